What follows belongs to an exercise in optimizing a design on an open flow for small area, a short achievable clock period and few clock cycles per item; a production flow would make more cautious choices. Where RTL was checked, it was by simulation tests only, not by an equivalence proof against the original. Order is by start time. A run may have started before the one above it ended, and the first run may already hold edits. The series may have gaps, and a smaller design here may also do less where the tests do not look. Only the layout flow was run in runs 6 to 10 and 12 to 16; the RTL was not checked for function there. No activity file was given, so power comes from the tool's default toggle rates.

File: run.sh
#!/bin/bash
# synth_recipe.tcl (not shown) runs the flow's synth.tcl, then flattens the netlist and writes it again
# the make line also repeats each setting of config.mk as NAME=value (left out here)
make -C /OpenROAD-flow-scripts/flow DESIGN_CONFIG=/design/flow/config.mk WORK_HOME=/design/flow/orfs CLKGATE_MAP_FILE= SYNTH_SCRIPT=/design/flow/synth_recipe.tcl finish
File: config.mk
export PLATFORM = sky130hd
export DESIGN_NAME = fpu_top
export DESIGN_NICKNAME = fpu_top
export VERILOG_FILES = /design/flow/design.v
export SDC_FILE = /design/flow/constraint.sdc
export NUM_CORES = 4
export LEC_CHECK = 0
export CAP_MARGIN = 20
export CORE_MARGIN = 2
export CORE_UTILIZATION = 45
export PLACE_DENSITY = 0.6
export SLEW_MARGIN = 20
File: constraint.sdc
create_clock -name core_clock -period 13.0 [get_ports {clk}]
set_input_delay 2.6000 -clock core_clock [delete_from_list [all_inputs] [get_ports {clk}]]
set_output_delay 2.6000 -clock core_clock [all_outputs]
set_load 0.01 [all_outputs]
File: design.v
`default_nettype none
package fpu_pkg;
    localparam int FP_WIDTH   = 32;
    localparam int EXP_WIDTH  = 8;
    localparam int MANT_WIDTH = 23;
    localparam int SIG_WIDTH  = 24;    
    localparam int EXT_WIDTH  = 27;    
    localparam int EXPX_WIDTH = 10;    
    localparam int FLAG_WIDTH = 4;
    localparam int PIPE_DEPTH = 3;
    typedef logic        [FP_WIDTH-1:0]   fp32_t;
    typedef logic        [EXP_WIDTH-1:0]  exp_t;
    typedef logic        [MANT_WIDTH-1:0] mant_t;
    typedef logic        [SIG_WIDTH-1:0]  sig_t;
    typedef logic        [EXT_WIDTH-1:0]  ext_sig_t;
    typedef logic signed [EXPX_WIDTH-1:0] exp_ext_t;
    typedef logic        [FLAG_WIDTH-1:0] flags_t;
    localparam int FLAG_INVALID   = 3;
    localparam int FLAG_OVERFLOW  = 2;
    localparam int FLAG_UNDERFLOW = 1;
    localparam int FLAG_INEXACT   = 0;
    localparam exp_ext_t EXP_BIAS     = 10'sd127;
    localparam exp_ext_t EXP_MAX_NORM = 10'sd254;   
    localparam exp_t     EXP_ALL_ONES = 8'hFF;
    localparam fp32_t    QNAN         = 32'h7FC0_0000;
    typedef enum logic [1:0] {
        OP_ADD  = 2'd0,
        OP_SUB  = 2'd1,
        OP_MUL  = 2'd2,
        OP_RSVD = 2'd3    
    } op_t;
    typedef enum logic [1:0] {
        CLS_ZERO   = 2'd0,
        CLS_NORMAL = 2'd1,
        CLS_INF    = 2'd2,
        CLS_NAN    = 2'd3
    } fp_class_t;
endpackage
`default_nettype wire
`timescale 1ns/1ps
`default_nettype none
module fp_unpack (
    input  fpu_pkg::fp32_t     op_a,
    input  fpu_pkg::fp32_t     op_b,
    output logic               sign_a,
    output logic               sign_b,
    output fpu_pkg::exp_t      exp_a,
    output fpu_pkg::exp_t      exp_b,
    output fpu_pkg::sig_t      sig_a,
    output fpu_pkg::sig_t      sig_b,
    output fpu_pkg::fp_class_t cls_a,
    output fpu_pkg::fp_class_t cls_b
);
    fpu_pkg::mant_t frac_a;
    fpu_pkg::mant_t frac_b;
    function automatic fpu_pkg::fp_class_t classify(input fpu_pkg::exp_t e,
                                                    input fpu_pkg::mant_t f);
        if (e == '0) begin
            classify = fpu_pkg::CLS_ZERO;    
        end else if (e == fpu_pkg::EXP_ALL_ONES) begin
            classify = (f == '0) ? fpu_pkg::CLS_INF : fpu_pkg::CLS_NAN;
        end else begin
            classify = fpu_pkg::CLS_NORMAL;
        end
    endfunction
    assign sign_a = op_a[31];
    assign exp_a  = op_a[30:23];
    assign frac_a = op_a[22:0];
    assign sign_b = op_b[31];
    assign exp_b  = op_b[30:23];
    assign frac_b = op_b[22:0];
    assign sig_a = (exp_a == '0) ? '0 : {1'b1, frac_a};
    assign sig_b = (exp_b == '0) ? '0 : {1'b1, frac_b};
    assign cls_a = classify(exp_a, frac_a);
    assign cls_b = classify(exp_b, frac_b);
endmodule
`default_nettype wire
`timescale 1ns/1ps
`default_nettype none
module fp_special (
    input  fpu_pkg::op_t       op,
    input  logic               sign_a,
    input  logic               sign_b,
    input  fpu_pkg::fp_class_t cls_a,
    input  fpu_pkg::fp_class_t cls_b,
    input  fpu_pkg::fp32_t     op_a,
    input  fpu_pkg::fp32_t     op_b,
    output logic               special,
    output fpu_pkg::fp32_t     special_result,
    output fpu_pkg::flags_t    special_flags
);
    logic eff_sign_b;    
    logic a_inf, b_inf, a_zero, b_zero;
    function automatic fpu_pkg::fp32_t make_inf(input logic s);
        make_inf = {s, fpu_pkg::EXP_ALL_ONES, {fpu_pkg::MANT_WIDTH{1'b0}}};
    endfunction
    assign eff_sign_b = sign_b ^ (op == fpu_pkg::OP_SUB);
    assign a_inf      = (cls_a == fpu_pkg::CLS_INF);
    assign b_inf      = (cls_b == fpu_pkg::CLS_INF);
    assign a_zero     = (cls_a == fpu_pkg::CLS_ZERO);
    assign b_zero     = (cls_b == fpu_pkg::CLS_ZERO);
    always_comb begin
        special        = 1'b1;
        special_result = fpu_pkg::QNAN;
        special_flags  = '0;
        if (op == fpu_pkg::OP_RSVD || cls_a == fpu_pkg::CLS_NAN ||
            cls_b == fpu_pkg::CLS_NAN) begin
            special_flags[fpu_pkg::FLAG_INVALID] = 1'b1;
        end else if (op != fpu_pkg::OP_MUL) begin
            if (a_inf && b_inf) begin
                if (sign_a != eff_sign_b) begin
                    special_flags[fpu_pkg::FLAG_INVALID] = 1'b1;   
                end else begin
                    special_result = make_inf(sign_a);
                end
            end else if (a_inf) begin
                special_result = make_inf(sign_a);
            end else if (b_inf) begin
                special_result = make_inf(eff_sign_b);
            end else if (a_zero && b_zero) begin
                special_result = {sign_a & eff_sign_b, 31'b0};
            end else if (a_zero) begin
                special_result = {eff_sign_b, op_b[30:0]};
            end else if (b_zero) begin
                special_result = op_a;
            end else begin
                special = 1'b0;
            end
        end else begin
            if ((a_inf && b_zero) || (b_inf && a_zero)) begin
                special_flags[fpu_pkg::FLAG_INVALID] = 1'b1;
            end else if (a_inf || b_inf) begin
                special_result = make_inf(sign_a ^ sign_b);
            end else if (a_zero || b_zero) begin
                special_result = {sign_a ^ sign_b, 31'b0};
            end else begin
                special = 1'b0;
            end
        end
    end
endmodule
`default_nettype wire
`timescale 1ns/1ps
`default_nettype none
module fp_add_core (
    input  logic                sub,
    input  logic                sign_a,
    input  logic                sign_b,
    input  fpu_pkg::exp_t       exp_a,
    input  fpu_pkg::exp_t       exp_b,
    input  fpu_pkg::sig_t       sig_a,
    input  fpu_pkg::sig_t       sig_b,
    output logic                sum_sign,
    output fpu_pkg::exp_ext_t   sum_exp,
    output fpu_pkg::ext_sig_t   sum_sig,
    output logic                sum_zero
);
    logic              eff_sign_b;
    logic              a_big;
    logic              eff_sub;
    logic              sign_big, sign_small;
    fpu_pkg::exp_t     exp_big, exp_small;
    fpu_pkg::sig_t     sig_big, sig_small;
    fpu_pkg::exp_ext_t exp_big_x;
    logic [7:0]        exp_diff;
    logic [4:0]        shamt;
    logic [49:0]       small_wide;
    fpu_pkg::ext_sig_t big_ext;
    fpu_pkg::ext_sig_t aligned;
    logic [27:0]       raw_sum;    
    logic [4:0]        lz;
    assign eff_sign_b = sign_b ^ sub;
    assign a_big      = ({exp_a, sig_a} >= {exp_b, sig_b});
    assign sign_big   = a_big ? sign_a : eff_sign_b;
    assign sign_small = a_big ? eff_sign_b : sign_a;
    assign exp_big    = a_big ? exp_a : exp_b;
    assign exp_small  = a_big ? exp_b : exp_a;
    assign sig_big    = a_big ? sig_a : sig_b;
    assign sig_small  = a_big ? sig_b : sig_a;
    assign exp_diff = exp_big - exp_small;
    assign shamt = (exp_diff > 8'd27) ? 5'd27 : exp_diff[4:0];
    assign small_wide = {sig_small, 26'b0} >> shamt;
    assign aligned    = {small_wide[49:24], |small_wide[23:0]};
    assign big_ext    = {sig_big, 3'b000};
    assign eff_sub = sign_big ^ sign_small;
    assign raw_sum = eff_sub ? ({1'b0, big_ext} - {1'b0, aligned})
                             : ({1'b0, big_ext} + {1'b0, aligned});
    always_comb begin
        lz = 5'd0;
        for (int i = 0; i < 27; i++) begin
            if (raw_sum[i]) begin
                lz = 5'(26 - i);    
            end
        end
    end
    assign exp_big_x = $signed({2'b00, exp_big});
    always_comb begin
        if (raw_sum[27]) begin
            sum_sig = {raw_sum[27:2], raw_sum[1] | raw_sum[0]};
            sum_exp = exp_big_x + 10'sd1;
        end else begin
            sum_sig = raw_sum[26:0] << lz;    
            sum_exp = exp_big_x - $signed({5'b00000, lz});
        end
    end
    assign sum_sign = sign_big;
    assign sum_zero = (raw_sum == '0);
endmodule
`default_nettype wire
`timescale 1ns/1ps
`default_nettype none
module fp_mul_core (
    input  logic                sign_a,
    input  logic                sign_b,
    input  fpu_pkg::exp_t       exp_a,
    input  fpu_pkg::exp_t       exp_b,
    input  fpu_pkg::sig_t       sig_a,
    input  fpu_pkg::sig_t       sig_b,
    output logic                prod_sign,
    output fpu_pkg::exp_ext_t   prod_exp,
    output fpu_pkg::ext_sig_t   prod_sig
);
    logic [47:0]       prod;
    fpu_pkg::exp_ext_t exp_sum;
    assign prod      = sig_a * sig_b;    
    assign prod_sign = sign_a ^ sign_b;
    assign exp_sum = $signed({2'b00, exp_a}) + $signed({2'b00, exp_b}) - fpu_pkg::EXP_BIAS;
    always_comb begin
        if (prod[47]) begin
            prod_sig = {prod[47:22], |prod[21:0]};
            prod_exp = exp_sum + 10'sd1;
        end else begin
            prod_sig = {prod[46:21], |prod[20:0]};
            prod_exp = exp_sum;
        end
    end
endmodule
`default_nettype wire
`timescale 1ns/1ps
`default_nettype none
module fp_round_pack (
    input  logic                sign,
    input  fpu_pkg::exp_ext_t   exp,
    input  fpu_pkg::ext_sig_t   sig,
    output fpu_pkg::fp32_t      result,
    output fpu_pkg::flags_t     flags
);
    logic              lsb;
    logic              guard;
    logic              round_bit;
    logic              sticky;
    logic              round_up;
    logic [24:0]       sig_rnd;    
    fpu_pkg::exp_ext_t exp_rnd;
    fpu_pkg::mant_t    frac;
    assign lsb       = sig[3];
    assign guard     = sig[2];
    assign round_bit = sig[1];
    assign sticky    = sig[0];
    assign round_up = guard & (round_bit | sticky | lsb);
    assign sig_rnd  = {1'b0, sig[26:3]} + {24'b0, round_up};
    assign exp_rnd = sig_rnd[24] ? (exp + 10'sd1) : exp;
    assign frac    = sig_rnd[22:0];
    always_comb begin
        flags                        = '0;
        flags[fpu_pkg::FLAG_INEXACT] = |sig[2:0];
        if (exp_rnd > fpu_pkg::EXP_MAX_NORM) begin
            result = {sign, fpu_pkg::EXP_ALL_ONES, {fpu_pkg::MANT_WIDTH{1'b0}}};
            flags[fpu_pkg::FLAG_OVERFLOW] = 1'b1;
            flags[fpu_pkg::FLAG_INEXACT]  = 1'b1;
        end else if (exp_rnd < 10'sd1) begin
            result = {sign, 31'b0};    
            flags[fpu_pkg::FLAG_UNDERFLOW] = 1'b1;
            flags[fpu_pkg::FLAG_INEXACT]   = 1'b1;
        end else begin
            result = {sign, exp_rnd[7:0], frac};
        end
    end
endmodule
`default_nettype wire
`timescale 1ns/1ps
`default_nettype none
module fpu_top (
    input  logic            clk,
    input  logic            rst,
    input  logic            in_valid,
    output logic            in_ready,
    input  logic [31:0]     op_a,
    input  logic [31:0]     op_b,
    input  logic [1:0]      op,
    output logic            out_valid,
    input  logic            out_ready,
    output logic [31:0]     result,
    output logic [3:0]      flags
);
    localparam int LAST = fpu_pkg::PIPE_DEPTH - 1;
    logic [fpu_pkg::PIPE_DEPTH-1:0] vld;    
    logic                           advance;
    fpu_pkg::fp32_t     s1_a, s1_b;
    fpu_pkg::op_t       s1_op;
    logic               sign_a, sign_b;
    fpu_pkg::exp_t      exp_a, exp_b;
    fpu_pkg::sig_t      sig_a, sig_b;
    fpu_pkg::fp_class_t cls_a, cls_b;
    logic               special;
    fpu_pkg::fp32_t     special_result;
    fpu_pkg::flags_t    special_flags;
    logic               add_sign, add_zero;
    fpu_pkg::exp_ext_t  add_exp;
    fpu_pkg::ext_sig_t  add_sig;
    logic               mul_sign;
    fpu_pkg::exp_ext_t  mul_exp;
    fpu_pkg::ext_sig_t  mul_sig;
    logic               s2_special;
    fpu_pkg::fp32_t     s2_special_result;
    fpu_pkg::flags_t    s2_special_flags;
    fpu_pkg::op_t       s2_op;
    logic               s2_sign;
    fpu_pkg::exp_ext_t  s2_exp;
    fpu_pkg::ext_sig_t  s2_sig;
    logic               s2_sum_zero;
    logic               s2_cancel;
    fpu_pkg::fp32_t     rp_result;
    fpu_pkg::flags_t    rp_flags;
    assign advance   = !vld[LAST] || out_ready;
    assign in_ready  = advance;
    assign out_valid = vld[LAST];
    always_ff @(posedge clk) begin
        if (rst) begin
            vld <= '0;
        end else if (advance) begin
            vld <= {vld[LAST-1:0], in_valid};
        end
    end
    always_ff @(posedge clk) begin
        if (advance && in_valid) begin
            s1_a  <= op_a;
            s1_b  <= op_b;
            s1_op <= fpu_pkg::op_t'(op);
        end
    end
    fp_unpack u_unpack (
        .op_a   (s1_a),
        .op_b   (s1_b),
        .sign_a (sign_a),
        .sign_b (sign_b),
        .exp_a  (exp_a),
        .exp_b  (exp_b),
        .sig_a  (sig_a),
        .sig_b  (sig_b),
        .cls_a  (cls_a),
        .cls_b  (cls_b)
    );
    fp_special u_special (
        .op             (s1_op),
        .sign_a         (sign_a),
        .sign_b         (sign_b),
        .cls_a          (cls_a),
        .cls_b          (cls_b),
        .op_a           (s1_a),
        .op_b           (s1_b),
        .special        (special),
        .special_result (special_result),
        .special_flags  (special_flags)
    );
    fp_add_core u_add (
        .sub      (s1_op == fpu_pkg::OP_SUB),
        .sign_a   (sign_a),
        .sign_b   (sign_b),
        .exp_a    (exp_a),
        .exp_b    (exp_b),
        .sig_a    (sig_a),
        .sig_b    (sig_b),
        .sum_sign (add_sign),
        .sum_exp  (add_exp),
        .sum_sig  (add_sig),
        .sum_zero (add_zero)
    );
    fp_mul_core u_mul (
        .sign_a    (sign_a),
        .sign_b    (sign_b),
        .exp_a     (exp_a),
        .exp_b     (exp_b),
        .sig_a     (sig_a),
        .sig_b     (sig_b),
        .prod_sign (mul_sign),
        .prod_exp  (mul_exp),
        .prod_sig  (mul_sig)
    );
    always_ff @(posedge clk) begin
        if (advance && vld[0]) begin
            s2_special        <= special;
            s2_special_result <= special_result;
            s2_special_flags  <= special_flags;
            s2_op             <= s1_op;
            s2_sum_zero       <= add_zero;
            if (s1_op == fpu_pkg::OP_MUL) begin
                s2_sign <= mul_sign;
                s2_exp  <= mul_exp;
                s2_sig  <= mul_sig;
            end else begin
                s2_sign <= add_sign;
                s2_exp  <= add_exp;
                s2_sig  <= add_sig;
            end
        end
    end
    fp_round_pack u_round (
        .sign   (s2_sign),
        .exp    (s2_exp),
        .sig    (s2_sig),
        .result (rp_result),
        .flags  (rp_flags)
    );
    assign s2_cancel = s2_sum_zero &&
                       (s2_op == fpu_pkg::OP_ADD || s2_op == fpu_pkg::OP_SUB);
    always_ff @(posedge clk) begin
        if (rst) begin
            result <= '0;
            flags  <= '0;
        end else if (advance && vld[LAST-1]) begin
            if (s2_special) begin
                result <= s2_special_result;
                flags  <= s2_special_flags;
            end else if (s2_cancel) begin
                result <= '0;
                flags  <= '0;
            end else begin
                result <= rp_result;
                flags  <= rp_flags;
            end
        end
    end
endmodule
`default_nettype wire
==> out/summary.txt, run 1 <==
Area Overhead vs Synth: 9.80%
HP Class: register to register
Cell variety after synth: 98
synthesized area: 0.0360 mm²
Post-Route WL: 137000 µm
Crit path required time: 13.18 ns
asr flop ratio synth: 0%
met1 usage: 47.6%
Clock Pin Slew Worst Setup and Hold Paths: 0.08 ns
Clock Path Buffers: 2
Die Span Y: 287 µm
Pre-Repair DR Iteration Count: 6
Buffers on Ports: 107
layout cell share with drive strength beyond 1: 6.93%
global route hottest layer: met2
post-synthesis area per instance: 8.33 µm²
Register-to-Register Setup Slack: 0.72 ns
Ports: 108
DRC: 0
Register-to-Register Path Depth: 59
max-slew violations: 0
die area: 0.0824 mm²
HP Start: flags[3]
flops & latches, synth: 179
initial DRC count: 3396
Setup CP Type: register to register
Ys Warns: 6
CTS Hold Bufs: 0
CP Max Fanout: 25
Setup TNS: 0 ns
global route overflow: 0
vias per cell: 5.94
Final Hold Fails: 0
initial antenna violation count: 2
Starting Density: 45.5%
worst hold endpoint: flags[3]
Non-Filler Instances: 5421
sequential share of the synthesized area: 13.8%
Multi-input gate area: 0.0278 mm²
Rows: 103
placed cells: 5379
slew of the pin with the lowest slew margin: 1.30 ns
GPL Wtd Cong: 1.02
Syn Nets: 5180
Rel. slew slack: 12.2%
clock skew: 0.0269 ns
CTS tree: built
met2 Resource Use GR: 50.8%
Tmin final: 12.28 ns
final worst slack: 0.720 ns
DP Wirelength: 108000 µm
Tcrit/Tclk final: 94.5%
WL per Instance: 25.2 µm
CP startpoint kind: register
total CTS buffers: 17
# H-tree levels: 4
Most used DFF post-synth: edfxtp_1
clk latency of the worst-skew pair: 0.47 ns
status: finished clean
Die X: 287 µm
hold depth: 2
vias in the first global route: 31100
crit end category: register
CTS sink cnt: 179
core footprint: 0.0791 mm²
FF/Latch Area: 0.00498 mm²
crit path DAT: 12.46 ns
Fill cells: 7742
GRT Util Overall: 33.1%
DRT antenna net count: 0
clk root buf: clkbuf_16
largest net degree at the start of global routing: 76
Max-Cap Viols: 0
EDFF count, synth: 140
ant diodes: 0
FMAX: 81.4 MHz
NumNets Final: 5213
# setup viols final: 0
Placement Setup Slack: 0.0995 ns
via count: 32200
CP max-delay cell: or4_1
worst reg2reg path startpoint: s1_a[28]
Cells after Synth: 4325
first-pass GRT wire length: 204000 µm
reg2reg end: s2_exp[6]
met3 Track Usage GR: 6.84%
slowest stage delay, CP: 0.57 ns
fin util: 50.0%
==> layer usage <==
layer  up-vias  share of wire [%]
li1      14400                  -
met1     16000                 43
met2      1605                 44
met3       202                 10
met4         0                3.2
met5         -                  0
==> metrics by stage <==
stage | instance area, µm² | hold WS, ns
after floorplan | 36100 | 0.452
after global placement | 38700 | 0.438
after detailed placement | 38700 | 0.444
after CTS | 39300 | 0.462
after global routing | 39600 | 0.511
final | 39600 | 0.462
==> cell usage in the layout, fill, tap and decap left out, types with 15 or more instances in the layout <==
cell type / n
xor2_1: 34
buf_4: 155
a31oi_1: 23
and3_1: 110
o221ai_1: 15
nand4_1: 29
a211oi_1: 42
nor4_1: 24
clkdlybuf4s50_1: 107
mux2i_1: 90
a22oi_1: 31
fa_1: 485
a21o_1: 25
clkbuf_16: 18
and2_1: 139
a21oi_1: 178
a221oi_1: 35
inv_1: 664
o21ai_1: 17
edfxtp_1: 140
o21ai_0: 136
ha_1: 297
xnor2_1: 91
nor3_1: 85
o31ai_1: 17
or3_1: 19
dfxtp_1: 39
nor2_1: 278
mux2_2: 15
nand2_1: 574
o21bai_1: 30
o211ai_1: 19
nand3_1: 104
nor2b_1: 17
o22ai_1: 20
nand2b_1: 24
==> critical path, delay by kind of cell (launching register included) <==
kind | cells | cell delay (ns)
adders and majority gates | 6 | 1.93
and+or+nand+nor | 17 | 3.56
muxes | 1 | 0.32
DFF | 1 | 0.44
buffers and inverters | 4 | 0.59
AOI/OAI and AO/OA | 30 | 4.93
xor gates and xnor gates | 1 | 0.20
==> registers in the layout (all words and copies together), names as in the netlist, 3 cells and up <==
| register | cells |
|---|---|
| result | 32 |
| s1_a | 32 |
| s1_b | 32 |
| s2_special_result | 32 |
| s2_sig | 27 |
| s2_exp | 10 |
| flags | 4 |
| vld | 3 |
==> cells in the mapped netlist, drive strengths merged (14+ instances only) <==
cell | count | area share [%]
a311oi | 15 | 0.38
and3 | 113 | 2.0
clkbuf | 222 | 2.3
nor4 | 30 | 0.58
a31oi | 23 | 0.40
fa | 485 | 27
nand4 | 30 | 0.54
mux2 | 22 | 0.71
o21bai | 33 | 0.71
nor2b | 18 | 0.31
xnor2 | 94 | 2.3
o21ai | 155 | 2.2
buf | 31 | 0.53
or3 | 20 | 0.35
ha | 300 | 10
nand3 | 104 | 1.4
o221ai | 16 | 0.39
o22ai | 22 | 0.38
edfxtp | 140 | 12
a21o | 25 | 0.52
dfxtp | 39 | 2.2
and2 | 143 | 2.5
or2 | 14 | 0.24
inv | 670 | 7.0
a22oi | 32 | 0.67
o211ai | 19 | 0.40
o31ai | 19 | 0.41
a211oi | 48 | 1.0
a221oi | 39 | 0.98
nand2 | 576 | 6.0
xor2 | 34 | 0.83
nor2 | 283 | 3.0
nand2b | 25 | 0.43
a21oi | 182 | 2.5
nor3 | 86 | 1.2
mux2i | 90 | 2.5
==> logic make-up after synthesis <==
| kind of cell | Yosys count | share of synthesized area (%) |
|---|---|---|
| AO/OA/AOI/OAI | 735 | 13.6 |
| XOR/XNOR | 128 | 3.13 |
| adder cells (fa/ha/maj) | 785 | 37.4 |
| buffers and inverters | 925 | 9.84 |
| flip-flops | 179 | 13.8 |
| multiplexers | 113 | 3.27 |
| AND/OR/NAND/NOR | 1460 | 19.0 |
==> timing repair <==
| item | CTS | global route |
|---|---|---|
| setup buffers | 0 | 9 |
| endpoints found under the setup margin | 0 | 37 |
| resized for setup | 0 | 33 |
==> layout make-up <==
class,count,share of cell area [%]
multi-input cells,3221,70.3
flip-flops and latches,179,12.6
inverters,672,6.39
repair buffers,267,5.87
well taps,1050,3.32
clock buffers,18,1.14
clock inverters,14,0.417
==> worst max-delay path by stage <==
stage | from | end | slack, ns | depth (start not counted)
after floorplan | s1_a[27] | s2_exp[6] | 0.02 | 69
after global placement | s1_a[27] | s2_exp[6] | 0.27 | 55
after detailed placement | s1_a[27] | s2_exp[6] | 0.1 | 55
after CTS | s1_a[27] | s2_exp[6] | 0.02 | 55
after global routing | s1_a[28] | s2_exp[6] | -0.09 | 59
final | s1_a[28] | s2_exp[6] | 0.72 | 59
Testbench counts, summed over its fixed seeds: cycles 16,024, items 16,000.
Power of run 1 is left out: the tool's default activity adds up to more than one toggle a clock period on the data nets, which glitch-free logic cannot reach.
==> run 2: too many edits to list; what changed since run 1 <==
design.v: 435 -> 1914 lines; modules unchanged: 0
  fp_mul_core: edited, 26 -> 1644 lines, shown in part
  fpu_top: edited, 152 -> 225 lines, not shown
  removed: fp_unpack, fp_special, fp_add_core, fp_round_pack
  code outside the modules changed too, not shown
==> module fp_mul_core, changes in run 2, first 53 of 1668 lines <==
@@ -1,26 +1,1644 @@
 module fp_mul_core (
-    input  logic                sign_a,
-    input  logic                sign_b,
-    input  fpu_pkg::exp_t       exp_a,
-    input  fpu_pkg::exp_t       exp_b,
-    input  fpu_pkg::sig_t       sig_a,
-    input  fpu_pkg::sig_t       sig_b,
-    output logic                prod_sign,
-    output fpu_pkg::exp_ext_t   prod_exp,
-    output fpu_pkg::ext_sig_t   prod_sig
+    input  wire [22:0] a,
+    input  wire [22:0] b,
+    output wire [47:0] cs_s,
+    output wire [47:0] cs_c
 );
-    logic [47:0]       prod;
-    fpu_pkg::exp_ext_t exp_sum;
-    assign prod      = sig_a * sig_b;    
-    assign prod_sign = sign_a ^ sign_b;
-    assign exp_sum = $signed({2'b00, exp_a}) + $signed({2'b00, exp_b}) - fpu_pkg::EXP_BIAS;
-    always_comb begin
-        if (prod[47]) begin
-            prod_sig = {prod[47:22], |prod[21:0]};
-            prod_exp = exp_sum + 10'sd1;
-        end else begin
-            prod_sig = {prod[46:21], |prod[20:0]};
-            prod_exp = exp_sum;
-        end
-    end
+    wire pp0_0 = a[0] & b[0];
+    wire pp0_1 = a[0] & b[1];
+    wire pp0_2 = a[0] & b[2];
+    wire pp0_3 = a[0] & b[3];
+    wire pp0_4 = a[0] & b[4];
+    wire pp0_5 = a[0] & b[5];
+    wire pp0_6 = a[0] & b[6];
+    wire pp0_7 = a[0] & b[7];
+    wire pp0_8 = a[0] & b[8];
+    wire pp0_9 = a[0] & b[9];
+    wire pp0_10 = a[0] & b[10];
+    wire pp0_11 = a[0] & b[11];
+    wire pp0_12 = a[0] & b[12];
+    wire pp0_13 = a[0] & b[13];
+    wire pp0_14 = a[0] & b[14];
+    wire pp0_15 = a[0] & b[15];
+    wire pp0_16 = a[0] & b[16];
+    wire pp0_17 = a[0] & b[17];
+    wire pp0_18 = a[0] & b[18];
+    wire pp0_19 = a[0] & b[19];
+    wire pp0_20 = a[0] & b[20];
+    wire pp0_21 = a[0] & b[21];
+    wire pp0_22 = a[0] & b[22];
==> run 2 against run 1 <==
Against the previous run:
- still clean on timing, DRC and antenna
- routed wire length down 4.5%
- synthesized cell count fell by 2.6%
- utilization down 0.95 points
- clock skew rose by 0.020 ns
- global-route usage down 2.3 points
- critical endpoint is now r2_s[26]
- highest routed layer is now met5
==> out/summary.txt, run 2 <==
asr flop ratio synth: 0% (unchanged)
Syn Nets: 4958 (-4.3%)
crit path DAT: 10.00 ns (-2.46 ns)
Rows: 105 (+1.9%)
core footprint: 0.0817 mm² (+3.3%)
die area: 0.0843 mm² (+2.4%)
Ys Warns: 1 (-5)
Cells after Synth: 4211 (-2.6%)
Starting Density: 45.2% (-0.36 points)
largest net degree at the start of global routing: 66 (-13%)
RSZ-0062 raised after global routing: no
area leader, netlist: fa_1
GPL Wtd Cong: 1.00 (-2.2%)
WL per Instance: 24.6 µm (-2.5%)
CP max-delay cell: a211oi_1
FMAX: 104 MHz (+27%)
top sig layer: met5
Tmin final: 9.63 ns (-2.65 ns)
combinational family with the most area after synthesis: adder cells
crit end category: register
Cell variety after synth: 107 (+9.2%)
Buffers on Ports: 107 (unchanged)
vias in the first global route: 31300 (+0.37%)
Fill cells: 7929 (+2.4%)
GRT Util Overall: 30.8% (-2.3 points)
vias per cell: 5.86 (-1.4%)
clk latency of the worst-skew pair: 0.65 ns (+0.18 ns)
Tcrit/Tclk final: 74.1% (-20 points)
CTS Hold Bufs: 0 (unchanged)
Final Hold Fails: 0 (unchanged)
status: finished clean
max-slew violations: 0 (unchanged)
Clock Pin Slew Worst Setup and Hold Paths: 0.06 ns (-0.02 ns)
clock skew: 0.0465 ns (+0.0196 ns)
proportion of synthesized area in mux cells: 3.20% (-0.075 points)
initial DRC count: 3182 (-6.3%)
Max-Cap Viols: 0 (unchanged)
global route overflow: 0 (unchanged)
first-pass GRT wire length: 196000 µm (-3.8%)
CTS tree: built
Buffers & Inverters on Critical Path: 3 (-1)
Die X: 290 µm (+1.2%)
CTS sink cnt: 249 (+39%)
Rel. slew slack: 28.3% (+16 points)
post-synthesis area per instance: 8.77 µm² (+5.2%)
Placement Setup Slack: 3.57 ns (+3.47 ns)
M1 WL: 52200 µm (-11%)
# H-tree levels: 1 (-3)
DRT antenna net count: 0 (unchanged)
layout cell share with drive strength beyond 1: 5.35% (-1.6 points)
CP startpoint kind: register
synth top area cells: fa_1 26%, edfxtp_1 20%, inv_1 6.5%
P per Cell Area: 232 mW/mm²
synthesized area: 0.0369 mm² (+2.5%)
count leader, synth: inv_1
Synth top area share: 26.5% (-0.48 points)
most frequent cells in the layout: 637 x inv_1, 488 x fa_1, 458 x nor2_1, 401 x nand2_1, 245 x edfxtp_1
top cell types by occurrence after synthesis: 638 x inv_1, 488 x fa_1, 460 x nor2_1, 402 x nand2_1, 245 x edfxtp_1
slowest stage delay, CP: 0.87 ns (+0.30 ns)
Adder-Cell Fraction of Synth Area: 32.9% (-4.5 points)
Die Span Y: 290 µm (+1.2%)
Setup TNS: 0 ns (unchanged)
final worst slack: 3.37 ns (+2.65 ns)
largest registers: r2_s x47, r2_c x45, k_data x36
EDFF count, synth: 245 (+75%)
flops & latches, synth: 249 (+39%)
Ports: 108 (unchanged)
Simple-Gate Fraction of Synth Area: 17.7% (-1.2 points)
Clock Path Buffers: 3 (+1)
max reg flops: 47
cell family with most CP delay: compound AO/OA/AOI/OAI gates
Biggest register: r2_s
Post-Route WL: 130000 µm (-4.5%)
DRC: 0 (unchanged)
sequential share of the synthesized area: 20.1% (+6.3 points)
P_leak: 17.7 nW
Area Overhead vs Synth: 8.58%
Crit path required time: 13.37 ns (+0.19 ns)
Setup CP Type: register to register
setup repair bufs after CTS: 0 (unchanged)
clk root buf: clkbuf_16
via count: 31100 (-3.4%)
commonest non-fill, non-tap cell in the layout: inv_1
post-CTS sizing: 0 (unchanged)
XOR/XNOR share of the synthesized area: 3.06% (-0.072 points)
peak supply drop: 360 µV
Most used DFF post-synth: edfxtp_1
Pre-Repair DR Iteration Count: 7 (+1)
initial antenna violation count: 13 (+11)
total CTS buffers: 31 (+14)
NumNets Final: 4962 (-4.8%)
met2 WL: 59400 µm (-0.31%)
# setup viols final: 0 (unchanged)
DR WL met3: 11300 µm (-18%)
compound-gate portion of the synthesized area: 14.1% (+0.49 points)
HP Class: register to register
DP Wirelength: 101000 µm (-7.2%)
CP Max Fanout: 23 (-8.0%)
slew of the pin with the lowest slew margin: 1.07 ns (-0.237 ns)
[run 2: power by group]
part | leakage, nW | switching, mW | internal [mW]
sequential | 2.66 | 0.205 | 1.30
clock | 0.458 | 0.392 | 0.444
combinational | 14.6 | 4.41 | 2.56
[run 2: final cells by class]
| cell class | count | area, µm² | area share, % |
|---|---|---|---|
| Antenna cell | 1 | 2.50 | 0.00624 |
| Clock buffer | 36 | 795 | 1.98 |
| Clock inverter | 22 | 159 | 0.396 |
| Inverter | 650 | 2450 | 6.11 |
| Multi-Input combinational cell | 3095 | 26200 | 65.4 |
| Sequential cell | 249 | 7440 | 18.6 |
| Tap cell | 1070 | 1340 | 3.34 |
| Timing Repair Buffer | 188 | 1680 | 4.19 |
[run 2: cells by family after synthesis]
| kind of cell | after synthesis |
|---|---|
| compound gates | 781 |
| flops | 249 |
| buf+inv | 867 |
| mux | 110 |
| xor+xnor | 129 |
| fa+ha+maj | 677 |
| simple gates | 1398 |
[run 2: per-stage QoR]
step | hold WS (ns) | cell area, µm² | power [mW] | cells | utilization (%)
2_1_floorplan | 0.460 | 36900 | 5.55 | 4211 | -
3_3_place_gp | 0.483 | 39100 | 8.29 | 5252 | 47.9
3_5_place_dp | 0.507 | 39100 | 8.31 | 5252 | 47.9
4_1_cts | 0.521 | 40100 | 9.18 | 5310 | 49.1
5_1_grt | 0.539 | 40100 | 10.0 | 5310 | 49.1
6_report | 0.514 | 40100 | 9.32 | 5311 | 49.1
[run 2: per-layer routing]
metal / global-route usage (%) / vias up
met5: 0 / -
met4: 14.5 / 8
met3: 5.91 / 393
met2: 49.4 / 1516
met1: 40.3 / 15300
li1: - / 13900
[run 2: worst paths after layout]
| kind | from | endpoint | slack, ns | depth (start not counted) |
|---|---|---|---|---|
| min | v2 | v2 | 0.51 | 2 |
| min reg2reg | v2 | v2 | 0.51 | 2 |
| max reg2reg | r1_b[5] | r2_s[26] | 3.37 | 29 |
| max | r1_b[5] | r2_s[26] | 3.37 | 29 |
[run 2: tightest hold or removal path: cells and delay by family (launching register included)]
| family | cells | cell delay, ns |
|---|---|---|
| flops | 1 | 0.33 |
| simple gates | 1 | 0.08 |
| mux | 1 | 0.07 |
Testbench counts for the RTL of run 2, summed over its fixed seeds: cycles 16,024, items 16,000.
==> run 3: changes to the inputs <==
==> design.v (replaced) <==
`default_nettype none
package fpu_pkg;
    localparam int FP_WIDTH   = 32;
    localparam int EXP_WIDTH  = 8;
    localparam int MANT_WIDTH = 23;
    localparam int SIG_WIDTH  = 24;    
    localparam int EXT_WIDTH  = 27;    
    localparam int EXPX_WIDTH = 10;    
    localparam int FLAG_WIDTH = 4;
    localparam int PIPE_DEPTH = 3;
    typedef logic        [FP_WIDTH-1:0]   fp32_t;
    typedef logic        [EXP_WIDTH-1:0]  exp_t;
    typedef logic        [MANT_WIDTH-1:0] mant_t;
    typedef logic        [SIG_WIDTH-1:0]  sig_t;
    typedef logic        [EXT_WIDTH-1:0]  ext_sig_t;
    typedef logic signed [EXPX_WIDTH-1:0] exp_ext_t;
    typedef logic        [FLAG_WIDTH-1:0] flags_t;
    localparam int FLAG_INVALID   = 3;
    localparam int FLAG_OVERFLOW  = 2;
    localparam int FLAG_UNDERFLOW = 1;
    localparam int FLAG_INEXACT   = 0;
    localparam exp_ext_t EXP_BIAS     = 10'sd127;
    localparam exp_ext_t EXP_MAX_NORM = 10'sd254;   
    localparam exp_t     EXP_ALL_ONES = 8'hFF;
    localparam fp32_t    QNAN         = 32'h7FC0_0000;
    typedef enum logic [1:0] {
        OP_ADD  = 2'd0,
        OP_SUB  = 2'd1,
        OP_MUL  = 2'd2,
        OP_RSVD = 2'd3    
    } op_t;
    typedef enum logic [1:0] {
        CLS_ZERO   = 2'd0,
        CLS_NORMAL = 2'd1,
        CLS_INF    = 2'd2,
        CLS_NAN    = 2'd3
    } fp_class_t;
endpackage
`default_nettype wire
`timescale 1ns/1ps
`default_nettype none
module fp_mul_core (
    input  wire [22:0] a,
    input  wire [22:0] b,
    output wire [47:0] cs_s,
    output wire [47:0] cs_c
);
    wire one0 = b[0] ^ 1'b0;
    wire two0 = (b[1] & ~b[0] & ~1'b0) | (~b[1] & b[0] & 1'b0);
    wire neg0 = b[1] & ~(b[0] & 1'b0);
    wire pp0_0 = ((a[0] & one0)) ^ neg0;
    wire pp0_1 = ((a[1] & one0) | (a[0] & two0)) ^ neg0;
    wire pp0_2 = ((a[2] & one0) | (a[1] & two0)) ^ neg0;
    wire pp0_3 = ((a[3] & one0) | (a[2] & two0)) ^ neg0;
    wire pp0_4 = ((a[4] & one0) | (a[3] & two0)) ^ neg0;
    wire pp0_5 = ((a[5] & one0) | (a[4] & two0)) ^ neg0;
    wire pp0_6 = ((a[6] & one0) | (a[5] & two0)) ^ neg0;
    wire pp0_7 = ((a[7] & one0) | (a[6] & two0)) ^ neg0;
    wire pp0_8 = ((a[8] & one0) | (a[7] & two0)) ^ neg0;
    wire pp0_9 = ((a[9] & one0) | (a[8] & two0)) ^ neg0;
    wire pp0_10 = ((a[10] & one0) | (a[9] & two0)) ^ neg0;
    wire pp0_11 = ((a[11] & one0) | (a[10] & two0)) ^ neg0;
    wire pp0_12 = ((a[12] & one0) | (a[11] & two0)) ^ neg0;
    wire pp0_13 = ((a[13] & one0) | (a[12] & two0)) ^ neg0;
    wire pp0_14 = ((a[14] & one0) | (a[13] & two0)) ^ neg0;
    wire pp0_15 = ((a[15] & one0) | (a[14] & two0)) ^ neg0;
    wire pp0_16 = ((a[16] & one0) | (a[15] & two0)) ^ neg0;
    wire pp0_17 = ((a[17] & one0) | (a[16] & two0)) ^ neg0;
    wire pp0_18 = ((a[18] & one0) | (a[17] & two0)) ^ neg0;
    wire pp0_19 = ((a[19] & one0) | (a[18] & two0)) ^ neg0;
    wire pp0_20 = ((a[20] & one0) | (a[19] & two0)) ^ neg0;
    wire pp0_21 = ((a[21] & one0) | (a[20] & two0)) ^ neg0;
    wire pp0_22 = ((a[22] & one0) | (a[21] & two0)) ^ neg0;
    wire pp0_23 = (one0 | (a[22] & two0)) ^ neg0;
    wire pp0_24 = (two0) ^ neg0;
    wire sn0 = ~neg0;
    wire one1 = b[2] ^ b[1];
    wire two1 = (b[3] & ~b[2] & ~b[1]) | (~b[3] & b[2] & b[1]);
    wire neg1 = b[3] & ~(b[2] & b[1]);
    wire pp1_0 = ((a[0] & one1)) ^ neg1;
    wire pp1_1 = ((a[1] & one1) | (a[0] & two1)) ^ neg1;
    wire pp1_2 = ((a[2] & one1) | (a[1] & two1)) ^ neg1;
    wire pp1_3 = ((a[3] & one1) | (a[2] & two1)) ^ neg1;
    wire pp1_4 = ((a[4] & one1) | (a[3] & two1)) ^ neg1;
    wire pp1_5 = ((a[5] & one1) | (a[4] & two1)) ^ neg1;
    wire pp1_6 = ((a[6] & one1) | (a[5] & two1)) ^ neg1;
    wire pp1_7 = ((a[7] & one1) | (a[6] & two1)) ^ neg1;
    wire pp1_8 = ((a[8] & one1) | (a[7] & two1)) ^ neg1;
    wire pp1_9 = ((a[9] & one1) | (a[8] & two1)) ^ neg1;
    wire pp1_10 = ((a[10] & one1) | (a[9] & two1)) ^ neg1;
    wire pp1_11 = ((a[11] & one1) | (a[10] & two1)) ^ neg1;
    wire pp1_12 = ((a[12] & one1) | (a[11] & two1)) ^ neg1;
    wire pp1_13 = ((a[13] & one1) | (a[12] & two1)) ^ neg1;
    wire pp1_14 = ((a[14] & one1) | (a[13] & two1)) ^ neg1;
    wire pp1_15 = ((a[15] & one1) | (a[14] & two1)) ^ neg1;
    wire pp1_16 = ((a[16] & one1) | (a[15] & two1)) ^ neg1;
    wire pp1_17 = ((a[17] & one1) | (a[16] & two1)) ^ neg1;
    wire pp1_18 = ((a[18] & one1) | (a[17] & two1)) ^ neg1;
    wire pp1_19 = ((a[19] & one1) | (a[18] & two1)) ^ neg1;
    wire pp1_20 = ((a[20] & one1) | (a[19] & two1)) ^ neg1;
    wire pp1_21 = ((a[21] & one1) | (a[20] & two1)) ^ neg1;
    wire pp1_22 = ((a[22] & one1) | (a[21] & two1)) ^ neg1;
    wire pp1_23 = (one1 | (a[22] & two1)) ^ neg1;
    wire pp1_24 = (two1) ^ neg1;
    wire sn1 = ~neg1;
    wire one2 = b[4] ^ b[3];
    wire two2 = (b[5] & ~b[4] & ~b[3]) | (~b[5] & b[4] & b[3]);
    wire neg2 = b[5] & ~(b[4] & b[3]);
    wire pp2_0 = ((a[0] & one2)) ^ neg2;
    wire pp2_1 = ((a[1] & one2) | (a[0] & two2)) ^ neg2;
    wire pp2_2 = ((a[2] & one2) | (a[1] & two2)) ^ neg2;
    wire pp2_3 = ((a[3] & one2) | (a[2] & two2)) ^ neg2;
    wire pp2_4 = ((a[4] & one2) | (a[3] & two2)) ^ neg2;
    wire pp2_5 = ((a[5] & one2) | (a[4] & two2)) ^ neg2;
    wire pp2_6 = ((a[6] & one2) | (a[5] & two2)) ^ neg2;
    wire pp2_7 = ((a[7] & one2) | (a[6] & two2)) ^ neg2;
    wire pp2_8 = ((a[8] & one2) | (a[7] & two2)) ^ neg2;
    wire pp2_9 = ((a[9] & one2) | (a[8] & two2)) ^ neg2;
    wire pp2_10 = ((a[10] & one2) | (a[9] & two2)) ^ neg2;
    wire pp2_11 = ((a[11] & one2) | (a[10] & two2)) ^ neg2;
    wire pp2_12 = ((a[12] & one2) | (a[11] & two2)) ^ neg2;
    wire pp2_13 = ((a[13] & one2) | (a[12] & two2)) ^ neg2;
    wire pp2_14 = ((a[14] & one2) | (a[13] & two2)) ^ neg2;
    wire pp2_15 = ((a[15] & one2) | (a[14] & two2)) ^ neg2;
    wire pp2_16 = ((a[16] & one2) | (a[15] & two2)) ^ neg2;
    wire pp2_17 = ((a[17] & one2) | (a[16] & two2)) ^ neg2;
    wire pp2_18 = ((a[18] & one2) | (a[17] & two2)) ^ neg2;
    wire pp2_19 = ((a[19] & one2) | (a[18] & two2)) ^ neg2;
    wire pp2_20 = ((a[20] & one2) | (a[19] & two2)) ^ neg2;
    wire pp2_21 = ((a[21] & one2) | (a[20] & two2)) ^ neg2;
    wire pp2_22 = ((a[22] & one2) | (a[21] & two2)) ^ neg2;
    wire pp2_23 = (one2 | (a[22] & two2)) ^ neg2;
    wire pp2_24 = (two2) ^ neg2;
    wire sn2 = ~neg2;
    wire one3 = b[6] ^ b[5];
    wire two3 = (b[7] & ~b[6] & ~b[5]) | (~b[7] & b[6] & b[5]);
    wire neg3 = b[7] & ~(b[6] & b[5]);
    wire pp3_0 = ((a[0] & one3)) ^ neg3;
    wire pp3_1 = ((a[1] & one3) | (a[0] & two3)) ^ neg3;
    wire pp3_2 = ((a[2] & one3) | (a[1] & two3)) ^ neg3;
    wire pp3_3 = ((a[3] & one3) | (a[2] & two3)) ^ neg3;
    wire pp3_4 = ((a[4] & one3) | (a[3] & two3)) ^ neg3;
    wire pp3_5 = ((a[5] & one3) | (a[4] & two3)) ^ neg3;
    wire pp3_6 = ((a[6] & one3) | (a[5] & two3)) ^ neg3;
    wire pp3_7 = ((a[7] & one3) | (a[6] & two3)) ^ neg3;
    wire pp3_8 = ((a[8] & one3) | (a[7] & two3)) ^ neg3;
    wire pp3_9 = ((a[9] & one3) | (a[8] & two3)) ^ neg3;
    wire pp3_10 = ((a[10] & one3) | (a[9] & two3)) ^ neg3;
    wire pp3_11 = ((a[11] & one3) | (a[10] & two3)) ^ neg3;
    wire pp3_12 = ((a[12] & one3) | (a[11] & two3)) ^ neg3;
    wire pp3_13 = ((a[13] & one3) | (a[12] & two3)) ^ neg3;
    wire pp3_14 = ((a[14] & one3) | (a[13] & two3)) ^ neg3;
    wire pp3_15 = ((a[15] & one3) | (a[14] & two3)) ^ neg3;
    wire pp3_16 = ((a[16] & one3) | (a[15] & two3)) ^ neg3;
    wire pp3_17 = ((a[17] & one3) | (a[16] & two3)) ^ neg3;
    wire pp3_18 = ((a[18] & one3) | (a[17] & two3)) ^ neg3;
    wire pp3_19 = ((a[19] & one3) | (a[18] & two3)) ^ neg3;
    wire pp3_20 = ((a[20] & one3) | (a[19] & two3)) ^ neg3;
    wire pp3_21 = ((a[21] & one3) | (a[20] & two3)) ^ neg3;
    wire pp3_22 = ((a[22] & one3) | (a[21] & two3)) ^ neg3;
    wire pp3_23 = (one3 | (a[22] & two3)) ^ neg3;
    wire pp3_24 = (two3) ^ neg3;
    wire sn3 = ~neg3;
    wire one4 = b[8] ^ b[7];
    wire two4 = (b[9] & ~b[8] & ~b[7]) | (~b[9] & b[8] & b[7]);
    wire neg4 = b[9] & ~(b[8] & b[7]);
    wire pp4_0 = ((a[0] & one4)) ^ neg4;
    wire pp4_1 = ((a[1] & one4) | (a[0] & two4)) ^ neg4;
    wire pp4_2 = ((a[2] & one4) | (a[1] & two4)) ^ neg4;
    wire pp4_3 = ((a[3] & one4) | (a[2] & two4)) ^ neg4;
    wire pp4_4 = ((a[4] & one4) | (a[3] & two4)) ^ neg4;
    wire pp4_5 = ((a[5] & one4) | (a[4] & two4)) ^ neg4;
    wire pp4_6 = ((a[6] & one4) | (a[5] & two4)) ^ neg4;
    wire pp4_7 = ((a[7] & one4) | (a[6] & two4)) ^ neg4;
    wire pp4_8 = ((a[8] & one4) | (a[7] & two4)) ^ neg4;
    wire pp4_9 = ((a[9] & one4) | (a[8] & two4)) ^ neg4;
    wire pp4_10 = ((a[10] & one4) | (a[9] & two4)) ^ neg4;
    wire pp4_11 = ((a[11] & one4) | (a[10] & two4)) ^ neg4;
    wire pp4_12 = ((a[12] & one4) | (a[11] & two4)) ^ neg4;
    wire pp4_13 = ((a[13] & one4) | (a[12] & two4)) ^ neg4;
    wire pp4_14 = ((a[14] & one4) | (a[13] & two4)) ^ neg4;
    wire pp4_15 = ((a[15] & one4) | (a[14] & two4)) ^ neg4;
    wire pp4_16 = ((a[16] & one4) | (a[15] & two4)) ^ neg4;
    wire pp4_17 = ((a[17] & one4) | (a[16] & two4)) ^ neg4;
    wire pp4_18 = ((a[18] & one4) | (a[17] & two4)) ^ neg4;
    wire pp4_19 = ((a[19] & one4) | (a[18] & two4)) ^ neg4;
    wire pp4_20 = ((a[20] & one4) | (a[19] & two4)) ^ neg4;
    wire pp4_21 = ((a[21] & one4) | (a[20] & two4)) ^ neg4;
    wire pp4_22 = ((a[22] & one4) | (a[21] & two4)) ^ neg4;
    wire pp4_23 = (one4 | (a[22] & two4)) ^ neg4;
    wire pp4_24 = (two4) ^ neg4;
    wire sn4 = ~neg4;
    wire one5 = b[10] ^ b[9];
    wire two5 = (b[11] & ~b[10] & ~b[9]) | (~b[11] & b[10] & b[9]);
    wire neg5 = b[11] & ~(b[10] & b[9]);
    wire pp5_0 = ((a[0] & one5)) ^ neg5;
    wire pp5_1 = ((a[1] & one5) | (a[0] & two5)) ^ neg5;
    wire pp5_2 = ((a[2] & one5) | (a[1] & two5)) ^ neg5;
    wire pp5_3 = ((a[3] & one5) | (a[2] & two5)) ^ neg5;
    wire pp5_4 = ((a[4] & one5) | (a[3] & two5)) ^ neg5;
    wire pp5_5 = ((a[5] & one5) | (a[4] & two5)) ^ neg5;
    wire pp5_6 = ((a[6] & one5) | (a[5] & two5)) ^ neg5;
    wire pp5_7 = ((a[7] & one5) | (a[6] & two5)) ^ neg5;
    wire pp5_8 = ((a[8] & one5) | (a[7] & two5)) ^ neg5;
    wire pp5_9 = ((a[9] & one5) | (a[8] & two5)) ^ neg5;
    wire pp5_10 = ((a[10] & one5) | (a[9] & two5)) ^ neg5;
    wire pp5_11 = ((a[11] & one5) | (a[10] & two5)) ^ neg5;
    wire pp5_12 = ((a[12] & one5) | (a[11] & two5)) ^ neg5;
    wire pp5_13 = ((a[13] & one5) | (a[12] & two5)) ^ neg5;
    wire pp5_14 = ((a[14] & one5) | (a[13] & two5)) ^ neg5;
    wire pp5_15 = ((a[15] & one5) | (a[14] & two5)) ^ neg5;
    wire pp5_16 = ((a[16] & one5) | (a[15] & two5)) ^ neg5;
    wire pp5_17 = ((a[17] & one5) | (a[16] & two5)) ^ neg5;
    wire pp5_18 = ((a[18] & one5) | (a[17] & two5)) ^ neg5;
    wire pp5_19 = ((a[19] & one5) | (a[18] & two5)) ^ neg5;
    wire pp5_20 = ((a[20] & one5) | (a[19] & two5)) ^ neg5;
    wire pp5_21 = ((a[21] & one5) | (a[20] & two5)) ^ neg5;
    wire pp5_22 = ((a[22] & one5) | (a[21] & two5)) ^ neg5;
    wire pp5_23 = (one5 | (a[22] & two5)) ^ neg5;
    wire pp5_24 = (two5) ^ neg5;
    wire sn5 = ~neg5;
    wire one6 = b[12] ^ b[11];
    wire two6 = (b[13] & ~b[12] & ~b[11]) | (~b[13] & b[12] & b[11]);
    wire neg6 = b[13] & ~(b[12] & b[11]);
    wire pp6_0 = ((a[0] & one6)) ^ neg6;
    wire pp6_1 = ((a[1] & one6) | (a[0] & two6)) ^ neg6;
    wire pp6_2 = ((a[2] & one6) | (a[1] & two6)) ^ neg6;
    wire pp6_3 = ((a[3] & one6) | (a[2] & two6)) ^ neg6;
    wire pp6_4 = ((a[4] & one6) | (a[3] & two6)) ^ neg6;
    wire pp6_5 = ((a[5] & one6) | (a[4] & two6)) ^ neg6;
    wire pp6_6 = ((a[6] & one6) | (a[5] & two6)) ^ neg6;
    wire pp6_7 = ((a[7] & one6) | (a[6] & two6)) ^ neg6;
    wire pp6_8 = ((a[8] & one6) | (a[7] & two6)) ^ neg6;
    wire pp6_9 = ((a[9] & one6) | (a[8] & two6)) ^ neg6;
    wire pp6_10 = ((a[10] & one6) | (a[9] & two6)) ^ neg6;
    wire pp6_11 = ((a[11] & one6) | (a[10] & two6)) ^ neg6;
    wire pp6_12 = ((a[12] & one6) | (a[11] & two6)) ^ neg6;
    wire pp6_13 = ((a[13] & one6) | (a[12] & two6)) ^ neg6;
    wire pp6_14 = ((a[14] & one6) | (a[13] & two6)) ^ neg6;
    wire pp6_15 = ((a[15] & one6) | (a[14] & two6)) ^ neg6;
    wire pp6_16 = ((a[16] & one6) | (a[15] & two6)) ^ neg6;
    wire pp6_17 = ((a[17] & one6) | (a[16] & two6)) ^ neg6;
    wire pp6_18 = ((a[18] & one6) | (a[17] & two6)) ^ neg6;
    wire pp6_19 = ((a[19] & one6) | (a[18] & two6)) ^ neg6;
    wire pp6_20 = ((a[20] & one6) | (a[19] & two6)) ^ neg6;
    wire pp6_21 = ((a[21] & one6) | (a[20] & two6)) ^ neg6;
    wire pp6_22 = ((a[22] & one6) | (a[21] & two6)) ^ neg6;
    wire pp6_23 = (one6 | (a[22] & two6)) ^ neg6;
    wire pp6_24 = (two6) ^ neg6;
    wire sn6 = ~neg6;
    wire one7 = b[14] ^ b[13];
    wire two7 = (b[15] & ~b[14] & ~b[13]) | (~b[15] & b[14] & b[13]);
    wire neg7 = b[15] & ~(b[14] & b[13]);
    wire pp7_0 = ((a[0] & one7)) ^ neg7;
    wire pp7_1 = ((a[1] & one7) | (a[0] & two7)) ^ neg7;
    wire pp7_2 = ((a[2] & one7) | (a[1] & two7)) ^ neg7;
    wire pp7_3 = ((a[3] & one7) | (a[2] & two7)) ^ neg7;
    wire pp7_4 = ((a[4] & one7) | (a[3] & two7)) ^ neg7;
    wire pp7_5 = ((a[5] & one7) | (a[4] & two7)) ^ neg7;
    wire pp7_6 = ((a[6] & one7) | (a[5] & two7)) ^ neg7;
    wire pp7_7 = ((a[7] & one7) | (a[6] & two7)) ^ neg7;
    wire pp7_8 = ((a[8] & one7) | (a[7] & two7)) ^ neg7;
    wire pp7_9 = ((a[9] & one7) | (a[8] & two7)) ^ neg7;
    wire pp7_10 = ((a[10] & one7) | (a[9] & two7)) ^ neg7;
    wire pp7_11 = ((a[11] & one7) | (a[10] & two7)) ^ neg7;
    wire pp7_12 = ((a[12] & one7) | (a[11] & two7)) ^ neg7;
    wire pp7_13 = ((a[13] & one7) | (a[12] & two7)) ^ neg7;
    wire pp7_14 = ((a[14] & one7) | (a[13] & two7)) ^ neg7;
    wire pp7_15 = ((a[15] & one7) | (a[14] & two7)) ^ neg7;
    wire pp7_16 = ((a[16] & one7) | (a[15] & two7)) ^ neg7;
    wire pp7_17 = ((a[17] & one7) | (a[16] & two7)) ^ neg7;
    wire pp7_18 = ((a[18] & one7) | (a[17] & two7)) ^ neg7;
    wire pp7_19 = ((a[19] & one7) | (a[18] & two7)) ^ neg7;
    wire pp7_20 = ((a[20] & one7) | (a[19] & two7)) ^ neg7;
    wire pp7_21 = ((a[21] & one7) | (a[20] & two7)) ^ neg7;
    wire pp7_22 = ((a[22] & one7) | (a[21] & two7)) ^ neg7;
    wire pp7_23 = (one7 | (a[22] & two7)) ^ neg7;
    wire pp7_24 = (two7) ^ neg7;
    wire sn7 = ~neg7;
    wire one8 = b[16] ^ b[15];
    wire two8 = (b[17] & ~b[16] & ~b[15]) | (~b[17] & b[16] & b[15]);
    wire neg8 = b[17] & ~(b[16] & b[15]);
    wire pp8_0 = ((a[0] & one8)) ^ neg8;
    wire pp8_1 = ((a[1] & one8) | (a[0] & two8)) ^ neg8;
    wire pp8_2 = ((a[2] & one8) | (a[1] & two8)) ^ neg8;
    wire pp8_3 = ((a[3] & one8) | (a[2] & two8)) ^ neg8;
    wire pp8_4 = ((a[4] & one8) | (a[3] & two8)) ^ neg8;
    wire pp8_5 = ((a[5] & one8) | (a[4] & two8)) ^ neg8;
    wire pp8_6 = ((a[6] & one8) | (a[5] & two8)) ^ neg8;
    wire pp8_7 = ((a[7] & one8) | (a[6] & two8)) ^ neg8;
    wire pp8_8 = ((a[8] & one8) | (a[7] & two8)) ^ neg8;
    wire pp8_9 = ((a[9] & one8) | (a[8] & two8)) ^ neg8;
    wire pp8_10 = ((a[10] & one8) | (a[9] & two8)) ^ neg8;
    wire pp8_11 = ((a[11] & one8) | (a[10] & two8)) ^ neg8;
    wire pp8_12 = ((a[12] & one8) | (a[11] & two8)) ^ neg8;
    wire pp8_13 = ((a[13] & one8) | (a[12] & two8)) ^ neg8;
    wire pp8_14 = ((a[14] & one8) | (a[13] & two8)) ^ neg8;
    wire pp8_15 = ((a[15] & one8) | (a[14] & two8)) ^ neg8;
    wire pp8_16 = ((a[16] & one8) | (a[15] & two8)) ^ neg8;
    wire pp8_17 = ((a[17] & one8) | (a[16] & two8)) ^ neg8;
    wire pp8_18 = ((a[18] & one8) | (a[17] & two8)) ^ neg8;
    wire pp8_19 = ((a[19] & one8) | (a[18] & two8)) ^ neg8;
    wire pp8_20 = ((a[20] & one8) | (a[19] & two8)) ^ neg8;
    wire pp8_21 = ((a[21] & one8) | (a[20] & two8)) ^ neg8;
    wire pp8_22 = ((a[22] & one8) | (a[21] & two8)) ^ neg8;
    wire pp8_23 = (one8 | (a[22] & two8)) ^ neg8;
    wire pp8_24 = (two8) ^ neg8;
    wire sn8 = ~neg8;
    wire one9 = b[18] ^ b[17];
    wire two9 = (b[19] & ~b[18] & ~b[17]) | (~b[19] & b[18] & b[17]);
    wire neg9 = b[19] & ~(b[18] & b[17]);
    wire pp9_0 = ((a[0] & one9)) ^ neg9;
    wire pp9_1 = ((a[1] & one9) | (a[0] & two9)) ^ neg9;
    wire pp9_2 = ((a[2] & one9) | (a[1] & two9)) ^ neg9;
    wire pp9_3 = ((a[3] & one9) | (a[2] & two9)) ^ neg9;
    wire pp9_4 = ((a[4] & one9) | (a[3] & two9)) ^ neg9;
    wire pp9_5 = ((a[5] & one9) | (a[4] & two9)) ^ neg9;
    wire pp9_6 = ((a[6] & one9) | (a[5] & two9)) ^ neg9;
    wire pp9_7 = ((a[7] & one9) | (a[6] & two9)) ^ neg9;
    wire pp9_8 = ((a[8] & one9) | (a[7] & two9)) ^ neg9;
    wire pp9_9 = ((a[9] & one9) | (a[8] & two9)) ^ neg9;
    wire pp9_10 = ((a[10] & one9) | (a[9] & two9)) ^ neg9;
    wire pp9_11 = ((a[11] & one9) | (a[10] & two9)) ^ neg9;
    wire pp9_12 = ((a[12] & one9) | (a[11] & two9)) ^ neg9;
    wire pp9_13 = ((a[13] & one9) | (a[12] & two9)) ^ neg9;
    wire pp9_14 = ((a[14] & one9) | (a[13] & two9)) ^ neg9;
    wire pp9_15 = ((a[15] & one9) | (a[14] & two9)) ^ neg9;
    wire pp9_16 = ((a[16] & one9) | (a[15] & two9)) ^ neg9;
    wire pp9_17 = ((a[17] & one9) | (a[16] & two9)) ^ neg9;
    wire pp9_18 = ((a[18] & one9) | (a[17] & two9)) ^ neg9;
    wire pp9_19 = ((a[19] & one9) | (a[18] & two9)) ^ neg9;
    wire pp9_20 = ((a[20] & one9) | (a[19] & two9)) ^ neg9;
    wire pp9_21 = ((a[21] & one9) | (a[20] & two9)) ^ neg9;
    wire pp9_22 = ((a[22] & one9) | (a[21] & two9)) ^ neg9;
    wire pp9_23 = (one9 | (a[22] & two9)) ^ neg9;
    wire pp9_24 = (two9) ^ neg9;
    wire sn9 = ~neg9;
    wire one10 = b[20] ^ b[19];
    wire two10 = (b[21] & ~b[20] & ~b[19]) | (~b[21] & b[20] & b[19]);
    wire neg10 = b[21] & ~(b[20] & b[19]);
    wire pp10_0 = ((a[0] & one10)) ^ neg10;
    wire pp10_1 = ((a[1] & one10) | (a[0] & two10)) ^ neg10;
    wire pp10_2 = ((a[2] & one10) | (a[1] & two10)) ^ neg10;
    wire pp10_3 = ((a[3] & one10) | (a[2] & two10)) ^ neg10;
    wire pp10_4 = ((a[4] & one10) | (a[3] & two10)) ^ neg10;
    wire pp10_5 = ((a[5] & one10) | (a[4] & two10)) ^ neg10;
    wire pp10_6 = ((a[6] & one10) | (a[5] & two10)) ^ neg10;
    wire pp10_7 = ((a[7] & one10) | (a[6] & two10)) ^ neg10;
    wire pp10_8 = ((a[8] & one10) | (a[7] & two10)) ^ neg10;
    wire pp10_9 = ((a[9] & one10) | (a[8] & two10)) ^ neg10;
    wire pp10_10 = ((a[10] & one10) | (a[9] & two10)) ^ neg10;
    wire pp10_11 = ((a[11] & one10) | (a[10] & two10)) ^ neg10;
    wire pp10_12 = ((a[12] & one10) | (a[11] & two10)) ^ neg10;
    wire pp10_13 = ((a[13] & one10) | (a[12] & two10)) ^ neg10;
    wire pp10_14 = ((a[14] & one10) | (a[13] & two10)) ^ neg10;
    wire pp10_15 = ((a[15] & one10) | (a[14] & two10)) ^ neg10;
    wire pp10_16 = ((a[16] & one10) | (a[15] & two10)) ^ neg10;
    wire pp10_17 = ((a[17] & one10) | (a[16] & two10)) ^ neg10;
    wire pp10_18 = ((a[18] & one10) | (a[17] & two10)) ^ neg10;
    wire pp10_19 = ((a[19] & one10) | (a[18] & two10)) ^ neg10;
    wire pp10_20 = ((a[20] & one10) | (a[19] & two10)) ^ neg10;
    wire pp10_21 = ((a[21] & one10) | (a[20] & two10)) ^ neg10;
    wire pp10_22 = ((a[22] & one10) | (a[21] & two10)) ^ neg10;
    wire pp10_23 = (one10 | (a[22] & two10)) ^ neg10;
    wire pp10_24 = (two10) ^ neg10;
    wire sn10 = ~neg10;
    wire one11 = b[22] ^ b[21];
    wire two11 = (1'b1 & ~b[22] & ~b[21]) | (~1'b1 & b[22] & b[21]);
    wire neg11 = 1'b1 & ~(b[22] & b[21]);
    wire pp11_0 = ((a[0] & one11)) ^ neg11;
    wire pp11_1 = ((a[1] & one11) | (a[0] & two11)) ^ neg11;
    wire pp11_2 = ((a[2] & one11) | (a[1] & two11)) ^ neg11;
    wire pp11_3 = ((a[3] & one11) | (a[2] & two11)) ^ neg11;
    wire pp11_4 = ((a[4] & one11) | (a[3] & two11)) ^ neg11;
    wire pp11_5 = ((a[5] & one11) | (a[4] & two11)) ^ neg11;
    wire pp11_6 = ((a[6] & one11) | (a[5] & two11)) ^ neg11;
    wire pp11_7 = ((a[7] & one11) | (a[6] & two11)) ^ neg11;
    wire pp11_8 = ((a[8] & one11) | (a[7] & two11)) ^ neg11;
    wire pp11_9 = ((a[9] & one11) | (a[8] & two11)) ^ neg11;
    wire pp11_10 = ((a[10] & one11) | (a[9] & two11)) ^ neg11;
    wire pp11_11 = ((a[11] & one11) | (a[10] & two11)) ^ neg11;
    wire pp11_12 = ((a[12] & one11) | (a[11] & two11)) ^ neg11;
    wire pp11_13 = ((a[13] & one11) | (a[12] & two11)) ^ neg11;
    wire pp11_14 = ((a[14] & one11) | (a[13] & two11)) ^ neg11;
    wire pp11_15 = ((a[15] & one11) | (a[14] & two11)) ^ neg11;
    wire pp11_16 = ((a[16] & one11) | (a[15] & two11)) ^ neg11;
    wire pp11_17 = ((a[17] & one11) | (a[16] & two11)) ^ neg11;
    wire pp11_18 = ((a[18] & one11) | (a[17] & two11)) ^ neg11;
    wire pp11_19 = ((a[19] & one11) | (a[18] & two11)) ^ neg11;
    wire pp11_20 = ((a[20] & one11) | (a[19] & two11)) ^ neg11;
    wire pp11_21 = ((a[21] & one11) | (a[20] & two11)) ^ neg11;
    wire pp11_22 = ((a[22] & one11) | (a[21] & two11)) ^ neg11;
    wire pp11_23 = (one11 | (a[22] & two11)) ^ neg11;
    wire pp11_24 = (two11) ^ neg11;
    wire sn11 = ~neg11;
    wire s1 = sn0 ^ pp1_23;
    wire c2 = sn0 & pp1_23;
    wire s3 = pp1_24 ^ pp2_22;
    wire c4 = pp1_24 & pp2_22;
    wire s5 = pp0_16 ^ pp1_14;
    wire c6 = pp0_16 & pp1_14;
    wire s7 = pp0_17 ^ pp1_15;
    wire c8 = pp0_17 & pp1_15;
    wire s9 = pp0_18 ^ pp1_16 ^ pp2_14;
    wire c10 = (pp0_18 & pp1_16) | (pp0_18 & pp2_14) | (pp1_16 & pp2_14);
    wire s11 = pp3_12 ^ pp4_10;
    wire c12 = pp3_12 & pp4_10;
    wire s13 = pp0_19 ^ pp1_17 ^ pp2_15;
    wire c14 = (pp0_19 & pp1_17) | (pp0_19 & pp2_15) | (pp1_17 & pp2_15);
    wire s15 = pp3_13 ^ pp4_11;
    wire c16 = pp3_13 & pp4_11;
    wire s17 = pp0_20 ^ pp1_18 ^ pp2_16;
    wire c18 = (pp0_20 & pp1_18) | (pp0_20 & pp2_16) | (pp1_18 & pp2_16);
    wire s19 = pp3_14 ^ pp4_12 ^ pp5_10;
    wire c20 = (pp3_14 & pp4_12) | (pp3_14 & pp5_10) | (pp4_12 & pp5_10);
    wire s21 = pp6_8 ^ pp7_6;
    wire c22 = pp6_8 & pp7_6;
    wire s23 = pp0_21 ^ pp1_19 ^ pp2_17;
    wire c24 = (pp0_21 & pp1_19) | (pp0_21 & pp2_17) | (pp1_19 & pp2_17);
    wire s25 = pp3_15 ^ pp4_13 ^ pp5_11;
    wire c26 = (pp3_15 & pp4_13) | (pp3_15 & pp5_11) | (pp4_13 & pp5_11);
    wire s27 = pp6_9 ^ pp7_7;
    wire c28 = pp6_9 & pp7_7;
    wire s29 = pp0_22 ^ pp1_20 ^ pp2_18;
    wire c30 = (pp0_22 & pp1_20) | (pp0_22 & pp2_18) | (pp1_20 & pp2_18);
    wire s31 = pp3_16 ^ pp4_14 ^ pp5_12;
    wire c32 = (pp3_16 & pp4_14) | (pp3_16 & pp5_12) | (pp4_14 & pp5_12);
    wire s33 = pp6_10 ^ pp7_8 ^ pp8_6;
    wire c34 = (pp6_10 & pp7_8) | (pp6_10 & pp8_6) | (pp7_8 & pp8_6);
    wire s35 = pp9_4 ^ pp10_2;
    wire c36 = pp9_4 & pp10_2;
    wire s37 = pp0_23 ^ pp1_21 ^ pp2_19;
    wire c38 = (pp0_23 & pp1_21) | (pp0_23 & pp2_19) | (pp1_21 & pp2_19);
    wire s39 = pp3_17 ^ pp4_15 ^ pp5_13;
    wire c40 = (pp3_17 & pp4_15) | (pp3_17 & pp5_13) | (pp4_15 & pp5_13);
    wire s41 = pp6_11 ^ pp7_9 ^ pp8_7;
    wire c42 = (pp6_11 & pp7_9) | (pp6_11 & pp8_7) | (pp7_9 & pp8_7);
    wire s43 = pp9_5 ^ pp10_3;
    wire c44 = pp9_5 & pp10_3;
    wire s45 = pp0_24 ^ pp1_22 ^ pp2_20;
    wire c46 = (pp0_24 & pp1_22) | (pp0_24 & pp2_20) | (pp1_22 & pp2_20);
    wire s47 = pp3_18 ^ pp4_16 ^ pp5_14;
    wire c48 = (pp3_18 & pp4_16) | (pp3_18 & pp5_14) | (pp4_16 & pp5_14);
    wire s49 = pp6_12 ^ pp7_10 ^ pp8_8;
    wire c50 = (pp6_12 & pp7_10) | (pp6_12 & pp8_8) | (pp7_10 & pp8_8);
    wire s51 = pp9_6 ^ pp10_4 ^ pp11_2;
    wire c52 = (pp9_6 & pp10_4) | (pp9_6 & pp11_2) | (pp10_4 & pp11_2);
    wire s53 = s1 ^ pp2_21 ^ pp3_19;
    wire c54 = (s1 & pp2_21) | (s1 & pp3_19) | (pp2_21 & pp3_19);
    wire s55 = pp4_17 ^ pp5_15 ^ pp6_13;
    wire c56 = (pp4_17 & pp5_15) | (pp4_17 & pp6_13) | (pp5_15 & pp6_13);
    wire s57 = pp7_11 ^ pp8_9 ^ pp9_7;
    wire c58 = (pp7_11 & pp8_9) | (pp7_11 & pp9_7) | (pp8_9 & pp9_7);
    wire s59 = pp10_5 ^ pp11_3 ^ a[1];
    wire c60 = (pp10_5 & pp11_3) | (pp10_5 & a[1]) | (pp11_3 & a[1]);
    wire s61 = c2 ^ s3 ^ pp3_20;
    wire c62 = (c2 & s3) | (c2 & pp3_20) | (s3 & pp3_20);
    wire s63 = pp4_18 ^ pp5_16 ^ pp6_14;
    wire c64 = (pp4_18 & pp5_16) | (pp4_18 & pp6_14) | (pp5_16 & pp6_14);
    wire s65 = pp7_12 ^ pp8_10 ^ pp9_8;
    wire c66 = (pp7_12 & pp8_10) | (pp7_12 & pp9_8) | (pp8_10 & pp9_8);
    wire s67 = pp10_6 ^ pp11_4 ^ a[2];
    wire c68 = (pp10_6 & pp11_4) | (pp10_6 & a[2]) | (pp11_4 & a[2]);
    wire s69 = c4 ^ sn1 ^ pp2_23;
    wire c70 = (c4 & sn1) | (c4 & pp2_23) | (sn1 & pp2_23);
    wire s71 = pp3_21 ^ pp4_19 ^ pp5_17;
    wire c72 = (pp3_21 & pp4_19) | (pp3_21 & pp5_17) | (pp4_19 & pp5_17);
    wire s73 = pp6_15 ^ pp7_13 ^ pp8_11;
    wire c74 = (pp6_15 & pp7_13) | (pp6_15 & pp8_11) | (pp7_13 & pp8_11);
    wire s75 = pp9_9 ^ pp10_7 ^ pp11_5;
    wire c76 = (pp9_9 & pp10_7) | (pp9_9 & pp11_5) | (pp10_7 & pp11_5);
    wire s77 = pp2_24 ^ pp3_22 ^ pp4_20;
    wire c78 = (pp2_24 & pp3_22) | (pp2_24 & pp4_20) | (pp3_22 & pp4_20);
    wire s79 = pp5_18 ^ pp6_16 ^ pp7_14;
    wire c80 = (pp5_18 & pp6_16) | (pp5_18 & pp7_14) | (pp6_16 & pp7_14);
    wire s81 = pp8_12 ^ pp9_10 ^ pp10_8;
    wire c82 = (pp8_12 & pp9_10) | (pp8_12 & pp10_8) | (pp9_10 & pp10_8);
    wire s83 = pp11_6 ^ a[4];
    wire c84 = pp11_6 & a[4];
    wire s85 = sn2 ^ pp3_23 ^ pp4_21;
    wire c86 = (sn2 & pp3_23) | (sn2 & pp4_21) | (pp3_23 & pp4_21);
    wire s87 = pp5_19 ^ pp6_17 ^ pp7_15;
    wire c88 = (pp5_19 & pp6_17) | (pp5_19 & pp7_15) | (pp6_17 & pp7_15);
    wire s89 = pp8_13 ^ pp9_11 ^ pp10_9;
    wire c90 = (pp8_13 & pp9_11) | (pp8_13 & pp10_9) | (pp9_11 & pp10_9);
    wire s91 = pp3_24 ^ pp4_22 ^ pp5_20;
    wire c92 = (pp3_24 & pp4_22) | (pp3_24 & pp5_20) | (pp4_22 & pp5_20);
    wire s93 = pp6_18 ^ pp7_16 ^ pp8_14;
    wire c94 = (pp6_18 & pp7_16) | (pp6_18 & pp8_14) | (pp7_16 & pp8_14);
    wire s95 = pp9_12 ^ pp10_10;
    wire c96 = pp9_12 & pp10_10;
    wire s97 = sn3 ^ pp4_23 ^ pp5_21;
    wire c98 = (sn3 & pp4_23) | (sn3 & pp5_21) | (pp4_23 & pp5_21);
    wire s99 = pp6_19 ^ pp7_17 ^ pp8_15;
    wire c100 = (pp6_19 & pp7_17) | (pp6_19 & pp8_15) | (pp7_17 & pp8_15);
    wire s101 = pp4_24 ^ pp5_22 ^ pp6_20;
    wire c102 = (pp4_24 & pp5_22) | (pp4_24 & pp6_20) | (pp5_22 & pp6_20);
    wire s103 = pp7_18 ^ pp8_16;
    wire c104 = pp7_18 & pp8_16;
    wire s105 = sn4 ^ pp5_23 ^ pp6_21;
    wire c106 = (sn4 & pp5_23) | (sn4 & pp6_21) | (pp5_23 & pp6_21);
    wire s107 = pp5_24 ^ pp6_22;
    wire c108 = pp5_24 & pp6_22;
    wire s109 = pp0_10 ^ pp1_8;
    wire c110 = pp0_10 & pp1_8;
    wire s111 = pp0_11 ^ pp1_9;
    wire c112 = pp0_11 & pp1_9;
    wire s113 = pp0_12 ^ pp1_10 ^ pp2_8;
    wire c114 = (pp0_12 & pp1_10) | (pp0_12 & pp2_8) | (pp1_10 & pp2_8);
    wire s115 = pp3_6 ^ pp4_4;
    wire c116 = pp3_6 & pp4_4;
    wire s117 = pp0_13 ^ pp1_11 ^ pp2_9;
    wire c118 = (pp0_13 & pp1_11) | (pp0_13 & pp2_9) | (pp1_11 & pp2_9);
    wire s119 = pp3_7 ^ pp4_5;
    wire c120 = pp3_7 & pp4_5;
    wire s121 = pp0_14 ^ pp1_12 ^ pp2_10;
    wire c122 = (pp0_14 & pp1_12) | (pp0_14 & pp2_10) | (pp1_12 & pp2_10);
    wire s123 = pp3_8 ^ pp4_6 ^ pp5_4;
    wire c124 = (pp3_8 & pp4_6) | (pp3_8 & pp5_4) | (pp4_6 & pp5_4);
    wire s125 = pp6_2 ^ pp7_0;
    wire c126 = pp6_2 & pp7_0;
    wire s127 = pp0_15 ^ pp1_13 ^ pp2_11;
    wire c128 = (pp0_15 & pp1_13) | (pp0_15 & pp2_11) | (pp1_13 & pp2_11);
    wire s129 = pp3_9 ^ pp4_7 ^ pp5_5;
    wire c130 = (pp3_9 & pp4_7) | (pp3_9 & pp5_5) | (pp4_7 & pp5_5);
    wire s131 = pp6_3 ^ pp7_1;
    wire c132 = pp6_3 & pp7_1;
    wire s133 = s5 ^ pp2_12 ^ pp3_10;
    wire c134 = (s5 & pp2_12) | (s5 & pp3_10) | (pp2_12 & pp3_10);
    wire s135 = pp4_8 ^ pp5_6 ^ pp6_4;
    wire c136 = (pp4_8 & pp5_6) | (pp4_8 & pp6_4) | (pp5_6 & pp6_4);
    wire s137 = pp7_2 ^ pp8_0 ^ neg8;
    wire c138 = (pp7_2 & pp8_0) | (pp7_2 & neg8) | (pp8_0 & neg8);
    wire s139 = c6 ^ s7 ^ pp2_13;
    wire c140 = (c6 & s7) | (c6 & pp2_13) | (s7 & pp2_13);
    wire s141 = pp3_11 ^ pp4_9 ^ pp5_7;
    wire c142 = (pp3_11 & pp4_9) | (pp3_11 & pp5_7) | (pp4_9 & pp5_7);
    wire s143 = pp6_5 ^ pp7_3 ^ pp8_1;
    wire c144 = (pp6_5 & pp7_3) | (pp6_5 & pp8_1) | (pp7_3 & pp8_1);
    wire s145 = c8 ^ s9 ^ s11;
    wire c146 = (c8 & s9) | (c8 & s11) | (s9 & s11);
    wire s147 = pp5_8 ^ pp6_6 ^ pp7_4;
    wire c148 = (pp5_8 & pp6_6) | (pp5_8 & pp7_4) | (pp6_6 & pp7_4);
    wire s149 = pp8_2 ^ pp9_0 ^ neg9;
    wire c150 = (pp8_2 & pp9_0) | (pp8_2 & neg9) | (pp9_0 & neg9);
    wire s151 = c10 ^ c12 ^ s13;
    wire c152 = (c10 & c12) | (c10 & s13) | (c12 & s13);
    wire s153 = s15 ^ pp5_9 ^ pp6_7;
    wire c154 = (s15 & pp5_9) | (s15 & pp6_7) | (pp5_9 & pp6_7);
    wire s155 = pp7_5 ^ pp8_3 ^ pp9_1;
    wire c156 = (pp7_5 & pp8_3) | (pp7_5 & pp9_1) | (pp8_3 & pp9_1);
    wire s157 = c14 ^ c16 ^ s17;
    wire c158 = (c14 & c16) | (c14 & s17) | (c16 & s17);
    wire s159 = s19 ^ s21 ^ pp8_4;
    wire c160 = (s19 & s21) | (s19 & pp8_4) | (s21 & pp8_4);
    wire s161 = pp9_2 ^ pp10_0 ^ neg10;
    wire c162 = (pp9_2 & pp10_0) | (pp9_2 & neg10) | (pp10_0 & neg10);
    wire s163 = c18 ^ c20 ^ c22;
    wire c164 = (c18 & c20) | (c18 & c22) | (c20 & c22);
    wire s165 = s23 ^ s25 ^ s27;
    wire c166 = (s23 & s25) | (s23 & s27) | (s25 & s27);
    wire s167 = pp8_5 ^ pp9_3 ^ pp10_1;
    wire c168 = (pp8_5 & pp9_3) | (pp8_5 & pp10_1) | (pp9_3 & pp10_1);
    wire s169 = c24 ^ c26 ^ c28;
    wire c170 = (c24 & c26) | (c24 & c28) | (c26 & c28);
    wire s171 = s29 ^ s31 ^ s33;
    wire c172 = (s29 & s31) | (s29 & s33) | (s31 & s33);
    wire s173 = s35 ^ pp11_0 ^ neg11;
    wire c174 = (s35 & pp11_0) | (s35 & neg11) | (pp11_0 & neg11);
    wire s175 = c30 ^ c32 ^ c34;
    wire c176 = (c30 & c32) | (c30 & c34) | (c32 & c34);
    wire s177 = c36 ^ s37 ^ s39;
    wire c178 = (c36 & s37) | (c36 & s39) | (s37 & s39);
    wire s179 = s41 ^ s43 ^ pp11_1;
    wire c180 = (s41 & s43) | (s41 & pp11_1) | (s43 & pp11_1);
    wire s181 = c38 ^ c40 ^ c42;
    wire c182 = (c38 & c40) | (c38 & c42) | (c40 & c42);
    wire s183 = c44 ^ s45 ^ s47;
    wire c184 = (c44 & s45) | (c44 & s47) | (s45 & s47);
    wire s185 = s49 ^ s51 ^ a[0];
    wire c186 = (s49 & s51) | (s49 & a[0]) | (s51 & a[0]);
    wire s187 = c46 ^ c48 ^ c50;
    wire c188 = (c46 & c48) | (c46 & c50) | (c48 & c50);
    wire s189 = c52 ^ s53 ^ s55;
    wire c190 = (c52 & s53) | (c52 & s55) | (s53 & s55);
    wire s191 = s57 ^ s59 ^ 1'b1;
    wire c192 = (s57 & s59) | (s57 & 1'b1) | (s59 & 1'b1);
    wire s193 = c54 ^ c56 ^ c58;
    wire c194 = (c54 & c56) | (c54 & c58) | (c56 & c58);
    wire s195 = c60 ^ s61 ^ s63;
    wire c196 = (c60 & s61) | (c60 & s63) | (s61 & s63);
    wire s197 = s65 ^ s67 ^ 1'b1;
    wire c198 = (s65 & s67) | (s65 & 1'b1) | (s67 & 1'b1);
    wire s199 = c62 ^ c64 ^ c66;
    wire c200 = (c62 & c64) | (c62 & c66) | (c64 & c66);
    wire s201 = c68 ^ s69 ^ s71;
    wire c202 = (c68 & s69) | (c68 & s71) | (s69 & s71);
    wire s203 = s73 ^ s75 ^ a[3];
    wire c204 = (s73 & s75) | (s73 & a[3]) | (s75 & a[3]);
    wire s205 = c70 ^ c72 ^ c74;
    wire c206 = (c70 & c72) | (c70 & c74) | (c72 & c74);
    wire s207 = c76 ^ s77 ^ s79;
    wire c208 = (c76 & s77) | (c76 & s79) | (s77 & s79);
    wire s209 = s81 ^ s83 ^ 1'b1;
    wire c210 = (s81 & s83) | (s81 & 1'b1) | (s83 & 1'b1);
    wire s211 = c78 ^ c80 ^ c82;
    wire c212 = (c78 & c80) | (c78 & c82) | (c80 & c82);
    wire s213 = c84 ^ s85 ^ s87;
    wire c214 = (c84 & s85) | (c84 & s87) | (s85 & s87);
    wire s215 = s89 ^ pp11_7 ^ a[5];
    wire c216 = (s89 & pp11_7) | (s89 & a[5]) | (pp11_7 & a[5]);
    wire s217 = c86 ^ c88 ^ c90;
    wire c218 = (c86 & c88) | (c86 & c90) | (c88 & c90);
    wire s219 = s91 ^ s93 ^ s95;
    wire c220 = (s91 & s93) | (s91 & s95) | (s93 & s95);
    wire s221 = pp11_8 ^ a[6] ^ 1'b1;
    wire c222 = (pp11_8 & a[6]) | (pp11_8 & 1'b1) | (a[6] & 1'b1);
    wire s223 = c92 ^ c94 ^ c96;
    wire c224 = (c92 & c94) | (c92 & c96) | (c94 & c96);
    wire s225 = s97 ^ s99 ^ pp9_13;
    wire c226 = (s97 & s99) | (s97 & pp9_13) | (s99 & pp9_13);
    wire s227 = pp10_11 ^ pp11_9 ^ a[7];
    wire c228 = (pp10_11 & pp11_9) | (pp10_11 & a[7]) | (pp11_9 & a[7]);
    wire s229 = c98 ^ c100 ^ s101;
    wire c230 = (c98 & c100) | (c98 & s101) | (c100 & s101);
    wire s231 = s103 ^ pp9_14 ^ pp10_12;
    wire c232 = (s103 & pp9_14) | (s103 & pp10_12) | (pp9_14 & pp10_12);
    wire s233 = pp11_10 ^ a[8] ^ 1'b1;
    wire c234 = (pp11_10 & a[8]) | (pp11_10 & 1'b1) | (a[8] & 1'b1);
    wire s235 = c102 ^ c104 ^ s105;
    wire c236 = (c102 & c104) | (c102 & s105) | (c104 & s105);
    wire s237 = pp7_19 ^ pp8_17 ^ pp9_15;
    wire c238 = (pp7_19 & pp8_17) | (pp7_19 & pp9_15) | (pp8_17 & pp9_15);
    wire s239 = pp10_13 ^ pp11_11 ^ a[9];
    wire c240 = (pp10_13 & pp11_11) | (pp10_13 & a[9]) | (pp11_11 & a[9]);
    wire s241 = c106 ^ s107 ^ pp7_20;
    wire c242 = (c106 & s107) | (c106 & pp7_20) | (s107 & pp7_20);
    wire s243 = pp8_18 ^ pp9_16 ^ pp10_14;
    wire c244 = (pp8_18 & pp9_16) | (pp8_18 & pp10_14) | (pp9_16 & pp10_14);
    wire s245 = pp11_12 ^ a[10] ^ 1'b1;
    wire c246 = (pp11_12 & a[10]) | (pp11_12 & 1'b1) | (a[10] & 1'b1);
    wire s247 = c108 ^ sn5 ^ pp6_23;
    wire c248 = (c108 & sn5) | (c108 & pp6_23) | (sn5 & pp6_23);
    wire s249 = pp7_21 ^ pp8_19 ^ pp9_17;
    wire c250 = (pp7_21 & pp8_19) | (pp7_21 & pp9_17) | (pp8_19 & pp9_17);
    wire s251 = pp10_15 ^ pp11_13 ^ a[11];
    wire c252 = (pp10_15 & pp11_13) | (pp10_15 & a[11]) | (pp11_13 & a[11]);
    wire s253 = pp6_24 ^ pp7_22 ^ pp8_20;
    wire c254 = (pp6_24 & pp7_22) | (pp6_24 & pp8_20) | (pp7_22 & pp8_20);
    wire s255 = pp9_18 ^ pp10_16 ^ pp11_14;
    wire c256 = (pp9_18 & pp10_16) | (pp9_18 & pp11_14) | (pp10_16 & pp11_14);
    wire s257 = a[12] ^ 1'b1;
    wire c258 = a[12] & 1'b1;
    wire s259 = sn6 ^ pp7_23 ^ pp8_21;
    wire c260 = (sn6 & pp7_23) | (sn6 & pp8_21) | (pp7_23 & pp8_21);
    wire s261 = pp9_19 ^ pp10_17 ^ pp11_15;
    wire c262 = (pp9_19 & pp10_17) | (pp9_19 & pp11_15) | (pp10_17 & pp11_15);
    wire s263 = pp7_24 ^ pp8_22 ^ pp9_20;
    wire c264 = (pp7_24 & pp8_22) | (pp7_24 & pp9_20) | (pp8_22 & pp9_20);
    wire s265 = pp10_18 ^ pp11_16;
    wire c266 = pp10_18 & pp11_16;
    wire s267 = sn7 ^ pp8_23 ^ pp9_21;
    wire c268 = (sn7 & pp8_23) | (sn7 & pp9_21) | (pp8_23 & pp9_21);
    wire s269 = pp8_24 ^ pp9_22;
    wire c270 = pp8_24 & pp9_22;
    wire s271 = pp0_6 ^ pp1_4;
    wire c272 = pp0_6 & pp1_4;
    wire s273 = pp0_7 ^ pp1_5;
    wire c274 = pp0_7 & pp1_5;
    wire s275 = pp0_8 ^ pp1_6 ^ pp2_4;
    wire c276 = (pp0_8 & pp1_6) | (pp0_8 & pp2_4) | (pp1_6 & pp2_4);
    wire s277 = pp3_2 ^ pp4_0;
    wire c278 = pp3_2 & pp4_0;
    wire s279 = pp0_9 ^ pp1_7 ^ pp2_5;
    wire c280 = (pp0_9 & pp1_7) | (pp0_9 & pp2_5) | (pp1_7 & pp2_5);
    wire s281 = pp3_3 ^ pp4_1;
    wire c282 = pp3_3 & pp4_1;
    wire s283 = s109 ^ pp2_6 ^ pp3_4;
    wire c284 = (s109 & pp2_6) | (s109 & pp3_4) | (pp2_6 & pp3_4);
    wire s285 = pp4_2 ^ pp5_0 ^ neg5;
    wire c286 = (pp4_2 & pp5_0) | (pp4_2 & neg5) | (pp5_0 & neg5);
    wire s287 = c110 ^ s111 ^ pp2_7;
    wire c288 = (c110 & s111) | (c110 & pp2_7) | (s111 & pp2_7);
    wire s289 = pp3_5 ^ pp4_3 ^ pp5_1;
    wire c290 = (pp3_5 & pp4_3) | (pp3_5 & pp5_1) | (pp4_3 & pp5_1);
    wire s291 = c112 ^ s113 ^ s115;
    wire c292 = (c112 & s113) | (c112 & s115) | (s113 & s115);
    wire s293 = pp5_2 ^ pp6_0 ^ neg6;
    wire c294 = (pp5_2 & pp6_0) | (pp5_2 & neg6) | (pp6_0 & neg6);
    wire s295 = c114 ^ c116 ^ s117;
    wire c296 = (c114 & c116) | (c114 & s117) | (c116 & s117);
    wire s297 = s119 ^ pp5_3 ^ pp6_1;
    wire c298 = (s119 & pp5_3) | (s119 & pp6_1) | (pp5_3 & pp6_1);
    wire s299 = c118 ^ c120 ^ s121;
    wire c300 = (c118 & c120) | (c118 & s121) | (c120 & s121);
    wire s301 = s123 ^ s125 ^ neg7;
    wire c302 = (s123 & s125) | (s123 & neg7) | (s125 & neg7);
    wire s303 = c122 ^ c124 ^ c126;
    wire c304 = (c122 & c124) | (c122 & c126) | (c124 & c126);
    wire s305 = s127 ^ s129 ^ s131;
    wire c306 = (s127 & s129) | (s127 & s131) | (s129 & s131);
    wire s307 = c128 ^ c130 ^ c132;
    wire c308 = (c128 & c130) | (c128 & c132) | (c130 & c132);
    wire s309 = s133 ^ s135 ^ s137;
    wire c310 = (s133 & s135) | (s133 & s137) | (s135 & s137);
    wire s311 = c134 ^ c136 ^ c138;
    wire c312 = (c134 & c136) | (c134 & c138) | (c136 & c138);
    wire s313 = s139 ^ s141 ^ s143;
    wire c314 = (s139 & s141) | (s139 & s143) | (s141 & s143);
    wire s315 = c140 ^ c142 ^ c144;
    wire c316 = (c140 & c142) | (c140 & c144) | (c142 & c144);
    wire s317 = s145 ^ s147 ^ s149;
    wire c318 = (s145 & s147) | (s145 & s149) | (s147 & s149);
    wire s319 = c146 ^ c148 ^ c150;
    wire c320 = (c146 & c148) | (c146 & c150) | (c148 & c150);
    wire s321 = s151 ^ s153 ^ s155;
    wire c322 = (s151 & s153) | (s151 & s155) | (s153 & s155);
    wire s323 = c152 ^ c154 ^ c156;
    wire c324 = (c152 & c154) | (c152 & c156) | (c154 & c156);
    wire s325 = s157 ^ s159 ^ s161;
    wire c326 = (s157 & s159) | (s157 & s161) | (s159 & s161);
    wire s327 = c158 ^ c160 ^ c162;
    wire c328 = (c158 & c160) | (c158 & c162) | (c160 & c162);
    wire s329 = s163 ^ s165 ^ s167;
    wire c330 = (s163 & s165) | (s163 & s167) | (s165 & s167);
    wire s331 = c164 ^ c166 ^ c168;
    wire c332 = (c164 & c166) | (c164 & c168) | (c166 & c168);
    wire s333 = s169 ^ s171 ^ s173;
    wire c334 = (s169 & s171) | (s169 & s173) | (s171 & s173);
    wire s335 = c170 ^ c172 ^ c174;
    wire c336 = (c170 & c172) | (c170 & c174) | (c172 & c174);
    wire s337 = s175 ^ s177 ^ s179;
    wire c338 = (s175 & s177) | (s175 & s179) | (s177 & s179);
    wire s339 = c176 ^ c178 ^ c180;
    wire c340 = (c176 & c178) | (c176 & c180) | (c178 & c180);
    wire s341 = s181 ^ s183 ^ s185;
    wire c342 = (s181 & s183) | (s181 & s185) | (s183 & s185);
    wire s343 = c182 ^ c184 ^ c186;
    wire c344 = (c182 & c184) | (c182 & c186) | (c184 & c186);
    wire s345 = s187 ^ s189 ^ s191;
    wire c346 = (s187 & s189) | (s187 & s191) | (s189 & s191);
    wire s347 = c188 ^ c190 ^ c192;
    wire c348 = (c188 & c190) | (c188 & c192) | (c190 & c192);
    wire s349 = s193 ^ s195 ^ s197;
    wire c350 = (s193 & s195) | (s193 & s197) | (s195 & s197);
    wire s351 = c194 ^ c196 ^ c198;
    wire c352 = (c194 & c196) | (c194 & c198) | (c196 & c198);
    wire s353 = s199 ^ s201 ^ s203;
    wire c354 = (s199 & s201) | (s199 & s203) | (s201 & s203);
    wire s355 = c200 ^ c202 ^ c204;
    wire c356 = (c200 & c202) | (c200 & c204) | (c202 & c204);
    wire s357 = s205 ^ s207 ^ s209;
    wire c358 = (s205 & s207) | (s205 & s209) | (s207 & s209);
    wire s359 = c206 ^ c208 ^ c210;
    wire c360 = (c206 & c208) | (c206 & c210) | (c208 & c210);
    wire s361 = s211 ^ s213 ^ s215;
    wire c362 = (s211 & s213) | (s211 & s215) | (s213 & s215);
    wire s363 = c212 ^ c214 ^ c216;
    wire c364 = (c212 & c214) | (c212 & c216) | (c214 & c216);
    wire s365 = s217 ^ s219 ^ s221;
    wire c366 = (s217 & s219) | (s217 & s221) | (s219 & s221);
    wire s367 = c218 ^ c220 ^ c222;
    wire c368 = (c218 & c220) | (c218 & c222) | (c220 & c222);
    wire s369 = s223 ^ s225 ^ s227;
    wire c370 = (s223 & s225) | (s223 & s227) | (s225 & s227);
    wire s371 = c224 ^ c226 ^ c228;
    wire c372 = (c224 & c226) | (c224 & c228) | (c226 & c228);
    wire s373 = s229 ^ s231 ^ s233;
    wire c374 = (s229 & s231) | (s229 & s233) | (s231 & s233);
    wire s375 = c230 ^ c232 ^ c234;
    wire c376 = (c230 & c232) | (c230 & c234) | (c232 & c234);
    wire s377 = s235 ^ s237 ^ s239;
    wire c378 = (s235 & s237) | (s235 & s239) | (s237 & s239);
    wire s379 = c236 ^ c238 ^ c240;
    wire c380 = (c236 & c238) | (c236 & c240) | (c238 & c240);
    wire s381 = s241 ^ s243 ^ s245;
    wire c382 = (s241 & s243) | (s241 & s245) | (s243 & s245);
    wire s383 = c242 ^ c244 ^ c246;
    wire c384 = (c242 & c244) | (c242 & c246) | (c244 & c246);
    wire s385 = s247 ^ s249 ^ s251;
    wire c386 = (s247 & s249) | (s247 & s251) | (s249 & s251);
    wire s387 = c248 ^ c250 ^ c252;
    wire c388 = (c248 & c250) | (c248 & c252) | (c250 & c252);
    wire s389 = s253 ^ s255 ^ s257;
    wire c390 = (s253 & s255) | (s253 & s257) | (s255 & s257);
    wire s391 = c254 ^ c256 ^ c258;
    wire c392 = (c254 & c256) | (c254 & c258) | (c256 & c258);
    wire s393 = s259 ^ s261 ^ a[13];
    wire c394 = (s259 & s261) | (s259 & a[13]) | (s261 & a[13]);
    wire s395 = c260 ^ c262 ^ s263;
    wire c396 = (c260 & c262) | (c260 & s263) | (c262 & s263);
    wire s397 = s265 ^ a[14] ^ 1'b1;
    wire c398 = (s265 & a[14]) | (s265 & 1'b1) | (a[14] & 1'b1);
    wire s399 = c264 ^ c266 ^ s267;
    wire c400 = (c264 & c266) | (c264 & s267) | (c266 & s267);
    wire s401 = pp10_19 ^ pp11_17 ^ a[15];
    wire c402 = (pp10_19 & pp11_17) | (pp10_19 & a[15]) | (pp11_17 & a[15]);
    wire s403 = c268 ^ s269 ^ pp10_20;
    wire c404 = (c268 & s269) | (c268 & pp10_20) | (s269 & pp10_20);
    wire s405 = pp11_18 ^ a[16] ^ 1'b1;
    wire c406 = (pp11_18 & a[16]) | (pp11_18 & 1'b1) | (a[16] & 1'b1);
    wire s407 = c270 ^ sn8 ^ pp9_23;
    wire c408 = (c270 & sn8) | (c270 & pp9_23) | (sn8 & pp9_23);
    wire s409 = pp10_21 ^ pp11_19 ^ a[17];
    wire c410 = (pp10_21 & pp11_19) | (pp10_21 & a[17]) | (pp11_19 & a[17]);
    wire s411 = pp9_24 ^ pp10_22 ^ pp11_20;
    wire c412 = (pp9_24 & pp10_22) | (pp9_24 & pp11_20) | (pp10_22 & pp11_20);
    wire s413 = a[18] ^ 1'b1;
    wire c414 = a[18] & 1'b1;
    wire s415 = sn9 ^ pp10_23 ^ pp11_21;
    wire c416 = (sn9 & pp10_23) | (sn9 & pp11_21) | (pp10_23 & pp11_21);
    wire s417 = pp10_24 ^ pp11_22;
    wire c418 = pp10_24 & pp11_22;
    wire s419 = pp0_4 ^ pp1_2;
    wire c420 = pp0_4 & pp1_2;
    wire s421 = pp0_5 ^ pp1_3;
    wire c422 = pp0_5 & pp1_3;
    wire s423 = s271 ^ pp2_2 ^ pp3_0;
    wire c424 = (s271 & pp2_2) | (s271 & pp3_0) | (pp2_2 & pp3_0);
    wire s425 = c272 ^ s273 ^ pp2_3;
    wire c426 = (c272 & s273) | (c272 & pp2_3) | (s273 & pp2_3);
    wire s427 = c274 ^ s275 ^ s277;
    wire c428 = (c274 & s275) | (c274 & s277) | (s275 & s277);
    wire s429 = c276 ^ c278 ^ s279;
    wire c430 = (c276 & c278) | (c276 & s279) | (c278 & s279);
    wire s431 = c280 ^ c282 ^ s283;
    wire c432 = (c280 & c282) | (c280 & s283) | (c282 & s283);
    wire s433 = c284 ^ c286 ^ s287;
    wire c434 = (c284 & c286) | (c284 & s287) | (c286 & s287);
    wire s435 = c288 ^ c290 ^ s291;
    wire c436 = (c288 & c290) | (c288 & s291) | (c290 & s291);
    wire s437 = c292 ^ c294 ^ s295;
    wire c438 = (c292 & c294) | (c292 & s295) | (c294 & s295);
    wire s439 = c296 ^ c298 ^ s299;
    wire c440 = (c296 & c298) | (c296 & s299) | (c298 & s299);
    wire s441 = c300 ^ c302 ^ s303;
    wire c442 = (c300 & c302) | (c300 & s303) | (c302 & s303);
    wire s443 = c304 ^ c306 ^ s307;
    wire c444 = (c304 & c306) | (c304 & s307) | (c306 & s307);
    wire s445 = c308 ^ c310 ^ s311;
    wire c446 = (c308 & c310) | (c308 & s311) | (c310 & s311);
    wire s447 = c312 ^ c314 ^ s315;
    wire c448 = (c312 & c314) | (c312 & s315) | (c314 & s315);
    wire s449 = c316 ^ c318 ^ s319;
    wire c450 = (c316 & c318) | (c316 & s319) | (c318 & s319);
    wire s451 = c320 ^ c322 ^ s323;
    wire c452 = (c320 & c322) | (c320 & s323) | (c322 & s323);
    wire s453 = c324 ^ c326 ^ s327;
    wire c454 = (c324 & c326) | (c324 & s327) | (c326 & s327);
    wire s455 = c328 ^ c330 ^ s331;
    wire c456 = (c328 & c330) | (c328 & s331) | (c330 & s331);
    wire s457 = c332 ^ c334 ^ s335;
    wire c458 = (c332 & c334) | (c332 & s335) | (c334 & s335);
    wire s459 = c336 ^ c338 ^ s339;
    wire c460 = (c336 & c338) | (c336 & s339) | (c338 & s339);
    wire s461 = c340 ^ c342 ^ s343;
    wire c462 = (c340 & c342) | (c340 & s343) | (c342 & s343);
    wire s463 = c344 ^ c346 ^ s347;
    wire c464 = (c344 & c346) | (c344 & s347) | (c346 & s347);
    wire s465 = c348 ^ c350 ^ s351;
    wire c466 = (c348 & c350) | (c348 & s351) | (c350 & s351);
    wire s467 = c352 ^ c354 ^ s355;
    wire c468 = (c352 & c354) | (c352 & s355) | (c354 & s355);
    wire s469 = c356 ^ c358 ^ s359;
    wire c470 = (c356 & c358) | (c356 & s359) | (c358 & s359);
    wire s471 = c360 ^ c362 ^ s363;
    wire c472 = (c360 & c362) | (c360 & s363) | (c362 & s363);
    wire s473 = c364 ^ c366 ^ s367;
    wire c474 = (c364 & c366) | (c364 & s367) | (c366 & s367);
    wire s475 = c368 ^ c370 ^ s371;
    wire c476 = (c368 & c370) | (c368 & s371) | (c370 & s371);
    wire s477 = c372 ^ c374 ^ s375;
    wire c478 = (c372 & c374) | (c372 & s375) | (c374 & s375);
    wire s479 = c376 ^ c378 ^ s379;
    wire c480 = (c376 & c378) | (c376 & s379) | (c378 & s379);
    wire s481 = c380 ^ c382 ^ s383;
    wire c482 = (c380 & c382) | (c380 & s383) | (c382 & s383);
    wire s483 = c384 ^ c386 ^ s387;
    wire c484 = (c384 & c386) | (c384 & s387) | (c386 & s387);
    wire s485 = c388 ^ c390 ^ s391;
    wire c486 = (c388 & c390) | (c388 & s391) | (c390 & s391);
    wire s487 = c392 ^ c394 ^ s395;
    wire c488 = (c392 & c394) | (c392 & s395) | (c394 & s395);
    wire s489 = c396 ^ c398 ^ s399;
    wire c490 = (c396 & c398) | (c396 & s399) | (c398 & s399);
    wire s491 = c400 ^ c402 ^ s403;
    wire c492 = (c400 & c402) | (c400 & s403) | (c402 & s403);
    wire s493 = c404 ^ c406 ^ s407;
    wire c494 = (c404 & c406) | (c404 & s407) | (c406 & s407);
    wire s495 = c408 ^ c410 ^ s411;
    wire c496 = (c408 & c410) | (c408 & s411) | (c410 & s411);
    wire s497 = c412 ^ c414 ^ s415;
    wire c498 = (c412 & c414) | (c412 & s415) | (c414 & s415);
    wire s499 = c416 ^ s417 ^ a[20];
    wire c500 = (c416 & s417) | (c416 & a[20]) | (s417 & a[20]);
    wire s501 = c418 ^ sn10 ^ pp11_23;
    wire c502 = (c418 & sn10) | (c418 & pp11_23) | (sn10 & pp11_23);
    wire s503 = pp11_24 ^ a[22];
    wire c504 = pp11_24 & a[22];
    wire s505 = pp0_2 ^ pp1_0;
    wire c506 = pp0_2 & pp1_0;
    wire s507 = pp0_3 ^ pp1_1;
    wire c508 = pp0_3 & pp1_1;
    wire s509 = s419 ^ pp2_0 ^ neg2;
    wire c510 = (s419 & pp2_0) | (s419 & neg2) | (pp2_0 & neg2);
    wire s511 = c420 ^ s421 ^ pp2_1;
    wire c512 = (c420 & s421) | (c420 & pp2_1) | (s421 & pp2_1);
    wire s513 = c422 ^ s423 ^ neg3;
    wire c514 = (c422 & s423) | (c422 & neg3) | (s423 & neg3);
    wire s515 = c424 ^ s425 ^ pp3_1;
    wire c516 = (c424 & s425) | (c424 & pp3_1) | (s425 & pp3_1);
    wire s517 = c426 ^ s427 ^ neg4;
    wire c518 = (c426 & s427) | (c426 & neg4) | (s427 & neg4);
    wire s519 = c428 ^ s429 ^ s281;
    wire c520 = (c428 & s429) | (c428 & s281) | (s429 & s281);
    wire s521 = c430 ^ s431 ^ s285;
    wire c522 = (c430 & s431) | (c430 & s285) | (s431 & s285);
    wire s523 = c432 ^ s433 ^ s289;
    wire c524 = (c432 & s433) | (c432 & s289) | (s433 & s289);
    wire s525 = c434 ^ s435 ^ s293;
    wire c526 = (c434 & s435) | (c434 & s293) | (s435 & s293);
    wire s527 = c436 ^ s437 ^ s297;
    wire c528 = (c436 & s437) | (c436 & s297) | (s437 & s297);
    wire s529 = c438 ^ s439 ^ s301;
    wire c530 = (c438 & s439) | (c438 & s301) | (s439 & s301);
    wire s531 = c440 ^ s441 ^ s305;
    wire c532 = (c440 & s441) | (c440 & s305) | (s441 & s305);
    wire s533 = c442 ^ s443 ^ s309;
    wire c534 = (c442 & s443) | (c442 & s309) | (s443 & s309);
    wire s535 = c444 ^ s445 ^ s313;
    wire c536 = (c444 & s445) | (c444 & s313) | (s445 & s313);
    wire s537 = c446 ^ s447 ^ s317;
    wire c538 = (c446 & s447) | (c446 & s317) | (s447 & s317);
    wire s539 = c448 ^ s449 ^ s321;
    wire c540 = (c448 & s449) | (c448 & s321) | (s449 & s321);
    wire s541 = c450 ^ s451 ^ s325;
    wire c542 = (c450 & s451) | (c450 & s325) | (s451 & s325);
    wire s543 = c452 ^ s453 ^ s329;
    wire c544 = (c452 & s453) | (c452 & s329) | (s453 & s329);
    wire s545 = c454 ^ s455 ^ s333;
    wire c546 = (c454 & s455) | (c454 & s333) | (s455 & s333);
    wire s547 = c456 ^ s457 ^ s337;
    wire c548 = (c456 & s457) | (c456 & s337) | (s457 & s337);
    wire s549 = c458 ^ s459 ^ s341;
    wire c550 = (c458 & s459) | (c458 & s341) | (s459 & s341);
    wire s551 = c460 ^ s461 ^ s345;
    wire c552 = (c460 & s461) | (c460 & s345) | (s461 & s345);
    wire s553 = c462 ^ s463 ^ s349;
    wire c554 = (c462 & s463) | (c462 & s349) | (s463 & s349);
    wire s555 = c464 ^ s465 ^ s353;
    wire c556 = (c464 & s465) | (c464 & s353) | (s465 & s353);
    wire s557 = c466 ^ s467 ^ s357;
    wire c558 = (c466 & s467) | (c466 & s357) | (s467 & s357);
    wire s559 = c468 ^ s469 ^ s361;
    wire c560 = (c468 & s469) | (c468 & s361) | (s469 & s361);
    wire s561 = c470 ^ s471 ^ s365;
    wire c562 = (c470 & s471) | (c470 & s365) | (s471 & s365);
    wire s563 = c472 ^ s473 ^ s369;
    wire c564 = (c472 & s473) | (c472 & s369) | (s473 & s369);
    wire s565 = c474 ^ s475 ^ s373;
    wire c566 = (c474 & s475) | (c474 & s373) | (s475 & s373);
    wire s567 = c476 ^ s477 ^ s377;
    wire c568 = (c476 & s477) | (c476 & s377) | (s477 & s377);
    wire s569 = c478 ^ s479 ^ s381;
    wire c570 = (c478 & s479) | (c478 & s381) | (s479 & s381);
    wire s571 = c480 ^ s481 ^ s385;
    wire c572 = (c480 & s481) | (c480 & s385) | (s481 & s385);
    wire s573 = c482 ^ s483 ^ s389;
    wire c574 = (c482 & s483) | (c482 & s389) | (s483 & s389);
    wire s575 = c484 ^ s485 ^ s393;
    wire c576 = (c484 & s485) | (c484 & s393) | (s485 & s393);
    wire s577 = c486 ^ s487 ^ s397;
    wire c578 = (c486 & s487) | (c486 & s397) | (s487 & s397);
    wire s579 = c488 ^ s489 ^ s401;
    wire c580 = (c488 & s489) | (c488 & s401) | (s489 & s401);
    wire s581 = c490 ^ s491 ^ s405;
    wire c582 = (c490 & s491) | (c490 & s405) | (s491 & s405);
    wire s583 = c492 ^ s493 ^ s409;
    wire c584 = (c492 & s493) | (c492 & s409) | (s493 & s409);
    wire s585 = c494 ^ s495 ^ s413;
    wire c586 = (c494 & s495) | (c494 & s413) | (s495 & s413);
    wire s587 = c496 ^ s497 ^ a[19];
    wire c588 = (c496 & s497) | (c496 & a[19]) | (s497 & a[19]);
    wire s589 = c498 ^ s499 ^ 1'b1;
    wire c590 = (c498 & s499) | (c498 & 1'b1) | (s499 & 1'b1);
    wire s591 = c500 ^ s501 ^ a[21];
    wire c592 = (c500 & s501) | (c500 & a[21]) | (s501 & a[21]);
    wire s593 = c502 ^ s503 ^ 1'b1;
    wire c594 = (c502 & s503) | (c502 & 1'b1) | (s503 & 1'b1);
    wire s595 = c504 ^ sn11 ^ 1'b1;
    wire c596 = (c504 & sn11) | (c504 & 1'b1) | (sn11 & 1'b1);
    assign cs_s[0] = pp0_0;
    assign cs_c[0] = neg0;
    assign cs_s[1] = pp0_1;
    assign cs_c[1] = 1'b0;
    assign cs_s[2] = s505;
    assign cs_c[2] = neg1;
    assign cs_s[3] = c506;
    assign cs_c[3] = s507;
    assign cs_s[4] = c508;
    assign cs_c[4] = s509;
    assign cs_s[5] = c510;
    assign cs_c[5] = s511;
    assign cs_s[6] = c512;
    assign cs_c[6] = s513;
    assign cs_s[7] = c514;
    assign cs_c[7] = s515;
    assign cs_s[8] = c516;
    assign cs_c[8] = s517;
    assign cs_s[9] = c518;
    assign cs_c[9] = s519;
    assign cs_s[10] = c520;
    assign cs_c[10] = s521;
    assign cs_s[11] = c522;
    assign cs_c[11] = s523;
    assign cs_s[12] = c524;
    assign cs_c[12] = s525;
    assign cs_s[13] = c526;
    assign cs_c[13] = s527;
    assign cs_s[14] = c528;
    assign cs_c[14] = s529;
    assign cs_s[15] = c530;
    assign cs_c[15] = s531;
    assign cs_s[16] = c532;
    assign cs_c[16] = s533;
    assign cs_s[17] = c534;
    assign cs_c[17] = s535;
    assign cs_s[18] = c536;
    assign cs_c[18] = s537;
    assign cs_s[19] = c538;
    assign cs_c[19] = s539;
    assign cs_s[20] = c540;
    assign cs_c[20] = s541;
    assign cs_s[21] = c542;
    assign cs_c[21] = s543;
    assign cs_s[22] = c544;
    assign cs_c[22] = s545;
    assign cs_s[23] = c546;
    assign cs_c[23] = s547;
    assign cs_s[24] = c548;
    assign cs_c[24] = s549;
    assign cs_s[25] = c550;
    assign cs_c[25] = s551;
    assign cs_s[26] = c552;
    assign cs_c[26] = s553;
    assign cs_s[27] = c554;
    assign cs_c[27] = s555;
    assign cs_s[28] = c556;
    assign cs_c[28] = s557;
    assign cs_s[29] = c558;
    assign cs_c[29] = s559;
    assign cs_s[30] = c560;
    assign cs_c[30] = s561;
    assign cs_s[31] = c562;
    assign cs_c[31] = s563;
    assign cs_s[32] = c564;
    assign cs_c[32] = s565;
    assign cs_s[33] = c566;
    assign cs_c[33] = s567;
    assign cs_s[34] = c568;
    assign cs_c[34] = s569;
    assign cs_s[35] = c570;
    assign cs_c[35] = s571;
    assign cs_s[36] = c572;
    assign cs_c[36] = s573;
    assign cs_s[37] = c574;
    assign cs_c[37] = s575;
    assign cs_s[38] = c576;
    assign cs_c[38] = s577;
    assign cs_s[39] = c578;
    assign cs_c[39] = s579;
    assign cs_s[40] = c580;
    assign cs_c[40] = s581;
    assign cs_s[41] = c582;
    assign cs_c[41] = s583;
    assign cs_s[42] = c584;
    assign cs_c[42] = s585;
    assign cs_s[43] = c586;
    assign cs_c[43] = s587;
    assign cs_s[44] = c588;
    assign cs_c[44] = s589;
    assign cs_s[45] = c590;
    assign cs_c[45] = s591;
    assign cs_s[46] = c592;
    assign cs_c[46] = s593;
    assign cs_s[47] = c594;
    assign cs_c[47] = s595;
endmodule
`default_nettype wire
`timescale 1ns/1ps
`default_nettype none
module fpu_top (
    input  logic            clk,
    input  logic            rst,
    input  logic            in_valid,
    output logic            in_ready,
    input  logic [31:0]     op_a,
    input  logic [31:0]     op_b,
    input  logic [1:0]      op,
    output logic            out_valid,
    input  logic            out_ready,
    output logic [31:0]     result,
    output logic [3:0]      flags
);
    localparam logic [1:0] SP_NONE = 2'd0;
    localparam logic [1:0] SP_NAN  = 2'd1;
    localparam logic [1:0] SP_INF  = 2'd2;
    localparam logic [1:0] SP_ZERO = 2'd3;
    logic v1, v2, ov, kv;
    logic go;
    assign go        = !kv;       
    assign in_ready  = go;
    assign out_valid = ov;
    logic [31:0] r1_a, r1_b;
    logic [1:0]  r1_op;
    always_ff @(posedge clk) begin
        if (rst)     v1 <= 1'b0;
        else if (go) v1 <= in_valid;
    end
    always_ff @(posedge clk) begin
        if (go) begin
            r1_a  <= op_a;
            r1_b  <= op_b;
            r1_op <= op;
        end
    end
    logic        sa, sb, esb;
    logic [7:0]  ea, eb;
    logic [22:0] fa, fb;
    logic        za, zb, inf_a, inf_b, nan_a, nan_b;
    logic        is_mul, is_rsvd;
    logic        a_ge, a_eq;
    assign sa = r1_a[31];
    assign sb = r1_b[31];
    assign ea = r1_a[30:23];
    assign eb = r1_b[30:23];
    assign fa = r1_a[22:0];
    assign fb = r1_b[22:0];
    assign za    = (ea == 8'd0);
    assign zb    = (eb == 8'd0);
    assign inf_a = (&ea) && (fa == 23'd0);
    assign inf_b = (&eb) && (fb == 23'd0);
    assign nan_a = (&ea) && (fa != 23'd0);
    assign nan_b = (&eb) && (fb != 23'd0);
    assign is_mul  = (r1_op == 2'd2);
    assign is_rsvd = (r1_op == 2'd3);
    assign esb     = sb ^ r1_op[0];    
    assign a_ge = (r1_a[30:0] >= r1_b[30:0]);
    assign a_eq = (r1_a[30:0] == r1_b[30:0]);
    logic [1:0] spk;
    logic       sps;
    always_comb begin
        spk = SP_NONE;
        sps = 1'b0;
        if (is_rsvd || nan_a || nan_b) begin
            spk = SP_NAN;
        end else if (!is_mul) begin
            if (inf_a && inf_b) begin
                if (sa != esb) begin
                    spk = SP_NAN;
                end else begin
                    spk = SP_INF;
                    sps = sa;
                end
            end else if (inf_a) begin
                spk = SP_INF;
                sps = sa;
            end else if (inf_b) begin
                spk = SP_INF;
                sps = esb;
            end else if (za && zb) begin
                spk = SP_ZERO;
                sps = sa & esb;
            end else if (a_eq && (sa != esb)) begin
                spk = SP_ZERO;    
            end
        end else begin
            if ((inf_a && zb) || (inf_b && za)) begin
                spk = SP_NAN;
            end else if (inf_a || inf_b) begin
                spk = SP_INF;
                sps = sa ^ sb;
            end else if (za || zb) begin
                spk = SP_ZERO;
                sps = sa ^ sb;
            end
        end
    end
    logic [7:0]  e_big, ediff;
    logic [22:0] f_big, f_small;
    logic        small_z, s_big, eff_sub;
    logic [23:0] sig_small;
    logic [4:0]  shamt;
    assign e_big     = a_ge ? ea : eb;
    assign ediff     = a_ge ? (ea - eb) : (eb - ea);
    assign f_big     = a_ge ? fa : fb;
    assign f_small   = a_ge ? fb : fa;
    assign small_z   = a_ge ? zb : za;
    assign s_big     = a_ge ? sa : esb;
    assign eff_sub   = sa ^ esb;
    assign sig_small = small_z ? 24'd0 : {1'b1, f_small};
    assign shamt     = (ediff[7:5] != 3'd0) ? 5'd31 : ediff[4:0];
    logic [47:0] cs_s, cs_c;
    logic [9:0]  mexp;
    fp_mul_core u_mul (
        .a    (fa),
        .b    (fb),
        .cs_s (cs_s),
        .cs_c (cs_c)
    );
    assign mexp = {2'b00, ea} + {2'b00, eb} - 10'd127;
    logic [47:0] r2_s, r2_c;
    logic [9:0]  r2_e;
    logic [4:0]  r2_sh;
    logic        r2_sgn, r2_mul, r2_sps;
    logic [1:0]  r2_spk;
    always_ff @(posedge clk) begin
        if (rst)     v2 <= 1'b0;
        else if (go) v2 <= v1;
    end
    always_ff @(posedge clk) begin
        if (go) begin
            r2_s   <= is_mul ? cs_s : {eff_sub, f_big, sig_small};
            r2_c   <= cs_c;
            r2_sh  <= shamt;
            r2_e   <= is_mul ? mexp : {2'b00, e_big};
            r2_sgn <= is_mul ? (sa ^ sb) : s_big;
            r2_mul <= is_mul;
            r2_spk <= spk;
            r2_sps <= sps;
        end
    end
    logic [26:0] sh_v [0:5];
    logic        sh_st [0:5];
    logic [26:0] aligned;
    logic [27:0] raw_sum;
    logic        r2_eff_sub;
    assign r2_eff_sub = r2_s[47];
    assign sh_v[5]    = {r2_s[23:0], 3'b000};
    assign sh_st[5]   = 1'b0;
    for (genvar k = 4; k >= 0; k--) begin : g_align
        localparam int D = 1 << k;
        assign sh_v[k]  = r2_sh[k] ? (sh_v[k+1] >> D) : sh_v[k+1];
        assign sh_st[k] = sh_st[k+1] | (r2_sh[k] && (sh_v[k+1][D-1:0] != '0));
    end
    assign aligned = {sh_v[0][26:1], sh_v[0][0] | sh_st[0]};
    assign raw_sum = {2'b01, r2_s[46:24], 3'b000}
                     + ({1'b0, aligned} ^ {28{r2_eff_sub}})
                     + {27'd0, r2_eff_sub};
    logic [47:0] prod;
    logic [27:0] m_x;
    assign prod = r2_s + r2_c;
    assign m_x  = {prod[47:21], |prod[20:0]};
    logic        v3;
    logic [27:0] r3_x;
    logic [9:0]  r3_e;
    logic        r3_sgn, r3_sps;
    logic [1:0]  r3_spk;
    always_ff @(posedge clk) begin
        if (rst)     v3 <= 1'b0;
        else if (go) v3 <= v2;
    end
    always_ff @(posedge clk) begin
        if (go) begin
            r3_x   <= r2_mul ? m_x : raw_sum;
            r3_e   <= r2_e;
            r3_sgn <= r2_sgn;
            r3_spk <= r2_spk;
            r3_sps <= r2_sps;
        end
    end
    logic [4:0]  lz;
    logic [26:0] n_sig;
    logic [9:0]  n_exp;
    always_comb begin
        lz = 5'd0;
        for (int i = 0; i < 27; i++) begin
            if (r3_x[i]) begin
                lz = 5'(26 - i);
            end
        end
    end
    assign n_sig = r3_x[27] ? {r3_x[27:2], r3_x[1] | r3_x[0]} : (r3_x[26:0] << lz);
    assign n_exp = r3_x[27] ? (r3_e + 10'd1) : (r3_e - {5'd0, lz});
    logic        v4;
    logic [26:0] sig;
    logic [9:0]  exp;
    logic        r4_sgn, r4_sps;
    logic [1:0]  r4_spk;
    always_ff @(posedge clk) begin
        if (rst)     v4 <= 1'b0;
        else if (go) v4 <= v3;
    end
    always_ff @(posedge clk) begin
        if (go) begin
            sig    <= n_sig;
            exp    <= n_exp;
            r4_sgn <= r3_sgn;
            r4_spk <= r3_spk;
            r4_sps <= r3_sps;
        end
    end
    logic        round_up;
    logic [24:0] sig_rnd;
    logic [9:0]  exp_rnd;
    logic [31:0] rp_result;
    logic [3:0]  rp_flags;
    assign round_up = sig[2] & (sig[1] | sig[0] | sig[3]);
    assign sig_rnd  = {1'b0, sig[26:3]} + {24'd0, round_up};
    assign exp_rnd  = sig_rnd[24] ? (exp + 10'd1) : exp;
    always_comb begin
        rp_flags    = 4'd0;
        rp_flags[0] = |sig[2:0];
        if ($signed(exp_rnd) > $signed(10'sd254)) begin
            rp_result   = {r4_sgn, 8'hFF, 23'd0};
            rp_flags[2] = 1'b1;
            rp_flags[0] = 1'b1;
        end else if ($signed(exp_rnd) < $signed(10'sd1)) begin
            rp_result   = {r4_sgn, 31'd0};
            rp_flags[1] = 1'b1;
            rp_flags[0] = 1'b1;
        end else begin
            rp_result = {r4_sgn, exp_rnd[7:0], sig_rnd[22:0]};
        end
    end
    logic [35:0] st_out;
    always_comb begin
        case (r4_spk)
            SP_NAN:  st_out = {32'h7FC0_0000, 4'b1000};
            SP_INF:  st_out = {r4_sps, 8'hFF, 23'd0, 4'b0000};
            SP_ZERO: st_out = {r4_sps, 31'd0, 4'b0000};
            default: st_out = {rp_result, rp_flags};
        endcase
    end
    logic        incoming, o_free;
    logic [35:0] k_data;
    assign incoming = go && v4;
    assign o_free   = !ov || out_ready;
    always_ff @(posedge clk) begin
        if (rst) begin
            ov <= 1'b0;
            kv <= 1'b0;
        end else begin
            if (o_free) ov <= kv || incoming;
            if (kv) begin
                if (o_free) kv <= 1'b0;
            end else if (incoming && !o_free) begin
                kv <= 1'b1;
            end
        end
    end
    always_ff @(posedge clk) begin
        if (o_free) {result, flags} <= kv ? k_data : st_out;
        if (!kv && !o_free) k_data <= st_out;
    end
endmodule
`default_nettype wire
==> run 3 against run 2 <==
Against the previous run:
- combinational power down 16%
- clock power rose by 36%
- global-route usage fell by 3.9 points
- highest routed layer is now met4
- via count shrank 11%
- synthesized area decreased by 4.8%
==> out/summary.txt, run 3 <==
area leader, netlist: edfxtp_1
count leader, synth: inv_1
Tmin final: 5.75 ns (-3.88 ns)
CP Max Fanout: 53 (+130%)
DRC: 0 (unchanged)
CP startpoint kind: register
DP Wirelength: 79100 µm (-21%)
ant diodes: 0 (-1)
core footprint: 0.0773 mm² (-5.4%)
via count: 27800 (-11%)
flops & latches, synth: 342 (+37%)
Rows: 102 (-2.9%)
Rel. slew slack: 23.6% (-4.7 points)
post-synthesis area per instance: 9.69 µm² (+10%)
Clock Path Buffers: 3 (unchanged)
status: finished clean
crit end category: register
hold depth: 0 (-2)
XOR/XNOR share of the synthesized area: 11.0% (+7.9 points)
vias per cell: 5.95 (+1.5%)
Biggest register: r2_s
max-slew violations: 0 (unchanged)
Fill cells: 7323 (-7.6%)
vias in the first global route: 27100 (-13%)
CTS sink cnt: 342 (+37%)
top cell types by occurrence after synthesis: 356 x inv_1, 336 x edfxtp_1, 296 x xnor2_1, 255 x nand2_1
reg2reg end: r2_sh[2]
sequential share of the synthesized area: 29.1% (+8.9 points)
Starting Density: 45.4% (+0.24 points)
Placed Area: 0.0372 mm² (-5.0%)
Cells after Synth: 3627 (-14%)
total CTS buffers: 40 (+29%)
Simple-Gate Fraction of Synth Area: 9.37% (-8.4 points)
initial DRC count: 2867 (-9.9%)
combinational family with the most area after synthesis: adder cells
synth top area cells: edfxtp_1 29%, fa_1 14%, xnor2_1 7.4%
most frequent cells in the layout: 355 x inv_1, 336 x edfxtp_1, 296 x xnor2_1, 255 x nand2_1
asr flop ratio synth: 0% (unchanged)
Register-to-Register Setup Slack: 7.25 ns (+3.88 ns)
setup repair bufs after CTS: 0 (unchanged)
Most used DFF post-synth: edfxtp_1
P per Cell Area: 239 mW/mm² (+2.6%)
clock skew: 0.0303 ns (-0.0162 ns)
Max-Cap Viols: 0 (unchanged)
clk latency of the worst-skew pair: 0.60 ns (-0.05 ns)
Die Span Y: 283 µm (-2.4%)
Setup TNS: 0 ns (unchanged)
slowest stage delay, CP: 0.74 ns (-0.13 ns)
HP Class: register to register
crit path DAT: 6.04 ns (-3.96 ns)
critical path, cell by cell: buf_4 -> inv_1 -> ha_1 -> nor2b_1 -> o21a_1 -> o21a_1 -> o21a_1 -> o21ai_0 -> a311oi_1 -> nor4_2 -> buf_4 -> buf_4 -> o21ai_0 -> a21oi_1 -> a31oi_1 -> xnor2_1 -> nand4_1
P_leak: 15.9 nW (-10%)
Adder-Cell Fraction of Synth Area: 21.2% (-12 points)
Crit path required time: 13.29 ns (-0.08 ns)
Cell variety after synth: 83 (-22%)
die area: 0.0803 mm² (-4.8%)
Post-Route WL: 110000 µm (-16%)
initial antenna violation count: 1 (-12)
EDFF count, synth: 336 (+37%)
synthesized area: 0.0351 mm² (-4.8%)
clk root buf: clkbuf_16
Finished Cell Area: 0.0385 mm² (-3.9%)
Register-to-Register Path Depth: 17 (-41%)
peak supply drop: 153 µV (-58%)
Setup CP Type: register to register
max reg flops: 48 (+2.1%)
GPL Wtd Cong: 0.960 (-4.0%)
# H-tree levels: 2 (+1)
worst reg2reg path startpoint: r1_b[1]
# setup viols final: 0 (unchanged)
global route overflow: 0 (unchanged)
RSZ-0062 raised after global routing: no
Pre-Repair DR Iteration Count: 6 (-1)
Tcrit/Tclk final: 44.2% (-30 points)
worst hold endpoint: r3_spk[0]
GRT Util Overall: 26.9% (-3.9 points)
FMAX: 174 MHz (+67%)
slew of the pin with the lowest slew margin: 1.15 ns (+0.0803 ns)
CP max-delay cell: buf_4
CTS Hold Bufs: 0 (unchanged)
compound-gate portion of the synthesized area: 16.8% (+2.7 points)
Die X: 283 µm (-2.4%)
DRT antenna net count: 0 (unchanged)
first-pass GRT wire length: 167000 µm (-15%)
post-CTS sizing: 0 (unchanged)
WL per Instance: 23.5 µm (-4.2%)
Final Hold Fails: 0 (unchanged)
Synth top area share: 28.7% (+2.3 points)
largest registers: r2_s x48, r2_c x47, k_data x36
Buffers on Ports: 107 (unchanged)
Ys Warns: 3 (+2)
final worst slack: 7.25 ns (+3.88 ns)
Area Overhead vs Synth: 9.69%
fin util: 49.8% (+0.77 points)
CTS tree: built
Clock Pin Slew Worst Setup and Hold Paths: 0.06 ns (about the same)
commonest non-fill, non-tap cell in the layout: inv_1
proportion of synthesized area in mux cells: 5.97% (+2.8 points)
Placement Setup Slack: 7.34 ns (+3.77 ns)
Syn Nets: 4143 (-16%)
HP Start: r2_spk[0]
NumNets Final: 4122 (-17%)
Ports: 108 (unchanged)
layout cell share with drive strength beyond 1: 6.35% (+1.0 points)
largest net degree at the start of global routing: 104 (+58%)
-- run 3: cell types whose count changed in the layout (fill, tap and decap cells not counted), sizes merged, moves of 182 or more --
cell   before  now
xnor2      85  296
nor2      462  187
fa        488  247
a22oi       4  247
and2      193   11
inv       648  368
-- run 3: worst max path at each step --
| stage | startpoint | to | slack (ns) | cells after the start |
|---|---|---|---|---|
| finish | r1_b[1] | r2_sh[2] | 7.25 | 17 |
| global route | r1_b[1] | r2_sh[4] | 6.81 | 17 |
| CTS | r1_b[1] | r2_sh[4] | 7.33 | 17 |
| detailed placement | r1_b[1] | r2_sh[4] | 7.34 | 17 |
| global placement | r1_b[1] | r2_sh[1] | 7.31 | 17 |
| floorplan | kv | in_ready | 2.39 | 3 |
-- run 3: logic make-up after synthesis --
group	count (synthesis)
adders and majority gates	447
and+or+nand+nor	710
DFF	342
xor gates and xnor gates	440
muxes	193
AOI/OAI and AO/OA	884
buffers and inverters	611
-- run 3: power breakdown --
part	switching (mW)	internal (mW)
Combinational	3.42	2.44
Sequential	0.380	1.82
Clock	0.495	0.640
-- run 3: per-layer routing --
layer	part of all wire, %	track usage, %	up-vias
li1	-	-	12700
met1	42	36.6	13500
met2	46	42.9	1244
met3	7.7	3.66	282
met4	4.6	11.5	0
met5	0	0	-
-- run 3: worst max-delay path: cells and delay by family, from the launching register on --
| family | cells | cell delay [ns] |
|---|---|---|
| XOR/XNOR | 1 | 0.35 |
| adder cells (fa/ha/maj) | 1 | 0.42 |
| AO/OA/AOI/OAI | 8 | 1.59 |
| AND/OR/NAND/NOR | 3 | 0.77 |
| buffers and inverters | 4 | 1.98 |
| flip-flops | 1 | 0.32 |
-- run 3: area by class of cell --
cell class	instances	area, µm²	share of cell area, %
clock inverters	28	303	0.786
inverters	365	1380	3.57
repair buffers	183	1660	4.31
multi-input cells	2674	22700	58.8
well taps	1040	1300	3.38
clock buffers	45	1020	2.65
flip-flops and latches	342	10200	26.5
-- run 3: through the flow --
stage               total power [mW]  hold WS [ns]  instances
floorplan                       5.93         0.400       3627
global placement                7.90         0.401       4603
detailed placement              7.94         0.405       4603
CTS                             9.11         0.392       4676
global route                    9.90         0.397       4677
finish                          9.19         0.400       4677
Testbench counts for the RTL of run 3, summed over its fixed seeds: cycles 16,040, items 16,000.
==> run 4: changes to the inputs <==
==> flow/run.sh (new file) <==
#!/bin/bash
# Standard layout, with timing repair aiming below the clock period:
# repair_timing works until every path has SETUP_SLACK_MARGIN ns to spare.
set -o pipefail
bash standard.sh SETUP_SLACK_MARGIN=8 finish > flow.log 2>&1
==> standard.sh (new file) <==
#!/bin/bash
# synth_recipe.tcl (not shown) runs the flow's synth.tcl, then flattens the netlist and writes it again
# the make line also repeats each setting of config.mk as NAME=value (left out here)
make -C /OpenROAD-flow-scripts/flow DESIGN_CONFIG=/design/flow/config.mk WORK_HOME=/design/flow/orfs CLKGATE_MAP_FILE= SYNTH_SCRIPT=/design/flow/synth_recipe.tcl "${@:-finish}"
removed: run.sh
==> run 4 against run 3 <==
Against the previous run:
- first-iteration DRC count shrank 12%
- total power shrank 0.18%
- clock skew shrank 0.0034 ns
- critical path depth shrank 3
- sequential cell count is the same
- die area is the same
- sequential power is essentially flat
- sequential share of layout area shrank 0.24 points
- non-clock buffer count grew 23
- via count grew 0.31%
- critical path type unchanged
- highest routed layer unchanged
==> out/summary.txt, run 4 <==
status: finished clean
clk root buf: clkbuf_16
CP max-delay cell: edfxtp_1
EDFF count, synth: 336 (unchanged)
total CTS buffers: 42 (+5.0%)
sequential share of the synthesized area: 29.1% (unchanged)
FF/Latch Area: 0.0102 mm² (unchanged)
Crit path required time: 13.29 ns (about the same)
CTS tree: built
crit end category: register
Clock Pin Slew Worst Setup and Hold Paths: 0.07 ns (about the same)
Most used DFF post-synth: edfxtp_1
Tcrit/Tclk final: 37.3% (-6.9 points)
Rows: 102 (unchanged)
synth top area cells: edfxtp_1 29%, fa_1 14%, xnor2_1 7.4%
WL per Instance: 23.3 µm (-0.88%)
DRT antenna net count: 0 (unchanged)
Fill cells: 7254 (-0.94%)
count leader, synth: inv_1
flops & latches, synth: 342 (unchanged)
Setup CP Type: register to register
Ys Warns: 3 (unchanged)
P_leak: 16.1 nW (+0.97%)
slew of the pin with the lowest slew margin: 1.10 ns (-0.0508 ns)
Sw Share: 46.7% (-0.084 points)
Placed Area: 0.0372 mm² (about the same)
Syn Nets: 4143 (unchanged)
initial antenna violation count: 0 (-1)
Synth top area share: 28.7% (unchanged)
GRT Util Overall: 26.8% (-0.069 points)
placed cells: 4604 (+0.022%)
HP Start: r2_spk[0]
GPL Wtd Cong: 0.939 (-2.2%)
synthesized area: 0.0351 mm² (unchanged)
global route overflow: 0 (unchanged)
vias in the first global route: 27100 (+0.15%)
ant diodes: 0 (unchanged)
FMAX: 206 MHz (+18%)
worst reg2reg path startpoint: r1_b[10]
Buffers on Ports: 107 (unchanged)
# setup viols final: 0 (unchanged)
RSZ-0062 raised after global routing: yes
Ports: 108 (unchanged)
core footprint: 0.0773 mm² (unchanged)
NetSw: 4.28 mW (-0.36%)
Die Span Y: 283 µm (unchanged)
Pre-Repair DR Iteration Count: 5 (-1)
vias per cell: 5.93 (-0.31%)
# H-tree levels: 2 (unchanged)
fin util: 50.3% (+0.45 points)
Non-Filler Instances: 4706 (+0.62%)
Multi-input gate area: 0.0227 mm² (+0.38%)
CP startpoint kind: register
P_int: 4.89 mW (about the same)
Biggest register: r2_s
largest registers: r2_s x48, r2_c x47, k_data x36
Tot Pwr: 9.18 mW (-0.18%)
CP startpoint: r1_b[10]
CP Max Fanout: 13 (-75%)
P per Cell Area: 236 mW/mm² (-1.1%)
final worst slack: 8.14 ns (+0.897 ns)
CTS sink cnt: 342 (unchanged)
Clock Path Buffers: 3 (unchanged)
largest net degree at the start of global routing: 90 (-13%)
Cell variety after synth: 83 (unchanged)
Post-Route WL: 110000 µm (-0.26%)
clock skew: 0.0269 ns (-0.00340 ns)
Area Overhead vs Synth: 10.7%
HP Class: register to register
top cell types by occurrence after synthesis: 356 x inv_1, 336 x edfxtp_1, 296 x xnor2_1, 255 x nand2_1
most used cell along the critical path: fa_1
critical path, cell by cell: nand3_2 -> o21ai_4 -> buf_12 -> a21oi_1 -> xnor2_1 -> fa_1 -> inv_1 -> fa_1 -> fa_1 -> fa_1 -> inv_1 -> fa_1 -> nand2_1 -> o21ai_0
first-pass GRT wire length: 167000 µm (-0.11%)
most frequent cells in the layout: 353 x inv_1, 336 x edfxtp_1, 296 x xnor2_1, 255 x nand2_1, 247 x fa_1
Tmin final: 4.86 ns (-0.897 ns)
Die X: 283 µm (unchanged)
slowest stage delay, CP: 0.80 ns (+0.06 ns)
asr flop ratio synth: 0% (unchanged)
die area: 0.0803 mm² (unchanged)
DRC: 0 (unchanged)
via count: 27900 (+0.31%)
Max-Cap Viols: 0 (unchanged)
commonest non-fill, non-tap cell in the layout: inv_1
DP Wirelength: 78400 µm (-0.90%)
max reg flops: 48 (unchanged)
Final Hold Fails: 0 (unchanged)
Starting Density: 45.4% (unchanged)
clock share of power: 12.8% (+0.4 points)
layout cell share with drive strength beyond 1: 7.45% (+1.1 points)
Finished Cell Area: 0.0389 mm² (+0.91%)
Rel. slew slack: 26.3% (+2.7 points)
area leader, netlist: edfxtp_1
max-slew violations: 0 (unchanged)
Cells after Synth: 3627 (unchanged)
share of power burned in registers: 23.9% (about the same)
peak supply drop: 134 µV (-13%)
combinational fraction of design power: 63.3% (-0.5 points)
Placement Setup Slack: 7.52 ns (+0.180 ns)
initial DRC count: 2537 (-12%)
NumNets Final: 4148 (+0.63%)
CTS Hold Bufs: 0 (unchanged)
Setup TNS: 0 ns (unchanged)
Fin Hold WS: 0.418 ns (+0.0179 ns)
crit path DAT: 5.14 ns (-0.90 ns)
clk latency of the worst-skew pair: 0.60 ns (about the same)
post-synthesis area per instance: 9.69 µm² (unchanged)
-- run 4: cell counts after synthesis --
No cell type changed its count.
-- run 4: logic make-up after synthesis --
kind of cell	after synthesis	synth area share, %
adders and majority gates	447	21.2
buffers and inverters	611	6.60
AOI/OAI and AO/OA	884	16.8
DFF	342	29.1
xor gates and xnor gates	440	11.0
and+or+nand+nor	710	9.37
muxes	193	5.97
-- run 4: layout make-up --
class / instances / share of cell area (%)
sequential: 342 / 26.3
tap: 1040 / 3.35
timing repair buffer: 206 / 4.78
multi-input combinational: 2675 / 58.5
inverter: 365 / 3.61
clock buffer: 46 / 2.74
clock inverter: 32 / 0.769
-- run 4: layer usage --
layer	GRT usage (%)	up-vias	routed length, µm
met5	0	-	0
met4	13.4	0	5690
met3	3.66	269	7480
met2	42.2	1180	49500
met1	36.2	13600	47100
li1	-	12800	-
-- run 4: path summary, 6_finish.rpt --
check	slack [ns]	endpoint	cells past startpoint
min	0.42	r3_spk[0]	0
max	8.14	r2_s[35]	14
max reg2reg	8.14	r2_s[35]	14
min reg2reg	0.42	r3_spk[0]	0
-- run 4: worst max-delay path, delay by kind of cell, from the launching register on --
| family | cells | cell delay [ns] |
|---|---|---|
| buf+inv | 3 | 0.33 |
| flops | 1 | 0.80 |
| simple gates | 2 | 0.49 |
| fa+ha+maj | 5 | 2.27 |
| compound gates | 3 | 0.39 |
| xor+xnor | 1 | 0.26 |
-- run 4: repair_timing --
item                       in CTS  in global routing
cloned                          1                  0
setup endpoints to repair      45                 38
setup buffers                   7                 16
resized for setup              10                 31
pin swaps                       1                  2
-- run 4: power by group through the flow --
stage | Clock, mW | Combinational [mW] | Sequential (mW)
after global routing | 1.24 | 6.43 | 2.22
after CTS | 1.20 | 5.69 | 2.18
after floorplan | 0 | 3.91 | 2.02
final | 1.18 | 5.81 | 2.19
after global placement | 0 | 5.62 | 2.21
after detailed placement | 0 | 5.65 | 2.20
==> run 5: changes to the inputs <==
--- a/flow/run.sh
+++ b/flow/run.sh
@@ -4,2 +4,2 @@
 set -o pipefail
-bash standard.sh SETUP_SLACK_MARGIN=8 finish > flow.log 2>&1
+bash standard.sh SETUP_SLACK_MARGIN=9.2 finish > flow.log 2>&1
==> run 5 against run 4 <==
Against the previous run:
- utilization up 7.1 points
- sequential cell count unchanged
- critical path depth up 3
- maximum frequency up 8.5%
- routed wire length up 14%
- sequential share of layout area down 3.2 points
- total power up 11%
- combinational power up 16%
- first-iteration DRC count up 23%
- worst setup slack better by 0.38 ns
- global-route usage up 3.6 points
- clock skew up 0.032 ns
==> out/summary.txt, run 5 <==
Non-Filler Instances: 4986 (+5.9%)
synthesized area: 0.0351 mm² (unchanged)
Die Span Y: 283 µm (unchanged)
Fill cells: 6636 (-8.5%)
# setup viols final: 0 (unchanged)
# H-tree levels: 2 (unchanged)
Sw Share: 45.8% (-0.84 points)
Ys Warns: 3 (unchanged)
clock skew: 0.0591 ns (+0.0322 ns)
Setup CP Type: register to register
critical path, cell by cell: buf_6 -> nor2_4 -> a21o_1 -> buf_12 -> buf_12 -> a22oi_2 -> xnor2_2 -> fa_2 -> inv_2 -> fa_2 -> inv_2 -> fa_2 -> fa_1 -> inv_2 -> fa_2 -> nand2_1 -> o21ai_1
placed cells: 4595 (-0.20%)
HP Class: register to register
clock share of power: 12.2% (-0.6 points)
FMAX: 224 MHz (+8.5%)
max-slew violations: 0 (unchanged)
slew of the pin with the lowest slew margin: 1.02 ns (-0.0708 ns)
Post-Route WL: 126000 µm (+14%)
total CTS buffers: 44 (+4.8%)
met2 WL: 58500 µm (+18%)
Buffers on Ports: 107 (unchanged)
largest net degree at the start of global routing: 71 (-21%)
CP Max Fanout: 6 (-7)
Most used DFF post-synth: edfxtp_1
Clock Pin Slew Worst Setup and Hold Paths: 0.06 ns (about the same)
DRC: 0 (unchanged)
max reg flops: 48 (unchanged)
Cells after Synth: 3627 (unchanged)
vias in the first global route: 30200 (+11%)
peak supply drop: 147 µV (+9.7%)
initial DRC count: 3131 (+23%)
Tmin final: 4.47 ns (-0.382 ns)
synth top area cells: edfxtp_1 29%, fa_1 14%, xnor2_1 7.4%
most used cell along the critical path: fa_2
CP startpoint kind: register
top cell types by occurrence after synthesis: 356 x inv_1, 336 x edfxtp_1, 296 x xnor2_1, 255 x nand2_1
DR WL met3: 10900 µm (+46%)
sequential share of the synthesized area: 29.1% (unchanged)
worst reg2reg path startpoint: r1_b[14]
EDFF count, synth: 336 (unchanged)
DRT antenna net count: 0 (unchanged)
Crit path required time: 13.33 ns (+0.04 ns)
Biggest register: r2_s
Finished Cell Area: 0.0444 mm² (+14%)
core footprint: 0.0773 mm² (unchanged)
Rel. slew slack: 31.0% (+4.8 points)
Setup TNS: 0 ns (unchanged)
most frequent cells in the layout: 336 x edfxtp_1, 262 x xnor2_1, 244 x inv_1, 229 x nand2_1, 218 x buf_4
Die X: 283 µm (unchanged)
Clock Path Buffers: 3 (unchanged)
initial antenna violation count: 4 (+4)
Final Hold Fails: 0 (unchanged)
Placed Area: 0.0375 mm² (+0.75%)
Tcrit/Tclk final: 34.4% (-2.9 points)
Register-to-Register Setup Slack: 8.53 ns (+0.38 ns)
commonest non-fill, non-tap cell in the layout: edfxtp_1
Rows: 102 (unchanged)
Area Overhead vs Synth: 26.3%
via count: 30300 (+8.4%)
P_leak: 18.2 nW (+13%)
share of power burned in registers: 21.3% (-2.6 points)
worst hold endpoint: r4_sgn
vias per cell: 6.07 (+2.3%)
P per Cell Area: 229 mW/mm² (-3.0%)
CTS tree: built
Register-to-Register Path Depth: 17 (+3)
GRT Util Overall: 30.4% (+3.6 points)
largest registers: r2_s x48, r2_c x47, k_data x36
combinational fraction of design power: 66.4% (+3.1 points)
top sig layer: met5
global route overflow: 0 (unchanged)
hold depth: 0 (unchanged)
count leader, synth: inv_1
post-synthesis area per instance: 9.69 µm² (unchanged)
die area: 0.0803 mm² (unchanged)
M1 WL: 47800 µm (+1.5%)
first-pass GRT wire length: 186000 µm (+11%)
Fin Hold WS: 0.418 ns (+0.000497 ns)
clk latency of the worst-skew pair: 0.62 ns (+0.02 ns)
asr flop ratio synth: 0% (unchanged)
RSZ-0062 raised after global routing: yes
CTS sink cnt: 342 (unchanged)
crit end category: register
layout cell share with drive strength beyond 1: 28.2% (+21 points)
Starting Density: 45.4% (unchanged)
area leader, netlist: edfxtp_1
WL per Instance: 25.2 µm (+8.0%)
Cell variety after synth: 83 (unchanged)
clk root buf: clkbuf_16
CTS Hold Bufs: 0 (unchanged)
final worst slack: 8.53 ns (+0.382 ns)
Placement Setup Slack: 7.75 ns (+0.236 ns)
DP Wirelength: 78000 µm (-0.50%)
Syn Nets: 4143 (unchanged)
status: finished clean
Synth top area share: 28.7% (unchanged)
reg2reg end: r2_s[31]
Max-Cap Viols: 0 (unchanged)
Pre-Repair DR Iteration Count: 6 (+1)
slowest stage delay, CP: 0.55 ns (-0.25 ns)
HP Start: r3_sgn
Tot Pwr: 10.2 mW (+11%)
NetSw: 4.65 mW (+8.7%)
NumNets Final: 4428 (+6.8%)
fin util: 57.4% (+7.1 points)
Ports: 108 (unchanged)
P_int: 5.50 mW (+12%)
CP max-delay cell: edfxtp_1
crit path DAT: 4.80 ns (-0.34 ns)
flops & latches, synth: 342 (unchanged)
GPL Wtd Cong: 0.933 (-0.59%)
run 5: cell types whose count changed in the layout (fill, tap and decap cells not counted), moves of 61 or more:
cell | before | now
inv_2 | 3 | 110
fa_1 | 247 | 113
buf_6 | 3 | 73
buf_4 | 93 | 218
o21ai_0 | 155 | 94
fa_2 | 0 | 134
inv_1 | 353 | 244
run 5: worst max path at each step:
stage,start,to,slack [ns]
2_1_floorplan,r1_b[3],r2_s[29],8.77
3_3_place_gp,r1_b[1],r2_s[27],7.85
3_5_place_dp,r1_b[1],r2_s[25],7.75
4_1_cts,r2_sh[3],r3_x[19],8.65
5_1_grt,r2_sh[4],r3_x[26],8.31
6_report,r1_b[14],r2_s[31],8.53
run 5: logic make-up (layout without fill, tap and decap cells):
| logic type | after synthesis | after routing | synth area share [%] |
|---|---|---|---|
| compound gates | 884 | 888 | 16.8 |
| simple gates | 710 | 716 | 9.37 |
| buf+inv | 611 | 919 | 6.60 |
| fa+ha+maj | 447 | 447 | 21.2 |
| xor+xnor | 440 | 440 | 11.0 |
| flops | 342 | 342 | 29.1 |
| mux | 193 | 193 | 5.97 |
| other cells | 0 | 1 | 0 |
run 5: worst max-delay path: cells and delay by family, from the launching register on:
kind,cells,cell delay (ns)
fa+ha+maj,5,2.27
xor+xnor,1,0.17
compound gates,3,0.36
simple gates,2,0.21
buf+inv,6,0.65
flops,1,0.55
run 5: area by class of cell:
| cell class | instances | area [µm²] | area share, % |
|---|---|---|---|
| diodes | 1 | 2.50 | 0.00564 |
| clock buffers | 48 | 1120 | 2.52 |
| clock inverters | 31 | 353 | 0.795 |
| inverters | 365 | 1450 | 3.26 |
| multi-input cells | 2684 | 25000 | 56.3 |
| flip-flops and latches | 342 | 10200 | 23.0 |
| well taps | 1040 | 1300 | 2.93 |
| repair buffers | 471 | 4910 | 11.1 |
| repair inverters | 4 | 30.0 | 0.0677 |
run 5: power by group through the flow:
stage          clock, mW  combinational, mW  sequential [mW]
6_report            1.24               6.75             2.16
3_3_place_gp           0               5.62             2.18
4_1_cts             1.27               6.24             2.16
2_1_floorplan          0               4.01             2.02
5_1_grt             1.31               7.34             2.20
3_5_place_dp           0               5.67             2.19
run 5: repair_timing:
action	in CTS	in global routing
setup buffers	222	54
gates resized for setup	656	250
pin swaps	224	194
setup endpoints to repair	274	222
gates cloned	30	5
hold endpoints to repair	0	0
run 5: routing by layer:
| metal | track usage, % | vias to the layer above |
|---|---|---|
| met5 | 0 | - |
| met4 | 17.7 | 4 |
| met3 | 5.24 | 458 |
| met2 | 49.5 | 1660 |
| met1 | 38.1 | 14700 |
| li1 | - | 13400 |
==> run 6: changes to the inputs <==
--- a/design.v
+++ b/design.v
@@ -41,2 +41,70 @@
 `default_nettype none
+module fp_pfx_add #(
+    parameter int W = 8
+) (
+    input  wire [W-1:0] a,
+    input  wire [W-1:0] b,
+    input  wire         cin,
+    output wire [W-1:0] s,
+    output wire         co
+);
+    localparam int L = (W > 1) ? $clog2(W) : 1;
+    wire [W-1:0] x = a ^ b;
+    wire [W-1:0] g [0:L];
+    wire [W-1:0] p [0:L];
+    assign g[0] = (a & b) | {{(W-1){1'b0}}, x[0] & cin};
+    assign p[0] = x;
+    for (genvar l = 0; l < L; l++) begin : g_lvl
+        for (genvar i = 0; i < W; i++) begin : g_bit
+            if (((i >> l) & 1) == 1) begin : g_op
+                localparam int J = ((i >> l) << l) - 1;
+                assign g[l+1][i] = g[l][i] | (p[l][i] & g[l][J]);
+                assign p[l+1][i] = p[l][i] & p[l][J];
+            end else begin : g_pass
+                assign g[l+1][i] = g[l][i];
+                assign p[l+1][i] = p[l][i];
+            end
+        end
+    end
+    if (W > 1) begin : g_sum
+        assign s = x ^ {g[L][W-2:0], cin};
+    end else begin : g_sum1
+        assign s = x ^ cin;
+    end
+    assign co = g[L][W-1];
+endmodule
+module fp_lzc27 (
+    input  wire [26:0] x,
+    output wire [4:0]  lz
+);
+    wire [31:0] y = {x, 5'b11111};
+    wire [15:0] v1;
+    wire        c1 [0:15];
+    wire [7:0]  v2;
+    wire [1:0]  c2 [0:7];
+    wire [3:0]  v3;
+    wire [2:0]  c3 [0:3];
+    wire [1:0]  v4;
+    wire [3:0]  c4 [0:1];
+    for (genvar i = 0; i < 16; i++) begin : g_l1
+        assign v1[i] = y[2*i+1] | y[2*i];
+        assign c1[i] = ~y[2*i+1];
+    end
+    for (genvar i = 0; i < 8; i++) begin : g_l2
+        assign v2[i] = v1[2*i+1] | v1[2*i];
+        assign c2[i] = v1[2*i+1] ? {1'b0, c1[2*i+1]} : {1'b1, c1[2*i]};
+    end
+    for (genvar i = 0; i < 4; i++) begin : g_l3
+        assign v3[i] = v2[2*i+1] | v2[2*i];
+        assign c3[i] = v2[2*i+1] ? {1'b0, c2[2*i+1]} : {1'b1, c2[2*i]};
+    end
+    for (genvar i = 0; i < 2; i++) begin : g_l4
+        assign v4[i] = v3[2*i+1] | v3[2*i];
+        assign c4[i] = v3[2*i+1] ? {1'b0, c3[2*i+1]} : {1'b1, c3[2*i]};
+    end
+    assign lz = v4[1] ? {1'b0, c4[1]} : {1'b1, c4[0]};
+endmodule
+`default_nettype wire
+`timescale 1ns/1ps
+`default_nettype none
 module fp_mul_core (
@@ -1147,3 +1215,5 @@
     assign esb     = sb ^ r1_op[0];    
-    assign a_ge = (r1_a[30:0] >= r1_b[30:0]);
+    fp_pfx_add #(.W(31)) u_cmp (
+        .a (r1_a[30:0]), .b (~r1_b[30:0]), .cin (1'b1), .s (), .co (a_ge)
+    );
     assign a_eq = (r1_a[30:0] == r1_b[30:0]);
@@ -1193,4 +1263,7 @@
     logic [4:0]  shamt;
+    logic [7:0]  d_ab, d_ba;
+    fp_pfx_add #(.W(8)) u_dab (.a (ea), .b (~eb), .cin (1'b1), .s (d_ab), .co ());
+    fp_pfx_add #(.W(8)) u_dba (.a (eb), .b (~ea), .cin (1'b1), .s (d_ba), .co ());
     assign e_big     = a_ge ? ea : eb;
-    assign ediff     = a_ge ? (ea - eb) : (eb - ea);
+    assign ediff     = a_ge ? d_ab : d_ba;
     assign f_big     = a_ge ? fa : fb;
@@ -1210,3 +1283,9 @@
     );
-    assign mexp = {2'b00, ea} + {2'b00, eb} - 10'd127;
+    localparam logic [9:0] MINUS_BIAS = 10'h381;
+    logic [9:0] me_s, me_c;
+    assign me_s = {2'b00, ea} ^ {2'b00, eb} ^ MINUS_BIAS;
+    assign me_c = {(({1'b0, ea[7:0]} & {1'b0, eb[7:0]}) |
+                    ({1'b0, ea[7:0]} & MINUS_BIAS[8:0]) |
+                    ({1'b0, eb[7:0]} & MINUS_BIAS[8:0])), 1'b0};
+    fp_pfx_add #(.W(10)) u_mexp (.a (me_s), .b (me_c), .cin (1'b0), .s (mexp), .co ());
     logic [47:0] r2_s, r2_c;
@@ -1246,8 +1325,12 @@
     assign aligned = {sh_v[0][26:1], sh_v[0][0] | sh_st[0]};
-    assign raw_sum = {2'b01, r2_s[46:24], 3'b000}
-                     + ({1'b0, aligned} ^ {28{r2_eff_sub}})
-                     + {27'd0, r2_eff_sub};
+    fp_pfx_add #(.W(28)) u_sum (
+        .a   ({2'b01, r2_s[46:24], 3'b000}),
+        .b   ({1'b0, aligned} ^ {28{r2_eff_sub}}),
+        .cin (r2_eff_sub),
+        .s   (raw_sum),
+        .co  ()
+    );
     logic [47:0] prod;
     logic [27:0] m_x;
-    assign prod = r2_s + r2_c;
+    fp_pfx_add #(.W(48)) u_prod (.a (r2_s), .b (r2_c), .cin (1'b0), .s (prod), .co ());
     assign m_x  = {prod[47:21], |prod[20:0]};
@@ -1274,12 +1357,8 @@
     logic [9:0]  n_exp;
-    always_comb begin
-        lz = 5'd0;
-        for (int i = 0; i < 27; i++) begin
-            if (r3_x[i]) begin
-                lz = 5'(26 - i);
-            end
-        end
-    end
+    logic [9:0]  e_inc, e_dec;
+    fp_lzc27 u_lzc (.x (r3_x[26:0]), .lz (lz));
+    fp_pfx_add #(.W(10)) u_einc (.a (r3_e), .b (10'd0), .cin (1'b1), .s (e_inc), .co ());
+    fp_pfx_add #(.W(10)) u_edec (.a (r3_e), .b (~{5'd0, lz}), .cin (1'b1), .s (e_dec), .co ());
     assign n_sig = r3_x[27] ? {r3_x[27:2], r3_x[1] | r3_x[0]} : (r3_x[26:0] << lz);
-    assign n_exp = r3_x[27] ? (r3_e + 10'd1) : (r3_e - {5'd0, lz});
+    assign n_exp = r3_x[27] ? e_inc : e_dec;
     logic        v4;
@@ -1302,5 +1381,6 @@
     end
-    logic        round_up;
-    logic [24:0] sig_rnd;
-    logic [9:0]  exp_rnd;
+    logic        round_up, rnd_co;
+    logic [23:0] sig_rnd;
+    logic [9:0]  exp_p1, exp_rnd;
+    logic        ovf, unf;
     logic [31:0] rp_result;
@@ -1308,4 +1388,7 @@
     assign round_up = sig[2] & (sig[1] | sig[0] | sig[3]);
-    assign sig_rnd  = {1'b0, sig[26:3]} + {24'd0, round_up};
-    assign exp_rnd  = sig_rnd[24] ? (exp + 10'd1) : exp;
+    fp_pfx_add #(.W(24)) u_rnd (.a (sig[26:3]), .b (24'd0), .cin (round_up), .s (sig_rnd), .co (rnd_co));
+    fp_pfx_add #(.W(10)) u_ep1 (.a (exp), .b (10'd0), .cin (1'b1), .s (exp_p1), .co ());
+    assign exp_rnd = rnd_co ? exp_p1 : exp;
+    assign ovf = !exp[9] && (exp[8] || (&exp[7:0]) || (rnd_co && exp[7:0] == 8'hFE));
+    assign unf = exp[9] || (exp[8:0] == 9'd0 && !rnd_co);
     always_comb begin
@@ -1313,3 +1396,3 @@
         rp_flags[0] = |sig[2:0];
-        if ($signed(exp_rnd) > $signed(10'sd254)) begin
+        if (ovf) begin
             rp_result   = {r4_sgn, 8'hFF, 23'd0};
@@ -1317,3 +1400,3 @@
             rp_flags[0] = 1'b1;
-        end else if ($signed(exp_rnd) < $signed(10'sd1)) begin
+        end else if (unf) begin
             rp_result   = {r4_sgn, 31'd0};
==> run 6 against run 5 <==
Against the previous run:
- still clean
- routed wire length decreased by 0.57%
- non-clock buffer count increased by 125
- total power decreased by 2.8%
- critical path depth decreased by 2
- first-iteration DRC count decreased by 4.2%
- worst setup slack improved by 0.027 ns
- sequential power decreased by 2%
- final area increased by 0.93%
- sequential cell count unchanged
- synthesized cell count decreased by 5.1%
- combinational power decreased by 4.0%
- count of clock-buffer cells in the layout increased by 4
- critical path type unchanged
- largest power group unchanged
==> out/summary.txt, run 6 <==
status: finished clean
Crit path required time: 13.29 ns (-0.04 ns)
HP Class: register to register
Clock Pin Slew Worst Setup and Hold Paths: 0.06 ns (about the same)
NumNets Final: 4403 (-0.56%)
Pre-Repair DR Iteration Count: 5 (-1)
most frequent cells in the layout: 336 x edfxtp_1, 327 x buf_4, 261 x inv_1, 255 x xnor2_1, 186 x ha_1
FMAX: 225 MHz (+0.60%)
# setup viols final: 0 (unchanged)
CTS tree: built
largest net degree at the start of global routing: 77 (+8.5%)
Post-Route WL: 125000 µm (-0.57%)
Rows: 101 (-0.98%)
DRC: 0 (unchanged)
initial antenna violation count: 2 (-2)
Area Overhead vs Synth: 31.0%
Placed Area: 0.0365 mm² (-2.5%)
Buffers on Ports: 107 (unchanged)
Non-Filler Instances: 4878 (-2.2%)
DP Wirelength: 77400 µm (-0.71%)
Die Span Y: 280 µm (-1.4%)
Syn Nets: 3981 (-3.9%)
Cell variety after synth: 82 (-1.2%)
global route overflow: 0 (unchanged)
core footprint: 0.0756 mm² (-2.3%)
top cell types by occurrence after synthesis: 375 x inv_1, 336 x edfxtp_1, 297 x xnor2_1, 260 x fa_1, 246 x a22oi_1
Ys Warns: 10 (+7)
Finished Cell Area: 0.0448 mm² (+0.93%)
synthesized area: 0.0342 mm² (-2.7%)
max-slew violations: 0 (unchanged)
clock skew: 0.0267 ns (-0.0324 ns)
Max-Cap Viols: 0 (unchanged)
Most used DFF post-synth: edfxtp_1
Ports: 108 (unchanged)
area leader, netlist: edfxtp_1
slew of the pin with the lowest slew margin: 0.983 ns (-0.0419 ns)
Setup CP Type: register to register
first-pass GRT wire length: 180000 µm (-3.4%)
clk latency of the worst-skew pair: 0.61 ns (about the same)
Starting Density: 45.2% (-0.20 points)
commonest non-fill, non-tap cell in the layout: edfxtp_1
GPL Wtd Cong: 0.946 (+1.4%)
CP Max Fanout: 6 (unchanged)
Die X: 280 µm (-1.4%)
met1 usage: 40.2% (+2.1 points)
flops & latches, synth: 342 (unchanged)
post-synthesis area per instance: 9.93 µm² (+2.5%)
layout cell share with drive strength beyond 1: 32.4% (+4.3 points)
P per Cell Area: 220 mW/mm² (-3.7%)
largest registers: r2_s x48, r2_c x47, k_data x36
synth top area cells: edfxtp_1 30%, fa_1 15%, ha_1 7.6%
P_leak: 18.6 nW (+2.2%)
clk root buf: clkbuf_16
total CTS buffers: 42 (-4.5%)
vias in the first global route: 28300 (-6.2%)
count leader, synth: inv_1
placed cells: 4353 (-5.3%)
CTS sink cnt: 342 (unchanged)
met3 Track Usage GR: 4.89% (-0.35 points)
peak supply drop: 239 µV (+63%)
# H-tree levels: 2 (unchanged)
initial DRC count: 3001 (-4.2%)
vias per cell: 6.03 (-0.60%)
Rel. slew slack: 34.5% (+3.4 points)
Clock Path Buffers: 3 (unchanged)
Tot Pwr: 9.87 mW (-2.8%)
die area: 0.0782 mm² (-2.7%)
max reg flops: 48 (unchanged)
Tcrit/Tclk final: 34.2% (-0.20 points)
Cells after Synth: 3443 (-5.1%)
Setup TNS: 0 ns (unchanged)
DRT antenna net count: 0 (unchanged)
via count: 29400 (-2.8%)
RSZ-0062 raised after global routing: yes
EDFF count, synth: 336 (unchanged)
Tmin final: 4.45 ns (-0.0266 ns)
global route hottest layer: met2
crit end category: register
Synth top area share: 29.5% (+0.80 points)
GRT Util Overall: 30.6% (+0.22 points)
asr flop ratio synth: 0% (unchanged)
met2 Resource Use GR: 49.1% (-0.43 points)
Final Hold Fails: 0 (unchanged)
Biggest register: r2_s
crit path DAT: 4.74 ns (-0.06 ns)
CP startpoint kind: register
WL per Instance: 25.6 µm (+1.6%)
sequential share of the synthesized area: 29.9% (+0.81 points)
[run 6: changes by cell type after synthesis, sizes merged, moves of 18 or more]
cell | previous run | this run
nand2 | 255 | 209
xor2 | 144 | 87
inv | 363 | 383
nand3 | 49 | 29
clkbuf | 183 | 151
a21oi | 176 | 158
a21o | 67 | 49
buf | 63 | 82
[run 6: power breakdown]
part / total [mW] / switching, mW / internal, mW
combinational: 6.48 / 3.64 / 2.84
clock: 1.27 / 0.526 / 0.748
sequential: 2.11 / 0.301 / 1.81
total: 9.87 / 4.47 / 5.40
[run 6: critical path: stages, from the launching register on]
cell      delay, ns
edfxtp_1       0.65
nand2_2        0.14
o21ai_4        0.23
buf_12         0.17
buf_4          0.12
a22oi_2        0.05
xor2_1         0.26
fa_2           0.50
fa_2           0.37
inv_2          0.06
fa_1           0.42
fa_2           0.54
inv_2          0.04
fa_2           0.35
nand2_1        0.10
o21ai_2        0.14
[run 6: cell type report]
type,instances,area [µm²]
timing repair inverter,2,17.5
clock buffer,52,1130
sequential,342,10200
antenna,1,2.50
fill,6189,30800
clock inverter,26,365
timing repair buffer,596,5960
tap,978,1220
multi-input combinational,2494,24300
inverter,387,1580
[run 6: kinds of logic (layout without fill, tap and decap cells)]
kind of cell / after synthesis / after routing / share of synthesized area (%)
other cells: 0 / 1 / 0
mux: 201 / 201 / 6.32
buf+inv: 620 / 1063 / 6.88
compound gates: 809 / 817 / 15.7
flops: 342 / 342 / 29.9
fa+ha+maj: 470 / 470 / 22.9
simple gates: 617 / 622 / 8.49
xor+xnor: 384 / 384 / 9.84
[run 6: metal layers]
metal / up-vias / wire [µm]
met5: - / 29
met4: 4 / 8840
met3: 491 / 11300
met2: 1726 / 56500
met1: 14300 / 48300
li1: 12900 / -
[run 6: timing repair]
item / 4_1_cts / 5_1_grt
setup buffers: 254 / 156
setup endpoints to repair: 244 / 225
pin swaps: 151 / 210
hold buffers: 0 / 0
cloned: 29 / 7
resized for setup: 586 / 394
[run 6: stage by stage]
stage	hold slack (ns)	utilization (%)	setup WS, ns
2_1_floorplan	0.400	-	8.92
3_3_place_gp	0.401	48.3	7.83
3_5_place_dp	0.405	48.3	7.74
4_1_cts	0.417	55.6	8.75
5_1_grt	0.422	59.3	8.49
6_report	0.417	59.3	8.55
[run 6: path summary, 6_finish.rpt]
check / start / cells past startpoint / slack (ns) / endpoint
max reg2reg: r1_b[12] / 15 / 8.55 / r2_s[35]
max: r1_b[12] / 15 / 8.55 / r2_s[35]
min: r2_e[8] / 0 / 0.42 / r3_e[8]
min reg2reg: r2_e[8] / 0 / 0.42 / r3_e[8]
==> run 7: changes to the inputs <==
==> design.v (replaced) <==
`default_nettype none
package fpu_pkg;
    localparam int FP_WIDTH   = 32;
    localparam int EXP_WIDTH  = 8;
    localparam int MANT_WIDTH = 23;
    localparam int SIG_WIDTH  = 24;    
    localparam int EXT_WIDTH  = 27;    
    localparam int EXPX_WIDTH = 10;    
    localparam int FLAG_WIDTH = 4;
    localparam int PIPE_DEPTH = 3;
    typedef logic        [FP_WIDTH-1:0]   fp32_t;
    typedef logic        [EXP_WIDTH-1:0]  exp_t;
    typedef logic        [MANT_WIDTH-1:0] mant_t;
    typedef logic        [SIG_WIDTH-1:0]  sig_t;
    typedef logic        [EXT_WIDTH-1:0]  ext_sig_t;
    typedef logic signed [EXPX_WIDTH-1:0] exp_ext_t;
    typedef logic        [FLAG_WIDTH-1:0] flags_t;
    localparam int FLAG_INVALID   = 3;
    localparam int FLAG_OVERFLOW  = 2;
    localparam int FLAG_UNDERFLOW = 1;
    localparam int FLAG_INEXACT   = 0;
    localparam exp_ext_t EXP_BIAS     = 10'sd127;
    localparam exp_ext_t EXP_MAX_NORM = 10'sd254;   
    localparam exp_t     EXP_ALL_ONES = 8'hFF;
    localparam fp32_t    QNAN         = 32'h7FC0_0000;
    typedef enum logic [1:0] {
        OP_ADD  = 2'd0,
        OP_SUB  = 2'd1,
        OP_MUL  = 2'd2,
        OP_RSVD = 2'd3    
    } op_t;
    typedef enum logic [1:0] {
        CLS_ZERO   = 2'd0,
        CLS_NORMAL = 2'd1,
        CLS_INF    = 2'd2,
        CLS_NAN    = 2'd3
    } fp_class_t;
endpackage
`default_nettype wire
`timescale 1ns/1ps
`default_nettype none
module fp_pfx_add #(
    parameter int W = 8
) (
    input  wire [W-1:0] a,
    input  wire [W-1:0] b,
    input  wire         cin,
    output wire [W-1:0] s,
    output wire         co
);
    localparam int L = (W > 1) ? $clog2(W) : 1;
    wire [W-1:0] x = a ^ b;
    wire [W-1:0] g [0:L];
    wire [W-1:0] p [0:L];
    assign g[0] = (a & b) | {{(W-1){1'b0}}, x[0] & cin};
    assign p[0] = x;
    for (genvar l = 0; l < L; l++) begin : g_lvl
        for (genvar i = 0; i < W; i++) begin : g_bit
            if (((i >> l) & 1) == 1) begin : g_op
                localparam int J = ((i >> l) << l) - 1;
                assign g[l+1][i] = g[l][i] | (p[l][i] & g[l][J]);
                assign p[l+1][i] = p[l][i] & p[l][J];
            end else begin : g_pass
                assign g[l+1][i] = g[l][i];
                assign p[l+1][i] = p[l][i];
            end
        end
    end
    if (W > 1) begin : g_sum
        assign s = x ^ {g[L][W-2:0], cin};
    end else begin : g_sum1
        assign s = x ^ cin;
    end
    assign co = g[L][W-1];
endmodule
module fp_lzc27 (
    input  wire [26:0] x,
    output wire [4:0]  lz
);
    wire [31:0] y = {x, 5'b11111};
    wire [15:0] v1;
    wire        c1 [0:15];
    wire [7:0]  v2;
    wire [1:0]  c2 [0:7];
    wire [3:0]  v3;
    wire [2:0]  c3 [0:3];
    wire [1:0]  v4;
    wire [3:0]  c4 [0:1];
    for (genvar i = 0; i < 16; i++) begin : g_l1
        assign v1[i] = y[2*i+1] | y[2*i];
        assign c1[i] = ~y[2*i+1];
    end
    for (genvar i = 0; i < 8; i++) begin : g_l2
        assign v2[i] = v1[2*i+1] | v1[2*i];
        assign c2[i] = v1[2*i+1] ? {1'b0, c1[2*i+1]} : {1'b1, c1[2*i]};
    end
    for (genvar i = 0; i < 4; i++) begin : g_l3
        assign v3[i] = v2[2*i+1] | v2[2*i];
        assign c3[i] = v2[2*i+1] ? {1'b0, c2[2*i+1]} : {1'b1, c2[2*i]};
    end
    for (genvar i = 0; i < 2; i++) begin : g_l4
        assign v4[i] = v3[2*i+1] | v3[2*i];
        assign c4[i] = v3[2*i+1] ? {1'b0, c3[2*i+1]} : {1'b1, c3[2*i]};
    end
    assign lz = v4[1] ? {1'b0, c4[1]} : {1'b1, c4[0]};
endmodule
`default_nettype wire
`timescale 1ns/1ps
`default_nettype none
module fp_mul_core (
    input  wire [22:0] a,
    input  wire [22:0] b,
    output wire [47:0] cs_s,
    output wire [47:0] cs_c
);
    wire one0 = b[0] ^ 1'b0;
    wire two0 = (b[1] & ~b[0] & ~1'b0) | (~b[1] & b[0] & 1'b0);
    wire neg0 = b[1] & ~(b[0] & 1'b0);
    wire pp0_0 = ((a[0] & one0)) ^ neg0;
    wire pp0_1 = ((a[1] & one0) | (a[0] & two0)) ^ neg0;
    wire pp0_2 = ((a[2] & one0) | (a[1] & two0)) ^ neg0;
    wire pp0_3 = ((a[3] & one0) | (a[2] & two0)) ^ neg0;
    wire pp0_4 = ((a[4] & one0) | (a[3] & two0)) ^ neg0;
    wire pp0_5 = ((a[5] & one0) | (a[4] & two0)) ^ neg0;
    wire pp0_6 = ((a[6] & one0) | (a[5] & two0)) ^ neg0;
    wire pp0_7 = ((a[7] & one0) | (a[6] & two0)) ^ neg0;
    wire pp0_8 = ((a[8] & one0) | (a[7] & two0)) ^ neg0;
    wire pp0_9 = ((a[9] & one0) | (a[8] & two0)) ^ neg0;
    wire pp0_10 = ((a[10] & one0) | (a[9] & two0)) ^ neg0;
    wire pp0_11 = ((a[11] & one0) | (a[10] & two0)) ^ neg0;
    wire pp0_12 = ((a[12] & one0) | (a[11] & two0)) ^ neg0;
    wire pp0_13 = ((a[13] & one0) | (a[12] & two0)) ^ neg0;
    wire pp0_14 = ((a[14] & one0) | (a[13] & two0)) ^ neg0;
    wire pp0_15 = ((a[15] & one0) | (a[14] & two0)) ^ neg0;
    wire pp0_16 = ((a[16] & one0) | (a[15] & two0)) ^ neg0;
    wire pp0_17 = ((a[17] & one0) | (a[16] & two0)) ^ neg0;
    wire pp0_18 = ((a[18] & one0) | (a[17] & two0)) ^ neg0;
    wire pp0_19 = ((a[19] & one0) | (a[18] & two0)) ^ neg0;
    wire pp0_20 = ((a[20] & one0) | (a[19] & two0)) ^ neg0;
    wire pp0_21 = ((a[21] & one0) | (a[20] & two0)) ^ neg0;
    wire pp0_22 = ((a[22] & one0) | (a[21] & two0)) ^ neg0;
    wire pp0_23 = (one0 | (a[22] & two0)) ^ neg0;
    wire pp0_24 = (two0) ^ neg0;
    wire sn0 = ~neg0;
    wire one1 = b[2] ^ b[1];
    wire two1 = (b[3] & ~b[2] & ~b[1]) | (~b[3] & b[2] & b[1]);
    wire neg1 = b[3] & ~(b[2] & b[1]);
    wire pp1_0 = ((a[0] & one1)) ^ neg1;
    wire pp1_1 = ((a[1] & one1) | (a[0] & two1)) ^ neg1;
    wire pp1_2 = ((a[2] & one1) | (a[1] & two1)) ^ neg1;
    wire pp1_3 = ((a[3] & one1) | (a[2] & two1)) ^ neg1;
    wire pp1_4 = ((a[4] & one1) | (a[3] & two1)) ^ neg1;
    wire pp1_5 = ((a[5] & one1) | (a[4] & two1)) ^ neg1;
    wire pp1_6 = ((a[6] & one1) | (a[5] & two1)) ^ neg1;
    wire pp1_7 = ((a[7] & one1) | (a[6] & two1)) ^ neg1;
    wire pp1_8 = ((a[8] & one1) | (a[7] & two1)) ^ neg1;
    wire pp1_9 = ((a[9] & one1) | (a[8] & two1)) ^ neg1;
    wire pp1_10 = ((a[10] & one1) | (a[9] & two1)) ^ neg1;
    wire pp1_11 = ((a[11] & one1) | (a[10] & two1)) ^ neg1;
    wire pp1_12 = ((a[12] & one1) | (a[11] & two1)) ^ neg1;
    wire pp1_13 = ((a[13] & one1) | (a[12] & two1)) ^ neg1;
    wire pp1_14 = ((a[14] & one1) | (a[13] & two1)) ^ neg1;
    wire pp1_15 = ((a[15] & one1) | (a[14] & two1)) ^ neg1;
    wire pp1_16 = ((a[16] & one1) | (a[15] & two1)) ^ neg1;
    wire pp1_17 = ((a[17] & one1) | (a[16] & two1)) ^ neg1;
    wire pp1_18 = ((a[18] & one1) | (a[17] & two1)) ^ neg1;
    wire pp1_19 = ((a[19] & one1) | (a[18] & two1)) ^ neg1;
    wire pp1_20 = ((a[20] & one1) | (a[19] & two1)) ^ neg1;
    wire pp1_21 = ((a[21] & one1) | (a[20] & two1)) ^ neg1;
    wire pp1_22 = ((a[22] & one1) | (a[21] & two1)) ^ neg1;
    wire pp1_23 = (one1 | (a[22] & two1)) ^ neg1;
    wire pp1_24 = (two1) ^ neg1;
    wire sn1 = ~neg1;
    wire one2 = b[4] ^ b[3];
    wire two2 = (b[5] & ~b[4] & ~b[3]) | (~b[5] & b[4] & b[3]);
    wire neg2 = b[5] & ~(b[4] & b[3]);
    wire pp2_0 = ((a[0] & one2)) ^ neg2;
    wire pp2_1 = ((a[1] & one2) | (a[0] & two2)) ^ neg2;
    wire pp2_2 = ((a[2] & one2) | (a[1] & two2)) ^ neg2;
    wire pp2_3 = ((a[3] & one2) | (a[2] & two2)) ^ neg2;
    wire pp2_4 = ((a[4] & one2) | (a[3] & two2)) ^ neg2;
    wire pp2_5 = ((a[5] & one2) | (a[4] & two2)) ^ neg2;
    wire pp2_6 = ((a[6] & one2) | (a[5] & two2)) ^ neg2;
    wire pp2_7 = ((a[7] & one2) | (a[6] & two2)) ^ neg2;
    wire pp2_8 = ((a[8] & one2) | (a[7] & two2)) ^ neg2;
    wire pp2_9 = ((a[9] & one2) | (a[8] & two2)) ^ neg2;
    wire pp2_10 = ((a[10] & one2) | (a[9] & two2)) ^ neg2;
    wire pp2_11 = ((a[11] & one2) | (a[10] & two2)) ^ neg2;
    wire pp2_12 = ((a[12] & one2) | (a[11] & two2)) ^ neg2;
    wire pp2_13 = ((a[13] & one2) | (a[12] & two2)) ^ neg2;
    wire pp2_14 = ((a[14] & one2) | (a[13] & two2)) ^ neg2;
    wire pp2_15 = ((a[15] & one2) | (a[14] & two2)) ^ neg2;
    wire pp2_16 = ((a[16] & one2) | (a[15] & two2)) ^ neg2;
    wire pp2_17 = ((a[17] & one2) | (a[16] & two2)) ^ neg2;
    wire pp2_18 = ((a[18] & one2) | (a[17] & two2)) ^ neg2;
    wire pp2_19 = ((a[19] & one2) | (a[18] & two2)) ^ neg2;
    wire pp2_20 = ((a[20] & one2) | (a[19] & two2)) ^ neg2;
    wire pp2_21 = ((a[21] & one2) | (a[20] & two2)) ^ neg2;
    wire pp2_22 = ((a[22] & one2) | (a[21] & two2)) ^ neg2;
    wire pp2_23 = (one2 | (a[22] & two2)) ^ neg2;
    wire pp2_24 = (two2) ^ neg2;
    wire sn2 = ~neg2;
    wire one3 = b[6] ^ b[5];
    wire two3 = (b[7] & ~b[6] & ~b[5]) | (~b[7] & b[6] & b[5]);
    wire neg3 = b[7] & ~(b[6] & b[5]);
    wire pp3_0 = ((a[0] & one3)) ^ neg3;
    wire pp3_1 = ((a[1] & one3) | (a[0] & two3)) ^ neg3;
    wire pp3_2 = ((a[2] & one3) | (a[1] & two3)) ^ neg3;
    wire pp3_3 = ((a[3] & one3) | (a[2] & two3)) ^ neg3;
    wire pp3_4 = ((a[4] & one3) | (a[3] & two3)) ^ neg3;
    wire pp3_5 = ((a[5] & one3) | (a[4] & two3)) ^ neg3;
    wire pp3_6 = ((a[6] & one3) | (a[5] & two3)) ^ neg3;
    wire pp3_7 = ((a[7] & one3) | (a[6] & two3)) ^ neg3;
    wire pp3_8 = ((a[8] & one3) | (a[7] & two3)) ^ neg3;
    wire pp3_9 = ((a[9] & one3) | (a[8] & two3)) ^ neg3;
    wire pp3_10 = ((a[10] & one3) | (a[9] & two3)) ^ neg3;
    wire pp3_11 = ((a[11] & one3) | (a[10] & two3)) ^ neg3;
    wire pp3_12 = ((a[12] & one3) | (a[11] & two3)) ^ neg3;
    wire pp3_13 = ((a[13] & one3) | (a[12] & two3)) ^ neg3;
    wire pp3_14 = ((a[14] & one3) | (a[13] & two3)) ^ neg3;
    wire pp3_15 = ((a[15] & one3) | (a[14] & two3)) ^ neg3;
    wire pp3_16 = ((a[16] & one3) | (a[15] & two3)) ^ neg3;
    wire pp3_17 = ((a[17] & one3) | (a[16] & two3)) ^ neg3;
    wire pp3_18 = ((a[18] & one3) | (a[17] & two3)) ^ neg3;
    wire pp3_19 = ((a[19] & one3) | (a[18] & two3)) ^ neg3;
    wire pp3_20 = ((a[20] & one3) | (a[19] & two3)) ^ neg3;
    wire pp3_21 = ((a[21] & one3) | (a[20] & two3)) ^ neg3;
    wire pp3_22 = ((a[22] & one3) | (a[21] & two3)) ^ neg3;
    wire pp3_23 = (one3 | (a[22] & two3)) ^ neg3;
    wire pp3_24 = (two3) ^ neg3;
    wire sn3 = ~neg3;
    wire one4 = b[8] ^ b[7];
    wire two4 = (b[9] & ~b[8] & ~b[7]) | (~b[9] & b[8] & b[7]);
    wire neg4 = b[9] & ~(b[8] & b[7]);
    wire pp4_0 = ((a[0] & one4)) ^ neg4;
    wire pp4_1 = ((a[1] & one4) | (a[0] & two4)) ^ neg4;
    wire pp4_2 = ((a[2] & one4) | (a[1] & two4)) ^ neg4;
    wire pp4_3 = ((a[3] & one4) | (a[2] & two4)) ^ neg4;
    wire pp4_4 = ((a[4] & one4) | (a[3] & two4)) ^ neg4;
    wire pp4_5 = ((a[5] & one4) | (a[4] & two4)) ^ neg4;
    wire pp4_6 = ((a[6] & one4) | (a[5] & two4)) ^ neg4;
    wire pp4_7 = ((a[7] & one4) | (a[6] & two4)) ^ neg4;
    wire pp4_8 = ((a[8] & one4) | (a[7] & two4)) ^ neg4;
    wire pp4_9 = ((a[9] & one4) | (a[8] & two4)) ^ neg4;
    wire pp4_10 = ((a[10] & one4) | (a[9] & two4)) ^ neg4;
    wire pp4_11 = ((a[11] & one4) | (a[10] & two4)) ^ neg4;
    wire pp4_12 = ((a[12] & one4) | (a[11] & two4)) ^ neg4;
    wire pp4_13 = ((a[13] & one4) | (a[12] & two4)) ^ neg4;
    wire pp4_14 = ((a[14] & one4) | (a[13] & two4)) ^ neg4;
    wire pp4_15 = ((a[15] & one4) | (a[14] & two4)) ^ neg4;
    wire pp4_16 = ((a[16] & one4) | (a[15] & two4)) ^ neg4;
    wire pp4_17 = ((a[17] & one4) | (a[16] & two4)) ^ neg4;
    wire pp4_18 = ((a[18] & one4) | (a[17] & two4)) ^ neg4;
    wire pp4_19 = ((a[19] & one4) | (a[18] & two4)) ^ neg4;
    wire pp4_20 = ((a[20] & one4) | (a[19] & two4)) ^ neg4;
    wire pp4_21 = ((a[21] & one4) | (a[20] & two4)) ^ neg4;
    wire pp4_22 = ((a[22] & one4) | (a[21] & two4)) ^ neg4;
    wire pp4_23 = (one4 | (a[22] & two4)) ^ neg4;
    wire pp4_24 = (two4) ^ neg4;
    wire sn4 = ~neg4;
    wire one5 = b[10] ^ b[9];
    wire two5 = (b[11] & ~b[10] & ~b[9]) | (~b[11] & b[10] & b[9]);
    wire neg5 = b[11] & ~(b[10] & b[9]);
    wire pp5_0 = ((a[0] & one5)) ^ neg5;
    wire pp5_1 = ((a[1] & one5) | (a[0] & two5)) ^ neg5;
    wire pp5_2 = ((a[2] & one5) | (a[1] & two5)) ^ neg5;
    wire pp5_3 = ((a[3] & one5) | (a[2] & two5)) ^ neg5;
    wire pp5_4 = ((a[4] & one5) | (a[3] & two5)) ^ neg5;
    wire pp5_5 = ((a[5] & one5) | (a[4] & two5)) ^ neg5;
    wire pp5_6 = ((a[6] & one5) | (a[5] & two5)) ^ neg5;
    wire pp5_7 = ((a[7] & one5) | (a[6] & two5)) ^ neg5;
    wire pp5_8 = ((a[8] & one5) | (a[7] & two5)) ^ neg5;
    wire pp5_9 = ((a[9] & one5) | (a[8] & two5)) ^ neg5;
    wire pp5_10 = ((a[10] & one5) | (a[9] & two5)) ^ neg5;
    wire pp5_11 = ((a[11] & one5) | (a[10] & two5)) ^ neg5;
    wire pp5_12 = ((a[12] & one5) | (a[11] & two5)) ^ neg5;
    wire pp5_13 = ((a[13] & one5) | (a[12] & two5)) ^ neg5;
    wire pp5_14 = ((a[14] & one5) | (a[13] & two5)) ^ neg5;
    wire pp5_15 = ((a[15] & one5) | (a[14] & two5)) ^ neg5;
    wire pp5_16 = ((a[16] & one5) | (a[15] & two5)) ^ neg5;
    wire pp5_17 = ((a[17] & one5) | (a[16] & two5)) ^ neg5;
    wire pp5_18 = ((a[18] & one5) | (a[17] & two5)) ^ neg5;
    wire pp5_19 = ((a[19] & one5) | (a[18] & two5)) ^ neg5;
    wire pp5_20 = ((a[20] & one5) | (a[19] & two5)) ^ neg5;
    wire pp5_21 = ((a[21] & one5) | (a[20] & two5)) ^ neg5;
    wire pp5_22 = ((a[22] & one5) | (a[21] & two5)) ^ neg5;
    wire pp5_23 = (one5 | (a[22] & two5)) ^ neg5;
    wire pp5_24 = (two5) ^ neg5;
    wire sn5 = ~neg5;
    wire one6 = b[12] ^ b[11];
    wire two6 = (b[13] & ~b[12] & ~b[11]) | (~b[13] & b[12] & b[11]);
    wire neg6 = b[13] & ~(b[12] & b[11]);
    wire pp6_0 = ((a[0] & one6)) ^ neg6;
    wire pp6_1 = ((a[1] & one6) | (a[0] & two6)) ^ neg6;
    wire pp6_2 = ((a[2] & one6) | (a[1] & two6)) ^ neg6;
    wire pp6_3 = ((a[3] & one6) | (a[2] & two6)) ^ neg6;
    wire pp6_4 = ((a[4] & one6) | (a[3] & two6)) ^ neg6;
    wire pp6_5 = ((a[5] & one6) | (a[4] & two6)) ^ neg6;
    wire pp6_6 = ((a[6] & one6) | (a[5] & two6)) ^ neg6;
    wire pp6_7 = ((a[7] & one6) | (a[6] & two6)) ^ neg6;
    wire pp6_8 = ((a[8] & one6) | (a[7] & two6)) ^ neg6;
    wire pp6_9 = ((a[9] & one6) | (a[8] & two6)) ^ neg6;
    wire pp6_10 = ((a[10] & one6) | (a[9] & two6)) ^ neg6;
    wire pp6_11 = ((a[11] & one6) | (a[10] & two6)) ^ neg6;
    wire pp6_12 = ((a[12] & one6) | (a[11] & two6)) ^ neg6;
    wire pp6_13 = ((a[13] & one6) | (a[12] & two6)) ^ neg6;
    wire pp6_14 = ((a[14] & one6) | (a[13] & two6)) ^ neg6;
    wire pp6_15 = ((a[15] & one6) | (a[14] & two6)) ^ neg6;
    wire pp6_16 = ((a[16] & one6) | (a[15] & two6)) ^ neg6;
    wire pp6_17 = ((a[17] & one6) | (a[16] & two6)) ^ neg6;
    wire pp6_18 = ((a[18] & one6) | (a[17] & two6)) ^ neg6;
    wire pp6_19 = ((a[19] & one6) | (a[18] & two6)) ^ neg6;
    wire pp6_20 = ((a[20] & one6) | (a[19] & two6)) ^ neg6;
    wire pp6_21 = ((a[21] & one6) | (a[20] & two6)) ^ neg6;
    wire pp6_22 = ((a[22] & one6) | (a[21] & two6)) ^ neg6;
    wire pp6_23 = (one6 | (a[22] & two6)) ^ neg6;
    wire pp6_24 = (two6) ^ neg6;
    wire sn6 = ~neg6;
    wire one7 = b[14] ^ b[13];
    wire two7 = (b[15] & ~b[14] & ~b[13]) | (~b[15] & b[14] & b[13]);
    wire neg7 = b[15] & ~(b[14] & b[13]);
    wire pp7_0 = ((a[0] & one7)) ^ neg7;
    wire pp7_1 = ((a[1] & one7) | (a[0] & two7)) ^ neg7;
    wire pp7_2 = ((a[2] & one7) | (a[1] & two7)) ^ neg7;
    wire pp7_3 = ((a[3] & one7) | (a[2] & two7)) ^ neg7;
    wire pp7_4 = ((a[4] & one7) | (a[3] & two7)) ^ neg7;
    wire pp7_5 = ((a[5] & one7) | (a[4] & two7)) ^ neg7;
    wire pp7_6 = ((a[6] & one7) | (a[5] & two7)) ^ neg7;
    wire pp7_7 = ((a[7] & one7) | (a[6] & two7)) ^ neg7;
    wire pp7_8 = ((a[8] & one7) | (a[7] & two7)) ^ neg7;
    wire pp7_9 = ((a[9] & one7) | (a[8] & two7)) ^ neg7;
    wire pp7_10 = ((a[10] & one7) | (a[9] & two7)) ^ neg7;
    wire pp7_11 = ((a[11] & one7) | (a[10] & two7)) ^ neg7;
    wire pp7_12 = ((a[12] & one7) | (a[11] & two7)) ^ neg7;
    wire pp7_13 = ((a[13] & one7) | (a[12] & two7)) ^ neg7;
    wire pp7_14 = ((a[14] & one7) | (a[13] & two7)) ^ neg7;
    wire pp7_15 = ((a[15] & one7) | (a[14] & two7)) ^ neg7;
    wire pp7_16 = ((a[16] & one7) | (a[15] & two7)) ^ neg7;
    wire pp7_17 = ((a[17] & one7) | (a[16] & two7)) ^ neg7;
    wire pp7_18 = ((a[18] & one7) | (a[17] & two7)) ^ neg7;
    wire pp7_19 = ((a[19] & one7) | (a[18] & two7)) ^ neg7;
    wire pp7_20 = ((a[20] & one7) | (a[19] & two7)) ^ neg7;
    wire pp7_21 = ((a[21] & one7) | (a[20] & two7)) ^ neg7;
    wire pp7_22 = ((a[22] & one7) | (a[21] & two7)) ^ neg7;
    wire pp7_23 = (one7 | (a[22] & two7)) ^ neg7;
    wire pp7_24 = (two7) ^ neg7;
    wire sn7 = ~neg7;
    wire one8 = b[16] ^ b[15];
    wire two8 = (b[17] & ~b[16] & ~b[15]) | (~b[17] & b[16] & b[15]);
    wire neg8 = b[17] & ~(b[16] & b[15]);
    wire pp8_0 = ((a[0] & one8)) ^ neg8;
    wire pp8_1 = ((a[1] & one8) | (a[0] & two8)) ^ neg8;
    wire pp8_2 = ((a[2] & one8) | (a[1] & two8)) ^ neg8;
    wire pp8_3 = ((a[3] & one8) | (a[2] & two8)) ^ neg8;
    wire pp8_4 = ((a[4] & one8) | (a[3] & two8)) ^ neg8;
    wire pp8_5 = ((a[5] & one8) | (a[4] & two8)) ^ neg8;
    wire pp8_6 = ((a[6] & one8) | (a[5] & two8)) ^ neg8;
    wire pp8_7 = ((a[7] & one8) | (a[6] & two8)) ^ neg8;
    wire pp8_8 = ((a[8] & one8) | (a[7] & two8)) ^ neg8;
    wire pp8_9 = ((a[9] & one8) | (a[8] & two8)) ^ neg8;
    wire pp8_10 = ((a[10] & one8) | (a[9] & two8)) ^ neg8;
    wire pp8_11 = ((a[11] & one8) | (a[10] & two8)) ^ neg8;
    wire pp8_12 = ((a[12] & one8) | (a[11] & two8)) ^ neg8;
    wire pp8_13 = ((a[13] & one8) | (a[12] & two8)) ^ neg8;
    wire pp8_14 = ((a[14] & one8) | (a[13] & two8)) ^ neg8;
    wire pp8_15 = ((a[15] & one8) | (a[14] & two8)) ^ neg8;
    wire pp8_16 = ((a[16] & one8) | (a[15] & two8)) ^ neg8;
    wire pp8_17 = ((a[17] & one8) | (a[16] & two8)) ^ neg8;
    wire pp8_18 = ((a[18] & one8) | (a[17] & two8)) ^ neg8;
    wire pp8_19 = ((a[19] & one8) | (a[18] & two8)) ^ neg8;
    wire pp8_20 = ((a[20] & one8) | (a[19] & two8)) ^ neg8;
    wire pp8_21 = ((a[21] & one8) | (a[20] & two8)) ^ neg8;
    wire pp8_22 = ((a[22] & one8) | (a[21] & two8)) ^ neg8;
    wire pp8_23 = (one8 | (a[22] & two8)) ^ neg8;
    wire pp8_24 = (two8) ^ neg8;
    wire sn8 = ~neg8;
    wire one9 = b[18] ^ b[17];
    wire two9 = (b[19] & ~b[18] & ~b[17]) | (~b[19] & b[18] & b[17]);
    wire neg9 = b[19] & ~(b[18] & b[17]);
    wire pp9_0 = ((a[0] & one9)) ^ neg9;
    wire pp9_1 = ((a[1] & one9) | (a[0] & two9)) ^ neg9;
    wire pp9_2 = ((a[2] & one9) | (a[1] & two9)) ^ neg9;
    wire pp9_3 = ((a[3] & one9) | (a[2] & two9)) ^ neg9;
    wire pp9_4 = ((a[4] & one9) | (a[3] & two9)) ^ neg9;
    wire pp9_5 = ((a[5] & one9) | (a[4] & two9)) ^ neg9;
    wire pp9_6 = ((a[6] & one9) | (a[5] & two9)) ^ neg9;
    wire pp9_7 = ((a[7] & one9) | (a[6] & two9)) ^ neg9;
    wire pp9_8 = ((a[8] & one9) | (a[7] & two9)) ^ neg9;
    wire pp9_9 = ((a[9] & one9) | (a[8] & two9)) ^ neg9;
    wire pp9_10 = ((a[10] & one9) | (a[9] & two9)) ^ neg9;
    wire pp9_11 = ((a[11] & one9) | (a[10] & two9)) ^ neg9;
    wire pp9_12 = ((a[12] & one9) | (a[11] & two9)) ^ neg9;
    wire pp9_13 = ((a[13] & one9) | (a[12] & two9)) ^ neg9;
    wire pp9_14 = ((a[14] & one9) | (a[13] & two9)) ^ neg9;
    wire pp9_15 = ((a[15] & one9) | (a[14] & two9)) ^ neg9;
    wire pp9_16 = ((a[16] & one9) | (a[15] & two9)) ^ neg9;
    wire pp9_17 = ((a[17] & one9) | (a[16] & two9)) ^ neg9;
    wire pp9_18 = ((a[18] & one9) | (a[17] & two9)) ^ neg9;
    wire pp9_19 = ((a[19] & one9) | (a[18] & two9)) ^ neg9;
    wire pp9_20 = ((a[20] & one9) | (a[19] & two9)) ^ neg9;
    wire pp9_21 = ((a[21] & one9) | (a[20] & two9)) ^ neg9;
    wire pp9_22 = ((a[22] & one9) | (a[21] & two9)) ^ neg9;
    wire pp9_23 = (one9 | (a[22] & two9)) ^ neg9;
    wire pp9_24 = (two9) ^ neg9;
    wire sn9 = ~neg9;
    wire one10 = b[20] ^ b[19];
    wire two10 = (b[21] & ~b[20] & ~b[19]) | (~b[21] & b[20] & b[19]);
    wire neg10 = b[21] & ~(b[20] & b[19]);
    wire pp10_0 = ((a[0] & one10)) ^ neg10;
    wire pp10_1 = ((a[1] & one10) | (a[0] & two10)) ^ neg10;
    wire pp10_2 = ((a[2] & one10) | (a[1] & two10)) ^ neg10;
    wire pp10_3 = ((a[3] & one10) | (a[2] & two10)) ^ neg10;
    wire pp10_4 = ((a[4] & one10) | (a[3] & two10)) ^ neg10;
    wire pp10_5 = ((a[5] & one10) | (a[4] & two10)) ^ neg10;
    wire pp10_6 = ((a[6] & one10) | (a[5] & two10)) ^ neg10;
    wire pp10_7 = ((a[7] & one10) | (a[6] & two10)) ^ neg10;
    wire pp10_8 = ((a[8] & one10) | (a[7] & two10)) ^ neg10;
    wire pp10_9 = ((a[9] & one10) | (a[8] & two10)) ^ neg10;
    wire pp10_10 = ((a[10] & one10) | (a[9] & two10)) ^ neg10;
    wire pp10_11 = ((a[11] & one10) | (a[10] & two10)) ^ neg10;
    wire pp10_12 = ((a[12] & one10) | (a[11] & two10)) ^ neg10;
    wire pp10_13 = ((a[13] & one10) | (a[12] & two10)) ^ neg10;
    wire pp10_14 = ((a[14] & one10) | (a[13] & two10)) ^ neg10;
    wire pp10_15 = ((a[15] & one10) | (a[14] & two10)) ^ neg10;
    wire pp10_16 = ((a[16] & one10) | (a[15] & two10)) ^ neg10;
    wire pp10_17 = ((a[17] & one10) | (a[16] & two10)) ^ neg10;
    wire pp10_18 = ((a[18] & one10) | (a[17] & two10)) ^ neg10;
    wire pp10_19 = ((a[19] & one10) | (a[18] & two10)) ^ neg10;
    wire pp10_20 = ((a[20] & one10) | (a[19] & two10)) ^ neg10;
    wire pp10_21 = ((a[21] & one10) | (a[20] & two10)) ^ neg10;
    wire pp10_22 = ((a[22] & one10) | (a[21] & two10)) ^ neg10;
    wire pp10_23 = (one10 | (a[22] & two10)) ^ neg10;
    wire pp10_24 = (two10) ^ neg10;
    wire sn10 = ~neg10;
    wire one11 = b[22] ^ b[21];
    wire two11 = (1'b1 & ~b[22] & ~b[21]) | (~1'b1 & b[22] & b[21]);
    wire neg11 = 1'b1 & ~(b[22] & b[21]);
    wire pp11_0 = ((a[0] & one11)) ^ neg11;
    wire pp11_1 = ((a[1] & one11) | (a[0] & two11)) ^ neg11;
    wire pp11_2 = ((a[2] & one11) | (a[1] & two11)) ^ neg11;
    wire pp11_3 = ((a[3] & one11) | (a[2] & two11)) ^ neg11;
    wire pp11_4 = ((a[4] & one11) | (a[3] & two11)) ^ neg11;
    wire pp11_5 = ((a[5] & one11) | (a[4] & two11)) ^ neg11;
    wire pp11_6 = ((a[6] & one11) | (a[5] & two11)) ^ neg11;
    wire pp11_7 = ((a[7] & one11) | (a[6] & two11)) ^ neg11;
    wire pp11_8 = ((a[8] & one11) | (a[7] & two11)) ^ neg11;
    wire pp11_9 = ((a[9] & one11) | (a[8] & two11)) ^ neg11;
    wire pp11_10 = ((a[10] & one11) | (a[9] & two11)) ^ neg11;
    wire pp11_11 = ((a[11] & one11) | (a[10] & two11)) ^ neg11;
    wire pp11_12 = ((a[12] & one11) | (a[11] & two11)) ^ neg11;
    wire pp11_13 = ((a[13] & one11) | (a[12] & two11)) ^ neg11;
    wire pp11_14 = ((a[14] & one11) | (a[13] & two11)) ^ neg11;
    wire pp11_15 = ((a[15] & one11) | (a[14] & two11)) ^ neg11;
    wire pp11_16 = ((a[16] & one11) | (a[15] & two11)) ^ neg11;
    wire pp11_17 = ((a[17] & one11) | (a[16] & two11)) ^ neg11;
    wire pp11_18 = ((a[18] & one11) | (a[17] & two11)) ^ neg11;
    wire pp11_19 = ((a[19] & one11) | (a[18] & two11)) ^ neg11;
    wire pp11_20 = ((a[20] & one11) | (a[19] & two11)) ^ neg11;
    wire pp11_21 = ((a[21] & one11) | (a[20] & two11)) ^ neg11;
    wire pp11_22 = ((a[22] & one11) | (a[21] & two11)) ^ neg11;
    wire pp11_23 = (one11 | (a[22] & two11)) ^ neg11;
    wire pp11_24 = (two11) ^ neg11;
    wire sn11 = ~neg11;
    wire s1 = pp0_16 ^ pp1_14;
    wire c2 = pp0_16 & pp1_14;
    wire s3 = pp0_17 ^ pp1_15;
    wire c4 = pp0_17 & pp1_15;
    wire s5 = pp0_18 ^ pp1_16 ^ pp2_14;
    wire c6 = (pp0_18 & pp1_16) | (pp0_18 & pp2_14) | (pp1_16 & pp2_14);
    wire s7 = pp3_12 ^ pp4_10;
    wire c8 = pp3_12 & pp4_10;
    wire s9 = pp0_19 ^ pp1_17 ^ pp2_15;
    wire c10 = (pp0_19 & pp1_17) | (pp0_19 & pp2_15) | (pp1_17 & pp2_15);
    wire s11 = pp3_13 ^ pp4_11;
    wire c12 = pp3_13 & pp4_11;
    wire s13 = pp0_20 ^ pp1_18 ^ pp2_16;
    wire c14 = (pp0_20 & pp1_18) | (pp0_20 & pp2_16) | (pp1_18 & pp2_16);
    wire s15 = pp3_14 ^ pp4_12 ^ pp5_10;
    wire c16 = (pp3_14 & pp4_12) | (pp3_14 & pp5_10) | (pp4_12 & pp5_10);
    wire s17 = pp6_8 ^ pp7_6;
    wire c18 = pp6_8 & pp7_6;
    wire s19 = pp0_21 ^ pp1_19 ^ pp2_17;
    wire c20 = (pp0_21 & pp1_19) | (pp0_21 & pp2_17) | (pp1_19 & pp2_17);
    wire s21 = pp3_15 ^ pp4_13 ^ pp5_11;
    wire c22 = (pp3_15 & pp4_13) | (pp3_15 & pp5_11) | (pp4_13 & pp5_11);
    wire s23 = pp6_9 ^ pp7_7;
    wire c24 = pp6_9 & pp7_7;
    wire s25 = pp0_22 ^ pp1_20 ^ pp2_18;
    wire c26 = (pp0_22 & pp1_20) | (pp0_22 & pp2_18) | (pp1_20 & pp2_18);
    wire s27 = pp3_16 ^ pp4_14 ^ pp5_12;
    wire c28 = (pp3_16 & pp4_14) | (pp3_16 & pp5_12) | (pp4_14 & pp5_12);
    wire s29 = pp6_10 ^ pp7_8 ^ pp8_6;
    wire c30 = (pp6_10 & pp7_8) | (pp6_10 & pp8_6) | (pp7_8 & pp8_6);
    wire s31 = pp9_4 ^ pp10_2;
    wire c32 = pp9_4 & pp10_2;
    wire s33 = pp0_23 ^ pp1_21 ^ pp2_19;
    wire c34 = (pp0_23 & pp1_21) | (pp0_23 & pp2_19) | (pp1_21 & pp2_19);
    wire s35 = pp3_17 ^ pp4_15 ^ pp5_13;
    wire c36 = (pp3_17 & pp4_15) | (pp3_17 & pp5_13) | (pp4_15 & pp5_13);
    wire s37 = pp6_11 ^ pp7_9 ^ pp8_7;
    wire c38 = (pp6_11 & pp7_9) | (pp6_11 & pp8_7) | (pp7_9 & pp8_7);
    wire s39 = pp9_5 ^ pp10_3;
    wire c40 = pp9_5 & pp10_3;
    wire s41 = pp0_24 ^ pp1_22 ^ pp2_20;
    wire c42 = (pp0_24 & pp1_22) | (pp0_24 & pp2_20) | (pp1_22 & pp2_20);
    wire s43 = pp3_18 ^ pp4_16 ^ pp5_14;
    wire c44 = (pp3_18 & pp4_16) | (pp3_18 & pp5_14) | (pp4_16 & pp5_14);
    wire s45 = pp6_12 ^ pp7_10 ^ pp8_8;
    wire c46 = (pp6_12 & pp7_10) | (pp6_12 & pp8_8) | (pp7_10 & pp8_8);
    wire s47 = pp9_6 ^ pp10_4 ^ pp11_2;
    wire c48 = (pp9_6 & pp10_4) | (pp9_6 & pp11_2) | (pp10_4 & pp11_2);
    wire s49 = pp1_23 ^ pp2_21 ^ pp3_19;
    wire c50 = (pp1_23 & pp2_21) | (pp1_23 & pp3_19) | (pp2_21 & pp3_19);
    wire s51 = pp4_17 ^ pp5_15 ^ pp6_13;
    wire c52 = (pp4_17 & pp5_15) | (pp4_17 & pp6_13) | (pp5_15 & pp6_13);
    wire s53 = pp7_11 ^ pp8_9 ^ pp9_7;
    wire c54 = (pp7_11 & pp8_9) | (pp7_11 & pp9_7) | (pp8_9 & pp9_7);
    wire s55 = pp10_5 ^ pp11_3 ^ a[1];
    wire c56 = (pp10_5 & pp11_3) | (pp10_5 & a[1]) | (pp11_3 & a[1]);
    wire s57 = pp1_24 ^ pp2_22 ^ pp3_20;
    wire c58 = (pp1_24 & pp2_22) | (pp1_24 & pp3_20) | (pp2_22 & pp3_20);
    wire s59 = pp4_18 ^ pp5_16 ^ pp6_14;
    wire c60 = (pp4_18 & pp5_16) | (pp4_18 & pp6_14) | (pp5_16 & pp6_14);
    wire s61 = pp7_12 ^ pp8_10 ^ pp9_8;
    wire c62 = (pp7_12 & pp8_10) | (pp7_12 & pp9_8) | (pp8_10 & pp9_8);
    wire s63 = pp10_6 ^ pp11_4 ^ a[2];
    wire c64 = (pp10_6 & pp11_4) | (pp10_6 & a[2]) | (pp11_4 & a[2]);
    wire s65 = sn1 ^ pp2_23 ^ pp3_21;
    wire c66 = (sn1 & pp2_23) | (sn1 & pp3_21) | (pp2_23 & pp3_21);
    wire s67 = pp4_19 ^ pp5_17 ^ pp6_15;
    wire c68 = (pp4_19 & pp5_17) | (pp4_19 & pp6_15) | (pp5_17 & pp6_15);
    wire s69 = pp7_13 ^ pp8_11 ^ pp9_9;
    wire c70 = (pp7_13 & pp8_11) | (pp7_13 & pp9_9) | (pp8_11 & pp9_9);
    wire s71 = pp10_7 ^ pp11_5 ^ a[3];
    wire c72 = (pp10_7 & pp11_5) | (pp10_7 & a[3]) | (pp11_5 & a[3]);
    wire s73 = pp2_24 ^ pp3_22 ^ pp4_20;
    wire c74 = (pp2_24 & pp3_22) | (pp2_24 & pp4_20) | (pp3_22 & pp4_20);
    wire s75 = pp5_18 ^ pp6_16 ^ pp7_14;
    wire c76 = (pp5_18 & pp6_16) | (pp5_18 & pp7_14) | (pp6_16 & pp7_14);
    wire s77 = pp8_12 ^ pp9_10 ^ pp10_8;
    wire c78 = (pp8_12 & pp9_10) | (pp8_12 & pp10_8) | (pp9_10 & pp10_8);
    wire s79 = pp11_6 ^ a[4];
    wire c80 = pp11_6 & a[4];
    wire s81 = sn2 ^ pp3_23 ^ pp4_21;
    wire c82 = (sn2 & pp3_23) | (sn2 & pp4_21) | (pp3_23 & pp4_21);
    wire s83 = pp5_19 ^ pp6_17 ^ pp7_15;
    wire c84 = (pp5_19 & pp6_17) | (pp5_19 & pp7_15) | (pp6_17 & pp7_15);
    wire s85 = pp8_13 ^ pp9_11 ^ pp10_9;
    wire c86 = (pp8_13 & pp9_11) | (pp8_13 & pp10_9) | (pp9_11 & pp10_9);
    wire s87 = pp3_24 ^ pp4_22 ^ pp5_20;
    wire c88 = (pp3_24 & pp4_22) | (pp3_24 & pp5_20) | (pp4_22 & pp5_20);
    wire s89 = pp6_18 ^ pp7_16 ^ pp8_14;
    wire c90 = (pp6_18 & pp7_16) | (pp6_18 & pp8_14) | (pp7_16 & pp8_14);
    wire s91 = pp9_12 ^ pp10_10;
    wire c92 = pp9_12 & pp10_10;
    wire s93 = sn3 ^ pp4_23 ^ pp5_21;
    wire c94 = (sn3 & pp4_23) | (sn3 & pp5_21) | (pp4_23 & pp5_21);
    wire s95 = pp6_19 ^ pp7_17 ^ pp8_15;
    wire c96 = (pp6_19 & pp7_17) | (pp6_19 & pp8_15) | (pp7_17 & pp8_15);
    wire s97 = pp4_24 ^ pp5_22 ^ pp6_20;
    wire c98 = (pp4_24 & pp5_22) | (pp4_24 & pp6_20) | (pp5_22 & pp6_20);
    wire s99 = pp7_18 ^ pp8_16;
    wire c100 = pp7_18 & pp8_16;
    wire s101 = sn4 ^ pp5_23 ^ pp6_21;
    wire c102 = (sn4 & pp5_23) | (sn4 & pp6_21) | (pp5_23 & pp6_21);
    wire s103 = pp5_24 ^ pp6_22;
    wire c104 = pp5_24 & pp6_22;
    wire s105 = pp0_10 ^ pp1_8;
    wire c106 = pp0_10 & pp1_8;
    wire s107 = pp0_11 ^ pp1_9;
    wire c108 = pp0_11 & pp1_9;
    wire s109 = pp0_12 ^ pp1_10 ^ pp2_8;
    wire c110 = (pp0_12 & pp1_10) | (pp0_12 & pp2_8) | (pp1_10 & pp2_8);
    wire s111 = pp3_6 ^ pp4_4;
    wire c112 = pp3_6 & pp4_4;
    wire s113 = pp0_13 ^ pp1_11 ^ pp2_9;
    wire c114 = (pp0_13 & pp1_11) | (pp0_13 & pp2_9) | (pp1_11 & pp2_9);
    wire s115 = pp3_7 ^ pp4_5;
    wire c116 = pp3_7 & pp4_5;
    wire s117 = pp0_14 ^ pp1_12 ^ pp2_10;
    wire c118 = (pp0_14 & pp1_12) | (pp0_14 & pp2_10) | (pp1_12 & pp2_10);
    wire s119 = pp3_8 ^ pp4_6 ^ pp5_4;
    wire c120 = (pp3_8 & pp4_6) | (pp3_8 & pp5_4) | (pp4_6 & pp5_4);
    wire s121 = pp6_2 ^ pp7_0;
    wire c122 = pp6_2 & pp7_0;
    wire s123 = pp0_15 ^ pp1_13 ^ pp2_11;
    wire c124 = (pp0_15 & pp1_13) | (pp0_15 & pp2_11) | (pp1_13 & pp2_11);
    wire s125 = pp3_9 ^ pp4_7 ^ pp5_5;
    wire c126 = (pp3_9 & pp4_7) | (pp3_9 & pp5_5) | (pp4_7 & pp5_5);
    wire s127 = pp6_3 ^ pp7_1;
    wire c128 = pp6_3 & pp7_1;
    wire s129 = s1 ^ pp2_12 ^ pp3_10;
    wire c130 = (s1 & pp2_12) | (s1 & pp3_10) | (pp2_12 & pp3_10);
    wire s131 = pp4_8 ^ pp5_6 ^ pp6_4;
    wire c132 = (pp4_8 & pp5_6) | (pp4_8 & pp6_4) | (pp5_6 & pp6_4);
    wire s133 = pp7_2 ^ pp8_0 ^ neg8;
    wire c134 = (pp7_2 & pp8_0) | (pp7_2 & neg8) | (pp8_0 & neg8);
    wire s135 = c2 ^ s3 ^ pp2_13;
    wire c136 = (c2 & s3) | (c2 & pp2_13) | (s3 & pp2_13);
    wire s137 = pp3_11 ^ pp4_9 ^ pp5_7;
    wire c138 = (pp3_11 & pp4_9) | (pp3_11 & pp5_7) | (pp4_9 & pp5_7);
    wire s139 = pp6_5 ^ pp7_3 ^ pp8_1;
    wire c140 = (pp6_5 & pp7_3) | (pp6_5 & pp8_1) | (pp7_3 & pp8_1);
    wire s141 = c4 ^ s5 ^ s7;
    wire c142 = (c4 & s5) | (c4 & s7) | (s5 & s7);
    wire s143 = pp5_8 ^ pp6_6 ^ pp7_4;
    wire c144 = (pp5_8 & pp6_6) | (pp5_8 & pp7_4) | (pp6_6 & pp7_4);
    wire s145 = pp8_2 ^ pp9_0 ^ neg9;
    wire c146 = (pp8_2 & pp9_0) | (pp8_2 & neg9) | (pp9_0 & neg9);
    wire s147 = c6 ^ c8 ^ s9;
    wire c148 = (c6 & c8) | (c6 & s9) | (c8 & s9);
    wire s149 = s11 ^ pp5_9 ^ pp6_7;
    wire c150 = (s11 & pp5_9) | (s11 & pp6_7) | (pp5_9 & pp6_7);
    wire s151 = pp7_5 ^ pp8_3 ^ pp9_1;
    wire c152 = (pp7_5 & pp8_3) | (pp7_5 & pp9_1) | (pp8_3 & pp9_1);
    wire s153 = c10 ^ c12 ^ s13;
    wire c154 = (c10 & c12) | (c10 & s13) | (c12 & s13);
    wire s155 = s15 ^ s17 ^ pp8_4;
    wire c156 = (s15 & s17) | (s15 & pp8_4) | (s17 & pp8_4);
    wire s157 = pp9_2 ^ pp10_0 ^ neg10;
    wire c158 = (pp9_2 & pp10_0) | (pp9_2 & neg10) | (pp10_0 & neg10);
    wire s159 = c14 ^ c16 ^ c18;
    wire c160 = (c14 & c16) | (c14 & c18) | (c16 & c18);
    wire s161 = s19 ^ s21 ^ s23;
    wire c162 = (s19 & s21) | (s19 & s23) | (s21 & s23);
    wire s163 = pp8_5 ^ pp9_3 ^ pp10_1;
    wire c164 = (pp8_5 & pp9_3) | (pp8_5 & pp10_1) | (pp9_3 & pp10_1);
    wire s165 = c20 ^ c22 ^ c24;
    wire c166 = (c20 & c22) | (c20 & c24) | (c22 & c24);
    wire s167 = s25 ^ s27 ^ s29;
    wire c168 = (s25 & s27) | (s25 & s29) | (s27 & s29);
    wire s169 = s31 ^ pp11_0 ^ neg11;
    wire c170 = (s31 & pp11_0) | (s31 & neg11) | (pp11_0 & neg11);
    wire s171 = c26 ^ c28 ^ c30;
    wire c172 = (c26 & c28) | (c26 & c30) | (c28 & c30);
    wire s173 = c32 ^ s33 ^ s35;
    wire c174 = (c32 & s33) | (c32 & s35) | (s33 & s35);
    wire s175 = s37 ^ s39 ^ pp11_1;
    wire c176 = (s37 & s39) | (s37 & pp11_1) | (s39 & pp11_1);
    wire s177 = c34 ^ c36 ^ c38;
    wire c178 = (c34 & c36) | (c34 & c38) | (c36 & c38);
    wire s179 = c40 ^ s41 ^ s43;
    wire c180 = (c40 & s41) | (c40 & s43) | (s41 & s43);
    wire s181 = s45 ^ s47 ^ a[0];
    wire c182 = (s45 & s47) | (s45 & a[0]) | (s47 & a[0]);
    wire s183 = c42 ^ c44 ^ c46;
    wire c184 = (c42 & c44) | (c42 & c46) | (c44 & c46);
    wire s185 = c48 ^ s49 ^ s51;
    wire c186 = (c48 & s49) | (c48 & s51) | (s49 & s51);
    wire s187 = s53 ^ s55 ^ neg0;
    wire c188 = (s53 & s55) | (s53 & neg0) | (s55 & neg0);
    wire s189 = c50 ^ c52 ^ c54;
    wire c190 = (c50 & c52) | (c50 & c54) | (c52 & c54);
    wire s191 = c56 ^ s57 ^ s59;
    wire c192 = (c56 & s57) | (c56 & s59) | (s57 & s59);
    wire s193 = s61 ^ s63 ^ neg0;
    wire c194 = (s61 & s63) | (s61 & neg0) | (s63 & neg0);
    wire s195 = c58 ^ c60 ^ c62;
    wire c196 = (c58 & c60) | (c58 & c62) | (c60 & c62);
    wire s197 = c64 ^ s65 ^ s67;
    wire c198 = (c64 & s65) | (c64 & s67) | (s65 & s67);
    wire s199 = s69 ^ s71 ^ sn0;
    wire c200 = (s69 & s71) | (s69 & sn0) | (s71 & sn0);
    wire s201 = c66 ^ c68 ^ c70;
    wire c202 = (c66 & c68) | (c66 & c70) | (c68 & c70);
    wire s203 = c72 ^ s73 ^ s75;
    wire c204 = (c72 & s73) | (c72 & s75) | (s73 & s75);
    wire s205 = s77 ^ s79 ^ 1'b1;
    wire c206 = (s77 & s79) | (s77 & 1'b1) | (s79 & 1'b1);
    wire s207 = c74 ^ c76 ^ c78;
    wire c208 = (c74 & c76) | (c74 & c78) | (c76 & c78);
    wire s209 = c80 ^ s81 ^ s83;
    wire c210 = (c80 & s81) | (c80 & s83) | (s81 & s83);
    wire s211 = s85 ^ pp11_7 ^ a[5];
    wire c212 = (s85 & pp11_7) | (s85 & a[5]) | (pp11_7 & a[5]);
    wire s213 = c82 ^ c84 ^ c86;
    wire c214 = (c82 & c84) | (c82 & c86) | (c84 & c86);
    wire s215 = s87 ^ s89 ^ s91;
    wire c216 = (s87 & s89) | (s87 & s91) | (s89 & s91);
    wire s217 = pp11_8 ^ a[6] ^ 1'b1;
    wire c218 = (pp11_8 & a[6]) | (pp11_8 & 1'b1) | (a[6] & 1'b1);
    wire s219 = c88 ^ c90 ^ c92;
    wire c220 = (c88 & c90) | (c88 & c92) | (c90 & c92);
    wire s221 = s93 ^ s95 ^ pp9_13;
    wire c222 = (s93 & s95) | (s93 & pp9_13) | (s95 & pp9_13);
    wire s223 = pp10_11 ^ pp11_9 ^ a[7];
    wire c224 = (pp10_11 & pp11_9) | (pp10_11 & a[7]) | (pp11_9 & a[7]);
    wire s225 = c94 ^ c96 ^ s97;
    wire c226 = (c94 & c96) | (c94 & s97) | (c96 & s97);
    wire s227 = s99 ^ pp9_14 ^ pp10_12;
    wire c228 = (s99 & pp9_14) | (s99 & pp10_12) | (pp9_14 & pp10_12);
    wire s229 = pp11_10 ^ a[8] ^ 1'b1;
    wire c230 = (pp11_10 & a[8]) | (pp11_10 & 1'b1) | (a[8] & 1'b1);
    wire s231 = c98 ^ c100 ^ s101;
    wire c232 = (c98 & c100) | (c98 & s101) | (c100 & s101);
    wire s233 = pp7_19 ^ pp8_17 ^ pp9_15;
    wire c234 = (pp7_19 & pp8_17) | (pp7_19 & pp9_15) | (pp8_17 & pp9_15);
    wire s235 = pp10_13 ^ pp11_11 ^ a[9];
    wire c236 = (pp10_13 & pp11_11) | (pp10_13 & a[9]) | (pp11_11 & a[9]);
    wire s237 = c102 ^ s103 ^ pp7_20;
    wire c238 = (c102 & s103) | (c102 & pp7_20) | (s103 & pp7_20);
    wire s239 = pp8_18 ^ pp9_16 ^ pp10_14;
    wire c240 = (pp8_18 & pp9_16) | (pp8_18 & pp10_14) | (pp9_16 & pp10_14);
    wire s241 = pp11_12 ^ a[10] ^ 1'b1;
    wire c242 = (pp11_12 & a[10]) | (pp11_12 & 1'b1) | (a[10] & 1'b1);
    wire s243 = c104 ^ sn5 ^ pp6_23;
    wire c244 = (c104 & sn5) | (c104 & pp6_23) | (sn5 & pp6_23);
    wire s245 = pp7_21 ^ pp8_19 ^ pp9_17;
    wire c246 = (pp7_21 & pp8_19) | (pp7_21 & pp9_17) | (pp8_19 & pp9_17);
    wire s247 = pp10_15 ^ pp11_13 ^ a[11];
    wire c248 = (pp10_15 & pp11_13) | (pp10_15 & a[11]) | (pp11_13 & a[11]);
    wire s249 = pp6_24 ^ pp7_22 ^ pp8_20;
    wire c250 = (pp6_24 & pp7_22) | (pp6_24 & pp8_20) | (pp7_22 & pp8_20);
    wire s251 = pp9_18 ^ pp10_16 ^ pp11_14;
    wire c252 = (pp9_18 & pp10_16) | (pp9_18 & pp11_14) | (pp10_16 & pp11_14);
    wire s253 = a[12] ^ 1'b1;
    wire c254 = a[12] & 1'b1;
    wire s255 = sn6 ^ pp7_23 ^ pp8_21;
    wire c256 = (sn6 & pp7_23) | (sn6 & pp8_21) | (pp7_23 & pp8_21);
    wire s257 = pp9_19 ^ pp10_17 ^ pp11_15;
    wire c258 = (pp9_19 & pp10_17) | (pp9_19 & pp11_15) | (pp10_17 & pp11_15);
    wire s259 = pp7_24 ^ pp8_22 ^ pp9_20;
    wire c260 = (pp7_24 & pp8_22) | (pp7_24 & pp9_20) | (pp8_22 & pp9_20);
    wire s261 = pp10_18 ^ pp11_16;
    wire c262 = pp10_18 & pp11_16;
    wire s263 = sn7 ^ pp8_23 ^ pp9_21;
    wire c264 = (sn7 & pp8_23) | (sn7 & pp9_21) | (pp8_23 & pp9_21);
    wire s265 = pp8_24 ^ pp9_22;
    wire c266 = pp8_24 & pp9_22;
    wire s267 = pp0_6 ^ pp1_4;
    wire c268 = pp0_6 & pp1_4;
    wire s269 = pp0_7 ^ pp1_5;
    wire c270 = pp0_7 & pp1_5;
    wire s271 = pp0_8 ^ pp1_6 ^ pp2_4;
    wire c272 = (pp0_8 & pp1_6) | (pp0_8 & pp2_4) | (pp1_6 & pp2_4);
    wire s273 = pp3_2 ^ pp4_0;
    wire c274 = pp3_2 & pp4_0;
    wire s275 = pp0_9 ^ pp1_7 ^ pp2_5;
    wire c276 = (pp0_9 & pp1_7) | (pp0_9 & pp2_5) | (pp1_7 & pp2_5);
    wire s277 = pp3_3 ^ pp4_1;
    wire c278 = pp3_3 & pp4_1;
    wire s279 = s105 ^ pp2_6 ^ pp3_4;
    wire c280 = (s105 & pp2_6) | (s105 & pp3_4) | (pp2_6 & pp3_4);
    wire s281 = pp4_2 ^ pp5_0 ^ neg5;
    wire c282 = (pp4_2 & pp5_0) | (pp4_2 & neg5) | (pp5_0 & neg5);
    wire s283 = c106 ^ s107 ^ pp2_7;
    wire c284 = (c106 & s107) | (c106 & pp2_7) | (s107 & pp2_7);
    wire s285 = pp3_5 ^ pp4_3 ^ pp5_1;
    wire c286 = (pp3_5 & pp4_3) | (pp3_5 & pp5_1) | (pp4_3 & pp5_1);
    wire s287 = c108 ^ s109 ^ s111;
    wire c288 = (c108 & s109) | (c108 & s111) | (s109 & s111);
    wire s289 = pp5_2 ^ pp6_0 ^ neg6;
    wire c290 = (pp5_2 & pp6_0) | (pp5_2 & neg6) | (pp6_0 & neg6);
    wire s291 = c110 ^ c112 ^ s113;
    wire c292 = (c110 & c112) | (c110 & s113) | (c112 & s113);
    wire s293 = s115 ^ pp5_3 ^ pp6_1;
    wire c294 = (s115 & pp5_3) | (s115 & pp6_1) | (pp5_3 & pp6_1);
    wire s295 = c114 ^ c116 ^ s117;
    wire c296 = (c114 & c116) | (c114 & s117) | (c116 & s117);
    wire s297 = s119 ^ s121 ^ neg7;
    wire c298 = (s119 & s121) | (s119 & neg7) | (s121 & neg7);
    wire s299 = c118 ^ c120 ^ c122;
    wire c300 = (c118 & c120) | (c118 & c122) | (c120 & c122);
    wire s301 = s123 ^ s125 ^ s127;
    wire c302 = (s123 & s125) | (s123 & s127) | (s125 & s127);
    wire s303 = c124 ^ c126 ^ c128;
    wire c304 = (c124 & c126) | (c124 & c128) | (c126 & c128);
    wire s305 = s129 ^ s131 ^ s133;
    wire c306 = (s129 & s131) | (s129 & s133) | (s131 & s133);
    wire s307 = c130 ^ c132 ^ c134;
    wire c308 = (c130 & c132) | (c130 & c134) | (c132 & c134);
    wire s309 = s135 ^ s137 ^ s139;
    wire c310 = (s135 & s137) | (s135 & s139) | (s137 & s139);
    wire s311 = c136 ^ c138 ^ c140;
    wire c312 = (c136 & c138) | (c136 & c140) | (c138 & c140);
    wire s313 = s141 ^ s143 ^ s145;
    wire c314 = (s141 & s143) | (s141 & s145) | (s143 & s145);
    wire s315 = c142 ^ c144 ^ c146;
    wire c316 = (c142 & c144) | (c142 & c146) | (c144 & c146);
    wire s317 = s147 ^ s149 ^ s151;
    wire c318 = (s147 & s149) | (s147 & s151) | (s149 & s151);
    wire s319 = c148 ^ c150 ^ c152;
    wire c320 = (c148 & c150) | (c148 & c152) | (c150 & c152);
    wire s321 = s153 ^ s155 ^ s157;
    wire c322 = (s153 & s155) | (s153 & s157) | (s155 & s157);
    wire s323 = c154 ^ c156 ^ c158;
    wire c324 = (c154 & c156) | (c154 & c158) | (c156 & c158);
    wire s325 = s159 ^ s161 ^ s163;
    wire c326 = (s159 & s161) | (s159 & s163) | (s161 & s163);
    wire s327 = c160 ^ c162 ^ c164;
    wire c328 = (c160 & c162) | (c160 & c164) | (c162 & c164);
    wire s329 = s165 ^ s167 ^ s169;
    wire c330 = (s165 & s167) | (s165 & s169) | (s167 & s169);
    wire s331 = c166 ^ c168 ^ c170;
    wire c332 = (c166 & c168) | (c166 & c170) | (c168 & c170);
    wire s333 = s171 ^ s173 ^ s175;
    wire c334 = (s171 & s173) | (s171 & s175) | (s173 & s175);
    wire s335 = c172 ^ c174 ^ c176;
    wire c336 = (c172 & c174) | (c172 & c176) | (c174 & c176);
    wire s337 = s177 ^ s179 ^ s181;
    wire c338 = (s177 & s179) | (s177 & s181) | (s179 & s181);
    wire s339 = c178 ^ c180 ^ c182;
    wire c340 = (c178 & c180) | (c178 & c182) | (c180 & c182);
    wire s341 = s183 ^ s185 ^ s187;
    wire c342 = (s183 & s185) | (s183 & s187) | (s185 & s187);
    wire s343 = c184 ^ c186 ^ c188;
    wire c344 = (c184 & c186) | (c184 & c188) | (c186 & c188);
    wire s345 = s189 ^ s191 ^ s193;
    wire c346 = (s189 & s191) | (s189 & s193) | (s191 & s193);
    wire s347 = c190 ^ c192 ^ c194;
    wire c348 = (c190 & c192) | (c190 & c194) | (c192 & c194);
    wire s349 = s195 ^ s197 ^ s199;
    wire c350 = (s195 & s197) | (s195 & s199) | (s197 & s199);
    wire s351 = c196 ^ c198 ^ c200;
    wire c352 = (c196 & c198) | (c196 & c200) | (c198 & c200);
    wire s353 = s201 ^ s203 ^ s205;
    wire c354 = (s201 & s203) | (s201 & s205) | (s203 & s205);
    wire s355 = c202 ^ c204 ^ c206;
    wire c356 = (c202 & c204) | (c202 & c206) | (c204 & c206);
    wire s357 = s207 ^ s209 ^ s211;
    wire c358 = (s207 & s209) | (s207 & s211) | (s209 & s211);
    wire s359 = c208 ^ c210 ^ c212;
    wire c360 = (c208 & c210) | (c208 & c212) | (c210 & c212);
    wire s361 = s213 ^ s215 ^ s217;
    wire c362 = (s213 & s215) | (s213 & s217) | (s215 & s217);
    wire s363 = c214 ^ c216 ^ c218;
    wire c364 = (c214 & c216) | (c214 & c218) | (c216 & c218);
    wire s365 = s219 ^ s221 ^ s223;
    wire c366 = (s219 & s221) | (s219 & s223) | (s221 & s223);
    wire s367 = c220 ^ c222 ^ c224;
    wire c368 = (c220 & c222) | (c220 & c224) | (c222 & c224);
    wire s369 = s225 ^ s227 ^ s229;
    wire c370 = (s225 & s227) | (s225 & s229) | (s227 & s229);
    wire s371 = c226 ^ c228 ^ c230;
    wire c372 = (c226 & c228) | (c226 & c230) | (c228 & c230);
    wire s373 = s231 ^ s233 ^ s235;
    wire c374 = (s231 & s233) | (s231 & s235) | (s233 & s235);
    wire s375 = c232 ^ c234 ^ c236;
    wire c376 = (c232 & c234) | (c232 & c236) | (c234 & c236);
    wire s377 = s237 ^ s239 ^ s241;
    wire c378 = (s237 & s239) | (s237 & s241) | (s239 & s241);
    wire s379 = c238 ^ c240 ^ c242;
    wire c380 = (c238 & c240) | (c238 & c242) | (c240 & c242);
    wire s381 = s243 ^ s245 ^ s247;
    wire c382 = (s243 & s245) | (s243 & s247) | (s245 & s247);
    wire s383 = c244 ^ c246 ^ c248;
    wire c384 = (c244 & c246) | (c244 & c248) | (c246 & c248);
    wire s385 = s249 ^ s251 ^ s253;
    wire c386 = (s249 & s251) | (s249 & s253) | (s251 & s253);
    wire s387 = c250 ^ c252 ^ c254;
    wire c388 = (c250 & c252) | (c250 & c254) | (c252 & c254);
    wire s389 = s255 ^ s257 ^ a[13];
    wire c390 = (s255 & s257) | (s255 & a[13]) | (s257 & a[13]);
    wire s391 = c256 ^ c258 ^ s259;
    wire c392 = (c256 & c258) | (c256 & s259) | (c258 & s259);
    wire s393 = s261 ^ a[14] ^ 1'b1;
    wire c394 = (s261 & a[14]) | (s261 & 1'b1) | (a[14] & 1'b1);
    wire s395 = c260 ^ c262 ^ s263;
    wire c396 = (c260 & c262) | (c260 & s263) | (c262 & s263);
    wire s397 = pp10_19 ^ pp11_17 ^ a[15];
    wire c398 = (pp10_19 & pp11_17) | (pp10_19 & a[15]) | (pp11_17 & a[15]);
    wire s399 = c264 ^ s265 ^ pp10_20;
    wire c400 = (c264 & s265) | (c264 & pp10_20) | (s265 & pp10_20);
    wire s401 = pp11_18 ^ a[16] ^ 1'b1;
    wire c402 = (pp11_18 & a[16]) | (pp11_18 & 1'b1) | (a[16] & 1'b1);
    wire s403 = c266 ^ sn8 ^ pp9_23;
    wire c404 = (c266 & sn8) | (c266 & pp9_23) | (sn8 & pp9_23);
    wire s405 = pp10_21 ^ pp11_19 ^ a[17];
    wire c406 = (pp10_21 & pp11_19) | (pp10_21 & a[17]) | (pp11_19 & a[17]);
    wire s407 = pp9_24 ^ pp10_22 ^ pp11_20;
    wire c408 = (pp9_24 & pp10_22) | (pp9_24 & pp11_20) | (pp10_22 & pp11_20);
    wire s409 = a[18] ^ 1'b1;
    wire c410 = a[18] & 1'b1;
    wire s411 = sn9 ^ pp10_23 ^ pp11_21;
    wire c412 = (sn9 & pp10_23) | (sn9 & pp11_21) | (pp10_23 & pp11_21);
    wire s413 = pp10_24 ^ pp11_22;
    wire c414 = pp10_24 & pp11_22;
    wire s415 = pp0_4 ^ pp1_2;
    wire c416 = pp0_4 & pp1_2;
    wire s417 = pp0_5 ^ pp1_3;
    wire c418 = pp0_5 & pp1_3;
    wire s419 = s267 ^ pp2_2 ^ pp3_0;
    wire c420 = (s267 & pp2_2) | (s267 & pp3_0) | (pp2_2 & pp3_0);
    wire s421 = c268 ^ s269 ^ pp2_3;
    wire c422 = (c268 & s269) | (c268 & pp2_3) | (s269 & pp2_3);
    wire s423 = c270 ^ s271 ^ s273;
    wire c424 = (c270 & s271) | (c270 & s273) | (s271 & s273);
    wire s425 = c272 ^ c274 ^ s275;
    wire c426 = (c272 & c274) | (c272 & s275) | (c274 & s275);
    wire s427 = c276 ^ c278 ^ s279;
    wire c428 = (c276 & c278) | (c276 & s279) | (c278 & s279);
    wire s429 = c280 ^ c282 ^ s283;
    wire c430 = (c280 & c282) | (c280 & s283) | (c282 & s283);
    wire s431 = c284 ^ c286 ^ s287;
    wire c432 = (c284 & c286) | (c284 & s287) | (c286 & s287);
    wire s433 = c288 ^ c290 ^ s291;
    wire c434 = (c288 & c290) | (c288 & s291) | (c290 & s291);
    wire s435 = c292 ^ c294 ^ s295;
    wire c436 = (c292 & c294) | (c292 & s295) | (c294 & s295);
    wire s437 = c296 ^ c298 ^ s299;
    wire c438 = (c296 & c298) | (c296 & s299) | (c298 & s299);
    wire s439 = c300 ^ c302 ^ s303;
    wire c440 = (c300 & c302) | (c300 & s303) | (c302 & s303);
    wire s441 = c304 ^ c306 ^ s307;
    wire c442 = (c304 & c306) | (c304 & s307) | (c306 & s307);
    wire s443 = c308 ^ c310 ^ s311;
    wire c444 = (c308 & c310) | (c308 & s311) | (c310 & s311);
    wire s445 = c312 ^ c314 ^ s315;
    wire c446 = (c312 & c314) | (c312 & s315) | (c314 & s315);
    wire s447 = c316 ^ c318 ^ s319;
    wire c448 = (c316 & c318) | (c316 & s319) | (c318 & s319);
    wire s449 = c320 ^ c322 ^ s323;
    wire c450 = (c320 & c322) | (c320 & s323) | (c322 & s323);
    wire s451 = c324 ^ c326 ^ s327;
    wire c452 = (c324 & c326) | (c324 & s327) | (c326 & s327);
    wire s453 = c328 ^ c330 ^ s331;
    wire c454 = (c328 & c330) | (c328 & s331) | (c330 & s331);
    wire s455 = c332 ^ c334 ^ s335;
    wire c456 = (c332 & c334) | (c332 & s335) | (c334 & s335);
    wire s457 = c336 ^ c338 ^ s339;
    wire c458 = (c336 & c338) | (c336 & s339) | (c338 & s339);
    wire s459 = c340 ^ c342 ^ s343;
    wire c460 = (c340 & c342) | (c340 & s343) | (c342 & s343);
    wire s461 = c344 ^ c346 ^ s347;
    wire c462 = (c344 & c346) | (c344 & s347) | (c346 & s347);
    wire s463 = c348 ^ c350 ^ s351;
    wire c464 = (c348 & c350) | (c348 & s351) | (c350 & s351);
    wire s465 = c352 ^ c354 ^ s355;
    wire c466 = (c352 & c354) | (c352 & s355) | (c354 & s355);
    wire s467 = c356 ^ c358 ^ s359;
    wire c468 = (c356 & c358) | (c356 & s359) | (c358 & s359);
    wire s469 = c360 ^ c362 ^ s363;
    wire c470 = (c360 & c362) | (c360 & s363) | (c362 & s363);
    wire s471 = c364 ^ c366 ^ s367;
    wire c472 = (c364 & c366) | (c364 & s367) | (c366 & s367);
    wire s473 = c368 ^ c370 ^ s371;
    wire c474 = (c368 & c370) | (c368 & s371) | (c370 & s371);
    wire s475 = c372 ^ c374 ^ s375;
    wire c476 = (c372 & c374) | (c372 & s375) | (c374 & s375);
    wire s477 = c376 ^ c378 ^ s379;
    wire c478 = (c376 & c378) | (c376 & s379) | (c378 & s379);
    wire s479 = c380 ^ c382 ^ s383;
    wire c480 = (c380 & c382) | (c380 & s383) | (c382 & s383);
    wire s481 = c384 ^ c386 ^ s387;
    wire c482 = (c384 & c386) | (c384 & s387) | (c386 & s387);
    wire s483 = c388 ^ c390 ^ s391;
    wire c484 = (c388 & c390) | (c388 & s391) | (c390 & s391);
    wire s485 = c392 ^ c394 ^ s395;
    wire c486 = (c392 & c394) | (c392 & s395) | (c394 & s395);
    wire s487 = c396 ^ c398 ^ s399;
    wire c488 = (c396 & c398) | (c396 & s399) | (c398 & s399);
    wire s489 = c400 ^ c402 ^ s403;
    wire c490 = (c400 & c402) | (c400 & s403) | (c402 & s403);
    wire s491 = c404 ^ c406 ^ s407;
    wire c492 = (c404 & c406) | (c404 & s407) | (c406 & s407);
    wire s493 = c408 ^ c410 ^ s411;
    wire c494 = (c408 & c410) | (c408 & s411) | (c410 & s411);
    wire s495 = c412 ^ s413 ^ a[20];
    wire c496 = (c412 & s413) | (c412 & a[20]) | (s413 & a[20]);
    wire s497 = c414 ^ sn10 ^ pp11_23;
    wire c498 = (c414 & sn10) | (c414 & pp11_23) | (sn10 & pp11_23);
    wire s499 = pp11_24 ^ a[22];
    wire c500 = pp11_24 & a[22];
    wire s501 = pp0_2 ^ pp1_0;
    wire c502 = pp0_2 & pp1_0;
    wire s503 = pp0_3 ^ pp1_1;
    wire c504 = pp0_3 & pp1_1;
    wire s505 = s415 ^ pp2_0 ^ neg2;
    wire c506 = (s415 & pp2_0) | (s415 & neg2) | (pp2_0 & neg2);
    wire s507 = c416 ^ s417 ^ pp2_1;
    wire c508 = (c416 & s417) | (c416 & pp2_1) | (s417 & pp2_1);
    wire s509 = c418 ^ s419 ^ neg3;
    wire c510 = (c418 & s419) | (c418 & neg3) | (s419 & neg3);
    wire s511 = c420 ^ s421 ^ pp3_1;
    wire c512 = (c420 & s421) | (c420 & pp3_1) | (s421 & pp3_1);
    wire s513 = c422 ^ s423 ^ neg4;
    wire c514 = (c422 & s423) | (c422 & neg4) | (s423 & neg4);
    wire s515 = c424 ^ s425 ^ s277;
    wire c516 = (c424 & s425) | (c424 & s277) | (s425 & s277);
    wire s517 = c426 ^ s427 ^ s281;
    wire c518 = (c426 & s427) | (c426 & s281) | (s427 & s281);
    wire s519 = c428 ^ s429 ^ s285;
    wire c520 = (c428 & s429) | (c428 & s285) | (s429 & s285);
    wire s521 = c430 ^ s431 ^ s289;
    wire c522 = (c430 & s431) | (c430 & s289) | (s431 & s289);
    wire s523 = c432 ^ s433 ^ s293;
    wire c524 = (c432 & s433) | (c432 & s293) | (s433 & s293);
    wire s525 = c434 ^ s435 ^ s297;
    wire c526 = (c434 & s435) | (c434 & s297) | (s435 & s297);
    wire s527 = c436 ^ s437 ^ s301;
    wire c528 = (c436 & s437) | (c436 & s301) | (s437 & s301);
    wire s529 = c438 ^ s439 ^ s305;
    wire c530 = (c438 & s439) | (c438 & s305) | (s439 & s305);
    wire s531 = c440 ^ s441 ^ s309;
    wire c532 = (c440 & s441) | (c440 & s309) | (s441 & s309);
    wire s533 = c442 ^ s443 ^ s313;
    wire c534 = (c442 & s443) | (c442 & s313) | (s443 & s313);
    wire s535 = c444 ^ s445 ^ s317;
    wire c536 = (c444 & s445) | (c444 & s317) | (s445 & s317);
    wire s537 = c446 ^ s447 ^ s321;
    wire c538 = (c446 & s447) | (c446 & s321) | (s447 & s321);
    wire s539 = c448 ^ s449 ^ s325;
    wire c540 = (c448 & s449) | (c448 & s325) | (s449 & s325);
    wire s541 = c450 ^ s451 ^ s329;
    wire c542 = (c450 & s451) | (c450 & s329) | (s451 & s329);
    wire s543 = c452 ^ s453 ^ s333;
    wire c544 = (c452 & s453) | (c452 & s333) | (s453 & s333);
    wire s545 = c454 ^ s455 ^ s337;
    wire c546 = (c454 & s455) | (c454 & s337) | (s455 & s337);
    wire s547 = c456 ^ s457 ^ s341;
    wire c548 = (c456 & s457) | (c456 & s341) | (s457 & s341);
    wire s549 = c458 ^ s459 ^ s345;
    wire c550 = (c458 & s459) | (c458 & s345) | (s459 & s345);
    wire s551 = c460 ^ s461 ^ s349;
    wire c552 = (c460 & s461) | (c460 & s349) | (s461 & s349);
    wire s553 = c462 ^ s463 ^ s353;
    wire c554 = (c462 & s463) | (c462 & s353) | (s463 & s353);
    wire s555 = c464 ^ s465 ^ s357;
    wire c556 = (c464 & s465) | (c464 & s357) | (s465 & s357);
    wire s557 = c466 ^ s467 ^ s361;
    wire c558 = (c466 & s467) | (c466 & s361) | (s467 & s361);
    wire s559 = c468 ^ s469 ^ s365;
    wire c560 = (c468 & s469) | (c468 & s365) | (s469 & s365);
    wire s561 = c470 ^ s471 ^ s369;
    wire c562 = (c470 & s471) | (c470 & s369) | (s471 & s369);
    wire s563 = c472 ^ s473 ^ s373;
    wire c564 = (c472 & s473) | (c472 & s373) | (s473 & s373);
    wire s565 = c474 ^ s475 ^ s377;
    wire c566 = (c474 & s475) | (c474 & s377) | (s475 & s377);
    wire s567 = c476 ^ s477 ^ s381;
    wire c568 = (c476 & s477) | (c476 & s381) | (s477 & s381);
    wire s569 = c478 ^ s479 ^ s385;
    wire c570 = (c478 & s479) | (c478 & s385) | (s479 & s385);
    wire s571 = c480 ^ s481 ^ s389;
    wire c572 = (c480 & s481) | (c480 & s389) | (s481 & s389);
    wire s573 = c482 ^ s483 ^ s393;
    wire c574 = (c482 & s483) | (c482 & s393) | (s483 & s393);
    wire s575 = c484 ^ s485 ^ s397;
    wire c576 = (c484 & s485) | (c484 & s397) | (s485 & s397);
    wire s577 = c486 ^ s487 ^ s401;
    wire c578 = (c486 & s487) | (c486 & s401) | (s487 & s401);
    wire s579 = c488 ^ s489 ^ s405;
    wire c580 = (c488 & s489) | (c488 & s405) | (s489 & s405);
    wire s581 = c490 ^ s491 ^ s409;
    wire c582 = (c490 & s491) | (c490 & s409) | (s491 & s409);
    wire s583 = c492 ^ s493 ^ a[19];
    wire c584 = (c492 & s493) | (c492 & a[19]) | (s493 & a[19]);
    wire s585 = c494 ^ s495 ^ 1'b1;
    wire c586 = (c494 & s495) | (c494 & 1'b1) | (s495 & 1'b1);
    wire s587 = c496 ^ s497 ^ a[21];
    wire c588 = (c496 & s497) | (c496 & a[21]) | (s497 & a[21]);
    wire s589 = c498 ^ s499 ^ 1'b1;
    wire c590 = (c498 & s499) | (c498 & 1'b1) | (s499 & 1'b1);
    wire s591 = c500 ^ sn11 ^ 1'b1;
    wire c592 = (c500 & sn11) | (c500 & 1'b1) | (sn11 & 1'b1);
    assign cs_s[0] = pp0_0;
    assign cs_c[0] = neg0;
    assign cs_s[1] = pp0_1;
    assign cs_c[1] = 1'b0;
    assign cs_s[2] = s501;
    assign cs_c[2] = neg1;
    assign cs_s[3] = c502;
    assign cs_c[3] = s503;
    assign cs_s[4] = c504;
    assign cs_c[4] = s505;
    assign cs_s[5] = c506;
    assign cs_c[5] = s507;
    assign cs_s[6] = c508;
    assign cs_c[6] = s509;
    assign cs_s[7] = c510;
    assign cs_c[7] = s511;
    assign cs_s[8] = c512;
    assign cs_c[8] = s513;
    assign cs_s[9] = c514;
    assign cs_c[9] = s515;
    assign cs_s[10] = c516;
    assign cs_c[10] = s517;
    assign cs_s[11] = c518;
    assign cs_c[11] = s519;
    assign cs_s[12] = c520;
    assign cs_c[12] = s521;
    assign cs_s[13] = c522;
    assign cs_c[13] = s523;
    assign cs_s[14] = c524;
    assign cs_c[14] = s525;
    assign cs_s[15] = c526;
    assign cs_c[15] = s527;
    assign cs_s[16] = c528;
    assign cs_c[16] = s529;
    assign cs_s[17] = c530;
    assign cs_c[17] = s531;
    assign cs_s[18] = c532;
    assign cs_c[18] = s533;
    assign cs_s[19] = c534;
    assign cs_c[19] = s535;
    assign cs_s[20] = c536;
    assign cs_c[20] = s537;
    assign cs_s[21] = c538;
    assign cs_c[21] = s539;
    assign cs_s[22] = c540;
    assign cs_c[22] = s541;
    assign cs_s[23] = c542;
    assign cs_c[23] = s543;
    assign cs_s[24] = c544;
    assign cs_c[24] = s545;
    assign cs_s[25] = c546;
    assign cs_c[25] = s547;
    assign cs_s[26] = c548;
    assign cs_c[26] = s549;
    assign cs_s[27] = c550;
    assign cs_c[27] = s551;
    assign cs_s[28] = c552;
    assign cs_c[28] = s553;
    assign cs_s[29] = c554;
    assign cs_c[29] = s555;
    assign cs_s[30] = c556;
    assign cs_c[30] = s557;
    assign cs_s[31] = c558;
    assign cs_c[31] = s559;
    assign cs_s[32] = c560;
    assign cs_c[32] = s561;
    assign cs_s[33] = c562;
    assign cs_c[33] = s563;
    assign cs_s[34] = c564;
    assign cs_c[34] = s565;
    assign cs_s[35] = c566;
    assign cs_c[35] = s567;
    assign cs_s[36] = c568;
    assign cs_c[36] = s569;
    assign cs_s[37] = c570;
    assign cs_c[37] = s571;
    assign cs_s[38] = c572;
    assign cs_c[38] = s573;
    assign cs_s[39] = c574;
    assign cs_c[39] = s575;
    assign cs_s[40] = c576;
    assign cs_c[40] = s577;
    assign cs_s[41] = c578;
    assign cs_c[41] = s579;
    assign cs_s[42] = c580;
    assign cs_c[42] = s581;
    assign cs_s[43] = c582;
    assign cs_c[43] = s583;
    assign cs_s[44] = c584;
    assign cs_c[44] = s585;
    assign cs_s[45] = c586;
    assign cs_c[45] = s587;
    assign cs_s[46] = c588;
    assign cs_c[46] = s589;
    assign cs_s[47] = c590;
    assign cs_c[47] = s591;
endmodule
`default_nettype wire
`timescale 1ns/1ps
`default_nettype none
module fpu_top (
    input  logic            clk,
    input  logic            rst,
    input  logic            in_valid,
    output logic            in_ready,
    input  logic [31:0]     op_a,
    input  logic [31:0]     op_b,
    input  logic [1:0]      op,
    output logic            out_valid,
    input  logic            out_ready,
    output logic [31:0]     result,
    output logic [3:0]      flags
);
    localparam logic [1:0] SP_NONE = 2'd0;
    localparam logic [1:0] SP_NAN  = 2'd1;
    localparam logic [1:0] SP_INF  = 2'd2;
    localparam logic [1:0] SP_ZERO = 2'd3;
    logic v1, v2, ov, kv;
    logic go;
    assign go        = !kv;       
    assign in_ready  = go;
    assign out_valid = ov;
    logic [31:0] r1_a, r1_b;
    logic [1:0]  r1_op;
    always_ff @(posedge clk) begin
        if (rst)     v1 <= 1'b0;
        else if (go) v1 <= in_valid;
    end
    always_ff @(posedge clk) begin
        if (go) begin
            r1_a  <= op_a;
            r1_b  <= op_b;
            r1_op <= op;
        end
    end
    logic        sa, sb, esb;
    logic [7:0]  ea, eb;
    logic [22:0] fa, fb;
    logic        za, zb, inf_a, inf_b, nan_a, nan_b;
    logic        is_mul, is_rsvd;
    logic        a_ge, a_eq;
    assign sa = r1_a[31];
    assign sb = r1_b[31];
    assign ea = r1_a[30:23];
    assign eb = r1_b[30:23];
    assign fa = r1_a[22:0];
    assign fb = r1_b[22:0];
    assign za    = (ea == 8'd0);
    assign zb    = (eb == 8'd0);
    assign inf_a = (&ea) && (fa == 23'd0);
    assign inf_b = (&eb) && (fb == 23'd0);
    assign nan_a = (&ea) && (fa != 23'd0);
    assign nan_b = (&eb) && (fb != 23'd0);
    assign is_mul  = (r1_op == 2'd2);
    assign is_rsvd = (r1_op == 2'd3);
    assign esb     = sb ^ r1_op[0];    
    fp_pfx_add #(.W(31)) u_cmp (
        .a (r1_a[30:0]), .b (~r1_b[30:0]), .cin (1'b1), .s (), .co (a_ge)
    );
    assign a_eq = (r1_a[30:0] == r1_b[30:0]);
    logic [1:0] spk;
    logic       sps;
    always_comb begin
        spk = SP_NONE;
        sps = 1'b0;
        if (is_rsvd || nan_a || nan_b) begin
            spk = SP_NAN;
        end else if (!is_mul) begin
            if (inf_a && inf_b) begin
                if (sa != esb) begin
                    spk = SP_NAN;
                end else begin
                    spk = SP_INF;
                    sps = sa;
                end
            end else if (inf_a) begin
                spk = SP_INF;
                sps = sa;
            end else if (inf_b) begin
                spk = SP_INF;
                sps = esb;
            end else if (za && zb) begin
                spk = SP_ZERO;
                sps = sa & esb;
            end else if (a_eq && (sa != esb)) begin
                spk = SP_ZERO;    
            end
        end else begin
            if ((inf_a && zb) || (inf_b && za)) begin
                spk = SP_NAN;
            end else if (inf_a || inf_b) begin
                spk = SP_INF;
                sps = sa ^ sb;
            end else if (za || zb) begin
                spk = SP_ZERO;
                sps = sa ^ sb;
            end
        end
    end
    logic [7:0]  e_big, ediff;
    logic [22:0] f_big, f_small;
    logic        small_z, s_big, eff_sub;
    logic [23:0] sig_small;
    logic [4:0]  shamt;
    logic [7:0]  d_ab, d_ba;
    fp_pfx_add #(.W(8)) u_dab (.a (ea), .b (~eb), .cin (1'b1), .s (d_ab), .co ());
    fp_pfx_add #(.W(8)) u_dba (.a (eb), .b (~ea), .cin (1'b1), .s (d_ba), .co ());
    assign e_big     = a_ge ? ea : eb;
    assign ediff     = a_ge ? d_ab : d_ba;
    assign f_big     = a_ge ? fa : fb;
    assign f_small   = a_ge ? fb : fa;
    assign small_z   = a_ge ? zb : za;
    assign s_big     = a_ge ? sa : esb;
    assign eff_sub   = sa ^ esb;
    assign sig_small = small_z ? 24'd0 : {1'b1, f_small};
    assign shamt     = (ediff[7:5] != 3'd0) ? 5'd31 : ediff[4:0];
    logic [47:0] cs_s, cs_c;
    logic [9:0]  mexp;
    fp_mul_core u_mul (
        .a    (fa),
        .b    (fb),
        .cs_s (cs_s),
        .cs_c (cs_c)
    );
    localparam logic [9:0] MINUS_BIAS = 10'h381;
    logic [9:0] me_s, me_c;
    assign me_s = {2'b00, ea} ^ {2'b00, eb} ^ MINUS_BIAS;
    assign me_c = {(({1'b0, ea[7:0]} & {1'b0, eb[7:0]}) |
                    ({1'b0, ea[7:0]} & MINUS_BIAS[8:0]) |
                    ({1'b0, eb[7:0]} & MINUS_BIAS[8:0])), 1'b0};
    fp_pfx_add #(.W(10)) u_mexp (.a (me_s), .b (me_c), .cin (1'b0), .s (mexp), .co ());
    logic [47:0] r2_s, r2_c;
    logic [9:0]  r2_e;
    logic [4:0]  r2_sh;
    logic        r2_sgn, r2_mul, r2_sps;
    logic [1:0]  r2_spk;
    always_ff @(posedge clk) begin
        if (rst)     v2 <= 1'b0;
        else if (go) v2 <= v1;
    end
    always_ff @(posedge clk) begin
        if (go) begin
            r2_s   <= is_mul ? cs_s : {eff_sub, f_big, sig_small};
            r2_c   <= cs_c;
            r2_sh  <= shamt;
            r2_e   <= is_mul ? mexp : {2'b00, e_big};
            r2_sgn <= is_mul ? (sa ^ sb) : s_big;
            r2_mul <= is_mul;
            r2_spk <= spk;
            r2_sps <= sps;
        end
    end
    logic [26:0] sh_v [0:5];
    logic        sh_st [0:5];
    logic [26:0] aligned;
    logic [27:0] raw_sum;
    logic        r2_eff_sub;
    assign r2_eff_sub = r2_s[47];
    assign sh_v[5]    = {r2_s[23:0], 3'b000};
    assign sh_st[5]   = 1'b0;
    for (genvar k = 4; k >= 0; k--) begin : g_align
        localparam int D = 1 << k;
        assign sh_v[k]  = r2_sh[k] ? (sh_v[k+1] >> D) : sh_v[k+1];
        assign sh_st[k] = sh_st[k+1] | (r2_sh[k] && (sh_v[k+1][D-1:0] != '0));
    end
    assign aligned = {sh_v[0][26:1], sh_v[0][0] | sh_st[0]};
    fp_pfx_add #(.W(28)) u_sum (
        .a   ({2'b01, r2_s[46:24], 3'b000}),
        .b   ({1'b0, aligned} ^ {28{r2_eff_sub}}),
        .cin (r2_eff_sub),
        .s   (raw_sum),
        .co  ()
    );
    logic [47:0] prod;
    logic [27:0] m_x;
    fp_pfx_add #(.W(48)) u_prod (.a (r2_s), .b (r2_c), .cin (1'b0), .s (prod), .co ());
    assign m_x  = {prod[47:21], |prod[20:0]};
    logic        v3;
    logic [27:0] r3_x;
    logic [9:0]  r3_e;
    logic        r3_sgn, r3_sps;
    logic [1:0]  r3_spk;
    always_ff @(posedge clk) begin
        if (rst)     v3 <= 1'b0;
        else if (go) v3 <= v2;
    end
    always_ff @(posedge clk) begin
        if (go) begin
            r3_x   <= r2_mul ? m_x : raw_sum;
            r3_e   <= r2_e;
            r3_sgn <= r2_sgn;
            r3_spk <= r2_spk;
            r3_sps <= r2_sps;
        end
    end
    logic [4:0]  lz;
    logic [26:0] n_sig;
    logic [9:0]  n_exp;
    logic [9:0]  e_inc, e_dec;
    fp_lzc27 u_lzc (.x (r3_x[26:0]), .lz (lz));
    fp_pfx_add #(.W(10)) u_einc (.a (r3_e), .b (10'd0), .cin (1'b1), .s (e_inc), .co ());
    fp_pfx_add #(.W(10)) u_edec (.a (r3_e), .b (~{5'd0, lz}), .cin (1'b1), .s (e_dec), .co ());
    assign n_sig = r3_x[27] ? {r3_x[27:2], r3_x[1] | r3_x[0]} : (r3_x[26:0] << lz);
    assign n_exp = r3_x[27] ? e_inc : e_dec;
    logic        v4;
    logic [26:0] sig;
    logic [9:0]  exp;
    logic        r4_sgn, r4_sps;
    logic [1:0]  r4_spk;
    always_ff @(posedge clk) begin
        if (rst)     v4 <= 1'b0;
        else if (go) v4 <= v3;
    end
    always_ff @(posedge clk) begin
        if (go) begin
            sig    <= n_sig;
            exp    <= n_exp;
            r4_sgn <= r3_sgn;
            r4_spk <= r3_spk;
            r4_sps <= r3_sps;
        end
    end
    logic        round_up, rnd_co;
    logic [23:0] sig_rnd;
    logic [9:0]  exp_p1, exp_rnd;
    logic        ovf, unf;
    logic [31:0] rp_result;
    logic [3:0]  rp_flags;
    assign round_up = sig[2] & (sig[1] | sig[0] | sig[3]);
    fp_pfx_add #(.W(24)) u_rnd (.a (sig[26:3]), .b (24'd0), .cin (round_up), .s (sig_rnd), .co (rnd_co));
    fp_pfx_add #(.W(10)) u_ep1 (.a (exp), .b (10'd0), .cin (1'b1), .s (exp_p1), .co ());
    assign exp_rnd = rnd_co ? exp_p1 : exp;
    assign ovf = !exp[9] && (exp[8] || (&exp[7:0]) || (rnd_co && exp[7:0] == 8'hFE));
    assign unf = exp[9] || (exp[8:0] == 9'd0 && !rnd_co);
    always_comb begin
        rp_flags    = 4'd0;
        rp_flags[0] = |sig[2:0];
        if (ovf) begin
            rp_result   = {r4_sgn, 8'hFF, 23'd0};
            rp_flags[2] = 1'b1;
            rp_flags[0] = 1'b1;
        end else if (unf) begin
            rp_result   = {r4_sgn, 31'd0};
            rp_flags[1] = 1'b1;
            rp_flags[0] = 1'b1;
        end else begin
            rp_result = {r4_sgn, exp_rnd[7:0], sig_rnd[22:0]};
        end
    end
    logic [35:0] st_out;
    always_comb begin
        case (r4_spk)
            SP_NAN:  st_out = {32'h7FC0_0000, 4'b1000};
            SP_INF:  st_out = {r4_sps, 8'hFF, 23'd0, 4'b0000};
            SP_ZERO: st_out = {r4_sps, 31'd0, 4'b0000};
            default: st_out = {rp_result, rp_flags};
        endcase
    end
    logic        incoming, o_free;
    logic [35:0] k_data;
    assign incoming = go && v4;
    assign o_free   = !ov || out_ready;
    always_ff @(posedge clk) begin
        if (rst) begin
            ov <= 1'b0;
            kv <= 1'b0;
        end else begin
            if (o_free) ov <= kv || incoming;
            if (kv) begin
                if (o_free) kv <= 1'b0;
            end else if (incoming && !o_free) begin
                kv <= 1'b1;
            end
        end
    end
    always_ff @(posedge clk) begin
        if (o_free) {result, flags} <= kv ? k_data : st_out;
        if (!kv && !o_free) k_data <= st_out;
    end
endmodule
`default_nettype wire
--- a/flow/run.sh
+++ b/flow/run.sh
@@ -4,2 +4,2 @@
 set -o pipefail
-bash standard.sh SETUP_SLACK_MARGIN=9.2 finish > flow.log 2>&1
+bash standard.sh SETUP_SLACK_MARGIN=8.7 finish > flow.log 2>&1
==> run 7 against run 6 <==
Against the previous run:
- register-to-register slack improved by 0.04 ns
- maximum frequency rose by 0.86%
- largest cell class unchanged
- cell count fell by 3.0%
- synthesized cell count rose by 2.2%
- synthesized area rose by 0.26%
- non-clock buffer count fell by 200
- total power fell by 10%
- sequential share of layout area rose by 2.0 points
- highest routed layer is now met4
- global-route usage fell by 1.1 points
- clock skew rose by 0.0056 ns
==> out/summary.txt, run 7 <==
sequential share of the synthesized area: 29.8% (-0.077 points)
crit path DAT: 4.71 ns (-0.03 ns)
flops & latches, synth: 342 (unchanged)
Tcrit/Tclk final: 33.9% (-0.29 points)
Post-Route WL: 119000 µm (-4.6%)
# setup viols final: 0 (unchanged)
slew of the pin with the lowest slew margin: 1.01 ns (+0.0312 ns)
die area: 0.0784 mm² (+0.26%)
total CTS buffers: 41 (-2.4%)
Register-to-Register Setup Slack: 8.59 ns (+0.04 ns)
P_leak: 17.2 nW (-7.6%)
Rel. slew slack: 32.2% (-2.2 points)
layout cell share with drive strength beyond 1: 17.9% (-14 points)
CP startpoint kind: register
Non-Filler Instances: 4734 (-3.0%)
GPL Wtd Cong: 0.963 (+1.8%)
vias in the first global route: 28100 (-0.65%)
reg2reg end: r2_s[28]
Die Span Y: 280 µm (+0.13%)
Tmin final: 4.41 ns (-0.0380 ns)
largest net degree at the start of global routing: 75 (-2.6%)
placed cells: 4431 (+1.8%)
DP Wirelength: 77300 µm (-0.17%)
Setup CP Type: register to register
Tot Pwr: 8.87 mW (-10%)
top cell types by occurrence after synthesis: 383 x inv_1, 336 x edfxtp_1, 283 x xnor2_1, 263 x a22oi_1, 263 x fa_1
FMAX: 227 MHz (+0.86%)
clock skew: 0.0323 ns (+0.00561 ns)
Final Hold Fails: 0 (unchanged)
most frequent cells in the layout: 346 x inv_1, 336 x edfxtp_1, 270 x xnor2_1, 225 x nand2_1, 224 x a22oi_1
initial DRC count: 3075 (+2.5%)
clk latency of the worst-skew pair: 0.61 ns (about the same)
DRT antenna net count: 0 (unchanged)
Die X: 280 µm (+0.13%)
most used cell along the critical path: fa_1
area leader, netlist: edfxtp_1
Clock Path Buffers: 3 (unchanged)
P per Cell Area: 215 mW/mm² (-2.4%)
RSZ-0062 raised after global routing: yes
largest registers: r2_s x48, r2_c x47, k_data x36
first-pass GRT wire length: 175000 µm (-2.8%)
CP startpoint: r1_b[11]
Most used DFF post-synth: edfxtp_1
EDFF count, synth: 336 (unchanged)
Crit path required time: 13.30 ns (about the same)
Pre-Repair DR Iteration Count: 12 (+7)
peak supply drop: 124 µV (-48%)
Fill cells: 6565 (+6.1%)
Area Overhead vs Synth: 20.3%
worst reg2reg path startpoint: r1_b[11]
Register-to-Register Path Depth: 15 (unchanged)
Syn Nets: 4055 (+1.9%)
global route overflow: 0 (unchanged)
Rows: 101 (unchanged)
CTS Hold Bufs: 0 (unchanged)
synth top area cells: edfxtp_1 29%, fa_1 15%, ha_1 7.4%
Biggest register: r2_s
Cells after Synth: 3518 (+2.2%)
Buffers on Ports: 107 (unchanged)
count leader, synth: inv_1
HP Class: register to register
post-synthesis area per instance: 9.74 µm² (-1.9%)
Ports: 108 (unchanged)
CP max-delay cell: fa_1
GRT Util Overall: 29.5% (-1.1 points)
vias per cell: 6.05 (+0.32%)
FF/Latch Area: 0.0102 mm² (about the same)
CP Max Fanout: 6 (unchanged)
DRC: 0 (unchanged)
initial antenna violation count: 4 (+2)
Setup TNS: 0 ns (unchanged)
crit end category: register
status: finished clean
asr flop ratio synth: 0% (unchanged)
Synth top area share: 29.4% (-0.077 points)
worst setup path endpoint: r2_s[28]
Cell variety after synth: 89 (+8.5%)
clk root buf: clkbuf_16
max reg flops: 48 (unchanged)
CTS sink cnt: 342 (unchanged)
Clock Pin Slew Worst Setup and Hold Paths: 0.05 ns (about the same)
core footprint: 0.0757 mm² (+0.17%)
Starting Density: 45.3% (about the same)
WL per Instance: 25.2 µm (-1.7%)
Ys Warns: 10 (unchanged)
CTS tree: built
slowest stage delay, CP: 0.55 ns (-0.10 ns)
Max-Cap Viols: 0 (unchanged)
NumNets Final: 4261 (-3.2%)
Multi-input gate area: 0.0228 mm² (-6.0%)
critical path, cell by cell: buf_4 -> nor3_4 -> a21o_4 -> a22oi_1 -> xor2_1 -> fa_1 -> inv_1 -> fa_1 -> inv_1 -> fa_2 -> fa_1 -> inv_2 -> fa_1 -> nand2_1 -> o21ai_0
via count: 28600 (-2.6%)
# H-tree levels: 2 (unchanged)
max-slew violations: 0 (unchanged)
commonest non-fill, non-tap cell in the layout: inv_1
synthesized area: 0.0343 mm² (+0.26%)
[run 7: metal layers]
layer / global-route usage (%) / share of wire [%] / routed length (µm) / up-vias
met1: 38.0 / 39 / 46200 / 13900
met3: 4.84 / 8.9 / 10600 / 430
met5: 0 / 0 / 0 / -
met4: 16.7 / 6.9 / 8270 / 0
met2: 47.3 / 45 / 54100 / 1559
li1: - / - / - / 12700
[run 7: worst min path at each step]
stage | start | end | depth (start not counted)
finish | r2_e[5] | r3_e[5] | 0
global route | r3_spk[0] | r4_spk[0] | 0
CTS | r2_e[5] | r3_e[5] | 0
detailed placement | r2_e[5] | r3_e[5] | 0
global placement | r2_spk[0] | r3_spk[0] | 0
floorplan | r2_e[0] | r3_e[0] | 0
[run 7: layout make-up]
type                            instances  share of cell area (%)
Clock inverter                         27                   0.634
Inverter                              396                    3.96
Clock buffer                           46                    2.53
Antenna cell                            2                  0.0121
Tap cell                              978                    2.97
Sequential cell                       342                    24.8
Multi-Input combinational cell       2546                    55.4
Timing Repair inverter                  1                  0.0213
Timing Repair Buffer                  396                    9.71
[run 7: critical path, delay by kind of cell (launching register included)]
kind | cells | cell delay [ns]
DFF | 1 | 0.49
AOI/OAI and AO/OA | 3 | 0.43
and+or+nand+nor | 2 | 0.32
xor gates and xnor gates | 1 | 0.20
adders and majority gates | 5 | 2.29
buffers and inverters | 4 | 0.39
[run 7: cell families (layout without fill, tap and decap cells)]
| kind of cell | after synthesis | in the layout | synth area share, % |
|---|---|---|---|
| XOR/XNOR | 387 | 387 | 9.89 |
| AND/OR/NAND/NOR | 693 | 695 | 9.26 |
| adder cells (fa/ha/maj) | 468 | 468 | 22.8 |
| multiplexers | 131 | 131 | 4.20 |
| other | 0 | 2 | 0 |
| flip-flops | 342 | 342 | 29.8 |
| buffers and inverters | 638 | 866 | 7.15 |
| AO/OA/AOI/OAI | 859 | 865 | 16.9 |
[run 7: report_power, final]
group	leakage, nW	internal, mW	switching [mW]
logic	12.9	2.35	3.24
clock network	0.630	0.627	0.515
registers	3.62	1.81	0.323
[run 7: timing repair]
item / CTS / global route
pin swaps: 53 / 126
endpoints found under the setup margin: 146 / 99
setup buffers: 118 / 82
resized for setup: 251 / 189
cloned: 19 / 9
[run 7: stage by stage]
stage	hold slack, ns	utilization, %	worst slack [ns]	instance area, µm²
floorplan	0.400	-	8.52	34300
global placement	0.401	47.8	7.70	36200
detailed placement	0.405	47.8	7.62	36200
CTS	0.417	52.5	8.62	39800
global route	0.423	54.4	8.48	41200
finish	0.416	54.4	8.59	41200
==> run 8: changes to the inputs <==
--- a/flow/run.sh
+++ b/flow/run.sh
@@ -4,2 +4,2 @@
 set -o pipefail
-bash standard.sh SETUP_SLACK_MARGIN=8.7 finish > flow.log 2>&1
+bash standard.sh SETUP_SLACK_MARGIN=8.3 finish > flow.log 2>&1
==> run 8 against run 7 <==
Against the previous run:
- utilization shrank 3.7 points
- global-route usage down 1.9 points
- largest cell class unchanged
- synthesized cell count stayed put
- count of clock-buffer cells in the layout fell by 1
==> out/summary.txt, run 8 <==
status: finished clean
Post-Route WL: 110000 µm (-7.8%)
top cell types by occurrence after synthesis: 383 x inv_1, 336 x edfxtp_1, 283 x xnor2_1, 263 x a22oi_1, 263 x fa_1
FMAX: 216 MHz (-4.7%)
Biggest register: r2_s
sequential share of the synthesized area: 29.8% (unchanged)
CP startpoint kind: register
Rows: 101 (unchanged)
via count: 27100 (-5.3%)
largest registers: r2_s x48, r2_c x47, k_data x36
Tmin final: 4.63 ns (+0.217 ns)
CTS tree: built
final worst slack: 8.37 ns (-0.217 ns)
area leader, netlist: edfxtp_1
synthesized area: 0.0343 mm² (unchanged)
initial DRC count: 2622 (-15%)
count leader, synth: inv_1
Most used DFF post-synth: edfxtp_1
initial antenna violation count: 3 (-1)
Buffers on Ports: 107 (unchanged)
crit path DAT: 4.93 ns (+0.22 ns)
most frequent cells in the layout: 379 x inv_1, 336 x edfxtp_1, 283 x xnor2_1, 263 x fa_1, 262 x a22oi_1
NumNets Final: 4077 (-4.3%)
Die X: 280 µm (unchanged)
# setup viols final: 0 (unchanged)
Clock Pin Slew Worst Setup and Hold Paths: 0.06 ns (about the same)
Tot Pwr: 8.50 mW (-4.2%)
CTS Hold Bufs: 0 (unchanged)
Max-Cap Viols: 0 (unchanged)
Placed Area: 0.0362 mm² (about the same)
global route overflow: 0 (unchanged)
Non-Filler Instances: 4550 (-3.9%)
Rel. slew slack: 18.2% (-14 points)
Ports: 108 (unchanged)
Tcrit/Tclk final: 35.6% (+1.7 points)
Ys Warns: 10 (unchanged)
flops & latches, synth: 342 (unchanged)
GPL Wtd Cong: 0.957 (-0.64%)
synth top area cells: edfxtp_1 29%, fa_1 15%, ha_1 7.4%
Fin Hold WS: 0.419 ns (+0.00308 ns)
Placement Setup Slack: 7.66 ns (+0.0398 ns)
P per Cell Area: 221 mW/mm² (+2.8%)
Crit path required time: 13.31 ns (about the same)
HP Class: register to register
core footprint: 0.0757 mm² (unchanged)
max-slew violations: 0 (unchanged)
ant diodes: 0 (-2)
asr flop ratio synth: 0% (unchanged)
EDFF count, synth: 336 (unchanged)
Cell variety after synth: 89 (unchanged)
Syn Nets: 4055 (unchanged)
Finished Cell Area: 0.0384 mm² (-6.7%)
clk root buf: clkbuf_16
Area Overhead vs Synth: 12.2%
Register-to-Register Setup Slack: 8.37 ns (-0.22 ns)
# H-tree levels: 2 (unchanged)
P_leak: 15.9 nW (-7.2%)
vias per cell: 5.96 (-1.5%)
largest net degree at the start of global routing: 77 (+2.7%)
WL per Instance: 24.1 µm (-4.0%)
vias in the first global route: 26600 (-5.4%)
placed cells: 4431 (unchanged)
CP max-delay cell: fa_1
commonest non-fill, non-tap cell in the layout: inv_1
DRT antenna net count: 0 (unchanged)
Clock Path Buffers: 3 (unchanged)
RSZ-0062 raised after global routing: yes
Synth top area share: 29.4% (unchanged)
most used cell along the critical path: fa_1
Final Hold Fails: 0 (unchanged)
Die Span Y: 280 µm (unchanged)
GRT Util Overall: 27.6% (-1.9 points)
Fill cells: 6926 (+5.5%)
die area: 0.0784 mm² (unchanged)
DP Wirelength: 77200 µm (-0.12%)
crit end category: register
CTS sink cnt: 342 (unchanged)
slowest stage delay, CP: 0.60 ns (+0.05 ns)
Cells after Synth: 3518 (unchanged)
CP Max Fanout: 23 (+17)
clock skew: 0.0294 ns (-0.00289 ns)
DRC: 0 (unchanged)
Setup TNS: 0 ns (unchanged)
max reg flops: 48 (unchanged)
first-pass GRT wire length: 165000 µm (-5.6%)
Starting Density: 45.3% (unchanged)
Setup CP Type: register to register
clk latency of the worst-skew pair: 0.60 ns (about the same)
critical path, cell by cell: buf_4 -> ha_4 -> nor2_2 -> buf_12 -> xnor2_1 -> fa_1 -> fa_1 -> inv_1 -> fa_1 -> fa_1 -> inv_1 -> fa_1 -> nand2_1 -> o21ai_0
post-synthesis area per instance: 9.74 µm² (unchanged)
fin util: 50.8% (-3.7 points)
layout cell share with drive strength beyond 1: 8.54% (-9.4 points)
slew of the pin with the lowest slew margin: 1.21 ns (+0.197 ns)
Pre-Repair DR Iteration Count: 6 (-6)
total CTS buffers: 40 (-2.4%)
peak supply drop: 129 µV (+3.9%)
run 8: cell counts after synthesis:
Identical to the previous run, type by type.
run 8: cell families (layout without fill, tap and decap cells):
kind of cell / after synthesis / count (layout) / synth area share, %
muxes: 131 / 131 / 4.20
adders and majority gates: 468 / 468 / 22.8
DFF: 342 / 342 / 29.8
buffers and inverters: 638 / 688 / 7.15
xor gates and xnor gates: 387 / 387 / 9.89
AOI/OAI and AO/OA: 859 / 862 / 16.9
and+or+nand+nor: 693 / 694 / 9.26
run 8: worst max-delay path: cells and delay by family, from the launching register on:
kind,cells,cell delay (ns)
simple gates,2,0.36
compound gates,1,0.10
xor+xnor,1,0.18
fa+ha+maj,6,2.56
buf+inv,4,0.62
flops,1,0.51
run 8: cell type report:
type | count | area, µm² | area share (%)
multi-input combinational | 2542 | 22000 | 57.2
timing repair buffer | 216 | 2050 | 5.33
tap | 978 | 1220 | 3.18
sequential | 342 | 10200 | 26.6
timing repair inverter | 2 | 17.5 | 0.0456
clock inverter | 29 | 375 | 0.977
clock buffer | 45 | 1020 | 2.65
inverter | 396 | 1560 | 4.06
run 8: where the power goes:
part           total [mW]  switching, mW  internal [mW]
sequential           2.15          0.344           1.81
clock                1.19          0.499          0.695
combinational        5.15           3.04           2.11
run 8: per-layer routing:
| layer | part of all wire (%) | track usage (%) |
|---|---|---|
| met5 | 0.025 | 0 |
| met1 | 40 | 36.6 |
| met3 | 8.0 | 4.40 |
| met2 | 46 | 44.3 |
| met4 | 5.6 | 13.1 |
run 8: path summary, 6_finish.rpt:
check             depth (start not counted)       end    start
setup reg to reg                         14  r2_s[22]  r1_b[9]
setup / recovery                         14  r2_s[22]  r1_b[9]
hold / removal                            0   r3_e[0]  r2_e[0]
hold reg to reg                           0   r3_e[0]  r2_e[0]
run 8: what timing repair did:
action,in CTS,in global routing
endpoints found under the setup margin,68,62
pin swaps,3,5
setup buffers,6,30
gates cloned,3,5
hold endpoints to repair,0,0
gates resized for setup,58,66
==> run 9: changes to the inputs <==
--- a/design.v
+++ b/design.v
@@ -41,2 +41,55 @@
 `default_nettype none
+module fp_booth_enc (
+    input  wire [22:0] f,
+    output wire [11:0] one,
+    output wire [11:0] two,
+    output wire [11:0] neg
+);
+    wire [25:0] x = {2'b01, f, 1'b0};    
+    for (genvar i = 0; i < 12; i++) begin : g_dig
+        wire x2 = x[2*i+2];
+        wire x1 = x[2*i+1];
+        wire x0 = x[2*i];
+        assign one[i] = x1 ^ x0;
+        assign two[i] = (x2 & ~x1 & ~x0) | (~x2 & x1 & x0);
+        assign neg[i] = x2 & ~(x1 & x0);
+    end
+endmodule
+`default_nettype wire
+`timescale 1ns/1ps
+`default_nettype none
+module fp_tz24 (
+    input  wire [22:0] f,
+    output wire [4:0]  tz
+);
+    wire [31:0] y = {8'hFF, 1'b1, f};
+    wire [15:0] v1;
+    wire        c1 [0:15];
+    wire [7:0]  v2;
+    wire [1:0]  c2 [0:7];
+    wire [3:0]  v3;
+    wire [2:0]  c3 [0:3];
+    wire [1:0]  v4;
+    wire [3:0]  c4 [0:1];
+    for (genvar i = 0; i < 16; i++) begin : g_l1
+        assign v1[i] = y[2*i+1] | y[2*i];
+        assign c1[i] = ~y[2*i];
+    end
+    for (genvar i = 0; i < 8; i++) begin : g_l2
+        assign v2[i] = v1[2*i+1] | v1[2*i];
+        assign c2[i] = v1[2*i] ? {1'b0, c1[2*i]} : {1'b1, c1[2*i+1]};
+    end
+    for (genvar i = 0; i < 4; i++) begin : g_l3
+        assign v3[i] = v2[2*i+1] | v2[2*i];
+        assign c3[i] = v2[2*i] ? {1'b0, c2[2*i]} : {1'b1, c2[2*i+1]};
+    end
+    for (genvar i = 0; i < 2; i++) begin : g_l4
+        assign v4[i] = v3[2*i+1] | v3[2*i];
+        assign c4[i] = v3[2*i] ? {1'b0, c3[2*i]} : {1'b1, c3[2*i+1]};
+    end
+    assign tz = v4[0] ? {1'b0, c4[0]} : {1'b1, c4[1]};
+endmodule
+`default_nettype wire
+`timescale 1ns/1ps
+`default_nettype none
 module fp_pfx_add #(
@@ -111,3 +164,5 @@
     input  wire [22:0] a,
-    input  wire [22:0] b,
+    input  wire [11:0] bd_one,    
+    input  wire [11:0] bd_two,
+    input  wire [11:0] bd_neg,
     output wire [47:0] cs_s,
@@ -115,5 +170,5 @@
 );
-    wire one0 = b[0] ^ 1'b0;
-    wire two0 = (b[1] & ~b[0] & ~1'b0) | (~b[1] & b[0] & 1'b0);
-    wire neg0 = b[1] & ~(b[0] & 1'b0);
+    wire one0 = bd_one[0];
+    wire two0 = bd_two[0];
+    wire neg0 = bd_neg[0];
     wire pp0_0 = ((a[0] & one0)) ^ neg0;
@@ -144,5 +199,5 @@
     wire sn0 = ~neg0;
-    wire one1 = b[2] ^ b[1];
-    wire two1 = (b[3] & ~b[2] & ~b[1]) | (~b[3] & b[2] & b[1]);
-    wire neg1 = b[3] & ~(b[2] & b[1]);
+    wire one1 = bd_one[1];
+    wire two1 = bd_two[1];
+    wire neg1 = bd_neg[1];
     wire pp1_0 = ((a[0] & one1)) ^ neg1;
@@ -173,5 +228,5 @@
     wire sn1 = ~neg1;
-    wire one2 = b[4] ^ b[3];
-    wire two2 = (b[5] & ~b[4] & ~b[3]) | (~b[5] & b[4] & b[3]);
-    wire neg2 = b[5] & ~(b[4] & b[3]);
+    wire one2 = bd_one[2];
+    wire two2 = bd_two[2];
+    wire neg2 = bd_neg[2];
     wire pp2_0 = ((a[0] & one2)) ^ neg2;
@@ -202,5 +257,5 @@
     wire sn2 = ~neg2;
-    wire one3 = b[6] ^ b[5];
-    wire two3 = (b[7] & ~b[6] & ~b[5]) | (~b[7] & b[6] & b[5]);
-    wire neg3 = b[7] & ~(b[6] & b[5]);
+    wire one3 = bd_one[3];
+    wire two3 = bd_two[3];
+    wire neg3 = bd_neg[3];
     wire pp3_0 = ((a[0] & one3)) ^ neg3;
@@ -231,5 +286,5 @@
     wire sn3 = ~neg3;
-    wire one4 = b[8] ^ b[7];
-    wire two4 = (b[9] & ~b[8] & ~b[7]) | (~b[9] & b[8] & b[7]);
-    wire neg4 = b[9] & ~(b[8] & b[7]);
+    wire one4 = bd_one[4];
+    wire two4 = bd_two[4];
+    wire neg4 = bd_neg[4];
     wire pp4_0 = ((a[0] & one4)) ^ neg4;
@@ -260,5 +315,5 @@
     wire sn4 = ~neg4;
-    wire one5 = b[10] ^ b[9];
-    wire two5 = (b[11] & ~b[10] & ~b[9]) | (~b[11] & b[10] & b[9]);
-    wire neg5 = b[11] & ~(b[10] & b[9]);
+    wire one5 = bd_one[5];
+    wire two5 = bd_two[5];
+    wire neg5 = bd_neg[5];
     wire pp5_0 = ((a[0] & one5)) ^ neg5;
@@ -289,5 +344,5 @@
     wire sn5 = ~neg5;
-    wire one6 = b[12] ^ b[11];
-    wire two6 = (b[13] & ~b[12] & ~b[11]) | (~b[13] & b[12] & b[11]);
-    wire neg6 = b[13] & ~(b[12] & b[11]);
+    wire one6 = bd_one[6];
+    wire two6 = bd_two[6];
+    wire neg6 = bd_neg[6];
     wire pp6_0 = ((a[0] & one6)) ^ neg6;
@@ -318,5 +373,5 @@
     wire sn6 = ~neg6;
-    wire one7 = b[14] ^ b[13];
-    wire two7 = (b[15] & ~b[14] & ~b[13]) | (~b[15] & b[14] & b[13]);
-    wire neg7 = b[15] & ~(b[14] & b[13]);
+    wire one7 = bd_one[7];
+    wire two7 = bd_two[7];
+    wire neg7 = bd_neg[7];
     wire pp7_0 = ((a[0] & one7)) ^ neg7;
@@ -347,5 +402,5 @@
     wire sn7 = ~neg7;
-    wire one8 = b[16] ^ b[15];
-    wire two8 = (b[17] & ~b[16] & ~b[15]) | (~b[17] & b[16] & b[15]);
-    wire neg8 = b[17] & ~(b[16] & b[15]);
+    wire one8 = bd_one[8];
+    wire two8 = bd_two[8];
+    wire neg8 = bd_neg[8];
     wire pp8_0 = ((a[0] & one8)) ^ neg8;
@@ -376,5 +431,5 @@
     wire sn8 = ~neg8;
-    wire one9 = b[18] ^ b[17];
-    wire two9 = (b[19] & ~b[18] & ~b[17]) | (~b[19] & b[18] & b[17]);
-    wire neg9 = b[19] & ~(b[18] & b[17]);
+    wire one9 = bd_one[9];
+    wire two9 = bd_two[9];
+    wire neg9 = bd_neg[9];
     wire pp9_0 = ((a[0] & one9)) ^ neg9;
@@ -405,5 +460,5 @@
     wire sn9 = ~neg9;
-    wire one10 = b[20] ^ b[19];
-    wire two10 = (b[21] & ~b[20] & ~b[19]) | (~b[21] & b[20] & b[19]);
-    wire neg10 = b[21] & ~(b[20] & b[19]);
+    wire one10 = bd_one[10];
+    wire two10 = bd_two[10];
+    wire neg10 = bd_neg[10];
     wire pp10_0 = ((a[0] & one10)) ^ neg10;
@@ -434,5 +489,5 @@
     wire sn10 = ~neg10;
-    wire one11 = b[22] ^ b[21];
-    wire two11 = (1'b1 & ~b[22] & ~b[21]) | (~1'b1 & b[22] & b[21]);
-    wire neg11 = 1'b1 & ~(b[22] & b[21]);
+    wire one11 = bd_one[11];
+    wire two11 = bd_two[11];
+    wire neg11 = bd_neg[11];
     wire pp11_0 = ((a[0] & one11)) ^ neg11;
@@ -1173,8 +1228,11 @@
     logic v1, v2, ov, kv;
+    logic ir, ovn;                
     logic go;
     assign go        = !kv;       
-    assign in_ready  = go;
-    assign out_valid = ov;
+    assign in_ready  = ir;
+    assign out_valid = !ovn;
     logic [31:0] r1_a, r1_b;
     logic [1:0]  r1_op;
+    logic [11:0] bd_one, bd_two, bd_neg, r1_one, r1_two, r1_neg;
+    fp_booth_enc u_benc (.f (op_b[22:0]), .one (bd_one), .two (bd_two), .neg (bd_neg));
     always_ff @(posedge clk) begin
@@ -1188,2 +1246,5 @@
             r1_op <= op;
+            r1_one <= bd_one;
+            r1_two <= bd_two;
+            r1_neg <= bd_neg;
         end
@@ -1256,13 +1317,17 @@
     logic [22:0] f_big, f_small;
-    logic        small_z, s_big, eff_sub;
-    logic [23:0] sig_small;
-    logic [4:0]  shamt;
+    logic        e_ge, small_z, s_big, eff_sub;
+    logic [23:0] sig_small, sig_x;
+    logic [4:0]  shamt, tz_a, tz_b, tz_s;
+    logic [5:0]  lo_pos;
     logic [7:0]  d_ab, d_ba;
-    fp_pfx_add #(.W(8)) u_dab (.a (ea), .b (~eb), .cin (1'b1), .s (d_ab), .co ());
+    fp_pfx_add #(.W(8)) u_dab (.a (ea), .b (~eb), .cin (1'b1), .s (d_ab), .co (e_ge));
     fp_pfx_add #(.W(8)) u_dba (.a (eb), .b (~ea), .cin (1'b1), .s (d_ba), .co ());
-    assign e_big     = a_ge ? ea : eb;
-    assign ediff     = a_ge ? d_ab : d_ba;
+    fp_tz24 u_tza (.f (fa), .tz (tz_a));
+    fp_tz24 u_tzb (.f (fb), .tz (tz_b));
+    assign e_big     = e_ge ? ea : eb;
+    assign ediff     = e_ge ? d_ab : d_ba;
+    assign small_z   = e_ge ? zb : za;
     assign f_big     = a_ge ? fa : fb;
     assign f_small   = a_ge ? fb : fa;
-    assign small_z   = a_ge ? zb : za;
+    assign tz_s      = a_ge ? tz_b : tz_a;
     assign s_big     = a_ge ? sa : esb;
@@ -1270,3 +1335,5 @@
     assign sig_small = small_z ? 24'd0 : {1'b1, f_small};
+    assign sig_x     = sig_small ^ {24{eff_sub}};
     assign shamt     = (ediff[7:5] != 3'd0) ? 5'd31 : ediff[4:0];
+    assign lo_pos    = small_z ? 6'd32 : ({1'b0, tz_s} + 6'd3);
     logic [47:0] cs_s, cs_c;
@@ -1274,6 +1341,8 @@
     fp_mul_core u_mul (
-        .a    (fa),
-        .b    (fb),
-        .cs_s (cs_s),
-        .cs_c (cs_c)
+        .a      (fa),
+        .bd_one (r1_one),
+        .bd_two (r1_two),
+        .bd_neg (r1_neg),
+        .cs_s   (cs_s),
+        .cs_c   (cs_c)
     );
@@ -1288,3 +1357,2 @@
     logic [9:0]  r2_e;
-    logic [4:0]  r2_sh;
     logic        r2_sgn, r2_mul, r2_sps;
@@ -1297,5 +1365,4 @@
         if (go) begin
-            r2_s   <= is_mul ? cs_s : {eff_sub, f_big, sig_small};
-            r2_c   <= cs_c;
-            r2_sh  <= shamt;
+            r2_s   <= is_mul ? cs_s : {eff_sub, f_big, sig_x};
+            r2_c   <= {cs_c[47:11], is_mul ? cs_c[10:0] : {shamt, lo_pos}};
             r2_e   <= is_mul ? mexp : {2'b00, e_big};
@@ -1308,18 +1375,18 @@
     logic [26:0] sh_v [0:5];
-    logic        sh_st [0:5];
-    logic [26:0] aligned;
+    logic [4:0]  r2_sh;
+    logic [5:0]  r2_lo;
+    logic        r2_eff_sub, st0;
     logic [27:0] raw_sum;
-    logic        r2_eff_sub;
     assign r2_eff_sub = r2_s[47];
-    assign sh_v[5]    = {r2_s[23:0], 3'b000};
-    assign sh_st[5]   = 1'b0;
+    assign r2_sh      = r2_c[10:6];
+    assign r2_lo      = r2_c[5:0];
+    assign sh_v[5]    = {r2_s[23:0], {3{r2_eff_sub}}};
     for (genvar k = 4; k >= 0; k--) begin : g_align
         localparam int D = 1 << k;
-        assign sh_v[k]  = r2_sh[k] ? (sh_v[k+1] >> D) : sh_v[k+1];
-        assign sh_st[k] = sh_st[k+1] | (r2_sh[k] && (sh_v[k+1][D-1:0] != '0));
+        assign sh_v[k] = r2_sh[k] ? {{D{r2_eff_sub}}, sh_v[k+1][26:D]} : sh_v[k+1];
     end
-    assign aligned = {sh_v[0][26:1], sh_v[0][0] | sh_st[0]};
+    assign st0 = ({1'b0, r2_sh} >= r2_lo);
     fp_pfx_add #(.W(28)) u_sum (
         .a   ({2'b01, r2_s[46:24], 3'b000}),
-        .b   ({1'b0, aligned} ^ {28{r2_eff_sub}}),
+        .b   ({r2_eff_sub, sh_v[0][26:1], st0 ^ r2_eff_sub}),
         .cin (r2_eff_sub),
@@ -1417,13 +1484,16 @@
     assign o_free   = !ov || out_ready;
+    logic ov_next, kv_next;
+    assign ov_next = o_free ? (kv || incoming) : ov;
+    assign kv_next = kv ? !o_free : (incoming && !o_free);
     always_ff @(posedge clk) begin
         if (rst) begin
-            ov <= 1'b0;
-            kv <= 1'b0;
+            ov  <= 1'b0;
+            kv  <= 1'b0;
+            ovn <= 1'b1;
+            ir  <= 1'b1;
         end else begin
-            if (o_free) ov <= kv || incoming;
-            if (kv) begin
-                if (o_free) kv <= 1'b0;
-            end else if (incoming && !o_free) begin
-                kv <= 1'b1;
-            end
+            ov  <= ov_next;
+            kv  <= kv_next;
+            ovn <= !ov_next;
+            ir  <= !kv_next;
         end
==> flow/run.sh (replaced) <==
#!/bin/bash
# Standard layout with two changes:
#  - after the standard synthesis, flow/fixinv.py removes inverters between
#    full-adder cells (a full adder is self-dual, so a cell can work on
#    complemented inputs and give complemented outputs); registers and all
#    other cells are untouched;
#  - timing repair aims below the clock period: repair_timing works until
#    every path has SETUP_SLACK_MARGIN ns to spare.
set -euo pipefail
M=8.3
R=orfs/results/sky130hd/fpu_top/base
bash standard.sh SETUP_SLACK_MARGIN=$M synth > synth.log 2>&1
cp $R/1_2_yosys.v synth_netlist_orig.log
python3 flow/fixinv.py synth_netlist_orig.log $R/1_2_yosys.v > fixinv.log 2>&1
touch $R/1_2_yosys.v
bash standard.sh SETUP_SLACK_MARGIN=$M finish > flow.log 2>&1
==> flow/fixinv.py (new file) <==
#!/usr/bin/env python3
"""Remove inverters around full-adder cells in a mapped sky130 netlist.

A full adder is self-dual: FA(~a, ~b, ~c) = (~sum, ~cout). Each fa cell may
therefore work on complemented signals, its outputs then carrying the
complement of their original values. This picks that choice per cell by
local search so that as few inverters as possible are needed, drops the
netlist's free inverters (internal nets, loads only on cell pins) and adds one
inverter per net whose complement is still needed. Registers and every other
cell are left as they are; each of their pins still sees its original value.

usage: fixinv.py IN.v OUT.v
"""
import re
import sys
from collections import defaultdict

OUT_PINS = {"X", "Y", "Q", "Q_N", "SUM", "COUT", "HI", "LO"}
INV_RE = re.compile(r"^sky130_fd_sc_hd__(inv|clkinv)_\d+$")
FA_RE = re.compile(r"^sky130_fd_sc_hd__fa_\d+$")

src = open(sys.argv[1]).read()
mod_start = src.index("module ")
body_end = src.rindex("endmodule")
if "assign " in src[mod_start:body_end]:
    sys.stderr.write("fixinv: netlist has assign statements, left unchanged\n")
    open(sys.argv[2], "w").write(src)
    sys.exit(0)

cell_re = re.compile(r"^  (sky130_fd_sc_hd__\w+) (\\\S+ |\S+) +\((.*?)\n  \);\n", re.S | re.M)
pin_re = re.compile(r"\.(\w+)\(((?:\\\S+ )|[^()]*?)\)")

cells = []  # [type, name, {pin: net}, span]
n_inst = len(re.findall(r"^  sky130_fd_sc_hd__", src, re.M))
for m in cell_re.finditer(src):
    pins = {}
    for pm in pin_re.finditer(m.group(3)):
        pins[pm.group(1)] = pm.group(2).strip()
    cells.append([m.group(1), m.group(2), pins, m.span()])

if len(cells) != n_inst:
    sys.stderr.write(f"fixinv: parsed {len(cells)} of {n_inst} cells, netlist left unchanged\n")
    open(sys.argv[2], "w").write(src)
    sys.exit(0)

ports = set()
for m in re.finditer(r"^\s*(input|output)\s+(\[\d+:\d+\]\s+)?(\S+);", src, re.M):
    ports.add(m.group(3))

def is_port_net(n):
    base = n.lstrip("\\").split("[")[0].strip()
    return base in ports

driver = {}
loads = defaultdict(list)
for ci, (typ, name, pins, _) in enumerate(cells):
    for p, n in pins.items():
        if p in OUT_PINS:
            driver[n] = (ci, p)
        else:
            loads[n].append((ci, p))

free_inv = set()
for ci, (typ, name, pins, _) in enumerate(cells):
    if INV_RE.match(typ):
        y = pins["Y"]
        if not is_port_net(y) and loads[y]:
            free_inv.add(ci)

def lit(n):
    """(base net, polarity) of net n through free inverters."""
    pol = 0
    while n in driver and driver[n][0] in free_inv:
        pol ^= 1
        n = cells[driver[n][0]][2]["A"]
    return n, pol

fa_cells = [ci for ci, c in enumerate(cells) if FA_RE.match(c[0])]
flip = defaultdict(int)

# Every load pin of a kept cell, with the literal it needs (before flips)
pin_req = []  # (ci, pin, base, pol)
for ci, (typ, name, pins, _) in enumerate(cells):
    if ci in free_inv:
        continue
    for p, n in pins.items():
        if p in OUT_PINS:
            continue
        b, pol = lit(n)
        pin_req.append((ci, p, b, pol))

by_base = defaultdict(list)
for k, (ci, p, b, pol) in enumerate(pin_req):
    by_base[b].append(k)

def phys(b):
    d = driver.get(b)
    if d is not None and FA_RE.match(cells[d[0]][0]):
        return flip[d[0]]
    return 0

def need_inv(b):
    ph = phys(b)
    for k in by_base[b]:
        ci, p, _, pol = pin_req[k]
        want = pol ^ (flip[ci] if FA_RE.match(cells[ci][0]) else 0)
        if want != ph:
            return 1
    return 0

def touched(ci):
    pins = cells[ci][2]
    s = set()
    for p in ("A", "B", "CIN"):
        s.add(lit(pins[p])[0])
    for p in ("SUM", "COUT"):
        s.add(pins[p])
    return s

before = sum(need_inv(b) for b in by_base)
n_free = len(free_inv)
improved = True
passes = 0
while improved and passes < 50:
    improved = False
    passes += 1
    for ci in fa_cells:
        nets = touched(ci)
        old = sum(need_inv(b) for b in nets)
        flip[ci] ^= 1
        new = sum(need_inv(b) for b in nets)
        if new < old:
            improved = True
        else:
            flip[ci] ^= 1
after = sum(need_inv(b) for b in by_base)

# Rebuild: new pin connections
inv_net = {}
new_cells = []
for b in sorted(by_base):
    if need_inv(b):
        k = len(inv_net)
        y = f"fixinv_n{k}"
        inv_net[b] = y
        bn = b if not b.startswith("\\") else b + " "
        new_cells.append(f"  sky130_fd_sc_hd__inv_1 fixinv_c{k} (\n    .A({bn}),\n    .Y({y})\n  );\n")

newpins = defaultdict(dict)
for ci, p, b, pol in pin_req:
    want = pol ^ (flip[ci] if FA_RE.match(cells[ci][0]) else 0)
    n = b if want == phys(b) else inv_net[b]
    newpins[ci][p] = n

out = []
pos = 0
for ci, (typ, name, pins, span) in enumerate(cells):
    out.append(src[pos:span[0]])
    pos = span[1]
    if ci in free_inv:
        continue
    conns = []
    for p, n in pins.items():
        if p not in OUT_PINS:
            n = newpins[ci][p]
        tok = n + " " if n.startswith("\\") else n
        conns.append(f"    .{p}({tok})")
    out.append(f"  {typ} {name} (\n" + ",\n".join(conns) + "\n  );\n")
tail = src[pos:]
ei = tail.rindex("endmodule")
out.append(tail[:ei] + "".join(new_cells) + tail[ei:])
text = "".join(out)
# declare the new nets after the first wire declaration
decl = "".join(f"  wire {v};\n" for v in inv_net.values())
wi = text.index("  wire ", text.index("module "))
text = text[:wi] + decl + text[wi:]
open(sys.argv[2], "w").write(text)
sys.stderr.write(f"fixinv: {len(fa_cells)} full adders, {sum(flip.values())} flipped, "
                 f"free inverters {n_free} -> {after} (start {before}), {passes} passes\n")
==> run 9 against run 8 <==
Against the previous run:
- count of clock-buffer cells in the layout grew 12
- via count grew 0.15%
- register-to-register slack gained 0.14 ns
- critical path type unchanged
==> out/summary.txt, run 9 <==
Tmin final: 4.49 ns (-0.141 ns)
CP startpoint kind: register
slew of the pin with the lowest slew margin: 1.18 ns (-0.0322 ns)
die area: 0.0812 mm² (+3.7%)
worst reg2reg path startpoint: r1_a[11]
HP Class: register to register
peak supply drop: 161 µV (+25%)
combinational fraction of design power: 61.9% (+1.3 points)
CP startpoint: r1_a[11]
Die X: 285 µm (+1.8%)
# setup viols final: 0 (unchanged)
Setup TNS: 0 ns (unchanged)
Buffers & Inverters on Critical Path: 1 (-3)
first-pass GRT wire length: 166000 µm (+0.33%)
initial antenna violation count: 1 (-2)
WL per Instance: 24.1 µm (-0.29%)
core footprint: 0.0786 mm² (+3.9%)
Tot Pwr: 9.45 mW (+11%)
Max-Cap Viols: 0 (unchanged)
Buffers on Ports: 107 (unchanged)
Setup CP Type: register to register
CP max-delay cell: edfxtp_1
Tcrit/Tclk final: 34.5% (-1.1 points)
CTS sink cnt: 374 (+9.4%)
global route overflow: 0 (unchanged)
Rows: 103 (+2.0%)
Stages on worst setup path: 10 (-4)
worst setup path endpoint: r2_s[22]
GPL Wtd Cong: 0.976 (+2.1%)
CTS tree: built
largest registers: r2_c x48, r2_s x48, k_data x36
Crit path required time: 13.33 ns (+0.02 ns)
Die Span Y: 285 µm (+1.8%)
GRT Util Overall: 26.6% (-1.0 points)
max-slew violations: 0 (unchanged)
DP Wirelength: 76900 µm (-0.47%)
placed cells: 4441 (+0.23%)
Sw Share: 44.7% (-0.96 points)
critical path, cell by cell: buf_4 -> a22oi_1 -> xnor2_1 -> fa_1 -> fa_1 -> fa_1 -> fa_1 -> fa_1 -> nor2_1 -> a31oi_1
Register-to-Register Setup Slack: 8.51 ns (+0.14 ns)
initial DRC count: 2697 (+2.9%)
total CTS buffers: 46 (+15%)
Rel. slew slack: 21.4% (+3.2 points)
clock skew: 0.0245 ns (-0.00492 ns)
NumNets Final: 3989 (-2.2%)
P_leak: 15.7 nW (-1.5%)
P_int: 5.22 mW (+13%)
P per Cell Area: 241 mW/mm² (+8.8%)
share of power burned in registers: 24.1% (-1.2 points)
CP Max Fanout: 23 (unchanged)
vias in the first global route: 26900 (+1.1%)
# H-tree levels: 2 (unchanged)
Pre-Repair DR Iteration Count: 6 (unchanged)
NetSw: 4.23 mW (+8.8%)
clk root buf: clkbuf_16
Clock Pin Slew Worst Setup and Hold Paths: 0.06 ns (about the same)
most frequent cells in the layout: 366 x edfxtp_1, 277 x inv_1, 269 x xnor2_1, 267 x a22oi_1, 262 x fa_1
Syn Nets: 3992 (-1.6%)
Cells after Synth: 3450 (-1.9%)
commonest non-fill, non-tap cell in the layout: edfxtp_1
ant diodes: 0 (unchanged)
crit end category: register
FF/Latch Area: 0.0112 mm² (+9.2%)
Register-to-Register Path Depth: 10 (-4)
clock share of power: 14.0% (about the same)
Clock Path Buffers: 3 (unchanged)
Starting Density: 45.2% (-0.056 points)
Multi-input gate area: 0.0224 mm² (+1.9%)
status: finished clean
Non-Filler Instances: 4531 (-0.42%)
Ports: 108 (unchanged)
reg2reg end: r2_s[22]
via count: 27200 (+0.15%)
FMAX: 223 MHz (+3.1%)
Area Overhead vs Synth: 10.5%
most used cell along the critical path: fa_1
DRC: 0 (unchanged)
Post-Route WL: 109000 µm (-0.70%)
DRT antenna net count: 0 (unchanged)
RSZ-0062 raised after global routing: no
clk latency of the worst-skew pair: 0.62 ns (+0.02 ns)
vias per cell: 5.99 (+0.57%)
cell family with most CP delay: adder cells
layout cell share with drive strength beyond 1: 7.87% (-0.67 points)
crit path DAT: 4.81 ns (-0.12 ns)
Ys Warns: 10 (unchanged)
synthesized area: 0.0355 mm² (+3.7%)
largest net degree at the start of global routing: 75 (-2.6%)
post-synthesis area per instance: 10.3 µm² (+5.8%)
slowest stage delay, CP: 0.65 ns (+0.05 ns)
Fill cells: 7225 (+4.3%)
Fin Hold WS: 0.419 ns (-0.000287 ns)
Final Hold Fails: 0 (unchanged)
run 9: cell types whose count changed in the layout (fill, tap and decap cells not counted), sizes merged, moves of 15 or more:
cell    delta
nor2      -29
inv      -108
xor2      +24
or3       +21
mux4      +15
nand2     -62
a31oi     +24
edfxtp    +30
buf       -18
nor3      -16
mux2      +22
mux2i     +32
run 9: cell type report:
class	count	share of cell area [%]
well taps	1050	3.35
inverters	281	2.72
flip-flops and latches	374	28.4
repair buffers	195	4.50
multi-input cells	2549	57.1
clock inverters	25	0.644
clock buffers	57	3.33
run 9: power by group through the flow:
stage	Combinational (mW)	Sequential [mW]	Clock, mW
3_3_place_gp	5.68	2.30	0
3_5_place_dp	5.74	2.30	0
5_1_grt	6.46	2.31	1.39
2_1_floorplan	4.00	2.16	0
4_1_cts	5.76	2.27	1.34
6_report	5.85	2.28	1.32
run 9: worst min-delay path by stage:
stage,from,to,slack (ns),depth (start not counted)
after detailed placement,r2_e[8],r3_e[8],0.41,0
final,r2_e[6],r3_e[6],0.42,0
after CTS,r2_e[8],r3_e[8],0.42,0
after floorplan,r2_e[0],r3_e[0],0.40,0
after global placement,r2_sgn,r3_sgn,0.40,0
after global routing,r2_e[6],r3_e[6],0.43,0
run 9: what timing repair did:
action,4_1_cts,5_1_grt
setup buffers,0,7
pin swaps,0,1
resized for setup,1,14
setup endpoints to repair,1,20
hold buffers,0,0
run 9: through the flow:
stage | utilization [%] | setup WS, ns | instance area [µm²]
finish | 49.9 | 8.51 | 39300
global route | 49.9 | 8.29 | 39300
CTS | 49.8 | 8.33 | 39200
detailed placement | 47.8 | 8.28 | 37600
global placement | 47.8 | 8.31 | 37600
floorplan | - | 8.35 | 35600
run 9: per-layer routing:
metal	up-vias	routed length, µm	global-route usage, %
met5	-	17	0
met2	1232	51700	43.7
met4	2	5290	12.4
met1	13300	44200	34.8
met3	291	7890	3.86
li1	12300	-	-
run 9: worst reg2reg max path: stages, from the launching register on:
cell,delay (ns)
edfxtp_1,0.65
buf_4,0.47
a22oi_1,0.16
xnor2_1,0.23
fa_1,0.49
fa_1,0.55
fa_1,0.43
fa_1,0.49
fa_1,0.43
nor2_1,0.23
a31oi_1,0.07
==> run 10: changes to the inputs <==
--- a/flow/run.sh
+++ b/flow/run.sh
@@ -7,3 +7,5 @@
 #  - timing repair aims below the clock period: repair_timing works until
-#    every path has SETUP_SLACK_MARGIN ns to spare.
+#    every path has SETUP_SLACK_MARGIN ns to spare;
+#  - every input and output port still gets a buffer, a buf_2 rather than
+#    the slow clkdlybuf4s50 delay cell that buffer_ports picks by default.
 set -euo pipefail
@@ -15,2 +17,2 @@
 touch $R/1_2_yosys.v
-bash standard.sh SETUP_SLACK_MARGIN=$M finish > flow.log 2>&1
+bash standard.sh SETUP_SLACK_MARGIN=$M "BUFFER_PORTS_ARGS=-buffer_cell sky130_fd_sc_hd__buf_2" finish > flow.log 2>&1
==> run 10 against run 9 <==
Against the previous run:
- still clean
- combinational power is 0.7% higher
- sequential cell count unchanged
- critical path depth fell by 1
- routed wire length is 0.17% higher
- maximum frequency hardly changed
- worst hold slack lost 0.0021 ns
- critical endpoint is now r2_s[33]
==> out/summary.txt, run 10 <==
total CTS buffers: 45 (-2.2%)
peak supply drop: 130 µV (-19%)
global route overflow: 0 (unchanged)
die area: 0.0812 mm² (unchanged)
WL per Instance: 24.1 µm (+0.17%)
CP startpoint kind: register
HP Start: r2_e[8]
Die Span Y: 285 µm (unchanged)
Die X: 285 µm (unchanged)
Register-to-Register Setup Slack: 8.52 ns (about the same)
Area Overhead vs Synth: 8.61%
Setup CP Type: register to register
CTS sink cnt: 374 (unchanged)
Ys Warns: 10 (unchanged)
CP Max Fanout: 24 (+4.3%)
P_leak: 15.7 nW (-0.27%)
GRT Util Overall: 26.6% (about the same)
post-synthesis area per instance: 10.3 µm² (unchanged)
Pre-Repair DR Iteration Count: 6 (unchanged)
final worst slack: 8.52 ns (+0.00161 ns)
FMAX: 223 MHz (about the same)
slew of the pin with the lowest slew margin: 1.12 ns (-0.0602 ns)
clk root buf: clkbuf_16
Rel. slew slack: 25.4% (+4.0 points)
CP max-delay cell: edfxtp_1
first-pass GRT wire length: 165000 µm (-0.44%)
initial DRC count: 2511 (-6.9%)
max-slew violations: 0 (unchanged)
via count: 27000 (-0.49%)
Tcrit/Tclk final: 34.5% (about the same)
placed cells: 4438 (-0.068%)
GPL Wtd Cong: 0.948 (-2.9%)
DRC: 0 (unchanged)
vias in the first global route: 26700 (-0.73%)
largest net degree at the start of global routing: 107 (+43%)
cell family with most CP delay: adder cells
Crit path required time: 13.31 ns (-0.02 ns)
combinational fraction of design power: 62.7% (+0.8 points)
commonest non-fill, non-tap cell in the layout: edfxtp_1
NetSw: 4.26 mW (+0.73%)
initial antenna violation count: 2 (+1)
hold depth: 0 (unchanged)
NumNets Final: 3987 (-0.050%)
Syn Nets: 3992 (unchanged)
CTS Hold Bufs: 0 (unchanged)
Tot Pwr: 9.39 mW (-0.55%)
clock share of power: 13.0% (-1.0 points)
worst hold endpoint: r3_e[8]
Cells after Synth: 3450 (unchanged)
Register-to-Register Path Depth: 9 (-1)
HP Class: register to register
P per Cell Area: 243 mW/mm² (+1.2%)
RSZ-0062 raised after global routing: no
most used cell along the critical path: fa_1
# setup viols final: 0 (unchanged)
Placement Setup Slack: 8.24 ns (-0.0361 ns)
Sw Share: 45.3% (+0.57 points)
Post-Route WL: 109000 µm (+0.17%)
ant diodes: 0 (unchanged)
synthesized area: 0.0355 mm² (unchanged)
Starting Density: 45.2% (unchanged)
vias per cell: 5.96 (-0.49%)
Buffers on Ports: 107 (unchanged)
Clock Pin Slew Worst Setup and Hold Paths: 0.06 ns (about the same)
Tmin final: 4.48 ns (-0.00161 ns)
share of power burned in registers: 24.3% (+0.2 points)
Rows: 103 (unchanged)
Clock Path Buffers: 3 (unchanged)
critical path, cell by cell: a22oi_1 -> xnor2_1 -> fa_1 -> fa_1 -> fa_1 -> fa_1 -> fa_1 -> nand2_1 -> o21ai_0
most frequent cells in the layout: 366 x edfxtp_1, 276 x inv_1, 269 x xnor2_1, 267 x a22oi_1, 262 x fa_1
DRT antenna net count: 0 (unchanged)
crit path DAT: 4.79 ns (-0.02 ns)
Buffers & Inverters on Critical Path: 0 (-1)
P_int: 5.14 mW (-1.6%)
core footprint: 0.0786 mm² (unchanged)
clock skew: 0.0195 ns (-0.00505 ns)
Ports: 108 (unchanged)
Placed Area: 0.0370 mm² (-1.5%)
crit end category: register
layout cell share with drive strength beyond 1: 10.7% (+2.9 points)
Finished Cell Area: 0.0386 mm² (-1.7%)
CTS tree: built
worst reg2reg path startpoint: r1_two[7]
largest registers: r2_c x48, r2_s x48, k_data x36
Max-Cap Viols: 0 (unchanged)
DP Wirelength: 77300 µm (+0.51%)
Final Hold Fails: 0 (unchanged)
clk latency of the worst-skew pair: 0.61 ns (about the same)
Non-Filler Instances: 4531 (unchanged)
status: finished clean
Setup TNS: 0 ns (unchanged)
# H-tree levels: 2 (unchanged)
slowest stage delay, CP: 1.08 ns (+0.43 ns)
Fill cells: 7344 (+1.6%)
reg2reg end: r2_s[33]
## run 10: layout make-up
class	count	area [µm²]	share of cell area [%]
clock inverters	20	211	0.548
inverters	281	1070	2.78
repair buffers	194	1220	3.16
well taps	1050	1310	3.40
flip-flops and latches	374	11200	28.9
multi-input cells	2549	22400	58.1
clock buffers	63	1210	3.14
## run 10: timing repair
item,4_1_cts,5_1_grt
pin swaps,0,1
gates resized for setup,1,17
setup buffers,1,9
endpoints found under the setup margin,2,27
## run 10: worst max path at each step
stage | startpoint | to | slack [ns] | cells after the start
after floorplan | out_ready | k_data[0] | 8.35 | 2
after global placement | r1_neg[0] | r2_c[4] | 8.22 | 19
after detailed placement | r1_neg[0] | r2_c[4] | 8.24 | 19
after CTS | r1_neg[6] | r2_s[24] | 8.34 | 10
after global routing | r2_c[6] | r3_x[14] | 8.35 | 19
final | r1_two[7] | r2_s[33] | 8.52 | 9
## run 10: through the flow
stage                     utilization (%)  hold slack (ns)
after global placement               47.1            0.400
after CTS                            48.9            0.418
final                                49.1            0.417
after detailed placement             47.1            0.405
after floorplan                         -            0.400
after global routing                 49.1            0.420
## run 10: layer usage
layer | share of wire (%) | track usage (%)
met5 | 0 | 0
met3 | 7.7 | 3.93
met4 | 5.5 | 13.4
met2 | 47 | 43.3
met1 | 40 | 34.7
## run 10: power groups by stage
stage	Clock [mW]	Sequential [mW]	Combinational [mW]
after floorplan	0	2.16	4.00
after global placement	0	2.30	5.74
after detailed placement	0	2.30	5.78
after CTS	1.25	2.28	5.80
after global routing	1.29	2.32	6.53
final	1.22	2.28	5.89
==> run 11: changes to the inputs <==
--- a/design.v
+++ b/design.v
@@ -103,3 +103,3 @@
 );
-    localparam int L = (W > 1) ? $clog2(W) : 1;
+    localparam int L = (W > 32) ? 6 : (W > 16) ? 5 : (W > 8) ? 4 : (W > 4) ? 3 : (W > 2) ? 2 : 1;
     wire [W-1:0] x = a ^ b;
--- a/flow/run.sh
+++ b/flow/run.sh
@@ -7,5 +7,3 @@
 #  - timing repair aims below the clock period: repair_timing works until
-#    every path has SETUP_SLACK_MARGIN ns to spare;
-#  - every input and output port still gets a buffer, a buf_2 rather than
-#    the slow clkdlybuf4s50 delay cell that buffer_ports picks by default.
+#    every path has SETUP_SLACK_MARGIN ns to spare.
 set -euo pipefail
@@ -17,2 +15,2 @@
 touch $R/1_2_yosys.v
-bash standard.sh SETUP_SLACK_MARGIN=$M "BUFFER_PORTS_ARGS=-buffer_cell sky130_fd_sc_hd__buf_2" finish > flow.log 2>&1
+bash standard.sh SETUP_SLACK_MARGIN=$M finish > flow.log 2>&1
==> run 11 against run 10 <==
Against the previous run:
- cell count stayed put
- sequential cell count is the same
- sequential share of layout area is 0.49 points lower
- final area rose by 1.7%
- critical endpoint is now r2_s[22]
==> out/summary.txt, run 11 <==
Sw Share: 44.7% (-0.57 points)
placed cells: 4441 (+0.068%)
FMAX: 223 MHz (about the same)
HP Class: register to register
via count: 27200 (+0.49%)
Cells after Synth: 3450 (unchanged)
core footprint: 0.0786 mm² (unchanged)
Setup TNS: 0 ns (unchanged)
Ys Warns: 10 (unchanged)
ant diodes: 0 (unchanged)
Max-Cap Viols: 0 (unchanged)
most used cell along the critical path: fa_1
DRT antenna net count: 0 (unchanged)
synthesized area: 0.0355 mm² (unchanged)
Buffers & Inverters on Critical Path: 1 (+1)
clk latency of the worst-skew pair: 0.62 ns (about the same)
Pre-Repair DR Iteration Count: 6 (unchanged)
Crit path required time: 13.33 ns (+0.02 ns)
slowest stage delay, CP: 0.65 ns (-0.43 ns)
Rows: 103 (unchanged)
largest registers: r2_c x48, r2_s x48, k_data x36
Fill cells: 7225 (-1.6%)
Starting Density: 45.2% (unchanged)
vias per cell: 5.99 (+0.49%)
clock skew: 0.0245 ns (+0.00505 ns)
worst hold endpoint: r3_e[6]
CTS tree: built
initial antenna violation count: 1 (-1)
GRT Util Overall: 26.6% (about the same)
DP Wirelength: 76900 µm (-0.51%)
max-slew violations: 0 (unchanged)
CP startpoint kind: register
CP Max Fanout: 23 (-4.2%)
initial DRC count: 2697 (+7.4%)
Multi-input gate area: 0.0224 mm² (about the same)
Final Hold Fails: 0 (unchanged)
fin util: 49.9% (+0.85 points)
Non-Filler Instances: 4531 (unchanged)
first-pass GRT wire length: 166000 µm (+0.44%)
Tcrit/Tclk final: 34.5% (about the same)
total CTS buffers: 46 (+2.2%)
Buffers on Ports: 107 (unchanged)
CTS Hold Bufs: 0 (unchanged)
Die Span Y: 285 µm (unchanged)
CTS sink cnt: 374 (unchanged)
P_leak: 15.7 nW (+0.27%)
crit path DAT: 4.81 ns (+0.02 ns)
die area: 0.0812 mm² (unchanged)
most frequent cells in the layout: 366 x edfxtp_1, 277 x inv_1, 269 x xnor2_1, 267 x a22oi_1, 262 x fa_1
Clock Path Buffers: 3 (unchanged)
GPL Wtd Cong: 0.976 (+3.0%)
Ports: 108 (unchanged)
worst reg2reg path startpoint: r1_a[11]
HP Start: r2_e[6]
Syn Nets: 3992 (unchanged)
hold depth: 0 (unchanged)
P per Cell Area: 241 mW/mm² (-1.2%)
commonest non-fill, non-tap cell in the layout: edfxtp_1
# H-tree levels: 2 (unchanged)
critical path, cell by cell: buf_4 -> a22oi_1 -> xnor2_1 -> fa_1 -> fa_1 -> fa_1 -> fa_1 -> fa_1 -> nor2_1 -> a31oi_1
vias in the first global route: 26900 (+0.73%)
DRC: 0 (unchanged)
post-synthesis area per instance: 10.3 µm² (unchanged)
CP max-delay cell: edfxtp_1
reg2reg end: r2_s[22]
Tmin final: 4.49 ns (+0.00161 ns)
combinational fraction of design power: 61.9% (-0.8 points)
peak supply drop: 161 µV (+24%)
Post-Route WL: 109000 µm (-0.17%)
FF/Latch Area: 0.0112 mm² (unchanged)
clock share of power: 14.0% (+1.0 points)
NumNets Final: 3989 (+0.050%)
global route overflow: 0 (unchanged)
cell family with most CP delay: adder cells
Tot Pwr: 9.45 mW (+0.55%)
Die X: 285 µm (unchanged)
WL per Instance: 24.1 µm (-0.17%)
layout cell share with drive strength beyond 1: 7.87% (-2.9 points)
Clock Pin Slew Worst Setup and Hold Paths: 0.06 ns (about the same)
Register-to-Register Path Depth: 10 (+1)
Area Overhead vs Synth: 10.5%
status: finished clean
P_int: 5.22 mW (+1.6%)
RSZ-0062 raised after global routing: no
clk root buf: clkbuf_16
Rel. slew slack: 21.4% (-4.0 points)
# setup viols final: 0 (unchanged)
Register-to-Register Setup Slack: 8.51 ns (about the same)
NetSw: 4.23 mW (-0.72%)
slew of the pin with the lowest slew margin: 1.18 ns (+0.0602 ns)
crit end category: register
Setup CP Type: register to register
share of power burned in registers: 24.1% (-0.2 points)
largest net degree at the start of global routing: 75 (-30%)
## run 11: per-stage QoR
stage / hold slack, ns / area [µm²] / setup WS, ns
after floorplan: 0.400 / 35600 / 8.35
after global routing: 0.429 / 39300 / 8.29
after CTS: 0.422 / 39200 / 8.33
after global placement: 0.402 / 37600 / 8.31
after detailed placement: 0.407 / 37600 / 8.28
final: 0.419 / 39300 / 8.51
## run 11: power by group through the flow
stage | Combinational [mW] | Clock [mW] | Sequential, mW
after global routing | 6.46 | 1.39 | 2.31
after global placement | 5.68 | 0 | 2.30
after floorplan | 4.00 | 0 | 2.16
after CTS | 5.76 | 1.34 | 2.27
final | 5.85 | 1.32 | 2.28
after detailed placement | 5.74 | 0 | 2.30
## run 11: routing by layer
| metal | global-route usage [%] | part of all wire, % | up-vias |
|---|---|---|---|
| met1 | 34.8 | 41 | 13300 |
| met5 | 0 | 0.016 | - |
| li1 | - | - | 12300 |
| met3 | 3.86 | 7.2 | 291 |
| met2 | 43.7 | 47 | 1232 |
| met4 | 12.4 | 4.8 | 2 |
## run 11: timing repair
item,4_1_cts,5_1_grt
endpoints found under the setup margin,1,20
setup buffers,0,7
pin swaps,0,1
gates resized for setup,1,14
## run 11: cell type report
class,instances,area share [%]
repair buffers,195,4.50
multi-input cells,2549,57.1
clock buffers,57,3.33
clock inverters,25,0.644
inverters,281,2.72
well taps,1050,3.35
flip-flops and latches,374,28.4
## run 11: how the worst max path moves through the flow
| stage | start | endpoint | slack, ns | cells past startpoint |
|---|---|---|---|---|
| floorplan | out_ready | k_data[0] | 8.35 | 2 |
| CTS | r1_neg[6] | r2_s[24] | 8.33 | 10 |
| global route | r2_c[10] | r3_x[24] | 8.29 | 16 |
| detailed placement | r1_neg[0] | r2_c[4] | 8.28 | 19 |
| finish | r1_a[11] | r2_s[22] | 8.51 | 10 |
| global placement | out_ready | k_data[28] | 8.31 | 4 |
Testbench counts for the RTL of run 11, summed over its fixed seeds: cycles 16,040, items 16,000.
==> run 12: changes to the inputs <==
--- a/design.v
+++ b/design.v
@@ -41,21 +41,2 @@
 `default_nettype none
-module fp_booth_enc (
-    input  wire [22:0] f,
-    output wire [11:0] one,
-    output wire [11:0] two,
-    output wire [11:0] neg
-);
-    wire [25:0] x = {2'b01, f, 1'b0};    
-    for (genvar i = 0; i < 12; i++) begin : g_dig
-        wire x2 = x[2*i+2];
-        wire x1 = x[2*i+1];
-        wire x0 = x[2*i];
-        assign one[i] = x1 ^ x0;
-        assign two[i] = (x2 & ~x1 & ~x0) | (~x2 & x1 & x0);
-        assign neg[i] = x2 & ~(x1 & x0);
-    end
-endmodule
-`default_nettype wire
-`timescale 1ns/1ps
-`default_nettype none
 module fp_tz24 (
@@ -164,11 +145,10 @@
     input  wire [22:0] a,
-    input  wire [11:0] bd_one,    
-    input  wire [11:0] bd_two,
-    input  wire [11:0] bd_neg,
+    input  wire [22:0] b,
     output wire [47:0] cs_s,
-    output wire [47:0] cs_c
+    output wire [47:0] cs_c,
+    output wire [47:0] cs_t
 );
-    wire one0 = bd_one[0];
-    wire two0 = bd_two[0];
-    wire neg0 = bd_neg[0];
+    wire one0 = b[0] ^ 1'b0;
+    wire two0 = (b[1] & ~b[0] & ~1'b0) | (~b[1] & b[0] & 1'b0);
+    wire neg0 = b[1] & ~(b[0] & 1'b0);
     wire pp0_0 = ((a[0] & one0)) ^ neg0;
@@ -199,5 +179,5 @@
     wire sn0 = ~neg0;
-    wire one1 = bd_one[1];
-    wire two1 = bd_two[1];
-    wire neg1 = bd_neg[1];
+    wire one1 = b[2] ^ b[1];
+    wire two1 = (b[3] & ~b[2] & ~b[1]) | (~b[3] & b[2] & b[1]);
+    wire neg1 = b[3] & ~(b[2] & b[1]);
     wire pp1_0 = ((a[0] & one1)) ^ neg1;
@@ -228,5 +208,5 @@
     wire sn1 = ~neg1;
-    wire one2 = bd_one[2];
-    wire two2 = bd_two[2];
-    wire neg2 = bd_neg[2];
+    wire one2 = b[4] ^ b[3];
+    wire two2 = (b[5] & ~b[4] & ~b[3]) | (~b[5] & b[4] & b[3]);
+    wire neg2 = b[5] & ~(b[4] & b[3]);
     wire pp2_0 = ((a[0] & one2)) ^ neg2;
@@ -257,5 +237,5 @@
     wire sn2 = ~neg2;
-    wire one3 = bd_one[3];
-    wire two3 = bd_two[3];
-    wire neg3 = bd_neg[3];
+    wire one3 = b[6] ^ b[5];
+    wire two3 = (b[7] & ~b[6] & ~b[5]) | (~b[7] & b[6] & b[5]);
+    wire neg3 = b[7] & ~(b[6] & b[5]);
     wire pp3_0 = ((a[0] & one3)) ^ neg3;
@@ -286,5 +266,5 @@
     wire sn3 = ~neg3;
-    wire one4 = bd_one[4];
-    wire two4 = bd_two[4];
-    wire neg4 = bd_neg[4];
+    wire one4 = b[8] ^ b[7];
+    wire two4 = (b[9] & ~b[8] & ~b[7]) | (~b[9] & b[8] & b[7]);
+    wire neg4 = b[9] & ~(b[8] & b[7]);
     wire pp4_0 = ((a[0] & one4)) ^ neg4;
@@ -315,5 +295,5 @@
     wire sn4 = ~neg4;
-    wire one5 = bd_one[5];
-    wire two5 = bd_two[5];
-    wire neg5 = bd_neg[5];
+    wire one5 = b[10] ^ b[9];
+    wire two5 = (b[11] & ~b[10] & ~b[9]) | (~b[11] & b[10] & b[9]);
+    wire neg5 = b[11] & ~(b[10] & b[9]);
     wire pp5_0 = ((a[0] & one5)) ^ neg5;
@@ -344,5 +324,5 @@
     wire sn5 = ~neg5;
-    wire one6 = bd_one[6];
-    wire two6 = bd_two[6];
-    wire neg6 = bd_neg[6];
+    wire one6 = b[12] ^ b[11];
+    wire two6 = (b[13] & ~b[12] & ~b[11]) | (~b[13] & b[12] & b[11]);
+    wire neg6 = b[13] & ~(b[12] & b[11]);
     wire pp6_0 = ((a[0] & one6)) ^ neg6;
@@ -373,5 +353,5 @@
     wire sn6 = ~neg6;
-    wire one7 = bd_one[7];
-    wire two7 = bd_two[7];
-    wire neg7 = bd_neg[7];
+    wire one7 = b[14] ^ b[13];
+    wire two7 = (b[15] & ~b[14] & ~b[13]) | (~b[15] & b[14] & b[13]);
+    wire neg7 = b[15] & ~(b[14] & b[13]);
     wire pp7_0 = ((a[0] & one7)) ^ neg7;
@@ -402,5 +382,5 @@
     wire sn7 = ~neg7;
-    wire one8 = bd_one[8];
-    wire two8 = bd_two[8];
-    wire neg8 = bd_neg[8];
+    wire one8 = b[16] ^ b[15];
+    wire two8 = (b[17] & ~b[16] & ~b[15]) | (~b[17] & b[16] & b[15]);
+    wire neg8 = b[17] & ~(b[16] & b[15]);
     wire pp8_0 = ((a[0] & one8)) ^ neg8;
@@ -431,5 +411,5 @@
     wire sn8 = ~neg8;
-    wire one9 = bd_one[9];
-    wire two9 = bd_two[9];
-    wire neg9 = bd_neg[9];
+    wire one9 = b[18] ^ b[17];
+    wire two9 = (b[19] & ~b[18] & ~b[17]) | (~b[19] & b[18] & b[17]);
+    wire neg9 = b[19] & ~(b[18] & b[17]);
     wire pp9_0 = ((a[0] & one9)) ^ neg9;
@@ -460,5 +440,5 @@
     wire sn9 = ~neg9;
-    wire one10 = bd_one[10];
-    wire two10 = bd_two[10];
-    wire neg10 = bd_neg[10];
+    wire one10 = b[20] ^ b[19];
+    wire two10 = (b[21] & ~b[20] & ~b[19]) | (~b[21] & b[20] & b[19]);
+    wire neg10 = b[21] & ~(b[20] & b[19]);
     wire pp10_0 = ((a[0] & one10)) ^ neg10;
@@ -489,5 +469,5 @@
     wire sn10 = ~neg10;
-    wire one11 = bd_one[11];
-    wire two11 = bd_two[11];
-    wire neg11 = bd_neg[11];
+    wire one11 = b[22] ^ b[21];
+    wire two11 = (1'b1 & ~b[22] & ~b[21]) | (~1'b1 & b[22] & b[21]);
+    wire neg11 = 1'b1 & ~(b[22] & b[21]);
     wire pp11_0 = ((a[0] & one11)) ^ neg11;
@@ -1018,190 +998,146 @@
     wire c500 = pp11_24 & a[22];
-    wire s501 = pp0_2 ^ pp1_0;
-    wire c502 = pp0_2 & pp1_0;
-    wire s503 = pp0_3 ^ pp1_1;
-    wire c504 = pp0_3 & pp1_1;
-    wire s505 = s415 ^ pp2_0 ^ neg2;
-    wire c506 = (s415 & pp2_0) | (s415 & neg2) | (pp2_0 & neg2);
-    wire s507 = c416 ^ s417 ^ pp2_1;
-    wire c508 = (c416 & s417) | (c416 & pp2_1) | (s417 & pp2_1);
-    wire s509 = c418 ^ s419 ^ neg3;
-    wire c510 = (c418 & s419) | (c418 & neg3) | (s419 & neg3);
-    wire s511 = c420 ^ s421 ^ pp3_1;
-    wire c512 = (c420 & s421) | (c420 & pp3_1) | (s421 & pp3_1);
-    wire s513 = c422 ^ s423 ^ neg4;
-    wire c514 = (c422 & s423) | (c422 & neg4) | (s423 & neg4);
-    wire s515 = c424 ^ s425 ^ s277;
-    wire c516 = (c424 & s425) | (c424 & s277) | (s425 & s277);
-    wire s517 = c426 ^ s427 ^ s281;
-    wire c518 = (c426 & s427) | (c426 & s281) | (s427 & s281);
-    wire s519 = c428 ^ s429 ^ s285;
-    wire c520 = (c428 & s429) | (c428 & s285) | (s429 & s285);
-    wire s521 = c430 ^ s431 ^ s289;
-    wire c522 = (c430 & s431) | (c430 & s289) | (s431 & s289);
-    wire s523 = c432 ^ s433 ^ s293;
-    wire c524 = (c432 & s433) | (c432 & s293) | (s433 & s293);
-    wire s525 = c434 ^ s435 ^ s297;
-    wire c526 = (c434 & s435) | (c434 & s297) | (s435 & s297);
-    wire s527 = c436 ^ s437 ^ s301;
-    wire c528 = (c436 & s437) | (c436 & s301) | (s437 & s301);
-    wire s529 = c438 ^ s439 ^ s305;
-    wire c530 = (c438 & s439) | (c438 & s305) | (s439 & s305);
-    wire s531 = c440 ^ s441 ^ s309;
-    wire c532 = (c440 & s441) | (c440 & s309) | (s441 & s309);
-    wire s533 = c442 ^ s443 ^ s313;
-    wire c534 = (c442 & s443) | (c442 & s313) | (s443 & s313);
-    wire s535 = c444 ^ s445 ^ s317;
-    wire c536 = (c444 & s445) | (c444 & s317) | (s445 & s317);
-    wire s537 = c446 ^ s447 ^ s321;
-    wire c538 = (c446 & s447) | (c446 & s321) | (s447 & s321);
-    wire s539 = c448 ^ s449 ^ s325;
-    wire c540 = (c448 & s449) | (c448 & s325) | (s449 & s325);
-    wire s541 = c450 ^ s451 ^ s329;
-    wire c542 = (c450 & s451) | (c450 & s329) | (s451 & s329);
-    wire s543 = c452 ^ s453 ^ s333;
-    wire c544 = (c452 & s453) | (c452 & s333) | (s453 & s333);
-    wire s545 = c454 ^ s455 ^ s337;
-    wire c546 = (c454 & s455) | (c454 & s337) | (s455 & s337);
-    wire s547 = c456 ^ s457 ^ s341;
-    wire c548 = (c456 & s457) | (c456 & s341) | (s457 & s341);
-    wire s549 = c458 ^ s459 ^ s345;
-    wire c550 = (c458 & s459) | (c458 & s345) | (s459 & s345);
-    wire s551 = c460 ^ s461 ^ s349;
-    wire c552 = (c460 & s461) | (c460 & s349) | (s461 & s349);
-    wire s553 = c462 ^ s463 ^ s353;
-    wire c554 = (c462 & s463) | (c462 & s353) | (s463 & s353);
-    wire s555 = c464 ^ s465 ^ s357;
-    wire c556 = (c464 & s465) | (c464 & s357) | (s465 & s357);
-    wire s557 = c466 ^ s467 ^ s361;
-    wire c558 = (c466 & s467) | (c466 & s361) | (s467 & s361);
-    wire s559 = c468 ^ s469 ^ s365;
-    wire c560 = (c468 & s469) | (c468 & s365) | (s469 & s365);
-    wire s561 = c470 ^ s471 ^ s369;
-    wire c562 = (c470 & s471) | (c470 & s369) | (s471 & s369);
-    wire s563 = c472 ^ s473 ^ s373;
-    wire c564 = (c472 & s473) | (c472 & s373) | (s473 & s373);
-    wire s565 = c474 ^ s475 ^ s377;
-    wire c566 = (c474 & s475) | (c474 & s377) | (s475 & s377);
-    wire s567 = c476 ^ s477 ^ s381;
-    wire c568 = (c476 & s477) | (c476 & s381) | (s477 & s381);
-    wire s569 = c478 ^ s479 ^ s385;
-    wire c570 = (c478 & s479) | (c478 & s385) | (s479 & s385);
-    wire s571 = c480 ^ s481 ^ s389;
-    wire c572 = (c480 & s481) | (c480 & s389) | (s481 & s389);
-    wire s573 = c482 ^ s483 ^ s393;
-    wire c574 = (c482 & s483) | (c482 & s393) | (s483 & s393);
-    wire s575 = c484 ^ s485 ^ s397;
-    wire c576 = (c484 & s485) | (c484 & s397) | (s485 & s397);
-    wire s577 = c486 ^ s487 ^ s401;
-    wire c578 = (c486 & s487) | (c486 & s401) | (s487 & s401);
-    wire s579 = c488 ^ s489 ^ s405;
-    wire c580 = (c488 & s489) | (c488 & s405) | (s489 & s405);
-    wire s581 = c490 ^ s491 ^ s409;
-    wire c582 = (c490 & s491) | (c490 & s409) | (s491 & s409);
-    wire s583 = c492 ^ s493 ^ a[19];
-    wire c584 = (c492 & s493) | (c492 & a[19]) | (s493 & a[19]);
-    wire s585 = c494 ^ s495 ^ 1'b1;
-    wire c586 = (c494 & s495) | (c494 & 1'b1) | (s495 & 1'b1);
-    wire s587 = c496 ^ s497 ^ a[21];
-    wire c588 = (c496 & s497) | (c496 & a[21]) | (s497 & a[21]);
-    wire s589 = c498 ^ s499 ^ 1'b1;
-    wire c590 = (c498 & s499) | (c498 & 1'b1) | (s499 & 1'b1);
-    wire s591 = c500 ^ sn11 ^ 1'b1;
-    wire c592 = (c500 & sn11) | (c500 & 1'b1) | (sn11 & 1'b1);
     assign cs_s[0] = pp0_0;
     assign cs_c[0] = neg0;
+    assign cs_t[0] = 1'b0;
     assign cs_s[1] = pp0_1;
     assign cs_c[1] = 1'b0;
-    assign cs_s[2] = s501;
-    assign cs_c[2] = neg1;
-    assign cs_s[3] = c502;
-    assign cs_c[3] = s503;
-    assign cs_s[4] = c504;
-    assign cs_c[4] = s505;
-    assign cs_s[5] = c506;
-    assign cs_c[5] = s507;
-    assign cs_s[6] = c508;
-    assign cs_c[6] = s509;
-    assign cs_s[7] = c510;
-    assign cs_c[7] = s511;
-    assign cs_s[8] = c512;
-    assign cs_c[8] = s513;
-    assign cs_s[9] = c514;
-    assign cs_c[9] = s515;
-    assign cs_s[10] = c516;
-    assign cs_c[10] = s517;
-    assign cs_s[11] = c518;
-    assign cs_c[11] = s519;
-    assign cs_s[12] = c520;
-    assign cs_c[12] = s521;
-    assign cs_s[13] = c522;
-    assign cs_c[13] = s523;
-    assign cs_s[14] = c524;
-    assign cs_c[14] = s525;
-    assign cs_s[15] = c526;
-    assign cs_c[15] = s527;
-    assign cs_s[16] = c528;
-    assign cs_c[16] = s529;
-    assign cs_s[17] = c530;
-    assign cs_c[17] = s531;
-    assign cs_s[18] = c532;
-    assign cs_c[18] = s533;
-    assign cs_s[19] = c534;
-    assign cs_c[19] = s535;
-    assign cs_s[20] = c536;
-    assign cs_c[20] = s537;
-    assign cs_s[21] = c538;
-    assign cs_c[21] = s539;
-    assign cs_s[22] = c540;
-    assign cs_c[22] = s541;
-    assign cs_s[23] = c542;
-    assign cs_c[23] = s543;
-    assign cs_s[24] = c544;
-    assign cs_c[24] = s545;
-    assign cs_s[25] = c546;
-    assign cs_c[25] = s547;
-    assign cs_s[26] = c548;
-    assign cs_c[26] = s549;
-    assign cs_s[27] = c550;
-    assign cs_c[27] = s551;
-    assign cs_s[28] = c552;
-    assign cs_c[28] = s553;
-    assign cs_s[29] = c554;
-    assign cs_c[29] = s555;
-    assign cs_s[30] = c556;
-    assign cs_c[30] = s557;
-    assign cs_s[31] = c558;
-    assign cs_c[31] = s559;
-    assign cs_s[32] = c560;
-    assign cs_c[32] = s561;
-    assign cs_s[33] = c562;
-    assign cs_c[33] = s563;
-    assign cs_s[34] = c564;
-    assign cs_c[34] = s565;
-    assign cs_s[35] = c566;
-    assign cs_c[35] = s567;
-    assign cs_s[36] = c568;
-    assign cs_c[36] = s569;
-    assign cs_s[37] = c570;
-    assign cs_c[37] = s571;
-    assign cs_s[38] = c572;
-    assign cs_c[38] = s573;
-    assign cs_s[39] = c574;
-    assign cs_c[39] = s575;
-    assign cs_s[40] = c576;
-    assign cs_c[40] = s577;
-    assign cs_s[41] = c578;
-    assign cs_c[41] = s579;
-    assign cs_s[42] = c580;
-    assign cs_c[42] = s581;
-    assign cs_s[43] = c582;
-    assign cs_c[43] = s583;
-    assign cs_s[44] = c584;
-    assign cs_c[44] = s585;
-    assign cs_s[45] = c586;
-    assign cs_c[45] = s587;
-    assign cs_s[46] = c588;
-    assign cs_c[46] = s589;
-    assign cs_s[47] = c590;
-    assign cs_c[47] = s591;
+    assign cs_t[1] = 1'b0;
+    assign cs_s[2] = pp0_2;
+    assign cs_c[2] = pp1_0;
+    assign cs_t[2] = neg1;
+    assign cs_s[3] = pp0_3;
+    assign cs_c[3] = pp1_1;
+    assign cs_t[3] = 1'b0;
+    assign cs_s[4] = s415;
+    assign cs_c[4] = pp2_0;
+    assign cs_t[4] = neg2;
+    assign cs_s[5] = c416;
+    assign cs_c[5] = s417;
+    assign cs_t[5] = pp2_1;
+    assign cs_s[6] = c418;
+    assign cs_c[6] = s419;
+    assign cs_t[6] = neg3;
+    assign cs_s[7] = c420;
+    assign cs_c[7] = s421;
+    assign cs_t[7] = pp3_1;
+    assign cs_s[8] = c422;
+    assign cs_c[8] = s423;
+    assign cs_t[8] = neg4;
+    assign cs_s[9] = c424;
+    assign cs_c[9] = s425;
+    assign cs_t[9] = s277;
+    assign cs_s[10] = c426;
+    assign cs_c[10] = s427;
+    assign cs_t[10] = s281;
+    assign cs_s[11] = c428;
+    assign cs_c[11] = s429;
+    assign cs_t[11] = s285;
+    assign cs_s[12] = c430;
+    assign cs_c[12] = s431;
+    assign cs_t[12] = s289;
+    assign cs_s[13] = c432;
+    assign cs_c[13] = s433;
+    assign cs_t[13] = s293;
+    assign cs_s[14] = c434;
+    assign cs_c[14] = s435;
+    assign cs_t[14] = s297;
+    assign cs_s[15] = c436;
+    assign cs_c[15] = s437;
+    assign cs_t[15] = s301;
+    assign cs_s[16] = c438;
+    assign cs_c[16] = s439;
+    assign cs_t[16] = s305;
+    assign cs_s[17] = c440;
+    assign cs_c[17] = s441;
+    assign cs_t[17] = s309;
+    assign cs_s[18] = c442;
+    assign cs_c[18] = s443;
+    assign cs_t[18] = s313;
+    assign cs_s[19] = c444;
+    assign cs_c[19] = s445;
+    assign cs_t[19] = s317;
+    assign cs_s[20] = c446;
+    assign cs_c[20] = s447;
+    assign cs_t[20] = s321;
+    assign cs_s[21] = c448;
+    assign cs_c[21] = s449;
+    assign cs_t[21] = s325;
+    assign cs_s[22] = c450;
+    assign cs_c[22] = s451;
+    assign cs_t[22] = s329;
+    assign cs_s[23] = c452;
+    assign cs_c[23] = s453;
+    assign cs_t[23] = s333;
+    assign cs_s[24] = c454;
+    assign cs_c[24] = s455;
+    assign cs_t[24] = s337;
+    assign cs_s[25] = c456;
+    assign cs_c[25] = s457;
+    assign cs_t[25] = s341;
+    assign cs_s[26] = c458;
+    assign cs_c[26] = s459;
+    assign cs_t[26] = s345;
+    assign cs_s[27] = c460;
+    assign cs_c[27] = s461;
+    assign cs_t[27] = s349;
+    assign cs_s[28] = c462;
+    assign cs_c[28] = s463;
+    assign cs_t[28] = s353;
+    assign cs_s[29] = c464;
+    assign cs_c[29] = s465;
+    assign cs_t[29] = s357;
+    assign cs_s[30] = c466;
+    assign cs_c[30] = s467;
+    assign cs_t[30] = s361;
+    assign cs_s[31] = c468;
+    assign cs_c[31] = s469;
+    assign cs_t[31] = s365;
+    assign cs_s[32] = c470;
+    assign cs_c[32] = s471;
+    assign cs_t[32] = s369;
+    assign cs_s[33] = c472;
+    assign cs_c[33] = s473;
+    assign cs_t[33] = s373;
+    assign cs_s[34] = c474;
+    assign cs_c[34] = s475;
+    assign cs_t[34] = s377;
+    assign cs_s[35] = c476;
+    assign cs_c[35] = s477;
+    assign cs_t[35] = s381;
+    assign cs_s[36] = c478;
+    assign cs_c[36] = s479;
+    assign cs_t[36] = s385;
+    assign cs_s[37] = c480;
+    assign cs_c[37] = s481;
+    assign cs_t[37] = s389;
+    assign cs_s[38] = c482;
+    assign cs_c[38] = s483;
+    assign cs_t[38] = s393;
+    assign cs_s[39] = c484;
+    assign cs_c[39] = s485;
+    assign cs_t[39] = s397;
+    assign cs_s[40] = c486;
+    assign cs_c[40] = s487;
+    assign cs_t[40] = s401;
+    assign cs_s[41] = c488;
+    assign cs_c[41] = s489;
+    assign cs_t[41] = s405;
+    assign cs_s[42] = c490;
+    assign cs_c[42] = s491;
+    assign cs_t[42] = s409;
+    assign cs_s[43] = c492;
+    assign cs_c[43] = s493;
+    assign cs_t[43] = a[19];
+    assign cs_s[44] = c494;
+    assign cs_c[44] = s495;
+    assign cs_t[44] = 1'b1;
+    assign cs_s[45] = c496;
+    assign cs_c[45] = s497;
+    assign cs_t[45] = a[21];
+    assign cs_s[46] = c498;
+    assign cs_c[46] = s499;
+    assign cs_t[46] = 1'b1;
+    assign cs_s[47] = c500;
+    assign cs_c[47] = sn11;
+    assign cs_t[47] = 1'b1;
 endmodule
@@ -1235,4 +1171,2 @@
     logic [1:0]  r1_op;
-    logic [11:0] bd_one, bd_two, bd_neg, r1_one, r1_two, r1_neg;
-    fp_booth_enc u_benc (.f (op_b[22:0]), .one (bd_one), .two (bd_two), .neg (bd_neg));
     always_ff @(posedge clk) begin
@@ -1246,5 +1180,2 @@
             r1_op <= op;
-            r1_one <= bd_one;
-            r1_two <= bd_two;
-            r1_neg <= bd_neg;
         end
@@ -1321,2 +1252,4 @@
     logic [5:0]  lo_pos;
+    logic [26:0] al0, al16, al8;
+    logic        st0;
     logic [7:0]  d_ab, d_ba;
@@ -1338,11 +1271,14 @@
     assign lo_pos    = small_z ? 6'd32 : ({1'b0, tz_s} + 6'd3);
-    logic [47:0] cs_s, cs_c;
+    assign st0       = ({1'b0, shamt} >= lo_pos);
+    assign al0       = {sig_x, {3{eff_sub}}};
+    assign al16      = shamt[4] ? {{16{eff_sub}}, al0[26:16]} : al0;
+    assign al8       = shamt[3] ? {{8{eff_sub}}, al16[26:8]} : al16;
+    logic [47:0] cs_s, cs_c, cs_t;
     logic [9:0]  mexp;
     fp_mul_core u_mul (
-        .a      (fa),
-        .bd_one (r1_one),
-        .bd_two (r1_two),
-        .bd_neg (r1_neg),
-        .cs_s   (cs_s),
-        .cs_c   (cs_c)
+        .a    (fa),
+        .b    (fb),
+        .cs_s (cs_s),
+        .cs_c (cs_c),
+        .cs_t (cs_t)
     );
@@ -1355,3 +1291,3 @@
     fp_pfx_add #(.W(10)) u_mexp (.a (me_s), .b (me_c), .cin (1'b0), .s (mexp), .co ());
-    logic [47:0] r2_s, r2_c;
+    logic [47:0] r2_s, r2_c, r2_t;
     logic [9:0]  r2_e;
@@ -1365,4 +1301,5 @@
         if (go) begin
-            r2_s   <= is_mul ? cs_s : {eff_sub, f_big, sig_x};
-            r2_c   <= {cs_c[47:11], is_mul ? cs_c[10:0] : {shamt, lo_pos}};
+            r2_s   <= is_mul ? cs_s : {eff_sub, f_big, al8[26:3]};
+            r2_c   <= cs_c;
+            r2_t   <= {cs_t[47:7], is_mul ? cs_t[6:0] : {al8[2:0], shamt[2:0], st0}};
             r2_e   <= is_mul ? mexp : {2'b00, e_big};
@@ -1374,12 +1311,11 @@
     end
-    logic [26:0] sh_v [0:5];
-    logic [4:0]  r2_sh;
-    logic [5:0]  r2_lo;
-    logic        r2_eff_sub, st0;
+    logic [26:0] sh_v [0:3];
+    logic [2:0]  r2_sh;
+    logic        r2_eff_sub, r2_st0;
     logic [27:0] raw_sum;
     assign r2_eff_sub = r2_s[47];
-    assign r2_sh      = r2_c[10:6];
-    assign r2_lo      = r2_c[5:0];
-    assign sh_v[5]    = {r2_s[23:0], {3{r2_eff_sub}}};
-    for (genvar k = 4; k >= 0; k--) begin : g_align
+    assign r2_sh      = r2_t[3:1];
+    assign r2_st0     = r2_t[0];
+    assign sh_v[3]    = {r2_s[23:0], r2_t[6:4]};
+    for (genvar k = 2; k >= 0; k--) begin : g_align
         localparam int D = 1 << k;
@@ -1387,6 +1323,5 @@
     end
-    assign st0 = ({1'b0, r2_sh} >= r2_lo);
     fp_pfx_add #(.W(28)) u_sum (
         .a   ({2'b01, r2_s[46:24], 3'b000}),
-        .b   ({r2_eff_sub, sh_v[0][26:1], st0 ^ r2_eff_sub}),
+        .b   ({r2_eff_sub, sh_v[0][26:1], r2_st0 ^ r2_eff_sub}),
         .cin (r2_eff_sub),
@@ -1397,3 +1332,7 @@
     logic [27:0] m_x;
-    fp_pfx_add #(.W(48)) u_prod (.a (r2_s), .b (r2_c), .cin (1'b0), .s (prod), .co ());
+    logic [47:0] p3_s, p3_c;
+    assign p3_s = r2_s ^ r2_c ^ r2_t;
+    assign p3_c = {(r2_s[46:0] & r2_c[46:0]) | (r2_s[46:0] & r2_t[46:0]) |
+                   (r2_c[46:0] & r2_t[46:0]), 1'b0};
+    fp_pfx_add #(.W(48)) u_prod (.a (p3_s), .b (p3_c), .cin (1'b0), .s (prod), .co ());
     assign m_x  = {prod[47:21], |prod[20:0]};
--- a/flow/run.sh
+++ b/flow/run.sh
@@ -7,3 +7,5 @@
 #  - timing repair aims below the clock period: repair_timing works until
-#    every path has SETUP_SLACK_MARGIN ns to spare.
+#    every path has SETUP_SLACK_MARGIN ns to spare;
+#  - every input and output port still gets a buffer, a buf_2 rather than
+#    the slow clkdlybuf4s50 delay cell that buffer_ports picks by default.
 set -euo pipefail
@@ -15,2 +17,2 @@
 touch $R/1_2_yosys.v
-bash standard.sh SETUP_SLACK_MARGIN=$M finish > flow.log 2>&1
+bash standard.sh SETUP_SLACK_MARGIN=$M "BUFFER_PORTS_ARGS=-buffer_cell sky130_fd_sc_hd__buf_2" finish > flow.log 2>&1
==> run 12 against run 11 <==
Against the previous run:
- still clean
- sequential share of layout area increased by 0.60 points
- maximum frequency shrank 0.70%
- first-iteration DRC count rose by 20%
- synthesized cell count fell by 0.14%
- highest routed layer unchanged
==> out/summary.txt, run 12 <==
max-slew violations: 0 (unchanged)
Die Span Y: 286 µm (+0.45%)
Starting Density: 45.4% (+0.19 points)
worst reg2reg path startpoint: r1_b[0]
final worst slack: 8.48 ns (-0.0318 ns)
Crit path required time: 13.33 ns (about the same)
total CTS buffers: 47 (+2.2%)
Post-Route WL: 121000 µm (+11%)
Placement Setup Slack: 7.93 ns (-0.351 ns)
P_leak: 15.9 nW (+1.6%)
Pre-Repair DR Iteration Count: 6 (unchanged)
crit path DAT: 4.85 ns (+0.04 ns)
CP max-delay cell: nor2b_2
CTS tree: built
reg2reg end: r2_s[22]
critical path, cell by cell: buf_4 -> nor2b_2 -> buf_4 -> a22oi_1 -> fa_1 -> inv_1 -> fa_1 -> fa_1 -> fa_1 -> nor2_1 -> a31oi_1
hold depth: 0 (unchanged)
Tmin final: 4.52 ns (+0.0318 ns)
GPL Wtd Cong: 0.970 (-0.69%)
DRC: 0 (unchanged)
clk latency of the worst-skew pair: 0.63 ns (about the same)
status: finished clean
Syn Nets: 3991 (-0.025%)
die area: 0.0820 mm² (+0.89%)
Buffers on Ports: 107 (unchanged)
Register-to-Register Path Depth: 11 (+1)
via count: 28200 (+3.9%)
GRT Util Overall: 29.1% (+2.5 points)
Cells after Synth: 3445 (-0.14%)
Final Hold Fails: 0 (unchanged)
Fin Hold WS: 0.419 ns (-0.000122 ns)
max reg flops: 48
vias per cell: 6.18 (+3.2%)
DRT antenna net count: 0 (unchanged)
Buffers & Inverters on Critical Path: 3 (+2)
Rel. slew slack: 31.8% (+10 points)
Max-Cap Viols: 0 (unchanged)
Rows: 103 (unchanged)
placed cells: 4442 (+0.023%)
initial DRC count: 3229 (+20%)
first-pass GRT wire length: 179000 µm (+7.8%)
HP Start: r2_e[7]
slowest stage delay, CP: 0.74 ns (+0.09 ns)
RSZ-0062 raised after global routing: yes
Area Overhead vs Synth: 10.1%
commonest non-fill, non-tap cell in the layout: edfxtp_1
peak supply drop: 124 µV (-23%)
synthesized area: 0.0359 mm² (+0.90%)
CTS sink cnt: 384 (+2.7%)
Non-Filler Instances: 4562 (+0.68%)
cell family with most CP delay: adder cells
Ports: 108 (unchanged)
CP Max Fanout: 32 (+39%)
post-synthesis area per instance: 10.4 µm² (+1.1%)
Register-to-Register Setup Slack: 8.48 ns (-0.03 ns)
Setup CP Type: register to register
layout cell share with drive strength beyond 1: 12.8% (+4.9 points)
Clock Pin Slew Worst Setup and Hold Paths: 0.06 ns (about the same)
FMAX: 221 MHz (-0.70%)
ant diodes: 0 (unchanged)
CP startpoint kind: register
largest registers: r2_s x48, r2_c x47, r2_t x41
HP Class: register to register
# setup viols final: 0 (unchanged)
Clock Path Buffers: 3 (unchanged)
Ys Warns: 10 (unchanged)
core footprint: 0.0790 mm² (+0.49%)
Setup TNS: 0 ns (unchanged)
clk root buf: clkbuf_16
initial antenna violation count: 3 (+2)
WL per Instance: 26.5 µm (+10%)
NumNets Final: 4020 (+0.78%)
largest net degree at the start of global routing: 120 (+60%)
# H-tree levels: 2 (unchanged)
P per Cell Area: 233 mW/mm² (-3.0%)
DP Wirelength: 83600 µm (+8.7%)
global route overflow: 0 (unchanged)
Tcrit/Tclk final: 34.7% (+0.24 points)
crit end category: register
most frequent cells in the layout: 376 x edfxtp_1, 279 x xnor2_1, 268 x fa_1, 266 x inv_1, 261 x a22oi_1
clock skew: 0.0471 ns (+0.0226 ns)
worst hold endpoint: r3_e[7]
Biggest register: r2_s
CTS Hold Bufs: 0 (unchanged)
Die X: 286 µm (+0.45%)
most used cell along the critical path: fa_1
slew of the pin with the lowest slew margin: 1.02 ns (-0.157 ns)
vias in the first global route: 27800 (+3.3%)
## run 12: how the worst max path moves through the flow
stage,cells past startpoint,start,endpoint
3_5_place_dp,13,r1_a[28],r2_s[10]
3_3_place_gp,14,r1_a[28],r2_st0
2_1_floorplan,2,out_ready,k_data[0]
5_1_grt,14,r3_x[26],exp[9]
4_1_cts,13,r1_b[1],r2_s[23]
6_report,11,r1_b[0],r2_s[22]
## run 12: worst register-to-register path: cells and delay by family (launching register included)
family                     cells  cell delay [ns]
buffers and inverters          3             0.87
and+or+nand+nor                2             1.00
DFF                            1             0.32
AOI/OAI and AO/OA              2             0.20
adders and majority gates      4             1.87
## run 12: layout make-up
cell class / instances / area, µm²
Fill cell: 7083 / 39500
Clock buffer: 55 / 1210
Tap cell: 1050 / 1310
Inverter: 275 / 1070
Timing Repair Buffer: 222 / 1510
Clock inverter: 32 / 395
Multi-Input combinational cell: 2544 / 22500
Sequential cell: 384 / 11500
## run 12: through the flow
stage	power, mW	utilization, %	cell area, µm²
2_1_floorplan	5.91	-	35900
3_3_place_gp	7.70	47.4	37400
3_5_place_dp	7.74	47.4	37500
4_1_cts	9.15	49.5	39100
5_1_grt	9.86	50.0	39500
6_report	9.22	50.0	39500
## run 12: repair_timing
action / in CTS / in global routing
cloned: 1 / 0
resized for setup: 9 / 17
pin swaps: 1 / 2
setup endpoints to repair: 30 / 53
setup buffers: 0 / 31
## run 12: layer usage
metal | part of all wire, % | wire, µm | vias up | GRT usage (%)
li1 | - | - | 12400 | -
met1 | 40 | 47900 | 13800 | 38.6
met2 | 44 | 53700 | 1635 | 44.7
met3 | 10 | 12600 | 348 | 6.90
met4 | 5.5 | 6630 | 2 | 14.7
met5 | 0.0099 | 12 | - | 0
## run 12: where the power goes
| group | internal, mW | switching (mW) | total (mW) |
|---|---|---|---|
| Sequential | 1.95 | 0.364 | 2.32 |
| Combinational | 2.30 | 3.23 | 5.53 |
| Clock | 0.793 | 0.579 | 1.37 |
==> run 13: changes to the inputs <==
--- a/design.v
+++ b/design.v
@@ -1358,12 +1358,19 @@
     logic [26:0] n_sig;
-    logic [9:0]  n_exp;
-    logic [9:0]  e_inc, e_dec;
+    logic [26:0] nsh [0:5];
+    logic [9:0]  e_inc, n_eb;
+    logic [4:0]  n_dec;
     fp_lzc27 u_lzc (.x (r3_x[26:0]), .lz (lz));
     fp_pfx_add #(.W(10)) u_einc (.a (r3_e), .b (10'd0), .cin (1'b1), .s (e_inc), .co ());
-    fp_pfx_add #(.W(10)) u_edec (.a (r3_e), .b (~{5'd0, lz}), .cin (1'b1), .s (e_dec), .co ());
-    assign n_sig = r3_x[27] ? {r3_x[27:2], r3_x[1] | r3_x[0]} : (r3_x[26:0] << lz);
-    assign n_exp = r3_x[27] ? e_inc : e_dec;
+    assign nsh[5] = r3_x[26:0];
+    for (genvar k = 4; k >= 0; k--) begin : g_norm
+        localparam int D = 1 << k;
+        assign nsh[k] = lz[k] ? {nsh[k+1][26-D:0], {D{1'b0}}} : nsh[k+1];
+    end
+    assign n_sig = r3_x[27] ? {r3_x[27:2], r3_x[1] | r3_x[0]} : nsh[0];
+    assign n_eb  = r3_x[27] ? e_inc : r3_e;
+    assign n_dec = r3_x[27] ? 5'd0 : lz;
     logic        v4;
     logic [26:0] sig;
-    logic [9:0]  exp;
+    logic [9:0]  r4_eb;
+    logic [4:0]  r4_dec;
     logic        r4_sgn, r4_sps;
@@ -1377,3 +1384,4 @@
             sig    <= n_sig;
-            exp    <= n_exp;
+            r4_eb  <= n_eb;
+            r4_dec <= n_dec;
             r4_sgn <= r3_sgn;
@@ -1385,3 +1393,3 @@
     logic [23:0] sig_rnd;
-    logic [9:0]  exp_p1, exp_rnd;
+    logic [9:0]  exp, exp_p1, exp_rnd;
     logic        ovf, unf;
@@ -1391,2 +1399,3 @@
     fp_pfx_add #(.W(24)) u_rnd (.a (sig[26:3]), .b (24'd0), .cin (round_up), .s (sig_rnd), .co (rnd_co));
+    fp_pfx_add #(.W(10)) u_exp (.a (r4_eb), .b (~{5'd0, r4_dec}), .cin (1'b1), .s (exp), .co ());
     fp_pfx_add #(.W(10)) u_ep1 (.a (exp), .b (10'd0), .cin (1'b1), .s (exp_p1), .co ());
==> run 13 against run 12 <==
Against the previous run:
- critical path type unchanged
- synthesized area down 1.3%
- clock skew shrank 0.015 ns
- sequential share of layout area is 0.93 points higher
- non-clock buffer count is 18 lower
- worst hold slack worse by 0.0029 ns
- total power shrank 3.3%
- utilization shrank 0.11 points
- cell count is 1.1% lower
- synthesized cell count is 0.67% lower
- still clean
- register-to-register slack worse by 0.19 ns
==> out/summary.txt, run 13 <==
Multi-input gate area: 0.0219 mm² (-3.1%)
Tcrit/Tclk final: 36.2% (+1.4 points)
Area Overhead vs Synth: 9.50%
largest net degree at the start of global routing: 120 (unchanged)
DRT antenna net count: 0 (unchanged)
# H-tree levels: 2 (unchanged)
Clock Pin Slew Worst Setup and Hold Paths: 0.06 ns (about the same)
Buffers on Ports: 107 (unchanged)
CTS sink cnt: 389 (+1.3%)
Max-Cap Viols: 0 (unchanged)
Non-Filler Instances: 4512 (-1.1%)
Tot Pwr: 8.91 mW (-3.3%)
first-pass GRT wire length: 170000 µm (-4.8%)
max reg flops: 48 (unchanged)
# setup viols final: 0 (unchanged)
clk root buf: clkbuf_16
Setup TNS: 0 ns (unchanged)
ant diodes: 0 (unchanged)
Crit path required time: 13.36 ns (+0.03 ns)
P_leak: 15.6 nW (-1.9%)
via count: 26900 (-4.5%)
clock skew: 0.0323 ns (-0.0148 ns)
Cells after Synth: 3422 (-0.67%)
status: finished clean
Rel. slew slack: 27.6% (-4.3 points)
Fill cells: 7144 (+0.86%)
crit end category: register
Final Hold Fails: 0 (unchanged)
Rows: 102 (-0.97%)
Clock Path Buffers: 3 (unchanged)
DRC: 0 (unchanged)
vias in the first global route: 26700 (-3.9%)
DP Wirelength: 79500 µm (-4.8%)
post-synthesis area per instance: 10.3 µm² (-0.60%)
Biggest register: r2_s
clk latency of the worst-skew pair: 0.63 ns (about the same)
layout cell share with drive strength beyond 1: 11.1% (-1.6 points)
P per Cell Area: 230 mW/mm² (-1.5%)
global route overflow: 0 (unchanged)
GRT Util Overall: 27.8% (-1.4 points)
Setup CP Type: register to register
Ys Warns: 11 (+1)
Pre-Repair DR Iteration Count: 6 (unchanged)
Post-Route WL: 113000 µm (-6.3%)
crit path DAT: 5.07 ns (+0.22 ns)
FMAX: 213 MHz (-4.0%)
WL per Instance: 25.1 µm (-5.2%)
CTS Hold Bufs: 0 (unchanged)
max-slew violations: 0 (unchanged)
fin util: 49.9% (-0.11 points)
HP Class: register to register
NumNets Final: 3981 (-0.97%)
Die X: 285 µm (-0.63%)
Syn Nets: 3968 (-0.58%)
CTS tree: built
slew of the pin with the lowest slew margin: 1.08 ns (+0.0600 ns)
synthesized area: 0.0354 mm² (-1.3%)
total CTS buffers: 47 (unchanged)
initial antenna violation count: 4 (+1)
placed cells: 4407 (-0.79%)
Ports: 108 (unchanged)
peak supply drop: 130 µV (+4.9%)
Die Span Y: 285 µm (-0.63%)
most frequent cells in the layout: 381 x edfxtp_1, 305 x xnor2_1, 280 x inv_1, 268 x fa_1, 266 x a22oi_1
Tmin final: 4.70 ns (+0.187 ns)
GPL Wtd Cong: 0.935 (-3.6%)
initial DRC count: 3010 (-6.8%)
largest registers: r2_s x48, r2_c x47, r2_t x41
CP startpoint kind: register
Starting Density: 45.6% (+0.16 points)
vias per cell: 5.97 (-3.5%)
core footprint: 0.0777 mm² (-1.6%)
commonest non-fill, non-tap cell in the layout: edfxtp_1
FF/Latch Area: 0.0116 mm² (+1.3%)
RSZ-0062 raised after global routing: yes
die area: 0.0809 mm² (-1.3%)
CP Max Fanout: 10 (-69%)
[run 13: through the flow]
stage                     hold WS (ns)  instance area, µm²  setup slack [ns]
after floorplan                  0.400               35400              8.35
after global placement           0.403               36900              8.21
after detailed placement         0.405               37000              8.19
after CTS                        0.415               38600              8.31
after global routing             0.423               38800              8.11
final                            0.416               38800              8.30
[run 13: what timing repair did]
| item | CTS | global route |
|---|---|---|
| setup endpoints to repair | 1 | 103 |
| gates resized for setup | 1 | 12 |
| hold endpoints to repair | 0 | 0 |
| setup buffers | 0 | 19 |
| pin swaps | 0 | 1 |
[run 13: final timing paths]
path,start,end,slack [ns],cells past startpoint
hold reg to reg,r2_spk[0],r3_spk[0],0.42,0
hold / removal,r2_spk[0],r3_spk[0],0.42,0
setup reg to reg,r1_b[17],r2_st0,8.30,17
setup / recovery,r1_b[17],r2_st0,8.30,17
[run 13: area by class of cell]
class | instances | share of cell area, %
clock buffer | 51 | 3.07
tap | 1040 | 3.36
sequential | 389 | 29.9
inverter | 285 | 2.81
timing repair buffer | 204 | 3.38
clock inverter | 35 | 1.08
multi-input combinational | 2508 | 56.4
[run 13: routing by layer]
layer	track usage [%]	up-vias	share of wire [%]
met4	14.7	4	5.9
li1	-	12200	-
met5	0	-	0.024
met2	42.5	1448	44
met1	36.7	13000	41
met3	6.20	315	9.8
[run 13: worst max-delay path, cell delays in order, from the launching register on]
cell	delay (ns)
edfxtp_1	0.63
inv_1	0.20
ha_1	0.33
a21o_1	0.16
a21o_1	0.17
a21oi_1	0.37
o221ai_1	0.28
or2_2	0.39
o41a_1	0.46
ha_1	0.28
or2_2	0.29
ha_1	0.27
a21oi_1	0.14
nor2b_1	0.06
o21ai_0	0.14
nand2b_1	0.07
a21oi_1	0.14
nor3_1	0.06
[run 13: power breakdown]
group | switching, mW | total [mW] | internal [mW] | leakage, nW
registers | 0.355 | 2.34 | 1.98 | 4.12
logic | 3.02 | 5.20 | 2.18 | 10.8
clock network | 0.582 | 1.37 | 0.791 | 0.764
==> run 14: changes to the inputs <==
--- a/design.v
+++ b/design.v
@@ -41,2 +41,21 @@
 `default_nettype none
+module fp_booth_enc (
+    input  wire [22:0] f,
+    output wire [11:0] one,
+    output wire [11:0] two,
+    output wire [11:0] neg
+);
+    wire [25:0] x = {2'b01, f, 1'b0};    
+    for (genvar i = 0; i < 12; i++) begin : g_dig
+        wire x2 = x[2*i+2];
+        wire x1 = x[2*i+1];
+        wire x0 = x[2*i];
+        assign one[i] = x1 ^ x0;
+        assign two[i] = (x2 & ~x1 & ~x0) | (~x2 & x1 & x0);
+        assign neg[i] = x2 & ~(x1 & x0);
+    end
+endmodule
+`default_nettype wire
+`timescale 1ns/1ps
+`default_nettype none
 module fp_tz24 (
@@ -145,3 +164,5 @@
     input  wire [22:0] a,
-    input  wire [22:0] b,
+    input  wire [11:0] bd_one,    
+    input  wire [11:0] bd_two,
+    input  wire [11:0] bd_neg,
     output wire [47:0] cs_s,
@@ -150,5 +171,5 @@
 );
-    wire one0 = b[0] ^ 1'b0;
-    wire two0 = (b[1] & ~b[0] & ~1'b0) | (~b[1] & b[0] & 1'b0);
-    wire neg0 = b[1] & ~(b[0] & 1'b0);
+    wire one0 = bd_one[0];
+    wire two0 = bd_two[0];
+    wire neg0 = bd_neg[0];
     wire pp0_0 = ((a[0] & one0)) ^ neg0;
@@ -179,5 +200,5 @@
     wire sn0 = ~neg0;
-    wire one1 = b[2] ^ b[1];
-    wire two1 = (b[3] & ~b[2] & ~b[1]) | (~b[3] & b[2] & b[1]);
-    wire neg1 = b[3] & ~(b[2] & b[1]);
+    wire one1 = bd_one[1];
+    wire two1 = bd_two[1];
+    wire neg1 = bd_neg[1];
     wire pp1_0 = ((a[0] & one1)) ^ neg1;
@@ -208,5 +229,5 @@
     wire sn1 = ~neg1;
-    wire one2 = b[4] ^ b[3];
-    wire two2 = (b[5] & ~b[4] & ~b[3]) | (~b[5] & b[4] & b[3]);
-    wire neg2 = b[5] & ~(b[4] & b[3]);
+    wire one2 = bd_one[2];
+    wire two2 = bd_two[2];
+    wire neg2 = bd_neg[2];
     wire pp2_0 = ((a[0] & one2)) ^ neg2;
@@ -237,5 +258,5 @@
     wire sn2 = ~neg2;
-    wire one3 = b[6] ^ b[5];
-    wire two3 = (b[7] & ~b[6] & ~b[5]) | (~b[7] & b[6] & b[5]);
-    wire neg3 = b[7] & ~(b[6] & b[5]);
+    wire one3 = bd_one[3];
+    wire two3 = bd_two[3];
+    wire neg3 = bd_neg[3];
     wire pp3_0 = ((a[0] & one3)) ^ neg3;
@@ -266,5 +287,5 @@
     wire sn3 = ~neg3;
-    wire one4 = b[8] ^ b[7];
-    wire two4 = (b[9] & ~b[8] & ~b[7]) | (~b[9] & b[8] & b[7]);
-    wire neg4 = b[9] & ~(b[8] & b[7]);
+    wire one4 = bd_one[4];
+    wire two4 = bd_two[4];
+    wire neg4 = bd_neg[4];
     wire pp4_0 = ((a[0] & one4)) ^ neg4;
@@ -295,5 +316,5 @@
     wire sn4 = ~neg4;
-    wire one5 = b[10] ^ b[9];
-    wire two5 = (b[11] & ~b[10] & ~b[9]) | (~b[11] & b[10] & b[9]);
-    wire neg5 = b[11] & ~(b[10] & b[9]);
+    wire one5 = bd_one[5];
+    wire two5 = bd_two[5];
+    wire neg5 = bd_neg[5];
     wire pp5_0 = ((a[0] & one5)) ^ neg5;
@@ -324,5 +345,5 @@
     wire sn5 = ~neg5;
-    wire one6 = b[12] ^ b[11];
-    wire two6 = (b[13] & ~b[12] & ~b[11]) | (~b[13] & b[12] & b[11]);
-    wire neg6 = b[13] & ~(b[12] & b[11]);
+    wire one6 = bd_one[6];
+    wire two6 = bd_two[6];
+    wire neg6 = bd_neg[6];
     wire pp6_0 = ((a[0] & one6)) ^ neg6;
@@ -353,5 +374,5 @@
     wire sn6 = ~neg6;
-    wire one7 = b[14] ^ b[13];
-    wire two7 = (b[15] & ~b[14] & ~b[13]) | (~b[15] & b[14] & b[13]);
-    wire neg7 = b[15] & ~(b[14] & b[13]);
+    wire one7 = bd_one[7];
+    wire two7 = bd_two[7];
+    wire neg7 = bd_neg[7];
     wire pp7_0 = ((a[0] & one7)) ^ neg7;
@@ -382,5 +403,5 @@
     wire sn7 = ~neg7;
-    wire one8 = b[16] ^ b[15];
-    wire two8 = (b[17] & ~b[16] & ~b[15]) | (~b[17] & b[16] & b[15]);
-    wire neg8 = b[17] & ~(b[16] & b[15]);
+    wire one8 = bd_one[8];
+    wire two8 = bd_two[8];
+    wire neg8 = bd_neg[8];
     wire pp8_0 = ((a[0] & one8)) ^ neg8;
@@ -411,5 +432,5 @@
     wire sn8 = ~neg8;
-    wire one9 = b[18] ^ b[17];
-    wire two9 = (b[19] & ~b[18] & ~b[17]) | (~b[19] & b[18] & b[17]);
-    wire neg9 = b[19] & ~(b[18] & b[17]);
+    wire one9 = bd_one[9];
+    wire two9 = bd_two[9];
+    wire neg9 = bd_neg[9];
     wire pp9_0 = ((a[0] & one9)) ^ neg9;
@@ -440,5 +461,5 @@
     wire sn9 = ~neg9;
-    wire one10 = b[20] ^ b[19];
-    wire two10 = (b[21] & ~b[20] & ~b[19]) | (~b[21] & b[20] & b[19]);
-    wire neg10 = b[21] & ~(b[20] & b[19]);
+    wire one10 = bd_one[10];
+    wire two10 = bd_two[10];
+    wire neg10 = bd_neg[10];
     wire pp10_0 = ((a[0] & one10)) ^ neg10;
@@ -469,5 +490,5 @@
     wire sn10 = ~neg10;
-    wire one11 = b[22] ^ b[21];
-    wire two11 = (1'b1 & ~b[22] & ~b[21]) | (~1'b1 & b[22] & b[21]);
-    wire neg11 = 1'b1 & ~(b[22] & b[21]);
+    wire one11 = bd_one[11];
+    wire two11 = bd_two[11];
+    wire neg11 = bd_neg[11];
     wire pp11_0 = ((a[0] & one11)) ^ neg11;
@@ -1171,2 +1192,4 @@
     logic [1:0]  r1_op;
+    logic [11:0] bd_one, bd_two, bd_neg, r1_one, r1_two, r1_neg;
+    fp_booth_enc u_benc (.f (op_b[22:0]), .one (bd_one), .two (bd_two), .neg (bd_neg));
     always_ff @(posedge clk) begin
@@ -1180,2 +1203,5 @@
             r1_op <= op;
+            r1_one <= bd_one;
+            r1_two <= bd_two;
+            r1_neg <= bd_neg;
         end
@@ -1278,7 +1304,9 @@
     fp_mul_core u_mul (
-        .a    (fa),
-        .b    (fb),
-        .cs_s (cs_s),
-        .cs_c (cs_c),
-        .cs_t (cs_t)
+        .a      (fa),
+        .bd_one (r1_one),
+        .bd_two (r1_two),
+        .bd_neg (r1_neg),
+        .cs_s   (cs_s),
+        .cs_c   (cs_c),
+        .cs_t   (cs_t)
     );
@@ -1358,19 +1386,12 @@
     logic [26:0] n_sig;
-    logic [26:0] nsh [0:5];
-    logic [9:0]  e_inc, n_eb;
-    logic [4:0]  n_dec;
+    logic [9:0]  n_exp;
+    logic [9:0]  e_inc, e_dec;
     fp_lzc27 u_lzc (.x (r3_x[26:0]), .lz (lz));
     fp_pfx_add #(.W(10)) u_einc (.a (r3_e), .b (10'd0), .cin (1'b1), .s (e_inc), .co ());
-    assign nsh[5] = r3_x[26:0];
-    for (genvar k = 4; k >= 0; k--) begin : g_norm
-        localparam int D = 1 << k;
-        assign nsh[k] = lz[k] ? {nsh[k+1][26-D:0], {D{1'b0}}} : nsh[k+1];
-    end
-    assign n_sig = r3_x[27] ? {r3_x[27:2], r3_x[1] | r3_x[0]} : nsh[0];
-    assign n_eb  = r3_x[27] ? e_inc : r3_e;
-    assign n_dec = r3_x[27] ? 5'd0 : lz;
+    fp_pfx_add #(.W(10)) u_edec (.a (r3_e), .b (~{5'd0, lz}), .cin (1'b1), .s (e_dec), .co ());
+    assign n_sig = r3_x[27] ? {r3_x[27:2], r3_x[1] | r3_x[0]} : (r3_x[26:0] << lz);
+    assign n_exp = r3_x[27] ? e_inc : e_dec;
     logic        v4;
     logic [26:0] sig;
-    logic [9:0]  r4_eb;
-    logic [4:0]  r4_dec;
+    logic [9:0]  exp;
     logic        r4_sgn, r4_sps;
@@ -1384,4 +1405,3 @@
             sig    <= n_sig;
-            r4_eb  <= n_eb;
-            r4_dec <= n_dec;
+            exp    <= n_exp;
             r4_sgn <= r3_sgn;
@@ -1393,3 +1413,3 @@
     logic [23:0] sig_rnd;
-    logic [9:0]  exp, exp_p1, exp_rnd;
+    logic [9:0]  exp_p1, exp_rnd;
     logic        ovf, unf;
@@ -1399,3 +1419,2 @@
     fp_pfx_add #(.W(24)) u_rnd (.a (sig[26:3]), .b (24'd0), .cin (round_up), .s (sig_rnd), .co (rnd_co));
-    fp_pfx_add #(.W(10)) u_exp (.a (r4_eb), .b (~{5'd0, r4_dec}), .cin (1'b1), .s (exp), .co ());
     fp_pfx_add #(.W(10)) u_ep1 (.a (exp), .b (10'd0), .cin (1'b1), .s (exp_p1), .co ());
--- a/flow/run.sh
+++ b/flow/run.sh
@@ -11,3 +11,3 @@
 set -euo pipefail
-M=8.3
+M=8.8
 R=orfs/results/sky130hd/fpu_top/base
==> run 14 against run 13 <==
Against the previous run:
- synthesized area up 3.2%
- sequential share of layout area rose by 0.47 points
- worst setup slack improved by 0.55 ns
- first-iteration DRC count rose by 4.5%
- routed wire length is 4.1% higher
- die area rose by 3.1%
- cell count increased by 2.5%
- global-route usage is 0.12 points lower
- combinational power increased by 7.1%
==> out/summary.txt, run 14 <==
Syn Nets: 3977 (+0.23%)
initial antenna violation count: 2 (-2)
P per Cell Area: 229 mW/mm² (-0.47%)
CTS tree: built
Setup TNS: 0 ns (unchanged)
Biggest register: r2_s
peak supply drop: 162 µV (+25%)
RSZ-0062 raised after global routing: yes
max-slew violations: 0 (unchanged)
Area Overhead vs Synth: 12.3%
total CTS buffers: 49 (+4.3%)
combinational fraction of design power: 59.4% (+1.0 points)
DRC: 0 (unchanged)
global route overflow: 0 (unchanged)
CP Max Fanout: 24 (+14)
Starting Density: 45.4% (-0.14 points)
Register-to-Register Path Depth: 9 (-8)
P_leak: 16.6 nW (+6.3%)
first-pass GRT wire length: 173000 µm (+1.5%)
P_int: 5.23 mW (+5.5%)
Buffers on Ports: 107 (unchanged)
final worst slack: 8.85 ns (+0.554 ns)
FMAX: 241 MHz (+13%)
WL per Instance: 25.5 µm (+1.5%)
Clock Path Buffers: 3 (unchanged)
# setup viols final: 0 (unchanged)
GPL Wtd Cong: 0.957 (+2.4%)
Rel. slew slack: 18.3% (-9.3 points)
Max-Cap Viols: 0 (unchanged)
Tmin final: 4.15 ns (-0.554 ns)
NumNets Final: 4074 (+2.3%)
vias in the first global route: 26800 (+0.29%)
worst setup path endpoint: r2_s[30]
Ports: 108 (unchanged)
Setup CP Type: register to register
Sw Share: 44.3% (-0.084 points)
clock share of power: 14.6% (-0.8 points)
Register-to-Register Setup Slack: 8.85 ns (+0.55 ns)
crit end category: register
clk root buf: clkbuf_16
CTS sink cnt: 418 (+7.5%)
synthesized area: 0.0365 mm² (+3.2%)
CP startpoint: r1_one[7]
commonest non-fill, non-tap cell in the layout: edfxtp_1
largest net degree at the start of global routing: 138 (+15%)
Crit path required time: 13.26 ns (-0.10 ns)
worst reg2reg path startpoint: r1_one[7]
Placement Setup Slack: 8.42 ns (+0.229 ns)
clock skew: 0.0284 ns (-0.00391 ns)
Rows: 104 (+2.0%)
Cells after Synth: 3431 (+0.26%)
post-synthesis area per instance: 10.6 µm² (+2.9%)
initial DRC count: 3146 (+4.5%)
slew of the pin with the lowest slew margin: 1.23 ns (+0.143 ns)
reg2reg end: r2_s[30]
GRT Util Overall: 27.6% (-0.12 points)
core footprint: 0.0804 mm² (+3.5%)
max reg flops: 48 (unchanged)
die area: 0.0835 mm² (+3.1%)
Clock Pin Slew Worst Setup and Hold Paths: 0.06 ns (about the same)
Die Span Y: 289 µm (+1.5%)
DP Wirelength: 83100 µm (+4.5%)
Ys Warns: 10 (-1)
most frequent cells in the layout: 410 x edfxtp_1, 325 x xnor2_1, 276 x inv_1, 270 x a22oi_1, 265 x fa_1
# H-tree levels: 2 (unchanged)
Post-Route WL: 118000 µm (+4.1%)
CP startpoint kind: register
Tcrit/Tclk final: 31.9% (-4.3 points)
DRT antenna net count: 0 (unchanged)
Die X: 289 µm (+1.5%)
largest registers: r2_s x48, r2_c x47, r2_t x41
via count: 27600 (+2.4%)
vias per cell: 5.96 (-0.13%)
status: finished clean
Pre-Repair DR Iteration Count: 9 (+3)
share of power burned in registers: 26.0% (-0.2 points)
clk latency of the worst-skew pair: 0.63 ns (about the same)
NetSw: 4.16 mW (+5.1%)
crit path DAT: 4.41 ns (-0.66 ns)
Final Hold Fails: 0 (unchanged)
HP Class: register to register
layout cell share with drive strength beyond 1: 14.6% (+3.4 points)
-- run 14: cell type report --
class | instances | area, µm²
Antenna cell | 1 | 2.50
Clock buffer | 55 | 1250
Clock inverter | 32 | 340
Fill cell | 7305 | 39400
Inverter | 289 | 1140
Multi-Input combinational cell | 2491 | 22400
Sequential cell | 418 | 12500
Tap cell | 1060 | 1330
Timing Repair Buffer | 279 | 2150
-- run 14: worst max-delay path, stage by stage (launching register included) --
cell	delay, ns
edfxtp_1	1.15
a22oi_1	0.19
xnor2_1	0.22
fa_1	0.55
inv_1	0.07
fa_1	0.49
fa_1	0.42
fa_1	0.42
nand2_1	0.06
o21ai_0	0.23
-- run 14: through the flow --
step	cell area [µm²]	utilization, %	cells	hold WS (ns)	total power [mW]
floorplan	36600	-	3431	0.400	6.05
global placement	38000	47.3	4436	0.402	7.70
detailed placement	38000	47.3	4436	0.405	7.74
CTS	39900	49.6	4541	0.419	9.19
global route	41000	51.0	4624	0.423	10.1
finish	41000	51.0	4625	0.417	9.39
-- run 14: worst min-delay path by stage --
| stage | startpoint | endpoint | slack, ns | cells after the start |
|---|---|---|---|---|
| 2_1_floorplan | r2_e[0] | r3_e[0] | 0.40 | 0 |
| 3_3_place_gp | r3_spk[1] | r4_spk[1] | 0.40 | 0 |
| 3_5_place_dp | r2_e[8] | r3_e[8] | 0.40 | 0 |
| 4_1_cts | r2_e[8] | r3_e[8] | 0.42 | 0 |
| 5_1_grt | r2_e[4] | r3_e[4] | 0.42 | 0 |
| 6_report | r2_e[8] | r3_e[8] | 0.42 | 0 |
-- run 14: layer usage --
metal,vias up,track usage [%],share of wire (%)
li1,12400,-,-
met4,2,13.2,6.1
met3,354,5.39,9.4
met1,13400,37.1,40
met5,-,0,0.011
met2,1461,43.1,45
-- run 14: repair_timing --
item	4_1_cts	5_1_grt
cloned	1	8
gates resized for setup	25	85
hold buffers	0	0
setup buffers	17	75
pin swaps	2	28
setup endpoints to repair	69	51
-- run 14: power by group through the flow --
stage          combinational (mW)  clock [mW]  sequential (mW)
3_5_place_dp                 5.27           0             2.47
5_1_grt                      6.18        1.46             2.48
2_1_floorplan                3.73           0             2.32
6_report                     5.57        1.37             2.44
4_1_cts                      5.34        1.41             2.44
3_3_place_gp                 5.23           0             2.47
==> run 15: changes to the inputs <==
--- a/flow/run.sh
+++ b/flow/run.sh
@@ -11,3 +11,3 @@
 set -euo pipefail
-M=8.8
+M=8.5
 R=orfs/results/sky130hd/fpu_top/base
==> run 15 against run 14 <==
Against the previous run:
- synthesized area unchanged
- sequential power hardly changed
- largest power group unchanged
- combinational power decreased by 3.6%
==> out/summary.txt, run 15 <==
status: finished clean
global route overflow: 0 (unchanged)
CP max-delay cell: nor4_1
DR WL met3: 10000 µm (-9.6%)
Buffers & Inverters on Critical Path: 2 (+1)
Tcrit/Tclk final: 35.1% (+3.2 points)
met2 WL: 50900 µm (-3.4%)
CTS Hold Bufs: 0 (unchanged)
Area Overhead vs Synth: 9.23%
Setup CP Type: register to register
Rows: 104 (unchanged)
Ys Warns: 10 (unchanged)
Fill cells: 7355 (+0.68%)
Setup TNS: 0 ns (unchanged)
Die Span Y: 289 µm (unchanged)
crit path DAT: 4.92 ns (+0.51 ns)
Crit path required time: 13.36 ns (+0.10 ns)
layout cell share with drive strength beyond 1: 11.1% (-3.4 points)
P_leak: 16.1 nW (-3.3%)
Clock Path Buffers: 3 (unchanged)
clock skew: 0.0435 ns (+0.0151 ns)
# setup viols final: 0 (unchanged)
RSZ-0062 raised after global routing: yes
Ports: 108 (unchanged)
initial antenna violation count: 2 (unchanged)
max-slew violations: 0 (unchanged)
commonest non-fill, non-tap cell in the layout: edfxtp_1
P per Cell Area: 231 mW/mm² (+0.97%)
CTS tree: built
GPL Wtd Cong: 0.952 (-0.59%)
Pre-Repair DR Iteration Count: 7 (-2)
clk root buf: clkbuf_16
via count: 27100 (-1.9%)
core footprint: 0.0804 mm² (unchanged)
most frequent cells in the layout: 410 x edfxtp_1, 327 x xnor2_1, 284 x inv_1, 270 x a22oi_1, 268 x fa_1
total CTS buffers: 49 (unchanged)
NumNets Final: 3982 (-2.3%)
Fin Hold WS: 0.418 ns (+0.000609 ns)
slew of the pin with the lowest slew margin: 1.27 ns (+0.0420 ns)
Cells after Synth: 3431 (unchanged)
Clock Pin Slew Worst Setup and Hold Paths: 0.06 ns (about the same)
Biggest register: r2_s
Post-Route WL: 114000 µm (-3.0%)
GRT Util Overall: 27.4% (-0.20 points)
vias in the first global route: 26400 (-1.2%)
FF/Latch Area: 0.0125 mm² (unchanged)
first-pass GRT wire length: 171000 µm (-0.84%)
peak supply drop: 139 µV (-15%)
Final Hold Fails: 0 (unchanged)
synthesized area: 0.0365 mm² (unchanged)
HP Class: register to register
# H-tree levels: 2 (unchanged)
M1 WL: 47000 µm (+0.28%)
slowest stage delay, CP: 0.50 ns (-0.65 ns)
CP Max Fanout: 30 (+25%)
critical path, cell by cell: buf_4 -> ha_1 -> nand4_1 -> nor4_1 -> o21ai_0 -> o211ai_1 -> a211oi_4 -> buf_4 -> o41a_1 -> ha_1 -> or2_2 -> ha_1 -> a21oi_1 -> nor2b_1 -> o21ai_0 -> nand2b_1 -> a21oi_1 -> nor3_1
Die X: 289 µm (unchanged)
Starting Density: 45.4% (unchanged)
CP startpoint kind: register
FMAX: 219 MHz (-9.1%)
die area: 0.0835 mm² (unchanged)
DP Wirelength: 83500 µm (+0.48%)
Buffers on Ports: 107 (unchanged)
Max-Cap Viols: 0 (unchanged)
max reg flops: 48 (unchanged)
vias per cell: 5.97 (about the same)
largest registers: r2_s x48, r2_c x47, r2_t x41
top sig layer: met5
post-synthesis area per instance: 10.6 µm² (unchanged)
DRT antenna net count: 0 (unchanged)
Tmin final: 4.57 ns (+0.415 ns)
Multi-input gate area: 0.0221 mm² (-1.1%)
initial DRC count: 3358 (+6.7%)
WL per Instance: 25.2 µm (-1.1%)
CTS sink cnt: 418 (unchanged)
cell family with most CP delay: compound AO/OA/AOI/OAI gates
largest net degree at the start of global routing: 140 (+1.4%)
Rel. slew slack: 15.5% (-2.8 points)
most used cell along the critical path: ha_1
crit end category: register
Syn Nets: 3977 (unchanged)
DRC: 0 (unchanged)
clk latency of the worst-skew pair: 0.65 ns (+0.02 ns)
run 15: cell count changes in the layout (fill, tap and decap cells not counted), sizes merged:
| cell | before | now |
|---|---|---|
| clkinv | 22 | 12 |
| bufbuf | 0 | 1 |
| buf | 272 | 186 |
| bufinv | 4 | 3 |
| inv | 282 | 292 |
| clkinvlp | 13 | 6 |
| clkbuf | 62 | 65 |
run 15: cell type report:
type                       instances  share of cell area [%]
inverter                         289                    2.76
clock inverter                    24                   0.746
clock buffer                      65                    3.33
timing repair buffer             187                    3.16
multi-input combinational       2491                    55.4
antenna                            1                 0.00627
tap                             1060                    3.32
sequential                       418                    31.3
run 15: metal layers:
metal	GRT usage, %	vias to the layer above
met4	13.1	2
met5	0	-
li1	-	12200
met2	42.2	1372
met3	5.62	308
met1	37.2	13200
run 15: worst paths after layout:
check / start / endpoint / slack (ns) / cells after the start
worst max-delay path: r1_a[7] / r2_st0 / 8.43 / 18
worst max register to register: r1_a[7] / r2_st0 / 8.43 / 18
worst min-delay path: r2_e[6] / r3_e[6] / 0.42 / 0
worst min register to register: r2_e[6] / r3_e[6] / 0.42 / 0
run 15: through the flow:
step	instances	setup WS (ns)	utilization [%]	total power, mW	area, µm²
floorplan	3431	8.51	-	6.05	36500
global placement	4429	8.14	47.2	7.69	38000
detailed placement	4430	8.09	47.2	7.73	38000
CTS	4522	8.49	49.4	9.17	39700
global route	4534	8.27	49.6	9.95	39900
finish	4535	8.43	49.6	9.22	39900
run 15: report_power, final:
part / internal, mW / leakage [nW] / total, mW / switching, mW
Clock: 0.792 / 0.776 / 1.39 / 0.601
Combinational: 2.26 / 10.9 / 5.37 / 3.11
Sequential: 2.08 / 4.44 / 2.46 / 0.373
Total: 5.14 / 16.1 / 9.22 / 4.08
run 15: timing repair:
item	CTS	global route
pin swaps	1	1
cloned	1	1
setup buffers	2	8
hold endpoints to repair	0	0
resized for setup	8	15
setup endpoints to repair	3	30
==> run 16: changes to the inputs <==
--- a/design.v
+++ b/design.v
@@ -1276,4 +1276,3 @@
     logic [23:0] sig_small, sig_x;
-    logic [4:0]  shamt, tz_a, tz_b, tz_s;
-    logic [5:0]  lo_pos;
+    logic [4:0]  shamt, tz_a, tz_b;
     logic [26:0] al0, al16, al8;
@@ -1290,3 +1289,2 @@
     assign f_small   = a_ge ? fb : fa;
-    assign tz_s      = a_ge ? tz_b : tz_a;
     assign s_big     = a_ge ? sa : esb;
@@ -1296,4 +1294,6 @@
     assign shamt     = (ediff[7:5] != 3'd0) ? 5'd31 : ediff[4:0];
-    assign lo_pos    = small_z ? 6'd32 : ({1'b0, tz_s} + 6'd3);
-    assign st0       = ({1'b0, shamt} >= lo_pos);
+    logic st0_a, st0_b;
+    assign st0_a     = ({1'b0, shamt} >= ({1'b0, tz_a} + 6'd3));
+    assign st0_b     = ({1'b0, shamt} >= ({1'b0, tz_b} + 6'd3));
+    assign st0       = !small_z && (a_ge ? st0_b : st0_a);
     assign al0       = {sig_x, {3{eff_sub}}};
@@ -1319,5 +1319,7 @@
     fp_pfx_add #(.W(10)) u_mexp (.a (me_s), .b (me_c), .cin (1'b0), .s (mexp), .co ());
+    logic m_sticky;
+    assign m_sticky = (({1'b0, tz_a} + {1'b0, tz_b}) < 6'd21);
     logic [47:0] r2_s, r2_c, r2_t;
     logic [9:0]  r2_e;
-    logic        r2_sgn, r2_mul, r2_sps;
+    logic        r2_sgn, r2_mul, r2_sps, r2_mst;
     logic [1:0]  r2_spk;
@@ -1335,2 +1337,3 @@
             r2_mul <= is_mul;
+            r2_mst <= m_sticky;
             r2_spk <= spk;
@@ -1365,3 +1368,3 @@
     fp_pfx_add #(.W(48)) u_prod (.a (p3_s), .b (p3_c), .cin (1'b0), .s (prod), .co ());
-    assign m_x  = {prod[47:21], |prod[20:0]};
+    assign m_x  = {prod[47:21], r2_mst};
     logic        v3;
==> run 16 against run 15 <==
Against the previous run:
- sequential power about the same
- sequential cell count up 1
- clock power up 4%
- cell count up 2.1%
- synthesized cell count up 2.0%
- critical path type unchanged
- highest routed layer unchanged
==> out/summary.txt, run 16 <==
Rel. slew slack: 26.6% (+11 points)
Finished Cell Area: 0.0407 mm² (+1.9%)
Crit path required time: 13.30 ns (-0.06 ns)
initial DRC count: 3529 (+5.1%)
Setup TNS: 0 ns (unchanged)
Fin Hold WS: 0.416 ns (-0.00152 ns)
global route overflow: 0 (unchanged)
Cells after Synth: 3498 (+2.0%)
slew of the pin with the lowest slew margin: 1.10 ns (-0.166 ns)
Die Span Y: 291 µm (+0.71%)
GRT Util Overall: 28.7% (+1.2 points)
synthesized area: 0.0371 mm² (+1.4%)
DP Wirelength: 86500 µm (+3.5%)
Ys Warns: 10 (unchanged)
FMAX: 224 MHz (+2.2%)
combinational fraction of design power: 57.5% (-0.7 points)
crit path DAT: 4.76 ns (-0.16 ns)
GPL Wtd Cong: 0.980 (+3.0%)
worst reg2reg path startpoint: r1_neg[8]
largest net degree at the start of global routing: 140 (unchanged)
post-synthesis area per instance: 10.6 µm² (-0.49%)
clock share of power: 15.7% (+0.6 points)
Ports: 108 (unchanged)
Post-Route WL: 123000 µm (+7.7%)
CP Max Fanout: 11 (-63%)
RSZ-0062 raised after global routing: yes
Buffers & Inverters on Critical Path: 3 (+1)
clk root buf: clkbuf_16
vias per cell: 6.19 (+3.7%)
Setup CP Type: register to register
crit end category: register
Register-to-Register Setup Slack: 8.53 ns (+0.10 ns)
Die X: 291 µm (+0.71%)
vias in the first global route: 28400 (+7.4%)
total CTS buffers: 50 (+2.0%)
HP Class: register to register
Syn Nets: 4050 (+1.8%)
Placed Area: 0.0387 mm² (+1.9%)
cell family with most CP delay: adder cells
die area: 0.0847 mm² (+1.4%)
CP startpoint: r1_neg[8]
largest registers: r2_s x48, r2_c x47, r2_t x41
Tcrit/Tclk final: 34.3% (-0.77 points)
max reg flops: 48 (unchanged)
DRT antenna net count: 0 (unchanged)
Pre-Repair DR Iteration Count: 7 (unchanged)
clock skew: 0.0601 ns (+0.0166 ns)
commonest non-fill, non-tap cell in the layout: edfxtp_1
Fill cells: 7447 (+1.3%)
final worst slack: 8.53 ns (+0.100 ns)
peak supply drop: 139 µV (about the same)
Final Hold Fails: 0 (unchanged)
P_leak: 16.2 nW (+0.77%)
Clock Pin Slew Worst Setup and Hold Paths: 0.06 ns (about the same)
status: finished clean
critical path, cell by cell: inv_1 -> buf_4 -> xnor2_1 -> fa_1 -> fa_1 -> inv_1 -> fa_1 -> fa_1 -> nand2_1 -> o21ai_0
P_int: 5.09 mW (-0.95%)
CP startpoint kind: register
share of power burned in registers: 26.8% (+0.2 points)
Tmin final: 4.47 ns (-0.100 ns)
max-slew violations: 0 (unchanged)
NumNets Final: 4067 (+2.1%)
Clock Path Buffers: 3 (unchanged)
WL per Instance: 26.6 µm (+5.5%)
layout cell share with drive strength beyond 1: 11.9% (+0.73 points)
slowest stage delay, CP: 0.84 ns (+0.34 ns)
initial antenna violation count: 3 (+1)
CTS tree: built
P per Cell Area: 227 mW/mm² (-1.6%)
Placement Setup Slack: 8.22 ns (+0.123 ns)
DRC: 0 (unchanged)
Starting Density: 45.3% (-0.15 points)
# setup viols final: 0 (unchanged)
via count: 28600 (+5.9%)
Max-Cap Viols: 0 (unchanged)
clk latency of the worst-skew pair: 0.65 ns (about the same)
# H-tree levels: 2 (unchanged)
CP max-delay cell: edfxtp_1
core footprint: 0.0818 mm² (+1.8%)
Sw Share: 45.0% (+0.71 points)
NetSw: 4.16 mW (+1.9%)
Biggest register: r2_s
most frequent cells in the layout: 411 x edfxtp_1, 305 x xnor2_1, 278 x inv_1, 273 x a22oi_1, 264 x fa_1
most used cell along the critical path: fa_1
Area Overhead vs Synth: 9.74%
CTS sink cnt: 419 (+0.24%)
Rows: 105 (+0.96%)
HP Start: r2_sps
first-pass GRT wire length: 184000 µm (+7.3%)
Buffers on Ports: 107 (unchanged)
==> run 16: power groups by stage <==
stage,registers (mW),logic (mW),clock network (mW)
2_1_floorplan,2.34,3.46,0
3_3_place_gp,2.50,5.19,0
3_5_place_dp,2.50,5.20,0
4_1_cts,2.48,5.24,1.48
5_1_grt,2.52,5.82,1.53
6_report,2.48,5.32,1.45
==> run 16: repair_timing <==
item	in CTS	in global routing
pin swaps	1	3
gates cloned	2	0
gates resized for setup	5	19
hold buffers	0	0
endpoints found under the setup margin	12	42
setup buffers	1	13
==> run 16: per-stage QoR <==
stage	util, %	power (mW)	std cells
CTS	49.4	9.19	4612
global placement	47.3	7.69	4515
detailed placement	47.3	7.70	4516
floorplan	-	5.80	3498
global route	49.7	9.87	4626
finish	49.7	9.25	4628
==> run 16: per-layer routing <==
layer  wire length (µm)  up-vias  part of all wire [%]  track usage [%]
met4               6430        4                   5.2             12.4
met5                 32        -                 0.026                0
li1                   -    12600                     -                -
met3              12900      397                    11             7.00
met1              48800    13900                    40             38.1
met2              54900     1719                    45             44.8
==> run 16: area by class of cell <==
type                            instances  area (µm²)  share of cell area [%]
Clock inverter                         34         378                   0.929
Timing Repair inverter                  1        5.00                  0.0123
Tap cell                             1070        1340                    3.29
Sequential cell                       419       12500                    30.7
Timing Repair Buffer                  210        1350                    3.31
Inverter                              284        1090                    2.68
Multi-Input combinational cell       2549       22700                    55.8
Clock buffer                           59        1330                    3.26
Antenna cell                            2        5.00                  0.0123
==> run 16: final timing paths <==
kind	depth (start not counted)	endpoint
hold reg to reg	0	r3_sps
setup / recovery	10	r2_s[29]
setup reg to reg	10	r2_s[29]
hold / removal	0	r3_sps
==> run 17: changes to the inputs <==
--- a/design.v
+++ b/design.v
@@ -168,4 +168,3 @@
     output wire [47:0] cs_s,
-    output wire [47:0] cs_c,
-    output wire [47:0] cs_t
+    output wire [47:0] cs_c
 );
@@ -1019,146 +1018,190 @@
     wire c500 = pp11_24 & a[22];
+    wire s501 = pp0_2 ^ pp1_0;
+    wire c502 = pp0_2 & pp1_0;
+    wire s503 = pp0_3 ^ pp1_1;
+    wire c504 = pp0_3 & pp1_1;
+    wire s505 = s415 ^ pp2_0 ^ neg2;
+    wire c506 = (s415 & pp2_0) | (s415 & neg2) | (pp2_0 & neg2);
+    wire s507 = c416 ^ s417 ^ pp2_1;
+    wire c508 = (c416 & s417) | (c416 & pp2_1) | (s417 & pp2_1);
+    wire s509 = c418 ^ s419 ^ neg3;
+    wire c510 = (c418 & s419) | (c418 & neg3) | (s419 & neg3);
+    wire s511 = c420 ^ s421 ^ pp3_1;
+    wire c512 = (c420 & s421) | (c420 & pp3_1) | (s421 & pp3_1);
+    wire s513 = c422 ^ s423 ^ neg4;
+    wire c514 = (c422 & s423) | (c422 & neg4) | (s423 & neg4);
+    wire s515 = c424 ^ s425 ^ s277;
+    wire c516 = (c424 & s425) | (c424 & s277) | (s425 & s277);
+    wire s517 = c426 ^ s427 ^ s281;
+    wire c518 = (c426 & s427) | (c426 & s281) | (s427 & s281);
+    wire s519 = c428 ^ s429 ^ s285;
+    wire c520 = (c428 & s429) | (c428 & s285) | (s429 & s285);
+    wire s521 = c430 ^ s431 ^ s289;
+    wire c522 = (c430 & s431) | (c430 & s289) | (s431 & s289);
+    wire s523 = c432 ^ s433 ^ s293;
+    wire c524 = (c432 & s433) | (c432 & s293) | (s433 & s293);
+    wire s525 = c434 ^ s435 ^ s297;
+    wire c526 = (c434 & s435) | (c434 & s297) | (s435 & s297);
+    wire s527 = c436 ^ s437 ^ s301;
+    wire c528 = (c436 & s437) | (c436 & s301) | (s437 & s301);
+    wire s529 = c438 ^ s439 ^ s305;
+    wire c530 = (c438 & s439) | (c438 & s305) | (s439 & s305);
+    wire s531 = c440 ^ s441 ^ s309;
+    wire c532 = (c440 & s441) | (c440 & s309) | (s441 & s309);
+    wire s533 = c442 ^ s443 ^ s313;
+    wire c534 = (c442 & s443) | (c442 & s313) | (s443 & s313);
+    wire s535 = c444 ^ s445 ^ s317;
+    wire c536 = (c444 & s445) | (c444 & s317) | (s445 & s317);
+    wire s537 = c446 ^ s447 ^ s321;
+    wire c538 = (c446 & s447) | (c446 & s321) | (s447 & s321);
+    wire s539 = c448 ^ s449 ^ s325;
+    wire c540 = (c448 & s449) | (c448 & s325) | (s449 & s325);
+    wire s541 = c450 ^ s451 ^ s329;
+    wire c542 = (c450 & s451) | (c450 & s329) | (s451 & s329);
+    wire s543 = c452 ^ s453 ^ s333;
+    wire c544 = (c452 & s453) | (c452 & s333) | (s453 & s333);
+    wire s545 = c454 ^ s455 ^ s337;
+    wire c546 = (c454 & s455) | (c454 & s337) | (s455 & s337);
+    wire s547 = c456 ^ s457 ^ s341;
+    wire c548 = (c456 & s457) | (c456 & s341) | (s457 & s341);
+    wire s549 = c458 ^ s459 ^ s345;
+    wire c550 = (c458 & s459) | (c458 & s345) | (s459 & s345);
+    wire s551 = c460 ^ s461 ^ s349;
+    wire c552 = (c460 & s461) | (c460 & s349) | (s461 & s349);
+    wire s553 = c462 ^ s463 ^ s353;
+    wire c554 = (c462 & s463) | (c462 & s353) | (s463 & s353);
+    wire s555 = c464 ^ s465 ^ s357;
+    wire c556 = (c464 & s465) | (c464 & s357) | (s465 & s357);
+    wire s557 = c466 ^ s467 ^ s361;
+    wire c558 = (c466 & s467) | (c466 & s361) | (s467 & s361);
+    wire s559 = c468 ^ s469 ^ s365;
+    wire c560 = (c468 & s469) | (c468 & s365) | (s469 & s365);
+    wire s561 = c470 ^ s471 ^ s369;
+    wire c562 = (c470 & s471) | (c470 & s369) | (s471 & s369);
+    wire s563 = c472 ^ s473 ^ s373;
+    wire c564 = (c472 & s473) | (c472 & s373) | (s473 & s373);
+    wire s565 = c474 ^ s475 ^ s377;
+    wire c566 = (c474 & s475) | (c474 & s377) | (s475 & s377);
+    wire s567 = c476 ^ s477 ^ s381;
+    wire c568 = (c476 & s477) | (c476 & s381) | (s477 & s381);
+    wire s569 = c478 ^ s479 ^ s385;
+    wire c570 = (c478 & s479) | (c478 & s385) | (s479 & s385);
+    wire s571 = c480 ^ s481 ^ s389;
+    wire c572 = (c480 & s481) | (c480 & s389) | (s481 & s389);
+    wire s573 = c482 ^ s483 ^ s393;
+    wire c574 = (c482 & s483) | (c482 & s393) | (s483 & s393);
+    wire s575 = c484 ^ s485 ^ s397;
+    wire c576 = (c484 & s485) | (c484 & s397) | (s485 & s397);
+    wire s577 = c486 ^ s487 ^ s401;
+    wire c578 = (c486 & s487) | (c486 & s401) | (s487 & s401);
+    wire s579 = c488 ^ s489 ^ s405;
+    wire c580 = (c488 & s489) | (c488 & s405) | (s489 & s405);
+    wire s581 = c490 ^ s491 ^ s409;
+    wire c582 = (c490 & s491) | (c490 & s409) | (s491 & s409);
+    wire s583 = c492 ^ s493 ^ a[19];
+    wire c584 = (c492 & s493) | (c492 & a[19]) | (s493 & a[19]);
+    wire s585 = c494 ^ s495 ^ 1'b1;
+    wire c586 = (c494 & s495) | (c494 & 1'b1) | (s495 & 1'b1);
+    wire s587 = c496 ^ s497 ^ a[21];
+    wire c588 = (c496 & s497) | (c496 & a[21]) | (s497 & a[21]);
+    wire s589 = c498 ^ s499 ^ 1'b1;
+    wire c590 = (c498 & s499) | (c498 & 1'b1) | (s499 & 1'b1);
+    wire s591 = c500 ^ sn11 ^ 1'b1;
+    wire c592 = (c500 & sn11) | (c500 & 1'b1) | (sn11 & 1'b1);
     assign cs_s[0] = pp0_0;
     assign cs_c[0] = neg0;
-    assign cs_t[0] = 1'b0;
     assign cs_s[1] = pp0_1;
     assign cs_c[1] = 1'b0;
-    assign cs_t[1] = 1'b0;
-    assign cs_s[2] = pp0_2;
-    assign cs_c[2] = pp1_0;
-    assign cs_t[2] = neg1;
-    assign cs_s[3] = pp0_3;
-    assign cs_c[3] = pp1_1;
-    assign cs_t[3] = 1'b0;
-    assign cs_s[4] = s415;
-    assign cs_c[4] = pp2_0;
-    assign cs_t[4] = neg2;
-    assign cs_s[5] = c416;
-    assign cs_c[5] = s417;
-    assign cs_t[5] = pp2_1;
-    assign cs_s[6] = c418;
-    assign cs_c[6] = s419;
-    assign cs_t[6] = neg3;
-    assign cs_s[7] = c420;
-    assign cs_c[7] = s421;
-    assign cs_t[7] = pp3_1;
-    assign cs_s[8] = c422;
-    assign cs_c[8] = s423;
-    assign cs_t[8] = neg4;
-    assign cs_s[9] = c424;
-    assign cs_c[9] = s425;
-    assign cs_t[9] = s277;
-    assign cs_s[10] = c426;
-    assign cs_c[10] = s427;
-    assign cs_t[10] = s281;
-    assign cs_s[11] = c428;
-    assign cs_c[11] = s429;
-    assign cs_t[11] = s285;
-    assign cs_s[12] = c430;
-    assign cs_c[12] = s431;
-    assign cs_t[12] = s289;
-    assign cs_s[13] = c432;
-    assign cs_c[13] = s433;
-    assign cs_t[13] = s293;
-    assign cs_s[14] = c434;
-    assign cs_c[14] = s435;
-    assign cs_t[14] = s297;
-    assign cs_s[15] = c436;
-    assign cs_c[15] = s437;
-    assign cs_t[15] = s301;
-    assign cs_s[16] = c438;
-    assign cs_c[16] = s439;
-    assign cs_t[16] = s305;
-    assign cs_s[17] = c440;
-    assign cs_c[17] = s441;
-    assign cs_t[17] = s309;
-    assign cs_s[18] = c442;
-    assign cs_c[18] = s443;
-    assign cs_t[18] = s313;
-    assign cs_s[19] = c444;
-    assign cs_c[19] = s445;
-    assign cs_t[19] = s317;
-    assign cs_s[20] = c446;
-    assign cs_c[20] = s447;
-    assign cs_t[20] = s321;
-    assign cs_s[21] = c448;
-    assign cs_c[21] = s449;
-    assign cs_t[21] = s325;
-    assign cs_s[22] = c450;
-    assign cs_c[22] = s451;
-    assign cs_t[22] = s329;
-    assign cs_s[23] = c452;
-    assign cs_c[23] = s453;
-    assign cs_t[23] = s333;
-    assign cs_s[24] = c454;
-    assign cs_c[24] = s455;
-    assign cs_t[24] = s337;
-    assign cs_s[25] = c456;
-    assign cs_c[25] = s457;
-    assign cs_t[25] = s341;
-    assign cs_s[26] = c458;
-    assign cs_c[26] = s459;
-    assign cs_t[26] = s345;
-    assign cs_s[27] = c460;
-    assign cs_c[27] = s461;
-    assign cs_t[27] = s349;
-    assign cs_s[28] = c462;
-    assign cs_c[28] = s463;
-    assign cs_t[28] = s353;
-    assign cs_s[29] = c464;
-    assign cs_c[29] = s465;
-    assign cs_t[29] = s357;
-    assign cs_s[30] = c466;
-    assign cs_c[30] = s467;
-    assign cs_t[30] = s361;
-    assign cs_s[31] = c468;
-    assign cs_c[31] = s469;
-    assign cs_t[31] = s365;
-    assign cs_s[32] = c470;
-    assign cs_c[32] = s471;
-    assign cs_t[32] = s369;
-    assign cs_s[33] = c472;
-    assign cs_c[33] = s473;
-    assign cs_t[33] = s373;
-    assign cs_s[34] = c474;
-    assign cs_c[34] = s475;
-    assign cs_t[34] = s377;
-    assign cs_s[35] = c476;
-    assign cs_c[35] = s477;
-    assign cs_t[35] = s381;
-    assign cs_s[36] = c478;
-    assign cs_c[36] = s479;
-    assign cs_t[36] = s385;
-    assign cs_s[37] = c480;
-    assign cs_c[37] = s481;
-    assign cs_t[37] = s389;
-    assign cs_s[38] = c482;
-    assign cs_c[38] = s483;
-    assign cs_t[38] = s393;
-    assign cs_s[39] = c484;
-    assign cs_c[39] = s485;
-    assign cs_t[39] = s397;
-    assign cs_s[40] = c486;
-    assign cs_c[40] = s487;
-    assign cs_t[40] = s401;
-    assign cs_s[41] = c488;
-    assign cs_c[41] = s489;
-    assign cs_t[41] = s405;
-    assign cs_s[42] = c490;
-    assign cs_c[42] = s491;
-    assign cs_t[42] = s409;
-    assign cs_s[43] = c492;
-    assign cs_c[43] = s493;
-    assign cs_t[43] = a[19];
-    assign cs_s[44] = c494;
-    assign cs_c[44] = s495;
-    assign cs_t[44] = 1'b1;
-    assign cs_s[45] = c496;
-    assign cs_c[45] = s497;
-    assign cs_t[45] = a[21];
-    assign cs_s[46] = c498;
-    assign cs_c[46] = s499;
-    assign cs_t[46] = 1'b1;
-    assign cs_s[47] = c500;
-    assign cs_c[47] = sn11;
-    assign cs_t[47] = 1'b1;
+    assign cs_s[2] = s501;
+    assign cs_c[2] = neg1;
+    assign cs_s[3] = c502;
+    assign cs_c[3] = s503;
+    assign cs_s[4] = c504;
+    assign cs_c[4] = s505;
+    assign cs_s[5] = c506;
+    assign cs_c[5] = s507;
+    assign cs_s[6] = c508;
+    assign cs_c[6] = s509;
+    assign cs_s[7] = c510;
+    assign cs_c[7] = s511;
+    assign cs_s[8] = c512;
+    assign cs_c[8] = s513;
+    assign cs_s[9] = c514;
+    assign cs_c[9] = s515;
+    assign cs_s[10] = c516;
+    assign cs_c[10] = s517;
+    assign cs_s[11] = c518;
+    assign cs_c[11] = s519;
+    assign cs_s[12] = c520;
+    assign cs_c[12] = s521;
+    assign cs_s[13] = c522;
+    assign cs_c[13] = s523;
+    assign cs_s[14] = c524;
+    assign cs_c[14] = s525;
+    assign cs_s[15] = c526;
+    assign cs_c[15] = s527;
+    assign cs_s[16] = c528;
+    assign cs_c[16] = s529;
+    assign cs_s[17] = c530;
+    assign cs_c[17] = s531;
+    assign cs_s[18] = c532;
+    assign cs_c[18] = s533;
+    assign cs_s[19] = c534;
+    assign cs_c[19] = s535;
+    assign cs_s[20] = c536;
+    assign cs_c[20] = s537;
+    assign cs_s[21] = c538;
+    assign cs_c[21] = s539;
+    assign cs_s[22] = c540;
+    assign cs_c[22] = s541;
+    assign cs_s[23] = c542;
+    assign cs_c[23] = s543;
+    assign cs_s[24] = c544;
+    assign cs_c[24] = s545;
+    assign cs_s[25] = c546;
+    assign cs_c[25] = s547;
+    assign cs_s[26] = c548;
+    assign cs_c[26] = s549;
+    assign cs_s[27] = c550;
+    assign cs_c[27] = s551;
+    assign cs_s[28] = c552;
+    assign cs_c[28] = s553;
+    assign cs_s[29] = c554;
+    assign cs_c[29] = s555;
+    assign cs_s[30] = c556;
+    assign cs_c[30] = s557;
+    assign cs_s[31] = c558;
+    assign cs_c[31] = s559;
+    assign cs_s[32] = c560;
+    assign cs_c[32] = s561;
+    assign cs_s[33] = c562;
+    assign cs_c[33] = s563;
+    assign cs_s[34] = c564;
+    assign cs_c[34] = s565;
+    assign cs_s[35] = c566;
+    assign cs_c[35] = s567;
+    assign cs_s[36] = c568;
+    assign cs_c[36] = s569;
+    assign cs_s[37] = c570;
+    assign cs_c[37] = s571;
+    assign cs_s[38] = c572;
+    assign cs_c[38] = s573;
+    assign cs_s[39] = c574;
+    assign cs_c[39] = s575;
+    assign cs_s[40] = c576;
+    assign cs_c[40] = s577;
+    assign cs_s[41] = c578;
+    assign cs_c[41] = s579;
+    assign cs_s[42] = c580;
+    assign cs_c[42] = s581;
+    assign cs_s[43] = c582;
+    assign cs_c[43] = s583;
+    assign cs_s[44] = c584;
+    assign cs_c[44] = s585;
+    assign cs_s[45] = c586;
+    assign cs_c[45] = s587;
+    assign cs_s[46] = c588;
+    assign cs_c[46] = s589;
+    assign cs_s[47] = c590;
+    assign cs_c[47] = s591;
 endmodule
@@ -1301,3 +1344,3 @@
     assign al8       = shamt[3] ? {{8{eff_sub}}, al16[26:8]} : al16;
-    logic [47:0] cs_s, cs_c, cs_t;
+    logic [47:0] cs_s, cs_c;
     logic [9:0]  mexp;
@@ -1309,4 +1352,3 @@
         .cs_s   (cs_s),
-        .cs_c   (cs_c),
-        .cs_t   (cs_t)
+        .cs_c   (cs_c)
     );
@@ -1321,3 +1363,3 @@
     assign m_sticky = (({1'b0, tz_a} + {1'b0, tz_b}) < 6'd21);
-    logic [47:0] r2_s, r2_c, r2_t;
+    logic [47:0] r2_s, r2_c;
     logic [9:0]  r2_e;
@@ -1332,4 +1374,3 @@
             r2_s   <= is_mul ? cs_s : {eff_sub, f_big, al8[26:3]};
-            r2_c   <= cs_c;
-            r2_t   <= {cs_t[47:7], is_mul ? cs_t[6:0] : {al8[2:0], shamt[2:0], st0}};
+            r2_c   <= {cs_c[47:7], is_mul ? cs_c[6:0] : {al8[2:0], shamt[2:0], st0}};
             r2_e   <= is_mul ? mexp : {2'b00, e_big};
@@ -1347,5 +1388,5 @@
     assign r2_eff_sub = r2_s[47];
-    assign r2_sh      = r2_t[3:1];
-    assign r2_st0     = r2_t[0];
-    assign sh_v[3]    = {r2_s[23:0], r2_t[6:4]};
+    assign r2_sh      = r2_c[3:1];
+    assign r2_st0     = r2_c[0];
+    assign sh_v[3]    = {r2_s[23:0], r2_c[6:4]};
     for (genvar k = 2; k >= 0; k--) begin : g_align
@@ -1363,7 +1404,3 @@
     logic [27:0] m_x;
-    logic [47:0] p3_s, p3_c;
-    assign p3_s = r2_s ^ r2_c ^ r2_t;
-    assign p3_c = {(r2_s[46:0] & r2_c[46:0]) | (r2_s[46:0] & r2_t[46:0]) |
-                   (r2_c[46:0] & r2_t[46:0]), 1'b0};
-    fp_pfx_add #(.W(48)) u_prod (.a (p3_s), .b (p3_c), .cin (1'b0), .s (prod), .co ());
+    fp_pfx_add #(.W(48)) u_prod (.a (r2_s), .b (r2_c), .cin (1'b0), .s (prod), .co ());
     assign m_x  = {prod[47:21], r2_mst};
==> run 17 against run 16 <==
Against the previous run:
- routed wire length down 5.5%
- global-route usage is 0.37 points lower
- combinational power about the same
- critical path depth unchanged
- register-to-register slack better by 0.03 ns
- final area is 3.7% lower
- worst setup slack better by 0.032 ns
- synthesized area decreased by 5.1%
==> out/summary.txt, run 17 <==
FMAX: 226 MHz (+0.72%)
# setup viols final: 0 (unchanged)
Starting Density: 45.4% (+0.17 points)
CTS Hold Bufs: 0 (unchanged)
WL per Instance: 25.9 µm (-2.5%)
via count: 27200 (-5.0%)
HP Class: register to register
P per Cell Area: 230 mW/mm² (+1.2%)
M1 WL: 46600 µm (-4.5%)
Rows: 102 (-2.9%)
Clock Path Buffers: 3 (unchanged)
top sig layer: met5
clk root buf: clkbuf_16
Max-Cap Viols: 0 (unchanged)
GRT Util Overall: 28.3% (-0.37 points)
Tmin final: 4.43 ns (-0.0318 ns)
total CTS buffers: 45 (-10%)
Cells after Synth: 3335 (-4.7%)
max-slew violations: 0 (unchanged)
largest net degree at the start of global routing: 134 (-4.3%)
CP startpoint kind: register
critical path, cell by cell: a22oi_1 -> xor2_1 -> fa_1 -> fa_1 -> inv_1 -> fa_1 -> fa_1 -> fa_1 -> nand2_1 -> o21ai_0
Clock Pin Slew Worst Setup and Hold Paths: 0.06 ns (about the same)
placed cells: 4334 (-4.0%)
largest registers: r2_c x48, r2_s x48, k_data x36
Crit path required time: 13.32 ns (+0.02 ns)
vias per cell: 6.07 (-2.0%)
status: finished clean
global route overflow: 0 (unchanged)
DRC: 0 (unchanged)
Post-Route WL: 116000 µm (-5.5%)
Tcrit/Tclk final: 34.1% (-0.24 points)
first-pass GRT wire length: 173000 µm (-5.5%)
most used cell along the critical path: fa_1
GPL Wtd Cong: 0.985 (+0.48%)
CTS sink cnt: 375 (-11%)
clk latency of the worst-skew pair: 0.62 ns (-0.03 ns)
Buffers on Ports: 107 (unchanged)
slew of the pin with the lowest slew margin: 1.22 ns (+0.116 ns)
Sw Share: 44.0% (-1.0 points)
Final Hold Fails: 0 (unchanged)
crit path DAT: 4.75 ns (about the same)
layout cell share with drive strength beyond 1: 13.6% (+1.8 points)
post-synthesis area per instance: 10.5 µm² (-0.51%)
met2 WL: 53000 µm (-3.4%)
# H-tree levels: 2 (unchanged)
Rel. slew slack: 18.8% (-7.7 points)
CP max-delay cell: edfxtp_1
initial antenna violation count: 5 (+2)
peak supply drop: 188 µV (+36%)
clock share of power: 15.8% (about the same)
slowest stage delay, CP: 1.15 ns (+0.31 ns)
hold depth: 0 (unchanged)
Syn Nets: 3885 (-4.1%)
RSZ-0062 raised after global routing: yes
initial DRC count: 2890 (-18%)
NumNets Final: 3959 (-2.7%)
core footprint: 0.0773 mm² (-5.5%)
synthesized area: 0.0351 mm² (-5.1%)
P_leak: 16.1 nW (-0.73%)
CTS tree: built
NetSw: 3.96 mW (-4.7%)
share of power burned in registers: 25.0% (-1.8 points)
most frequent cells in the layout: 367 x edfxtp_1, 291 x xnor2_1, 280 x inv_1, 267 x a22oi_1, 260 x fa_1
combinational fraction of design power: 59.2% (+1.7 points)
Setup CP Type: register to register
Register-to-Register Path Depth: 10 (unchanged)
Fin Hold WS: 0.416 ns (+0.0000900 ns)
Setup TNS: 0 ns (unchanged)
CP Max Fanout: 25 (+14)
DR WL met3: 10200 µm (-21%)
DP Wirelength: 81300 µm (-5.9%)
Ys Warns: 10 (unchanged)
Non-Filler Instances: 4485 (-3.1%)
P_int: 5.05 mW (-0.82%)
commonest non-fill, non-tap cell in the layout: edfxtp_1
die area: 0.0804 mm² (-5.1%)
Ports: 108 (unchanged)
Die X: 283 µm (-2.6%)
vias in the first global route: 27700 (-2.5%)
Die Span Y: 283 µm (-2.6%)
DRT antenna net count: 0 (unchanged)
ant diodes: 0 (-2)
Area Overhead vs Synth: 11.4%
clock skew: 0.0223 ns (-0.0378 ns)
Pre-Repair DR Iteration Count: 6 (-1)
crit end category: register
==> run 17: cell types whose count changed in the layout (fill, tap and decap cells not counted), sizes merged, moves of 9 or more <==
cell and change:
a21oi -38, and2 -11, buf +42, clkbuf -10
edfxtp -44, mux2i +53, mux4 -19, nand3 -27
nor2 -38, nor2b -9, nor3 +9, xnor2 -11
xor2 +19
==> run 17: path summary, 6_finish.rpt <==
path / start / end / slack [ns]
hold reg to reg: r2_e[9] / r3_e[9] / 0.42
setup / recovery: r1_two[11] / r2_s[29] / 8.57
hold / removal: r2_e[9] / r3_e[9] / 0.42
setup reg to reg: r1_two[11] / r2_s[29] / 8.57
==> run 17: per-layer routing <==
layer | track usage, % | up-vias
met5 | 0 | -
met4 | 13.9 | 6
met3 | 5.10 | 338
met2 | 45.1 | 1330
met1 | 37.3 | 13500
li1 | - | 12000
==> run 17: stage by stage <==
step	power (mW)	cell area (µm²)	utilization [%]	worst slack, ns
after global routing	9.70	39100	50.6	8.33
after floorplan	5.67	35200	-	8.70
final	9.01	39100	50.6	8.57
after CTS	8.95	38600	49.9	8.39
after global placement	7.37	36700	47.5	7.92
after detailed placement	7.47	36700	47.5	7.79
==> run 17: final cells by class <==
cell class                      instances  area (µm²)
Clock buffer                           48        1140
Clock inverter                         35         532
Fill cell                            7009       38200
Inverter                              292        1140
Multi-Input combinational cell       2442       22100
Sequential cell                       375       11200
Tap cell                             1040        1300
Timing Repair Buffer                  253        1740
==> run 17: power groups by stage <==
stage | logic (mW) | clock network (mW) | registers [mW]
2_1_floorplan | 3.52 | 0 | 2.15
3_3_place_gp | 5.10 | 0 | 2.27
3_5_place_dp | 5.19 | 0 | 2.28
4_1_cts | 5.24 | 1.46 | 2.25
5_1_grt | 5.93 | 1.49 | 2.28
6_report | 5.34 | 1.42 | 2.25
==> run 17: worst max-delay path: cells and delay by family (launching register included) <==
family,cells,cell delay (ns)
xor gates and xnor gates,1,0.23
and+or+nand+nor,1,0.07
AOI/OAI and AO/OA,2,0.30
DFF,1,1.15
buffers and inverters,1,0.05
adders and majority gates,5,2.32
==> run 17: what timing repair did <==
action	4_1_cts	5_1_grt
hold endpoints to repair	0	0
gates cloned	0	1
setup buffers	22	44
pin swaps	1	5
setup endpoints to repair	70	47
gates resized for setup	15	31
Testbench counts for the RTL of run 17, summed over its fixed seeds: cycles 16,040, items 16,000.
==> run 18: changes to the inputs <==
--- a/flow/run.sh
+++ b/flow/run.sh
@@ -11,3 +11,3 @@
 set -euo pipefail
-M=8.5
+M=8.8
 R=orfs/results/sky130hd/fpu_top/base
@@ -17,2 +17,2 @@
 touch $R/1_2_yosys.v
-bash standard.sh SETUP_SLACK_MARGIN=$M "BUFFER_PORTS_ARGS=-buffer_cell sky130_fd_sc_hd__buf_2" finish > flow.log 2>&1
+bash standard.sh SETUP_SLACK_MARGIN=$M "BUFFER_PORTS_ARGS=-buffer_cell sky130_fd_sc_hd__buf_2" CTS_CLUSTER_SIZE=30 CTS_CLUSTER_DIAMETER=150 finish > flow.log 2>&1
==> run 18 against run 17 <==
Against the previous run:
- utilization decreased by 0.60 points
- cell count decreased by 0.45%
- synthesized cell count unchanged
- total power decreased by 7.0%
- worst hold slack improved by 0.013 ns
- clock power decreased by 51%
- sequential share of layout area increased by 0.34 points
- non-clock buffer count increased by 28
- critical path type unchanged
- critical endpoint is now r2_c[0]
- largest cell class unchanged
==> out/summary.txt, run 18 <==
status: finished clean
peak supply drop: 147 µV (-22%)
CTS sink cnt: 375 (unchanged)
layout cell share with drive strength beyond 1: 13.9% (+0.30 points)
GPL Wtd Cong: 0.947 (-3.9%)
clk root buf: clkbuf_16
Final Hold Fails: 0 (unchanged)
Post-Route WL: 116000 µm (about the same)
global route hottest layer: met2
Clock Path Buffers: 3 (unchanged)
Syn Nets: 3885 (unchanged)
DRT antenna net count: 0 (unchanged)
synthesized area: 0.0351 mm² (unchanged)
P per Cell Area: 217 mW/mm² (-5.9%)
max-slew violations: 0 (unchanged)
Setup CP Type: register to register
DRC: 0 (unchanged)
initial DRC count: 2907 (+0.59%)
total CTS buffers: 18 (-60%)
most frequent cells in the layout: 367 x edfxtp_1, 293 x xnor2_1, 278 x inv_1, 262 x a22oi_1, 256 x fa_1
slew of the pin with the lowest slew margin: 1.04 ns (-0.180 ns)
Crit path required time: 13.38 ns (+0.06 ns)
Placed Area: 0.0367 mm² (about the same)
vias in the first global route: 27700 (+0.10%)
# setup viols final: 0 (unchanged)
Area Overhead vs Synth: 10.1%
Rows: 102 (unchanged)
clock skew: 0.0458 ns (+0.0235 ns)
CP Max Fanout: 3 (-88%)
met2 Resource Use GR: 45.4% (+0.31 points)
Setup TNS: 0 ns (unchanged)
vias per cell: 6.14 (+1.2%)
GRT Util Overall: 28.1% (-0.22 points)
initial antenna violation count: 2 (-3)
clk latency of the worst-skew pair: 0.60 ns (-0.02 ns)
Finished Cell Area: 0.0387 mm² (-1.2%)
Rel. slew slack: 30.7% (+12 points)
first-pass GRT wire length: 173000 µm (about the same)
crit path DAT: 4.59 ns (-0.16 ns)
post-synthesis area per instance: 10.5 µm² (unchanged)
core footprint: 0.0773 mm² (unchanged)
largest net degree at the start of global routing: 111 (-17%)
Ys Warns: 10 (unchanged)
Fill cells: 7073 (+0.91%)
Fin Hold WS: 0.429 ns (+0.0130 ns)
Starting Density: 45.4% (unchanged)
global route overflow: 0 (unchanged)
RSZ-0062 raised after global routing: yes
P_leak: 15.8 nW (-1.7%)
met1 usage: 36.1% (-1.2 points)
Ports: 108 (unchanged)
crit end category: register
Pre-Repair DR Iteration Count: 6 (unchanged)
Die X: 283 µm (unchanged)
fin util: 50.0% (-0.60 points)
NumNets Final: 3961 (+0.051%)
DP Wirelength: 81400 µm (about the same)
CTS tree: built
Tcrit/Tclk final: 32.4% (-1.7 points)
largest registers: r2_c x48, r2_s x48, k_data x36
Clock Pin Slew Worst Setup and Hold Paths: 0.12 ns (+0.06 ns)
Buffers on Ports: 107 (unchanged)
Max-Cap Viols: 0 (unchanged)
HP Class: register to register
Multi-input gate area: 0.0223 mm² (+0.87%)
commonest non-fill, non-tap cell in the layout: edfxtp_1
met3 Track Usage GR: 5.51% (+0.41 points)
via count: 27400 (+0.76%)
# H-tree levels: 1 (-1)
Cells after Synth: 3335 (unchanged)
CP startpoint kind: register
Tmin final: 4.21 ns (-0.225 ns)
WL per Instance: 26.0 µm (+0.41%)
die area: 0.0804 mm² (unchanged)
Die Span Y: 283 µm (unchanged)
FF/Latch Area: 0.0112 mm² (unchanged)
FMAX: 238 MHz (+5.4%)
## run 18: final cells by class
type | instances | area share (%)
multi-input combinational | 2443 | 57.7
clock buffer | 23 | 1.21
sequential | 375 | 28.9
timing repair buffer | 281 | 5.61
inverter | 292 | 2.95
tap | 1040 | 3.36
antenna | 3 | 0.0194
clock inverter | 8 | 0.272
## run 18: report_power, final
part | switching, mW | internal (mW)
Sequential | 0.294 | 1.94
Combinational | 3.17 | 2.28
Clock | 0.425 | 0.275
Total | 3.89 | 4.49
## run 18: final timing paths
check | start | cells after the start | slack [ns] | to
hold reg to reg | r2_e[9] | 0 | 0.43 | r3_e[9]
setup reg to reg | r1_a[23] | 19 | 8.79 | r2_c[0]
setup / recovery | r1_a[23] | 19 | 8.79 | r2_c[0]
hold / removal | r2_e[9] | 0 | 0.43 | r3_e[9]
## run 18: worst max-delay path: stages (launching register included)
cell and delay [ns]:
edfxtp_1 0.42, buf_4 0.16, ha_1 0.22, fa_2 0.41, nor2b_1 0.16, o21ai_2 0.09, nor2b_2 0.17, fa_2 0.36
mux2i_4 0.18, xnor2_2 0.15, o211ai_1 0.23, or2_4 0.31, ha_1 0.31, a21oi_2 0.13, nor2b_1 0.05, o21ai_1 0.12
nand2b_1 0.08, a211oi_2 0.18, a2111oi_1 0.08, a21o_1 0.19
## run 18: what timing repair did
item / 4_1_cts / 5_1_grt
pin swaps: 8 / 12
setup endpoints to repair: 171 / 126
hold buffers: 0 / 0
gates resized for setup: 40 / 85
gates cloned: 2 / 2
endpoints found under the hold margin: 0 / 0
setup buffers: 39 / 55
## run 18: per-stage QoR
step	std cells	total power, mW	setup WS (ns)
detailed placement	4333	7.48	7.56
global route	4462	8.99	8.59
finish	4465	8.38	8.79
floorplan	3335	5.67	8.85
CTS	4405	8.24	8.68
global placement	4331	7.36	7.61
## run 18: routing by layer
layer	routed length, µm	vias to the layer above
met5	11	-
met2	53900	1387
met4	6080	2
met1	46200	13700
met3	10100	333
li1	-	12000
==> run 19: changes to the inputs <==
--- a/flow/run.sh
+++ b/flow/run.sh
@@ -17,2 +17,2 @@
 touch $R/1_2_yosys.v
-bash standard.sh SETUP_SLACK_MARGIN=$M "BUFFER_PORTS_ARGS=-buffer_cell sky130_fd_sc_hd__buf_2" CTS_CLUSTER_SIZE=30 CTS_CLUSTER_DIAMETER=150 finish > flow.log 2>&1
+bash standard.sh SETUP_SLACK_MARGIN=$M "BUFFER_PORTS_ARGS=-buffer_cell sky130_fd_sc_hd__buf_2" finish > flow.log 2>&1
==> run 19 against run 18 <==
Against the previous run:
- worst setup slack got worse by 0.012 ns
- first-iteration DRC count down 2.8%
- maximum frequency down 0.29%
- routed wire length shrank 0.30%
- largest cell class unchanged
==> out/summary.txt, run 19 <==
status: finished clean
Starting Density: 45.4% (unchanged)
max-slew violations: 0 (unchanged)
CP Max Fanout: 3 (unchanged)
DP Wirelength: 81400 µm (unchanged)
Clock Pin Slew Worst Setup and Hold Paths: 0.07 ns (-0.05 ns)
most frequent cells in the layout: 367 x edfxtp_1, 292 x xnor2_1, 279 x inv_1, 263 x a22oi_1, 257 x fa_1
Pre-Repair DR Iteration Count: 6 (unchanged)
Finished Cell Area: 0.0395 mm² (+2.2%)
Cells after Synth: 3335 (unchanged)
core footprint: 0.0773 mm² (unchanged)
Area Overhead vs Synth: 12.4%
Setup TNS: 0 ns (unchanged)
Register-to-Register Setup Slack: 8.78 ns (about the same)
initial DRC count: 2825 (-2.8%)
DRC: 0 (unchanged)
Rows: 102 (unchanged)
Post-Route WL: 116000 µm (-0.30%)
slowest stage delay, CP: 0.40 ns (-0.02 ns)
critical path, cell by cell: inv_1 -> ha_1 -> fa_2 -> nor2b_2 -> or2_1 -> a21oi_1 -> fa_2 -> mux2i_2 -> xnor2_2 -> o211ai_1 -> or2_2 -> ha_1 -> nor2b_1 -> o21ai_1 -> nand2b_1 -> a211oi_1 -> a2111oi_0 -> a21o_1
P_leak: 16.2 nW (+2.6%)
Syn Nets: 3885 (unchanged)
Max-Cap Viols: 0 (unchanged)
layout cell share with drive strength beyond 1: 14.3% (+0.35 points)
Placed Area: 0.0367 mm² (unchanged)
Tmin final: 4.22 ns (+0.0124 ns)
P per Cell Area: 228 mW/mm² (+5.3%)
CTS tree: built
Buffers on Ports: 107 (unchanged)
Tcrit/Tclk final: 32.5% (+0.095 points)
placed cells: 4333 (unchanged)
CP startpoint kind: register
synthesized area: 0.0351 mm² (unchanged)
Ports: 108 (unchanged)
die area: 0.0804 mm² (unchanged)
vias in the first global route: 28200 (+1.6%)
Fin Hold WS: 0.417 ns (-0.0119 ns)
first-pass GRT wire length: 175000 µm (+0.83%)
RSZ-0062 raised after global routing: yes
initial antenna violation count: 5 (+3)
# H-tree levels: 2 (+1)
peak supply drop: 115 µV (-22%)
GPL Wtd Cong: 0.947 (unchanged)
clk latency of the worst-skew pair: 0.62 ns (+0.02 ns)
CTS sink cnt: 375 (unchanged)
crit path DAT: 4.60 ns (about the same)
Setup CP Type: register to register
vias per cell: 6.07 (-1.1%)
GRT Util Overall: 28.4% (+0.31 points)
Tot Pwr: 9.02 mW (+7.6%)
Clock Path Buffers: 3 (unchanged)
Die Span Y: 283 µm (unchanged)
Rel. slew slack: 34.6% (+3.9 points)
via count: 27300 (-0.31%)
HP Class: register to register
Die X: 283 µm (unchanged)
largest registers: r2_c x48, r2_s x48, k_data x36
WL per Instance: 25.8 µm (-1.1%)
FMAX: 237 MHz (-0.29%)
global route overflow: 0 (unchanged)
Non-Filler Instances: 4500 (+0.78%)
CTS Hold Bufs: 0 (unchanged)
# setup viols final: 0 (unchanged)
DRT antenna net count: 0 (unchanged)
crit end category: register
CP max-delay cell: edfxtp_1
NumNets Final: 3973 (+0.30%)
Crit path required time: 13.38 ns (about the same)
largest net degree at the start of global routing: 111 (unchanged)
clk root buf: clkbuf_16
slew of the pin with the lowest slew margin: 0.957 ns (-0.0809 ns)
commonest non-fill, non-tap cell in the layout: edfxtp_1
post-synthesis area per instance: 10.5 µm² (unchanged)
total CTS buffers: 44 (+26)
Ys Warns: 10 (unchanged)
Final Hold Fails: 0 (unchanged)
clock skew: 0.0215 ns (-0.0243 ns)
-- run 19: through the flow --
stage,setup WS [ns],utilization (%)
after CTS,8.64,50.3
final,8.78,51.1
after global placement,7.61,47.4
after global routing,8.53,51.1
after floorplan,8.85,-
after detailed placement,7.56,47.5
-- run 19: layer usage --
layer / up-vias / track usage (%) / wire, µm / share of wire, %
met5: - / 0 / 35 / 0.030
met4: 6 / 14.9 / 6960 / 6.0
met3: 365 / 5.77 / 10200 / 8.8
met2: 1370 / 45.7 / 53000 / 46
met1: 13500 / 36.2 / 45800 / 39
li1: 12100 / - / - / -
-- run 19: power breakdown --
part	total (mW)	switching, mW	leakage, nW	internal (mW)
Combinational	5.41	3.15	11.5	2.26
Sequential	2.24	0.294	3.96	1.94
Clock	1.37	0.542	0.776	0.828
-- run 19: layout make-up --
cell class              instances  area, µm²
fillers                      6956      37800
multi-input cells            2443      22200
flip-flops and latches        375      11200
repair buffers                267       2040
well taps                    1040       1300
inverters                     292       1140
clock buffers                  47       1110
clock inverters                34        508
diodes                          2       5.00
-- run 19: final timing paths --
path | start | endpoint | cells past startpoint
hold reg to reg | r2_e[2] | r3_e[2] | 0
setup / recovery | r1_a[23] | r2_c[0] | 18
hold / removal | r2_e[2] | r3_e[2] | 0
setup reg to reg | r1_a[23] | r2_c[0] | 18
-- run 19: timing repair --
item,4_1_cts,5_1_grt
setup endpoints to repair,170,136
pin swaps,10,8
setup buffers,45,36
cloned,2,0
gates resized for setup,36,73
-- run 19: critical path: cells and delay by family (launching register included) --
family                     cells  cell delay (ns)
and+or+nand+nor                5             0.93
AOI/OAI and AO/OA              6             0.96
DFF                            1             0.40
xor gates and xnor gates       1             0.16
adders and majority gates      4             1.23
muxes                          1             0.22
buffers and inverters          1             0.09
==> run 20: changes to the inputs <==
--- a/flow/run.sh
+++ b/flow/run.sh
@@ -1,3 +1,3 @@
 #!/bin/bash
-# Standard layout with two changes:
+# Standard layout with these changes:
 #  - after the standard synthesis, flow/fixinv.py removes inverters between
@@ -17,2 +17,2 @@
 touch $R/1_2_yosys.v
-bash standard.sh SETUP_SLACK_MARGIN=$M "BUFFER_PORTS_ARGS=-buffer_cell sky130_fd_sc_hd__buf_2" finish > flow.log 2>&1
+bash standard.sh SETUP_SLACK_MARGIN=$M "BUFFER_PORTS_ARGS=-buffer_cell sky130_fd_sc_hd__buf_2" CTS_CLUSTER_SIZE=22 CTS_CLUSTER_DIAMETER=120 finish > flow.log 2>&1
==> run 20 against run 19 <==
Against the previous run:
- still clean on timing, DRC and antenna
- sequential cell count is the same
- worst hold slack gained 0.0067 ns
- non-clock buffer count grew 8
- worst setup slack lost 0.020 ns
- combinational power is essentially flat
- critical path depth grew 1
- die area is the same
- synthesized cell count is the same
- utilization shrank 0.91 points
- clock skew grew 0.021 ns
- via count shrank 0.65%
- global-route usage shrank 0.22 points
- highest routed layer is now met4
==> out/summary.txt, run 20 <==
status: finished clean
Finished Cell Area: 0.0388 mm² (-1.8%)
Area Overhead vs Synth: 10.4%
peak supply drop: 131 µV (+14%)
Max-Cap Viols: 0 (unchanged)
crit path DAT: 4.63 ns (+0.03 ns)
vias in the first global route: 27900 (-1.1%)
Ys Warns: 10 (unchanged)
slew of the pin with the lowest slew margin: 0.967 ns (+0.0102 ns)
FMAX: 236 MHz (-0.46%)
CTS sink cnt: 375 (unchanged)
CP Max Fanout: 3 (unchanged)
total CTS buffers: 23 (-48%)
# H-tree levels: 1 (-1)
CP startpoint kind: register
P per Cell Area: 217 mW/mm² (-4.7%)
CTS tree: built
DRT antenna net count: 0 (unchanged)
synthesized area: 0.0351 mm² (unchanged)
GRT Util Overall: 28.2% (-0.22 points)
Setup CP Type: register to register
Rows: 102 (unchanged)
Crit path required time: 13.38 ns (about the same)
die area: 0.0804 mm² (unchanged)
first-pass GRT wire length: 174000 µm (-0.51%)
post-synthesis area per instance: 10.5 µm² (unchanged)
Cells after Synth: 3335 (unchanged)
layout cell share with drive strength beyond 1: 13.7% (-0.57 points)
P_leak: 15.9 nW (-2.2%)
DRC: 0 (unchanged)
largest net degree at the start of global routing: 111 (unchanged)
clock skew: 0.0423 ns (+0.0209 ns)
commonest non-fill, non-tap cell in the layout: edfxtp_1
CTS Hold Bufs: 0 (unchanged)
Tmin final: 4.24 ns (+0.0196 ns)
Die X: 283 µm (unchanged)
NetSw: 3.87 mW (-2.8%)
clock share of power: 9.4% (-5.8 points)
max-slew violations: 0 (unchanged)
Placed Area: 0.0367 mm² (unchanged)
GPL Wtd Cong: 0.947 (unchanged)
Tcrit/Tclk final: 32.6% (+0.15 points)
clk root buf: clkbuf_16
Post-Route WL: 116000 µm (-0.24%)
Buffers on Ports: 107 (unchanged)
Pre-Repair DR Iteration Count: 7 (+1)
Clock Pin Slew Worst Setup and Hold Paths: 0.10 ns (+0.03 ns)
Ports: 108 (unchanged)
vias per cell: 6.08 (about the same)
Starting Density: 45.4% (unchanged)
Syn Nets: 3885 (unchanged)
initial antenna violation count: 4 (-1)
Sw Share: 45.9% (+1.7 points)
share of power burned in registers: 26.5% (+1.7 points)
crit end category: register
global route overflow: 0 (unchanged)
NumNets Final: 3960 (-0.33%)
DP Wirelength: 81400 µm (unchanged)
combinational fraction of design power: 64.1% (+4.1 points)
largest registers: r2_c x48, r2_s x48, k_data x36
WL per Instance: 25.9 µm (+0.45%)
via count: 27200 (-0.65%)
clk latency of the worst-skew pair: 0.62 ns (about the same)
most frequent cells in the layout: 367 x edfxtp_1, 293 x xnor2_1, 279 x inv_1, 260 x a22oi_1, 256 x fa_1
RSZ-0062 raised after global routing: yes
Final Hold Fails: 0 (unchanged)
Tot Pwr: 8.44 mW (-6.4%)
HP Class: register to register
Rel. slew slack: 33.9% (-0.70 points)
Clock Path Buffers: 3 (unchanged)
initial DRC count: 2795 (-1.1%)
Die Span Y: 283 µm (unchanged)
# setup viols final: 0 (unchanged)
P_int: 4.57 mW (-9.3%)
Setup TNS: 0 ns (unchanged)
core footprint: 0.0773 mm² (unchanged)
run 20: worst paths after layout:
| path | to | cells past startpoint | start | slack, ns |
|---|---|---|---|---|
| hold reg to reg | r3_e[9] | 0 | r2_e[9] | 0.42 |
| setup / recovery | r2_c[0] | 19 | r1_a[23] | 8.76 |
| setup reg to reg | r2_c[0] | 19 | r1_a[23] | 8.76 |
| hold / removal | r3_e[9] | 0 | r2_e[9] | 0.42 |
run 20: area by class of cell:
class,instances,area [µm²]
Antenna cell,3,7.51
Clock buffer,34,638
Clock inverter,7,91.3
Fill cell,7041,38500
Inverter,292,1140
Multi-Input combinational cell,2443,22300
Sequential cell,375,11200
Tap cell,1040,1300
Timing Repair Buffer,275,2170
run 20: timing repair:
item	in CTS	in global routing
setup buffers	43	45
resized for setup	44	78
setup endpoints to repair	171	140
pin swaps	8	8
cloned	2	1
run 20: power groups by stage:
stage / sequential [mW] / combinational (mW) / clock, mW
after CTS: 2.24 / 5.29 / 0.822
after global routing: 2.26 / 5.96 / 0.859
after detailed placement: 2.28 / 5.21 / 0
after floorplan: 2.15 / 3.52 / 0
after global placement: 2.27 / 5.09 / 0
final: 2.23 / 5.41 / 0.797
run 20: layer usage:
layer / routed length [µm] / up-vias / part of all wire, % / GRT usage, %
li1: - / 12000 / - / -
met4: 6590 / 0 / 5.7 / 14.6
met5: 0 / - / 0 / 0
met1: 46300 / 13500 / 40 / 36.2
met2: 53200 / 1320 / 46 / 45.4
met3: 9550 / 328 / 8.3 / 5.43
run 20: through the flow:
step	hold slack, ns	utilization [%]	setup WS, ns	std cells
after floorplan	0.400	-	8.85	3335
final	0.424	50.2	8.76	4469
after CTS	0.426	49.2	8.68	4419
after global placement	0.401	47.4	7.61	4331
after global routing	0.433	50.2	8.52	4466
after detailed placement	0.405	47.5	7.56	4333
run 20: critical path: stages (launching register included):
cell and delay, ns:
edfxtp_1 0.41, inv_1 0.08, ha_1 0.21, fa_2 0.37, nor2b_2 0.17, or2_4 0.15
a21oi_1 0.10, fa_1 0.41, mux2i_2 0.23, xnor2_2 0.16, o211ai_1 0.20, or2_4 0.32
ha_1 0.30, a21oi_1 0.13, nor2b_1 0.06, o21ai_1 0.12, nand2b_1 0.07, a211oi_1 0.22
a2111oi_0 0.10, a21o_1 0.20
==> run 21: changes to the inputs <==
--- a/flow/run.sh
+++ b/flow/run.sh
@@ -11,3 +11,3 @@
 set -euo pipefail
-M=8.8
+M=9.1
 R=orfs/results/sky130hd/fpu_top/base
==> run 21 against run 20 <==
Against the previous run:
- final area is 7.5% higher
- routed wire length is 6.6% higher
- via count grew 4.2%
- maximum frequency grew 3.6%
- synthesized area did not move
- clock power fell by 1%
- cell count grew 2.5%
- critical endpoint unchanged
- global-route usage grew 1.1 points
- still clean
- clock skew about the same
==> out/summary.txt, run 21 <==
status: finished clean
initial DRC count: 2943 (+5.3%)
# setup viols final: 0 (unchanged)
Tcrit/Tclk final: 31.5% (-1.1 points)
initial antenna violation count: 2 (-2)
WL per Instance: 26.9 µm (+4.0%)
die area: 0.0804 mm² (unchanged)
clk latency of the worst-skew pair: 0.63 ns (about the same)
Die X: 283 µm (unchanged)
Rows: 102 (unchanged)
Pre-Repair DR Iteration Count: 6 (-1)
CP max-delay cell: edfxtp_1
Syn Nets: 3885 (unchanged)
DRT antenna net count: 0 (unchanged)
Buffers & Inverters on Critical Path: 5 (+4)
P per Cell Area: 213 mW/mm² (-1.8%)
global route overflow: 0 (unchanged)
crit path DAT: 4.48 ns (-0.15 ns)
CP startpoint kind: register
P_leak: 16.9 nW (+6.2%)
# H-tree levels: 1 (unchanged)
DRC: 0 (unchanged)
Rel. slew slack: 28.9% (-4.9 points)
Setup CP Type: register to register
Die Span Y: 283 µm (unchanged)
synthesized area: 0.0351 mm² (unchanged)
Ports: 108 (unchanged)
post-synthesis area per instance: 10.5 µm² (unchanged)
FMAX: 244 MHz (+3.6%)
GRT Util Overall: 29.3% (+1.1 points)
Clock Pin Slew Worst Setup and Hold Paths: 0.10 ns (about the same)
Max-Cap Viols: 0 (unchanged)
vias in the first global route: 28600 (+2.8%)
Tmin final: 4.09 ns (-0.148 ns)
DP Wirelength: 80900 µm (-0.64%)
Ys Warns: 10 (unchanged)
crit end category: register
total CTS buffers: 23 (unchanged)
Tot Pwr: 8.91 mW (+5.6%)
Area Overhead vs Synth: 18.7%
NumNets Final: 4075 (+2.9%)
HP Class: register to register
most used cell along the critical path: buf_6
Crit path required time: 13.39 ns (about the same)
cell family with most CP delay: adder cells
Clock Path Buffers: 3 (unchanged)
CTS sink cnt: 375 (unchanged)
GPL Wtd Cong: 0.949 (+0.24%)
largest net degree at the start of global routing: 95 (-14%)
largest registers: r2_c x48, r2_s x48, k_data x36
Final Hold Fails: 0 (unchanged)
Starting Density: 45.4% (unchanged)
layout cell share with drive strength beyond 1: 24.4% (+11 points)
RSZ-0062 raised after global routing: yes
Buffers on Ports: 107 (unchanged)
CP Max Fanout: 4 (+1)
max-slew violations: 0 (unchanged)
via count: 28300 (+4.2%)
CTS tree: built
critical path, cell by cell: buf_6 -> ha_4 -> fa_2 -> nor2b_2 -> o21ai_2 -> nor2b_4 -> fa_2 -> mux2i_4 -> xnor2_2 -> buf_4 -> buf_6 -> buf_6 -> o2111a_2 -> clkinvlp_4 -> ha_1 -> o21ai_1 -> nand2b_1 -> a211oi_2 -> a2111oi_2 -> a21o_1
clock skew: 0.0425 ns (+0.000176 ns)
first-pass GRT wire length: 180000 µm (+3.4%)
Cells after Synth: 3335 (unchanged)
Fill cells: 6756 (-4.0%)
peak supply drop: 147 µV (+12%)
slew of the pin with the lowest slew margin: 1.07 ns (+0.0989 ns)
commonest non-fill, non-tap cell in the layout: edfxtp_1
core footprint: 0.0773 mm² (unchanged)
Setup TNS: 0 ns (unchanged)
clk root buf: clkbuf_16
most frequent cells in the layout: 367 x edfxtp_1, 269 x xnor2_1, 258 x inv_1, 206 x ha_1, 202 x a22oi_1
vias per cell: 6.18 (+1.6%)
slowest stage delay, CP: 0.44 ns (+0.03 ns)
Post-Route WL: 123000 µm (+6.6%)
[run 21: power breakdown]
group	internal, mW	switching [mW]
combinational	2.57	3.33
clock	0.344	0.445
sequential	1.94	0.285
total	4.85	4.06
[run 21: final timing paths]
path	startpoint	end	slack (ns)	cells past startpoint
worst max-delay path	r1_a[23]	r2_c[0]	8.91	20
worst min-delay path	r3_spk[1]	r4_spk[1]	0.43	0
worst max register to register	r1_a[23]	r2_c[0]	8.91	20
worst min register to register	r3_spk[1]	r4_spk[1]	0.43	0
[run 21: layer usage]
layer  share of wire, %  vias up  global-route usage (%)
met5             0.0073        -                       0
met3                8.9      422                    5.89
li1                   -    12300                       -
met4                7.1        2                    16.6
met1                 38    14100                    36.7
met2                 46     1488                    47.3
[run 21: area by class of cell]
| class | count | area (µm²) | area share [%] |
|---|---|---|---|
| multi-input cells | 2443 | 23600 | 56.5 |
| flip-flops and latches | 375 | 11200 | 26.8 |
| repair buffers | 390 | 3810 | 9.13 |
| well taps | 1040 | 1300 | 3.12 |
| inverters | 292 | 1160 | 2.77 |
| clock buffers | 32 | 609 | 1.46 |
| clock inverters | 8 | 97.6 | 0.234 |
| diodes | 2 | 5.00 | 0.0120 |
[run 21: through the flow]
stage	setup slack, ns	cells	util [%]	hold WS [ns]	cell area [µm²]
after floorplan	9.04	3335	-	0.400	35200
after global placement	7.65	4335	47.5	0.401	36700
after detailed placement	7.48	4335	47.5	0.405	36700
after CTS	8.89	4497	51.4	0.424	39700
after global routing	8.70	4580	53.9	0.426	41700
final	8.91	4582	53.9	0.427	41700
[run 21: timing repair]
item                       4_1_cts  5_1_grt
hold endpoints to repair         0        0
hold buffers                     0        0
cloned                          11       10
setup endpoints to repair      137       88
setup buffers                  111       71
pin swaps                       66      132
gates resized for setup        257      282
==> run 22: changes to the inputs <==
--- a/flow/run.sh
+++ b/flow/run.sh
@@ -9,5 +9,6 @@
 #  - every input and output port still gets a buffer, a buf_2 rather than
-#    the slow clkdlybuf4s50 delay cell that buffer_ports picks by default.
+#    the slow clkdlybuf4s50 delay cell that buffer_ports picks by default;
+#  - clock tree sink clusters of up to 22 flip-flops (fewer leaf buffers).
 set -euo pipefail
-M=9.1
+M=8.8
 R=orfs/results/sky130hd/fpu_top/base
==> run 22 against run 21 <==
Against the previous run:
- synthesized cell count unchanged
- sequential power about the same
- cell count decreased by 2.5%
- clock skew about the same
- clock power increased by 1%
- critical endpoint unchanged
- final area decreased by 7.0%
- worst setup slack got worse by 0.15 ns
- maximum frequency decreased by 3.5%
==> out/summary.txt, run 22 <==
top sig layer: met4
Tmin final: 4.24 ns (+0.148 ns)
synthesized area: 0.0351 mm² (unchanged)
critical path, cell by cell: inv_1 -> ha_1 -> fa_2 -> nor2b_2 -> or2_4 -> a21oi_1 -> fa_1 -> mux2i_2 -> xnor2_2 -> o211ai_1 -> or2_4 -> ha_1 -> a21oi_1 -> nor2b_1 -> o21ai_1 -> nand2b_1 -> a211oi_1 -> a2111oi_0 -> a21o_1
CTS tree: built
status: finished clean
P_leak: 15.9 nW (-5.8%)
placed cells: 4333 (-0.046%)
CTS sink cnt: 375 (unchanged)
NumNets Final: 3960 (-2.8%)
clock skew: 0.0423 ns (-0.000176 ns)
global route overflow: 0 (unchanged)
HP Class: register to register
Setup CP Type: register to register
most frequent cells in the layout: 367 x edfxtp_1, 293 x xnor2_1, 279 x inv_1, 260 x a22oi_1, 256 x fa_1
GPL Wtd Cong: 0.947 (-0.24%)
Ports: 108 (unchanged)
DR WL met3: 9550 µm (-13%)
commonest non-fill, non-tap cell in the layout: edfxtp_1
Ys Warns: 10 (unchanged)
slowest stage delay, CP: 0.41 ns (-0.03 ns)
largest net degree at the start of global routing: 111 (+17%)
layout cell share with drive strength beyond 1: 13.7% (-11 points)
Max-Cap Viols: 0 (unchanged)
via count: 27200 (-4.0%)
Cells after Synth: 3335 (unchanged)
peak supply drop: 131 µV (-11%)
Final Hold Fails: 0 (unchanged)
Placed Area: 0.0367 mm² (about the same)
met2 WL: 53200 µm (-5.8%)
# H-tree levels: 1 (unchanged)
DP Wirelength: 81400 µm (+0.64%)
# setup viols final: 0 (unchanged)
Starting Density: 45.4% (unchanged)
Buffers on Ports: 107 (unchanged)
M1 WL: 46300 µm (-1.7%)
clk root buf: clkbuf_16
CTS Hold Bufs: 0 (unchanged)
Setup TNS: 0 ns (unchanged)
total CTS buffers: 23 (unchanged)
initial DRC count: 2795 (-5.0%)
Clock Pin Slew Worst Setup and Hold Paths: 0.10 ns (about the same)
Area Overhead vs Synth: 10.4%
GRT Util Overall: 28.2% (-1.1 points)
crit end category: register
max-slew violations: 0 (unchanged)
Rows: 102 (unchanged)
Tcrit/Tclk final: 32.6% (+1.1 points)
WL per Instance: 25.9 µm (-3.8%)
RSZ-0062 raised after global routing: yes
P per Cell Area: 217 mW/mm² (+1.8%)
clk latency of the worst-skew pair: 0.62 ns (about the same)
CP startpoint kind: register
die area: 0.0804 mm² (unchanged)
vias in the first global route: 27900 (-2.8%)
DRC: 0 (unchanged)
CP max-delay cell: edfxtp_1
FMAX: 236 MHz (-3.5%)
Non-Filler Instances: 4469 (-2.5%)
post-synthesis area per instance: 10.5 µm² (unchanged)
CP Max Fanout: 3 (-1)
Clock Path Buffers: 3 (unchanged)
Post-Route WL: 116000 µm (-6.2%)
initial antenna violation count: 4 (+2)
Die X: 283 µm (unchanged)
slew of the pin with the lowest slew margin: 0.967 ns (-0.0989 ns)
Die Span Y: 283 µm (unchanged)
Crit path required time: 13.38 ns (about the same)
largest registers: r2_c x48, r2_s x48, k_data x36
vias per cell: 6.08 (-1.6%)
Finished Cell Area: 0.0388 mm² (-7.0%)
Pre-Repair DR Iteration Count: 7 (+1)
first-pass GRT wire length: 174000 µm (-3.2%)
DRT antenna net count: 0 (unchanged)
Syn Nets: 3885 (unchanged)
crit path DAT: 4.63 ns (+0.15 ns)
Rel. slew slack: 33.9% (+4.9 points)
core footprint: 0.0773 mm² (unchanged)
-- run 22: layout make-up --
class / instances / area, µm²
Inverter: 292 / 1140
Clock buffer: 34 / 638
Multi-Input combinational cell: 2443 / 22300
Tap cell: 1040 / 1300
Antenna cell: 3 / 7.51
Sequential cell: 375 / 11200
Fill cell: 7041 / 38500
Timing Repair Buffer: 275 / 2170
Clock inverter: 7 / 91.3
-- run 22: stage by stage --
step | power [mW] | hold slack (ns) | setup WS (ns) | utilization, %
5_1_grt | 9.08 | 0.433 | 8.52 | 50.2
4_1_cts | 8.35 | 0.426 | 8.68 | 49.2
3_3_place_gp | 7.36 | 0.401 | 7.61 | 47.4
3_5_place_dp | 7.48 | 0.405 | 7.56 | 47.5
6_report | 8.44 | 0.424 | 8.76 | 50.2
2_1_floorplan | 5.67 | 0.400 | 8.85 | -
-- run 22: critical path, delay by kind of cell, from the launching register on --
kind	cells	cell delay [ns]
compound gates	7	1.07
xor+xnor	1	0.16
fa+ha+maj	4	1.29
buf+inv	1	0.08
flops	1	0.41
mux	1	0.23
simple gates	5	0.77
-- run 22: layer usage --
layer	track usage, %	vias up
met3	5.43	328
met5	0	-
met1	36.2	13500
met4	14.6	0
li1	-	12000
met2	45.4	1320
-- run 22: timing repair --
item	CTS	global route
gates resized for setup	44	78
pin swaps	8	8
endpoints found under the setup margin	171	140
cloned	2	1
setup buffers	43	45
-- run 22: where the power goes --
group	internal (mW)	switching [mW]	total, mW
registers	1.94	0.293	2.23
logic	2.27	3.14	5.41
clock network	0.356	0.441	0.797
-- run 22: worst paths after layout --
check / cells past startpoint / slack [ns] / startpoint / endpoint
worst max-delay path: 19 / 8.76 / r1_a[23] / r2_c[0]
worst min-delay path: 0 / 0.42 / r2_e[9] / r3_e[9]
worst max register to register: 19 / 8.76 / r1_a[23] / r2_c[0]
worst min register to register: 0 / 0.42 / r2_e[9] / r3_e[9]
==> run 23: changes to the inputs <==
--- a/flow/run.sh
+++ b/flow/run.sh
@@ -12,3 +12,3 @@
 set -euo pipefail
-M=8.8
+M=8.6
 R=orfs/results/sky130hd/fpu_top/base
==> run 23 against run 22 <==
Against the previous run:
- synthesized cell count stayed put
- routed wire length is 0.44% higher
- first-iteration DRC count is 3.3% higher
- count of clock-buffer cells in the layout stayed put
- sequential share of layout area is 0.38 points higher
- largest power group unchanged
- synthesized area stayed put
==> out/summary.txt, run 23 <==
Starting Density: 45.4% (unchanged)
Finished Cell Area: 0.0383 mm² (-1.3%)
P per Cell Area: 220 mW/mm² (+1.2%)
Pre-Repair DR Iteration Count: 8 (+1)
DRC: 0 (unchanged)
total CTS buffers: 24 (+4.3%)
layout cell share with drive strength beyond 1: 12.8% (-0.91 points)
commonest non-fill, non-tap cell in the layout: edfxtp_1
FF/Latch Area: 0.0112 mm² (unchanged)
Buffers & Inverters on Critical Path: 2 (+1)
Final Hold Fails: 0 (unchanged)
initial antenna violation count: 4 (unchanged)
HP Class: register to register
crit end category: register
WL per Instance: 26.1 µm (+0.94%)
Setup CP Type: register to register
Buffers on Ports: 107 (unchanged)
status: finished clean
Crit path required time: 13.35 ns (-0.03 ns)
post-synthesis area per instance: 10.5 µm² (unchanged)
Die X: 283 µm (unchanged)
largest net degree at the start of global routing: 134 (+21%)
fin util: 49.5% (-0.66 points)
die area: 0.0804 mm² (unchanged)
vias per cell: 6.12 (+0.75%)
max-slew violations: 0 (unchanged)
synthesized area: 0.0351 mm² (unchanged)
largest registers: r2_c x48, r2_s x48, k_data x36
Fill cells: 7089 (+0.68%)
Ys Warns: 10 (unchanged)
CP max-delay cell: edfxtp_1
Clock Pin Slew Worst Setup and Hold Paths: 0.09 ns (about the same)
initial DRC count: 2888 (+3.3%)
P_leak: 15.7 nW (-1.3%)
Max-Cap Viols: 0 (unchanged)
clock skew: 0.0288 ns (-0.0135 ns)
# setup viols final: 0 (unchanged)
slew of the pin with the lowest slew margin: 1.02 ns (+0.0494 ns)
most frequent cells in the layout: 367 x edfxtp_1, 290 x xnor2_1, 279 x inv_1, 266 x a22oi_1, 258 x fa_1
clk latency of the worst-skew pair: 0.61 ns (about the same)
Setup TNS: 0 ns (unchanged)
first-pass GRT wire length: 174000 µm (-0.12%)
NumNets Final: 3937 (-0.58%)
Clock Path Buffers: 3 (unchanged)
GRT Util Overall: 28.3% (+0.12 points)
Die Span Y: 283 µm (unchanged)
Ports: 108 (unchanged)
CTS sink cnt: 375 (unchanged)
clk root buf: clkbuf_16
CP Max Fanout: 61 (+58)
peak supply drop: 214 µV (+64%)
Cells after Synth: 3335 (unchanged)
Placed Area: 0.0367 mm² (about the same)
DP Wirelength: 81300 µm (about the same)
Area Overhead vs Synth: 8.98%
DRT antenna net count: 0 (unchanged)
cell family with most CP delay: compound AO/OA/AOI/OAI gates
global route overflow: 0 (unchanged)
crit path DAT: 4.78 ns (+0.15 ns)
Tcrit/Tclk final: 34.0% (+1.4 points)
Multi-input gate area: 0.0221 mm² (-0.62%)
via count: 27200 (+0.25%)
GPL Wtd Cong: 0.985 (+4.0%)
most used cell along the critical path: a21oi_1
core footprint: 0.0773 mm² (unchanged)
Tmin final: 4.42 ns (+0.184 ns)
CP startpoint kind: register
CTS Hold Bufs: 0 (unchanged)
RSZ-0062 raised after global routing: yes
Syn Nets: 3885 (unchanged)
Post-Route WL: 116000 µm (+0.44%)
CTS tree: built
slowest stage delay, CP: 0.81 ns (+0.40 ns)
FMAX: 226 MHz (-4.2%)
Rows: 102 (unchanged)
# H-tree levels: 1 (unchanged)
vias in the first global route: 27600 (-1.1%)
critical path, cell by cell: inv_1 -> ha_1 -> a21oi_1 -> a21oi_1 -> or3_1 -> a221oi_4 -> buf_12 -> mux2i_1 -> nor3_1 -> a31o_2 -> xor2_1 -> a221o_1
Rel. slew slack: 32.2% (-1.6 points)
[run 23: cell type report]
type,count,share of cell area (%)
Antenna cell,2,0.0131
Clock buffer,34,1.67
Clock inverter,10,0.314
Inverter,292,2.99
Multi-Input combinational cell,2442,57.8
Sequential cell,375,29.2
Tap cell,1040,3.40
Timing Repair Buffer,252,4.62
[run 23: per-stage QoR]
step,hold slack (ns),setup WS (ns),power (mW),cells
2_1_floorplan,0.400,8.70,5.67,3335
4_1_cts,0.425,8.53,8.36,4413
6_report,0.419,8.58,8.42,4447
5_1_grt,0.442,8.40,9.09,4445
3_5_place_dp,0.405,7.79,7.47,4334
3_3_place_gp,0.401,7.92,7.37,4334
[run 23: worst paths after layout]
check | end | slack (ns) | cells past startpoint | start
hold reg to reg | r4_spk[0] | 0.42 | 0 | r3_spk[0]
setup / recovery | r2_c[5] | 8.58 | 12 | r1_b[19]
hold / removal | r4_spk[0] | 0.42 | 0 | r3_spk[0]
setup reg to reg | r2_c[5] | 8.58 | 12 | r1_b[19]
[run 23: what timing repair did]
action	CTS	global route
gates resized for setup	27	38
setup endpoints to repair	77	47
pin swaps	2	8
gates cloned	1	0
setup buffers	34	31
[run 23: metal layers]
| metal | track usage [%] | vias up | part of all wire [%] |
|---|---|---|---|
| met2 | 45.3 | 1361 | 46 |
| met5 | 0 | - | 0.023 |
| met3 | 5.23 | 300 | 9.0 |
| li1 | - | 12000 | - |
| met1 | 37.3 | 13600 | 40 |
| met4 | 13.2 | 4 | 5.2 |
[run 23: where the power goes]
part / leakage [nW] / total, mW / internal [mW] / switching (mW)
sequential: 3.96 / 2.24 / 1.94 / 0.305
combinational: 11.3 / 5.36 / 2.25 / 3.11
clock: 0.362 / 0.822 / 0.361 / 0.461
[run 23: worst register-to-register path, cell delays in order, from the launching register on]
cell	delay [ns]
edfxtp_1	0.81
inv_1	0.19
ha_1	0.35
a21oi_1	0.16
a21oi_1	0.08
or3_1	0.41
a221oi_4	0.56
buf_12	0.38
mux2i_1	0.44
nor3_1	0.08
a31o_2	0.24
xor2_1	0.15
a221o_1	0.32
==> run 24: changes to the inputs <==
--- a/flow/run.sh
+++ b/flow/run.sh
@@ -12,3 +12,3 @@
 set -euo pipefail
-M=8.6
+M=8.8
 R=orfs/results/sky130hd/fpu_top/base
@@ -18,2 +18,2 @@
 touch $R/1_2_yosys.v
-bash standard.sh SETUP_SLACK_MARGIN=$M "BUFFER_PORTS_ARGS=-buffer_cell sky130_fd_sc_hd__buf_2" CTS_CLUSTER_SIZE=22 CTS_CLUSTER_DIAMETER=120 finish > flow.log 2>&1
+bash standard.sh SETUP_SLACK_MARGIN=$M "BUFFER_PORTS_ARGS=-buffer_cell sky130_fd_sc_hd__buf_2" CTS_CLUSTER_SIZE=22 CTS_CLUSTER_DIAMETER=120 PLACE_DENSITY=0.72 finish > flow.log 2>&1
==> run 24 against run 23 <==
Against the previous run:
- non-clock buffer count up 11
- count of clock-buffer cells in the layout fell by 2
- sequential share of layout area is 0.11 points lower
- sequential power hardly changed
- still clean on timing, DRC and antenna
- utilization is 0.19 points higher
- combinational power shrank 0.7%
- cell count is 0.13% higher
- first-iteration DRC count up 2.2%
==> out/summary.txt, run 24 <==
initial antenna violation count: 1 (-3)
Syn Nets: 3885 (unchanged)
Max-Cap Viols: 0 (unchanged)
worst hold endpoint: r3_e[2]
Post-Route WL: 104000 µm (-11%)
slew of the pin with the lowest slew margin: 1.04 ns (+0.0235 ns)
Die X: 283 µm (unchanged)
peak supply drop: 255 µV (+19%)
CP max-delay cell: o2111a_2
final worst slack: 8.79 ns (+0.217 ns)
ant diodes: 0 (-2)
Tcrit/Tclk final: 32.4% (-1.7 points)
GPL Wtd Cong: 0.971 (-1.4%)
Rows: 102 (unchanged)
core footprint: 0.0773 mm² (unchanged)
P per Cell Area: 217 mW/mm² (-1.1%)
CP startpoint kind: register
FMAX: 238 MHz (+5.2%)
Setup TNS: 0 ns (unchanged)
HP Start: r2_e[2]
CTS tree: built
Setup CP Type: register to register
post-synthesis area per instance: 10.5 µm² (unchanged)
Crit path required time: 13.39 ns (+0.04 ns)
status: finished clean
most frequent cells in the layout: 367 x edfxtp_1, 292 x xnor2_1, 274 x inv_1, 267 x a22oi_1, 257 x fa_1
Final Hold Fails: 0 (unchanged)
P_leak: 15.7 nW (+0.23%)
worst reg2reg path startpoint: r1_b[23]
Fill cells: 7010 (-1.1%)
CTS sink cnt: 375 (unchanged)
max-slew violations: 0 (unchanged)
Ports: 108 (unchanged)
HP Class: register to register
Clock Pin Slew Worst Setup and Hold Paths: 0.11 ns (+0.02 ns)
# H-tree levels: 1 (unchanged)
GRT Util Overall: 25.4% (-2.9 points)
DRC: 0 (unchanged)
# setup viols final: 0 (unchanged)
cell family with most CP delay: adder cells
critical path, cell by cell: inv_2 -> ha_1 -> fa_2 -> nor2b_2 -> o21ai_1 -> nor2b_1 -> fa_2 -> mux2i_4 -> xnor2_2 -> buf_4 -> o2111a_2 -> inv_1 -> ha_1 -> a211oi_2 -> a2111oi_1 -> a21o_1
vias per cell: 6.01 (-1.9%)
vias in the first global route: 26700 (-3.0%)
via count: 26700 (-1.8%)
Non-Filler Instances: 4453 (+0.13%)
clk latency of the worst-skew pair: 0.62 ns (about the same)
NumNets Final: 3948 (+0.28%)
Clock Path Buffers: 3 (unchanged)
DRT antenna net count: 0 (unchanged)
Ys Warns: 10 (unchanged)
first-pass GRT wire length: 159000 µm (-8.4%)
DP Wirelength: 72000 µm (-11%)
Register-to-Register Setup Slack: 8.79 ns (+0.22 ns)
crit path DAT: 4.60 ns (-0.18 ns)
Placement Setup Slack: 8.00 ns (+0.209 ns)
Die Span Y: 283 µm (unchanged)
initial DRC count: 2952 (+2.2%)
Pre-Repair DR Iteration Count: 7 (-1)
Rel. slew slack: 30.7% (-1.6 points)
layout cell share with drive strength beyond 1: 13.6% (+0.82 points)
total CTS buffers: 23 (-4.2%)
global route overflow: 0 (unchanged)
Tot Pwr: 8.36 mW (-0.75%)
commonest non-fill, non-tap cell in the layout: edfxtp_1
placed cells: 4332 (-0.046%)
CTS Hold Bufs: 0 (unchanged)
slowest stage delay, CP: 0.47 ns (-0.34 ns)
fin util: 49.7% (+0.19 points)
Starting Density: 45.4% (unchanged)
RSZ-0062 raised after global routing: yes
Stages on worst setup path: 16 (+4)
Register-to-Register Path Depth: 16 (+4)
largest net degree at the start of global routing: 96 (-28%)
Buffers on Ports: 107 (unchanged)
largest registers: r2_c x48, r2_s x48, k_data x36
crit end category: register
die area: 0.0804 mm² (unchanged)
clock skew: 0.0440 ns (+0.0151 ns)
Area Overhead vs Synth: 9.41%
Buffers & Inverters on Critical Path: 3 (+1)
Tmin final: 4.21 ns (-0.217 ns)
CP Max Fanout: 22 (-64%)
reg2reg end: r2_c[0]
WL per Instance: 23.3 µm (-11%)
Cells after Synth: 3335 (unchanged)
synthesized area: 0.0351 mm² (unchanged)
hold depth: 0 (unchanged)
clk root buf: clkbuf_16
[run 24: power breakdown]
part	total (mW)	switching, mW	internal (mW)
sequential	2.24	0.296	1.94
clock	0.802	0.447	0.355
combinational	5.32	3.04	2.28
[run 24: worst max path at each step]
stage / end / startpoint
global route: r2_c[0] / r1_b[23]
finish: r2_c[0] / r1_b[23]
detailed placement: r2_c[0] / r1_a[23]
global placement: r2_c[0] / r1_a[23]
CTS: r2_c[0] / r1_a[30]
floorplan: r2_s[24] / r1_neg[6]
[run 24: repair_timing]
item                                    4_1_cts  5_1_grt
gates cloned                                  2        0
endpoints found under the setup margin       81       54
pin swaps                                    10       20
gates resized for setup                      29       63
setup buffers                                44       35
[run 24: cell type report]
class | count | area (µm²) | area share, %
Multi-Input combinational cell | 2443 | 22300 | 57.9
Timing Repair Buffer | 263 | 1830 | 4.77
Sequential cell | 375 | 11200 | 29.1
Clock inverter | 8 | 96.3 | 0.251
Clock buffer | 32 | 631 | 1.64
Tap cell | 1040 | 1300 | 3.38
Inverter | 292 | 1140 | 2.96
[run 24: per-layer routing]
metal  vias to the layer above  track usage [%]  wire (µm)
li1                      12000                -          -
met1                     12900             32.7      39900
met2                      1489             39.9      46600
met3                       333             5.68      10700
met4                         0             13.6       6710
met5                         -                0          0
[run 24: per-stage QoR]
stage	area, µm²	hold WS [ns]
after floorplan	35200	0.400
after global placement	36700	0.402
after detailed placement	36700	0.405
after CTS	37900	0.424
after global routing	38500	0.429
final	38500	0.423
[run 24: worst register-to-register path, cell delays in order, from the launching register on]
cell	delay (ns)
edfxtp_1	0.42
inv_2	0.07
ha_1	0.20
fa_2	0.39
nor2b_2	0.13
o21ai_1	0.10
nor2b_1	0.17
fa_2	0.37
mux2i_4	0.17
xnor2_2	0.15
buf_4	0.14
o2111a_2	0.47
inv_1	0.30
ha_1	0.38
a211oi_2	0.22
a2111oi_1	0.08
a21o_1	0.20
==> run 25: changes to the inputs <==
--- a/flow/run.sh
+++ b/flow/run.sh
@@ -18,2 +18,2 @@
 touch $R/1_2_yosys.v
-bash standard.sh SETUP_SLACK_MARGIN=$M "BUFFER_PORTS_ARGS=-buffer_cell sky130_fd_sc_hd__buf_2" CTS_CLUSTER_SIZE=22 CTS_CLUSTER_DIAMETER=120 PLACE_DENSITY=0.72 finish > flow.log 2>&1
+bash standard.sh SETUP_SLACK_MARGIN=$M "BUFFER_PORTS_ARGS=-buffer_cell sky130_fd_sc_hd__buf_2" CTS_CLUSTER_SIZE=22 CTS_CLUSTER_DIAMETER=120 PLACE_DENSITY=0.8 finish > flow.log 2>&1
==> run 25 against run 24 <==
Against the previous run:
- still clean
- utilization up 0.11 points
- sequential power about the same
- sequential cell count unchanged
- clock skew up 0.0057 ns
- critical path depth up 4
- maximum frequency down 0.57%
- worst hold slack worse by 0.00077 ns
- critical path type unchanged
==> out/summary.txt, run 25 <==
Setup TNS: 0 ns (unchanged)
Tmin final: 4.23 ns (+0.0240 ns)
WL per Instance: 23.2 µm (-0.66%)
Crit path required time: 13.36 ns (-0.03 ns)
status: finished clean
# setup viols final: 0 (unchanged)
ant diodes: 0 (unchanged)
Buffers on Ports: 107 (unchanged)
Die Span Y: 283 µm (unchanged)
HP Class: register to register
peak supply drop: 181 µV (-29%)
crit end category: register
GPL Wtd Cong: 0.969 (-0.16%)
RSZ-0062 raised after global routing: yes
Area Overhead vs Synth: 9.64%
synthesized area: 0.0351 mm² (unchanged)
Clock Path Buffers: 3 (unchanged)
Pre-Repair DR Iteration Count: 7 (unchanged)
Fill cells: 6833 (-2.5%)
Ports: 108 (unchanged)
commonest non-fill, non-tap cell in the layout: edfxtp_1
layout cell share with drive strength beyond 1: 13.7% (+0.11 points)
largest net degree at the start of global routing: 140 (+46%)
Tcrit/Tclk final: 32.5% (+0.18 points)
Clock Pin Slew Worst Setup and Hold Paths: 0.10 ns (about the same)
Rel. slew slack: 30.4% (-0.31 points)
Die X: 283 µm (unchanged)
clk latency of the worst-skew pair: 0.60 ns (-0.02 ns)
P_leak: 15.8 nW (+0.43%)
initial DRC count: 3157 (+6.9%)
post-synthesis area per instance: 10.5 µm² (unchanged)
Final Hold Fails: 0 (unchanged)
DRC: 0 (unchanged)
CP startpoint: r1_a[23]
NumNets Final: 3955 (+0.18%)
Max-Cap Viols: 0 (unchanged)
vias in the first global route: 27000 (+0.86%)
GRT Util Overall: 24.7% (-0.66 points)
Post-Route WL: 103000 µm (-0.61%)
Setup CP Type: register to register
HP Start: r3_sgn
FMAX: 236 MHz (-0.57%)
Rows: 102 (unchanged)
die area: 0.0804 mm² (unchanged)
total CTS buffers: 21 (-8.7%)
DRT antenna net count: 0 (unchanged)
most frequent cells in the layout: 367 x edfxtp_1, 291 x xnor2_1, 276 x inv_1, 266 x a22oi_1, 255 x fa_1
clock skew: 0.0496 ns (+0.00568 ns)
CTS tree: built
Ys Warns: 10 (unchanged)
initial antenna violation count: 1 (unchanged)
Syn Nets: 3885 (unchanged)
worst reg2reg path startpoint: r1_a[23]
CTS Hold Bufs: 0 (unchanged)
vias per cell: 6.13 (+2.1%)
Tot Pwr: 8.42 mW (+0.65%)
global route overflow: 0 (unchanged)
CP Max Fanout: 3 (-86%)
slew of the pin with the lowest slew margin: 1.04 ns (+0.00464 ns)
DP Wirelength: 70500 µm (-2.2%)
CP startpoint kind: register
core footprint: 0.0773 mm² (unchanged)
max-slew violations: 0 (unchanged)
Cells after Synth: 3335 (unchanged)
largest registers: r2_c x48, r2_s x48, k_data x36
crit path DAT: 4.59 ns (about the same)
first-pass GRT wire length: 156000 µm (-1.7%)
P per Cell Area: 218 mW/mm² (+0.43%)
Starting Density: 45.4% (unchanged)
CTS sink cnt: 375 (unchanged)
clk root buf: clkbuf_16
via count: 27300 (+2.2%)
# H-tree levels: 1 (unchanged)
## run 25: cell type report
| class | instances | area (µm²) | area share [%] |
|---|---|---|---|
| clock buffer | 29 | 556 | 1.44 |
| clock inverter | 4 | 61.3 | 0.159 |
| inverter | 292 | 1130 | 2.94 |
| multi-input combinational | 2443 | 22300 | 57.8 |
| sequential | 375 | 11200 | 29.0 |
| tap | 1040 | 1300 | 3.38 |
| timing repair buffer | 272 | 2010 | 5.22 |
## run 25: per-stage QoR
step                      worst slack [ns]  utilization (%)  hold slack, ns  instance area, µm²  std cells
after floorplan                       8.85                -           0.400               35200       3335
after global placement                7.75             47.4           0.401               36700       4328
after detailed placement              7.75             47.4           0.405               36700       4328
after CTS                             8.76             48.7           0.427               37700       4396
after global routing                  8.59             49.8           0.434               38500       4455
final                                 8.77             49.8           0.422               38500       4455
## run 25: final timing paths
check                  to  cells after the start  slack [ns]
setup / recovery  r2_c[0]                     20        8.77
hold / removal     r4_sgn                      0        0.42
setup reg to reg  r2_c[0]                     20        8.77
hold reg to reg    r4_sgn                      0        0.42
## run 25: power breakdown
part	switching [mW]	internal (mW)	total, mW
logic	3.11	2.33	5.45
clock network	0.410	0.324	0.734
registers	0.294	1.94	2.23
## run 25: repair_timing
action | CTS | global route
hold endpoints to repair | 0 | 0
setup buffers | 35 | 55
gates cloned | 0 | 4
gates resized for setup | 34 | 83
endpoints found under the setup margin | 75 | 59
pin swaps | 8 | 24
## run 25: critical path: stages (launching register included)
cell	delay (ns)
edfxtp_1	0.45
buf_6	0.15
ha_2	0.17
fa_2	0.35
nor2b_1	0.12
o21ai_1	0.11
nor2b_4	0.15
fa_2	0.39
mux2i_2	0.21
xnor2_2	0.16
o211ai_1	0.23
nor2_2	0.24
ha_1	0.27
nand2b_4	0.15
a21oi_2	0.13
nor2b_1	0.06
o21ai_1	0.14
nand2b_1	0.08
a211oi_2	0.21
a2111oi_2	0.06
a21o_1	0.19
## run 25: layer usage
layer / GRT usage (%) / routed length, µm / vias up / part of all wire [%]
met2: 38.8 / 45700 / 1691 / 44
met4: 13.0 / 6740 / 0 / 6.5
met5: 0 / 0 / - / 0
met1: 31.0 / 38500 / 13200 / 37
li1: - / - / 12000 / -
met3: 7.06 / 12300 / 414 / 12
==> run 26: changes to the inputs <==
--- a/flow/run.sh
+++ b/flow/run.sh
@@ -12,3 +12,3 @@
 set -euo pipefail
-M=8.8
+M=8.9
 R=orfs/results/sky130hd/fpu_top/base
@@ -18,2 +18,2 @@
 touch $R/1_2_yosys.v
-bash standard.sh SETUP_SLACK_MARGIN=$M "BUFFER_PORTS_ARGS=-buffer_cell sky130_fd_sc_hd__buf_2" CTS_CLUSTER_SIZE=22 CTS_CLUSTER_DIAMETER=120 PLACE_DENSITY=0.8 finish > flow.log 2>&1
+bash standard.sh SETUP_SLACK_MARGIN=$M "BUFFER_PORTS_ARGS=-buffer_cell sky130_fd_sc_hd__buf_2" CTS_CLUSTER_SIZE=22 CTS_CLUSTER_DIAMETER=120 PLACE_DENSITY=0.72 finish > flow.log 2>&1
==> run 26 against run 25 <==
Against the previous run:
- total power decreased by 0.62%
- clock skew decreased by 0.0020 ns
- utilization increased by 0.18 points
- sequential cell count unchanged
- maximum frequency increased by 1.2%
- sequential power about the same
- combinational power decreased by 1%
- non-clock buffer count increased by 4
- routed wire length increased by 1.7%
- synthesized cell count unchanged
- die area unchanged
- highest routed layer is now met5
==> out/summary.txt, run 26 <==
status: finished clean
# setup viols final: 0 (unchanged)
initial antenna violation count: 2 (+1)
# H-tree levels: 1 (unchanged)
clk latency of the worst-skew pair: 0.61 ns (about the same)
FMAX: 239 MHz (+1.2%)
layout cell share with drive strength beyond 1: 14.0% (+0.29 points)
worst setup path endpoint: r2_c[0]
Tmin final: 4.18 ns (-0.0486 ns)
Syn Nets: 3885 (unchanged)
DP Wirelength: 72300 µm (+2.7%)
Cells after Synth: 3335 (unchanged)
Clock Path Buffers: 3 (unchanged)
Area Overhead vs Synth: 10.0%
NetSw: 3.80 mW (-0.54%)
via count: 26800 (-1.8%)
total CTS buffers: 22 (+4.8%)
Tot Pwr: 8.36 mW (-0.62%)
vias in the first global route: 26800 (-0.59%)
clk root buf: clkbuf_16
initial DRC count: 3150 (-0.22%)
Final Hold Fails: 0 (unchanged)
P per Cell Area: 216 mW/mm² (-0.97%)
Setup CP Type: register to register
Max-Cap Viols: 0 (unchanged)
max-slew violations: 0 (unchanged)
Die Span Y: 283 µm (unchanged)
Crit path required time: 13.37 ns (about the same)
WL per Instance: 23.5 µm (+1.5%)
Ports: 108 (unchanged)
Rows: 102 (unchanged)
synthesized area: 0.0351 mm² (unchanged)
die area: 0.0804 mm² (unchanged)
Register-to-Register Path Depth: 20 (unchanged)
largest net degree at the start of global routing: 158 (+13%)
HP Class: register to register
global route overflow: 0 (unchanged)
Setup TNS: 0 ns (unchanged)
Sw Share: 45.4% (about the same)
Buffers & Inverters on Critical Path: 2 (+1)
clock skew: 0.0476 ns (-0.00201 ns)
critical path, cell by cell: inv_2 -> ha_2 -> fa_2 -> nor2b_2 -> or2_1 -> buf_4 -> a221oi_4 -> o21ba_4 -> o31a_1 -> o211ai_1 -> nor2_2 -> ha_1 -> nand2b_4 -> a21oi_2 -> nor2b_1 -> o21ai_1 -> nand2b_1 -> a211oi_2 -> a2111oi_1 -> a21o_1
CTS tree: built
most frequent cells in the layout: 367 x edfxtp_1, 290 x xnor2_1, 277 x inv_1, 259 x a22oi_1, 257 x fa_1
commonest non-fill, non-tap cell in the layout: edfxtp_1
DRC: 0 (unchanged)
combinational fraction of design power: 64.2% (-0.5 points)
share of power burned in registers: 26.7% (+0.2 points)
Tcrit/Tclk final: 32.2% (-0.37 points)
Post-Route WL: 105000 µm (+1.7%)
vias per cell: 6.01 (-2.0%)
CP startpoint: r1_a[23]
worst reg2reg path startpoint: r1_a[23]
clock share of power: 9.1% (+0.4 points)
RSZ-0062 raised after global routing: yes
CP max-delay cell: edfxtp_1
first-pass GRT wire length: 160000 µm (+2.0%)
slew of the pin with the lowest slew margin: 1.16 ns (+0.114 ns)
CTS sink cnt: 375 (unchanged)
P_int: 4.57 mW (-0.68%)
largest registers: r2_c x48, r2_s x48, k_data x36
CP Max Fanout: 3 (unchanged)
DRT antenna net count: 0 (unchanged)
Clock Pin Slew Worst Setup and Hold Paths: 0.10 ns (about the same)
Stages on worst setup path: 20 (unchanged)
Starting Density: 45.4% (unchanged)
HP Start: r3_sgn
GPL Wtd Cong: 0.968 (-0.14%)
Ys Warns: 10 (unchanged)
Buffers on Ports: 107 (unchanged)
GRT Util Overall: 25.6% (+0.83 points)
cell family with most CP delay: compound AO/OA/AOI/OAI gates
crit path DAT: 4.55 ns (-0.04 ns)
slowest stage delay, CP: 0.45 ns (about the same)
CP startpoint kind: register
Pre-Repair DR Iteration Count: 8 (+1)
core footprint: 0.0773 mm² (unchanged)
P_leak: 15.8 nW (+0.17%)
NumNets Final: 3960 (+0.13%)
crit end category: register
reg2reg end: r2_c[0]
Register-to-Register Setup Slack: 8.82 ns (+0.05 ns)
Rel. slew slack: 22.0% (-8.3 points)
post-synthesis area per instance: 10.5 µm² (unchanged)
peak supply drop: 139 µV (-23%)
Die X: 283 µm (unchanged)
## run 26: worst min-delay path by stage
stage,depth (start not counted),slack (ns),to
4_1_cts,0,0.43,r4_spk[0]
2_1_floorplan,0,0.40,r3_e[0]
6_report,0,0.42,r4_sgn
3_5_place_dp,0,0.40,r3_e[3]
3_3_place_gp,0,0.40,r3_e[6]
5_1_grt,0,0.43,r3_e[3]
## run 26: per-layer routing
metal	vias to the layer above	wire length [µm]	GRT usage [%]
met4	2	6840	13.1
met5	-	8	0
met1	12900	40300	32.4
li1	12000	-	-
met2	1498	46800	41.0
met3	367	11100	5.84
## run 26: what timing repair did
action / 4_1_cts / 5_1_grt
resized for setup: 55 / 81
gates cloned: 1 / 2
pin swaps: 11 / 19
hold buffers: 0 / 0
endpoints found under the setup margin: 82 / 69
setup buffers: 50 / 42
endpoints found under the hold margin: 0 / 0
## run 26: cell type report
cell class | instances | area (µm²)
repair buffers | 276 | 2070
inverters | 292 | 1150
flip-flops and latches | 375 | 11200
multi-input cells | 2443 | 22300
fillers | 6984 | 38700
well taps | 1040 | 1300
clock buffers | 32 | 588
clock inverters | 6 | 68.8
diodes | 1 | 2.50
## run 26: stage by stage
step	setup WS (ns)	instance area, µm²	util (%)	hold slack (ns)	std cells
after global placement	8.07	36700	47.4	0.402	4331
after CTS	8.78	37900	49.1	0.426	4420
after global routing	8.66	38700	50.0	0.432	4464
final	8.82	38700	50.0	0.423	4465
after detailed placement	7.94	36700	47.4	0.405	4331
after floorplan	8.92	35200	-	0.400	3335
## run 26: power groups by stage
stage	Clock, mW	Combinational, mW	Sequential (mW)
finish	0.764	5.37	2.23
global route	0.814	5.92	2.26
CTS	0.779	5.19	2.23
detailed placement	0	5.10	2.27
global placement	0	4.99	2.27
floorplan	0	3.52	2.15
==> run 27: changes to the inputs <==
--- a/flow/run.sh
+++ b/flow/run.sh
@@ -10,5 +10,6 @@
 #    the slow clkdlybuf4s50 delay cell that buffer_ports picks by default;
-#  - clock tree sink clusters of up to 22 flip-flops (fewer leaf buffers).
+#  - clock tree sink clusters of up to 22 flip-flops (fewer leaf buffers);
+#  - placement density 0.72 (shorter wires).
 set -euo pipefail
-M=8.9
+M=8.8
 R=orfs/results/sky130hd/fpu_top/base
==> run 27 against run 26 <==
Against the previous run:
- still clean on timing, DRC and antenna
- sequential power about the same
- synthesized area unchanged
- cell count fell by 0.27%
- largest cell class unchanged
- largest power group unchanged
==> out/summary.txt, run 27 <==
status: finished clean
CTS tree: built
Rel. slew slack: 30.7% (+8.7 points)
GRT Util Overall: 25.4% (-0.17 points)
most frequent cells in the layout: 367 x edfxtp_1, 292 x xnor2_1, 274 x inv_1, 267 x a22oi_1, 257 x fa_1
NumNets Final: 3948 (-0.30%)
Ys Warns: 10 (unchanged)
met2 WL: 46600 µm (-0.30%)
Tmin final: 4.21 ns (+0.0246 ns)
Buffers on Ports: 107 (unchanged)
Placement Setup Slack: 8.00 ns (+0.0604 ns)
vias per cell: 6.01 (about the same)
initial DRC count: 2952 (-6.3%)
Clock Pin Slew Worst Setup and Hold Paths: 0.11 ns (about the same)
Final Hold Fails: 0 (unchanged)
layout cell share with drive strength beyond 1: 13.6% (-0.39 points)
Finished Cell Area: 0.0385 mm² (-0.57%)
slowest stage delay, CP: 0.47 ns (+0.02 ns)
Rows: 102 (unchanged)
first-pass GRT wire length: 159000 µm (-0.30%)
Clock Path Buffers: 3 (unchanged)
core footprint: 0.0773 mm² (unchanged)
Placed Area: 0.0367 mm² (about the same)
peak supply drop: 255 µV (+83%)
FMAX: 238 MHz (-0.59%)
ant diodes: 0 (-1)
largest registers: r2_c x48, r2_s x48, k_data x36
combinational fraction of design power: 63.7% (-0.5 points)
# setup viols final: 0 (unchanged)
post-synthesis area per instance: 10.5 µm² (unchanged)
CP max-delay cell: o2111a_2
P_leak: 15.7 nW (-0.59%)
largest net degree at the start of global routing: 96 (-39%)
Setup TNS: 0 ns (unchanged)
Setup CP Type: register to register
CTS sink cnt: 375 (unchanged)
# H-tree levels: 1 (unchanged)
Area Overhead vs Synth: 9.41%
crit path DAT: 4.60 ns (+0.05 ns)
CP startpoint kind: register
slew of the pin with the lowest slew margin: 1.04 ns (-0.119 ns)
M1 WL: 39900 µm (-1.1%)
Starting Density: 45.4% (unchanged)
share of power burned in registers: 26.7% (about the same)
clk root buf: clkbuf_16
synthesized area: 0.0351 mm² (unchanged)
final worst slack: 8.79 ns (-0.0246 ns)
global route overflow: 0 (unchanged)
Die X: 283 µm (unchanged)
DR WL met3: 10700 µm (-4.1%)
Die Span Y: 283 µm (unchanged)
DRC: 0 (unchanged)
clock share of power: 9.6% (+0.5 points)
P per Cell Area: 217 mW/mm² (+0.55%)
Crit path required time: 13.39 ns (+0.02 ns)
clk latency of the worst-skew pair: 0.62 ns (about the same)
Sw Share: 45.3% (-0.13 points)
vias in the first global route: 26700 (-0.26%)
WL per Instance: 23.3 µm (-0.84%)
initial antenna violation count: 1 (-1)
Ports: 108 (unchanged)
Syn Nets: 3885 (unchanged)
Pre-Repair DR Iteration Count: 7 (-1)
Cells after Synth: 3335 (unchanged)
max-slew violations: 0 (unchanged)
die area: 0.0804 mm² (unchanged)
crit end category: register
Tcrit/Tclk final: 32.4% (+0.19 points)
Post-Route WL: 104000 µm (-1.1%)
via count: 26700 (-0.35%)
P_int: 4.57 mW (+0.21%)
commonest non-fill, non-tap cell in the layout: edfxtp_1
critical path, cell by cell: inv_2 -> ha_1 -> fa_2 -> nor2b_2 -> o21ai_1 -> nor2b_1 -> fa_2 -> mux2i_4 -> xnor2_2 -> buf_4 -> o2111a_2 -> inv_1 -> ha_1 -> a211oi_2 -> a2111oi_1 -> a21o_1
DP Wirelength: 72000 µm (-0.44%)
CTS Hold Bufs: 0 (unchanged)
total CTS buffers: 23 (+4.5%)
Max-Cap Viols: 0 (unchanged)
RSZ-0062 raised after global routing: yes
GPL Wtd Cong: 0.971 (+0.31%)
NetSw: 3.79 mW (-0.31%)
top sig layer: met4
DRT antenna net count: 0 (unchanged)
clock skew: 0.0440 ns (-0.00367 ns)
CP Max Fanout: 22 (+19)
HP Class: register to register
run 27: power by group through the flow:
stage	clock network [mW]	logic (mW)	registers [mW]
global route	0.856	5.89	2.26
floorplan	0	3.52	2.15
CTS	0.822	5.14	2.23
global placement	0	4.95	2.26
finish	0.802	5.32	2.24
detailed placement	0	5.07	2.27
run 27: layer usage:
metal  vias to the layer above  track usage, %
li1                      12000               -
met1                     12900            32.7
met2                      1489            39.9
met3                       333            5.68
met4                         0            13.6
met5                         -               0
run 27: layout make-up:
cell class	count	area, µm²
fill	7010	38900
multi-input combinational	2443	22300
sequential	375	11200
timing repair buffer	263	1830
tap	1040	1300
inverter	292	1140
clock buffer	32	631
clock inverter	8	96.3
run 27: timing repair:
| item | CTS | global route |
|---|---|---|
| setup endpoints to repair | 81 | 54 |
| pin swaps | 10 | 20 |
| gates resized for setup | 29 | 63 |
| setup buffers | 44 | 35 |
| gates cloned | 2 | 0 |
run 27: worst paths after layout:
check	slack, ns	start	depth (start not counted)	endpoint
min	0.42	r2_e[2]	0	r3_e[2]
max	8.79	r1_b[23]	16	r2_c[0]
max reg2reg	8.79	r1_b[23]	16	r2_c[0]
min reg2reg	0.42	r2_e[2]	0	r3_e[2]
run 27: worst max-delay path, delay by kind of cell, from the launching register on:
kind	cells	cell delay [ns]
AO/OA/AOI/OAI	5	1.07
multiplexers	1	0.17
XOR/XNOR	1	0.15
flip-flops	1	0.42
AND/OR/NAND/NOR	2	0.30
buffers and inverters	3	0.51
adder cells (fa/ha/maj)	4	1.34
run 27: metrics by stage:
stage	util, %	power, mW	cells	hold WS [ns]
floorplan	-	5.67	3335	0.400
global placement	47.4	7.21	4332	0.402
detailed placement	47.4	7.34	4332	0.405
CTS	49.0	8.20	4418	0.424
global route	49.7	9.01	4453	0.429
finish	49.7	8.36	4453	0.423
==> run 28: changes to the inputs <==
--- a/flow/run.sh
+++ b/flow/run.sh
@@ -13,3 +13,3 @@
 set -euo pipefail
-M=8.8
+M=8.9
 R=orfs/results/sky130hd/fpu_top/base
==> run 28 against run 27 <==
Against the previous run:
- final area up 0.57%
- cell count up 0.27%
- synthesized cell count unchanged
- sequential share of layout area down 0.17 points
- largest power group unchanged
==> out/summary.txt, run 28 <==
Tcrit/Tclk final: 32.2% (-0.19 points)
Clock Pin Slew Worst Setup and Hold Paths: 0.10 ns (about the same)
FF/Latch Area: 0.0112 mm² (unchanged)
Crit path required time: 13.37 ns (-0.02 ns)
commonest non-fill, non-tap cell in the layout: edfxtp_1
# H-tree levels: 1 (unchanged)
slew of the pin with the lowest slew margin: 1.16 ns (+0.119 ns)
Rel. slew slack: 22.0% (-8.7 points)
Multi-input gate area: 0.0223 mm² (+0.18%)
status: finished clean
initial antenna violation count: 2 (+1)
vias in the first global route: 26800 (+0.26%)
Fill cells: 6984 (-0.37%)
NumNets Final: 3960 (+0.30%)
peak supply drop: 139 µV (-45%)
DP Wirelength: 72300 µm (+0.44%)
CTS tree: built
Tmin final: 4.18 ns (-0.0246 ns)
max-slew violations: 0 (unchanged)
total CTS buffers: 22 (-4.3%)
Placement Setup Slack: 7.94 ns (-0.0604 ns)
DRT antenna net count: 0 (unchanged)
Tot Pwr: 8.36 mW (about the same)
Ports: 108 (unchanged)
clk latency of the worst-skew pair: 0.61 ns (about the same)
Setup TNS: 0 ns (unchanged)
DRC: 0 (unchanged)
Setup CP Type: register to register
GPL Wtd Cong: 0.968 (-0.31%)
WL per Instance: 23.5 µm (+0.84%)
P_leak: 15.8 nW (+0.59%)
CTS sink cnt: 375 (unchanged)
largest net degree at the start of global routing: 158 (+65%)
Pre-Repair DR Iteration Count: 8 (+1)
GRT Util Overall: 25.6% (+0.17 points)
most frequent cells in the layout: 367 x edfxtp_1, 290 x xnor2_1, 277 x inv_1, 259 x a22oi_1, 257 x fa_1
P per Cell Area: 216 mW/mm² (-0.54%)
first-pass GRT wire length: 160000 µm (+0.30%)
HP Class: register to register
Ys Warns: 10 (unchanged)
Cells after Synth: 3335 (unchanged)
Starting Density: 45.4% (unchanged)
Syn Nets: 3885 (unchanged)
CTS Hold Bufs: 0 (unchanged)
Post-Route WL: 105000 µm (+1.1%)
clock skew: 0.0476 ns (+0.00367 ns)
die area: 0.0804 mm² (unchanged)
Max-Cap Viols: 0 (unchanged)
core footprint: 0.0773 mm² (unchanged)
clk root buf: clkbuf_16
FMAX: 239 MHz (+0.59%)
Register-to-Register Setup Slack: 8.82 ns (+0.02 ns)
post-synthesis area per instance: 10.5 µm² (unchanged)
Final Hold Fails: 0 (unchanged)
layout cell share with drive strength beyond 1: 14.0% (+0.39 points)
CP Max Fanout: 3 (-86%)
Die X: 283 µm (unchanged)
CP startpoint kind: register
synthesized area: 0.0351 mm² (unchanged)
crit end category: register
Rows: 102 (unchanged)
final worst slack: 8.82 ns (+0.0246 ns)
# setup viols final: 0 (unchanged)
RSZ-0062 raised after global routing: yes
Buffers on Ports: 107 (unchanged)
global route overflow: 0 (unchanged)
crit path DAT: 4.55 ns (-0.05 ns)
Area Overhead vs Synth: 10.0%
initial DRC count: 3150 (+6.7%)
vias per cell: 6.01 (about the same)
Clock Path Buffers: 3 (unchanged)
largest registers: r2_c x48, r2_s x48, k_data x36
Die Span Y: 283 µm (unchanged)
Fin Hold WS: 0.423 ns (+0.000579 ns)
via count: 26800 (+0.35%)
## run 28: what timing repair did
| item | in CTS | in global routing |
|---|---|---|
| endpoints found under the setup margin | 82 | 69 |
| resized for setup | 55 | 81 |
| cloned | 1 | 2 |
| pin swaps | 11 | 19 |
| setup buffers | 50 | 42 |
## run 28: path summary, 6_finish.rpt
path	start	to	cells past startpoint
max	r1_a[23]	r2_c[0]	20
min	r3_sgn	r4_sgn	0
min reg2reg	r3_sgn	r4_sgn	0
max reg2reg	r1_a[23]	r2_c[0]	20
## run 28: critical path, stage by stage, from the launching register on
cell	delay, ns
edfxtp_1	0.45
inv_2	0.09
ha_2	0.17
fa_2	0.22
nor2b_2	0.06
or2_1	0.24
buf_4	0.14
a221oi_4	0.26
o21ba_4	0.20
o31a_1	0.31
o211ai_1	0.39
nor2_2	0.13
ha_1	0.30
nand2b_4	0.14
a21oi_2	0.11
nor2b_1	0.05
o21ai_1	0.12
nand2b_1	0.08
a211oi_2	0.18
a2111oi_1	0.09
a21o_1	0.21
## run 28: per-layer routing
metal  routed length [µm]  up-vias  track usage (%)
met5                    8        -                0
met3                11100      367             5.84
li1                     -    12000                -
met1                40300    12900             32.4
met4                 6840        2             13.1
met2                46800     1498             41.0
## run 28: per-stage QoR
stage          std cells  util [%]  area [µm²]
6_report            4465      50.0       38700
5_1_grt             4464      50.0       38700
4_1_cts             4420      49.1       37900
3_5_place_dp        4331      47.4       36700
3_3_place_gp        4331      47.4       36700
2_1_floorplan       3335         -       35200
## run 28: power breakdown
part / switching [mW] / internal (mW) / total (mW)
sequential: 0.292 / 1.94 / 2.23
combinational: 3.07 / 2.30 / 5.37
clock: 0.438 / 0.326 / 0.764
total: 3.80 / 4.57 / 8.36
## run 28: cell type report
type                       count  area share (%)
timing repair buffer         276            5.36
clock inverter                 6           0.178
inverter                     292            2.96
tap                         1040            3.36
multi-input combinational   2443            57.7
sequential                   375            28.9
clock buffer                  32            1.52
antenna                        1         0.00647

-- separate check: timing with driven ports --
In the flow no input, the clock included, has a driving cell. The finished layouts below were timed again as built, in two steps.
Step 1 sets driving cells, clkbuf_16 on the clock port and buf_2 on the other inputs (assumed; they add their load-dependent delay and slew).
Step 2 moves the port delays by t, midway between the first and last clock arrival at a register: inputs arrive t later, outputs are due t later. That takes back most of the time a late clock gives input paths.
Three values: no drivers, after step 1, after step 2; two values: the first two.
run	t, ns	setup slack, ns	hold slack, ns	worst register clock-pin slew, ns	pins driven straight from the clock port
run 1	0.506	0.720 / 0.720 / 0.720	0.462 / 0.462 / 0.462	0.09 / 0.09	1
run 2	0.695	3.368 / 3.368 / 3.368	0.514 / 0.514 / 0.514	0.07 / 0.07	1
run 3	0.649	7.248 / 7.248 / 7.248	0.400 / 0.400 / 0.400	0.07 / 0.07	1
run 4	0.649	8.145 / 8.095 / 8.145	0.418 / 0.418 / 0.418	0.07 / 0.07	1
run 5	0.653	8.527 / 8.527 / 8.527	0.418 / 0.418 / 0.418	0.07 / 0.07	1
run 6	0.659	8.553 / 8.553 / 8.553	0.417 / 0.417 / 0.417	0.07 / 0.07	1
run 7	0.663	8.591 / 8.591 / 8.282	0.416 / 0.416 / 0.416	0.08 / 0.08	1
run 8	0.655	8.374 / 8.374 / 8.374	0.419 / 0.419 / 0.419	0.07 / 0.07	1
run 9	0.671	8.515 / 8.515 / 8.335	0.419 / 0.419 / 0.419	0.07 / 0.07	1
run 10	0.676	8.516 / 8.516 / 8.516	0.417 / 0.417 / 0.417	0.06 / 0.06	1
run 11	0.671	8.515 / 8.515 / 8.335	0.419 / 0.419 / 0.419	0.07 / 0.07	1
run 12	0.682	8.483 / 8.483 / 8.436	0.419 / 0.419 / 0.419	0.07 / 0.07	1
run 13	0.682	8.296 / 8.296 / 8.246	0.416 / 0.416 / 0.416	0.07 / 0.07	1
run 14	0.678	8.849 / 8.849 / 8.587	0.417 / 0.417 / 0.417	0.07 / 0.07	1
run 15	0.690	8.435 / 8.435 / 8.181	0.418 / 0.418 / 0.418	0.09 / 0.09	1
run 16	0.690	8.535 / 8.535 / 8.535	0.416 / 0.416 / 0.416	0.07 / 0.07	1
run 17	0.678	8.567 / 8.567 / 8.341	0.416 / 0.416 / 0.416	0.07 / 0.07	1
run 18	0.650	8.792 / 8.792 / 8.575	0.429 / 0.429 / 0.429	0.12 / 0.12	1
run 19	0.679	8.780 / 8.780 / 8.780	0.417 / 0.417 / 0.417	0.07 / 0.07	1
run 20	0.667	8.760 / 8.760 / 8.755	0.424 / 0.424 / 0.424	0.10 / 0.10	1
run 21	0.674	8.908 / 8.908 / 8.816	0.427 / 0.427 / 0.427	0.10 / 0.10	1
run 22	0.667	8.760 / 8.760 / 8.755	0.424 / 0.424 / 0.424	0.10 / 0.10	1
run 23	0.668	8.576 / 8.576 / 8.386	0.419 / 0.419 / 0.419	0.10 / 0.10	1
run 24	0.663	8.793 / 8.793 / 8.621	0.423 / 0.423 / 0.423	0.11 / 0.11	1
run 25	0.635	8.769 / 8.769 / 8.638	0.422 / 0.422 / 0.422	0.11 / 0.11	1
run 26	0.654	8.818 / 8.818 / 8.613	0.423 / 0.423 / 0.423	0.10 / 0.10	1
run 27	0.663	8.793 / 8.793 / 8.621	0.423 / 0.423 / 0.423	0.11 / 0.11	1
run 28	0.654	8.818 / 8.818 / 8.613	0.423 / 0.423 / 0.423	0.10 / 0.10	1
After both steps every run listed still meets setup and hold. For run 7, which loses most, drivers alone change the setup slack by 0.000 ns; drivers and shift together by -0.309 ns.
